Background: an optimization exercise with open tools, aiming at small area, a short achievable clock period and few clock cycles per item. Do not read the settings as production practice.
Where RTL was checked, it was by simulation tests only, not by an equivalence proof against the original.
The runs stand in the order in which they began. Some may have run side by side, so a run need not build on the results above it, and the first need not be the original design.
Some runs may be left out. An edit can pass the tests and still lose a function that they never use.
For runs 3 to 7, 10, 14 to 16, 25 and 28 to 31, only the layout was checked, not whether the RTL still works.
Power is estimated from default activity; no workload was simulated.

==> flow/constraint.sdc <==
create_clock -name core_clock -period 5.0 [get_ports {scalerClock}]
set_input_delay 1.0000 -clock core_clock [delete_from_list [all_inputs] [get_ports {scalerClock}]]
set_output_delay 1.0000 -clock core_clock [all_outputs]
set_load 0.01 [all_outputs]
==> flow/config.mk <==
export PLATFORM = sky130hd
export DESIGN_NAME = video_pad_crop_filter
export DESIGN_NICKNAME = video_pad_crop_filter
export VERILOG_FILES = /design/flow/design.v
export SDC_FILE = /design/flow/constraint.sdc
export NUM_CORES = 4
export LEC_CHECK = 0
export CAP_MARGIN = 20
export CORE_MARGIN = 2
export CORE_UTILIZATION = 40
export SLEW_MARGIN = 20
==> flow/design.v <==
package video_pipeline_pkg;
  typedef enum logic [2:0] {
    REQ_IDLE  = 3'b001,
    REQ_READ  = 3'b010,
    REQ_STORE = 3'b100
  } req_state_e;
  typedef enum logic [1:0] {
    RESP_IDLE,
    RESP_FETCH,
    RESP_EMIT
  } resp_state_e;
  function automatic integer chunknum_bits(input integer hactive_bits, input integer chunk_bits);
    chunknum_bits = hactive_bits - chunk_bits;
  endfunction
  function automatic integer request_bits(input integer vactive_bits, input integer hactive_bits, input integer chunk_bits);
    request_bits = vactive_bits + chunknum_bits(hactive_bits, chunk_bits);
  endfunction
endpackage
module SyncFifo #(
  parameter int WIDTH     = 8,
  parameter int ADDR_BITS = 4
) (
  input  logic             clk,
  input  logic             rst,
  input  logic             wr_en_i,
  input  logic [WIDTH-1:0] wr_data_i,
  input  logic             rd_en_i,
  output logic [WIDTH-1:0] rd_data_o,
  output logic             empty_o,
  output logic             full_o
);
  logic [WIDTH-1:0]     mem_q [2**ADDR_BITS];
  logic [ADDR_BITS-1:0] wr_ptr_q, rd_ptr_q;
  logic [ADDR_BITS:0]   cnt_q;
  logic [WIDTH-1:0]     rd_data_q;
  logic                 push, pop;
  assign empty_o   = cnt_q == '0;
  assign full_o    = cnt_q[ADDR_BITS];
  assign push      = wr_en_i && !full_o;
  assign pop       = rd_en_i && !empty_o;
  assign rd_data_o = rd_data_q;
  always_ff @(posedge clk)
    if (push) mem_q[wr_ptr_q] <= wr_data_i;
  always_ff @(posedge clk)
    if (rst) begin
      wr_ptr_q  <= '0;
      rd_ptr_q  <= '0;
      cnt_q     <= '0;
      rd_data_q <= '0;
    end else begin
      if (push) wr_ptr_q <= wr_ptr_q + ADDR_BITS'(1);
      if (pop) begin
        rd_ptr_q  <= rd_ptr_q + ADDR_BITS'(1);
        rd_data_q <= mem_q[rd_ptr_q];
      end
      cnt_q <= cnt_q + (ADDR_BITS+1)'(push) - (ADDR_BITS+1)'(pop);
    end
endmodule
import video_pipeline_pkg::*;
module video_pad_crop_filter #(
  parameter int CHUNK_BITS         = 5,
  parameter int HACTIVE_BITS       = 11,
  parameter int VACTIVE_BITS       = 11,
  parameter int BITS_PER_PIXEL     = 16,
  parameter int REQ_FIFO_ADDR_BITS = HACTIVE_BITS - CHUNK_BITS,
  parameter int PIX_FIFO_ADDR_BITS = CHUNK_BITS + 1
) (
  input  logic                                        scalerClock,
  input  logic                                        reset,
  input  logic                                        bypass,
  input  logic [VACTIVE_BITS-1:0]                     padTopRows,
  input  logic [HACTIVE_BITS-CHUNK_BITS-1:0]          padLeftChunks,
  input  logic [VACTIVE_BITS-1:0]                     sourceRows,
  input  logic [HACTIVE_BITS-CHUNK_BITS-1:0]          sourceChunks,
  input  logic [BITS_PER_PIXEL-1:0]                   padColor,
  output logic                                        downstreamRequestFifoReadEnable,
  input  logic                                        downstreamRequestFifoEmpty,
  input  logic [VACTIVE_BITS+HACTIVE_BITS-CHUNK_BITS-1:0] downstreamRequestFifoReadData,
  output logic                                        downstreamResponseFifoWriteEnable,
  input  logic                                        downstreamResponseFifoFull,
  output logic [BITS_PER_PIXEL-1:0]                   downstreamResponseFifoWriteData,
  input  logic                                        upstreamRequestFifoReadEnable,
  output logic                                        upstreamRequestFifoEmpty,
  output logic [VACTIVE_BITS+HACTIVE_BITS-CHUNK_BITS-1:0] upstreamRequestFifoReadData,
  input  logic                                        upstreamResponseFifoWriteEnable,
  output logic                                        upstreamResponseFifoFull,
  input  logic [BITS_PER_PIXEL-1:0]                   upstreamResponseFifoWriteData
);
  localparam int CNB = HACTIVE_BITS - CHUNK_BITS;
  localparam int RB  = VACTIVE_BITS + CNB;
  logic [VACTIVE_BITS:0] win_row_end;
  logic [CNB:0]          win_chunk_end;
  logic                  in_win;
  video_pipeline_pkg::req_state_e                req_q, req_d;
  logic                      ds_rd_q, ds_vld_q, byp_q, up_push_q, pend_push_q, win_q, win;
  logic                      up_full, pend_full, pend_empty, can_go, room;
  logic [RB-1:0]             req_hold_q, req_cur, up_data_q;
  logic [VACTIVE_BITS-1:0]   req_row;
  logic [CNB-1:0]            req_chunk;
  assign req_cur = ds_vld_q ? downstreamRequestFifoReadData : req_hold_q;
  assign {req_row, req_chunk} = req_cur;
  assign win_row_end   = {1'b0, padTopRows} + {1'b0, sourceRows};
  assign win_chunk_end = {1'b0, padLeftChunks} + {1'b0, sourceChunks};
  assign in_win = req_row >= padTopRows && {1'b0, req_row} < win_row_end &&
                  req_chunk >= padLeftChunks && {1'b0, req_chunk} < win_chunk_end;
  assign win    = byp_q || in_win;
  assign room   = !up_full && !pend_full;
  assign can_go = !downstreamRequestFifoEmpty && room;
  assign downstreamRequestFifoReadEnable = ds_rd_q;
  always_comb
    req_d = (req_q == REQ_IDLE && can_go) ? REQ_READ :
            (req_q == REQ_READ && room)   ? REQ_STORE :
            (req_q == REQ_STORE)          ? REQ_IDLE : req_q;
  always_ff @(posedge scalerClock)
    if (reset) begin
      req_q       <= REQ_IDLE;
      ds_rd_q     <= 1'b0;
      ds_vld_q    <= 1'b0;
      byp_q       <= 1'b0;
      req_hold_q  <= '0;
      up_push_q   <= 1'b0;
      pend_push_q <= 1'b0;
      win_q       <= 1'b0;
      up_data_q   <= '0;
    end else begin
      req_q       <= req_d;
      ds_rd_q     <= req_q == REQ_IDLE && can_go;
      ds_vld_q    <= ds_rd_q;
      byp_q       <= req_q == REQ_IDLE ? bypass : byp_q;
      req_hold_q  <= req_cur;
      pend_push_q <= req_q == REQ_STORE;
      up_push_q   <= req_q == REQ_STORE && win;
      win_q       <= win;
      up_data_q   <= byp_q ? req_cur : {req_row - padTopRows, req_chunk - padLeftChunks};
    end
  SyncFifo #(.WIDTH(RB), .ADDR_BITS(REQ_FIFO_ADDR_BITS)) u_up_req (
    .clk(scalerClock), .rst(reset),
    .wr_en_i(up_push_q), .wr_data_i(up_data_q),
    .rd_en_i(upstreamRequestFifoReadEnable), .rd_data_o(upstreamRequestFifoReadData),
    .empty_o(upstreamRequestFifoEmpty), .full_o(up_full)
  );
  logic pend_rd, pend_win;
  SyncFifo #(.WIDTH(1), .ADDR_BITS(REQ_FIFO_ADDR_BITS)) u_pending (
    .clk(scalerClock), .rst(reset),
    .wr_en_i(pend_push_q), .wr_data_i(win_q),
    .rd_en_i(pend_rd), .rd_data_o(pend_win),
    .empty_o(pend_empty), .full_o(pend_full)
  );
  video_pipeline_pkg::resp_state_e               resp_q, resp_d;
  logic [CHUNK_BITS-1:0]     cnt_q, cnt_d;
  logic                      is_pad_q, wr_q, sel_pad_q, issue, pix_rd, pix_empty, pix_full;
  logic [BITS_PER_PIXEL-1:0] pix_data;
  assign pend_rd = resp_q == RESP_IDLE && !pend_empty;
  assign issue   = resp_q == RESP_EMIT && !downstreamResponseFifoFull && (is_pad_q || !pix_empty);
  assign pix_rd  = issue && !is_pad_q;
  always_comb begin
    resp_d = pend_rd                 ? RESP_FETCH :
             resp_q == RESP_FETCH    ? RESP_EMIT  :
             (issue && (&cnt_q))     ? RESP_IDLE  : resp_q;
    cnt_d  = resp_q == RESP_FETCH ? '0 : issue ? cnt_q + CHUNK_BITS'(1) : cnt_q;
  end
  always_ff @(posedge scalerClock)
    if (reset) begin
      resp_q    <= RESP_IDLE;
      cnt_q     <= '0;
      is_pad_q  <= 1'b0;
      wr_q      <= 1'b0;
      sel_pad_q <= 1'b0;
    end else begin
      resp_q    <= resp_d;
      cnt_q     <= cnt_d;
      is_pad_q  <= resp_q == RESP_FETCH ? !pend_win : is_pad_q;
      wr_q      <= issue;
      sel_pad_q <= is_pad_q;
    end
  SyncFifo #(.WIDTH(BITS_PER_PIXEL), .ADDR_BITS(PIX_FIFO_ADDR_BITS)) u_pix (
    .clk(scalerClock), .rst(reset),
    .wr_en_i(upstreamResponseFifoWriteEnable), .wr_data_i(upstreamResponseFifoWriteData),
    .rd_en_i(pix_rd), .rd_data_o(pix_data),
    .empty_o(pix_empty), .full_o(pix_full)
  );
  assign downstreamResponseFifoWriteEnable = wr_q;
  assign downstreamResponseFifoWriteData   = !wr_q ? '0 : sel_pad_q ? padColor : pix_data;
  assign upstreamResponseFifoFull          = pix_full || reset;
endmodule
==> flow/run.sh <==
#!/bin/bash
# synth_recipe.tcl (not shown) runs the flow's synth.tcl, then flattens the netlist and writes it again
# the make line also repeats each setting of config.mk as NAME=value (left out here)
make -C /OpenROAD-flow-scripts/flow DESIGN_CONFIG=/design/flow/config.mk WORK_HOME=/design/flow/orfs CLKGATE_MAP_FILE= SYNTH_SCRIPT=/design/flow/synth_recipe.tcl finish
==> Flow_metrics.wiki, run 1 <==
{| class="wikitable"
! Metric !! Value
|-
| Global Route Usage Sum || 0.190
|-
| Post-route fraction of the period consumed by the critical path || 0.730
|-
| DRC Markers || 0
|-
| Dominant cell type by area after synthesis || sky130_fd_sc_hd__edfxtp_1
|-
| Buffers inserted by post-CTS timing repair || 0
|-
| Max Clock Skew || 0.0683 ns
|-
| Cell breakdown of the critical path || buf_4, nor2_4, a22oi_1, nand3_1, a22oi_1, nand3_1
|-
| Total power divided by cell area || 433 mW/mm^2
|-
| Sinks on the clock net || 2320
|-
| Slew Viols, Final || 0
|-
| Number of flops mapped to enable cells by yosys || 2176
|-
| Number of detailed-route iterations in the first pass || 8
|-
| Number of H-tree levels || 4
|-
| IR drop worst, VDD || 0.358 mV
|-
| Worst-Skew Late Latency || 0.87 ns
|-
| Top cell type's share of synthesized area || 0.715
|-
| Num CTS Buffers || 231
|-
| Ports || 127
|-
| Starting Density || 0.402
|-
| Crit-path max cell delay || 0.83 ns
|-
| Mean instance size in the synthesized netlist || 19.9 sq um
|-
| Largest delay contributor family on the critical path || compound AO/OA/AOI/OAI gates
|-
| Sequential fraction of the synthesis area || 0.747
|-
| Post-DP HPWL || 132000 um
|-
| DRT iter0 DRCs || 4700
|-
| Maximum clock path buffer count || 3
|-
| Type of the worst min-delay path || flop to flop
|-
| Remaining max-slew budget at the tightest pin || 0.267
|-
| Startpoint-to-endpoint class of the critical path || flop to flop
|-
| Leakage power of the design || 32.8 nW
|-
| Hold_buf cts || 0
|-
| Number of port buffers || 126
|-
| Unrepaired setup endpoints after global routing || false
|-
| CTS resizes || 0
|-
| Endpoints failing setup || 0
|-
| Crit path max-delay cell type || sky130_fd_sc_hd__dfxtp_4
|-
| Routed wire length || 222000 um
|-
| Critical path data required time || 5.69 ns
|-
| Number of different library cells in the post-synthesis netlist || 72
|-
| Seq. cell area || 0.0683 sq mm
|-
| Vias per inst || 5.58
|-
| Main area contributors after synthesis || sky130_fd_sc_hd__edfxtp_1, sky130_fd_sc_hd__mux4_2, sky130_fd_sc_hd__dfxtp_1
|-
| Endpoints failing hold || 0
|-
| Gate Count Post-Synth || 4584
|-
| Antenna violations before repair || 5
|-
| Final weighted congestion in routability-driven placement || 0.825
|-
| Core area || 0.227 sq mm
|-
| Dominant register cell in the synthesized netlist || sky130_fd_sc_hd__edfxtp_1
|-
| Avg WL per Cell || 27.2 um
|-
| Transition at the pin with the smallest max-transition slack || 1.10 ns
|-
| Achievable clock frequency || 274 MHz
|-
| Status || finished clean
|-
| Reported max-cap violation count || 0
|-
| Total area of multi-input combinational cells || 0.0219 sq mm
|-
| CP Depth || 6
|-
| Global-route wire length before repair || 322000 um
|-
| CTS tree || built
|-
| Worst Path Max Fanout || 46
|-
| Via count of the first global-routing pass || 46100
|-
| Fillcell total || 19000
|-
| Share of the core filled with cells || 0.461
|-
| DR vias || 45500
|-
| Number of nets with antenna violations after detailed routing || 0
|-
| Number of synthesized register bits || 2320
|-
| Cell area after technology mapping || 0.0914 sq mm
|-
| Clock-pin slew on the worst setup and hold paths || 0.06 ns
|-
| Endpoint kind of the worst setup timing path || flop
|-
| Sort of element at the start of the critical path || flop
|-
| Async set or reset register ratio after synthesis || 0
|-
| Area added between synthesis and finish || 14.7%
|-
| Die Wd || 482 um
|-
| Register-to-Register Path Depth || 6
|-
| Cell depth of the worst hold path || 1
|-
| Fraction of final layout cells with drive strength greater than 1 || 0.240
|-
| Site row count || 175
|-
| Number of warnings printed during yosys synthesis || 4
|-
| Final net count || 5118
|-
| Setup TNS || 0 ns
|-
| Aggregate global routing overflow || 0
|-
| Crit path buf inv count || 1
|-
| Die Y || 482 um
|-
| Largest net degree at the start of global routing || 73
|-
| Die Area || 0.232 sq mm
|-
| Clock root buffer master || sky130_fd_sc_hd__clkbuf_16
|-
| Data arrival time at the worst-slack endpoint || 4.34 ns
|-
| Shortest clock period the worst path allows after layout || 3.65 ns
|-
| Syn_nets || 4765
|}
-- placed cells by master (no fill, tap or decap), types with 20 or more instances in the layout --
master / synthesis / routed
sky130_fd_sc_hd__edfxtp_1: 2176 / 2176
sky130_fd_sc_hd__a21oi_1: 58 / 58
sky130_fd_sc_hd__dfxtp_1: 144 / 120
sky130_fd_sc_hd__xnor2_1: 22 / 22
sky130_fd_sc_hd__clkbuf_16: 0 / 231
sky130_fd_sc_hd__xor2_1: 34 / 34
sky130_fd_sc_hd__a221oi_1: 77 / 77
sky130_fd_sc_hd__a22oi_1: 50 / 50
sky130_fd_sc_hd__clkinv_1: 1 / 67
sky130_fd_sc_hd__o21ai_0: 51 / 51
sky130_fd_sc_hd__nand2_1: 163 / 163
sky130_fd_sc_hd__nand3b_1: 30 / 30
sky130_fd_sc_hd__a22o_1: 35 / 35
sky130_fd_sc_hd__clkinv_2: 0 / 42
sky130_fd_sc_hd__inv_1: 65 / 65
sky130_fd_sc_hd__a221oi_2: 24 / 24
sky130_fd_sc_hd__clkdlybuf4s50_1: 0 / 109
sky130_fd_sc_hd__clkbuf_1: 135 / 55
sky130_fd_sc_hd__nand4_1: 27 / 27
sky130_fd_sc_hd__ha_1: 84 / 84
sky130_fd_sc_hd__mux4_2: 542 / 542
sky130_fd_sc_hd__nor2b_1: 46 / 43
sky130_fd_sc_hd__buf_4: 7 / 227
sky130_fd_sc_hd__mux2i_1: 119 / 119
sky130_fd_sc_hd__and2_1: 22 / 20
sky130_fd_sc_hd__nand3_1: 64 / 64
sky130_fd_sc_hd__nor2_1: 290 / 265
-- cell families after synthesis --
| group | after synthesis | share of synthesized area |
|---|---|---|
| DFF | 2320 | 0.747 |
| and+or+nand+nor | 716 | 0.0365 |
| muxes | 675 | 0.148 |
| AOI/OAI and AO/OA | 412 | 0.0349 |
| buffers and inverters | 314 | 0.0153 |
| adders and majority gates | 91 | 0.0130 |
| xor gates and xnor gates | 56 | 0.00537 |
-- flip-flops by register name (all words and copies together), names as in the netlist, 3 cells and up --
name / flops
u_pix.wr_ptr_q: 6
u_pix.mem_q: 1024
req_hold_q: 17
u_pending.mem_q: 64
u_up_req.rd_ptr_q: 6
u_pending.cnt_q: 7
u_pix.rd_data_q: 16
up_data_q: 17
req_q: 3
cnt_q: 5
u_up_req.wr_ptr_q: 6
u_up_req.mem_q: 1088
u_pending.rd_ptr_q: 6
u_pending.wr_ptr_q: 6
u_pix.cnt_q: 7
u_up_req.cnt_q: 7
u_up_req.rd_data_q: 17
u_pix.rd_ptr_q: 6
-- worst register-to-register path, delay by kind of cell (launching register included) --
family	cells	cell delay, ns
buffers and inverters	1	0.84
AOI/OAI and AO/OA	2	1.05
DFF	1	0.83
and+or+nand+nor	3	0.75
-- Yosys cell counts, types with 6 or more instances --
| cell type | n |
|---|---|
| sky130_fd_sc_hd__nor2_1 | 290 |
| sky130_fd_sc_hd__nand2_1 | 163 |
| sky130_fd_sc_hd__nand2b_1 | 9 |
| sky130_fd_sc_hd__clkbuf_1 | 135 |
| sky130_fd_sc_hd__ha_1 | 84 |
| sky130_fd_sc_hd__a31o_2 | 7 |
| sky130_fd_sc_hd__and2_1 | 22 |
| sky130_fd_sc_hd__o21bai_1 | 6 |
| sky130_fd_sc_hd__buf_4 | 7 |
| sky130_fd_sc_hd__edfxtp_1 | 2176 |
| sky130_fd_sc_hd__or3_1 | 10 |
| sky130_fd_sc_hd__nand3b_1 | 30 |
| sky130_fd_sc_hd__a221oi_2 | 24 |
| sky130_fd_sc_hd__mux2_2 | 14 |
| sky130_fd_sc_hd__mux2i_1 | 119 |
| sky130_fd_sc_hd__fa_1 | 7 |
| sky130_fd_sc_hd__nand3_1 | 64 |
| sky130_fd_sc_hd__o21ai_0 | 51 |
| sky130_fd_sc_hd__a21oi_1 | 58 |
| sky130_fd_sc_hd__buf_1 | 35 |
| sky130_fd_sc_hd__o21ai_1 | 8 |
| sky130_fd_sc_hd__a211oi_1 | 9 |
| sky130_fd_sc_hd__nor3_1 | 20 |
| sky130_fd_sc_hd__dfxtp_1 | 144 |
| sky130_fd_sc_hd__a221o_1 | 18 |
| sky130_fd_sc_hd__a22oi_1 | 50 |
| sky130_fd_sc_hd__xnor2_1 | 22 |
| sky130_fd_sc_hd__o21a_1 | 12 |
| sky130_fd_sc_hd__xor2_1 | 34 |
| sky130_fd_sc_hd__nand4_1 | 27 |
| sky130_fd_sc_hd__a221oi_1 | 77 |
| sky130_fd_sc_hd__mux4_2 | 542 |
| sky130_fd_sc_hd__inv_1 | 65 |
| sky130_fd_sc_hd__a22o_1 | 35 |
| sky130_fd_sc_hd__buf_6 | 16 |
| sky130_fd_sc_hd__buf_2 | 54 |
| sky130_fd_sc_hd__a21o_1 | 10 |
| sky130_fd_sc_hd__o22ai_1 | 17 |
| sky130_fd_sc_hd__nor2b_1 | 46 |
-- power breakdown --
group          leakage [nW]  switching [mW]  total, mW  internal (mW)
sequential             20.9           0.348       22.3           21.9
clock                  3.62            7.42       16.9           9.50
combinational          8.21            3.53       6.20           2.68
-- worst paths after layout --
check                 startpoint                 end  slack [ns]
max reg2reg    u_pix.rd_ptr_q[2]  u_pix.rd_data_q[8]        1.35
min          u_pending.rd_data_q            is_pad_q        0.44
min reg2reg  u_pending.rd_data_q            is_pad_q        0.44
max            u_pix.rd_ptr_q[2]  u_pix.rd_data_q[8]        1.35
-- layer usage --
metal,vias to the layer above,routed length [um],global-route usage
met5,-,28,0
met2,1501,111000,0.315
met1,24100,92100,0.260
li1,19500,-,-
met4,4,5890,0.0540
met3,330,12900,0.0306
-- area by class of cell --
type,count,area share
Inverter,66,0.00236
Timing Repair Buffer,368,0.0302
Tap cell,3009,0.0359
Clock buffer,288,0.0574
Clock inverter,151,0.0140
Multi-Input combinational cell,1950,0.209
Sequential cell,2320,0.651
Antenna cell,1,0.0000239
-- per-stage QoR --
stage | setup WS [ns] | cells | hold slack, ns | instance area [sq um] | power (mW)
after global routing | 1.22 | 8153 | 0.457 | 105000 | 47.0
final | 1.35 | 8153 | 0.445 | 105000 | 45.4
after floorplan | 1.44 | 4584 | 0.413 | 91400 | 26.7
after global placement | 0.575 | 7709 | 0.440 | 97300 | 28.9
after CTS | 1.27 | 8150 | 0.426 | 105000 | 45.9
after detailed placement | 0.568 | 7711 | 0.436 | 97300 | 29.0
Testbench counts, summed over its fixed seeds: cycles 39,256, pixels 36,864.
==> inputs of run 2 (changes only) <==
==> flow/design.v (replaced) <==
package video_pipeline_pkg;
  typedef enum logic [2:0] {
    REQ_IDLE  = 3'b001,
    REQ_READ  = 3'b010,
    REQ_STORE = 3'b100
  } req_state_e;
  typedef enum logic [1:0] {
    RESP_IDLE,
    RESP_FETCH,
    RESP_EMIT
  } resp_state_e;
  function automatic integer chunknum_bits(input integer hactive_bits, input integer chunk_bits);
    chunknum_bits = hactive_bits - chunk_bits;
  endfunction
  function automatic integer request_bits(input integer vactive_bits, input integer hactive_bits, input integer chunk_bits);
    request_bits = vactive_bits + chunknum_bits(hactive_bits, chunk_bits);
  endfunction
endpackage
module SyncFifo #(
  parameter int WIDTH     = 8,
  parameter int ADDR_BITS = 4
) (
  input  logic             clk,
  input  logic             rst,
  input  logic             wr_en_i,
  input  logic [WIDTH-1:0] wr_data_i,
  input  logic             rd_en_i,
  output logic [WIDTH-1:0] rd_data_o,
  output logic             empty_o,
  output logic             full_o
);
  logic [WIDTH-1:0]     mem_q [2**ADDR_BITS];
  logic [ADDR_BITS-1:0] wr_ptr_q, rd_ptr_q;
  logic [ADDR_BITS:0]   cnt_q;
  logic [WIDTH-1:0]     rd_data_q;
  logic                 push, pop;
  assign empty_o   = cnt_q == '0;
  assign full_o    = cnt_q[ADDR_BITS];
  assign push      = wr_en_i && !full_o;
  assign pop       = rd_en_i && !empty_o;
  assign rd_data_o = rd_data_q;
  always_ff @(posedge clk)
    if (push) mem_q[wr_ptr_q] <= wr_data_i;
  always_ff @(posedge clk)
    if (rst) begin
      wr_ptr_q  <= '0;
      rd_ptr_q  <= '0;
      cnt_q     <= '0;
      rd_data_q <= '0;
    end else begin
      if (push) wr_ptr_q <= wr_ptr_q + ADDR_BITS'(1);
      if (pop) begin
        rd_ptr_q  <= rd_ptr_q + ADDR_BITS'(1);
        rd_data_q <= mem_q[rd_ptr_q];
      end
      cnt_q <= cnt_q + (ADDR_BITS+1)'(push) - (ADDR_BITS+1)'(pop);
    end
endmodule
module video_pad_crop_filter #(
  parameter int CHUNK_BITS         = 5,
  parameter int HACTIVE_BITS       = 11,
  parameter int VACTIVE_BITS       = 11,
  parameter int BITS_PER_PIXEL     = 16,
  parameter int REQ_FIFO_ADDR_BITS = HACTIVE_BITS - CHUNK_BITS,
  parameter int PIX_FIFO_ADDR_BITS = CHUNK_BITS + 1
) (
  input  logic                                        scalerClock,
  input  logic                                        reset,
  input  logic                                        bypass,
  input  logic [VACTIVE_BITS-1:0]                     padTopRows,
  input  logic [HACTIVE_BITS-CHUNK_BITS-1:0]          padLeftChunks,
  input  logic [VACTIVE_BITS-1:0]                     sourceRows,
  input  logic [HACTIVE_BITS-CHUNK_BITS-1:0]          sourceChunks,
  input  logic [BITS_PER_PIXEL-1:0]                   padColor,
  output logic                                        downstreamRequestFifoReadEnable,
  input  logic                                        downstreamRequestFifoEmpty,
  input  logic [VACTIVE_BITS+HACTIVE_BITS-CHUNK_BITS-1:0] downstreamRequestFifoReadData,
  output logic                                        downstreamResponseFifoWriteEnable,
  input  logic                                        downstreamResponseFifoFull,
  output logic [BITS_PER_PIXEL-1:0]                   downstreamResponseFifoWriteData,
  input  logic                                        upstreamRequestFifoReadEnable,
  output logic                                        upstreamRequestFifoEmpty,
  output logic [VACTIVE_BITS+HACTIVE_BITS-CHUNK_BITS-1:0] upstreamRequestFifoReadData,
  input  logic                                        upstreamResponseFifoWriteEnable,
  output logic                                        upstreamResponseFifoFull,
  input  logic [BITS_PER_PIXEL-1:0]                   upstreamResponseFifoWriteData
);
  localparam int CNB = HACTIVE_BITS - CHUNK_BITS;
  localparam int RB  = VACTIVE_BITS + CNB;
  localparam int QA  = REQ_FIFO_ADDR_BITS;
  localparam int PA  = PIX_FIFO_ADDR_BITS;
  localparam int BPP = BITS_PER_PIXEL;
  logic                    rd_q, vld_q, st_q, busy_q, br_q, bc_q;
  logic [RB-1:0]           xl_q;
  logic [VACTIVE_BITS-1:0] in_row;
  logic [CNB-1:0]          in_chunk;
  logic [VACTIVE_BITS:0]   d_row;
  logic [CNB:0]            d_chunk;
  logic                    win, up_push, fl_push;
  logic                    up_full_q, fl_full_q;
  assign {in_row, in_chunk} = downstreamRequestFifoReadData;
  assign d_row   = {1'b0, in_row} - {1'b0, padTopRows};
  assign d_chunk = {1'b0, in_chunk} - {1'b0, padLeftChunks};
  assign win     = bypass || (!br_q && !bc_q &&
                              xl_q[RB-1:CNB] < sourceRows && xl_q[CNB-1:0] < sourceChunks);
  assign up_push = st_q && win;
  assign fl_push = st_q;
  assign downstreamRequestFifoReadEnable = rd_q;
  always_ff @(posedge scalerClock)
    if (reset) begin
      rd_q   <= 1'b0;
      vld_q  <= 1'b0;
      st_q   <= 1'b0;
      busy_q <= 1'b0;
    end else begin
      rd_q   <= !busy_q && !downstreamRequestFifoEmpty && !up_full_q && !fl_full_q;
      vld_q  <= rd_q;
      st_q   <= vld_q;
      busy_q <= busy_q ? !st_q : !downstreamRequestFifoEmpty && !up_full_q && !fl_full_q;
    end
  always_ff @(posedge scalerClock)
    if (vld_q) begin
      xl_q <= bypass ? downstreamRequestFifoReadData : {d_row[VACTIVE_BITS-1:0], d_chunk[CNB-1:0]};
      br_q <= d_row[VACTIVE_BITS];
      bc_q <= d_chunk[CNB];
    end
  logic [RB-1:0] umem [2**QA];
  logic [QA-1:0] u_wp, u_rp;
  logic [QA:0]   u_cnt, u_cnt_d;
  logic          u_pop, u_empty_q;
  logic [RB-1:0] u_rd_q;
  assign u_pop   = upstreamRequestFifoReadEnable && !u_empty_q;
  assign u_cnt_d = u_cnt + (QA+1)'(up_push) - (QA+1)'(u_pop);
  assign upstreamRequestFifoEmpty    = u_empty_q;
  assign upstreamRequestFifoReadData = u_rd_q;
  always_ff @(posedge scalerClock)
    if (up_push) umem[u_wp] <= xl_q;
  always_ff @(posedge scalerClock)
    if (u_pop) u_rd_q <= umem[u_rp];
  always_ff @(posedge scalerClock)
    if (reset) begin
      u_wp      <= '0;
      u_rp      <= '0;
      u_cnt     <= '0;
      u_empty_q <= 1'b1;
      up_full_q <= 1'b0;
    end else begin
      if (up_push) u_wp <= u_wp + QA'(1);
      if (u_pop)   u_rp <= u_rp + QA'(1);
      u_cnt     <= u_cnt_d;
      u_empty_q <= u_cnt_d == '0;
      up_full_q <= u_cnt_d[QA];
    end
  logic          fmem [2**QA];
  logic [QA-1:0] f_wp, f_rp;
  logic [QA:0]   f_cnt, f_cnt_d;
  logic          f_pop, f_empty_q;
  assign f_cnt_d = f_cnt + (QA+1)'(fl_push) - (QA+1)'(f_pop);
  always_ff @(posedge scalerClock)
    if (fl_push) fmem[f_wp] <= win;
  always_ff @(posedge scalerClock)
    if (reset) begin
      f_wp      <= '0;
      f_rp      <= '0;
      f_cnt     <= '0;
      f_empty_q <= 1'b1;
      fl_full_q <= 1'b0;
    end else begin
      if (fl_push) f_wp <= f_wp + QA'(1);
      if (f_pop)   f_rp <= f_rp + QA'(1);
      f_cnt     <= f_cnt_d;
      f_empty_q <= f_cnt_d == '0;
      fl_full_q <= f_cnt_d[QA];
    end
  logic [BPP-1:0] pmem [2**PA];
  logic [PA-1:0]  p_wp, p_rp;
  logic [PA:0]    p_cnt, p_cnt_d;
  logic           p_push, p_pop, p_empty_q, p_full_q;
  assign p_push  = upstreamResponseFifoWriteEnable && !p_full_q;
  assign p_cnt_d = p_cnt + (PA+1)'(p_push) - (PA+1)'(p_pop);
  assign upstreamResponseFifoFull = p_full_q || reset;
  always_ff @(posedge scalerClock)
    if (p_push) pmem[p_wp] <= upstreamResponseFifoWriteData;
  always_ff @(posedge scalerClock)
    if (reset) begin
      p_wp      <= '0;
      p_rp      <= '0;
      p_cnt     <= '0;
      p_empty_q <= 1'b1;
      p_full_q  <= 1'b0;
    end else begin
      if (p_push) p_wp <= p_wp + PA'(1);
      if (p_pop)  p_rp <= p_rp + PA'(1);
      p_cnt     <= p_cnt_d;
      p_empty_q <= p_cnt_d == '0;
      p_full_q  <= p_cnt_d[PA];
    end
  logic                  cur_v, cur_pad, issue, last, nxt;
  logic [CHUNK_BITS-1:0] idx;
  logic                  we_q;
  logic [BPP-1:0]        wd_q;
  assign issue = cur_v && !downstreamResponseFifoFull && (cur_pad || !p_empty_q);
  assign last  = issue && (&idx);
  assign nxt   = !cur_v || last;
  assign f_pop = nxt && !f_empty_q;
  assign p_pop = issue && !cur_pad;
  assign downstreamResponseFifoWriteEnable = we_q;
  assign downstreamResponseFifoWriteData   = wd_q;
  always_ff @(posedge scalerClock)
    if (reset) begin
      cur_v   <= 1'b0;
      cur_pad <= 1'b0;
      idx     <= '0;
      we_q    <= 1'b0;
      wd_q    <= '0;
    end else begin
      if (nxt) begin
        cur_v   <= !f_empty_q;
        cur_pad <= !fmem[f_rp];
      end
      if (issue) idx <= idx + CHUNK_BITS'(1);
      we_q <= issue;
      wd_q <= !issue ? '0 : cur_pad ? padColor : pmem[p_rp];
    end
endmodule
==> Flow_metrics.wiki, run 2 <==
{| class="wikitable"
! Metric !! Value
|-
| Sinks on the clock net || 2312
|-
| Cell depth of the worst hold path || 1
|-
| Data arrival time at the worst-slack endpoint || 4.60 ns
|-
| Endpoints failing hold || 0
|-
| Transition at the pin with the smallest max-transition slack || 1.08 ns
|-
| Mean instance size in the synthesized netlist || 21.6 sq um
|-
| Endpoint kind of the worst setup timing path || flop
|-
| Xor and xnor area share after synthesis || 0.00399
|-
| Min-Delay Startpoint || busy_q
|-
| Fillcell total || 18600
|-
| Clock root buffer master || sky130_fd_sc_hd__clkbuf_16
|-
| Setup TNS || 0 ns
|-
| Crit-path max cell delay || 0.43 ns
|-
| DRC Markers || 0
|-
| Number of nets with antenna violations after detailed routing || 0
|-
| Site row count || 174
|-
| Core area || 0.224 sq mm
|-
| Clock-pin slew on the worst setup and hold paths || 0.06 ns
|-
| Number of synthesized register bits || 2312
|-
| Status || finished clean
|-
| Antenna violations before repair || 3
|-
| Maximum clock path buffer count || 3
|-
| Terminus of the critical flop-to-flop path || f_empty_q
|-
| Post-route fraction of the period consumed by the critical path || 0.761
|-
| CTS resizes || 0
|-
| IR drop worst, VDD || 0.357 mV
|-
| Share of the core filled with cells || 0.464
|-
| Total power divided by cell area || 405 mW/mm^2
|-
| Num CTS Buffers || 231
|-
| Sequential fraction of the synthesis area || 0.760
|-
| Number of warnings printed during yosys synthesis || 1
|-
| Startpoint-to-endpoint class of the critical path || flop to flop
|-
| Type of the worst min-delay path || flop to flop
|-
| Total area of multi-input combinational cells || 0.0205 sq mm
|-
| Buffers inserted by post-CTS timing repair || 0
|-
| Die Y || 478 um
|-
| Largest net degree at the start of global routing || 73
|-
| Fraction of final layout cells with drive strength greater than 1 || 0.280
|-
| Cell area after technology mapping || 0.0900 sq mm
|-
| Worst Path Max Fanout || 5
|-
| Unrepaired setup endpoints after global routing || false
|-
| Dominant register cell in the synthesized netlist || sky130_fd_sc_hd__edfxtp_1
|-
| Most numerous cell on the critical path || sky130_fd_sc_hd__ha_1
|-
| Launch point of the worst reg-to-reg path || idx[0]
|-
| Endpoints failing setup || 0
|-
| Achievable clock frequency || 263 MHz
|-
| Routed wire length || 212000 um
|-
| Gate Count Post-Synth || 4174
|-
| Post-DP HPWL || 125000 um
|-
| Adder and majority cell fraction of the synthesized area || 0.00959
|-
| Simple-gate share of the synthesized area || 0.0257
|-
| Via count of the first global-routing pass || 43300
|-
| Number of different library cells in the post-synthesis netlist || 60
|-
| Main area contributors after synthesis || sky130_fd_sc_hd__edfxtp_1, sky130_fd_sc_hd__mux4_2, sky130_fd_sc_hd__dfxtp_1
|-
| Max FFs per register || 1088
|-
| Crit path max-delay cell type || sky130_fd_sc_hd__fa_1
|-
| Number of H-tree levels || 4
|-
| Hold_buf cts || 0
|-
| Top cell type's share of synthesized area || 0.738
|-
| Most numerous cell in the Yosys netlist || sky130_fd_sc_hd__edfxtp_1
|-
| Global Route Usage Sum || 0.184
|-
| Seq. cell area || 0.0685 sq mm
|-
| Aggregate global routing overflow || 0
|-
| Starting Density || 0.402
|-
| Shortest clock period the worst path allows after layout || 3.81 ns
|-
| Register-to-Register Path Depth || 17
|-
| Fraction of the mapped netlist area in compound gates || 0.0177
|-
| Remaining max-slew budget at the tightest pin || 0.277
|-
| Worst-Skew Late Latency || 0.89 ns
|-
| Number of flops mapped to enable cells by yosys || 2212
|-
| Final net count || 4710
|-
| Slew Viols, Final || 0
|-
| Worst min-delay path endpoint || busy_q
|-
| Number of detailed-route iterations in the first pass || 7
|-
| DRT iter0 DRCs || 4667
|-
| Final weighted congestion in routability-driven placement || 0.795
|-
| Global-route wire length before repair || 307000 um
|-
| Number of port buffers || 126
|-
| List of most frequent post-synthesis cells || sky130_fd_sc_hd__edfxtp_1, sky130_fd_sc_hd__mux4_2, sky130_fd_sc_hd__nor2_1
|-
| Ports || 127
|-
| R2R Setup Slk || 1.19 ns
|-
| Max Clock Skew || 0.0649 ns
|-
| Sort of element at the start of the critical path || flop
|-
| Highest-count cells in the layout ignoring fill and taps || sky130_fd_sc_hd__edfxtp_1, sky130_fd_sc_hd__mux4_2, sky130_fd_sc_hd__clkbuf_16
|-
| Die Area || 0.229 sq mm
|-
| Cell breakdown of the critical path || ha_1, and3_1, ha_1, nand2b_1, o21a_1, nor2_1, ha_1, inv_1, ha_1, inv_1, fa_1, nor2b_1, o21ai_0, a21oi_1, nor4_1, a311oi_1, a41o_1
|-
| Multiplexer share of the synthesized area || 0.169
|-
| Async set or reset register ratio after synthesis || 0
|-
| Leakage power of the design || 32.0 nW
|-
| Most common cell after layout, fill and taps aside || sky130_fd_sc_hd__edfxtp_1
|-
| Reported max-cap violation count || 0
|-
| Area added between synthesis and finish || 15.5%
|-
| Vias per inst || 5.53
|-
| Syn_nets || 4330
|-
| DR vias || 42800
|-
| CTS tree || built
|-
| Dominant combinational cell family by area after synthesis || multiplexers
|-
| Die Wd || 478 um
|-
| Critical path data required time || 5.79 ns
|-
| Power Total || 42.1 mW
|-
| Dominant cell type by area after synthesis || sky130_fd_sc_hd__edfxtp_1
|-
| Avg WL per Cell || 27.3 um
|}
run 2: cell count changes in the layout (fill, tap and decap cells not counted), moves of 36 or more:
cell / delta
sky130_fd_sc_hd__a221oi_1: -60
sky130_fd_sc_hd__mux2i_1: -68
sky130_fd_sc_hd__mux4_2: +103
sky130_fd_sc_hd__nand2_1: -55
sky130_fd_sc_hd__nor2_1: -49
sky130_fd_sc_hd__edfxtp_1: +36
sky130_fd_sc_hd__nor2_2: +37
sky130_fd_sc_hd__nand3_1: -44
run 2: where the power goes:
part,switching (mW),internal [mW]
logic,1.73,1.30
clock network,7.39,10.2
registers,0.144,21.4
run 2: cell type report:
cell class | instances | share of cell area
well taps | 2992 | 0.0360
clock inverters | 143 | 0.0164
flip-flops and latches | 2312 | 0.658
clock buffers | 293 | 0.0589
multi-input cells | 1567 | 0.197
diodes | 3 | 0.0000722
repair buffers | 365 | 0.0306
inverters | 77 | 0.00278
run 2: worst max-delay path by stage:
| stage | from | end | slack [ns] | depth (start not counted) |
|---|---|---|---|---|
| 2_1_floorplan | xl_q[7] | umem[17][0] | 0.40 | 6 |
| 3_3_place_gp | sourceRows[1] | u_empty_q | 0.50 | 16 |
| 3_5_place_dp | sourceRows[1] | u_empty_q | 0.52 | 16 |
| 4_1_cts | idx[0] | f_empty_q | 1.19 | 17 |
| 5_1_grt | idx[0] | f_empty_q | 0.90 | 17 |
| 6_report | idx[0] | f_empty_q | 1.19 | 17 |
run 2: logic make-up after synthesis:
logic type | Yosys count
AND/OR/NAND/NOR | 516
adder cells (fa/ha/maj) | 66
AO/OA/AOI/OAI | 232
XOR/XNOR | 41
flip-flops | 2312
buffers and inverters | 295
multiplexers | 712
run 2: critical path, delay by kind of cell (launching register included):
kind	cells	cell delay [ns]
compound gates	5	1.17
simple gates	5	0.76
flops	1	0.38
fa+ha+maj	5	1.28
buf+inv	2	0.12
run 2: per-layer routing:
layer	wire, um	global-route usage	up-vias
met1	91200	0.263	23000
met3	13200	0.0310	261
li1	-	-	18100
met4	4630	0.0455	0
met2	103000	0.294	1414
met5	0	0	-
run 2: stage by stage:
| stage | setup WS [ns] | hold WS [ns] | cell area (sq um) | cells |
|---|---|---|---|---|
| 2_1_floorplan | 0.400 | 0.417 | 90000 | 4174 |
| 3_3_place_gp | 0.498 | 0.426 | 96200 | 7313 |
| 3_5_place_dp | 0.520 | 0.452 | 96200 | 7313 |
| 4_1_cts | 1.19 | 0.458 | 104000 | 7749 |
| 5_1_grt | 0.895 | 0.474 | 104000 | 7750 |
| 6_report | 1.19 | 0.456 | 104000 | 7752 |
Testbench counts for the RTL of run 2, summed over its fixed seeds: cycles 36,980, pixels 36,864.
==> inputs of run 3 (changes only) <==
--- a/flow/design.v
+++ b/flow/design.v
@@ -92,3 +92,5 @@
   localparam int BPP = BITS_PER_PIXEL;
-  logic                    rd_q, vld_q, st_q, busy_q, br_q, bc_q;
+  localparam int QN  = 2**QA;
+  localparam int PN  = 2**PA;
+  logic                    rd_q, vld_q, cmp_q, st_q, busy_q, br_q, bc_q, win_q;
   logic [RB-1:0]           xl_q;
@@ -98,4 +100,4 @@
   logic [CNB:0]            d_chunk;
-  logic                    win, up_push, fl_push;
-  logic                    up_full_q, fl_full_q;
+  logic                    up_push, fl_push;
+  logic                    u_full_q, f_full_q;
   assign {in_row, in_chunk} = downstreamRequestFifoReadData;
@@ -103,5 +105,3 @@
   assign d_chunk = {1'b0, in_chunk} - {1'b0, padLeftChunks};
-  assign win     = bypass || (!br_q && !bc_q &&
-                              xl_q[RB-1:CNB] < sourceRows && xl_q[CNB-1:0] < sourceChunks);
-  assign up_push = st_q && win;
+  assign up_push = st_q && win_q;
   assign fl_push = st_q;
@@ -112,2 +112,3 @@
       vld_q  <= 1'b0;
+      cmp_q  <= 1'b0;
       st_q   <= 1'b0;
@@ -115,8 +116,9 @@
     end else begin
-      rd_q   <= !busy_q && !downstreamRequestFifoEmpty && !up_full_q && !fl_full_q;
+      rd_q   <= !busy_q && !downstreamRequestFifoEmpty && !u_full_q && !f_full_q;
       vld_q  <= rd_q;
-      st_q   <= vld_q;
-      busy_q <= busy_q ? !st_q : !downstreamRequestFifoEmpty && !up_full_q && !fl_full_q;
-    end
-  always_ff @(posedge scalerClock)
+      cmp_q  <= vld_q;
+      st_q   <= cmp_q;
+      busy_q <= busy_q ? !st_q : !downstreamRequestFifoEmpty && !u_full_q && !f_full_q;
+    end
+  always_ff @(posedge scalerClock) begin
     if (vld_q) begin
@@ -126,11 +128,22 @@
     end
-  logic [RB-1:0] umem [2**QA];
+    if (cmp_q)
+      win_q <= bypass || (!br_q && !bc_q &&
+                          xl_q[RB-1:CNB] < sourceRows && xl_q[CNB-1:0] < sourceChunks);
+  end
+  logic [RB-1:0] umem [QN];
   logic [QA-1:0] u_wp, u_rp;
-  logic [QA:0]   u_cnt, u_cnt_d;
+  logic [QA:0]   u_cnt;
   logic          u_pop, u_empty_q;
   logic [RB-1:0] u_rd_q;
-  assign u_pop   = upstreamRequestFifoReadEnable && !u_empty_q;
-  assign u_cnt_d = u_cnt + (QA+1)'(up_push) - (QA+1)'(u_pop);
+  logic [QN-1:0] u_sel;
+  logic [RB-1:0] u_rdata;
+  assign u_pop = upstreamRequestFifoReadEnable && !u_empty_q;
   assign upstreamRequestFifoEmpty    = u_empty_q;
   assign upstreamRequestFifoReadData = u_rd_q;
+  always_comb begin
+    u_sel = '0;
+    u_sel[u_rp] = 1'b1;
+    u_rdata = '0;
+    for (int i = 0; i < QN; i++) u_rdata = u_rdata | (umem[i] & {RB{u_sel[i]}});
+  end
   always_ff @(posedge scalerClock)
@@ -138,3 +151,3 @@
   always_ff @(posedge scalerClock)
-    if (u_pop) u_rd_q <= umem[u_rp];
+    if (u_pop) u_rd_q <= u_rdata;
   always_ff @(posedge scalerClock)
@@ -145,3 +158,3 @@
       u_empty_q <= 1'b1;
-      up_full_q <= 1'b0;
+      u_full_q  <= 1'b0;
     end else begin
@@ -149,13 +162,22 @@
       if (u_pop)   u_rp <= u_rp + QA'(1);
-      u_cnt     <= u_cnt_d;
-      u_empty_q <= u_cnt_d == '0;
-      up_full_q <= u_cnt_d[QA];
-    end
-  logic          fmem [2**QA];
+      case ({up_push, u_pop})
+        2'b10: begin
+          u_cnt     <= u_cnt + (QA+1)'(1);
+          u_empty_q <= 1'b0;
+          u_full_q  <= u_cnt == (QA+1)'(QN-1);
+        end
+        2'b01: begin
+          u_cnt     <= u_cnt - (QA+1)'(1);
+          u_empty_q <= u_cnt == (QA+1)'(1);
+          u_full_q  <= 1'b0;
+        end
+        default: ;
+      endcase
+    end
+  logic [QN-1:0] fmem;
   logic [QA-1:0] f_wp, f_rp;
-  logic [QA:0]   f_cnt, f_cnt_d;
+  logic [QA:0]   f_cnt;
   logic          f_pop, f_empty_q;
-  assign f_cnt_d = f_cnt + (QA+1)'(fl_push) - (QA+1)'(f_pop);
-  always_ff @(posedge scalerClock)
-    if (fl_push) fmem[f_wp] <= win;
+  always_ff @(posedge scalerClock)
+    if (fl_push) fmem[f_wp] <= win_q;
   always_ff @(posedge scalerClock)
@@ -166,3 +188,3 @@
       f_empty_q <= 1'b1;
-      fl_full_q <= 1'b0;
+      f_full_q  <= 1'b0;
     end else begin
@@ -170,13 +192,30 @@
       if (f_pop)   f_rp <= f_rp + QA'(1);
-      f_cnt     <= f_cnt_d;
-      f_empty_q <= f_cnt_d == '0;
-      fl_full_q <= f_cnt_d[QA];
-    end
-  logic [BPP-1:0] pmem [2**PA];
+      case ({fl_push, f_pop})
+        2'b10: begin
+          f_cnt     <= f_cnt + (QA+1)'(1);
+          f_empty_q <= 1'b0;
+          f_full_q  <= f_cnt == (QA+1)'(QN-1);
+        end
+        2'b01: begin
+          f_cnt     <= f_cnt - (QA+1)'(1);
+          f_empty_q <= f_cnt == (QA+1)'(1);
+          f_full_q  <= 1'b0;
+        end
+        default: ;
+      endcase
+    end
+  logic [BPP-1:0] pmem [PN];
   logic [PA-1:0]  p_wp, p_rp;
-  logic [PA:0]    p_cnt, p_cnt_d;
+  logic [PA:0]    p_cnt;
   logic           p_push, p_pop, p_empty_q, p_full_q;
-  assign p_push  = upstreamResponseFifoWriteEnable && !p_full_q;
-  assign p_cnt_d = p_cnt + (PA+1)'(p_push) - (PA+1)'(p_pop);
+  logic [PN-1:0]  p_sel;
+  logic [BPP-1:0] p_rdata;
+  assign p_push = upstreamResponseFifoWriteEnable && !p_full_q;
   assign upstreamResponseFifoFull = p_full_q || reset;
+  always_comb begin
+    p_sel = '0;
+    p_sel[p_rp] = 1'b1;
+    p_rdata = '0;
+    for (int i = 0; i < PN; i++) p_rdata = p_rdata | (pmem[i] & {BPP{p_sel[i]}});
+  end
   always_ff @(posedge scalerClock)
@@ -193,7 +232,17 @@
       if (p_pop)  p_rp <= p_rp + PA'(1);
-      p_cnt     <= p_cnt_d;
-      p_empty_q <= p_cnt_d == '0;
-      p_full_q  <= p_cnt_d[PA];
-    end
-  logic                  cur_v, cur_pad, issue, last, nxt;
+      case ({p_push, p_pop})
+        2'b10: begin
+          p_cnt     <= p_cnt + (PA+1)'(1);
+          p_empty_q <= 1'b0;
+          p_full_q  <= p_cnt == (PA+1)'(PN-1);
+        end
+        2'b01: begin
+          p_cnt     <= p_cnt - (PA+1)'(1);
+          p_empty_q <= p_cnt == (PA+1)'(1);
+          p_full_q  <= 1'b0;
+        end
+        default: ;
+      endcase
+    end
+  logic                  cur_v, cur_pad, i31_q, can, issue, nxt;
   logic [CHUNK_BITS-1:0] idx;
@@ -201,5 +250,5 @@
   logic [BPP-1:0]        wd_q;
-  assign issue = cur_v && !downstreamResponseFifoFull && (cur_pad || !p_empty_q);
-  assign last  = issue && (&idx);
-  assign nxt   = !cur_v || last;
+  assign can   = cur_v && (cur_pad || !p_empty_q);
+  assign issue = can && !downstreamResponseFifoFull;
+  assign nxt   = !cur_v || (issue && i31_q);
   assign f_pop = nxt && !f_empty_q;
@@ -213,2 +262,3 @@
       idx     <= '0;
+      i31_q   <= 1'b0;
       we_q    <= 1'b0;
@@ -220,5 +270,8 @@
       end
-      if (issue) idx <= idx + CHUNK_BITS'(1);
+      if (issue) begin
+        idx   <= idx + CHUNK_BITS'(1);
+        i31_q <= idx == CHUNK_BITS'(2**CHUNK_BITS-2);
+      end
       we_q <= issue;
-      wd_q <= !issue ? '0 : cur_pad ? padColor : pmem[p_rp];
+      wd_q <= !issue ? '0 : cur_pad ? padColor : p_rdata;
     end
--- a/flow/config.mk
+++ b/flow/config.mk
@@ -10,2 +10,3 @@
 export CORE_UTILIZATION = 40
+export SETUP_SLACK_MARGIN = 2.7
 export SLEW_MARGIN = 20
==> Flow_metrics.wiki, run 3 <==
{| class="wikitable"
! Metric !! Value
|-
| Status || finished clean
|-
| Max Clock Skew || 0.100 ns
|-
| Global-route met3 utilization || 0.101
|-
| Dominant register cell in the synthesized netlist || sky130_fd_sc_hd__edfxtp_1
|-
| Num CTS Buffers || 227
|-
| Antenna violations before repair || 16
|-
| Area added between synthesis and finish || 31.3%
|-
| Vias per inst || 6.63
|-
| Unrepaired setup endpoints after global routing || true
|-
| Clock-pin slew on the worst setup and hold paths || 0.06 ns
|-
| Dominant cell type by area after synthesis || sky130_fd_sc_hd__edfxtp_1
|-
| Number of nets with antenna violations after detailed routing || 0
|-
| Met1 layer usage reported by global route || 0.398
|-
| Main area contributors after synthesis || sky130_fd_sc_hd__edfxtp_1, sky130_fd_sc_hd__a22oi_1, sky130_fd_sc_hd__dfxtp_1
|-
| Crit-path max cell delay || 0.57 ns
|-
| Via count of the first global-routing pass || 57500
|-
| Avg WL per Cell || 38.0 um
|-
| Global Route Usage Sum || 0.306
|-
| Sinks on the clock net || 2306
|-
| Routed wire length || 355000 um
|-
| Number of port buffers || 126
|-
| Terminus of the critical flop-to-flop path || u_rd_q[4]
|-
| Number of synthesized register bits || 2306
|-
| Die Y || 471 um
|-
| Most numerous cell in the Yosys netlist || sky130_fd_sc_hd__edfxtp_1
|-
| Crit path max-delay cell type || sky130_fd_sc_hd__nor4_4
|-
| Endpoints failing setup || 0
|-
| Fillcell total || 16800
|-
| Gate Count Post-Synth || 5215
|-
| Cell area after technology mapping || 0.0873 sq mm
|-
| Global-route wire length before repair || 472000 um
|-
| DRT iter0 DRCs || 11900
|-
| Total power divided by cell area || 345 mW/mm^2
|-
| Worst Path Max Fanout || 11
|-
| Number of different library cells in the post-synthesis netlist || 78
|-
| R2R Setup Slk || 1.45 ns
|-
| CTS tree || built
|-
| IR drop worst, VDD || 0.383 mV
|-
| Final weighted congestion in routability-driven placement || 0.953
|-
| Register-to-Register Path Depth || 9
|-
| Starting Density || 0.402
|-
| Power Total || 39.5 mW
|-
| Cell Area, Placed || 0.0954 sq mm
|-
| Reported max-cap violation count || 0
|-
| Final net count || 6452
|-
| Number of H-tree levels || 4
|-
| Ports || 127
|-
| Clock root buffer master || sky130_fd_sc_hd__clkbuf_16
|-
| Largest net degree at the start of global routing || 77
|-
| Core area || 0.217 sq mm
|-
| Most used routing layer in global routing || met2
|-
| Endpoints failing hold || 0
|-
| Global-route track usage on met2 || 0.447
|-
| Aggregate global routing overflow || 0
|-
| Transition at the pin with the smallest max-transition slack || 1.35 ns
|-
| Top cell type's share of synthesized area || 0.761
|-
| DRC Markers || 0
|-
| Syn_nets || 5371
|-
| Achievable clock frequency || 282 MHz
|-
| Worst min-delay path endpoint || busy_q
|-
| Number of warnings printed during yosys synthesis || 1
|-
| Sequential fraction of the synthesis area || 0.782
|-
| Sort of element at the start of the critical path || flop
|-
| Most common cell after layout, fill and taps aside || sky130_fd_sc_hd__edfxtp_1
|-
| Number of detailed-route iterations in the first pass || 9
|-
| Startpoint-to-endpoint class of the critical path || flop to flop
|-
| Critical path data required time || 5.60 ns
|-
| Launch point of the worst reg-to-reg path || u_rp[3]
|-
| List of most frequent post-synthesis cells || sky130_fd_sc_hd__edfxtp_1, sky130_fd_sc_hd__a22oi_1, sky130_fd_sc_hd__nor2_1
|-
| Remaining max-slew budget at the tightest pin || 0.0917
|-
| Post-route fraction of the period consumed by the critical path || 0.710
|-
| Min-Delay Startpoint || busy_q
|-
| Post-DP HPWL || 202000 um
|-
| Site row count || 171
|-
| Most numerous cell on the critical path || sky130_fd_sc_hd__buf_4
|-
| Setup TNS || 0 ns
|-
| Largest delay contributor family on the critical path || simple AND/OR/NAND/NOR gates
|-
| Data arrival time at the worst-slack endpoint || 4.15 ns
|-
| Async set or reset register ratio after synthesis || 0
|-
| Endpoint kind of the worst setup timing path || flop
|-
| Die Wd || 471 um
|-
| Die Area || 0.222 sq mm
|-
| Cell breakdown of the critical path || o31a_1, or3_4, buf_4, nor3_4, buf_4, a222oi_1, nand4_1, nor4_4, nand3_2
|-
| Worst-Skew Late Latency || 0.96 ns
|-
| Maximum clock path buffer count || 3
|-
| Leakage power of the design || 37.0 nW
|-
| Final standard cell area without fillers || 0.115 sq mm
|-
| Cell depth of the worst hold path || 1
|-
| Mean instance size in the synthesized netlist || 16.7 sq um
|-
| Number of flops mapped to enable cells by yosys || 2213
|-
| Crit path buf inv count || 2
|-
| DR vias || 62000
|-
| Max FFs per register || 1088
|-
| Highest-count cells in the layout ignoring fill and taps || sky130_fd_sc_hd__edfxtp_1, sky130_fd_sc_hd__buf_4, sky130_fd_sc_hd__a22oi_1
|-
| Fraction of final layout cells with drive strength greater than 1 || 0.331
|-
| Type of the worst min-delay path || flop to flop
|-
| Slew Viols, Final || 0
|-
| Shortest clock period the worst path allows after layout || 3.55 ns
|}
run 3: worst max-delay path by stage:
stage / from / slack (ns) / endpoint / cells after the start
global route: p_rp[1] / 1.41 / wd_q[0] / 11
detailed placement: u_rp[2] / 0.25 / u_rd_q[4] / 9
finish: u_rp[3] / 1.45 / u_rd_q[4] / 9
global placement: u_rp[2] / 0.16 / u_rd_q[15] / 9
floorplan: u_rp[1] / 2.06 / u_rd_q[12] / 11
CTS: u_rp[2] / 1.62 / u_rd_q[4] / 10
run 3: final cells by class:
type                            count  area (sq um)  area share
Sequential cell                  2306         68400       0.597
Multi-Input combinational cell   2597         22900       0.200
Timing Repair Buffer             1097         12000       0.105
Clock buffer                      283          6030      0.0526
Tap cell                         2854          3570      0.0311
Clock inverter                    138          1400      0.0122
Inverter                           67           309     0.00269
Antenna cell                        8          20.0    0.000175
run 3: layer usage:
| layer | vias up | share of wire |
|---|---|---|
| met1 | 31000 | 0.34 |
| met2 | 5832 | 0.43 |
| met4 | 16 | 0.074 |
| li1 | 23800 | - |
| met5 | - | 0.00043 |
| met3 | 1333 | 0.15 |
run 3: kinds of logic after synthesis:
logic type / after synthesis / synth area share
mux: 62 / 0.0105
simple gates: 1004 / 0.0564
xor+xnor: 64 / 0.00642
fa+ha+maj: 66 / 0.00963
buf+inv: 321 / 0.0143
flops: 2306 / 0.782
compound gates: 1392 / 0.120
run 3: what timing repair did:
item                       4_1_cts  5_1_grt
hold buffers                     0        0
setup buffers                  548      159
resized for setup              767      254
setup endpoints to repair     2182      547
pin swaps                      324      194
cloned                          16        6
run 3: power breakdown:
| group | switching, mW | internal (mW) | total, mW |
|---|---|---|---|
| registers | 0.0488 | 21.1 | 21.2 |
| clock network | 7.74 | 9.42 | 17.2 |
| logic | 0.785 | 0.426 | 1.21 |
| total | 8.57 | 31.0 | 39.5 |
run 3: per-stage QoR:
stage               hold slack, ns   util  cells  worst slack (ns)
floorplan                    0.403      -   5215              2.06
global placement             0.430  0.439   8190             0.158
detailed placement           0.435  0.439   8192             0.250
CTS                          0.449  0.516   9177              1.62
global route                 0.469  0.528   9344              1.41
finish                       0.443  0.528   9350              1.45
==> inputs of run 4 (changes only) <==
--- a/flow/design.v
+++ b/flow/design.v
@@ -20,3 +20,3 @@
   parameter int WIDTH     = 8,
-  parameter int ADDR_BITS = 4
+  parameter int ADDR_BITS = 6
 ) (
@@ -27,3 +27,3 @@
   input  logic             rd_en_i,
-  output logic [WIDTH-1:0] rd_data_o,
+  output logic [WIDTH-1:0] head_o,
   output logic             empty_o,
@@ -31,27 +31,65 @@
 );
-  logic [WIDTH-1:0]     mem_q [2**ADDR_BITS];
-  logic [ADDR_BITS-1:0] wr_ptr_q, rd_ptr_q;
-  logic [ADDR_BITS:0]   cnt_q;
-  logic [WIDTH-1:0]     rd_data_q;
-  logic                 push, pop;
-  assign empty_o   = cnt_q == '0;
-  assign full_o    = cnt_q[ADDR_BITS];
-  assign push      = wr_en_i && !full_o;
-  assign pop       = rd_en_i && !empty_o;
-  assign rd_data_o = rd_data_q;
+  localparam int KB = ADDR_BITS - 1;
+  localparam int D  = 2**KB;
+  logic [WIDTH-1:0]     mem_q [2][D];
+  logic [WIDTH-1:0]     pre_q [2];
+  logic [D-1:0]         hot_q;           
+  logic [D-1:0]         sel [2];
+  logic [ADDR_BITS-1:0] wr_ptr_q;
+  logic                 rd_lo_q;         
+  logic [ADDR_BITS:0]   cnt_q, rcnt_q;
+  logic                 wr_d1_q, empty_q, full_q;
+  assign sel[1]  = hot_q;
+  assign sel[0]  = rd_lo_q ? {hot_q[D-2:0], hot_q[D-1]} : hot_q;
+  assign head_o  = pre_q[rd_lo_q];
+  assign empty_o = empty_q;
+  assign full_o  = full_q;
   always_ff @(posedge clk)
-    if (push) mem_q[wr_ptr_q] <= wr_data_i;
+    if (wr_en_i) mem_q[wr_ptr_q[0]][wr_ptr_q[ADDR_BITS-1:1]] <= wr_data_i;
+  always_ff @(posedge clk)
+    for (int l = 0; l < 2; l++) begin
+      logic [WIDTH-1:0] v;
+      v = '0;
+      for (int j = 0; j < D; j++) v = v | (mem_q[l][j] & {WIDTH{sel[l][j]}});
+      pre_q[l] <= v;
+    end
   always_ff @(posedge clk)
     if (rst) begin
-      wr_ptr_q  <= '0;
-      rd_ptr_q  <= '0;
-      cnt_q     <= '0;
-      rd_data_q <= '0;
-    end else begin
-      if (push) wr_ptr_q <= wr_ptr_q + ADDR_BITS'(1);
-      if (pop) begin
-        rd_ptr_q  <= rd_ptr_q + ADDR_BITS'(1);
-        rd_data_q <= mem_q[rd_ptr_q];
+      wr_ptr_q <= '0;
+      rd_lo_q  <= 1'b0;
+      hot_q    <= D'(1);
+      cnt_q    <= '0;
+      rcnt_q   <= '0;
+      wr_d1_q  <= 1'b0;
+      empty_q  <= 1'b1;
+      full_q   <= 1'b0;
+    end else begin
+      wr_d1_q <= wr_en_i;
+      if (wr_en_i) wr_ptr_q <= wr_ptr_q + ADDR_BITS'(1);
+      if (rd_en_i) begin
+        rd_lo_q <= !rd_lo_q;
+        if (rd_lo_q) hot_q <= {hot_q[D-2:0], hot_q[D-1]};
       end
-      cnt_q <= cnt_q + (ADDR_BITS+1)'(push) - (ADDR_BITS+1)'(pop);
+      case ({wr_en_i, rd_en_i})
+        2'b10: begin
+          cnt_q  <= cnt_q + (ADDR_BITS+1)'(1);
+          full_q <= cnt_q == (ADDR_BITS+1)'(2**ADDR_BITS-1);
+        end
+        2'b01: begin
+          cnt_q  <= cnt_q - (ADDR_BITS+1)'(1);
+          full_q <= 1'b0;
+        end
+        default: ;
+      endcase
+      case ({wr_d1_q, rd_en_i})
+        2'b10: begin
+          rcnt_q  <= rcnt_q + (ADDR_BITS+1)'(1);
+          empty_q <= 1'b0;
+        end
+        2'b01: begin
+          rcnt_q  <= rcnt_q - (ADDR_BITS+1)'(1);
+          empty_q <= rcnt_q == (ADDR_BITS+1)'(1);
+        end
+        default: ;
+      endcase
     end
@@ -90,6 +128,4 @@
   localparam int QA  = REQ_FIFO_ADDR_BITS;
-  localparam int PA  = PIX_FIFO_ADDR_BITS;
   localparam int BPP = BITS_PER_PIXEL;
   localparam int QN  = 2**QA;
-  localparam int PN  = 2**PA;
   logic                    rd_q, vld_q, cmp_q, st_q, busy_q, br_q, bc_q, win_q;
@@ -101,3 +137,3 @@
   logic                    up_push, fl_push;
-  logic                    u_full_q, f_full_q;
+  logic                    u_full, f_full_q;
   assign {in_row, in_chunk} = downstreamRequestFifoReadData;
@@ -116,3 +152,3 @@
     end else begin
-      rd_q   <= !busy_q && !downstreamRequestFifoEmpty && !u_full_q && !f_full_q;
+      rd_q   <= !busy_q && !downstreamRequestFifoEmpty && !u_full && !f_full_q;
       vld_q  <= rd_q;
@@ -120,3 +156,3 @@
       st_q   <= cmp_q;
-      busy_q <= busy_q ? !st_q : !downstreamRequestFifoEmpty && !u_full_q && !f_full_q;
+      busy_q <= busy_q ? !st_q : !downstreamRequestFifoEmpty && !u_full && !f_full_q;
     end
@@ -132,46 +168,15 @@
   end
-  logic [RB-1:0] umem [QN];
-  logic [QA-1:0] u_wp, u_rp;
-  logic [QA:0]   u_cnt;
-  logic          u_pop, u_empty_q;
-  logic [RB-1:0] u_rd_q;
-  logic [QN-1:0] u_sel;
-  logic [RB-1:0] u_rdata;
-  assign u_pop = upstreamRequestFifoReadEnable && !u_empty_q;
-  assign upstreamRequestFifoEmpty    = u_empty_q;
+  logic          u_pop, u_empty;
+  logic [RB-1:0] u_head, u_rd_q;
+  assign u_pop = upstreamRequestFifoReadEnable && !u_empty;
+  assign upstreamRequestFifoEmpty    = u_empty;
   assign upstreamRequestFifoReadData = u_rd_q;
-  always_comb begin
-    u_sel = '0;
-    u_sel[u_rp] = 1'b1;
-    u_rdata = '0;
-    for (int i = 0; i < QN; i++) u_rdata = u_rdata | (umem[i] & {RB{u_sel[i]}});
-  end
-  always_ff @(posedge scalerClock)
-    if (up_push) umem[u_wp] <= xl_q;
-  always_ff @(posedge scalerClock)
-    if (u_pop) u_rd_q <= u_rdata;
-  always_ff @(posedge scalerClock)
-    if (reset) begin
-      u_wp      <= '0;
-      u_rp      <= '0;
-      u_cnt     <= '0;
-      u_empty_q <= 1'b1;
-      u_full_q  <= 1'b0;
-    end else begin
-      if (up_push) u_wp <= u_wp + QA'(1);
-      if (u_pop)   u_rp <= u_rp + QA'(1);
-      case ({up_push, u_pop})
-        2'b10: begin
-          u_cnt     <= u_cnt + (QA+1)'(1);
-          u_empty_q <= 1'b0;
-          u_full_q  <= u_cnt == (QA+1)'(QN-1);
-        end
-        2'b01: begin
-          u_cnt     <= u_cnt - (QA+1)'(1);
-          u_empty_q <= u_cnt == (QA+1)'(1);
-          u_full_q  <= 1'b0;
-        end
-        default: ;
-      endcase
-    end
+  SyncFifo #(.WIDTH(RB), .ADDR_BITS(QA)) u_up_req (
+    .clk(scalerClock), .rst(reset),
+    .wr_en_i(up_push), .wr_data_i(xl_q),
+    .rd_en_i(u_pop), .head_o(u_head),
+    .empty_o(u_empty), .full_o(u_full)
+  );
+  always_ff @(posedge scalerClock)
+    if (u_pop) u_rd_q <= u_head;
   logic [QN-1:0] fmem;
@@ -179,5 +184,7 @@
   logic [QA:0]   f_cnt;
-  logic          f_pop, f_empty_q;
-  always_ff @(posedge scalerClock)
+  logic          f_pop, f_empty_q, f_head_q, f_rdy_q;
+  always_ff @(posedge scalerClock) begin
     if (fl_push) fmem[f_wp] <= win_q;
+    f_head_q <= fmem[f_rp];
+  end
   always_ff @(posedge scalerClock)
@@ -189,2 +196,3 @@
       f_full_q  <= 1'b0;
+      f_rdy_q   <= 1'b0;
     end else begin
@@ -192,2 +200,3 @@
       if (f_pop)   f_rp <= f_rp + QA'(1);
+      f_rdy_q <= !f_empty_q && !f_pop;
       case ({fl_push, f_pop})
@@ -206,42 +215,12 @@
     end
-  logic [BPP-1:0] pmem [PN];
-  logic [PA-1:0]  p_wp, p_rp;
-  logic [PA:0]    p_cnt;
-  logic           p_push, p_pop, p_empty_q, p_full_q;
-  logic [PN-1:0]  p_sel;
-  logic [BPP-1:0] p_rdata;
-  assign p_push = upstreamResponseFifoWriteEnable && !p_full_q;
-  assign upstreamResponseFifoFull = p_full_q || reset;
-  always_comb begin
-    p_sel = '0;
-    p_sel[p_rp] = 1'b1;
-    p_rdata = '0;
-    for (int i = 0; i < PN; i++) p_rdata = p_rdata | (pmem[i] & {BPP{p_sel[i]}});
-  end
-  always_ff @(posedge scalerClock)
-    if (p_push) pmem[p_wp] <= upstreamResponseFifoWriteData;
-  always_ff @(posedge scalerClock)
-    if (reset) begin
-      p_wp      <= '0;
-      p_rp      <= '0;
-      p_cnt     <= '0;
-      p_empty_q <= 1'b1;
-      p_full_q  <= 1'b0;
-    end else begin
-      if (p_push) p_wp <= p_wp + PA'(1);
-      if (p_pop)  p_rp <= p_rp + PA'(1);
-      case ({p_push, p_pop})
-        2'b10: begin
-          p_cnt     <= p_cnt + (PA+1)'(1);
-          p_empty_q <= 1'b0;
-          p_full_q  <= p_cnt == (PA+1)'(PN-1);
-        end
-        2'b01: begin
-          p_cnt     <= p_cnt - (PA+1)'(1);
-          p_empty_q <= p_cnt == (PA+1)'(1);
-          p_full_q  <= 1'b0;
-        end
-        default: ;
-      endcase
-    end
+  logic           p_push, p_pop, p_empty, p_full;
+  logic [BPP-1:0] p_head;
+  assign p_push = upstreamResponseFifoWriteEnable && !p_full;
+  assign upstreamResponseFifoFull = p_full || reset;
+  SyncFifo #(.WIDTH(BPP), .ADDR_BITS(PIX_FIFO_ADDR_BITS)) u_pix (
+    .clk(scalerClock), .rst(reset),
+    .wr_en_i(p_push), .wr_data_i(upstreamResponseFifoWriteData),
+    .rd_en_i(p_pop), .head_o(p_head),
+    .empty_o(p_empty), .full_o(p_full)
+  );
   logic                  cur_v, cur_pad, i31_q, can, issue, nxt;
@@ -250,6 +229,6 @@
   logic [BPP-1:0]        wd_q;
-  assign can   = cur_v && (cur_pad || !p_empty_q);
+  assign can   = cur_v && (cur_pad || !p_empty);
   assign issue = can && !downstreamResponseFifoFull;
   assign nxt   = !cur_v || (issue && i31_q);
-  assign f_pop = nxt && !f_empty_q;
+  assign f_pop = nxt && f_rdy_q;
   assign p_pop = issue && !cur_pad;
@@ -267,4 +246,4 @@
       if (nxt) begin
-        cur_v   <= !f_empty_q;
-        cur_pad <= !fmem[f_rp];
+        cur_v   <= f_rdy_q;
+        cur_pad <= !f_head_q;
       end
@@ -275,3 +254,3 @@
       we_q <= issue;
-      wd_q <= !issue ? '0 : cur_pad ? padColor : p_rdata;
+      wd_q <= !issue ? '0 : cur_pad ? padColor : p_head;
     end
==> Flow_metrics.wiki, run 4 <==
{| class="wikitable"
! Metric !! Value
|-
| Data arrival time at the worst-slack endpoint || 1.68 ns
|-
| Transition at the pin with the smallest max-transition slack || 1.02 ns
|-
| Min-Delay Startpoint || f_head_q
|-
| Global Route Usage Sum || 0.259
|-
| Dominant cell type by area after synthesis || sky130_fd_sc_hd__edfxtp_1
|-
| Top cell type's share of synthesized area || 0.729
|-
| Type of the worst min-delay path || flop to flop
|-
| Most numerous cell in the Yosys netlist || sky130_fd_sc_hd__edfxtp_1
|-
| Main area contributors after synthesis || sky130_fd_sc_hd__edfxtp_1, sky130_fd_sc_hd__a22oi_1, sky130_fd_sc_hd__dfxtp_1
|-
| R2R Setup Slk || 2.32 ns
|-
| Endpoints failing setup || 0
|-
| Worst Path Max Fanout || 24
|-
| DRT iter0 DRCs || 9844
|-
| Aggregate global routing overflow || 0
|-
| Total power divided by cell area || 368 mW/mm^2
|-
| Sequential fraction of the synthesis area || 0.779
|-
| Highest-count cells in the layout ignoring fill and taps || sky130_fd_sc_hd__edfxtp_1, sky130_fd_sc_hd__a22oi_1, sky130_fd_sc_hd__buf_4
|-
| Sinks on the clock net || 2444
|-
| Max Clock Skew || 0.105 ns
|-
| Achievable clock frequency || 373 MHz
|-
| Status || finished clean
|-
| Cell depth of the worst hold path || 1
|-
| Via count of the first global-routing pass || 55400
|-
| Final weighted congestion in routability-driven placement || 0.860
|-
| Share of the core filled with cells || 0.506
|-
| Number of H-tree levels || 4
|-
| Max FFs per register || 1088
|-
| Die Area || 0.232 sq mm
|-
| Routed wire length || 311000 um
|-
| Num CTS Buffers || 240
|-
| Endpoints failing hold || 0
|-
| List of most frequent post-synthesis cells || sky130_fd_sc_hd__edfxtp_1, sky130_fd_sc_hd__a22oi_1, sky130_fd_sc_hd__nor2_1
|-
| Number of detailed-route iterations in the first pass || 6
|-
| Die Y || 482 um
|-
| Ports || 127
|-
| Core area || 0.227 sq mm
|-
| Sort of element at the start of the critical path || primary input
|-
| Post-route fraction of the period consumed by the critical path || 0.536
|-
| Mean instance size in the synthesized netlist || 16.6 sq um
|-
| Starting Density || 0.402
|-
| Avg WL per Cell || 32.8 um
|-
| Total area of multi-input combinational cells || 0.0223 sq mm
|-
| Seq. cell area || 0.0712 sq mm
|-
| Slew Viols, Final || 0
|-
| Fillcell total || 18100
|-
| Number of nets with antenna violations after detailed routing || 0
|-
| Leakage power of the design || 37.4 nW
|-
| Clock root buffer master || sky130_fd_sc_hd__clkbuf_16
|-
| Setup TNS || 0 ns
|-
| Crit path max-delay cell type || sky130_fd_sc_hd__or2_4
|-
| Final net count || 6413
|-
| Global-route wire length before repair || 426000 um
|-
| Antenna violations before repair || 16
|-
| Critical path data required time || 4.00 ns
|-
| Die Wd || 482 um
|-
| Async set or reset register ratio after synthesis || 0
|-
| Number of synthesized register bits || 2444
|-
| CTS tree || built
|-
| Number of flops mapped to enable cells by yosys || 2213
|-
| Terminus of the critical flop-to-flop path || u_pix.pre_q[0][3]
|-
| Endpoint kind of the worst setup timing path || output pin
|-
| Syn_nets || 5662
|-
| Maximum clock path buffer count || 3
|-
| Register-to-Register Path Depth || 9
|-
| Largest net degree at the start of global routing || 69
|-
| Reported max-cap violation count || 0
|-
| Startpoint-to-endpoint class of the critical path || primary input to output pin
|-
| Dominant register cell in the synthesized netlist || sky130_fd_sc_hd__edfxtp_1
|-
| Number of port buffers || 126
|-
| DRC Markers || 0
|-
| Fraction of final layout cells with drive strength greater than 1 || 0.272
|-
| Crit-path max cell delay || 0.34 ns
|-
| Most numerous cell on the critical path || sky130_fd_sc_hd__buf_6
|-
| Area added between synthesis and finish || 26.0%
|-
| Clock-pin slew on the worst setup and hold paths || 0.06 ns
|-
| Cell area after technology mapping || 0.0912 sq mm
|-
| Cell breakdown of the critical path || buf_6, or2_4, buf_6
|-
| IR drop worst, VDD || 0.403 mV
|-
| Number of warnings printed during yosys synthesis || 7
|-
| Number of different library cells in the post-synthesis netlist || 57
|-
| Gate Count Post-Synth || 5502
|-
| Hold_buf cts || 0
|-
| Site row count || 175
|-
| Unrepaired setup endpoints after global routing || true
|-
| Post-DP HPWL || 164000 um
|-
| Most common cell after layout, fill and taps aside || sky130_fd_sc_hd__edfxtp_1
|-
| Remaining max-slew budget at the tightest pin || 0.323
|-
| Shortest clock period the worst path allows after layout || 2.68 ns
|-
| Worst min-delay path endpoint || cur_pad
|-
| Vias per inst || 6.24
|-
| Worst-Skew Late Latency || 0.91 ns
|-
| DR vias || 59200
|-
| Launch point of the worst reg-to-reg path || u_pix.rd_lo_q
|}
## run 4: changes by cell type after synthesis, sizes merged, moves of 27 or more
cell | previous run | this run
buf | 43 | 102
nor4 | 39 | 8
mux2 | 24 | 99
a21oi | 117 | 73
or4 | 15 | 63
a22oi | 520 | 798
nor3 | 49 | 81
a221oi | 134 | 165
a31oi | 30 | 3
nand2 | 198 | 98
dfxtp | 93 | 231
a222oi | 115 | 0
nor2 | 325 | 403
nand3 | 108 | 179
## run 4: cell families after synthesis
logic type | after synthesis | share of synthesized area
XOR/XNOR | 61 | 0.00586
multiplexers | 137 | 0.0201
flip-flops | 2444 | 0.779
adder cells (fa/ha/maj) | 70 | 0.00993
AO/OA/AOI/OAI | 1365 | 0.112
AND/OR/NAND/NOR | 1048 | 0.0559
buffers and inverters | 377 | 0.0169
## run 4: worst max path at each step
| stage | from | endpoint | slack [ns] | cells past startpoint |
|---|---|---|---|---|
| final | reset | upstreamResponseFifoFull | 2.32 | 3 |
| after global routing | cur_pad | u_pix.cnt_q[6] | 2.30 | 13 |
| after CTS | u_pix.full_q | upstreamResponseFifoFull | 2.28 | 2 |
| after detailed placement | downstreamResponseFifoFull | u_pix.cnt_q[6] | 0.75 | 14 |
| after global placement | downstreamResponseFifoFull | u_pix.cnt_q[6] | 0.76 | 14 |
| after floorplan | downstreamResponseFifoFull | u_pix.cnt_q[6] | 1.71 | 16 |
## run 4: layout make-up
type,count,share of cell area
clock buffer,316,0.0566
clock inverter,135,0.0149
antenna,6,0.000131
inverter,69,0.00287
sequential,2444,0.619
multi-input combinational,2700,0.194
timing repair buffer,795,0.0794
timing repair inverter,3,0.000359
tap,3009,0.0328
## run 4: worst max-delay path: cells and delay by family
kind / cells / cell delay [ns]
buffers and inverters: 2 / 0.31
AND/OR/NAND/NOR: 1 / 0.34
## run 4: stage by stage
step                cells  area (sq um)  power [mW]  hold WS, ns  setup slack, ns
global placement     8428         97000        23.8        0.423            0.756
floorplan            5502         92800        23.3        0.390             1.71
finish               9477        115000        42.3        0.361             2.32
global route         9472        115000        43.3        0.381             2.30
CTS                  9374        113000        42.4        0.372             2.28
detailed placement   8428         97000        23.9        0.425            0.753
## run 4: metal layers
layer | up-vias | track usage | share of wire
met1 | 30100 | 0.357 | 0.38
li1 | 23900 | - | -
met5 | - | 0 | 0.00018
met2 | 4407 | 0.392 | 0.45
met4 | 8 | 0.107 | 0.050
met3 | 791 | 0.0656 | 0.13
## run 4: repair_timing
item                                    in CTS  in global routing
endpoints found under the setup margin    2280                501
pin swaps                                  260                127
gates resized for setup                    564                185
cloned                                      30                  4
setup buffers                              465                 93
## run 4: report_power, final
part | switching [mW] | internal, mW | leakage [nW] | total [mW]
clock network | 7.97 | 10.7 | 3.99 | 18.7
registers | 0.0802 | 22.3 | 21.8 | 22.4
logic | 0.840 | 0.417 | 11.6 | 1.26
total | 8.89 | 33.4 | 37.4 | 42.3
==> inputs of run 5 (changes only) <==
--- a/flow/config.mk
+++ b/flow/config.mk
@@ -10,3 +10,2 @@
 export CORE_UTILIZATION = 40
-export SETUP_SLACK_MARGIN = 2.7
 export SLEW_MARGIN = 20
==> Flow_metrics.wiki, run 5 <==
{| class="wikitable"
! Metric !! Value
|-
| Highest-count cells in the layout ignoring fill and taps || sky130_fd_sc_hd__edfxtp_1, sky130_fd_sc_hd__a22oi_1, sky130_fd_sc_hd__nor2_1
|-
| Die Area || 0.232 sq mm
|-
| DRT iter0 DRCs || 8749
|-
| Syn_nets || 5662
|-
| Max FFs per register || 1088
|-
| Gate Count Post-Synth || 5502
|-
| Unrepaired setup endpoints after global routing || false
|-
| Sinks on the clock net || 2444
|-
| Post-route fraction of the period consumed by the critical path || 0.725
|-
| Routed met2 length || 130000 um
|-
| Met1 WL || 110000 um
|-
| Site row count || 175
|-
| Antenna violations before repair || 25
|-
| Vias per inst || 6.12
|-
| CTS tree || built
|-
| Endpoint kind of the worst setup timing path || flop
|-
| Max Clock Skew || 0.0982 ns
|-
| Setup TNS || 0 ns
|-
| Dominant cell type by area after synthesis || sky130_fd_sc_hd__edfxtp_1
|-
| Endpoints failing hold || 0
|-
| Remaining max-slew budget at the tightest pin || 0.232
|-
| Endpoints failing setup || 0
|-
| Final net count || 5938
|-
| Routed wire length || 282000 um
|-
| Top cell type's share of synthesized area || 0.729
|-
| Sequential fraction of the synthesis area || 0.779
|-
| Worst Path Max Fanout || 8
|-
| Via count of the first global-routing pass || 52600
|-
| Number of flops mapped to enable cells by yosys || 2213
|-
| Status || finished clean
|-
| Main area contributors after synthesis || sky130_fd_sc_hd__edfxtp_1, sky130_fd_sc_hd__a22oi_1, sky130_fd_sc_hd__dfxtp_1
|-
| Data arrival time at the worst-slack endpoint || 4.35 ns
|-
| Achievable clock frequency || 276 MHz
|-
| DRC Markers || 0
|-
| Largest net degree at the start of global routing || 70
|-
| Clock-pin slew on the worst setup and hold paths || 0.06 ns
|-
| Number of nets with antenna violations after detailed routing || 0
|-
| CTS resizes || 0
|-
| Number of H-tree levels || 4
|-
| Number of warnings printed during yosys synthesis || 7
|-
| Number of synthesized register bits || 2444
|-
| Buffers inserted by post-CTS timing repair || 0
|-
| Area added between synthesis and finish || 15.1%
|-
| Final weighted congestion in routability-driven placement || 0.887
|-
| Slew Viols, Final || 0
|-
| Shortest clock period the worst path allows after layout || 3.63 ns
|-
| Number of port buffers || 126
|-
| Most numerous cell in the Yosys netlist || sky130_fd_sc_hd__edfxtp_1
|-
| Critical path data required time || 5.72 ns
|-
| Core area || 0.227 sq mm
|-
| Avg WL per Cell || 31.3 um
|-
| Number of different library cells in the post-synthesis netlist || 57
|-
| Total power divided by cell area || 399 mW/mm^2
|-
| Met3 Routed Length || 29800 um
|-
| IR drop worst, VDD || 0.431 mV
|-
| Worst-Skew Late Latency || 0.90 ns
|-
| List of most frequent post-synthesis cells || sky130_fd_sc_hd__edfxtp_1, sky130_fd_sc_hd__a22oi_1, sky130_fd_sc_hd__nor2_1
|-
| Aggregate global routing overflow || 0
|-
| Type of the worst min-delay path || primary input to flop
|-
| Die Y || 482 um
|-
| Async set or reset register ratio after synthesis || 0
|-
| Clock root buffer master || sky130_fd_sc_hd__clkbuf_16
|-
| Startpoint-to-endpoint class of the critical path || primary input to flop
|-
| Number of detailed-route iterations in the first pass || 6
|-
| Reported max-cap violation count || 0
|-
| Num CTS Buffers || 236
|-
| Die Wd || 482 um
|-
| Global-route wire length before repair || 395000 um
|-
| Fraction of final layout cells with drive strength greater than 1 || 0.143
|-
| Maximum clock path buffer count || 3
|-
| Dominant register cell in the synthesized netlist || sky130_fd_sc_hd__edfxtp_1
|-
| Sort of element at the start of the critical path || primary input
|-
| Top routing layer in use || met5
|-
| Starting Density || 0.402
|-
| Mean instance size in the synthesized netlist || 16.6 sq um
|-
| Hold_buf cts || 0
|-
| DR vias || 55100
|-
| Ports || 127
|-
| Post-DP HPWL || 165000 um
|-
| Global Route Usage Sum || 0.238
|-
| Final Hold Slack || 0.399 ns
|-
| Transition at the pin with the smallest max-transition slack || 1.15 ns
|-
| Cell area after technology mapping || 0.0912 sq mm
|-
| Leakage power of the design || 33.3 nW
|-
| Most common cell after layout, fill and taps aside || sky130_fd_sc_hd__edfxtp_1
|}
-- run 5: report_power, final --
| group | internal [mW] | switching (mW) | total, mW |
|---|---|---|---|
| Clock | 10.5 | 7.92 | 18.4 |
| Combinational | 0.295 | 0.746 | 1.04 |
| Sequential | 22.3 | 0.0753 | 22.4 |
-- run 5: layout make-up --
class	instances	area [sq um]
fillers	19300	122000
flip-flops and latches	2444	71100
multi-input cells	2681	18900
clock buffers	297	6290
well taps	3009	3760
repair buffers	346	2840
clock inverters	153	1810
inverters	69	259
diodes	6	15.0
-- run 5: through the flow --
stage | instances | instance area (sq um) | setup WS (ns) | utilization | total power [mW]
finish | 9005 | 105000 | 1.37 | 0.462 | 41.9
global route | 9000 | 105000 | 1.32 | 0.462 | 42.8
CTS | 8998 | 105000 | 1.46 | 0.462 | 42.0
detailed placement | 8548 | 96900 | 0.549 | 0.427 | 23.8
global placement | 8548 | 96900 | 0.449 | 0.427 | 23.8
floorplan | 5502 | 91200 | 0.963 | - | 23.2
-- run 5: path summary, 6_finish.rpt --
path              slack, ns                              start                 end  cells past startpoint
setup reg to reg       1.51                            cur_pad      u_pix.cnt_q[6]                     15
hold reg to reg        0.43                           f_head_q             cur_pad                      1
setup / recovery       1.37         downstreamResponseFifoFull      u_pix.cnt_q[6]                     14
hold / removal         0.40  upstreamResponseFifoWriteData[10]  u_pix.mem_q[6][10]                      1
-- run 5: per-layer routing --
metal | vias up | GRT usage
met5 | - | 0
met3 | 589 | 0.0467
li1 | 22900 | -
met1 | 28200 | 0.327
met2 | 3336 | 0.373
met4 | 8 | 0.0946
-- run 5: logic make-up after synthesis --
kind of cell	after synthesis	synth area share
flip-flops	2444	0.779
adder cells (fa/ha/maj)	70	0.00993
AND/OR/NAND/NOR	1048	0.0559
buffers and inverters	377	0.0169
AO/OA/AOI/OAI	1365	0.112
XOR/XNOR	61	0.00586
multiplexers	137	0.0201
-- run 5: critical path, cell delays in order --
cell and delay (ns):
sky130_fd_sc_hd__clkdlybuf4s50_1 0.66, sky130_fd_sc_hd__nor2_1 0.23, sky130_fd_sc_hd__and2_1 0.17, sky130_fd_sc_hd__nand2b_1 0.08, sky130_fd_sc_hd__clkinv_1 0.18, sky130_fd_sc_hd__ha_1 0.38
sky130_fd_sc_hd__inv_1 0.18, sky130_fd_sc_hd__fa_1 0.40, sky130_fd_sc_hd__nor2b_1 0.17, sky130_fd_sc_hd__o21ai_0 0.10, sky130_fd_sc_hd__nand2_1 0.14, sky130_fd_sc_hd__a21boi_0 0.10
sky130_fd_sc_hd__a311o_1 0.28, sky130_fd_sc_hd__mux2_2 0.27
==> inputs of run 6 (changes only) <==
--- a/flow/design.v
+++ b/flow/design.v
@@ -33,12 +33,10 @@
   localparam int D  = 2**KB;
+  localparam int CB = ADDR_BITS + 1;
   logic [WIDTH-1:0]     mem_q [2][D];
   logic [WIDTH-1:0]     pre_q [2];
-  logic [D-1:0]         hot_q;           
-  logic [D-1:0]         sel [2];
+  logic [D-1:0]         hot_q [2];       
   logic [ADDR_BITS-1:0] wr_ptr_q;
   logic                 rd_lo_q;         
-  logic [ADDR_BITS:0]   cnt_q, rcnt_q;
+  logic [CB-1:0]        cnt_q, rcnt_q, cnt_inc, cnt_dec, rcnt_inc, rcnt_dec;
   logic                 wr_d1_q, empty_q, full_q;
-  assign sel[1]  = hot_q;
-  assign sel[0]  = rd_lo_q ? {hot_q[D-2:0], hot_q[D-1]} : hot_q;
   assign head_o  = pre_q[rd_lo_q];
@@ -46,2 +44,16 @@
   assign full_o  = full_q;
+  always_comb begin
+    logic ci, cd, ri, rd;
+    ci = 1'b1; cd = 1'b1; ri = 1'b1; rd = 1'b1;
+    for (int i = 0; i < CB; i++) begin
+      cnt_inc[i]  = cnt_q[i] ^ ci;
+      cnt_dec[i]  = cnt_q[i] ^ cd;
+      rcnt_inc[i] = rcnt_q[i] ^ ri;
+      rcnt_dec[i] = rcnt_q[i] ^ rd;
+      ci = ci & cnt_q[i];
+      cd = cd & !cnt_q[i];
+      ri = ri & rcnt_q[i];
+      rd = rd & !rcnt_q[i];
+    end
+  end
   always_ff @(posedge clk)
@@ -52,3 +64,3 @@
       v = '0;
-      for (int j = 0; j < D; j++) v = v | (mem_q[l][j] & {WIDTH{sel[l][j]}});
+      for (int j = 0; j < D; j++) v = v | (mem_q[l][j] & {WIDTH{hot_q[l][j]}});
       pre_q[l] <= v;
@@ -59,3 +71,4 @@
       rd_lo_q  <= 1'b0;
-      hot_q    <= D'(1);
+      hot_q[0] <= D'(1);
+      hot_q[1] <= D'(1);
       cnt_q    <= '0;
@@ -69,4 +82,4 @@
       if (rd_en_i) begin
-        rd_lo_q <= !rd_lo_q;
-        if (rd_lo_q) hot_q <= {hot_q[D-2:0], hot_q[D-1]};
+        rd_lo_q          <= !rd_lo_q;
+        hot_q[rd_lo_q]   <= {hot_q[rd_lo_q][D-2:0], hot_q[rd_lo_q][D-1]};
       end
@@ -74,7 +87,7 @@
         2'b10: begin
-          cnt_q  <= cnt_q + (ADDR_BITS+1)'(1);
-          full_q <= cnt_q == (ADDR_BITS+1)'(2**ADDR_BITS-1);
+          cnt_q  <= cnt_inc;
+          full_q <= cnt_q == CB'(2**ADDR_BITS-1);
         end
         2'b01: begin
-          cnt_q  <= cnt_q - (ADDR_BITS+1)'(1);
+          cnt_q  <= cnt_dec;
           full_q <= 1'b0;
@@ -85,3 +98,3 @@
         2'b10: begin
-          rcnt_q  <= rcnt_q + (ADDR_BITS+1)'(1);
+          rcnt_q  <= rcnt_inc;
           empty_q <= 1'b0;
@@ -89,4 +102,4 @@
         2'b01: begin
-          rcnt_q  <= rcnt_q - (ADDR_BITS+1)'(1);
-          empty_q <= rcnt_q == (ADDR_BITS+1)'(1);
+          rcnt_q  <= rcnt_dec;
+          empty_q <= rcnt_q == CB'(1);
         end
@@ -185,2 +198,13 @@
   logic          f_pop, f_empty_q, f_head_q, f_rdy_q;
+  logic [QA:0]   f_inc, f_dec;
+  always_comb begin
+    logic ci, cd;
+    ci = 1'b1; cd = 1'b1;
+    for (int i = 0; i <= QA; i++) begin
+      f_inc[i] = f_cnt[i] ^ ci;
+      f_dec[i] = f_cnt[i] ^ cd;
+      ci = ci & f_cnt[i];
+      cd = cd & !f_cnt[i];
+    end
+  end
   always_ff @(posedge scalerClock) begin
@@ -203,3 +227,3 @@
         2'b10: begin
-          f_cnt     <= f_cnt + (QA+1)'(1);
+          f_cnt     <= f_inc;
           f_empty_q <= 1'b0;
@@ -208,3 +232,3 @@
         2'b01: begin
-          f_cnt     <= f_cnt - (QA+1)'(1);
+          f_cnt     <= f_dec;
           f_empty_q <= f_cnt == (QA+1)'(1);
--- a/flow/config.mk
+++ b/flow/config.mk
@@ -10,2 +10,3 @@
 export CORE_UTILIZATION = 40
+export SETUP_SLACK_MARGIN = 2.7
 export SLEW_MARGIN = 20
==> Flow_metrics.wiki, run 6 <==
{| class="wikitable"
! Metric !! Value
|-
| Number of nets with antenna violations after detailed routing || 0
|-
| Post-DP HPWL || 179000 um
|-
| Dominant combinational cell family by area after synthesis || compound AO/OA/AOI/OAI gates
|-
| Mean instance size in the synthesized netlist || 17.0 sq um
|-
| Highest-count cells in the layout ignoring fill and taps || sky130_fd_sc_hd__edfxtp_1, sky130_fd_sc_hd__a22oi_1, sky130_fd_sc_hd__buf_4
|-
| Antenna violations before repair || 17
|-
| Xor and xnor area share after synthesis || 0.00624
|-
| Critical path data required time || 4.00 ns
|-
| CTS tree || built
|-
| Syn_nets || 5575
|-
| Clock-pin slew on the worst setup and hold paths || 0.06 ns
|-
| Worst Setup Slack, final || 2.28 ns
|-
| Die Area || 0.235 sq mm
|-
| Final weighted congestion in routability-driven placement || 0.894
|-
| Global Route Usage Sum || 0.258
|-
| Fraction of the mapped netlist area in compound gates || 0.101
|-
| Dominant register cell in the synthesized netlist || sky130_fd_sc_hd__edfxtp_1
|-
| Startpoint-to-endpoint class of the critical path || flop to output pin
|-
| Final net count || 6161
|-
| Aggregate global routing overflow || 0
|-
| Unrepaired setup endpoints after global routing || true
|-
| Hold_buf cts || 0
|-
| Largest net degree at the start of global routing || 80
|-
| DRC Markers || 0
|-
| Main area contributors after synthesis || sky130_fd_sc_hd__edfxtp_1, sky130_fd_sc_hd__a22oi_1, sky130_fd_sc_hd__dfxtp_1
|-
| Data arrival time at the worst-slack endpoint || 1.72 ns
|-
| Remaining max-slew budget at the tightest pin || 0.223
|-
| Die Wd || 485 um
|-
| Final standard cell area without fillers || 0.112 sq mm
|-
| Power Total || 43.9 mW
|-
| Post-route fraction of the period consumed by the critical path || 0.544
|-
| Vias per inst || 6.22
|-
| Number of warnings printed during yosys synthesis || 5
|-
| Crit path buf inv count || 1
|-
| Leakage power of the design || 35.5 nW
|-
| Worst-Skew Late Latency || 0.95 ns
|-
| Simple-gate share of the synthesized area || 0.0549
|-
| Adder and majority cell fraction of the synthesized area || 0.00679
|-
| DRT iter0 DRCs || 9474
|-
| IR drop worst, VDD || 0.345 mV
|-
| Cell area after technology mapping || 0.0925 sq mm
|-
| Fraction of final layout cells with drive strength greater than 1 || 0.208
|-
| Non-Filler Instances || 9251
|-
| Area added between synthesis and finish || 21.1%
|-
| DR vias || 57600
|-
| Sequential fraction of the synthesis area || 0.797
|-
| Setup slack at placement || 0.866 ns
|-
| Shortest clock period the worst path allows after layout || 2.72 ns
|-
| Number of synthesized register bits || 2510
|-
| Cell breakdown of the critical path || or2_4, buf_6
|-
| Slew Viols, Final || 0
|-
| Routed wire length || 311000 um
|-
| Max FFs per register || 1088
|-
| Cell Area, Placed || 0.0987 sq mm
|-
| Setup TNS || 0 ns
|-
| Die Y || 485 um
|-
| Sort of element at the start of the critical path || flop
|-
| Placed instance count || 8400
|-
| Fillcell total || 18900
|-
| Clock root buffer master || sky130_fd_sc_hd__clkbuf_16
|-
| Site row count || 176
|-
| Starting Density || 0.402
|-
| Via count of the first global-routing pass || 55200
|-
| Sinks on the clock net || 2510
|-
| Dominant cell type by area after synthesis || sky130_fd_sc_hd__edfxtp_1
|-
| Core area || 0.230 sq mm
|-
| Async set or reset register ratio after synthesis || 0
|-
| List of most frequent post-synthesis cells || sky130_fd_sc_hd__edfxtp_1, sky130_fd_sc_hd__a22oi_1, sky130_fd_sc_hd__nor2_1
|-
| Maximum clock path buffer count || 4
|-
| Gate Count Post-Synth || 5436
|-
| Total power divided by cell area || 392 mW/mm^2
|-
| Avg WL per Cell || 33.6 um
|-
| Endpoint kind of the worst setup timing path || output pin
|-
| Status || finished clean
|-
| Number of port buffers || 126
|-
| Type of the worst min-delay path || flop to flop
|-
| Crit path max-delay cell type || sky130_fd_sc_hd__dfxtp_4
|-
| Number of H-tree levels || 5
|-
| Ports || 127
|-
| Number of flops mapped to enable cells by yosys || 2341
|-
| Worst Path Max Fanout || 3
|-
| Crit-path max cell delay || 0.36 ns
|-
| Endpoints failing setup || 0
|-
| Largest delay contributor family on the critical path || flip-flops
|-
| Number of detailed-route iterations in the first pass || 5
|-
| Final Hold Slack || 0.365 ns
|-
| Top cell type's share of synthesized area || 0.760
|-
| Most common cell after layout, fill and taps aside || sky130_fd_sc_hd__edfxtp_1
|-
| Transition at the pin with the smallest max-transition slack || 1.17 ns
|-
| Endpoints failing hold || 0
|-
| Achievable clock frequency || 367 MHz
|-
| Num CTS Buffers || 278
|-
| Multiplexer share of the synthesized area || 0.0176
|-
| Share of the core filled with cells || 0.487
|-
| Global-route wire length before repair || 428000 um
|-
| Number of different library cells in the post-synthesis netlist || 72
|-
| Most numerous cell in the Yosys netlist || sky130_fd_sc_hd__edfxtp_1
|-
| Max Clock Skew || 0.0904 ns
|-
| Reported max-cap violation count || 0
|}
run 6: cell types whose count changed after synthesis, moves of 64 or more:
cell / before / now
sky130_fd_sc_hd__nand3_1: 179 / 16
sky130_fd_sc_hd__a221oi_1: 150 / 2
sky130_fd_sc_hd__edfxtp_1: 2213 / 2341
sky130_fd_sc_hd__mux2i_1: 22 / 86
sky130_fd_sc_hd__nand4_1: 135 / 283
sky130_fd_sc_hd__clkbuf_1: 206 / 294
sky130_fd_sc_hd__a22oi_1: 798 / 1062
sky130_fd_sc_hd__a22o_1: 137 / 0
run 6: per-layer routing:
layer  global-route usage  share of wire  vias to the layer above
met5                    0        0.00013                        -
met4                0.115          0.050                        6
met3               0.0610           0.12                      723
met2                0.395           0.45                     4052
met1                0.350           0.38                    29600
li1                     -              -                    23200
run 6: power by group:
group	switching (mW)	internal, mW
logic	1.16	0.475
clock network	8.07	11.2
registers	0.0772	23.0
total	9.31	34.6
run 6: cell families (layout without fill, tap and decap cells):
| logic type | after synthesis | count (layout) |
|---|---|---|
| AND/OR/NAND/NOR | 969 | 969 |
| other | 0 | 7 |
| flip-flops | 2510 | 2510 |
| adder cells (fa/ha/maj) | 49 | 49 |
| XOR/XNOR | 65 | 65 |
| multiplexers | 137 | 137 |
| AO/OA/AOI/OAI | 1300 | 1300 |
| buffers and inverters | 406 | 1188 |
run 6: final timing paths:
kind	start	endpoint	slack (ns)	depth (start not counted)
min reg2reg	f_head_q	cur_pad	0.37	1
max	u_pix.full_q	upstreamResponseFifoFull	2.28	2
max reg2reg	u_pix.full_q	u_pix.cnt_q[6]	2.54	11
min	f_head_q	cur_pad	0.37	1
run 6: repair_timing:
action | 4_1_cts | 5_1_grt
setup buffers | 300 | 67
cloned | 1 | 0
resized for setup | 268 | 69
pin swaps | 129 | 37
endpoints found under the setup margin | 2274 | 781
run 6: area by class of cell:
class                           instances  area [sq um]  area share
Timing Repair Buffer                  662          6930      0.0619
Clock buffer                          364          7530      0.0672
Antenna cell                            7          17.5    0.000156
Multi-Input combinational cell       2520         18900       0.169
Sequential cell                      2510         73700       0.658
Tap cell                             3026          3790      0.0338
Clock inverter                        112           897     0.00801
Inverter                               50           231     0.00207
==> inputs of run 7 (changes only) <==
--- a/flow/config.mk
+++ b/flow/config.mk
@@ -10,3 +10,3 @@
 export CORE_UTILIZATION = 40
-export SETUP_SLACK_MARGIN = 2.7
+export SETUP_SLACK_MARGIN = 2.5
 export SLEW_MARGIN = 20
==> Flow_metrics.wiki, run 7 <==
{| class="wikitable"
! Metric !! Value
|-
| Status || finished clean
|-
| Core area || 0.230 sq mm
|-
| Worst-Skew Late Latency || 0.92 ns
|-
| Clock root buffer master || sky130_fd_sc_hd__clkbuf_16
|-
| Post-route fraction of the period consumed by the critical path || 0.545
|-
| Sort of element at the start of the critical path || flop
|-
| Post-DP HPWL || 176000 um
|-
| Reported max-cap violation count || 0
|-
| Critical path data required time || 4.00 ns
|-
| Remaining max-slew budget at the tightest pin || 0.217
|-
| Type of the worst min-delay path || flop to flop
|-
| Setup TNS || 0 ns
|-
| Fraction of the mapped netlist area in compound gates || 0.101
|-
| Most numerous cell in the Yosys netlist || sky130_fd_sc_hd__edfxtp_1
|-
| Dominant register cell in the synthesized netlist || sky130_fd_sc_hd__edfxtp_1
|-
| Cell area after technology mapping || 0.0925 sq mm
|-
| Ports || 127
|-
| List of most frequent post-synthesis cells || sky130_fd_sc_hd__edfxtp_1, sky130_fd_sc_hd__a22oi_1, sky130_fd_sc_hd__nor2_1
|-
| Crit path max-delay cell type || sky130_fd_sc_hd__dfxtp_4
|-
| Endpoints failing hold || 0
|-
| Area added between synthesis and finish || 18.2%
|-
| Cell breakdown of the critical path || or2_4, buf_6
|-
| Adder and majority cell fraction of the synthesized area || 0.00679
|-
| Simple-gate share of the synthesized area || 0.0549
|-
| Highest-count cells in the layout ignoring fill and taps || sky130_fd_sc_hd__edfxtp_1, sky130_fd_sc_hd__a22oi_1, sky130_fd_sc_hd__clkbuf_16
|-
| Number of detailed-route iterations in the first pass || 6
|-
| Gate Count Post-Synth || 5436
|-
| Sinks on the clock net || 2510
|-
| Startpoint-to-endpoint class of the critical path || flop to output pin
|-
| Top routing layer in use || met5
|-
| Leakage power of the design || 34.2 nW
|-
| Worst Setup Slack, final || 2.27 ns
|-
| DRC Markers || 0
|-
| Site row count || 176
|-
| Maximum clock path buffer count || 4
|-
| DRT iter0 DRCs || 8436
|-
| Final net count || 5976
|-
| Mean instance size in the synthesized netlist || 17.0 sq um
|-
| Total power divided by cell area || 400 mW/mm^2
|-
| Via count of the first global-routing pass || 53200
|-
| Unrepaired setup endpoints after global routing || true
|-
| Async set or reset register ratio after synthesis || 0
|-
| Number of flops mapped to enable cells by yosys || 2341
|-
| Die Wd || 485 um
|-
| Crit-path max cell delay || 0.34 ns
|-
| Worst Path Max Fanout || 2
|-
| Max Clock Skew || 0.0808 ns
|-
| Global Route Usage Sum || 0.250
|-
| Syn_nets || 5575
|-
| Main area contributors after synthesis || sky130_fd_sc_hd__edfxtp_1, sky130_fd_sc_hd__a22oi_1, sky130_fd_sc_hd__dfxtp_1
|-
| Setup slack at placement || 0.930 ns
|-
| Number of port buffers || 126
|-
| Xor and xnor area share after synthesis || 0.00624
|-
| Largest net degree at the start of global routing || 71
|-
| Multiplexer share of the synthesized area || 0.0176
|-
| Endpoint kind of the worst setup timing path || output pin
|-
| Global-route wire length before repair || 416000 um
|-
| DR vias || 56600
|-
| Num CTS Buffers || 276
|-
| Hold_buf cts || 0
|-
| CTS tree || built
|-
| Max FFs per register || 1088
|-
| Top cell type's share of synthesized area || 0.760
|-
| Final weighted congestion in routability-driven placement || 0.893
|-
| Met3 Routed Length || 34600 um
|-
| Fraction of final layout cells with drive strength greater than 1 || 0.175
|-
| Routed wire length || 303000 um
|-
| Sequential fraction of the synthesis area || 0.797
|-
| Number of synthesized register bits || 2510
|-
| Routed met2 length || 140000 um
|-
| Number of nets with antenna violations after detailed routing || 0
|-
| Die Area || 0.235 sq mm
|-
| IR drop worst, VDD || 0.334 mV
|-
| Number of different library cells in the post-synthesis netlist || 72
|-
| Slew Viols, Final || 0
|-
| Dominant cell type by area after synthesis || sky130_fd_sc_hd__edfxtp_1
|-
| Dominant combinational cell family by area after synthesis || compound AO/OA/AOI/OAI gates
|-
| Shortest clock period the worst path allows after layout || 2.73 ns
|-
| Most common cell after layout, fill and taps aside || sky130_fd_sc_hd__edfxtp_1
|-
| Number of H-tree levels || 5
|-
| Endpoints failing setup || 0
|-
| Antenna violations before repair || 17
|-
| Avg WL per Cell || 33.4 um
|-
| Aggregate global routing overflow || 0
|-
| Power Total || 43.7 mW
|-
| Die Y || 485 um
|-
| Vias per inst || 6.24
|-
| Number of warnings printed during yosys synthesis || 5
|-
| Met1 WL || 114000 um
|-
| Data arrival time at the worst-slack endpoint || 1.73 ns
|-
| Clock-pin slew on the worst setup and hold paths || 0.06 ns
|-
| Achievable clock frequency || 367 MHz
|-
| Transition at the pin with the smallest max-transition slack || 1.17 ns
|-
| Starting Density || 0.402
|}
## run 7: cell counts after synthesis
No cell type changed its count.
## run 7: report_power, final
part	leakage (nW)	total, mW	internal [mW]	switching, mW
Clock	4.06	19.2	11.1	8.07
Sequential	22.6	23.1	23.0	0.111
Combinational	7.60	1.48	0.397	1.08
## run 7: timing repair
item	CTS	global route
setup endpoints to repair	1763	351
setup buffers	139	21
pin swaps	79	17
resized for setup	187	39
## run 7: logic make-up (layout without fill, tap and decap cells)
family / after synthesis / count (layout)
DFF: 2510 / 2510
AOI/OAI and AO/OA: 1300 / 1300
and+or+nand+nor: 969 / 969
buffers and inverters: 406 / 997
muxes: 137 / 137
xor gates and xnor gates: 65 / 65
adders and majority gates: 49 / 49
other: 0 / 11
## run 7: final cells by class
| type | count | area (sq um) |
|---|---|---|
| Multi-Input combinational cell | 2520 | 18500 |
| Tap cell | 3026 | 3790 |
| Fill cell | 19100 | 121000 |
| Timing Repair Buffer | 479 | 4760 |
| Clock inverter | 104 | 801 |
| Inverter | 50 | 213 |
| Sequential cell | 2510 | 73700 |
| Antenna cell | 11 | 27.5 |
| Clock buffer | 364 | 7520 |
## run 7: worst max-delay path, delay by kind of cell (launching register included)
kind | cells | cell delay, ns
and+or+nand+nor | 1 | 0.32
DFF | 1 | 0.34
buffers and inverters | 1 | 0.14
## run 7: path summary, 6_finish.rpt
| kind | start | endpoint | slack (ns) | cells past startpoint |
|---|---|---|---|---|
| worst max-delay path | u_pix.full_q | upstreamResponseFifoFull | 2.27 | 2 |
| worst min-delay path | f_empty_q | f_rdy_q | 0.37 | 1 |
| worst max register to register | u_pix.hot_q[0][4] | u_pix.pre_q[0][4] | 2.43 | 3 |
| worst min register to register | f_empty_q | f_rdy_q | 0.37 | 1 |
## run 7: stage by stage
stage,utilization,hold WS (ns),std cells,area (sq um)
finish,0.476,0.372,9064,109000
global route,0.476,0.379,9054,109000
CTS,0.474,0.369,9032,109000
detailed placement,0.429,0.420,8425,98700
global placement,0.429,0.423,8424,98700
floorplan,-,0.390,5436,93600
## run 7: layer usage
layer  track usage  vias to the layer above
met5             0                        -
met4         0.108                        6
met3        0.0544                      701
met2         0.389                     3919
met1         0.340                    29100
li1              -                    22900
==> inputs of run 8 (changes only) <==
--- a/flow/design.v
+++ b/flow/design.v
@@ -24,2 +24,3 @@
   input  logic             rst,
+  input  logic             rst_now_i,
   input  logic             wr_en_i,
@@ -68,2 +69,18 @@
   always_ff @(posedge clk)
+    if (rst || rst_now_i) begin
+      empty_q <= 1'b1;
+      full_q  <= 1'b0;
+    end else begin
+      case ({wr_en_i, rd_en_i})
+        2'b10:   full_q <= cnt_q == CB'(2**ADDR_BITS-1);
+        2'b01:   full_q <= 1'b0;
+        default: ;
+      endcase
+      case ({wr_d1_q, rd_en_i})
+        2'b10:   empty_q <= 1'b0;
+        2'b01:   empty_q <= rcnt_q == CB'(1);
+        default: ;
+      endcase
+    end
+  always_ff @(posedge clk)
     if (rst) begin
@@ -76,4 +93,2 @@
       wr_d1_q  <= 1'b0;
-      empty_q  <= 1'b1;
-      full_q   <= 1'b0;
     end else begin
@@ -86,10 +101,4 @@
       case ({wr_en_i, rd_en_i})
-        2'b10: begin
-          cnt_q  <= cnt_inc;
-          full_q <= cnt_q == CB'(2**ADDR_BITS-1);
-        end
-        2'b01: begin
-          cnt_q  <= cnt_dec;
-          full_q <= 1'b0;
-        end
+        2'b10:   cnt_q <= cnt_inc;
+        2'b01:   cnt_q <= cnt_dec;
         default: ;
@@ -97,10 +106,4 @@
       case ({wr_d1_q, rd_en_i})
-        2'b10: begin
-          rcnt_q  <= rcnt_inc;
-          empty_q <= 1'b0;
-        end
-        2'b01: begin
-          rcnt_q  <= rcnt_dec;
-          empty_q <= rcnt_q == CB'(1);
-        end
+        2'b10:   rcnt_q <= rcnt_inc;
+        2'b01:   rcnt_q <= rcnt_dec;
         default: ;
@@ -143,2 +146,4 @@
   localparam int QN  = 2**QA;
+  logic rst_q;
+  always_ff @(posedge scalerClock) rst_q <= reset;
   logic                    rd_q, vld_q, cmp_q, st_q, busy_q, br_q, bc_q, win_q;
@@ -158,4 +163,6 @@
   always_ff @(posedge scalerClock)
-    if (reset) begin
-      rd_q   <= 1'b0;
+    if (reset) rd_q <= 1'b0;
+    else       rd_q <= !rst_q && !busy_q && !downstreamRequestFifoEmpty && !u_full && !f_full_q;
+  always_ff @(posedge scalerClock)
+    if (rst_q) begin
       vld_q  <= 1'b0;
@@ -165,3 +172,2 @@
     end else begin
-      rd_q   <= !busy_q && !downstreamRequestFifoEmpty && !u_full && !f_full_q;
       vld_q  <= rd_q;
@@ -187,3 +193,3 @@
   SyncFifo #(.WIDTH(RB), .ADDR_BITS(QA)) u_up_req (
-    .clk(scalerClock), .rst(reset),
+    .clk(scalerClock), .rst(rst_q), .rst_now_i(reset),
     .wr_en_i(up_push), .wr_data_i(xl_q),
@@ -192,4 +198,3 @@
   );
-  always_ff @(posedge scalerClock)
-    if (u_pop) u_rd_q <= u_head;
+  always_ff @(posedge scalerClock) u_rd_q <= u_head;
   logic [QN-1:0] fmem;
@@ -214,3 +219,3 @@
   always_ff @(posedge scalerClock)
-    if (reset) begin
+    if (rst_q) begin
       f_wp      <= '0;
@@ -244,3 +249,3 @@
   SyncFifo #(.WIDTH(BPP), .ADDR_BITS(PIX_FIFO_ADDR_BITS)) u_pix (
-    .clk(scalerClock), .rst(reset),
+    .clk(scalerClock), .rst(rst_q), .rst_now_i(reset),
     .wr_en_i(p_push), .wr_data_i(upstreamResponseFifoWriteData),
@@ -261,3 +266,6 @@
   always_ff @(posedge scalerClock)
-    if (reset) begin
+    if (reset) we_q <= 1'b0;
+    else       we_q <= issue && !rst_q;
+  always_ff @(posedge scalerClock)
+    if (rst_q) begin
       cur_v   <= 1'b0;
@@ -266,3 +274,2 @@
       i31_q   <= 1'b0;
-      we_q    <= 1'b0;
       wd_q    <= '0;
@@ -277,3 +284,2 @@
       end
-      we_q <= issue;
       wd_q <= !issue ? '0 : cur_pad ? padColor : p_head;
==> Flow_metrics.wiki, run 8 <==
{| class="wikitable"
! Metric !! Value
|-
| DR vias || 56400
|-
| Gate Count Post-Synth || 5437
|-
| Most common cell after layout, fill and taps aside || sky130_fd_sc_hd__edfxtp_1
|-
| Starting Density || 0.402
|-
| Sort of element at the start of the critical path || flop
|-
| Clock-pin slew on the worst setup and hold paths || 0.06 ns
|-
| Total power divided by cell area || 401 mW/mm^2
|-
| Number of H-tree levels || 5
|-
| Number of port buffers || 126
|-
| Adder and majority cell fraction of the synthesized area || 0.00679
|-
| Syn_nets || 5576
|-
| Status || finished clean
|-
| Main area contributors after synthesis || sky130_fd_sc_hd__edfxtp_1, sky130_fd_sc_hd__a22oi_1, sky130_fd_sc_hd__dfxtp_1
|-
| CTS tree || built
|-
| Number of different library cells in the post-synthesis netlist || 71
|-
| Num CTS Buffers || 278
|-
| Global-route wire length before repair || 413000 um
|-
| Final net count || 5990
|-
| Achievable clock frequency || 374 MHz
|-
| Transition at the pin with the smallest max-transition slack || 1.10 ns
|-
| Die Area || 0.235 sq mm
|-
| Die Y || 485 um
|-
| Cell depth of the worst hold path || 1
|-
| Vias per inst || 6.21
|-
| Xor and xnor area share after synthesis || 0.00624
|-
| Largest net degree at the start of global routing || 72
|-
| Reported max-cap violation count || 0
|-
| Maximum clock path buffer count || 4
|-
| Multiplexer share of the synthesized area || 0.0181
|-
| Dominant register cell in the synthesized netlist || sky130_fd_sc_hd__edfxtp_1
|-
| Leakage power of the design || 34.6 nW
|-
| Async set or reset register ratio after synthesis || 0
|-
| Site row count || 176
|-
| Setup TNS || 0 ns
|-
| Number of synthesized register bits || 2511
|-
| Simple-gate share of the synthesized area || 0.0535
|-
| Number of nets with antenna violations after detailed routing || 0
|-
| Fraction of the mapped netlist area in compound gates || 0.104
|-
| Fraction of final layout cells with drive strength greater than 1 || 0.181
|-
| Register-to-Register Path Depth || 4
|-
| Max FFs per register || 1088
|-
| Routed wire length || 299000 um
|-
| Mean instance size in the synthesized netlist || 17.0 sq um
|-
| Endpoint kind of the worst setup timing path || output pin
|-
| Dominant cell type by area after synthesis || sky130_fd_sc_hd__edfxtp_1
|-
| DRC Markers || 0
|-
| Aggregate global routing overflow || 0
|-
| Number of warnings printed during yosys synthesis || 5
|-
| Dominant combinational cell family by area after synthesis || compound AO/OA/AOI/OAI gates
|-
| Post-route fraction of the period consumed by the critical path || 0.534
|-
| Avg WL per Cell || 32.9 um
|-
| Top cell type's share of synthesized area || 0.755
|-
| Hold_buf cts || 0
|-
| IR drop worst, VDD || 0.363 mV
|-
| Unrepaired setup endpoints after global routing || true
|-
| Area added between synthesis and finish || 18.8%
|-
| Die Wd || 485 um
|-
| Worst Path Max Fanout || 2
|-
| Endpoints failing hold || 0
|-
| Max Clock Skew || 0.0682 ns
|-
| Global Route Usage Sum || 0.247
|-
| DRT iter0 DRCs || 8554
|-
| Core area || 0.230 sq mm
|-
| Sequential fraction of the synthesis area || 0.795
|-
| Highest-count cells in the layout ignoring fill and taps || sky130_fd_sc_hd__edfxtp_1, sky130_fd_sc_hd__a22oi_1, sky130_fd_sc_hd__clkbuf_16
|-
| Worst-Skew Late Latency || 0.94 ns
|-
| Number of flops mapped to enable cells by yosys || 2324
|-
| Data arrival time at the worst-slack endpoint || 1.67 ns
|-
| Number of detailed-route iterations in the first pass || 10
|-
| List of most frequent post-synthesis cells || sky130_fd_sc_hd__edfxtp_1, sky130_fd_sc_hd__a22oi_1, sky130_fd_sc_hd__nor2_1
|-
| Share of the core filled with cells || 0.478
|-
| Slew Viols, Final || 0
|-
| Sinks on the clock net || 2511
|-
| Remaining max-slew budget at the tightest pin || 0.264
|-
| Clock root buffer master || sky130_fd_sc_hd__clkbuf_16
|-
| Most numerous cell in the Yosys netlist || sky130_fd_sc_hd__edfxtp_1
|-
| Post-DP HPWL || 173000 um
|-
| Endpoints failing setup || 0
|-
| Antenna violations before repair || 22
|-
| Cell area after technology mapping || 0.0925 sq mm
|-
| Critical path data required time || 4.00 ns
|-
| Ports || 127
|-
| Startpoint-to-endpoint class of the critical path || flop to output pin
|-
| Type of the worst min-delay path || flop to flop
|-
| Shortest clock period the worst path allows after layout || 2.67 ns
|-
| Final weighted congestion in routability-driven placement || 0.886
|-
| Via count of the first global-routing pass || 53800
|}
run 8: cell types whose count changed after synthesis, moves of 7 or more:
cell and change:
sky130_fd_sc_hd__a22oi_1 -269, sky130_fd_sc_hd__nand3_1 +134, sky130_fd_sc_hd__a22o_1 +132, sky130_fd_sc_hd__nand4_1 -132
sky130_fd_sc_hd__a221oi_1 +130, sky130_fd_sc_hd__dfxtp_1 +18, sky130_fd_sc_hd__edfxtp_1 -17, sky130_fd_sc_hd__nand2_1 +7
run 8: final timing paths:
path	startpoint	to	slack, ns
worst max-delay path	u_pix.full_q	upstreamResponseFifoFull	2.33
worst min-delay path	f_empty_q	f_rdy_q	0.40
worst max register to register	u_pix.hot_q[0][23]	u_pix.pre_q[0][13]	2.40
worst min register to register	f_empty_q	f_rdy_q	0.40
run 8: per-stage QoR:
step | setup slack (ns) | power, mW | area, sq um | hold slack [ns] | instances
floorplan | 2.04 | 24.0 | 93500 | 0.390 | 5437
global placement | 1.11 | 24.7 | 98700 | 0.417 | 8428
detailed placement | 1.03 | 24.7 | 98700 | 0.426 | 8428
CTS | 2.02 | 44.2 | 109000 | 0.360 | 9010
global route | 2.29 | 45.1 | 110000 | 0.410 | 9077
finish | 2.33 | 44.0 | 110000 | 0.405 | 9083
run 8: cells by family after synthesis:
family,count (synthesis)
flops,2511
compound gates,1291
simple gates,980
buf+inv,399
mux,142
xor+xnor,65
fa+ha+maj,49
run 8: per-layer routing:
layer,vias up,part of all wire,global-route usage
li1,22900,-,-
met1,29100,0.38,0.336
met2,3824,0.46,0.388
met3,597,0.11,0.0566
met4,6,0.040,0.0885
met5,-,0.00012,0
run 8: power breakdown:
group,internal (mW),switching (mW),total (mW),leakage [nW]
logic,0.377,0.981,1.36,7.74
clock network,11.6,8.08,19.7,4.27
registers,22.9,0.0884,23.0,22.6
total,34.9,9.15,44.0,34.6
run 8: area by class of cell:
type                       count  area (sq um)
multi-input combinational   2527         18800
inverter                      47           188
clock buffer                 373          7830
antenna                        8          20.0
tap                         3026          3790
clock inverter               105           867
timing repair inverter         1          7.51
timing repair buffer         485          4830
sequential                  2511         73600
fill                       19200        120000
run 8: timing repair:
item                       4_1_cts  5_1_grt
setup buffers                  103       65
gates cloned                     1        0
resized for setup              152       50
pin swaps                       58       42
setup endpoints to repair     2181      477
run 8: critical path: stages, from the launching register on:
cell,delay [ns]
sky130_fd_sc_hd__dfxtp_4,0.38
sky130_fd_sc_hd__or2_4,0.25
sky130_fd_sc_hd__buf_6,0.12
Testbench counts for the RTL of run 8, summed over its fixed seeds: cycles 37,032, pixels 36,864.
==> inputs of run 9 (changes only) <==
--- a/flow/config.mk
+++ b/flow/config.mk
@@ -10,2 +10,4 @@
 export CORE_UTILIZATION = 40
+export CTS_CLUSTER_DIAMETER = 100
+export CTS_CLUSTER_SIZE = 30
 export SETUP_SLACK_MARGIN = 2.5
==> Flow_metrics.wiki, run 9 <==
{| class="wikitable"
! Metric !! Value
|-
| Number of detailed-route iterations in the first pass || 8
|-
| Core area || 0.230 sq mm
|-
| List of most frequent post-synthesis cells || sky130_fd_sc_hd__edfxtp_1, sky130_fd_sc_hd__a22oi_1, sky130_fd_sc_hd__nor2_1
|-
| Remaining max-slew budget at the tightest pin || 0.243
|-
| Startpoint-to-endpoint class of the critical path || primary input to flop
|-
| Total power divided by cell area || 330 mW/mm^2
|-
| Min-Delay Startpoint || reset
|-
| Max FFs per register || 1088
|-
| Global-route met3 utilization || 0.0431
|-
| Number of warnings printed during yosys synthesis || 5
|-
| Final weighted congestion in routability-driven placement || 0.886
|-
| Leakage power of the design || 32.1 nW
|-
| Reported max-cap violation count || 0
|-
| Antenna violations before repair || 14
|-
| Terminus of the critical flop-to-flop path || u_pix.cnt_q[6]
|-
| Cell area after technology mapping || 0.0925 sq mm
|-
| Transition at the pin with the smallest max-transition slack || 1.13 ns
|-
| Largest delay contributor family on the critical path || simple AND/OR/NAND/NOR gates
|-
| DRC Markers || 0
|-
| Number of H-tree levels || 3
|-
| Most used routing layer in global routing || met2
|-
| Number of flops mapped to enable cells by yosys || 2324
|-
| Largest net degree at the start of global routing || 72
|-
| Main area contributors after synthesis || sky130_fd_sc_hd__edfxtp_1, sky130_fd_sc_hd__a22oi_1, sky130_fd_sc_hd__dfxtp_1
|-
| Number of port buffers || 126
|-
| Register-to-Register Path Depth || 10
|-
| Mean instance size in the synthesized netlist || 17.0 sq um
|-
| Worst min-delay path endpoint || rst_q
|-
| Syn_nets || 5576
|-
| Unrepaired setup endpoints after global routing || true
|-
| Sinks on the clock net || 2511
|-
| Dominant register cell in the synthesized netlist || sky130_fd_sc_hd__edfxtp_1
|-
| Launch point of the worst reg-to-reg path || u_pix.full_q
|-
| Total net switching power || 7.48 mW
|-
| R2R Setup Slk || 2.46 ns
|-
| Part of the power in combinational logic || 0.040
|-
| Gate Count Post-Synth || 5437
|-
| Area added between synthesis and finish || 13.3%
|-
| DRT iter0 DRCs || 8715
|-
| Global-route wire length before repair || 405000 um
|-
| Most common cell after layout, fill and taps aside || sky130_fd_sc_hd__edfxtp_1
|-
| Die Y || 485 um
|-
| Seq pwr share || 0.663
|-
| Clock root buffer master || sky130_fd_sc_hd__clkbuf_16
|-
| Worst Path Max Fanout || 6
|-
| Number of nets with antenna violations after detailed routing || 0
|-
| Sort of element at the start of the critical path || primary input
|-
| Endpoints failing setup || 0
|-
| Fraction of final layout cells with drive strength greater than 1 || 0.146
|-
| Crit path max-delay cell type || sky130_fd_sc_hd__or4b_4
|-
| Maximum clock path buffer count || 3
|-
| Num CTS Buffers || 97
|-
| Avg WL per Cell || 33.3 um
|-
| Crit-path max cell delay || 0.46 ns
|-
| Global Route Usage Sum || 0.242
|-
| Most numerous cell in the Yosys netlist || sky130_fd_sc_hd__edfxtp_1
|-
| Die Wd || 485 um
|-
| Setup slack at placement || 1.03 ns
|-
| Global-route track usage on met2 || 0.387
|-
| DR vias || 55000
|-
| Final net count || 5840
|-
| Via count of the first global-routing pass || 51800
|-
| Setup TNS || 0 ns
|-
| Aggregate global routing overflow || 0
|-
| Highest-count cells in the layout ignoring fill and taps || sky130_fd_sc_hd__edfxtp_1, sky130_fd_sc_hd__a22oi_1, sky130_fd_sc_hd__buf_4
|-
| Max Clock Skew || 0.0562 ns
|-
| Worst Setup Slack, final || 2.44 ns
|-
| Die Area || 0.235 sq mm
|-
| Cell depth of the worst hold path || 1
|-
| Starting Density || 0.402
|-
| Slew Viols, Final || 0
|-
| IR drop worst, VDD || 0.396 mV
|-
| Number of synthesized register bits || 2511
|-
| Vias per inst || 6.23
|-
| Top cell type's share of synthesized area || 0.755
|-
| Shortest clock period the worst path allows after layout || 2.56 ns
|-
| Clock-pin slew on the worst setup and hold paths || 0.10 ns
|-
| Critical path data required time || 5.63 ns
|-
| Worst-Skew Late Latency || 0.82 ns
|-
| Achievable clock frequency || 390 MHz
|-
| Type of the worst min-delay path || primary input to flop
|-
| Ports || 127
|-
| Async set or reset register ratio after synthesis || 0
|-
| Crit path buf inv count || 2
|-
| Met1 layer usage reported by global route || 0.337
|-
| Endpoint kind of the worst setup timing path || flop
|-
| Data arrival time at the worst-slack endpoint || 3.20 ns
|-
| Post-DP HPWL || 173000 um
|-
| Dominant cell type by area after synthesis || sky130_fd_sc_hd__edfxtp_1
|-
| Status || finished clean
|-
| Cell breakdown of the critical path || dlygate4sd2_1, nor2b_4, inv_4, ha_4, or4b_4, or2_4, or3_1, a21oi_2, xnor2_1, nor2_1
|-
| Endpoints failing hold || 0
|-
| Sequential fraction of the synthesis area || 0.795
|-
| Placed instance count || 8428
|-
| Clock network fraction of total power || 0.297
|-
| Int Power || 27.1 mW
|-
| Non-Filler Instances || 8822
|-
| Proportion of total power due to net switching || 0.216
|-
| Post-route fraction of the period consumed by the critical path || 0.513
|-
| Routed wire length || 294000 um
|-
| Number of different library cells in the post-synthesis netlist || 71
|-
| CTS tree || built
|-
| Hold_buf cts || 0
|-
| Site row count || 176
|}
[run 9: cell counts after synthesis]
Identical to the previous run, type by type.
[run 9: worst max-delay path by stage]
| stage | start | end | slack [ns] | cells past startpoint |
|---|---|---|---|---|
| floorplan | st_q | u_up_req.mem_q[0][0] | 2.04 | 5 |
| global route | u_pix.empty_q | u_pix.cnt_q[6] | 2.39 | 11 |
| finish | upstreamResponseFifoWriteEnable | u_pix.cnt_q[6] | 2.44 | 10 |
| detailed placement | upstreamResponseFifoWriteEnable | u_pix.mem_q[1][6] | 1.03 | 7 |
| global placement | upstreamResponseFifoWriteEnable | u_pix.mem_q[1][7] | 1.11 | 7 |
| CTS | u_pix.full_q | upstreamResponseFifoFull | 2.39 | 2 |
[run 9: metal layers]
| layer | part of all wire | up-vias |
|---|---|---|
| met3 | 0.11 | 461 |
| met4 | 0.037 | 4 |
| li1 | - | 22400 |
| met1 | 0.39 | 28600 |
| met5 | 0.000092 | - |
| met2 | 0.47 | 3457 |
[run 9: area by class of cell]
type,count,area (sq um)
diodes,11,27.5
clock buffers,163,2720
clock inverters,20,274
fillers,19600,125000
inverters,47,188
multi-input cells,2527,18800
flip-flops and latches,2511,73600
well taps,3026,3790
repair buffers,516,5400
repair inverters,1,7.51
[run 9: what timing repair did]
item / in CTS / in global routing
gates cloned: 1 / 0
setup buffers: 120 / 79
resized for setup: 88 / 52
setup endpoints to repair: 2267 / 592
pin swaps: 72 / 48
[run 9: power groups by stage]
stage	sequential, mW	combinational, mW	clock [mW]
2_1_floorplan	23.4	0.585	0
3_3_place_gp	23.4	1.26	0
3_5_place_dp	23.4	1.28	0
4_1_cts	22.9	1.31	10.4
5_1_grt	22.9	1.42	11.0
6_report	22.9	1.37	10.3
[run 9: cells by family (layout without fill, tap and decap cells)]
kind of cell / after synthesis / count (layout) / synth area share
AO/OA/AOI/OAI: 1291 / 1291 / 0.104
XOR/XNOR: 65 / 65 / 0.00624
adder cells (fa/ha/maj): 49 / 49 / 0.00679
buffers and inverters: 399 / 747 / 0.0167
flip-flops: 2511 / 2511 / 0.795
multiplexers: 142 / 142 / 0.0181
other: 0 / 11 / 0
AND/OR/NAND/NOR: 980 / 980 / 0.0535
[run 9: metrics by stage]
step,total power [mW],cell area [sq um],hold WS [ns],utilization
after global routing,35.4,105000,0.325,0.456
after global placement,24.7,98700,0.417,0.429
after CTS,34.6,104000,0.410,0.451
final,34.6,105000,0.336,0.456
after detailed placement,24.7,98700,0.426,0.429
after floorplan,24.0,93500,0.390,-
==> inputs of run 10 (changes only) <==
--- a/flow/design.v
+++ b/flow/design.v
@@ -27,2 +27,3 @@
   input  logic [WIDTH-1:0] wr_data_i,
+  input  logic             pend_i,
   input  logic             rd_en_i,
@@ -42,2 +43,3 @@
   logic                 wr_d1_q, empty_q, full_q;
+  logic                 e62, e63, e64;
   assign head_o  = pre_q[rd_lo_q];
@@ -45,2 +47,5 @@
   assign full_o  = full_q;
+  assign e62     = cnt_q == CB'(2**ADDR_BITS-2);
+  assign e63     = cnt_q == CB'(2**ADDR_BITS-1);
+  assign e64     = cnt_q == CB'(2**ADDR_BITS);
   always_comb begin
@@ -73,6 +78,7 @@
     end else begin
-      case ({wr_en_i, rd_en_i})
-        2'b10:   full_q <= cnt_q == CB'(2**ADDR_BITS-1);
-        2'b01:   full_q <= 1'b0;
-        default: ;
+      case ({wr_en_i, pend_i, rd_en_i})
+        3'b000, 3'b101, 3'b011: full_q <= e64;
+        3'b100, 3'b010:         full_q <= e63;
+        3'b110:                 full_q <= e62;
+        default:                full_q <= 1'b0;
       endcase
@@ -194,3 +200,3 @@
     .clk(scalerClock), .rst(rst_q), .rst_now_i(reset),
-    .wr_en_i(up_push), .wr_data_i(xl_q),
+    .wr_en_i(up_push), .wr_data_i(xl_q), .pend_i(1'b0),
     .rd_en_i(u_pop), .head_o(u_head),
@@ -201,5 +207,4 @@
   logic [QA-1:0] f_wp, f_rp;
-  logic [QA:0]   f_cnt;
+  logic [QA:0]   f_cnt, f_inc, f_dec;
   logic          f_pop, f_empty_q, f_head_q, f_rdy_q;
-  logic [QA:0]   f_inc, f_dec;
   always_comb begin
@@ -244,9 +249,14 @@
     end
-  logic           p_push, p_pop, p_empty, p_full;
-  logic [BPP-1:0] p_head;
-  assign p_push = upstreamResponseFifoWriteEnable && !p_full;
+  logic           p_acc, pin_v_q, p_pop, p_empty, p_full;
+  logic [BPP-1:0] pin_d_q, p_head;
+  assign p_acc = upstreamResponseFifoWriteEnable && !p_full;
   assign upstreamResponseFifoFull = p_full || reset;
+  always_ff @(posedge scalerClock) begin
+    if (rst_q) pin_v_q <= 1'b0;
+    else       pin_v_q <= p_acc;
+    pin_d_q <= upstreamResponseFifoWriteData;
+  end
   SyncFifo #(.WIDTH(BPP), .ADDR_BITS(PIX_FIFO_ADDR_BITS)) u_pix (
     .clk(scalerClock), .rst(rst_q), .rst_now_i(reset),
-    .wr_en_i(p_push), .wr_data_i(upstreamResponseFifoWriteData),
+    .wr_en_i(pin_v_q), .wr_data_i(pin_d_q), .pend_i(p_acc),
     .rd_en_i(p_pop), .head_o(p_head),
@@ -254,8 +264,8 @@
   );
-  logic                  cur_v, cur_pad, i31_q, can, issue, nxt;
+  logic                  cur_v, cur_pad, i31_q, adv, issue, nxt;
   logic [CHUNK_BITS-1:0] idx;
-  logic                  we_q;
+  logic                  ov_q, dsf_q;
   logic [BPP-1:0]        wd_q;
-  assign can   = cur_v && (cur_pad || !p_empty);
-  assign issue = can && !downstreamResponseFifoFull;
+  assign adv   = !ov_q || !dsf_q;
+  assign issue = adv && cur_v && (cur_pad || !p_empty) && !rst_q;
   assign nxt   = !cur_v || (issue && i31_q);
@@ -263,7 +273,10 @@
   assign p_pop = issue && !cur_pad;
-  assign downstreamResponseFifoWriteEnable = we_q;
+  assign downstreamResponseFifoWriteEnable = ov_q && !dsf_q;
   assign downstreamResponseFifoWriteData   = wd_q;
-  always_ff @(posedge scalerClock)
-    if (reset) we_q <= 1'b0;
-    else       we_q <= issue && !rst_q;
+  always_ff @(posedge scalerClock) begin
+    dsf_q <= downstreamResponseFifoFull;
+    if (reset)    ov_q <= 1'b0;
+    else if (adv) ov_q <= issue;
+    if (issue) wd_q <= cur_pad ? padColor : p_head;
+  end
   always_ff @(posedge scalerClock)
@@ -274,3 +287,2 @@
       i31_q   <= 1'b0;
-      wd_q    <= '0;
     end else begin
@@ -284,3 +296,2 @@
       end
-      wd_q <= !issue ? '0 : cur_pad ? padColor : p_head;
     end
==> Flow_metrics.wiki, run 10 <==
{| class="wikitable"
! Metric !! Value
|-
| Ports || 127
|-
| Crit path max-delay cell type || sky130_fd_sc_hd__dfxtp_1
|-
| Core area || 0.230 sq mm
|-
| Largest net degree at the start of global routing || 72
|-
| Post-route fraction of the period consumed by the critical path || 0.511
|-
| Min-Delay Startpoint || f_empty_q
|-
| Most common cell after layout, fill and taps aside || sky130_fd_sc_hd__edfxtp_1
|-
| Syn_nets || 5596
|-
| R2R Setup Slk || 2.44 ns
|-
| Worst Setup Slack, final || 2.44 ns
|-
| Number of synthesized register bits || 2529
|-
| Starting Density || 0.403
|-
| Dominant cell type by area after synthesis || sky130_fd_sc_hd__edfxtp_1
|-
| Cell breakdown of the critical path || inv_1, nor2_1, nand2_1, nor2_2, buf_4
|-
| Transition at the pin with the smallest max-transition slack || 1.24 ns
|-
| Global-route met3 utilization || 0.0425
|-
| Final net count || 5854
|-
| Unrepaired setup endpoints after global routing || true
|-
| Avg WL per Cell || 33.3 um
|-
| Top cell type's share of synthesized area || 0.757
|-
| Site row count || 176
|-
| Critical path data required time || 5.44 ns
|-
| Fraction of final layout cells with drive strength greater than 1 || 0.140
|-
| Clock root buffer master || sky130_fd_sc_hd__clkbuf_16
|-
| Final standard cell area without fillers || 0.105 sq mm
|-
| Clock-pin slew on the worst setup and hold paths || 0.12 ns
|-
| Cell area after technology mapping || 0.0928 sq mm
|-
| Sequential fraction of the synthesis area || 0.798
|-
| DR vias || 55100
|-
| IR drop worst, VDD || 0.299 mV
|-
| Endpoint kind of the worst setup timing path || flop
|-
| CTS tree || built
|-
| Data arrival time at the worst-slack endpoint || 2.99 ns
|-
| Aggregate global routing overflow || 0
|-
| Number of nets with antenna violations after detailed routing || 0
|-
| Endpoints failing setup || 0
|-
| Routed wire length || 295000 um
|-
| Leakage power of the design || 31.9 nW
|-
| Worst Path Max Fanout || 16
|-
| Number of H-tree levels || 3
|-
| Mean instance size in the synthesized netlist || 17.0 sq um
|-
| DRC Markers || 0
|-
| Max FFs per register || 1088
|-
| Status || finished clean
|-
| Number of different library cells in the post-synthesis netlist || 70
|-
| Crit-path max cell delay || 0.52 ns
|-
| Setup slack at placement || 1.35 ns
|-
| Sinks on the clock net || 2529
|-
| Die Area || 0.236 sq mm
|-
| Setup TNS || 0 ns
|-
| Non-Filler Instances || 8838
|-
| Achievable clock frequency || 391 MHz
|-
| Final weighted congestion in routability-driven placement || 0.835
|-
| Antenna violations before repair || 20
|-
| Endpoints failing hold || 0
|-
| Startpoint-to-endpoint class of the critical path || flop to flop
|-
| Type of the worst min-delay path || flop to flop
|-
| Terminus of the critical flop-to-flop path || u_pix.mem_q[36][6]
|-
| Global Route Usage Sum || 0.242
|-
| Worst min-delay path endpoint || f_rdy_q
|-
| Number of warnings printed during yosys synthesis || 5
|-
| Fillcell total || 19600
|-
| Die Wd || 486 um
|-
| Total power divided by cell area || 333 mW/mm^2
|-
| Remaining max-slew budget at the tightest pin || 0.172
|-
| Highest-count cells in the layout ignoring fill and taps || sky130_fd_sc_hd__edfxtp_1, sky130_fd_sc_hd__a22oi_1, sky130_fd_sc_hd__buf_4
|-
| Met1 layer usage reported by global route || 0.326
|-
| DRT iter0 DRCs || 8422
|-
| Most numerous cell in the Yosys netlist || sky130_fd_sc_hd__edfxtp_1
|-
| Async set or reset register ratio after synthesis || 0
|-
| Gate Count Post-Synth || 5456
|-
| Launch point of the worst reg-to-reg path || pin_v_q
|-
| Vias per inst || 6.23
|-
| Register-to-Register Path Depth || 5
|-
| Post-DP HPWL || 167000 um
|-
| Global-route track usage on met2 || 0.389
|-
| Reported max-cap violation count || 0
|-
| Number of port buffers || 126
|-
| Global-route wire length before repair || 405000 um
|-
| Cell Area, Placed || 0.0992 sq mm
|-
| Die Y || 486 um
|-
| Shortest clock period the worst path allows after layout || 2.56 ns
|-
| Cell depth of the worst hold path || 1
|-
| Worst-Skew Late Latency || 0.79 ns
|-
| Via count of the first global-routing pass || 51900
|-
| Sort of element at the start of the critical path || flop
|-
| Main area contributors after synthesis || sky130_fd_sc_hd__edfxtp_1, sky130_fd_sc_hd__a22oi_1, sky130_fd_sc_hd__dfxtp_1
|-
| Placed instance count || 8487
|-
| Num CTS Buffers || 100
|-
| Dominant register cell in the synthesized netlist || sky130_fd_sc_hd__edfxtp_1
|-
| Maximum clock path buffer count || 3
|-
| List of most frequent post-synthesis cells || sky130_fd_sc_hd__edfxtp_1, sky130_fd_sc_hd__a22oi_1, sky130_fd_sc_hd__nor2_1
|-
| Max Clock Skew || 0.0537 ns
|-
| Slew Viols, Final || 0
|-
| Area added between synthesis and finish || 12.8%
|-
| Number of detailed-route iterations in the first pass || 6
|-
| Number of flops mapped to enable cells by yosys || 2340
|-
| Most used routing layer in global routing || met2
|}
-- run 10: cell types whose count changed in the layout (fill, tap and decap cells not counted), moves of 25 or more --
cell and change:
sky130_fd_sc_hd__buf_12 -29, sky130_fd_sc_hd__a22o_1 -128, sky130_fd_sc_hd__a22oi_1 +265, sky130_fd_sc_hd__nor2_4 -25
sky130_fd_sc_hd__a221oi_1 -120, sky130_fd_sc_hd__nor2_1 -28, sky130_fd_sc_hd__nand3_1 -124, sky130_fd_sc_hd__nand4_1 +129
-- run 10: layer usage --
| layer | share of wire | wire length [um] |
|---|---|---|
| met5 | 0.00027 | 80 |
| met1 | 0.38 | 111000 |
| met3 | 0.11 | 31800 |
| met4 | 0.044 | 13000 |
| met2 | 0.47 | 139000 |
-- run 10: timing repair --
| action | in CTS | in global routing |
|---|---|---|
| setup endpoints to repair | 1475 | 454 |
| hold buffers | 0 | 0 |
| gates cloned | 0 | 2 |
| resized for setup | 127 | 53 |
| pin swaps | 69 | 16 |
| setup buffers | 118 | 30 |
-- run 10: cells by family (layout without fill, tap and decap cells) --
kind of cell / count (synthesis) / in the layout / synth area share
AO/OA/AOI/OAI: 1304 / 1304 / 0.101
XOR/XNOR: 64 / 64 / 0.00612
adder cells (fa/ha/maj): 50 / 50 / 0.00690
buffers and inverters: 405 / 750 / 0.0171
flip-flops: 2529 / 2529 / 0.798
multiplexers: 141 / 141 / 0.0180
other: 0 / 10 / 0
AND/OR/NAND/NOR: 963 / 964 / 0.0536
-- run 10: cell type report --
cell class / instances / area, sq um / area share
multi-input cells: 2523 / 18300 / 0.175
clock inverters: 21 / 337 / 0.00321
repair buffers: 507 / 5130 / 0.0489
inverters: 53 / 211 / 0.00202
clock buffers: 169 / 2810 / 0.0269
well taps: 3026 / 3790 / 0.0361
flip-flops and latches: 2529 / 74100 / 0.708
diodes: 10 / 25.0 / 0.000239
-- run 10: how the worst max path moves through the flow --
| stage | start | end | cells past startpoint |
|---|---|---|---|
| global route | pin_v_q | u_pix.mem_q[36][6] | 5 |
| floorplan | st_q | u_up_req.mem_q[58][0] | 5 |
| finish | pin_v_q | u_pix.mem_q[36][6] | 5 |
| CTS | u_pix.full_q | upstreamResponseFifoFull | 2 |
| global placement | reset | upstreamResponseFifoFull | 3 |
| detailed placement | reset | upstreamResponseFifoFull | 3 |
-- run 10: power by group --
group          total [mW]  internal [mW]  switching, mW  leakage [nW]
Sequential           23.1           23.0          0.136          22.7
Combinational        1.22          0.366          0.852          7.70
Clock                10.5           4.03           6.51          1.49
Total                34.9           27.4           7.50          31.9
-- run 10: metrics by stage --
stage / power [mW] / hold WS (ns) / utilization
final: 34.9 / 0.443 / 0.455
after global routing: 35.7 / 0.394 / 0.455
after CTS: 35.0 / 0.426 / 0.452
after detailed placement: 24.8 / 0.428 / 0.430
after global placement: 24.8 / 0.426 / 0.430
after floorplan: 24.1 / 0.401 / -
-- run 10: worst max-delay path: cells and delay by family (launching register included) --
kind / cells / cell delay, ns
buffers and inverters: 2 / 0.63
and+or+nand+nor: 3 / 1.05
DFF: 1 / 0.52
==> inputs of run 11 (changes only) <==
--- a/flow/design.v
+++ b/flow/design.v
@@ -39,3 +39,7 @@
   logic [D-1:0]         hot_q [2];       
-  logic [ADDR_BITS-1:0] wr_ptr_q;
+  localparam int AB = 2;                 
+  localparam int BB = KB - AB;
+  logic                 wr_lo_q;         
+  logic [2**AB-1:0]     wa_q;
+  logic [2**BB-1:0]     wb_q;
   logic                 rd_lo_q;         
@@ -65,3 +69,6 @@
   always_ff @(posedge clk)
-    if (wr_en_i) mem_q[wr_ptr_q[0]][wr_ptr_q[ADDR_BITS-1:1]] <= wr_data_i;
+    for (int l = 0; l < 2; l++)
+      for (int b = 0; b < 2**BB; b++)
+        for (int a = 0; a < 2**AB; a++)
+          if (wr_en_i && wr_lo_q == l[0] && wb_q[b] && wa_q[a]) mem_q[l][b*2**AB+a] <= wr_data_i;
   always_ff @(posedge clk)
@@ -92,3 +99,5 @@
     if (rst) begin
-      wr_ptr_q <= '0;
+      wr_lo_q  <= 1'b0;
+      wa_q     <= (2**AB)'(1);
+      wb_q     <= (2**BB)'(1);
       rd_lo_q  <= 1'b0;
@@ -101,3 +110,9 @@
       wr_d1_q <= wr_en_i;
-      if (wr_en_i) wr_ptr_q <= wr_ptr_q + ADDR_BITS'(1);
+      if (wr_en_i) begin
+        wr_lo_q <= !wr_lo_q;
+        if (wr_lo_q) begin
+          wa_q <= {wa_q[2**AB-2:0], wa_q[2**AB-1]};
+          if (wa_q[2**AB-1]) wb_q <= {wb_q[2**BB-2:0], wb_q[2**BB-1]};
+        end
+      end
       if (rd_en_i) begin
--- a/flow/config.mk
+++ b/flow/config.mk
@@ -12,3 +12,3 @@
 export CTS_CLUSTER_SIZE = 30
-export SETUP_SLACK_MARGIN = 2.5
+export SETUP_SLACK_MARGIN = 2.65
 export SLEW_MARGIN = 20
==> Flow_metrics.wiki, run 11 <==
{| class="wikitable"
! Metric !! Value
|-
| Status || finished clean
|-
| Cell breakdown of the critical path || buf_2, or2_4, buf_6
|-
| Number of flops mapped to enable cells by yosys || 2340
|-
| Register-to-Register Path Depth || 14
|-
| Shortest clock period the worst path allows after layout || 2.58 ns
|-
| Starting Density || 0.402
|-
| DRT iter0 DRCs || 8136
|-
| Crit path buf inv count || 2
|-
| Endpoints failing hold || 0
|-
| Largest delay contributor family on the critical path || buffers and inverters
|-
| Leakage power of the design || 33.1 nW
|-
| Post-route fraction of the period consumed by the critical path || 0.517
|-
| Unrepaired setup endpoints after global routing || true
|-
| Max Clock Skew || 0.0682 ns
|-
| Placed instance count || 8494
|-
| Gate Count Post-Synth || 5459
|-
| CTS tree || built
|-
| Final weighted congestion in routability-driven placement || 0.843
|-
| Num CTS Buffers || 99
|-
| DR vias || 55100
|-
| Startpoint-to-endpoint class of the critical path || primary input to output pin
|-
| Sinks on the clock net || 2543
|-
| R2R Setup Slk || 2.43 ns
|-
| Min-Delay Startpoint || busy_q
|-
| Largest net degree at the start of global routing || 72
|-
| Die Y || 487 um
|-
| List of most frequent post-synthesis cells || sky130_fd_sc_hd__edfxtp_1, sky130_fd_sc_hd__a22oi_1, sky130_fd_sc_hd__clkbuf_1
|-
| Final standard cell area without fillers || 0.106 sq mm
|-
| Core area || 0.232 sq mm
|-
| Most numerous cell in the Yosys netlist || sky130_fd_sc_hd__edfxtp_1
|-
| Maximum clock path buffer count || 3
|-
| Worst min-delay path endpoint || rd_q
|-
| Slew Viols, Final || 0
|-
| Terminus of the critical flop-to-flop path || u_pix.rcnt_q[6]
|-
| Final net count || 5888
|-
| Post-DP HPWL || 171000 um
|-
| Die Area || 0.237 sq mm
|-
| Number of synthesized register bits || 2543
|-
| Setup slack at placement || 1.25 ns
|-
| Sort of element at the start of the critical path || primary input
|-
| Global Route Usage Sum || 0.245
|-
| Setup TNS || 0 ns
|-
| Worst Path Max Fanout || 4
|-
| Die Wd || 487 um
|-
| Crit-path max cell delay || 0.28 ns
|-
| Avg WL per Cell || 34.0 um
|-
| Clock root buffer master || sky130_fd_sc_hd__clkbuf_16
|-
| Launch point of the worst reg-to-reg path || cur_pad
|-
| Number of port buffers || 126
|-
| Number of detailed-route iterations in the first pass || 6
|-
| Endpoints failing setup || 0
|-
| Site row count || 177
|-
| Endpoint kind of the worst setup timing path || output pin
|-
| Aggregate global routing overflow || 0
|-
| Via count of the first global-routing pass || 51700
|-
| IR drop worst, VDD || 0.294 mV
|-
| Max FFs per register || 1088
|-
| Global-route track usage on met2 || 0.399
|-
| Ports || 127
|-
| Main area contributors after synthesis || sky130_fd_sc_hd__edfxtp_1, sky130_fd_sc_hd__a22oi_1, sky130_fd_sc_hd__dfxtp_1
|-
| Remaining max-slew budget at the tightest pin || 0.150
|-
| Critical path data required time || 4.00 ns
|-
| Hold_buf cts || 0
|-
| Transition at the pin with the smallest max-transition slack || 1.26 ns
|-
| Crit path max-delay cell type || sky130_fd_sc_hd__or2_4
|-
| Total power divided by cell area || 333 mW/mm^2
|-
| Met1 layer usage reported by global route || 0.318
|-
| Routed wire length || 302000 um
|-
| Syn_nets || 5597
|-
| Data arrival time at the worst-slack endpoint || 1.58 ns
|-
| Cell depth of the worst hold path || 1
|-
| Worst Setup Slack, final || 2.42 ns
|-
| Fraction of final layout cells with drive strength greater than 1 || 0.159
|-
| Worst-Skew Late Latency || 0.83 ns
|-
| Type of the worst min-delay path || flop to flop
|-
| Sequential fraction of the synthesis area || 0.796
|-
| Power Total || 35.2 mW
|-
| Number of different library cells in the post-synthesis netlist || 64
|-
| Non-Filler Instances || 8887
|-
| DRC Markers || 0
|-
| Cell Area, Placed || 0.0991 sq mm
|-
| Highest-count cells in the layout ignoring fill and taps || sky130_fd_sc_hd__edfxtp_1, sky130_fd_sc_hd__a22oi_1, sky130_fd_sc_hd__buf_4
|-
| Dominant register cell in the synthesized netlist || sky130_fd_sc_hd__edfxtp_1
|-
| Area added between synthesis and finish || 13.2%
|-
| Number of nets with antenna violations after detailed routing || 0
|-
| Most common cell after layout, fill and taps aside || sky130_fd_sc_hd__edfxtp_1
|-
| Most used routing layer in global routing || met2
|-
| Global-route wire length before repair || 409000 um
|-
| Top cell type's share of synthesized area || 0.752
|-
| Achievable clock frequency || 387 MHz
|-
| Antenna violations before repair || 15
|-
| Mean instance size in the synthesized netlist || 17.1 sq um
|-
| Clock-pin slew on the worst setup and hold paths || 0.10 ns
|-
| Number of H-tree levels || 3
|-
| Vias per inst || 6.20
|-
| Reported max-cap violation count || 0
|-
| Async set or reset register ratio after synthesis || 0
|-
| Cell area after technology mapping || 0.0934 sq mm
|-
| Dominant cell type by area after synthesis || sky130_fd_sc_hd__edfxtp_1
|-
| Number of warnings printed during yosys synthesis || 7
|-
| Global-route met3 utilization || 0.0406
|}
-- run 11: cell count changes after synthesis, moves of 10 or more --
cell and delta:
sky130_fd_sc_hd__nand4_1 -135, sky130_fd_sc_hd__o21ai_0 +30, sky130_fd_sc_hd__a221oi_1 +129, sky130_fd_sc_hd__o21ai_1 -31
sky130_fd_sc_hd__a22o_1 +128, sky130_fd_sc_hd__a21oi_1 +22, sky130_fd_sc_hd__inv_1 +11, sky130_fd_sc_hd__nand3_1 +132
sky130_fd_sc_hd__clkbuf_1 +10, sky130_fd_sc_hd__and2_1 +47, sky130_fd_sc_hd__dfxtp_1 +14, sky130_fd_sc_hd__nor2_1 -150
sky130_fd_sc_hd__a22oi_1 -264, sky130_fd_sc_hd__and3_1 +74
-- run 11: how the worst max path moves through the flow --
stage	start	end	slack, ns	cells after the start
after floorplan	upstreamRequestFifoReadEnable	u_up_req.rcnt_q[6]	2.14	10
after global placement	upstreamRequestFifoReadEnable	u_up_req.rcnt_q[6]	1.25	10
after detailed placement	upstreamRequestFifoReadEnable	u_up_req.rcnt_q[6]	1.25	10
after CTS	ov_q	downstreamResponseFifoWriteEnable	2.34	2
after global routing	cur_pad	u_pix.rcnt_q[6]	2.32	14
final	reset	upstreamResponseFifoFull	2.42	3
-- run 11: per-layer routing --
metal / part of all wire / vias to the layer above
met5: 0.000046 / -
met4: 0.062 / 2
met1: 0.36 / 28600
met2: 0.48 / 3351
li1: - / 22600
met3: 0.098 / 572
-- run 11: cell families (layout without fill, tap and decap cells) --
kind of cell / after synthesis / in the layout / synth area share
DFF: 2543 / 2543 / 0.796
AOI/OAI and AO/OA: 1325 / 1325 / 0.105
and+or+nand+nor: 924 / 930 / 0.0523
buffers and inverters: 420 / 792 / 0.0171
muxes: 140 / 140 / 0.0177
xor gates and xnor gates: 59 / 59 / 0.00553
adders and majority gates: 48 / 48 / 0.00659
other: 0 / 7 / 0
-- run 11: area by class of cell --
type                            instances  area (sq um)
Inverter                               66           314
Antenna cell                            7          17.5
Multi-Input combinational cell       2502         18800
Clock inverter                         21           313
Clock buffer                          167          2800
Timing Repair Buffer                  537          5260
Sequential cell                      2543         74400
Tap cell                             3043          3810
Fill cell                           19800        127000
Timing Repair inverter                  1          8.76
-- run 11: where the power goes --
group          switching (mW)  internal [mW]
Combinational           0.965          0.418
Clock                    6.54           4.05
Sequential             0.0783           23.1
Total                    7.58           27.6
-- run 11: worst reg2reg max path, stage by stage (launching register included) --
cell and delay [ns]:
sky130_fd_sc_hd__dfxtp_4 0.37, sky130_fd_sc_hd__buf_12 0.09, sky130_fd_sc_hd__nor2b_4 0.04, sky130_fd_sc_hd__or2_4 0.23, sky130_fd_sc_hd__or3b_4 0.45, sky130_fd_sc_hd__inv_12 0.08, sky130_fd_sc_hd__nand2b_4 0.06, sky130_fd_sc_hd__clkinv_4 0.06
sky130_fd_sc_hd__ha_4 0.14, sky130_fd_sc_hd__nand2b_4 0.06, sky130_fd_sc_hd__nor4_4 0.14, sky130_fd_sc_hd__or3b_4 0.41, sky130_fd_sc_hd__a21oi_2 0.14, sky130_fd_sc_hd__xnor2_1 0.12, sky130_fd_sc_hd__nor2_1 0.05
-- run 11: timing repair --
action | CTS | global route
pin swaps | 32 | 84
resized for setup | 315 | 254
setup buffers | 89 | 86
gates cloned | 8 | 13
setup endpoints to repair | 1108 | 826
endpoints found under the hold margin | 0 | 0
-- run 11: through the flow --
| stage | hold slack [ns] | utilization |
|---|---|---|
| after floorplan | 0.390 | - |
| final | 0.433 | 0.455 |
| after global routing | 0.420 | 0.455 |
| after global placement | 0.414 | 0.427 |
| after detailed placement | 0.421 | 0.427 |
| after CTS | 0.422 | 0.446 |
Testbench counts for the RTL of run 11, summed over its fixed seeds: cycles 37,036, pixels 36,864.
==> inputs of run 12 (changes only) <==
--- a/flow/config.mk
+++ b/flow/config.mk
@@ -12,3 +12,3 @@
 export CTS_CLUSTER_SIZE = 30
-export SETUP_SLACK_MARGIN = 2.65
+export SETUP_SLACK_MARGIN = 2.5
 export SLEW_MARGIN = 20
==> Flow_metrics.wiki, run 12 <==
{| class="wikitable"
! Metric !! Value
|-
| Type of the worst min-delay path || flop to flop
|-
| Highest-count cells in the layout ignoring fill and taps || sky130_fd_sc_hd__edfxtp_1, sky130_fd_sc_hd__a22oi_1, sky130_fd_sc_hd__buf_4
|-
| Async set or reset register ratio after synthesis || 0
|-
| CTS tree || built
|-
| Num CTS Buffers || 99
|-
| Cell depth of the worst hold path || 1
|-
| Die Y || 487 um
|-
| Hold_buf cts || 0
|-
| Global-route wire length before repair || 409000 um
|-
| Largest net degree at the start of global routing || 71
|-
| Transition at the pin with the smallest max-transition slack || 1.27 ns
|-
| Dominant cell type by area after synthesis || sky130_fd_sc_hd__edfxtp_1
|-
| Number of synthesized register bits || 2543
|-
| Starting Density || 0.402
|-
| Cell area after technology mapping || 0.0934 sq mm
|-
| Number of different library cells in the post-synthesis netlist || 64
|-
| Slew Viols, Final || 0
|-
| Number of flops mapped to enable cells by yosys || 2340
|-
| Shortest clock period the worst path allows after layout || 2.64 ns
|-
| Final Hold Slack || 0.425 ns
|-
| Most common cell after layout, fill and taps aside || sky130_fd_sc_hd__edfxtp_1
|-
| Number of port buffers || 126
|-
| Number of H-tree levels || 3
|-
| Syn_nets || 5597
|-
| Mean instance size in the synthesized netlist || 17.1 sq um
|-
| Status || finished clean
|-
| Post-route fraction of the period consumed by the critical path || 0.528
|-
| Antenna violations before repair || 23
|-
| Launch point of the worst reg-to-reg path || dsf_q
|-
| Max FFs per register || 1088
|-
| Worst setup startpoint || u_pix.full_q
|-
| Share of the core filled with cells || 0.445
|-
| Global Route Usage Sum || 0.246
|-
| Number of warnings printed during yosys synthesis || 7
|-
| Sort of element at the start of the critical path || flop
|-
| Worst-Skew Late Latency || 0.84 ns
|-
| Setup TNS || 0 ns
|-
| Number of detailed-route iterations in the first pass || 7
|-
| Register-to-Register Path Depth || 13
|-
| Gate Count Post-Synth || 5459
|-
| Sinks on the clock net || 2543
|-
| Remaining max-slew budget at the tightest pin || 0.152
|-
| Routed wire length || 300000 um
|-
| Max Clock Skew || 0.0809 ns
|-
| DR vias || 54700
|-
| List of most frequent post-synthesis cells || sky130_fd_sc_hd__edfxtp_1, sky130_fd_sc_hd__a22oi_1, sky130_fd_sc_hd__clkbuf_1
|-
| Core area || 0.232 sq mm
|-
| Startpoint-to-endpoint class of the critical path || flop to output pin
|-
| Sequential fraction of the synthesis area || 0.796
|-
| Area added between synthesis and finish || 10.6%
|-
| Worst Path Max Fanout || 2
|-
| Critical path data required time || 4.00 ns
|-
| Number of nets with antenna violations after detailed routing || 0
|-
| Die Area || 0.237 sq mm
|-
| Total power divided by cell area || 340 mW/mm^2
|-
| Die Wd || 487 um
|-
| Fraction of final layout cells with drive strength greater than 1 || 0.117
|-
| Via count of the first global-routing pass || 51400
|-
| Achievable clock frequency || 378 MHz
|-
| Main area contributors after synthesis || sky130_fd_sc_hd__edfxtp_1, sky130_fd_sc_hd__a22oi_1, sky130_fd_sc_hd__dfxtp_1
|-
| R2R Setup Slk || 2.42 ns
|-
| Vias per inst || 6.22
|-
| Final net count || 5803
|-
| Most numerous cell in the Yosys netlist || sky130_fd_sc_hd__edfxtp_1
|-
| Maximum clock path buffer count || 3
|-
| IR drop worst, VDD || 0.377 mV
|-
| Aggregate global routing overflow || 0
|-
| Endpoints failing hold || 0
|-
| Dominant register cell in the synthesized netlist || sky130_fd_sc_hd__edfxtp_1
|-
| Avg WL per Cell || 34.1 um
|-
| Clock root buffer master || sky130_fd_sc_hd__clkbuf_16
|-
| Endpoints failing setup || 0
|-
| Terminus of the critical flop-to-flop path || u_pix.rcnt_q[6]
|-
| Worst setup endpoint || upstreamResponseFifoFull
|-
| Final weighted congestion in routability-driven placement || 0.868
|-
| DRT iter0 DRCs || 8258
|-
| Unrepaired setup endpoints after global routing || true
|-
| Clock-pin slew on the worst setup and hold paths || 0.12 ns
|-
| Post-DP HPWL || 176000 um
|-
| Site row count || 177
|-
| Data arrival time at the worst-slack endpoint || 1.64 ns
|-
| Top cell type's share of synthesized area || 0.752
|-
| DRC Markers || 0
|-
| Reported max-cap violation count || 0
|-
| Ports || 127
|-
| Leakage power of the design || 32.3 nW
|-
| Endpoint kind of the worst setup timing path || output pin
|}
## run 12: cell counts after synthesis
No cell type changed its count.
## run 12: kinds of logic (layout without fill, tap and decap cells)
logic type	after synthesis	in the layout	synth area share
flip-flops	2543	2543	0.796
AO/OA/AOI/OAI	1325	1325	0.105
AND/OR/NAND/NOR	924	928	0.0523
buffers and inverters	420	709	0.0171
multiplexers	140	140	0.0177
XOR/XNOR	59	59	0.00553
adder cells (fa/ha/maj)	48	48	0.00659
other	0	7	0
## run 12: final cells by class
cell class                 instances  area, sq um
fill                           19900       129000
sequential                      2543        74400
multi-input combinational       2500        18000
tap                             3043         3810
timing repair buffer             454         3710
clock buffer                     166         2760
clock inverter                    22          319
inverter                          66          274
antenna                            7         17.5
timing repair inverter             1         8.76
## run 12: critical path: stages, from the launching register on
cell	delay (ns)
sky130_fd_sc_hd__dfxtp_4	0.42
sky130_fd_sc_hd__or2_2	0.31
sky130_fd_sc_hd__buf_6	0.12
## run 12: how the worst min path moves through the flow
| stage | startpoint | end |
|---|---|---|
| 2_1_floorplan | f_head_q | cur_pad |
| 3_3_place_gp | busy_q | rd_q |
| 3_5_place_dp | f_head_q | cur_pad |
| 4_1_cts | reset | rst_q |
| 5_1_grt | reset | rst_q |
| 6_report | f_head_q | cur_pad |
## run 12: what timing repair did
| item | 4_1_cts | 5_1_grt |
|---|---|---|
| cloned | 2 | 3 |
| resized for setup | 158 | 61 |
| pin swaps | 9 | 15 |
| endpoints found under the setup margin | 460 | 383 |
| setup buffers | 34 | 23 |
## run 12: where the power goes
group / internal, mW / leakage [nW] / switching, mW
Clock: 4.00 / 1.46 / 6.54
Sequential: 23.1 / 22.8 / 0.0958
Combinational: 0.382 / 7.98 / 0.925
Total: 27.5 / 32.3 / 7.56
## run 12: stage by stage
step	cell area, sq um	setup WS (ns)	total power [mW]	std cells
after global placement	99300	1.24	24.9	8543
after global routing	103000	2.30	35.8	8796
after CTS	103000	2.22	35.1	8768
after floorplan	93600	2.14	24.3	5459
final	103000	2.36	35.1	8802
after detailed placement	99300	1.28	24.9	8544
## run 12: layer usage
layer  track usage  share of wire  vias up
met4         0.132          0.064       14
met1         0.319           0.37    28300
met3        0.0460          0.098      596
met5             0        0.00032        -
li1              -              -    22400
met2         0.392           0.47     3390
==> inputs of run 13 (changes only) <==
--- a/flow/config.mk
+++ b/flow/config.mk
@@ -9,5 +9,6 @@
 export CORE_MARGIN = 2
-export CORE_UTILIZATION = 40
+export CORE_UTILIZATION = 60
 export CTS_CLUSTER_DIAMETER = 100
 export CTS_CLUSTER_SIZE = 30
+export PLACE_DENSITY = 0.72
 export SETUP_SLACK_MARGIN = 2.5
==> Flow_metrics.wiki, run 13 <==
{| class="wikitable"
! Metric !! Value
|-
| Status || finished clean
|-
| Cell Area, Placed || 0.0978 sq mm
|-
| Die Area || 0.159 sq mm
|-
| Async set or reset register ratio after synthesis || 0
|-
| Largest net degree at the start of global routing || 75
|-
| Number of detailed-route iterations in the first pass || 6
|-
| Aggregate global routing overflow || 0
|-
| Cell breakdown of the critical path || nor2b_4, or2_4, or3b_4, inv_12, nand2b_4, inv_6, ha_4, nand2b_4, nor4_4, or3b_4, a21oi_2, xnor2_1, nor2_1
|-
| Number of synthesized register bits || 2543
|-
| CTS tree || built
|-
| Crit-path max cell delay || 0.43 ns
|-
| Number of port buffers || 126
|-
| Number of H-tree levels || 3
|-
| Avg WL per Cell || 35.0 um
|-
| Slew Viols, Final || 0
|-
| DR vias || 55000
|-
| Remaining max-slew budget at the tightest pin || 0.149
|-
| Post-route fraction of the period consumed by the critical path || 0.547
|-
| Unrepaired setup endpoints after global routing || true
|-
| Final standard cell area without fillers || 0.102 sq mm
|-
| Number of different library cells in the post-synthesis netlist || 64
|-
| Worst-Skew Late Latency || 0.79 ns
|-
| Critical path data required time || 5.62 ns
|-
| Die Y || 399 um
|-
| Post-DP HPWL || 158000 um
|-
| Area added between synthesis and finish || 8.90%
|-
| Most numerous cell in the Yosys netlist || sky130_fd_sc_hd__edfxtp_1
|-
| Routed wire length || 272000 um
|-
| Crit path max-delay cell type || sky130_fd_sc_hd__or3b_4
|-
| Int Power || 27.3 mW
|-
| Maximum clock path buffer count || 3
|-
| Site row count || 144
|-
| Worst setup startpoint || u_pix.empty_q
|-
| DRT iter0 DRCs || 8840
|-
| Multiplexer share of the synthesized area || 0.0177
|-
| Sinks on the clock net || 2543
|-
| Number of nets with antenna violations after detailed routing || 0
|-
| Fraction of final layout cells with drive strength greater than 1 || 0.110
|-
| Die Wd || 399 um
|-
| Type of the worst min-delay path || primary input to flop
|-
| Sort of element at the start of the critical path || flop
|-
| Crit path buf inv count || 2
|-
| Part of the power in combinational logic || 0.035
|-
| Via count of the first global-routing pass || 51600
|-
| Clock network fraction of total power || 0.289
|-
| Launch point of the worst reg-to-reg path || u_pix.empty_q
|-
| Ports || 127
|-
| Gate Count Post-Synth || 5459
|-
| Total power divided by cell area || 338 mW/mm^2
|-
| Number of flops mapped to enable cells by yosys || 2340
|-
| Global Route Usage Sum || 0.338
|-
| Leakage power of the design || 32.0 nW
|-
| Starting Density || 0.605
|-
| Xor and xnor area share after synthesis || 0.00553
|-
| Proportion of total power due to net switching || 0.206
|-
| Fraction of the mapped netlist area in compound gates || 0.105
|-
| Top cell type's share of synthesized area || 0.752
|-
| Final weighted congestion in routability-driven placement || 0.890
|-
| Total net switching power || 7.09 mW
|-
| Global-route wire length before repair || 377000 um
|-
| Dominant combinational cell family by area after synthesis || compound AO/OA/AOI/OAI gates
|-
| Startpoint-to-endpoint class of the critical path || flop to flop
|-
| Achievable clock frequency || 366 MHz
|-
| Endpoints failing hold || 0
|-
| Syn_nets || 5597
|-
| Highest-count cells in the layout ignoring fill and taps || sky130_fd_sc_hd__edfxtp_1, sky130_fd_sc_hd__a22oi_1, sky130_fd_sc_hd__buf_4
|-
| Min-Delay Startpoint || reset
|-
| Dominant register cell in the synthesized netlist || sky130_fd_sc_hd__edfxtp_1
|-
| DRC Markers || 0
|-
| Hold_buf cts || 0
|-
| Simple-gate share of the synthesized area || 0.0523
|-
| IR drop worst, VDD || 0.328 mV
|-
| Worst Path Max Fanout || 5
|-
| Transition at the pin with the smallest max-transition slack || 1.28 ns
|-
| Max FFs per register || 1088
|-
| Fillcell total || 10500
|-
| List of most frequent post-synthesis cells || sky130_fd_sc_hd__edfxtp_1, sky130_fd_sc_hd__a22oi_1, sky130_fd_sc_hd__clkbuf_1
|-
| Vias per inst || 7.07
|-
| Endpoint kind of the worst setup timing path || flop
|-
| Shortest clock period the worst path allows after layout || 2.74 ns
|-
| Data arrival time at the worst-slack endpoint || 3.36 ns
|-
| Antenna violations before repair || 16
|-
| Sequential fraction of the synthesis area || 0.796
|-
| Most common cell after layout, fill and taps aside || sky130_fd_sc_hd__edfxtp_1
|-
| Cell area after technology mapping || 0.0934 sq mm
|-
| Clock-pin slew on the worst setup and hold paths || 0.11 ns
|-
| Largest delay contributor family on the critical path || simple AND/OR/NAND/NOR gates
|-
| Setup TNS || 0 ns
|-
| Final net count || 5776
|-
| Max Clock Skew || 0.0471 ns
|-
| Endpoints failing setup || 0
|-
| Adder and majority cell fraction of the synthesized area || 0.00659
|-
| Clock root buffer master || sky130_fd_sc_hd__clkbuf_16
|-
| Main area contributors after synthesis || sky130_fd_sc_hd__edfxtp_1, sky130_fd_sc_hd__a22oi_1, sky130_fd_sc_hd__dfxtp_1
|-
| Share of the core filled with cells || 0.659
|-
| Power Total || 34.4 mW
|-
| Placed instance count || 7508
|-
| Reported max-cap violation count || 0
|-
| Non-Filler Instances || 7771
|-
| Dominant cell type by area after synthesis || sky130_fd_sc_hd__edfxtp_1
|-
| Seq pwr share || 0.676
|-
| Mean instance size in the synthesized netlist || 17.1 sq um
|-
| Number of warnings printed during yosys synthesis || 7
|-
| Num CTS Buffers || 94
|-
| Core area || 0.154 sq mm
|}
-- run 13: cell count changes in the layout (fill, tap and decap cells not counted), moves of 9 or more --
cell / before / now
sky130_fd_sc_hd__clkbuf_1: 65 / 74
sky130_fd_sc_hd__and2_2: 2 / 11
sky130_fd_sc_hd__clkdlybuf4s15_1: 4 / 13
sky130_fd_sc_hd__buf_4: 320 / 293
sky130_fd_sc_hd__buf_2: 14 / 2
-- run 13: cells by family (layout without fill, tap and decap cells) --
| logic type | after synthesis | after routing |
|---|---|---|
| xor gates and xnor gates | 59 | 59 |
| adders and majority gates | 48 | 48 |
| AOI/OAI and AO/OA | 1325 | 1325 |
| other | 0 | 8 |
| buffers and inverters | 420 | 677 |
| and+or+nand+nor | 924 | 927 |
| DFF | 2543 | 2543 |
| muxes | 140 | 140 |
-- run 13: worst paths after layout --
| path | depth (start not counted) | endpoint | slack (ns) |
|---|---|---|---|
| hold / removal | 1 | rst_q | 0.38 |
| setup reg to reg | 13 | u_pix.rcnt_q[6] | 2.26 |
| setup / recovery | 13 | u_pix.rcnt_q[6] | 2.26 |
| hold reg to reg | 1 | rd_q | 0.43 |
-- run 13: layout make-up --
type / instances / area, sq um / area share
Sequential cell: 2543 / 74400 / 0.732
Multi-Input combinational cell: 2499 / 18000 / 0.177
Timing Repair Buffer: 433 / 3640 / 0.0358
Clock buffer: 172 / 2730 / 0.0268
Tap cell: 2044 / 2560 / 0.0251
Inverter: 66 / 293 / 0.00288
Clock inverter: 5 / 90.1 / 0.000886
Antenna cell: 8 / 20.0 / 0.000197
Timing Repair inverter: 1 / 8.76 / 0.0000861
-- run 13: metrics by stage --
step / setup WS, ns / hold WS (ns)
after CTS: 2.21 / 0.343
final: 2.26 / 0.375
after floorplan: 2.14 / 0.382
after detailed placement: 1.38 / 0.423
after global placement: 1.33 / 0.415
after global routing: 2.16 / 0.346
-- run 13: power by group through the flow --
stage               sequential [mW]  combinational, mW  clock [mW]
floorplan                      23.7              0.557           0
global placement               23.7               1.09           0
detailed placement             23.7               1.11           0
CTS                            23.2               1.16        9.90
global route                   23.2               1.26        10.6
finish                         23.2               1.21        9.92
-- run 13: worst register-to-register path, stage by stage (launching register included) --
cell,delay [ns]
sky130_fd_sc_hd__dfxtp_4,0.39
sky130_fd_sc_hd__nor2b_4,0.13
sky130_fd_sc_hd__or2_4,0.24
sky130_fd_sc_hd__or3b_4,0.43
sky130_fd_sc_hd__inv_12,0.07
sky130_fd_sc_hd__nand2b_4,0.10
sky130_fd_sc_hd__inv_6,0.10
sky130_fd_sc_hd__ha_4,0.17
sky130_fd_sc_hd__nand2b_4,0.07
sky130_fd_sc_hd__nor4_4,0.17
sky130_fd_sc_hd__or3b_4,0.42
sky130_fd_sc_hd__a21oi_2,0.14
sky130_fd_sc_hd__xnor2_1,0.14
sky130_fd_sc_hd__nor2_1,0.06
-- run 13: timing repair --
item / 4_1_cts / 5_1_grt
cloned: 4 / 0
pin swaps: 11 / 17
gates resized for setup: 146 / 59
setup buffers: 32 / 41
endpoints found under the setup margin: 668 / 163
-- run 13: layer usage --
layer	routed length, um	global-route usage	up-vias
li1	-	-	22400
met1	93200	0.445	27600
met2	128000	0.539	4200
met3	34300	0.0774	801
met4	15900	0.160	20
met5	137	0	-
==> inputs of run 14 (changes only) <==
--- a/flow/design.v
+++ b/flow/design.v
@@ -45,5 +45,4 @@
   logic                 rd_lo_q;         
-  logic [CB-1:0]        cnt_q, rcnt_q, cnt_inc, cnt_dec, rcnt_inc, rcnt_dec;
-  logic                 wr_d1_q, empty_q, full_q;
-  logic                 e62, e63, e64;
+  logic [CB-1:0]        cnt_q, rcnt_q, cnt_nx, rcnt_nx;
+  logic                 wr_d1_q, rd_d1_q, empty_q, full_q;
   assign head_o  = pre_q[rd_lo_q];
@@ -51,19 +50,4 @@
   assign full_o  = full_q;
-  assign e62     = cnt_q == CB'(2**ADDR_BITS-2);
-  assign e63     = cnt_q == CB'(2**ADDR_BITS-1);
-  assign e64     = cnt_q == CB'(2**ADDR_BITS);
-  always_comb begin
-    logic ci, cd, ri, rd;
-    ci = 1'b1; cd = 1'b1; ri = 1'b1; rd = 1'b1;
-    for (int i = 0; i < CB; i++) begin
-      cnt_inc[i]  = cnt_q[i] ^ ci;
-      cnt_dec[i]  = cnt_q[i] ^ cd;
-      rcnt_inc[i] = rcnt_q[i] ^ ri;
-      rcnt_dec[i] = rcnt_q[i] ^ rd;
-      ci = ci & cnt_q[i];
-      cd = cd & !cnt_q[i];
-      ri = ri & rcnt_q[i];
-      rd = rd & !rcnt_q[i];
-    end
-  end
+  assign cnt_nx  = cnt_q + CB'(wr_en_i) - CB'(rd_d1_q);
+  assign rcnt_nx = rcnt_q + CB'(wr_d1_q) - CB'(rd_d1_q);
   always_ff @(posedge clk)
@@ -85,13 +69,8 @@
     end else begin
-      case ({wr_en_i, pend_i, rd_en_i})
-        3'b000, 3'b101, 3'b011: full_q <= e64;
-        3'b100, 3'b010:         full_q <= e63;
-        3'b110:                 full_q <= e62;
-        default:                full_q <= 1'b0;
+      case ({pend_i, rd_en_i})
+        2'b10:   full_q <= cnt_nx == CB'(2**ADDR_BITS-1);
+        2'b01:   full_q <= cnt_nx == CB'(2**ADDR_BITS+1);
+        default: full_q <= cnt_nx == CB'(2**ADDR_BITS);
       endcase
-      case ({wr_d1_q, rd_en_i})
-        2'b10:   empty_q <= 1'b0;
-        2'b01:   empty_q <= rcnt_q == CB'(1);
-        default: ;
-      endcase
+      empty_q <= rd_en_i ? rcnt_nx == CB'(1) : rcnt_nx == CB'(0);
     end
@@ -108,4 +87,6 @@
       wr_d1_q  <= 1'b0;
+      rd_d1_q  <= 1'b0;
     end else begin
       wr_d1_q <= wr_en_i;
+      rd_d1_q <= rd_en_i;
       if (wr_en_i) begin
@@ -121,12 +102,4 @@
       end
-      case ({wr_en_i, rd_en_i})
-        2'b10:   cnt_q <= cnt_inc;
-        2'b01:   cnt_q <= cnt_dec;
-        default: ;
-      endcase
-      case ({wr_d1_q, rd_en_i})
-        2'b10:   rcnt_q <= rcnt_inc;
-        2'b01:   rcnt_q <= rcnt_dec;
-        default: ;
-      endcase
+      cnt_q  <= cnt_nx;
+      rcnt_q <= rcnt_nx;
     end
--- a/flow/config.mk
+++ b/flow/config.mk
@@ -9,6 +9,5 @@
 export CORE_MARGIN = 2
-export CORE_UTILIZATION = 60
+export CORE_UTILIZATION = 40
 export CTS_CLUSTER_DIAMETER = 100
 export CTS_CLUSTER_SIZE = 30
-export PLACE_DENSITY = 0.72
 export SETUP_SLACK_MARGIN = 2.5
==> Flow_metrics.wiki, run 14 <==
{| class="wikitable"
! Metric !! Value
|-
| Status || finished clean
|-
| Hold_buf cts || 0
|-
| Number of port buffers || 126
|-
| Adder and majority cell fraction of the synthesized area || 0.0106
|-
| Fillcell total || 20000
|-
| Final net count || 5850
|-
| Sequential fraction of the synthesis area || 0.794
|-
| Critical path data required time || 5.69 ns
|-
| Met1 layer usage reported by global route || 0.317
|-
| Core area || 0.233 sq mm
|-
| Clock-pin slew on the worst setup and hold paths || 0.10 ns
|-
| Reported max-cap violation count || 0
|-
| Type of the worst min-delay path || flop to flop
|-
| Simple-gate share of the synthesized area || 0.0499
|-
| Unrepaired setup endpoints after global routing || true
|-
| Top cell type's share of synthesized area || 0.750
|-
| Worst-Skew Late Latency || 0.84 ns
|-
| Die Y || 488 um
|-
| Die Wd || 488 um
|-
| Clock root buffer master || sky130_fd_sc_hd__clkbuf_16
|-
| Cell depth of the worst hold path || 1
|-
| Die Area || 0.238 sq mm
|-
| Largest net degree at the start of global routing || 71
|-
| Cell area after technology mapping || 0.0937 sq mm
|-
| Max Clock Skew || 0.0907 ns
|-
| Xor and xnor area share after synthesis || 0.00552
|-
| Setup slack at placement || 1.33 ns
|-
| Achievable clock frequency || 359 MHz
|-
| Number of warnings printed during yosys synthesis || 7
|-
| Main area contributors after synthesis || sky130_fd_sc_hd__edfxtp_1, sky130_fd_sc_hd__a22oi_1, sky130_fd_sc_hd__dfxtp_1
|-
| Number of H-tree levels || 3
|-
| IR drop worst, VDD || 0.306 mV
|-
| Total power divided by cell area || 353 mW/mm^2
|-
| Cell breakdown of the critical path || ha_1, inv_1, ha_2, inv_2, fa_2, and2b_1, o31a_1, a21oi_2, or2_0, or4b_4, a2111oi_4
|-
| Global Route Usage Sum || 0.237
|-
| Dominant cell type by area after synthesis || sky130_fd_sc_hd__edfxtp_1
|-
| Seq. cell area || 0.0744 sq mm
|-
| Max FFs per register || 1088
|-
| Avg WL per Cell || 32.5 um
|-
| Vias per inst || 6.11
|-
| Fraction of final layout cells with drive strength greater than 1 || 0.114
|-
| Crit-path max cell delay || 0.54 ns
|-
| Number of detailed-route iterations in the first pass || 6
|-
| Endpoints failing setup || 0
|-
| Maximum clock path buffer count || 3
|-
| Transition at the pin with the smallest max-transition slack || 1.30 ns
|-
| Global-route track usage on met2 || 0.388
|-
| Leakage power of the design || 32.8 nW
|-
| Crit path max-delay cell type || sky130_fd_sc_hd__or4b_4
|-
| Worst Path Max Fanout || 2
|-
| Ports || 127
|-
| Mean instance size in the synthesized netlist || 17.1 sq um
|-
| Shortest clock period the worst path allows after layout || 2.79 ns
|-
| List of most frequent post-synthesis cells || sky130_fd_sc_hd__edfxtp_1, sky130_fd_sc_hd__a22oi_1, sky130_fd_sc_hd__clkbuf_1
|-
| Num CTS Buffers || 103
|-
| Antenna violations before repair || 15
|-
| Global-route met3 utilization || 0.0413
|-
| Sinks on the clock net || 2545
|-
| Most used routing layer in global routing || met2
|-
| Post-DP HPWL || 167000 um
|-
| Fraction of the mapped netlist area in compound gates || 0.104
|-
| Post-route fraction of the period consumed by the critical path || 0.558
|-
| DRC Markers || 0
|-
| Global-route wire length before repair || 400000 um
|-
| Startpoint-to-endpoint class of the critical path || flop to flop
|-
| Site row count || 177
|-
| Slew Viols, Final || 0
|-
| Starting Density || 0.403
|-
| Dominant combinational cell family by area after synthesis || compound AO/OA/AOI/OAI gates
|-
| Dominant register cell in the synthesized netlist || sky130_fd_sc_hd__edfxtp_1
|-
| Endpoints failing hold || 0
|-
| Final weighted congestion in routability-driven placement || 0.858
|-
| Number of different library cells in the post-synthesis netlist || 63
|-
| Gate Count Post-Synth || 5478
|-
| Setup TNS || 0 ns
|-
| Area added between synthesis and finish || 11.1%
|-
| Number of synthesized register bits || 2545
|-
| DRT iter0 DRCs || 8408
|-
| Routed wire length || 289000 um
|-
| Via count of the first global-routing pass || 51500
|-
| Syn_nets || 5644
|-
| Sort of element at the start of the critical path || flop
|-
| DR vias || 54500
|-
| Most numerous cell in the Yosys netlist || sky130_fd_sc_hd__edfxtp_1
|-
| Async set or reset register ratio after synthesis || 0
|-
| Worst Setup Slack, final || 2.21 ns
|-
| Data arrival time at the worst-slack endpoint || 3.48 ns
|-
| Aggregate global routing overflow || 0
|-
| Total area of multi-input combinational cells || 0.0181 sq mm
|-
| Most common cell after layout, fill and taps aside || sky130_fd_sc_hd__edfxtp_1
|-
| Endpoint kind of the worst setup timing path || flop
|-
| Number of nets with antenna violations after detailed routing || 0
|-
| CTS tree || built
|-
| Number of flops mapped to enable cells by yosys || 2340
|-
| Remaining max-slew budget at the tightest pin || 0.136
|-
| Multiplexer share of the synthesized area || 0.0178
|-
| Register-to-Register Path Depth || 11
|-
| Highest-count cells in the layout ignoring fill and taps || sky130_fd_sc_hd__edfxtp_1, sky130_fd_sc_hd__a22oi_1, sky130_fd_sc_hd__buf_4
|}
==> run 14: cell count changes in the layout (fill, tap and decap cells not counted), sizes merged, moves of 13 or more <==
cell	change
ha	+24
buf	+21
or3	-13
inv	+40
and3	+18
a21oi	-15
and2	-22
==> run 14: worst paths after layout <==
| path | start | endpoint | slack, ns |
|---|---|---|---|
| worst max-delay path | u_pix.rd_d1_q | u_pix.full_q | 2.21 |
| worst min-delay path | busy_q | rd_q | 0.43 |
| worst max register to register | u_pix.rd_d1_q | u_pix.full_q | 2.21 |
| worst min register to register | busy_q | rd_q | 0.43 |
==> run 14: power breakdown <==
| part | leakage [nW] | internal (mW) | switching [mW] |
|---|---|---|---|
| logic | 8.36 | 0.942 | 1.54 |
| registers | 22.9 | 23.2 | 0.200 |
| clock network | 1.56 | 4.15 | 6.68 |
| total | 32.8 | 28.3 | 8.41 |
==> run 14: cells by family (layout without fill, tap and decap cells) <==
kind of cell	Yosys count	after routing
flops	2545	2545
compound gates	1319	1319
simple gates	891	892
buf+inv	446	736
mux	142	142
fa+ha+maj	76	76
xor+xnor	59	59
other cells	0	7
==> run 14: cell type report <==
type,instances,share of cell area
diodes,7,0.000168
clock buffers,163,0.0271
clock inverters,27,0.00441
inverters,96,0.00375
multi-input cells,2488,0.173
flip-flops and latches,2545,0.715
well taps,3132,0.0376
repair buffers,450,0.0386
==> run 14: critical path: cells and delay by family, from the launching register on <==
kind                     cells  cell delay (ns)
flip-flops                   1             0.35
AO/OA/AOI/OAI                3             0.49
AND/OR/NAND/NOR              3             0.96
adder cells (fa/ha/maj)      3             0.80
buffers and inverters        2             0.10
==> run 14: repair_timing <==
action | 4_1_cts | 5_1_grt
hold endpoints to repair | 0 | 0
pin swaps | 16 | 24
setup buffers | 47 | 25
cloned | 3 | 0
endpoints found under the setup margin | 715 | 171
resized for setup | 142 | 62
==> run 14: metal layers <==
layer / vias to the layer above / share of wire
met5: - / 0.00026
met3: 531 / 0.10
li1: 22500 / -
met4: 12 / 0.044
met1: 28200 / 0.38
met2: 3260 / 0.48
==> run 14: metrics by stage <==
stage / hold WS (ns) / area, sq um / utilization / total power [mW] / std cells
after floorplan: 0.390 / 93800 / - / 25.2 / 5478
after global placement: 0.415 / 99500 / 0.428 / 26.1 / 8629
after detailed placement: 0.422 / 99600 / 0.428 / 26.1 / 8633
after CTS: 0.437 / 104000 / 0.445 / 36.7 / 8873
after global routing: 0.470 / 104000 / 0.447 / 37.7 / 8902
final: 0.431 / 104000 / 0.447 / 36.8 / 8908
==> inputs of run 15 (changes only) <==
--- a/flow/design.v
+++ b/flow/design.v
@@ -36,7 +36,9 @@
   localparam int CB = ADDR_BITS + 1;
+  localparam int AB = 2;                 
+  localparam int BB = KB - AB;
   logic [WIDTH-1:0]     mem_q [2][D];
   logic [WIDTH-1:0]     pre_q [2];
-  logic [D-1:0]         hot_q [2];       
-  localparam int AB = 2;                 
-  localparam int BB = KB - AB;
+  logic [2**AB-1:0]     ra_q  [2];
+  logic [2**BB-1:0]     rb_q  [2];
+  logic [D-1:0]         hot   [2];
   logic                 wr_lo_q;         
@@ -57,2 +59,5 @@
           if (wr_en_i && wr_lo_q == l[0] && wb_q[b] && wa_q[a]) mem_q[l][b*2**AB+a] <= wr_data_i;
+  always_comb
+    for (int l = 0; l < 2; l++)
+      for (int j = 0; j < D; j++) hot[l][j] = rb_q[l][j / 2**AB] && ra_q[l][j % 2**AB];
   always_ff @(posedge clk)
@@ -61,3 +66,3 @@
       v = '0;
-      for (int j = 0; j < D; j++) v = v | (mem_q[l][j] & {WIDTH{hot_q[l][j]}});
+      for (int j = 0; j < D; j++) v = v | (mem_q[l][j] & {WIDTH{hot[l][j]}});
       pre_q[l] <= v;
@@ -82,4 +87,6 @@
       rd_lo_q  <= 1'b0;
-      hot_q[0] <= D'(1);
-      hot_q[1] <= D'(1);
+      for (int l = 0; l < 2; l++) begin
+        ra_q[l] <= (2**AB)'(1);
+        rb_q[l] <= (2**BB)'(1);
+      end
       cnt_q    <= '0;
@@ -100,3 +107,5 @@
         rd_lo_q          <= !rd_lo_q;
-        hot_q[rd_lo_q]   <= {hot_q[rd_lo_q][D-2:0], hot_q[rd_lo_q][D-1]};
+        ra_q[rd_lo_q] <= {ra_q[rd_lo_q][2**AB-2:0], ra_q[rd_lo_q][2**AB-1]};
+        if (ra_q[rd_lo_q][2**AB-1])
+          rb_q[rd_lo_q] <= {rb_q[rd_lo_q][2**BB-2:0], rb_q[rd_lo_q][2**BB-1]};
       end
==> Flow_metrics.wiki, run 15 <==
{| class="wikitable"
! Metric !! Value
|-
| R2R Setup Slk || 2.35 ns
|-
| Global Route Usage Sum || 0.226
|-
| Most common cell after layout, fill and taps aside || sky130_fd_sc_hd__edfxtp_1
|-
| Number of detailed-route iterations in the first pass || 10
|-
| Sequential fraction of the synthesis area || 0.776
|-
| Aggregate global routing overflow || 0
|-
| Worst-Skew Late Latency || 0.82 ns
|-
| Startpoint-to-endpoint class of the critical path || flop to flop
|-
| Hold_buf cts || 0
|-
| Critical path data required time || 5.63 ns
|-
| Largest delay contributor family on the critical path || compound AO/OA/AOI/OAI gates
|-
| Worst min-delay path endpoint || f_rdy_q
|-
| Cell depth of the worst hold path || 1
|-
| Async set or reset register ratio after synthesis || 0
|-
| CTS tree || built
|-
| Final Hold Slack || 0.428 ns
|-
| Most numerous cell in the Yosys netlist || sky130_fd_sc_hd__edfxtp_1
|-
| Status || finished clean
|-
| Launch point of the worst reg-to-reg path || u_up_req.ra_q[1][0]
|-
| DR vias || 55400
|-
| Crit path max-delay cell type || sky130_fd_sc_hd__a222oi_1
|-
| Remaining max-slew budget at the tightest pin || 0.206
|-
| Cell area after technology mapping || 0.0928 sq mm
|-
| Number of nets with antenna violations after detailed routing || 0
|-
| Dominant register cell in the synthesized netlist || sky130_fd_sc_hd__edfxtp_1
|-
| Total power divided by cell area || 344 mW/mm^2
|-
| Final weighted congestion in routability-driven placement || 0.846
|-
| Core area || 0.230 sq mm
|-
| IR drop worst, VDD || 0.284 mV
|-
| DRT iter0 DRCs || 9426
|-
| Endpoint kind of the worst setup timing path || flop
|-
| Starting Density || 0.403
|-
| Largest net degree at the start of global routing || 86
|-
| Endpoints failing setup || 0
|-
| Number of port buffers || 126
|-
| Top cell type's share of synthesized area || 0.732
|-
| Endpoints failing hold || 0
|-
| Die Wd || 486 um
|-
| Via count of the first global-routing pass || 52700
|-
| Reported max-cap violation count || 0
|-
| Number of flops mapped to enable cells by yosys || 2260
|-
| Crit path buf inv count || 2
|-
| Number of different library cells in the post-synthesis netlist || 71
|-
| Clock root buffer master || sky130_fd_sc_hd__clkbuf_16
|-
| Register-to-Register Path Depth || 5
|-
| Die Y || 486 um
|-
| Mean instance size in the synthesized netlist || 16.5 sq um
|-
| Sort of element at the start of the critical path || flop
|-
| Dominant cell type by area after synthesis || sky130_fd_sc_hd__edfxtp_1
|-
| Data arrival time at the worst-slack endpoint || 3.27 ns
|-
| DRC Markers || 0
|-
| Clock-pin slew on the worst setup and hold paths || 0.12 ns
|-
| Type of the worst min-delay path || flop to flop
|-
| Fraction of final layout cells with drive strength greater than 1 || 0.112
|-
| Vias per inst || 6.21
|-
| Number of warnings printed during yosys synthesis || 9
|-
| Worst Path Max Fanout || 26
|-
| Number of synthesized register bits || 2465
|-
| List of most frequent post-synthesis cells || sky130_fd_sc_hd__edfxtp_1, sky130_fd_sc_hd__a22oi_1, sky130_fd_sc_hd__clkbuf_1
|-
| Num CTS Buffers || 98
|-
| Unrepaired setup endpoints after global routing || true
|-
| Sinks on the clock net || 2465
|-
| Setup TNS || 0 ns
|-
| Cell breakdown of the critical path || clkbuf_16, a222oi_1, inv_1, a222oi_1, nand2_1
|-
| Ports || 127
|-
| Leakage power of the design || 32.5 nW
|-
| Cell Area, Placed || 0.0982 sq mm
|-
| Main area contributors after synthesis || sky130_fd_sc_hd__edfxtp_1, sky130_fd_sc_hd__dfxtp_1, sky130_fd_sc_hd__a22oi_1
|-
| Gate Count Post-Synth || 5635
|-
| Terminus of the critical flop-to-flop path || u_up_req.pre_q[1][12]
|-
| Antenna violations before repair || 15
|-
| Global-route wire length before repair || 390000 um
|-
| Max FFs per register || 1088
|-
| Final standard cell area without fillers || 0.103 sq mm
|-
| Post-DP HPWL || 158000 um
|-
| Min-Delay Startpoint || f_empty_q
|-
| Site row count || 176
|-
| Final net count || 5963
|-
| Crit-path max cell delay || 0.95 ns
|-
| Max Clock Skew || 0.0552 ns
|-
| Avg WL per Cell || 31.0 um
|-
| Maximum clock path buffer count || 3
|-
| Area added between synthesis and finish || 10.6%
|-
| Routed wire length || 276000 um
|-
| Slew Viols, Final || 0
|-
| Post-route fraction of the period consumed by the critical path || 0.529
|-
| Highest-count cells in the layout ignoring fill and taps || sky130_fd_sc_hd__edfxtp_1, sky130_fd_sc_hd__a22oi_1, sky130_fd_sc_hd__buf_4
|-
| Transition at the pin with the smallest max-transition slack || 1.19 ns
|-
| Number of H-tree levels || 3
|-
| Worst setup startpoint || u_up_req.ra_q[1][0]
|-
| Syn_nets || 5801
|-
| Die Area || 0.236 sq mm
|-
| Achievable clock frequency || 378 MHz
|-
| Most numerous cell on the critical path || sky130_fd_sc_hd__a222oi_1
|-
| Shortest clock period the worst path allows after layout || 2.65 ns
|}
run 15: cell types whose count changed in the layout (fill, tap and decap cells not counted), moves of 40 or more:
cell and delta:
sky130_fd_sc_hd__a32oi_1 +40, sky130_fd_sc_hd__nand4_1 -99, sky130_fd_sc_hd__nor2_1 -59, sky130_fd_sc_hd__a221oi_1 -77, sky130_fd_sc_hd__or4_1 -52, sky130_fd_sc_hd__a22oi_1 -315
sky130_fd_sc_hd__mux2i_1 -41, sky130_fd_sc_hd__a21oi_1 +122, sky130_fd_sc_hd__a22o_1 +56, sky130_fd_sc_hd__a31oi_1 +41, sky130_fd_sc_hd__edfxtp_1 -80, sky130_fd_sc_hd__a222oi_1 +191
sky130_fd_sc_hd__nand2_1 +105, sky130_fd_sc_hd__o22ai_1 +47
run 15: logic make-up after synthesis:
family | share of synthesized area
buffers and inverters | 0.0216
adder cells (fa/ha/maj) | 0.0107
AO/OA/AOI/OAI | 0.125
flip-flops | 0.776
XOR/XNOR | 0.00595
AND/OR/NAND/NOR | 0.0473
multiplexers | 0.0138
run 15: metrics by stage:
stage,power (mW),std cells,worst slack (ns),util
6_report,35.3,8909,2.35,0.445
3_5_place_dp,25.2,8620,1.24,0.426
2_1_floorplan,24.4,5635,2.24,-
5_1_grt,36.2,8907,2.38,0.445
3_3_place_gp,25.1,8619,1.26,0.426
4_1_cts,35.3,8876,2.33,0.443
run 15: area by class of cell:
| class | count | area (sq um) |
|---|---|---|
| repair buffers | 436 | 3880 |
| inverters | 139 | 576 |
| fillers | 20100 | 128000 |
| diodes | 2 | 5.00 |
| flip-flops and latches | 2465 | 72000 |
| clock buffers | 157 | 2720 |
| clock inverters | 27 | 343 |
| multi-input cells | 2657 | 19200 |
| well taps | 3026 | 3790 |
run 15: what timing repair did:
action | CTS | global route
gates resized for setup | 148 | 56
cloned | 0 | 1
setup buffers | 72 | 29
pin swaps | 11 | 15
setup endpoints to repair | 1210 | 176
run 15: how the worst max path moves through the flow:
stage          cells after the start                  endpoint  slack [ns]
6_report                           5     u_up_req.pre_q[1][12]        2.35
5_1_grt                           12              u_pix.full_q        2.38
4_1_cts                            2  upstreamResponseFifoFull        2.33
3_5_place_dp                       3  upstreamResponseFifoFull        1.24
3_3_place_gp                       3  upstreamResponseFifoFull        1.26
2_1_floorplan                     12           u_up_req.full_q        2.24
run 15: per-layer routing:
layer  vias up  share of wire  GRT usage
met3       433          0.095     0.0328
met4         8          0.032     0.0649
met2      3135           0.47      0.368
li1      23100              -          -
met1     28700           0.40      0.317
met5         -        0.00018          0
run 15: where the power goes:
part           total [mW]  internal (mW)  switching [mW]
combinational        2.34          0.879            1.46
sequential           22.6           22.5           0.108
clock                10.4           3.97            6.39
total                35.3           27.3            7.96
==> inputs of run 16 (changes only) <==
--- a/flow/design.v
+++ b/flow/design.v
@@ -27,3 +27,3 @@
   input  logic [WIDTH-1:0] wr_data_i,
-  input  logic             pend_i,
+  input  logic             commit_i,
   input  logic             rd_en_i,
@@ -40,5 +40,3 @@
   logic [WIDTH-1:0]     pre_q [2];
-  logic [2**AB-1:0]     ra_q  [2];
-  logic [2**BB-1:0]     rb_q  [2];
-  logic [D-1:0]         hot   [2];
+  logic [D-1:0]         hot_q [2];       
   logic                 wr_lo_q;         
@@ -48,3 +46,3 @@
   logic [CB-1:0]        cnt_q, rcnt_q, cnt_nx, rcnt_nx;
-  logic                 wr_d1_q, rd_d1_q, empty_q, full_q;
+  logic                 cm_d1_q, rd_d1_q, empty_q, full_q;
   assign head_o  = pre_q[rd_lo_q];
@@ -52,4 +50,16 @@
   assign full_o  = full_q;
-  assign cnt_nx  = cnt_q + CB'(wr_en_i) - CB'(rd_d1_q);
-  assign rcnt_nx = rcnt_q + CB'(wr_d1_q) - CB'(rd_d1_q);
+  assign cnt_nx  = cnt_q + CB'(cm_d1_q) - CB'(rd_d1_q);
+  assign rcnt_nx = rcnt_q + CB'(cm_d1_q) - CB'(rd_d1_q);
+  logic [3:0] c_is;
+  logic [1:0] r_is;
+  always_comb begin
+    logic up, dn;
+    up = cm_d1_q && !rd_d1_q;
+    dn = rd_d1_q && !cm_d1_q;
+    for (int i = 0; i < 4; i++)
+      c_is[i] = up ? cnt_q == CB'(2**ADDR_BITS-3+i) :
+                dn ? cnt_q == CB'(2**ADDR_BITS-1+i) : cnt_q == CB'(2**ADDR_BITS-2+i);
+    r_is[0] = up ? 1'b0 : dn ? rcnt_q == CB'(1) : rcnt_q == CB'(0);
+    r_is[1] = up ? rcnt_q == CB'(0) : dn ? rcnt_q == CB'(2) : rcnt_q == CB'(1);
+  end
   always_ff @(posedge clk)
@@ -59,5 +69,2 @@
           if (wr_en_i && wr_lo_q == l[0] && wb_q[b] && wa_q[a]) mem_q[l][b*2**AB+a] <= wr_data_i;
-  always_comb
-    for (int l = 0; l < 2; l++)
-      for (int j = 0; j < D; j++) hot[l][j] = rb_q[l][j / 2**AB] && ra_q[l][j % 2**AB];
   always_ff @(posedge clk)
@@ -66,3 +73,3 @@
       v = '0;
-      for (int j = 0; j < D; j++) v = v | (mem_q[l][j] & {WIDTH{hot[l][j]}});
+      for (int j = 0; j < D; j++) v = v | (mem_q[l][j] & {WIDTH{hot_q[l][j]}});
       pre_q[l] <= v;
@@ -74,8 +81,8 @@
     end else begin
-      case ({pend_i, rd_en_i})
-        2'b10:   full_q <= cnt_nx == CB'(2**ADDR_BITS-1);
-        2'b01:   full_q <= cnt_nx == CB'(2**ADDR_BITS+1);
-        default: full_q <= cnt_nx == CB'(2**ADDR_BITS);
+      case ({commit_i, rd_en_i})
+        2'b10:   full_q <= c_is[1];
+        2'b01:   full_q <= c_is[3];
+        default: full_q <= c_is[2];
       endcase
-      empty_q <= rd_en_i ? rcnt_nx == CB'(1) : rcnt_nx == CB'(0);
+      empty_q <= rd_en_i ? r_is[1] : r_is[0];
     end
@@ -87,14 +94,12 @@
       rd_lo_q  <= 1'b0;
-      for (int l = 0; l < 2; l++) begin
-        ra_q[l] <= (2**AB)'(1);
-        rb_q[l] <= (2**BB)'(1);
-      end
+      hot_q[0] <= D'(1);
+      hot_q[1] <= D'(1);
       cnt_q    <= '0;
       rcnt_q   <= '0;
-      wr_d1_q  <= 1'b0;
+      cm_d1_q  <= 1'b0;
       rd_d1_q  <= 1'b0;
     end else begin
-      wr_d1_q <= wr_en_i;
+      cm_d1_q <= commit_i;
       rd_d1_q <= rd_en_i;
-      if (wr_en_i) begin
+      if (commit_i) begin
         wr_lo_q <= !wr_lo_q;
@@ -107,5 +112,3 @@
         rd_lo_q          <= !rd_lo_q;
-        ra_q[rd_lo_q] <= {ra_q[rd_lo_q][2**AB-2:0], ra_q[rd_lo_q][2**AB-1]};
-        if (ra_q[rd_lo_q][2**AB-1])
-          rb_q[rd_lo_q] <= {rb_q[rd_lo_q][2**BB-2:0], rb_q[rd_lo_q][2**BB-1]};
+        hot_q[rd_lo_q] <= {hot_q[rd_lo_q][D-2:0], hot_q[rd_lo_q][D-1]};
       end
@@ -151,13 +154,19 @@
   always_ff @(posedge scalerClock) rst_q <= reset;
-  logic                    rd_q, vld_q, cmp_q, st_q, busy_q, br_q, bc_q, win_q;
-  logic [RB-1:0]           xl_q;
+  logic                    rd_q, vld_q, st_q, busy_q, win_q;
   logic [VACTIVE_BITS-1:0] in_row;
   logic [CNB-1:0]          in_chunk;
-  logic [VACTIVE_BITS:0]   d_row;
-  logic [CNB:0]            d_chunk;
-  logic                    up_push, fl_push;
+  logic [VACTIVE_BITS:0]   d_row, row_end;
+  logic [CNB:0]            d_chunk, chunk_end;
+  logic [RB-1:0]           xl;
+  logic                    in_win, up_push, fl_push;
   logic                    u_full, f_full_q;
   assign {in_row, in_chunk} = downstreamRequestFifoReadData;
-  assign d_row   = {1'b0, in_row} - {1'b0, padTopRows};
-  assign d_chunk = {1'b0, in_chunk} - {1'b0, padLeftChunks};
+  assign d_row     = {1'b0, in_row} - {1'b0, padTopRows};
+  assign d_chunk   = {1'b0, in_chunk} - {1'b0, padLeftChunks};
+  assign row_end   = {1'b0, padTopRows} + {1'b0, sourceRows};
+  assign chunk_end = {1'b0, padLeftChunks} + {1'b0, sourceChunks};
+  assign in_win = !d_row[VACTIVE_BITS] && {1'b0, in_row} < row_end &&
+                  !d_chunk[CNB] && {1'b0, in_chunk} < chunk_end;
+  assign xl      = bypass ? downstreamRequestFifoReadData
+                          : {d_row[VACTIVE_BITS-1:0], d_chunk[CNB-1:0]};
   assign up_push = st_q && win_q;
@@ -171,3 +180,2 @@
       vld_q  <= 1'b0;
-      cmp_q  <= 1'b0;
       st_q   <= 1'b0;
@@ -176,16 +184,7 @@
       vld_q  <= rd_q;
-      cmp_q  <= vld_q;
-      st_q   <= cmp_q;
+      st_q   <= vld_q;
       busy_q <= busy_q ? !st_q : !downstreamRequestFifoEmpty && !u_full && !f_full_q;
     end
-  always_ff @(posedge scalerClock) begin
-    if (vld_q) begin
-      xl_q <= bypass ? downstreamRequestFifoReadData : {d_row[VACTIVE_BITS-1:0], d_chunk[CNB-1:0]};
-      br_q <= d_row[VACTIVE_BITS];
-      bc_q <= d_chunk[CNB];
-    end
-    if (cmp_q)
-      win_q <= bypass || (!br_q && !bc_q &&
-                          xl_q[RB-1:CNB] < sourceRows && xl_q[CNB-1:0] < sourceChunks);
-  end
+  always_ff @(posedge scalerClock)
+    if (vld_q) win_q <= bypass || in_win;
   logic          u_pop, u_empty;
@@ -197,3 +196,3 @@
     .clk(scalerClock), .rst(rst_q), .rst_now_i(reset),
-    .wr_en_i(up_push), .wr_data_i(xl_q), .pend_i(1'b0),
+    .wr_en_i(vld_q), .wr_data_i(xl), .commit_i(up_push),
     .rd_en_i(u_pop), .head_o(u_head),
@@ -246,14 +245,9 @@
     end
-  logic           p_acc, pin_v_q, p_pop, p_empty, p_full;
-  logic [BPP-1:0] pin_d_q, p_head;
+  logic           p_acc, p_pop, p_empty, p_full;
+  logic [BPP-1:0] p_head;
   assign p_acc = upstreamResponseFifoWriteEnable && !p_full;
   assign upstreamResponseFifoFull = p_full || reset;
-  always_ff @(posedge scalerClock) begin
-    if (rst_q) pin_v_q <= 1'b0;
-    else       pin_v_q <= p_acc;
-    pin_d_q <= upstreamResponseFifoWriteData;
-  end
   SyncFifo #(.WIDTH(BPP), .ADDR_BITS(PIX_FIFO_ADDR_BITS)) u_pix (
     .clk(scalerClock), .rst(rst_q), .rst_now_i(reset),
-    .wr_en_i(pin_v_q), .wr_data_i(pin_d_q), .pend_i(p_acc),
+    .wr_en_i(p_acc), .wr_data_i(upstreamResponseFifoWriteData), .commit_i(p_acc),
     .rd_en_i(p_pop), .head_o(p_head),
==> Flow_metrics.wiki, run 16 <==
{| class="wikitable"
! Metric !! Value
|-
| Vias per inst || 6.20
|-
| Async set or reset register ratio after synthesis || 0
|-
| Worst Path Max Fanout || 2
|-
| Post-DP HPWL || 171000 um
|-
| Endpoints failing setup || 0
|-
| Total power divided by cell area || 353 mW/mm^2
|-
| Leakage power of the design || 33.0 nW
|-
| Routed wire length || 296000 um
|-
| Antenna violations before repair || 20
|-
| Achievable clock frequency || 326 MHz
|-
| Cell Area, Placed || 0.100 sq mm
|-
| Maximum clock path buffer count || 3
|-
| Die Area || 0.238 sq mm
|-
| Critical path data required time || 5.54 ns
|-
| Transition at the pin with the smallest max-transition slack || 1.13 ns
|-
| Syn_nets || 5758
|-
| Number of port buffers || 126
|-
| Cell area after technology mapping || 0.0937 sq mm
|-
| Remaining max-slew budget at the tightest pin || 0.247
|-
| Final standard cell area without fillers || 0.104 sq mm
|-
| Most numerous cell in the Yosys netlist || sky130_fd_sc_hd__edfxtp_1
|-
| Aggregate global routing overflow || 0
|-
| Number of different library cells in the post-synthesis netlist || 67
|-
| Crit path buf inv count || 1
|-
| Number of warnings printed during yosys synthesis || 7
|-
| Final net count || 5994
|-
| List of most frequent post-synthesis cells || sky130_fd_sc_hd__edfxtp_1, sky130_fd_sc_hd__a22oi_1, sky130_fd_sc_hd__clkbuf_1
|-
| Clock root buffer master || sky130_fd_sc_hd__clkbuf_16
|-
| Via count of the first global-routing pass || 52400
|-
| Highest-count cells in the layout ignoring fill and taps || sky130_fd_sc_hd__edfxtp_1, sky130_fd_sc_hd__a22oi_1, sky130_fd_sc_hd__buf_4
|-
| Fillcell total || 20100
|-
| Area added between synthesis and finish || 11.4%
|-
| Post-route fraction of the period consumed by the critical path || 0.614
|-
| Global-route wire length before repair || 408000 um
|-
| Final weighted congestion in routability-driven placement || 0.859
|-
| Avg WL per Cell || 32.9 um
|-
| Mean instance size in the synthesized netlist || 16.9 sq um
|-
| IR drop worst, VDD || 0.271 mV
|-
| Crit-path max cell delay || 0.34 ns
|-
| Clock-pin slew on the worst setup and hold paths || 0.11 ns
|-
| Startpoint-to-endpoint class of the critical path || primary input to flop
|-
| Seq. cell area || 0.0735 sq mm
|-
| Die Wd || 488 um
|-
| Dominant register cell in the synthesized netlist || sky130_fd_sc_hd__edfxtp_1
|-
| Reported max-cap violation count || 0
|-
| Number of flops mapped to enable cells by yosys || 2321
|-
| DRC Markers || 0
|-
| Fraction of final layout cells with drive strength greater than 1 || 0.126
|-
| Max Clock Skew || 0.0499 ns
|-
| Crit path max-delay cell type || sky130_fd_sc_hd__fa_2
|-
| Type of the worst min-delay path || flop to flop
|-
| Sinks on the clock net || 2508
|-
| CTS tree || built
|-
| Number of synthesized register bits || 2508
|-
| Worst Setup Slack, final || 1.93 ns
|-
| DRT iter0 DRCs || 9604
|-
| Core area || 0.233 sq mm
|-
| Global Route Usage Sum || 0.242
|-
| Shortest clock period the worst path allows after layout || 3.07 ns
|-
| Hold_buf cts || 0
|-
| Largest delay contributor family on the critical path || compound AO/OA/AOI/OAI gates
|-
| Number of H-tree levels || 3
|-
| Ports || 127
|-
| Endpoint kind of the worst setup timing path || flop
|-
| Gate Count Post-Synth || 5558
|-
| Setup TNS || 0 ns
|-
| Cell breakdown of the critical path || buf_8, ha_4, fa_2, a21o_1, a211oi_4, o21ai_2, a31o_2, a21oi_2, xnor2_1, ha_1, o21ai_1, nor2_1, o221ai_1, a31oi_1, o21ai_1, and3_1
|-
| Total area of multi-input combinational cells || 0.0194 sq mm
|-
| Sequential fraction of the synthesis area || 0.784
|-
| Status || finished clean
|-
| Setup slack at placement || 0.560 ns
|-
| Most numerous cell on the critical path || sky130_fd_sc_hd__o21ai_1
|-
| Unrepaired setup endpoints after global routing || true
|-
| Dominant cell type by area after synthesis || sky130_fd_sc_hd__edfxtp_1
|-
| Die Y || 488 um
|-
| Endpoints failing hold || 0
|-
| Site row count || 177
|-
| Number of nets with antenna violations after detailed routing || 0
|-
| Max FFs per register || 1088
|-
| Starting Density || 0.403
|-
| Worst-Skew Late Latency || 0.81 ns
|-
| Data arrival time at the worst-slack endpoint || 3.61 ns
|-
| Slew Viols, Final || 0
|-
| Main area contributors after synthesis || sky130_fd_sc_hd__edfxtp_1, sky130_fd_sc_hd__a22oi_1, sky130_fd_sc_hd__dfxtp_1
|-
| Num CTS Buffers || 97
|-
| Share of the core filled with cells || 0.449
|-
| Largest net degree at the start of global routing || 78
|-
| Top cell type's share of synthesized area || 0.744
|-
| Number of detailed-route iterations in the first pass || 7
|-
| DR vias || 55800
|-
| Sort of element at the start of the critical path || primary input
|-
| Most common cell after layout, fill and taps aside || sky130_fd_sc_hd__edfxtp_1
|}
## run 16: cell count changes in the layout (fill, tap and decap cells not counted), moves of 56 or more
cell / delta
sky130_fd_sc_hd__a221oi_1: +77
sky130_fd_sc_hd__a22oi_1: +318
sky130_fd_sc_hd__a222oi_1: -191
sky130_fd_sc_hd__nand4_1: +102
sky130_fd_sc_hd__nor2_1: +74
sky130_fd_sc_hd__a21oi_1: -113
sky130_fd_sc_hd__a22o_1: -56
sky130_fd_sc_hd__nand2_1: -112
sky130_fd_sc_hd__edfxtp_1: +61
## run 16: worst paths after layout
| check | start | end | slack [ns] | cells after the start |
|---|---|---|---|---|
| max | padTopRows[0] | win_q | 1.93 | 16 |
| min | f_rdy_q | cur_v | 0.46 | 2 |
| max reg2reg | u_pix.hot_q[1][9] | u_pix.pre_q[1][8] | 2.49 | 3 |
| min reg2reg | f_rdy_q | cur_v | 0.46 | 2 |
## run 16: repair_timing
item / in CTS / in global routing
setup buffers: 41 / 35
endpoints found under the hold margin: 0 / 0
pin swaps: 20 / 25
gates resized for setup: 217 / 86
gates cloned: 4 / 5
endpoints found under the setup margin: 1706 / 620
## run 16: tightest hold or removal path, stage by stage (launching register included)
cell and delay [ns]:
sky130_fd_sc_hd__dfxtp_1 0.33, sky130_fd_sc_hd__inv_1 0.05, sky130_fd_sc_hd__a21oi_1 0.05
## run 16: per-stage QoR
step | total power [mW] | instances | hold slack [ns]
2_1_floorplan | 25.4 | 5558 | 0.390
3_5_place_dp | 26.7 | 8741 | 0.428
3_3_place_gp | 26.6 | 8740 | 0.434
4_1_cts | 36.7 | 8963 | 0.422
6_report | 36.8 | 9011 | 0.465
5_1_grt | 37.8 | 9007 | 0.437
## run 16: layer usage
metal	GRT usage	vias up	share of wire	wire (um)
li1	-	22800	-	-
met4	0.0783	6	0.036	10700
met5	0	-	0.00029	85
met3	0.0457	464	0.12	34300
met1	0.341	29000	0.39	115000
met2	0.380	3560	0.46	136000
## run 16: cell type report
cell class	count	area share
Sequential cell	2508	0.703
Tap cell	3132	0.0375
Inverter	87	0.00375
Clock buffer	160	0.0261
Clock inverter	17	0.00268
Timing Repair Buffer	485	0.0407
Antenna cell	7	0.000168
Multi-Input combinational cell	2615	0.186
## run 16: logic make-up (layout without fill, tap and decap cells)
kind of cell / count (synthesis) / count (layout) / synth area share
compound gates: 1347 / 1347 / 0.106
flops: 2508 / 2508 / 0.784
other cells: 0 / 7 / 0
fa+ha+maj: 110 / 110 / 0.0153
mux: 145 / 145 / 0.0182
simple gates: 940 / 940 / 0.0529
buf+inv: 435 / 749 / 0.0176
xor+xnor: 73 / 73 / 0.00682
## run 16: power by group
group,switching [mW],leakage [nW],internal [mW]
logic,2.06,8.96,1.03
clock network,6.37,1.43,3.96
registers,0.154,22.6,23.3
total,8.58,33.0,28.3
==> inputs of run 17 (changes only) <==
==> flow/design.v: back to that of run 11 <==
==> flow/flow/run.sh (new file) <==
#!/bin/bash
# Layout flow: the standard ORFS flow (standard.sh) with one change: the reset and
# upstreamResponseFifoFull ports, joined by a combinational path, are placed side by side.
set -euo pipefail
here=$(pwd)
bash standard.sh synth > synth.log 2>&1
bash standard.sh IO_CONSTRAINTS="$here/flow/io.tcl" finish > layout.log 2>&1
==> flow/flow/io.tcl (new file) <==
# reset -> upstreamResponseFifoFull is a combinational path: keep the two ports side by side
set_io_pin_constraint -group -order -pin_names {reset upstreamResponseFifoFull}
==> flow/standard.sh (new file) <==
#!/bin/bash
# synth_recipe.tcl (not shown) runs the flow's synth.tcl, then flattens the netlist and writes it again
# the make line also repeats each setting of config.mk as NAME=value (left out here)
make -C /OpenROAD-flow-scripts/flow DESIGN_CONFIG=/design/flow/config.mk WORK_HOME=/design/flow/orfs CLKGATE_MAP_FILE= SYNTH_SCRIPT=/design/flow/synth_recipe.tcl "${@:-finish}"
removed: flow/run.sh
==> Flow_metrics.wiki, run 17 <==
{| class="wikitable"
! Metric !! Value
|-
| CTS tree || built
|-
| Cell area after technology mapping || 0.0934 sq mm
|-
| Startpoint-to-endpoint class of the critical path || flop to output pin
|-
| Most common cell after layout, fill and taps aside || sky130_fd_sc_hd__edfxtp_1
|-
| Final net count || 5822
|-
| Starting Density || 0.402
|-
| Reported max-cap violation count || 0
|-
| Die Y || 487 um
|-
| Antenna violations before repair || 17
|-
| Number of nets with antenna violations after detailed routing || 0
|-
| List of most frequent post-synthesis cells || sky130_fd_sc_hd__edfxtp_1, sky130_fd_sc_hd__a22oi_1, sky130_fd_sc_hd__clkbuf_1
|-
| Fraction of final layout cells with drive strength greater than 1 || 0.123
|-
| Transition at the pin with the smallest max-transition slack || 1.25 ns
|-
| Type of the worst min-delay path || flop to flop
|-
| Clock-pin slew on the worst setup and hold paths || 0.11 ns
|-
| DRT iter0 DRCs || 7725
|-
| Number of H-tree levels || 3
|-
| Remaining max-slew budget at the tightest pin || 0.168
|-
| Area added between synthesis and finish || 11.0%
|-
| Num CTS Buffers || 101
|-
| Main area contributors after synthesis || sky130_fd_sc_hd__edfxtp_1, sky130_fd_sc_hd__a22oi_1, sky130_fd_sc_hd__dfxtp_1
|-
| Sinks on the clock net || 2543
|-
| Dominant register cell in the synthesized netlist || sky130_fd_sc_hd__edfxtp_1
|-
| Data arrival time at the worst-slack endpoint || 1.60 ns
|-
| Endpoints failing hold || 0
|-
| Top cell type's share of synthesized area || 0.752
|-
| Number of different library cells in the post-synthesis netlist || 64
|-
| Syn_nets || 5597
|-
| Critical path data required time || 4.00 ns
|-
| Achievable clock frequency || 385 MHz
|-
| Mean instance size in the synthesized netlist || 17.1 sq um
|-
| Via count of the first global-routing pass || 51800
|-
| Largest net degree at the start of global routing || 71
|-
| Worst-Skew Late Latency || 0.83 ns
|-
| Gate Count Post-Synth || 5459
|-
| Async set or reset register ratio after synthesis || 0
|-
| Fillcell total || 19800
|-
| Die Wd || 487 um
|-
| Site row count || 177
|-
| Most numerous cell in the Yosys netlist || sky130_fd_sc_hd__edfxtp_1
|-
| Leakage power of the design || 32.5 nW
|-
| Sort of element at the start of the critical path || flop
|-
| Core area || 0.232 sq mm
|-
| Global-route wire length before repair || 413000 um
|-
| Maximum clock path buffer count || 3
|-
| DRC Markers || 0
|-
| Routed wire length || 302000 um
|-
| Endpoints failing setup || 0
|-
| Number of port buffers || 126
|-
| Final Hold Slack || 0.417 ns
|-
| Number of flops mapped to enable cells by yosys || 2340
|-
| Setup TNS || 0 ns
|-
| IR drop worst, VDD || 0.390 mV
|-
| Aggregate global routing overflow || 0
|-
| Ports || 127
|-
| Total power divided by cell area || 341 mW/mm^2
|-
| Post-route fraction of the period consumed by the critical path || 0.519
|-
| Hold_buf cts || 0
|-
| Max FFs per register || 1088
|-
| Number of synthesized register bits || 2543
|-
| Clock root buffer master || sky130_fd_sc_hd__clkbuf_16
|-
| Number of warnings printed during yosys synthesis || 7
|-
| Number of detailed-route iterations in the first pass || 6
|-
| Highest-count cells in the layout ignoring fill and taps || sky130_fd_sc_hd__edfxtp_1, sky130_fd_sc_hd__a22oi_1, sky130_fd_sc_hd__buf_4
|-
| Max Clock Skew || 0.0643 ns
|-
| Post-DP HPWL || 177000 um
|-
| Die Area || 0.237 sq mm
|-
| Vias per inst || 6.24
|-
| Sequential fraction of the synthesis area || 0.796
|-
| Dominant cell type by area after synthesis || sky130_fd_sc_hd__edfxtp_1
|-
| Status || finished clean
|-
| Endpoint kind of the worst setup timing path || output pin
|-
| DR vias || 55000
|-
| Slew Viols, Final || 0
|-
| Power Total || 35.3 mW
|-
| Global Route Usage Sum || 0.247
|-
| Avg WL per Cell || 34.3 um
|-
| Shortest clock period the worst path allows after layout || 2.60 ns
|-
| Unrepaired setup endpoints after global routing || true
|-
| Worst Path Max Fanout || 3
|-
| Final weighted congestion in routability-driven placement || 0.859
|}
run 17: path summary, 6_finish.rpt:
path,slack (ns),depth (start not counted),start,endpoint
setup / recovery,2.40,2,ov_q,downstreamResponseFifoWriteEnable
hold / removal,0.42,1,busy_q,rd_q
setup reg to reg,2.43,13,ov_q,u_pix.rcnt_q[6]
hold reg to reg,0.42,1,busy_q,rd_q
run 17: cells by family after synthesis:
logic type               share of synthesized area
adder cells (fa/ha/maj)                    0.00659
buffers and inverters                       0.0171
flip-flops                                   0.796
AO/OA/AOI/OAI                                0.105
AND/OR/NAND/NOR                             0.0523
multiplexers                                0.0177
XOR/XNOR                                   0.00553
run 17: repair_timing:
item / in CTS / in global routing
endpoints found under the setup margin: 506 / 278
hold endpoints to repair: 0 / 0
pin swaps: 8 / 23
setup buffers: 35 / 47
gates resized for setup: 170 / 67
gates cloned: 5 / 0
run 17: power by group:
group | switching [mW] | internal, mW
clock network | 6.65 | 4.14
registers | 0.115 | 23.1
logic | 0.916 | 0.393
total | 7.69 | 27.7
run 17: area by class of cell:
| cell class | instances | area (sq um) | share of cell area |
|---|---|---|---|
| multi-input cells | 2500 | 18000 | 0.174 |
| well taps | 3043 | 3810 | 0.0367 |
| diodes | 5 | 12.5 | 0.000121 |
| clock inverters | 21 | 377 | 0.00363 |
| inverters | 66 | 282 | 0.00272 |
| clock buffers | 165 | 2830 | 0.0273 |
| flip-flops and latches | 2543 | 74400 | 0.718 |
| repair buffers | 471 | 3950 | 0.0381 |
| repair inverters | 1 | 8.76 | 0.0000845 |
run 17: through the flow:
stage / std cells / cell area, sq um / worst slack [ns] / utilization
2_1_floorplan: 5459 / 93600 / 2.14 / -
3_3_place_gp: 8533 / 99200 / 1.27 / 0.427
3_5_place_dp: 8535 / 99300 / 1.29 / 0.427
4_1_cts: 8761 / 103000 / 2.28 / 0.444
5_1_grt: 8812 / 104000 / 2.35 / 0.446
6_report: 8815 / 104000 / 2.40 / 0.446
run 17: worst max-delay path, cell delays in order, from the launching register on:
cell and delay, ns:
sky130_fd_sc_hd__dfxtp_2 0.36, sky130_fd_sc_hd__nor2b_4 0.29, sky130_fd_sc_hd__buf_6 0.15
run 17: per-layer routing:
layer  track usage  routed length (um)  vias up
li1              -                   -    22500
met2         0.399              142000     3325
met1         0.321              111000    28600
met4         0.126               18600        6
met5             0                  45        -
met3        0.0446               30200      591
Testbench counts for the RTL of run 17, summed over its fixed seeds: cycles 37,036, pixels 36,864.
==> inputs of run 18 (changes only) <==
==> flow/run.sh (new file) <==
#!/bin/bash
# synth_recipe.tcl (not shown) runs the flow's synth.tcl, then flattens the netlist and writes it again
# the make line also repeats each setting of config.mk as NAME=value (left out here)
make -C /OpenROAD-flow-scripts/flow DESIGN_CONFIG=/design/flow/config.mk WORK_HOME=/design/flow/orfs CLKGATE_MAP_FILE= SYNTH_SCRIPT=/design/flow/synth_recipe.tcl finish
--- a/flow/config.mk
+++ b/flow/config.mk
@@ -12,3 +12,3 @@
 export CTS_CLUSTER_SIZE = 30
-export SETUP_SLACK_MARGIN = 2.5
+export SETUP_SLACK_MARGIN = 2.4
 export SLEW_MARGIN = 20
removed: flow/flow/run.sh
removed: flow/flow/io.tcl
removed: flow/standard.sh
==> Flow_metrics.wiki, run 18 <==
{| class="wikitable"
! Metric !! Value
|-
| Async set or reset register ratio after synthesis || 0
|-
| Number of warnings printed during yosys synthesis || 7
|-
| Syn_nets || 5597
|-
| Critical path data required time || 5.68 ns
|-
| Transition at the pin with the smallest max-transition slack || 1.32 ns
|-
| Status || finished clean
|-
| Routed wire length || 292000 um
|-
| Remaining max-slew budget at the tightest pin || 0.123
|-
| Area added between synthesis and finish || 10.6%
|-
| Ports || 127
|-
| Most numerous cell in the Yosys netlist || sky130_fd_sc_hd__edfxtp_1
|-
| Avg WL per Cell || 33.2 um
|-
| Final net count || 5791
|-
| Fillcell total || 20000
|-
| Final Hold Slack || 0.342 ns
|-
| Starting Density || 0.402
|-
| Number of flops mapped to enable cells by yosys || 2340
|-
| Leakage power of the design || 32.2 nW
|-
| Startpoint-to-endpoint class of the critical path || flop to flop
|-
| Max FFs per register || 1088
|-
| Endpoints failing setup || 0
|-
| Post-route fraction of the period consumed by the critical path || 0.541
|-
| Number of H-tree levels || 3
|-
| Endpoints failing hold || 0
|-
| Largest net degree at the start of global routing || 66
|-
| Dominant register cell in the synthesized netlist || sky130_fd_sc_hd__edfxtp_1
|-
| Highest-count cells in the layout ignoring fill and taps || sky130_fd_sc_hd__edfxtp_1, sky130_fd_sc_hd__a22oi_1, sky130_fd_sc_hd__buf_4
|-
| DR vias || 54900
|-
| DRC Markers || 0
|-
| Vias per inst || 6.24
|-
| Via count of the first global-routing pass || 51400
|-
| Num CTS Buffers || 102
|-
| Die Y || 487 um
|-
| Clock-pin slew on the worst setup and hold paths || 0.11 ns
|-
| Most common cell after layout, fill and taps aside || sky130_fd_sc_hd__edfxtp_1
|-
| Maximum clock path buffer count || 3
|-
| Aggregate global routing overflow || 0
|-
| Number of different library cells in the post-synthesis netlist || 64
|-
| Crit-path max cell delay || 0.43 ns
|-
| Antenna violations before repair || 19
|-
| Number of port buffers || 126
|-
| List of most frequent post-synthesis cells || sky130_fd_sc_hd__edfxtp_1, sky130_fd_sc_hd__a22oi_1, sky130_fd_sc_hd__clkbuf_1
|-
| Global-route wire length before repair || 402000 um
|-
| Achievable clock frequency || 370 MHz
|-
| Main area contributors after synthesis || sky130_fd_sc_hd__edfxtp_1, sky130_fd_sc_hd__a22oi_1, sky130_fd_sc_hd__dfxtp_1
|-
| Crit path max-delay cell type || sky130_fd_sc_hd__or3b_4
|-
| Sequential fraction of the synthesis area || 0.796
|-
| IR drop worst, VDD || 0.281 mV
|-
| Top cell type's share of synthesized area || 0.752
|-
| Unrepaired setup endpoints after global routing || true
|-
| Cell breakdown of the critical path || nor2b_4, or2_4, or3b_4, inv_12, nand2b_4, inv_8, ha_4, nand2b_4, nor4_4, or3b_4, a21oi_2, xnor2_1, nor2_1
|-
| Number of synthesized register bits || 2543
|-
| CTS tree || built
|-
| Type of the worst min-delay path || primary input to flop
|-
| Post-DP HPWL || 168000 um
|-
| Data arrival time at the worst-slack endpoint || 3.38 ns
|-
| Clock root buffer master || sky130_fd_sc_hd__clkbuf_16
|-
| Dominant cell type by area after synthesis || sky130_fd_sc_hd__edfxtp_1
|-
| Die Area || 0.237 sq mm
|-
| Gate Count Post-Synth || 5459
|-
| Slew Viols, Final || 0
|-
| Sinks on the clock net || 2543
|-
| Number of nets with antenna violations after detailed routing || 0
|-
| Cell area after technology mapping || 0.0934 sq mm
|-
| Reported max-cap violation count || 0
|-
| Max Clock Skew || 0.0653 ns
|-
| Site row count || 177
|-
| Worst Path Max Fanout || 3
|-
| DRT iter0 DRCs || 8229
|-
| Mean instance size in the synthesized netlist || 17.1 sq um
|-
| Total power divided by cell area || 341 mW/mm^2
|-
| Shortest clock period the worst path allows after layout || 2.70 ns
|-
| Final weighted congestion in routability-driven placement || 0.850
|-
| Endpoint kind of the worst setup timing path || flop
|-
| Sort of element at the start of the critical path || flop
|-
| Setup TNS || 0 ns
|-
| Die Wd || 487 um
|-
| Worst-Skew Late Latency || 0.83 ns
|-
| Global Route Usage Sum || 0.239
|-
| Core area || 0.232 sq mm
|-
| Fraction of final layout cells with drive strength greater than 1 || 0.110
|-
| Number of detailed-route iterations in the first pass || 6
|}
==> run 18: final cells by class <==
cell class,instances,area [sq um],share of cell area
inverter,66,284,0.00275
timing repair inverter,1,8.76,0.0000848
tap,3043,3810,0.0369
clock buffer,168,2850,0.0276
antenna,9,22.5,0.000218
clock inverter,25,388,0.00376
timing repair buffer,438,3670,0.0356
sequential,2543,74400,0.720
multi-input combinational,2501,17900,0.173
==> run 18: report_power, final <==
part / internal [mW] / leakage [nW] / switching [mW] / total, mW
Combinational: 0.376 / 7.86 / 0.874 / 1.25
Sequential: 23.1 / 22.8 / 0.119 / 23.2
Clock: 4.12 / 1.54 / 6.66 / 10.8
Total: 27.6 / 32.2 / 7.65 / 35.3
==> run 18: metal layers <==
layer / share of wire / global-route usage / up-vias / routed length, um
li1: - / - / 22400 / -
met1: 0.39 / 0.329 / 28700 / 112000
met2: 0.47 / 0.384 / 3335 / 137000
met3: 0.10 / 0.0375 / 492 / 30100
met4: 0.043 / 0.0865 / 4 / 12400
met5: 0.000092 / 0 / - / 27
==> run 18: timing repair <==
action | CTS | global route
setup buffers | 29 | 18
resized for setup | 90 | 59
pin swaps | 9 | 13
hold buffers | 0 | 0
setup endpoints to repair | 292 | 334
gates cloned | 4 | 2
==> run 18: metrics by stage <==
stage	power (mW)	std cells	instance area, sq um	worst slack (ns)	utilization
2_1_floorplan	24.3	5459	93500	2.14	-
3_3_place_gp	24.9	8535	99200	1.53	0.427
3_5_place_dp	24.9	8539	99300	1.54	0.427
4_1_cts	35.3	8765	103000	2.31	0.443
5_1_grt	36.1	8787	103000	2.18	0.445
6_report	35.3	8794	103000	2.30	0.445
==> run 18: final timing paths <==
check | start | end | slack, ns | cells past startpoint
setup / recovery | u_pix.empty_q | u_pix.rcnt_q[6] | 2.30 | 13
hold / removal | reset | rst_q | 0.34 | 1
setup reg to reg | u_pix.empty_q | u_pix.rcnt_q[6] | 2.30 | 13
hold reg to reg | f_empty_q | f_rdy_q | 0.44 | 1
==> run 18: critical path, delay by kind of cell, from the launching register on <==
kind	cells	cell delay, ns
AOI/OAI and AO/OA	1	0.15
DFF	1	0.41
buffers and inverters	2	0.17
xor gates and xnor gates	1	0.12
adders and majority gates	1	0.15
and+or+nand+nor	8	1.56
==> run 18: cell families after synthesis <==
logic type               Yosys count  share of synthesized area
adder cells (fa/ha/maj)           48                    0.00659
buffers and inverters            420                     0.0171
AO/OA/AOI/OAI                   1325                      0.105
multiplexers                     140                     0.0177
flip-flops                      2543                      0.796
AND/OR/NAND/NOR                  924                     0.0523
XOR/XNOR                          59                    0.00553
==> inputs of run 19 (changes only) <==
--- a/flow/design.v
+++ b/flow/design.v
@@ -27,2 +27,3 @@
   input  logic [WIDTH-1:0] wr_data_i,
+  input  logic             commit_i,
   input  logic             pend_i,
@@ -36,2 +37,4 @@
   localparam int CB = ADDR_BITS + 1;
+  localparam int AB = 2;                 
+  localparam int BB = KB - AB;
   logic [WIDTH-1:0]     mem_q [2][D];
@@ -39,4 +42,2 @@
   logic [D-1:0]         hot_q [2];       
-  localparam int AB = 2;                 
-  localparam int BB = KB - AB;
   logic                 wr_lo_q;         
@@ -45,5 +46,4 @@
   logic                 rd_lo_q;         
-  logic [CB-1:0]        cnt_q, rcnt_q, cnt_inc, cnt_dec, rcnt_inc, rcnt_dec;
-  logic                 wr_d1_q, empty_q, full_q;
-  logic                 e62, e63, e64;
+  logic [CB-1:0]        cnt_q, rcnt_q, cnt_nx, rcnt_nx;
+  logic                 cm_d1_q, rd_d1_q, empty_q, full_q;
   assign head_o  = pre_q[rd_lo_q];
@@ -51,18 +51,15 @@
   assign full_o  = full_q;
-  assign e62     = cnt_q == CB'(2**ADDR_BITS-2);
-  assign e63     = cnt_q == CB'(2**ADDR_BITS-1);
-  assign e64     = cnt_q == CB'(2**ADDR_BITS);
+  assign cnt_nx  = cnt_q + CB'(cm_d1_q) - CB'(rd_d1_q);
+  assign rcnt_nx = rcnt_q + CB'(cm_d1_q) - CB'(rd_d1_q);
+  logic [3:0] c_is;
+  logic [1:0] r_is;
   always_comb begin
-    logic ci, cd, ri, rd;
-    ci = 1'b1; cd = 1'b1; ri = 1'b1; rd = 1'b1;
-    for (int i = 0; i < CB; i++) begin
-      cnt_inc[i]  = cnt_q[i] ^ ci;
-      cnt_dec[i]  = cnt_q[i] ^ cd;
-      rcnt_inc[i] = rcnt_q[i] ^ ri;
-      rcnt_dec[i] = rcnt_q[i] ^ rd;
-      ci = ci & cnt_q[i];
-      cd = cd & !cnt_q[i];
-      ri = ri & rcnt_q[i];
-      rd = rd & !rcnt_q[i];
-    end
+    logic up, dn;
+    up = cm_d1_q && !rd_d1_q;
+    dn = rd_d1_q && !cm_d1_q;
+    for (int i = 0; i < 4; i++)
+      c_is[i] = up ? cnt_q == CB'(2**ADDR_BITS-3+i) :
+                dn ? cnt_q == CB'(2**ADDR_BITS-1+i) : cnt_q == CB'(2**ADDR_BITS-2+i);
+    r_is[0] = up ? 1'b0 : dn ? rcnt_q == CB'(1) : rcnt_q == CB'(0);
+    r_is[1] = up ? rcnt_q == CB'(0) : dn ? rcnt_q == CB'(2) : rcnt_q == CB'(1);
   end
@@ -85,13 +82,9 @@
     end else begin
-      case ({wr_en_i, pend_i, rd_en_i})
-        3'b000, 3'b101, 3'b011: full_q <= e64;
-        3'b100, 3'b010:         full_q <= e63;
-        3'b110:                 full_q <= e62;
-        default:                full_q <= 1'b0;
-      endcase
-      case ({wr_d1_q, rd_en_i})
-        2'b10:   empty_q <= 1'b0;
-        2'b01:   empty_q <= rcnt_q == CB'(1);
-        default: ;
+      case ({commit_i, pend_i, rd_en_i})
+        3'b110:                 full_q <= c_is[0];
+        3'b100, 3'b010, 3'b111: full_q <= c_is[1];
+        3'b001:                 full_q <= c_is[3];
+        default:                full_q <= c_is[2];
       endcase
+      empty_q <= rd_en_i ? r_is[1] : r_is[0];
     end
@@ -107,6 +100,8 @@
       rcnt_q   <= '0;
-      wr_d1_q  <= 1'b0;
+      cm_d1_q  <= 1'b0;
+      rd_d1_q  <= 1'b0;
     end else begin
-      wr_d1_q <= wr_en_i;
-      if (wr_en_i) begin
+      cm_d1_q <= commit_i;
+      rd_d1_q <= rd_en_i;
+      if (commit_i) begin
         wr_lo_q <= !wr_lo_q;
@@ -119,14 +114,6 @@
         rd_lo_q          <= !rd_lo_q;
-        hot_q[rd_lo_q]   <= {hot_q[rd_lo_q][D-2:0], hot_q[rd_lo_q][D-1]};
+        hot_q[rd_lo_q] <= {hot_q[rd_lo_q][D-2:0], hot_q[rd_lo_q][D-1]};
       end
-      case ({wr_en_i, rd_en_i})
-        2'b10:   cnt_q <= cnt_inc;
-        2'b01:   cnt_q <= cnt_dec;
-        default: ;
-      endcase
-      case ({wr_d1_q, rd_en_i})
-        2'b10:   rcnt_q <= rcnt_inc;
-        2'b01:   rcnt_q <= rcnt_dec;
-        default: ;
-      endcase
+      cnt_q  <= cnt_nx;
+      rcnt_q <= rcnt_nx;
     end
@@ -215,3 +202,3 @@
     .clk(scalerClock), .rst(rst_q), .rst_now_i(reset),
-    .wr_en_i(up_push), .wr_data_i(xl_q), .pend_i(1'b0),
+    .wr_en_i(cmp_q), .wr_data_i(xl_q), .commit_i(up_push), .pend_i(1'b0),
     .rd_en_i(u_pop), .head_o(u_head),
@@ -275,3 +262,3 @@
     .clk(scalerClock), .rst(rst_q), .rst_now_i(reset),
-    .wr_en_i(pin_v_q), .wr_data_i(pin_d_q), .pend_i(p_acc),
+    .wr_en_i(pin_v_q), .wr_data_i(pin_d_q), .commit_i(pin_v_q), .pend_i(p_acc),
     .rd_en_i(p_pop), .head_o(p_head),
--- a/flow/config.mk
+++ b/flow/config.mk
@@ -12,3 +12,3 @@
 export CTS_CLUSTER_SIZE = 30
-export SETUP_SLACK_MARGIN = 2.4
+export SETUP_SLACK_MARGIN = 2.5
 export SLEW_MARGIN = 20
==> Flow_metrics.wiki, run 19 <==
{| class="wikitable"
! Metric !! Value
|-
| Status || finished clean
|-
| Number of detailed-route iterations in the first pass || 6
|-
| Dominant register cell in the synthesized netlist || sky130_fd_sc_hd__edfxtp_1
|-
| Transition at the pin with the smallest max-transition slack || 1.18 ns
|-
| Number of different library cells in the post-synthesis netlist || 68
|-
| Main area contributors after synthesis || sky130_fd_sc_hd__edfxtp_1, sky130_fd_sc_hd__a22oi_1, sky130_fd_sc_hd__dfxtp_1
|-
| Async set or reset register ratio after synthesis || 0
|-
| Maximum clock path buffer count || 3
|-
| Sinks on the clock net || 2545
|-
| Clock-pin slew on the worst setup and hold paths || 0.11 ns
|-
| Most common cell after layout, fill and taps aside || sky130_fd_sc_hd__edfxtp_1
|-
| Max Clock Skew || 0.0569 ns
|-
| Endpoints failing setup || 0
|-
| Share of the core filled with cells || 0.443
|-
| Num CTS Buffers || 97
|-
| Fillcell total || 20500
|-
| Min-Delay Startpoint || busy_q
|-
| Leakage power of the design || 32.7 nW
|-
| Site row count || 178
|-
| Crit path max-delay cell type || sky130_fd_sc_hd__edfxtp_1
|-
| Critical path data required time || 4.00 ns
|-
| Placed instance count || 8720
|-
| Global Route Usage Sum || 0.244
|-
| Met1 layer usage reported by global route || 0.330
|-
| Ports || 127
|-
| Number of synthesized register bits || 2545
|-
| Vias per inst || 6.18
|-
| Worst Setup Slack, final || 2.39 ns
|-
| Fraction of final layout cells with drive strength greater than 1 || 0.110
|-
| Number of warnings printed during yosys synthesis || 7
|-
| Post-DP HPWL || 171000 um
|-
| Largest delay contributor family on the critical path || flip-flops
|-
| Total area of multi-input combinational cells || 0.0185 sq mm
|-
| Crit path buf inv count || 1
|-
| Slew Viols, Final || 0
|-
| Number of flops mapped to enable cells by yosys || 2340
|-
| Post-route fraction of the period consumed by the critical path || 0.521
|-
| CTS tree || built
|-
| Setup slack at placement || 1.41 ns
|-
| Global-route wire length before repair || 410000 um
|-
| Global-route met3 utilization || 0.0465
|-
| DRT iter0 DRCs || 8611
|-
| Type of the worst min-delay path || flop to flop
|-
| List of most frequent post-synthesis cells || sky130_fd_sc_hd__edfxtp_1, sky130_fd_sc_hd__a22oi_1, sky130_fd_sc_hd__clkbuf_1
|-
| Final weighted congestion in routability-driven placement || 0.840
|-
| DRC Markers || 0
|-
| DR vias || 55500
|-
| Final net count || 5914
|-
| Core area || 0.235 sq mm
|-
| Gate Count Post-Synth || 5522
|-
| Non-Filler Instances || 8976
|-
| Worst setup startpoint || wd_q[0]
|-
| Power Total || 35.9 mW
|-
| Die Wd || 489 um
|-
| Number of port buffers || 126
|-
| Max FFs per register || 1088
|-
| Mean instance size in the synthesized netlist || 17.0 sq um
|-
| Launch point of the worst reg-to-reg path || u_pix.hot_q[1][10]
|-
| Sequential fraction of the synthesis area || 0.790
|-
| Aggregate global routing overflow || 0
|-
| Largest net degree at the start of global routing || 66
|-
| Data arrival time at the worst-slack endpoint || 1.61 ns
|-
| Startpoint-to-endpoint class of the critical path || flop to output pin
|-
| Most numerous cell in the Yosys netlist || sky130_fd_sc_hd__edfxtp_1
|-
| Unrepaired setup endpoints after global routing || true
|-
| Remaining max-slew budget at the tightest pin || 0.210
|-
| Seq. cell area || 0.0744 sq mm
|-
| Total power divided by cell area || 345 mW/mm^2
|-
| Highest-count cells in the layout ignoring fill and taps || sky130_fd_sc_hd__edfxtp_1, sky130_fd_sc_hd__a22oi_1, sky130_fd_sc_hd__buf_4
|-
| Worst Path Max Fanout || 1
|-
| Die Y || 489 um
|-
| Achievable clock frequency || 384 MHz
|-
| Shortest clock period the worst path allows after layout || 2.61 ns
|-
| IR drop worst, VDD || 0.273 mV
|-
| Worst-Skew Late Latency || 0.81 ns
|-
| Cell breakdown of the critical path || buf_2
|-
| Setup TNS || 0 ns
|-
| Endpoint kind of the worst setup timing path || output pin
|-
| Sort of element at the start of the critical path || flop
|-
| Clock root buffer master || sky130_fd_sc_hd__clkbuf_16
|-
| Routed wire length || 300000 um
|-
| Syn_nets || 5701
|-
| Crit-path max cell delay || 0.61 ns
|-
| Die Area || 0.239 sq mm
|-
| Endpoints failing hold || 0
|-
| Number of nets with antenna violations after detailed routing || 0
|-
| Cell area after technology mapping || 0.0941 sq mm
|-
| Via count of the first global-routing pass || 52000
|-
| Dominant cell type by area after synthesis || sky130_fd_sc_hd__edfxtp_1
|-
| Top cell type's share of synthesized area || 0.746
|-
| Avg WL per Cell || 33.4 um
|-
| Starting Density || 0.401
|-
| Reported max-cap violation count || 0
|-
| Most used routing layer in global routing || met2
|-
| Antenna violations before repair || 14
|-
| Area added between synthesis and finish || 10.5%
|-
| Global-route track usage on met2 || 0.399
|-
| Number of H-tree levels || 3
|}
==> run 19: changes by cell type after synthesis, moves of 7 or more <==
| cell | previous run | this run |
|---|---|---|
| sky130_fd_sc_hd__and2_1 | 52 | 60 |
| sky130_fd_sc_hd__ha_1 | 46 | 83 |
| sky130_fd_sc_hd__inv_1 | 64 | 95 |
| sky130_fd_sc_hd__nand2_1 | 110 | 103 |
| sky130_fd_sc_hd__nand2b_1 | 13 | 24 |
| sky130_fd_sc_hd__nor2_1 | 217 | 202 |
| sky130_fd_sc_hd__or3_1 | 23 | 11 |
==> run 19: logic make-up after synthesis <==
| logic type | share of synthesized area |
|---|---|
| flip-flops | 0.790 |
| buffers and inverters | 0.0179 |
| multiplexers | 0.0179 |
| AND/OR/NAND/NOR | 0.0516 |
| AO/OA/AOI/OAI | 0.105 |
| XOR/XNOR | 0.00549 |
| adder cells (fa/ha/maj) | 0.0123 |
==> run 19: cell type report <==
cell class | count | area share
repair buffers | 457 | 0.0369
clock buffers | 161 | 0.0259
clock inverters | 15 | 0.00179
diodes | 14 | 0.000337
multi-input cells | 2538 | 0.178
well taps | 3150 | 0.0379
inverters | 96 | 0.00363
flip-flops and latches | 2545 | 0.715
==> run 19: final timing paths <==
kind	slack, ns	endpoint	depth (start not counted)
max reg2reg	2.46	u_pix.pre_q[1][14]	5
min	0.43	rd_q	1
min reg2reg	0.43	rd_q	1
max	2.39	downstreamResponseFifoWriteData[0]	1
==> run 19: stage by stage <==
stage                     area (sq um)  hold WS (ns)
after floorplan                  94200         0.390
after global placement          100000         0.412
after detailed placement        100000         0.425
after CTS                       104000         0.381
after global routing            104000         0.386
final                           104000         0.430
==> run 19: power breakdown <==
| group | internal (mW) | total, mW | switching, mW |
|---|---|---|---|
| clock | 3.83 | 10.3 | 6.44 |
| sequential | 23.2 | 23.4 | 0.204 |
| combinational | 0.765 | 2.20 | 1.44 |
| total | 27.8 | 35.9 | 8.08 |
==> run 19: timing repair <==
action,in CTS,in global routing
cloned,2,4
setup endpoints to repair,412,186
setup buffers,32,28
hold buffers,0,0
pin swaps,8,14
gates resized for setup,124,57
==> run 19: routing by layer <==
metal  part of all wire  vias to the layer above  wire [um]
met1               0.38                    28800     113000
met4              0.035                        4      10500
met3               0.11                      476      32900
li1                   -                    22600          -
met5           0.000083                        -         25
met2               0.48                     3515     143000
Testbench counts for the RTL of run 19, summed over its fixed seeds: cycles 37,036, pixels 36,864.
==> inputs of run 20 (changes only) <==
--- a/flow/config.mk
+++ b/flow/config.mk
@@ -11,3 +11,3 @@
 export CTS_CLUSTER_DIAMETER = 100
-export CTS_CLUSTER_SIZE = 30
+export CTS_CLUSTER_SIZE = 26
 export SETUP_SLACK_MARGIN = 2.5
==> Flow_metrics.wiki, run 20 <==
{| class="wikitable"
! Metric !! Value
|-
| Final net count || 5913
|-
| Max FFs per register || 1088
|-
| Multiplexer share of the synthesized area || 0.0179
|-
| Die Area || 0.239 sq mm
|-
| Critical path data required time || 4.00 ns
|-
| Global Route Usage Sum || 0.244
|-
| IR drop worst, VDD || 0.302 mV
|-
| Aggregate global routing overflow || 0
|-
| Endpoints failing setup || 0
|-
| Ports || 127
|-
| Number of nets with antenna violations after detailed routing || 0
|-
| CTS tree || built
|-
| Dominant combinational cell family by area after synthesis || compound AO/OA/AOI/OAI gates
|-
| Data arrival time at the worst-slack endpoint || 1.68 ns
|-
| Number of port buffers || 126
|-
| Final standard cell area without fillers || 0.104 sq mm
|-
| Area added between synthesis and finish || 10.8%
|-
| Achievable clock frequency || 373 MHz
|-
| Final Hold Slack || 0.401 ns
|-
| Starting Density || 0.401
|-
| Cell area after technology mapping || 0.0941 sq mm
|-
| Cell breakdown of the critical path || buf_2
|-
| Total power divided by cell area || 351 mW/mm^2
|-
| Type of the worst min-delay path || primary input to flop
|-
| Number of warnings printed during yosys synthesis || 7
|-
| Die Wd || 489 um
|-
| Async set or reset register ratio after synthesis || 0
|-
| Most common cell after layout, fill and taps aside || sky130_fd_sc_hd__edfxtp_1
|-
| Crit path buf inv count || 1
|-
| Dominant cell type by area after synthesis || sky130_fd_sc_hd__edfxtp_1
|-
| Hold_buf cts || 0
|-
| Fraction of final layout cells with drive strength greater than 1 || 0.110
|-
| Slew Viols, Final || 0
|-
| Worst-Skew Late Latency || 0.83 ns
|-
| DR vias || 55700
|-
| Xor and xnor area share after synthesis || 0.00549
|-
| Most numerous cell in the Yosys netlist || sky130_fd_sc_hd__edfxtp_1
|-
| Max Clock Skew || 0.0419 ns
|-
| Via count of the first global-routing pass || 52100
|-
| Number of different library cells in the post-synthesis netlist || 68
|-
| Clock-pin slew on the worst setup and hold paths || 0.10 ns
|-
| Gate Count Post-Synth || 5522
|-
| Startpoint-to-endpoint class of the critical path || flop to output pin
|-
| DRC Markers || 0
|-
| Core area || 0.235 sq mm
|-
| Syn_nets || 5701
|-
| Largest delay contributor family on the critical path || flip-flops
|-
| Fraction of the mapped netlist area in compound gates || 0.105
|-
| Sort of element at the start of the critical path || flop
|-
| Num CTS Buffers || 110
|-
| Simple-gate share of the synthesized area || 0.0516
|-
| Reported max-cap violation count || 0
|-
| Status || finished clean
|-
| Highest-count cells in the layout ignoring fill and taps || sky130_fd_sc_hd__edfxtp_1, sky130_fd_sc_hd__a22oi_1, sky130_fd_sc_hd__buf_4
|-
| Number of detailed-route iterations in the first pass || 8
|-
| Number of flops mapped to enable cells by yosys || 2340
|-
| Endpoint kind of the worst setup timing path || output pin
|-
| Vias per inst || 6.20
|-
| Setup TNS || 0 ns
|-
| Adder and majority cell fraction of the synthesized area || 0.0123
|-
| Crit path max-delay cell type || sky130_fd_sc_hd__edfxtp_1
|-
| Endpoints failing hold || 0
|-
| Fillcell total || 20400
|-
| Setup slack at placement || 1.41 ns
|-
| Site row count || 178
|-
| Clock root buffer master || sky130_fd_sc_hd__clkbuf_16
|-
| Largest net degree at the start of global routing || 66
|-
| Top cell type's share of synthesized area || 0.746
|-
| Worst Setup Slack, final || 2.32 ns
|-
| Final weighted congestion in routability-driven placement || 0.840
|-
| Leakage power of the design || 32.8 nW
|-
| DRT iter0 DRCs || 8651
|-
| Sequential fraction of the synthesis area || 0.790
|-
| List of most frequent post-synthesis cells || sky130_fd_sc_hd__edfxtp_1, sky130_fd_sc_hd__a22oi_1, sky130_fd_sc_hd__clkbuf_1
|-
| Post-DP HPWL || 171000 um
|-
| Cell Area, Placed || 0.100 sq mm
|-
| Shortest clock period the worst path allows after layout || 2.68 ns
|-
| Crit-path max cell delay || 0.65 ns
|-
| Routed wire length || 300000 um
|-
| Number of H-tree levels || 3
|-
| Post-route fraction of the period consumed by the critical path || 0.536
|-
| Antenna violations before repair || 17
|-
| Avg WL per Cell || 33.4 um
|-
| Global-route wire length before repair || 411000 um
|-
| Sinks on the clock net || 2545
|-
| Number of synthesized register bits || 2545
|-
| Transition at the pin with the smallest max-transition slack || 1.18 ns
|-
| Remaining max-slew budget at the tightest pin || 0.215
|-
| Main area contributors after synthesis || sky130_fd_sc_hd__edfxtp_1, sky130_fd_sc_hd__a22oi_1, sky130_fd_sc_hd__dfxtp_1
|-
| Maximum clock path buffer count || 3
|-
| Die Y || 489 um
|-
| Worst Path Max Fanout || 5
|-
| Power Total || 36.6 mW
|-
| Unrepaired setup endpoints after global routing || true
|-
| Mean instance size in the synthesized netlist || 17.0 sq um
|-
| Dominant register cell in the synthesized netlist || sky130_fd_sc_hd__edfxtp_1
|}
[run 20: stage by stage]
step / instances / utilization
after CTS: 8949 / 0.443
after floorplan: 5522 / -
after global placement: 8718 / 0.427
final: 8984 / 0.444
after detailed placement: 8720 / 0.427
after global routing: 8982 / 0.444
[run 20: repair_timing]
action / CTS / global route
endpoints found under the setup margin: 435 / 181
setup buffers: 25 / 22
pin swaps: 7 / 14
gates cloned: 1 / 3
gates resized for setup: 134 / 51
[run 20: report_power, final]
part | switching, mW | internal (mW) | leakage (nW) | total (mW)
Sequential | 0.211 | 23.2 | 22.9 | 23.4
Combinational | 1.43 | 0.760 | 8.35 | 2.19
Clock | 6.59 | 4.38 | 1.57 | 11.0
Total | 8.23 | 28.4 | 32.8 | 36.6
[run 20: worst paths after layout]
kind                                       startpoint                                 end  slack (ns)  cells after the start
worst min register to register                 busy_q                                rd_q        0.43                      1
worst max register to register  u_up_req.hot_q[1][10]                u_up_req.pre_q[1][3]        2.46                      4
worst min-delay path                            reset                               rst_q        0.40                      1
worst max-delay path                          wd_q[0]  downstreamResponseFifoWriteData[0]        2.32                      1
[run 20: layout make-up]
type	instances	area, sq um	area share
clock buffer	189	3100	0.0297
clock inverter	14	200	0.00192
tap	3150	3940	0.0378
antenna	9	22.5	0.000216
timing repair buffer	445	3730	0.0358
sequential	2545	74400	0.714
inverter	96	378	0.00362
multi-input combinational	2536	18500	0.177
[run 20: metal layers]
layer | vias to the layer above | part of all wire | track usage
li1 | 22600 | - | -
met5 | - | 0.00018 | 0
met1 | 29100 | 0.38 | 0.330
met3 | 490 | 0.10 | 0.0478
met2 | 3379 | 0.48 | 0.398
met4 | 8 | 0.037 | 0.0785
[run 20: logic make-up after synthesis]
group                    after synthesis
AO/OA/AOI/OAI                       1334
multiplexers                         144
buffers and inverters                444
adder cells (fa/ha/maj)               89
flip-flops                          2545
XOR/XNOR                              59
AND/OR/NAND/NOR                      907
==> inputs of run 21 (changes only) <==
--- a/flow/design.v
+++ b/flow/design.v
@@ -27,3 +27,2 @@
   input  logic [WIDTH-1:0] wr_data_i,
-  input  logic             commit_i,
   input  logic             pend_i,
@@ -37,4 +36,2 @@
   localparam int CB = ADDR_BITS + 1;
-  localparam int AB = 2;                 
-  localparam int BB = KB - AB;
   logic [WIDTH-1:0]     mem_q [2][D];
@@ -42,2 +39,4 @@
   logic [D-1:0]         hot_q [2];       
+  localparam int AB = 2;                 
+  localparam int BB = KB - AB;
   logic                 wr_lo_q;         
@@ -47,3 +46,3 @@
   logic [CB-1:0]        cnt_q, rcnt_q, cnt_nx, rcnt_nx;
-  logic                 cm_d1_q, rd_d1_q, empty_q, full_q;
+  logic                 wr_d1_q, rd_d1_q, empty_q, full_q;
   assign head_o  = pre_q[rd_lo_q];
@@ -51,4 +50,4 @@
   assign full_o  = full_q;
-  assign cnt_nx  = cnt_q + CB'(cm_d1_q) - CB'(rd_d1_q);
-  assign rcnt_nx = rcnt_q + CB'(cm_d1_q) - CB'(rd_d1_q);
+  assign cnt_nx  = cnt_q + CB'(wr_en_i) - CB'(rd_d1_q);
+  assign rcnt_nx = rcnt_q + CB'(wr_d1_q) - CB'(rd_d1_q);
   logic [3:0] c_is;
@@ -56,5 +55,7 @@
   always_comb begin
-    logic up, dn;
-    up = cm_d1_q && !rd_d1_q;
-    dn = rd_d1_q && !cm_d1_q;
+    logic up, dn, rup, rdn;
+    up  = wr_en_i && !rd_d1_q;
+    dn  = rd_d1_q && !wr_en_i;
+    rup = wr_d1_q && !rd_d1_q;
+    rdn = rd_d1_q && !wr_d1_q;
     for (int i = 0; i < 4; i++)
@@ -62,4 +63,4 @@
                 dn ? cnt_q == CB'(2**ADDR_BITS-1+i) : cnt_q == CB'(2**ADDR_BITS-2+i);
-    r_is[0] = up ? 1'b0 : dn ? rcnt_q == CB'(1) : rcnt_q == CB'(0);
-    r_is[1] = up ? rcnt_q == CB'(0) : dn ? rcnt_q == CB'(2) : rcnt_q == CB'(1);
+    r_is[0] = rup ? 1'b0 : rdn ? rcnt_q == CB'(1) : rcnt_q == CB'(0);
+    r_is[1] = rup ? rcnt_q == CB'(0) : rdn ? rcnt_q == CB'(2) : rcnt_q == CB'(1);
   end
@@ -82,7 +83,6 @@
     end else begin
-      case ({commit_i, pend_i, rd_en_i})
-        3'b110:                 full_q <= c_is[0];
-        3'b100, 3'b010, 3'b111: full_q <= c_is[1];
-        3'b001:                 full_q <= c_is[3];
-        default:                full_q <= c_is[2];
+      case ({pend_i, rd_en_i})
+        2'b10:   full_q <= c_is[1];
+        2'b01:   full_q <= c_is[3];
+        default: full_q <= c_is[2];
       endcase
@@ -100,8 +100,8 @@
       rcnt_q   <= '0;
-      cm_d1_q  <= 1'b0;
+      wr_d1_q  <= 1'b0;
       rd_d1_q  <= 1'b0;
     end else begin
-      cm_d1_q <= commit_i;
+      wr_d1_q <= wr_en_i;
       rd_d1_q <= rd_en_i;
-      if (commit_i) begin
+      if (wr_en_i) begin
         wr_lo_q <= !wr_lo_q;
@@ -114,3 +114,3 @@
         rd_lo_q          <= !rd_lo_q;
-        hot_q[rd_lo_q] <= {hot_q[rd_lo_q][D-2:0], hot_q[rd_lo_q][D-1]};
+        hot_q[rd_lo_q]   <= {hot_q[rd_lo_q][D-2:0], hot_q[rd_lo_q][D-1]};
       end
@@ -202,3 +202,3 @@
     .clk(scalerClock), .rst(rst_q), .rst_now_i(reset),
-    .wr_en_i(cmp_q), .wr_data_i(xl_q), .commit_i(up_push), .pend_i(1'b0),
+    .wr_en_i(up_push), .wr_data_i(xl_q), .pend_i(1'b0),
     .rd_en_i(u_pop), .head_o(u_head),
@@ -262,3 +262,3 @@
     .clk(scalerClock), .rst(rst_q), .rst_now_i(reset),
-    .wr_en_i(pin_v_q), .wr_data_i(pin_d_q), .commit_i(pin_v_q), .pend_i(p_acc),
+    .wr_en_i(pin_v_q), .wr_data_i(pin_d_q), .pend_i(p_acc),
     .rd_en_i(p_pop), .head_o(p_head),
--- a/flow/config.mk
+++ b/flow/config.mk
@@ -11,3 +11,3 @@
 export CTS_CLUSTER_DIAMETER = 100
-export CTS_CLUSTER_SIZE = 26
+export CTS_CLUSTER_SIZE = 30
 export SETUP_SLACK_MARGIN = 2.5
==> Flow_metrics.wiki, run 21 <==
{| class="wikitable"
! Metric !! Value
|-
| Global Route Usage Sum || 0.242
|-
| CTS tree || built
|-
| Maximum clock path buffer count || 3
|-
| Die Wd || 489 um
|-
| Number of port buffers || 126
|-
| Transition at the pin with the smallest max-transition slack || 1.27 ns
|-
| Status || finished clean
|-
| Highest-count cells in the layout ignoring fill and taps || sky130_fd_sc_hd__edfxtp_1, sky130_fd_sc_hd__a22oi_1, sky130_fd_sc_hd__buf_4
|-
| Placed instance count || 8710
|-
| Critical path data required time || 5.50 ns
|-
| Number of warnings printed during yosys synthesis || 7
|-
| Number of different library cells in the post-synthesis netlist || 67
|-
| Hold_buf cts || 0
|-
| Avg WL per Cell || 33.2 um
|-
| Aggregate global routing overflow || 0
|-
| Total area of multi-input combinational cells || 0.0183 sq mm
|-
| Final standard cell area without fillers || 0.104 sq mm
|-
| Top cell type's share of synthesized area || 0.747
|-
| Number of flops mapped to enable cells by yosys || 2340
|-
| Largest net degree at the start of global routing || 71
|-
| Max Clock Skew || 0.0424 ns
|-
| Reported max-cap violation count || 0
|-
| DRT iter0 DRCs || 8599
|-
| Syn_nets || 5694
|-
| Endpoints failing hold || 0
|-
| Cell area after technology mapping || 0.0941 sq mm
|-
| Most common cell after layout, fill and taps aside || sky130_fd_sc_hd__edfxtp_1
|-
| Type of the worst min-delay path || flop to flop
|-
| Leakage power of the design || 32.7 nW
|-
| Ports || 127
|-
| Num CTS Buffers || 97
|-
| DRC Markers || 0
|-
| Endpoints failing setup || 0
|-
| Worst-Skew Late Latency || 0.83 ns
|-
| Non-Filler Instances || 8946
|-
| Seq pwr share || 0.652
|-
| Antenna violations before repair || 12
|-
| Routed wire length || 297000 um
|-
| Die Y || 489 um
|-
| Main area contributors after synthesis || sky130_fd_sc_hd__edfxtp_1, sky130_fd_sc_hd__a22oi_1, sky130_fd_sc_hd__dfxtp_1
|-
| Dominant register cell in the synthesized netlist || sky130_fd_sc_hd__edfxtp_1
|-
| Dominant cell type by area after synthesis || sky130_fd_sc_hd__edfxtp_1
|-
| Shortest clock period the worst path allows after layout || 2.57 ns
|-
| Sequential fraction of the synthesis area || 0.791
|-
| Post-route fraction of the period consumed by the critical path || 0.515
|-
| Remaining max-slew budget at the tightest pin || 0.155
|-
| Number of detailed-route iterations in the first pass || 8
|-
| Setup slack at placement || 1.19 ns
|-
| Proportion of total power due to net switching || 0.225
|-
| Total power divided by cell area || 346 mW/mm^2
|-
| Part of the power in combinational logic || 0.061
|-
| IR drop worst, VDD || 0.279 mV
|-
| Global-route wire length before repair || 408000 um
|-
| Fraction of final layout cells with drive strength greater than 1 || 0.108
|-
| Worst Path Max Fanout || 11
|-
| Clock network fraction of total power || 0.287
|-
| List of most frequent post-synthesis cells || sky130_fd_sc_hd__edfxtp_1, sky130_fd_sc_hd__a22oi_1, sky130_fd_sc_hd__clkbuf_1
|-
| Achievable clock frequency || 388 MHz
|-
| Starting Density || 0.401
|-
| Clock-pin slew on the worst setup and hold paths || 0.11 ns
|-
| Most numerous cell in the Yosys netlist || sky130_fd_sc_hd__edfxtp_1
|-
| Fillcell total || 20200
|-
| Final weighted congestion in routability-driven placement || 0.855
|-
| Post-DP HPWL || 174000 um
|-
| Cell Area, Placed || 0.100 sq mm
|-
| Setup TNS || 0 ns
|-
| Sort of element at the start of the critical path || flop
|-
| Number of nets with antenna violations after detailed routing || 0
|-
| Endpoint kind of the worst setup timing path || flop
|-
| Vias per inst || 6.14
|-
| Int Power || 27.9 mW
|-
| Startpoint-to-endpoint class of the critical path || flop to flop
|-
| Clock root buffer master || sky130_fd_sc_hd__clkbuf_16
|-
| Site row count || 178
|-
| Gate Count Post-Synth || 5513
|-
| Worst Setup Slack, final || 2.43 ns
|-
| Async set or reset register ratio after synthesis || 0
|-
| Share of the core filled with cells || 0.443
|-
| Seq. cell area || 0.0744 sq mm
|-
| Data arrival time at the worst-slack endpoint || 3.08 ns
|-
| Number of H-tree levels || 3
|-
| DR vias || 54900
|-
| Sinks on the clock net || 2545
|-
| Final net count || 5891
|-
| Number of synthesized register bits || 2545
|-
| Mean instance size in the synthesized netlist || 17.1 sq um
|-
| Via count of the first global-routing pass || 51700
|-
| Total net switching power || 8.09 mW
|-
| Core area || 0.235 sq mm
|-
| Unrepaired setup endpoints after global routing || true
|-
| Slew Viols, Final || 0
|-
| Max FFs per register || 1088
|-
| Die Area || 0.239 sq mm
|-
| Area added between synthesis and finish || 10.5%
|}
==> run 21: metal layers <==
layer,routed length (um),track usage
met2,143000,0.400
met5,34,0
met1,112000,0.327
met4,10800,0.0783
met3,30700,0.0395
==> run 21: path summary, 6_finish.rpt <==
kind | from | to | slack, ns | cells after the start
setup / recovery | win_q | u_up_req.mem_q[36][9] | 2.43 | 7
hold / removal | busy_q | rd_q | 0.43 | 1
setup reg to reg | win_q | u_up_req.mem_q[36][9] | 2.43 | 7
hold reg to reg | busy_q | rd_q | 0.43 | 1
==> run 21: layout make-up <==
class | count | share of cell area
Clock inverter | 14 | 0.00181
Antenna cell | 4 | 0.0000963
Clock buffer | 167 | 0.0263
Tap cell | 3150 | 0.0379
Timing Repair Buffer | 442 | 0.0373
Sequential cell | 2545 | 0.716
Inverter | 105 | 0.00419
Multi-Input combinational cell | 2519 | 0.176
==> run 21: cell families after synthesis <==
group,Yosys count,share of synthesized area
muxes,142,0.0177
AOI/OAI and AO/OA,1329,0.104
xor gates and xnor gates,57,0.00547
DFF,2545,0.791
buffers and inverters,454,0.0190
adders and majority gates,91,0.0126
and+or+nand+nor,895,0.0506
==> run 21: what timing repair did <==
action,4_1_cts,5_1_grt
setup buffers,40,5
gates resized for setup,139,50
pin swaps,8,15
setup endpoints to repair,553,93
gates cloned,6,0
==> run 21: power by group through the flow <==
stage	registers, mW	clock network, mW	logic, mW
floorplan	23.9	0	1.20
global placement	24.0	0	1.97
detailed placement	24.0	0	2.03
CTS	23.5	10.4	2.13
global route	23.5	11.0	2.34
finish	23.5	10.3	2.19
==> run 21: critical path, stage by stage, from the launching register on <==
cell                       delay [ns]
sky130_fd_sc_hd__edfxtp_1        0.54
sky130_fd_sc_hd__buf_12          0.16
sky130_fd_sc_hd__nand2_8         0.06
sky130_fd_sc_hd__inv_8           0.05
sky130_fd_sc_hd__buf_4           0.12
sky130_fd_sc_hd__and3_1          0.34
sky130_fd_sc_hd__and2_1          0.60
sky130_fd_sc_hd__buf_4           0.39
==> run 21: metrics by stage <==
step	hold WS (ns)	power, mW
after global routing	0.452	36.9
after CTS	0.425	36.0
after floorplan	0.390	25.1
after global placement	0.415	25.9
after detailed placement	0.411	26.0
final	0.432	36.0
Testbench counts for the RTL of run 21, summed over its fixed seeds: cycles 37,036, pixels 36,864.
==> inputs of run 22 (changes only) <==
==> flow/design.v: back to that of run 19 <==
--- a/flow/config.mk
+++ b/flow/config.mk
@@ -9,5 +9,6 @@
 export CORE_MARGIN = 2
-export CORE_UTILIZATION = 40
+export CORE_UTILIZATION = 60
 export CTS_CLUSTER_DIAMETER = 100
-export CTS_CLUSTER_SIZE = 30
+export CTS_CLUSTER_SIZE = 26
+export PLACE_DENSITY = 0.72
 export SETUP_SLACK_MARGIN = 2.5
==> Flow_metrics.wiki, run 22 <==
{| class="wikitable"
! Metric !! Value
|-
| Max FFs per register || 1088
|-
| Die Wd || 400 um
|-
| Reported max-cap violation count || 0
|-
| Number of H-tree levels || 3
|-
| Post-route fraction of the period consumed by the critical path || 0.517
|-
| Crit-path max cell delay || 0.34 ns
|-
| Data arrival time at the worst-slack endpoint || 1.58 ns
|-
| Async set or reset register ratio after synthesis || 0
|-
| Worst Path Max Fanout || 2
|-
| Clock root buffer master || sky130_fd_sc_hd__clkbuf_16
|-
| DRT iter0 DRCs || 10300
|-
| Remaining max-slew budget at the tightest pin || 0.182
|-
| Launch point of the worst reg-to-reg path || xl_q[8]
|-
| Number of warnings printed during yosys synthesis || 7
|-
| Main area contributors after synthesis || sky130_fd_sc_hd__edfxtp_1, sky130_fd_sc_hd__a22oi_1, sky130_fd_sc_hd__dfxtp_1
|-
| Unrepaired setup endpoints after global routing || true
|-
| Maximum clock path buffer count || 3
|-
| Fraction of final layout cells with drive strength greater than 1 || 0.107
|-
| Antenna violations before repair || 19
|-
| Max Clock Skew || 0.0329 ns
|-
| Status || finished clean
|-
| Dominant register cell in the synthesized netlist || sky130_fd_sc_hd__edfxtp_1
|-
| Setup TNS || 0 ns
|-
| Cell Area, Placed || 0.0988 sq mm
|-
| Power Total || 36.3 mW
|-
| Syn_nets || 5701
|-
| Cell area after technology mapping || 0.0941 sq mm
|-
| Mean instance size in the synthesized netlist || 17.0 sq um
|-
| Avg WL per Cell || 37.0 um
|-
| Worst min-delay path endpoint || rst_q
|-
| Largest net degree at the start of global routing || 66
|-
| Fillcell total || 10400
|-
| Most common cell after layout, fill and taps aside || sky130_fd_sc_hd__edfxtp_1
|-
| Dominant cell type by area after synthesis || sky130_fd_sc_hd__edfxtp_1
|-
| Achievable clock frequency || 387 MHz
|-
| Starting Density || 0.603
|-
| Die Area || 0.160 sq mm
|-
| Clock-pin slew on the worst setup and hold paths || 0.10 ns
|-
| Cell breakdown of the critical path || nor2b_4, buf_6
|-
| Aggregate global routing overflow || 0
|-
| CTS tree || built
|-
| Crit path max-delay cell type || sky130_fd_sc_hd__dfxtp_2
|-
| Non-Filler Instances || 7897
|-
| Endpoints failing setup || 0
|-
| Global Route Usage Sum || 0.361
|-
| Num CTS Buffers || 108
|-
| Crit path buf inv count || 1
|-
| Number of different library cells in the post-synthesis netlist || 68
|-
| Shortest clock period the worst path allows after layout || 2.58 ns
|-
| Register-to-Register Path Depth || 5
|-
| Startpoint-to-endpoint class of the critical path || flop to output pin
|-
| Endpoints failing hold || 0
|-
| Area added between synthesis and finish || 9.45%
|-
| Final standard cell area without fillers || 0.103 sq mm
|-
| Worst-Skew Late Latency || 0.79 ns
|-
| Final net count || 5914
|-
| Most numerous cell in the Yosys netlist || sky130_fd_sc_hd__edfxtp_1
|-
| Largest delay contributor family on the critical path || flip-flops
|-
| Terminus of the critical flop-to-flop path || win_q
|-
| Slew Viols, Final || 0
|-
| Sort of element at the start of the critical path || flop
|-
| Die Y || 400 um
|-
| Ports || 127
|-
| IR drop worst, VDD || 0.302 mV
|-
| Min-Delay Startpoint || reset
|-
| Number of nets with antenna violations after detailed routing || 0
|-
| Top cell type's share of synthesized area || 0.746
|-
| R2R Setup Slk || 2.48 ns
|-
| Vias per inst || 7.20
|-
| Sinks on the clock net || 2545
|-
| Number of detailed-route iterations in the first pass || 8
|-
| Sequential fraction of the synthesis area || 0.790
|-
| DR vias || 56900
|-
| Number of port buffers || 126
|-
| Cell depth of the worst hold path || 1
|-
| Core area || 0.156 sq mm
|-
| DRC Markers || 0
|-
| Number of synthesized register bits || 2545
|-
| Post-DP HPWL || 170000 um
|-
| Final Hold Slack || 0.431 ns
|-
| Highest-count cells in the layout ignoring fill and taps || sky130_fd_sc_hd__edfxtp_1, sky130_fd_sc_hd__a22oi_1, sky130_fd_sc_hd__buf_4
|-
| Global-route wire length before repair || 400000 um
|-
| Site row count || 145
|-
| List of most frequent post-synthesis cells || sky130_fd_sc_hd__edfxtp_1, sky130_fd_sc_hd__a22oi_1, sky130_fd_sc_hd__clkbuf_1
|-
| Placed instance count || 7627
|-
| Total power divided by cell area || 352 mW/mm^2
|-
| Number of flops mapped to enable cells by yosys || 2340
|-
| Leakage power of the design || 32.8 nW
|-
| Transition at the pin with the smallest max-transition slack || 1.23 ns
|-
| Gate Count Post-Synth || 5522
|-
| Endpoint kind of the worst setup timing path || output pin
|-
| Routed wire length || 292000 um
|-
| Critical path data required time || 4.00 ns
|-
| Type of the worst min-delay path || primary input to flop
|-
| Final weighted congestion in routability-driven placement || 0.892
|-
| Via count of the first global-routing pass || 52800
|}
-- run 22: changes by cell type after synthesis, sizes merged, moves of 3 or more --
cell    change
nand4b      +4
a31oi       -3
nand3       +3
inv         -9
nand2b      +3
mux2i       +3
and2        +6
a21oi       -5
and3        +4
nor3        +4
nor2       -14
o21ai       +3
-- run 22: cell type report --
class / count / area, sq um / share of cell area
Antenna cell: 9 / 22.5 / 0.000219
Tap cell: 2058 / 2570 / 0.0250
Inverter: 96 / 383 / 0.00372
Sequential cell: 2545 / 74400 / 0.723
Clock buffer: 196 / 3060 / 0.0297
Multi-Input combinational cell: 2539 / 18500 / 0.180
Timing Repair Buffer: 445 / 3870 / 0.0376
Clock inverter: 9 / 136 / 0.00132
-- run 22: routing by layer --
metal / track usage / vias to the layer above / share of wire
met5: 0 / - / 0.00046
met4: 0.141 / 14 / 0.049
met3: 0.116 / 800 / 0.15
met2: 0.548 / 4964 / 0.45
met1: 0.490 / 28400 / 0.35
li1: - / 22700 / -
-- run 22: logic make-up (layout without fill, tap and decap cells) --
kind of cell               count (synthesis)  after routing  share of synthesized area
DFF                                     2545           2545                      0.790
AOI/OAI and AO/OA                       1334           1334                      0.105
and+or+nand+nor                          907            913                     0.0516
buffers and inverters                    444            746                     0.0179
muxes                                    144            144                     0.0179
adders and majority gates                 89             89                     0.0123
xor gates and xnor gates                  59             59                    0.00549
other                                      0              9                          0
-- run 22: how the worst max path moves through the flow --
stage	depth (start not counted)	startpoint	slack, ns	endpoint
2_1_floorplan	9	downstreamRequestFifoReadData[6]	2.30	xl_q[16]
3_3_place_gp	9	padTopRows[6]	1.30	xl_q[15]
3_5_place_dp	10	downstreamRequestFifoReadData[6]	1.32	xl_q[12]
4_1_cts	2	u_pix.full_q	2.34	upstreamResponseFifoFull
5_1_grt	2	ov_q	2.37	downstreamResponseFifoWriteEnable
6_report	2	ov_q	2.42	downstreamResponseFifoWriteEnable
-- run 22: timing repair --
action,in CTS,in global routing
resized for setup,125,69
hold buffers,0,0
gates cloned,6,0
setup endpoints to repair,296,252
pin swaps,9,19
setup buffers,19,28
-- run 22: report_power, final --
part	internal (mW)	switching (mW)	leakage, nW
logic	0.768	1.42	8.42
clock network	4.24	6.37	1.51
registers	23.2	0.253	22.9
total	28.2	8.05	32.8
-- run 22: per-stage QoR --
step                setup WS (ns)   util
floorplan                    2.30      -
global placement             1.30  0.633
detailed placement           1.32  0.633
CTS                          2.34  0.656
global route                 2.37  0.660
finish                       2.42  0.660
Testbench counts for the RTL of run 22, summed over its fixed seeds: cycles 37,036, pixels 36,864.
==> inputs of run 23 (changes only) <==
--- a/flow/config.mk
+++ b/flow/config.mk
@@ -9,6 +9,6 @@
 export CORE_MARGIN = 2
-export CORE_UTILIZATION = 60
+export CORE_UTILIZATION = 50
 export CTS_CLUSTER_DIAMETER = 100
 export CTS_CLUSTER_SIZE = 26
-export PLACE_DENSITY = 0.72
+export PLACE_DENSITY = 0.65
 export SETUP_SLACK_MARGIN = 2.5
==> Flow_metrics.wiki, run 23 <==
{| class="wikitable"
! Metric !! Value
|-
| Area added between synthesis and finish || 10.0%
|-
| Hold_buf cts || 0
|-
| Total area of multi-input combinational cells || 0.0185 sq mm
|-
| Post-route fraction of the period consumed by the critical path || 0.517
|-
| Sort of element at the start of the critical path || flop
|-
| Cell area after technology mapping || 0.0941 sq mm
|-
| Number of port buffers || 126
|-
| Total power divided by cell area || 351 mW/mm^2
|-
| Gate Count Post-Synth || 5522
|-
| Max Clock Skew || 0.0482 ns
|-
| Die Wd || 438 um
|-
| Status || finished clean
|-
| Most common cell after layout, fill and taps aside || sky130_fd_sc_hd__edfxtp_1
|-
| Crit path max-delay cell type || sky130_fd_sc_hd__edfxtp_1
|-
| Transition at the pin with the smallest max-transition slack || 1.22 ns
|-
| Core area || 0.187 sq mm
|-
| Remaining max-slew budget at the tightest pin || 0.186
|-
| Non-Filler Instances || 8325
|-
| Critical path data required time || 4.00 ns
|-
| Sinks on the clock net || 2545
|-
| List of most frequent post-synthesis cells || sky130_fd_sc_hd__edfxtp_1, sky130_fd_sc_hd__a22oi_1, sky130_fd_sc_hd__clkbuf_1
|-
| Placed instance count || 8055
|-
| Die Y || 438 um
|-
| Final net count || 5917
|-
| Crit-path max cell delay || 0.58 ns
|-
| Syn_nets || 5701
|-
| Data arrival time at the worst-slack endpoint || 1.58 ns
|-
| Fraction of final layout cells with drive strength greater than 1 || 0.110
|-
| Number of warnings printed during yosys synthesis || 7
|-
| DRC Markers || 0
|-
| Ports || 127
|-
| Number of H-tree levels || 3
|-
| Global-route wire length before repair || 398000 um
|-
| Dominant cell type by area after synthesis || sky130_fd_sc_hd__edfxtp_1
|-
| Most numerous cell in the Yosys netlist || sky130_fd_sc_hd__edfxtp_1
|-
| Top cell type's share of synthesized area || 0.746
|-
| Post-DP HPWL || 165000 um
|-
| Type of the worst min-delay path || primary input to flop
|-
| Cell breakdown of the critical path || buf_6
|-
| Clock root buffer master || sky130_fd_sc_hd__clkbuf_16
|-
| Number of detailed-route iterations in the first pass || 8
|-
| Reported max-cap violation count || 0
|-
| Worst Path Max Fanout || 1
|-
| Endpoint kind of the worst setup timing path || output pin
|-
| Achievable clock frequency || 387 MHz
|-
| Setup TNS || 0 ns
|-
| Num CTS Buffers || 109
|-
| Endpoints failing hold || 0
|-
| Sequential fraction of the synthesis area || 0.790
|-
| Vias per inst || 6.67
|-
| Leakage power of the design || 32.8 nW
|-
| Main area contributors after synthesis || sky130_fd_sc_hd__edfxtp_1, sky130_fd_sc_hd__a22oi_1, sky130_fd_sc_hd__dfxtp_1
|-
| Largest delay contributor family on the critical path || flip-flops
|-
| Shortest clock period the worst path allows after layout || 2.58 ns
|-
| Antenna violations before repair || 9
|-
| DR vias || 55500
|-
| Seq. cell area || 0.0744 sq mm
|-
| Site row count || 159
|-
| Global Route Usage Sum || 0.294
|-
| Number of flops mapped to enable cells by yosys || 2340
|-
| Worst-Skew Late Latency || 0.83 ns
|-
| Number of nets with antenna violations after detailed routing || 0
|-
| Endpoints failing setup || 0
|-
| Mean instance size in the synthesized netlist || 17.0 sq um
|-
| Fillcell total || 14600
|-
| Routed wire length || 288000 um
|-
| Die Area || 0.192 sq mm
|-
| Largest net degree at the start of global routing || 72
|-
| IR drop worst, VDD || 0.303 mV
|-
| Number of different library cells in the post-synthesis netlist || 68
|-
| Via count of the first global-routing pass || 52300
|-
| Max FFs per register || 1088
|-
| Avg WL per Cell || 34.6 um
|-
| Final weighted congestion in routability-driven placement || 0.867
|-
| Aggregate global routing overflow || 0
|-
| Startpoint-to-endpoint class of the critical path || flop to output pin
|-
| Highest-count cells in the layout ignoring fill and taps || sky130_fd_sc_hd__edfxtp_1, sky130_fd_sc_hd__a22oi_1, sky130_fd_sc_hd__buf_4
|-
| Clock-pin slew on the worst setup and hold paths || 0.11 ns
|-
| Unrepaired setup endpoints after global routing || true
|-
| Maximum clock path buffer count || 3
|-
| Slew Viols, Final || 0
|-
| Crit path buf inv count || 1
|-
| DRT iter0 DRCs || 8903
|-
| Number of synthesized register bits || 2545
|-
| CTS tree || built
|-
| Async set or reset register ratio after synthesis || 0
|-
| Dominant register cell in the synthesized netlist || sky130_fd_sc_hd__edfxtp_1
|-
| Starting Density || 0.502
|}
-- run 23: changes by cell type in the layout (fill, tap and decap cells not counted), moves of 4 or more --
cell | previous run | this run
sky130_fd_sc_hd__inv_1 | 87 | 92
sky130_fd_sc_hd__and3_2 | 13 | 22
sky130_fd_sc_hd__clkdlybuf4s15_1 | 16 | 10
sky130_fd_sc_hd__clkbuf_1 | 86 | 72
sky130_fd_sc_hd__buf_6 | 4 | 8
sky130_fd_sc_hd__and3_1 | 62 | 51
sky130_fd_sc_hd__clkdlybuf4s50_1 | 80 | 86
sky130_fd_sc_hd__buf_4 | 297 | 301
sky130_fd_sc_hd__buf_12 | 13 | 8
-- run 23: per-layer routing --
metal  track usage  routed length [um]
met1         0.392              105000
met2         0.484              140000
met3        0.0507               31500
met4         0.112               12300
met5             0                   0
-- run 23: worst reg2reg max path: stages (launching register included) --
cell and delay (ns):
sky130_fd_sc_hd__edfxtp_1 0.46, sky130_fd_sc_hd__buf_4 0.25, sky130_fd_sc_hd__a22o_1 0.27, sky130_fd_sc_hd__a221oi_1 0.24, sky130_fd_sc_hd__nand3_1 0.33, sky130_fd_sc_hd__or4_1 0.77
-- run 23: worst paths after layout --
path                            slack, ns               start                                   to  cells past startpoint
worst max-delay path                 2.42            wd_q[15]  downstreamResponseFifoWriteData[15]                      1
worst min-delay path                 0.36               reset                                rst_q                      1
worst max register to register       2.50  u_pix.hot_q[0][30]                   u_pix.pre_q[0][11]                      5
worst min register to register       0.42              busy_q                                 rd_q                      1
-- run 23: kinds of logic after synthesis --
group | count (synthesis) | share of synthesized area
adders and majority gates | 89 | 0.0123
xor gates and xnor gates | 59 | 0.00549
DFF | 2545 | 0.790
buffers and inverters | 444 | 0.0179
muxes | 144 | 0.0179
and+or+nand+nor | 907 | 0.0516
AOI/OAI and AO/OA | 1334 | 0.105
-- run 23: report_power, final --
part / internal [mW] / switching (mW) / total (mW)
logic: 0.763 / 1.42 / 2.18
clock network: 4.24 / 6.47 / 10.7
registers: 23.2 / 0.190 / 23.4
total: 28.2 / 8.07 / 36.3
-- run 23: stage by stage --
stage	hold WS [ns]	utilization	worst slack (ns)	area, sq um	total power [mW]
6_report	0.364	0.553	2.42	104000	36.3
5_1_grt	0.359	0.553	2.42	104000	37.2
4_1_cts	0.375	0.550	2.21	103000	36.2
3_5_place_dp	0.417	0.530	1.37	99300	26.0
3_3_place_gp	0.412	0.530	1.47	99300	25.9
2_1_floorplan	0.390	-	2.30	94200	25.1
-- run 23: final cells by class --
class | instances | share of cell area
Inverter | 96 | 0.00364
Sequential cell | 2545 | 0.719
Timing Repair Buffer | 446 | 0.0372
Clock inverter | 12 | 0.00167
Multi-Input combinational cell | 2540 | 0.179
Tap cell | 2495 | 0.0301
Clock buffer | 183 | 0.0293
Antenna cell | 8 | 0.000193
-- run 23: what timing repair did --
item | CTS | global route
cloned | 5 | 4
pin swaps | 2 | 15
setup buffers | 28 | 29
resized for setup | 143 | 70
setup endpoints to repair | 377 | 243
==> inputs of run 24 (changes only) <==
--- a/flow/config.mk
+++ b/flow/config.mk
@@ -13,3 +13,3 @@
 export PLACE_DENSITY = 0.65
-export SETUP_SLACK_MARGIN = 2.5
+export SETUP_SLACK_MARGIN = 2.6
 export SLEW_MARGIN = 20
==> Flow_metrics.wiki, run 24 <==
{| class="wikitable"
! Metric !! Value
|-
| Dominant register cell in the synthesized netlist || sky130_fd_sc_hd__edfxtp_1
|-
| Number of H-tree levels || 3
|-
| Setup TNS || 0 ns
|-
| Number of synthesized register bits || 2545
|-
| Status || finished clean
|-
| Core area || 0.187 sq mm
|-
| Worst setup startpoint || u_pix.full_q
|-
| Sequential fraction of the synthesis area || 0.790
|-
| Main area contributors after synthesis || sky130_fd_sc_hd__edfxtp_1, sky130_fd_sc_hd__a22oi_1, sky130_fd_sc_hd__dfxtp_1
|-
| Mean instance size in the synthesized netlist || 17.0 sq um
|-
| Power Total || 36.4 mW
|-
| Seq pwr share || 0.644
|-
| Num CTS Buffers || 109
|-
| Data arrival time at the worst-slack endpoint || 1.56 ns
|-
| Cell area after technology mapping || 0.0941 sq mm
|-
| Remaining max-slew budget at the tightest pin || 0.246
|-
| Slew Viols, Final || 0
|-
| Number of detailed-route iterations in the first pass || 9
|-
| Final weighted congestion in routability-driven placement || 0.867
|-
| Area added between synthesis and finish || 9.91%
|-
| Launch point of the worst reg-to-reg path || u_up_req.hot_q[0][13]
|-
| Worst-Skew Late Latency || 0.84 ns
|-
| Max Clock Skew || 0.0787 ns
|-
| Transition at the pin with the smallest max-transition slack || 1.13 ns
|-
| Ports || 127
|-
| Via count of the first global-routing pass || 52700
|-
| Final standard cell area without fillers || 0.103 sq mm
|-
| Startpoint-to-endpoint class of the critical path || flop to output pin
|-
| Die Area || 0.192 sq mm
|-
| Shortest clock period the worst path allows after layout || 2.56 ns
|-
| Achievable clock frequency || 390 MHz
|-
| Most numerous cell in the Yosys netlist || sky130_fd_sc_hd__edfxtp_1
|-
| Unrepaired setup endpoints after global routing || true
|-
| Endpoints failing setup || 0
|-
| IR drop worst, VDD || 0.314 mV
|-
| DRC Markers || 0
|-
| Hold_buf cts || 0
|-
| Proportion of total power due to net switching || 0.223
|-
| Die Y || 438 um
|-
| Avg WL per Cell || 34.5 um
|-
| Post-route fraction of the period consumed by the critical path || 0.512
|-
| Most common cell after layout, fill and taps aside || sky130_fd_sc_hd__edfxtp_1
|-
| Gate Count Post-Synth || 5522
|-
| Max FFs per register || 1088
|-
| Total power divided by cell area || 352 mW/mm^2
|-
| Type of the worst min-delay path || primary input to flop
|-
| Clock-pin slew on the worst setup and hold paths || 0.11 ns
|-
| Die Wd || 438 um
|-
| Starting Density || 0.502
|-
| Number of different library cells in the post-synthesis netlist || 68
|-
| Global-route wire length before repair || 397000 um
|-
| Largest net degree at the start of global routing || 71
|-
| Critical path data required time || 4.00 ns
|-
| Async set or reset register ratio after synthesis || 0
|-
| Reported max-cap violation count || 0
|-
| Min-Delay Startpoint || reset
|-
| Total net switching power || 8.13 mW
|-
| Setup slack at placement || 1.48 ns
|-
| Total area of multi-input combinational cells || 0.0185 sq mm
|-
| Clock root buffer master || sky130_fd_sc_hd__clkbuf_16
|-
| CTS tree || built
|-
| Global Route Usage Sum || 0.293
|-
| Endpoint kind of the worst setup timing path || output pin
|-
| Antenna violations before repair || 13
|-
| Syn_nets || 5701
|-
| Number of port buffers || 126
|-
| DRT iter0 DRCs || 8842
|-
| Leakage power of the design || 32.8 nW
|-
| Sort of element at the start of the critical path || flop
|-
| Top cell type's share of synthesized area || 0.746
|-
| Site row count || 159
|-
| Vias per inst || 6.66
|-
| Maximum clock path buffer count || 3
|-
| List of most frequent post-synthesis cells || sky130_fd_sc_hd__edfxtp_1, sky130_fd_sc_hd__a22oi_1, sky130_fd_sc_hd__clkbuf_1
|-
| DR vias || 55600
|-
| Highest-count cells in the layout ignoring fill and taps || sky130_fd_sc_hd__edfxtp_1, sky130_fd_sc_hd__a22oi_1, sky130_fd_sc_hd__buf_4
|-
| Fillcell total || 14500
|-
| Cell Area, Placed || 0.0994 sq mm
|-
| Sinks on the clock net || 2545
|-
| Endpoints failing hold || 0
|-
| Number of warnings printed during yosys synthesis || 7
|-
| Routed wire length || 288000 um
|-
| Part of the power in combinational logic || 0.060
|-
| Int Power || 28.3 mW
|-
| Aggregate global routing overflow || 0
|-
| Number of nets with antenna violations after detailed routing || 0
|-
| Number of flops mapped to enable cells by yosys || 2340
|-
| Worst Path Max Fanout || 2
|-
| Final net count || 5929
|-
| Seq. cell area || 0.0745 sq mm
|-
| Post-DP HPWL || 163000 um
|-
| Fraction of final layout cells with drive strength greater than 1 || 0.118
|-
| Worst Setup Slack, final || 2.44 ns
|-
| Clock network fraction of total power || 0.296
|-
| Dominant cell type by area after synthesis || sky130_fd_sc_hd__edfxtp_1
|}
## run 24: cell counts after synthesis
No cell type changed its count.
## run 24: final timing paths
kind                              end  slack, ns  cells after the start
min                             rst_q       0.34                      1
min reg2reg                   cur_pad       0.41                      1
max reg2reg      u_up_req.pre_q[0][3]       2.59                      4
max          upstreamResponseFifoFull       2.44                      2
## run 24: through the flow
stage | hold slack (ns) | std cells | util
final | 0.341 | 8344 | 0.552
after global placement | 0.404 | 8066 | 0.530
after global routing | 0.312 | 8343 | 0.552
after detailed placement | 0.404 | 8068 | 0.530
after CTS | 0.393 | 8318 | 0.550
after floorplan | 0.390 | 5522 | -
## run 24: timing repair
action | in CTS | in global routing
gates resized for setup | 220 | 70
pin swaps | 12 | 22
endpoints found under the setup margin | 389 | 168
gates cloned | 1 | 1
setup buffers | 41 | 23
## run 24: critical path: stages, from the launching register on
cell and delay [ns]:
sky130_fd_sc_hd__dfxtp_4 0.39, sky130_fd_sc_hd__or2_4 0.23, sky130_fd_sc_hd__buf_6 0.12
## run 24: cell families (layout without fill, tap and decap cells)
logic type               count (synthesis)  after routing  share of synthesized area
AO/OA/AOI/OAI                         1334           1334                      0.105
multiplexers                           144            144                     0.0179
buffers and inverters                  444            767                     0.0179
flip-flops                            2545           2545                      0.790
adder cells (fa/ha/maj)                 89             89                     0.0123
XOR/XNOR                                59             59                    0.00549
AND/OR/NAND/NOR                        907            909                     0.0516
other                                    0              2                          0
## run 24: layer usage
layer,up-vias,GRT usage,wire [um]
li1,22700,-,-
met2,3816,0.486,139000
met3,688,0.0440,29900
met1,28400,0.382,102000
met4,8,0.142,16600
met5,-,0,53
## run 24: final cells by class
cell class / count / share of cell area
multi-input combinational: 2535 / 0.179
timing repair buffer: 463 / 0.0360
antenna: 2 / 0.0000484
inverter: 96 / 0.00368
clock buffer: 197 / 0.0296
clock inverter: 11 / 0.00206
sequential: 2545 / 0.720
tap: 2495 / 0.0302
## run 24: power groups by stage
stage                     sequential, mW  clock (mW)  combinational, mW
after floorplan                     23.9           0               1.20
after global placement              24.0           0               1.96
after detailed placement            24.0           0               2.00
after CTS                           23.4        10.8               2.08
after global routing                23.5        11.5               2.31
final                               23.4        10.8               2.18
==> inputs of run 25 (changes only) <==
--- a/flow/design.v
+++ b/flow/design.v
@@ -186,10 +186,7 @@
   always_ff @(posedge scalerClock) begin
-    if (vld_q) begin
-      xl_q <= bypass ? downstreamRequestFifoReadData : {d_row[VACTIVE_BITS-1:0], d_chunk[CNB-1:0]};
-      br_q <= d_row[VACTIVE_BITS];
-      bc_q <= d_chunk[CNB];
-    end
-    if (cmp_q)
-      win_q <= bypass || (!br_q && !bc_q &&
-                          xl_q[RB-1:CNB] < sourceRows && xl_q[CNB-1:0] < sourceChunks);
+    xl_q  <= bypass ? downstreamRequestFifoReadData : {d_row[VACTIVE_BITS-1:0], d_chunk[CNB-1:0]};
+    br_q  <= d_row[VACTIVE_BITS];
+    bc_q  <= d_chunk[CNB];
+    win_q <= bypass || (!br_q && !bc_q &&
+                        xl_q[RB-1:CNB] < sourceRows && xl_q[CNB-1:0] < sourceChunks);
   end
--- a/flow/config.mk
+++ b/flow/config.mk
@@ -13,3 +13,3 @@
 export PLACE_DENSITY = 0.65
-export SETUP_SLACK_MARGIN = 2.6
+export SETUP_SLACK_MARGIN = 2.5
 export SLEW_MARGIN = 20
==> Flow_metrics.wiki, run 25 <==
{| class="wikitable"
! Metric !! Value
|-
| Status || finished clean
|-
| Global Route Usage Sum || 0.290
|-
| Most common cell after layout, fill and taps aside || sky130_fd_sc_hd__edfxtp_1
|-
| Main area contributors after synthesis || sky130_fd_sc_hd__edfxtp_1, sky130_fd_sc_hd__a22oi_1, sky130_fd_sc_hd__dfxtp_1
|-
| Placed instance count || 8061
|-
| Data arrival time at the worst-slack endpoint || 1.66 ns
|-
| Starting Density || 0.502
|-
| Sinks on the clock net || 2545
|-
| Gate Count Post-Synth || 5528
|-
| Final net count || 5876
|-
| Number of nets with antenna violations after detailed routing || 0
|-
| Routed wire length || 283000 um
|-
| Largest delay contributor family on the critical path || buffers and inverters
|-
| Post-route fraction of the period consumed by the critical path || 0.531
|-
| Die Wd || 437 um
|-
| Non-Filler Instances || 8295
|-
| CTS tree || built
|-
| Crit-path max cell delay || 0.30 ns
|-
| Core area || 0.187 sq mm
|-
| Maximum clock path buffer count || 3
|-
| Num CTS Buffers || 108
|-
| Post-DP HPWL || 162000 um
|-
| Top cell type's share of synthesized area || 0.742
|-
| Remaining max-slew budget at the tightest pin || 0.156
|-
| Setup TNS || 0 ns
|-
| Dominant cell type by area after synthesis || sky130_fd_sc_hd__edfxtp_1
|-
| Endpoints failing setup || 0
|-
| Type of the worst min-delay path || flop to flop
|-
| Crit path buf inv count || 3
|-
| Mean instance size in the synthesized netlist || 17.0 sq um
|-
| Global-route wire length before repair || 394000 um
|-
| Unrepaired setup endpoints after global routing || true
|-
| DRC Markers || 0
|-
| Endpoint kind of the worst setup timing path || output pin
|-
| Antenna violations before repair || 9
|-
| IR drop worst, VDD || 0.373 mV
|-
| Number of synthesized register bits || 2545
|-
| Largest net degree at the start of global routing || 66
|-
| Via count of the first global-routing pass || 52300
|-
| DR vias || 55000
|-
| Aggregate global routing overflow || 0
|-
| Max Clock Skew || 0.0279 ns
|-
| Vias per inst || 6.63
|-
| Avg WL per Cell || 34.1 um
|-
| Min-Delay Startpoint || f_empty_q
|-
| Async set or reset register ratio after synthesis || 0
|-
| Highest-count cells in the layout ignoring fill and taps || sky130_fd_sc_hd__edfxtp_1, sky130_fd_sc_hd__a22oi_1, sky130_fd_sc_hd__buf_4
|-
| Die Y || 437 um
|-
| Dominant register cell in the synthesized netlist || sky130_fd_sc_hd__edfxtp_1
|-
| Sequential fraction of the synthesis area || 0.790
|-
| Leakage power of the design || 32.6 nW
|-
| Shortest clock period the worst path allows after layout || 2.66 ns
|-
| Fraction of final layout cells with drive strength greater than 1 || 0.100
|-
| Cell area after technology mapping || 0.0939 sq mm
|-
| Number of detailed-route iterations in the first pass || 8
|-
| Hold_buf cts || 0
|-
| List of most frequent post-synthesis cells || sky130_fd_sc_hd__edfxtp_1, sky130_fd_sc_hd__a22oi_1, sky130_fd_sc_hd__clkbuf_1
|-
| Critical path data required time || 4.00 ns
|-
| Final weighted congestion in routability-driven placement || 0.854
|-
| Sort of element at the start of the critical path || primary input
|-
| Transition at the pin with the smallest max-transition slack || 1.27 ns
|-
| Number of warnings printed during yosys synthesis || 7
|-
| Number of different library cells in the post-synthesis netlist || 65
|-
| Slew Viols, Final || 0
|-
| Reported max-cap violation count || 0
|-
| Achievable clock frequency || 376 MHz
|-
| Number of port buffers || 126
|-
| Number of flops mapped to enable cells by yosys || 2320
|-
| Max FFs per register || 1088
|-
| Die Area || 0.191 sq mm
|-
| Final Hold Slack || 0.425 ns
|-
| Startpoint-to-endpoint class of the critical path || primary input to output pin
|-
| Launch point of the worst reg-to-reg path || u_up_req.hot_q[1][20]
|-
| Total power divided by cell area || 359 mW/mm^2
|-
| Ports || 127
|-
| Syn_nets || 5707
|-
| Worst setup startpoint || reset
|-
| Worst Path Max Fanout || 2
|-
| Endpoints failing hold || 0
|-
| Clock-pin slew on the worst setup and hold paths || 0.11 ns
|-
| DRT iter0 DRCs || 8214
|-
| Most numerous cell on the critical path || sky130_fd_sc_hd__buf_6
|-
| Most numerous cell in the Yosys netlist || sky130_fd_sc_hd__edfxtp_1
|-
| Area added between synthesis and finish || 9.40%
|-
| Crit path max-delay cell type || sky130_fd_sc_hd__or2_4
|-
| Share of the core filled with cells || 0.549
|-
| Cell breakdown of the critical path || buf_6, buf_6, or2_4, buf_6
|-
| Clock root buffer master || sky130_fd_sc_hd__clkbuf_16
|-
| Number of H-tree levels || 3
|-
| Site row count || 159
|-
| Worst-Skew Late Latency || 0.80 ns
|}
-- run 25: worst paths after layout --
kind | end | slack, ns | depth (start not counted)
min reg2reg | f_rdy_q | 0.42 | 1
min | f_rdy_q | 0.42 | 1
max | upstreamResponseFifoFull | 2.34 | 4
max reg2reg | u_up_req.pre_q[1][11] | 2.52 | 5
-- run 25: layout make-up --
cell class,instances,area [sq um]
inverters,98,384
flip-flops and latches,2545,74300
clock buffers,195,3070
repair buffers,400,3370
well taps,2495,3120
clock inverters,9,109
fillers,14700,84500
diodes,9,22.5
multi-input cells,2544,18400
-- run 25: repair_timing --
| item | CTS | global route |
|---|---|---|
| setup buffers | 5 | 8 |
| pin swaps | 1 | 8 |
| gates resized for setup | 87 | 58 |
| endpoints found under the setup margin | 225 | 212 |
| cloned | 6 | 1 |
-- run 25: logic make-up after synthesis --
logic type | share of synthesized area
buf+inv | 0.0181
mux | 0.0175
xor+xnor | 0.00541
compound gates | 0.105
simple gates | 0.0514
flops | 0.790
fa+ha+maj | 0.0123
-- run 25: power breakdown --
part           total [mW]  internal [mW]  switching, mW
combinational        2.38          0.761           1.62
clock                10.6           4.26           6.39
sequential           23.8           23.5          0.279
-- run 25: metal layers --
layer	track usage	share of wire
met1	0.384	0.36
met2	0.480	0.48
met3	0.0491	0.11
met4	0.113	0.047
met5	0	0.000049
-- run 25: through the flow --
stage	total power, mW	setup slack, ns	cell area, sq um
2_1_floorplan	25.5	2.39	94000
3_3_place_gp	26.5	1.43	99000
3_5_place_dp	26.6	1.38	99100
4_1_cts	36.8	2.29	102000
5_1_grt	37.7	2.34	103000
6_report	36.8	2.34	103000
==> inputs of run 26 (changes only) <==
--- a/flow/design.v
+++ b/flow/design.v
@@ -186,7 +186,10 @@
   always_ff @(posedge scalerClock) begin
-    xl_q  <= bypass ? downstreamRequestFifoReadData : {d_row[VACTIVE_BITS-1:0], d_chunk[CNB-1:0]};
-    br_q  <= d_row[VACTIVE_BITS];
-    bc_q  <= d_chunk[CNB];
-    win_q <= bypass || (!br_q && !bc_q &&
-                        xl_q[RB-1:CNB] < sourceRows && xl_q[CNB-1:0] < sourceChunks);
+    if (vld_q) begin
+      xl_q <= bypass ? downstreamRequestFifoReadData : {d_row[VACTIVE_BITS-1:0], d_chunk[CNB-1:0]};
+      br_q <= d_row[VACTIVE_BITS];
+      bc_q <= d_chunk[CNB];
+    end
+    if (cmp_q)
+      win_q <= bypass || (!br_q && !bc_q &&
+                          xl_q[RB-1:CNB] < sourceRows && xl_q[CNB-1:0] < sourceChunks);
   end
--- a/flow/config.mk
+++ b/flow/config.mk
@@ -11,3 +11,3 @@
 export CTS_CLUSTER_DIAMETER = 100
-export CTS_CLUSTER_SIZE = 26
+export CTS_CLUSTER_SIZE = 30
 export PLACE_DENSITY = 0.65
==> Flow_metrics.wiki, run 26 <==
{| class="wikitable"
! Metric !! Value
|-
| Total power divided by cell area || 348 mW/mm^2
|-
| Vias per inst || 6.64
|-
| CTS tree || built
|-
| Post-route fraction of the period consumed by the critical path || 0.511
|-
| Clock root buffer master || sky130_fd_sc_hd__clkbuf_16
|-
| Async set or reset register ratio after synthesis || 0
|-
| Die Y || 438 um
|-
| Max Clock Skew || 0.0631 ns
|-
| Reported max-cap violation count || 0
|-
| Achievable clock frequency || 391 MHz
|-
| Dominant register cell in the synthesized netlist || sky130_fd_sc_hd__edfxtp_1
|-
| Area added between synthesis and finish || 9.79%
|-
| Site row count || 159
|-
| Worst Path Max Fanout || 1
|-
| Fraction of final layout cells with drive strength greater than 1 || 0.110
|-
| Final weighted congestion in routability-driven placement || 0.867
|-
| Largest net degree at the start of global routing || 72
|-
| Syn_nets || 5701
|-
| Crit path buf inv count || 1
|-
| Antenna violations before repair || 10
|-
| Number of warnings printed during yosys synthesis || 7
|-
| Leakage power of the design || 32.7 nW
|-
| Data arrival time at the worst-slack endpoint || 1.56 ns
|-
| Die Area || 0.192 sq mm
|-
| Global Route Usage Sum || 0.294
|-
| Sinks on the clock net || 2545
|-
| Starting Density || 0.502
|-
| Routed wire length || 289000 um
|-
| Core area || 0.187 sq mm
|-
| IR drop worst, VDD || 0.267 mV
|-
| Post-DP HPWL || 165000 um
|-
| Worst Setup Slack, final || 2.44 ns
|-
| DRC Markers || 0
|-
| Setup TNS || 0 ns
|-
| Number of H-tree levels || 3
|-
| Final net count || 5903
|-
| Via count of the first global-routing pass || 52000
|-
| Num CTS Buffers || 97
|-
| Worst-Skew Late Latency || 0.82 ns
|-
| Slew Viols, Final || 0
|-
| Number of nets with antenna violations after detailed routing || 0
|-
| Shortest clock period the worst path allows after layout || 2.56 ns
|-
| Number of different library cells in the post-synthesis netlist || 68
|-
| Highest-count cells in the layout ignoring fill and taps || sky130_fd_sc_hd__edfxtp_1, sky130_fd_sc_hd__a22oi_1, sky130_fd_sc_hd__buf_4
|-
| Transition at the pin with the smallest max-transition slack || 1.21 ns
|-
| Sequential fraction of the synthesis area || 0.790
|-
| Die Wd || 438 um
|-
| Cell area after technology mapping || 0.0941 sq mm
|-
| Startpoint-to-endpoint class of the critical path || flop to output pin
|-
| DR vias || 55100
|-
| Top cell type's share of synthesized area || 0.746
|-
| Clock-pin slew on the worst setup and hold paths || 0.11 ns
|-
| Setup slack at placement || 1.37 ns
|-
| Cell breakdown of the critical path || buf_6
|-
| Endpoints failing setup || 0
|-
| Type of the worst min-delay path || primary input to flop
|-
| Number of flops mapped to enable cells by yosys || 2340
|-
| DRT iter0 DRCs || 8986
|-
| Global-route wire length before repair || 398000 um
|-
| Avg WL per Cell || 34.8 um
|-
| Status || finished clean
|-
| Most numerous cell in the Yosys netlist || sky130_fd_sc_hd__edfxtp_1
|-
| Critical path data required time || 4.00 ns
|-
| Gate Count Post-Synth || 5522
|-
| Endpoints failing hold || 0
|-
| Sort of element at the start of the critical path || flop
|-
| Mean instance size in the synthesized netlist || 17.0 sq um
|-
| Remaining max-slew budget at the tightest pin || 0.194
|-
| Main area contributors after synthesis || sky130_fd_sc_hd__edfxtp_1, sky130_fd_sc_hd__a22oi_1, sky130_fd_sc_hd__dfxtp_1
|-
| Unrepaired setup endpoints after global routing || true
|-
| List of most frequent post-synthesis cells || sky130_fd_sc_hd__edfxtp_1, sky130_fd_sc_hd__a22oi_1, sky130_fd_sc_hd__clkbuf_1
|-
| Number of detailed-route iterations in the first pass || 8
|-
| Maximum clock path buffer count || 3
|-
| Dominant cell type by area after synthesis || sky130_fd_sc_hd__edfxtp_1
|-
| Aggregate global routing overflow || 0
|-
| Crit path max-delay cell type || sky130_fd_sc_hd__edfxtp_1
|-
| Endpoint kind of the worst setup timing path || output pin
|-
| Most common cell after layout, fill and taps aside || sky130_fd_sc_hd__edfxtp_1
|-
| Number of port buffers || 126
|-
| Max FFs per register || 1088
|-
| Ports || 127
|-
| Number of synthesized register bits || 2545
|-
| Largest delay contributor family on the critical path || flip-flops
|-
| R2R Setup Slk || 2.49 ns
|-
| Crit-path max cell delay || 0.56 ns
|}
==> run 26: changes by cell type after synthesis, sizes merged, moves of 3 or more <==
cell	previous run	this run
edfxtp	2320	2340
and2	63	60
nand2	108	105
mux2i	90	94
nor2	214	202
dfxtp	225	205
buf	44	51
clkbuf	304	297
a21oi	66	61
a22oi	798	793
nand3	142	150
==> run 26: report_power, final <==
group          switching [mW]  internal, mW  total [mW]  leakage, nW
logic                    1.42         0.768        2.19         8.46
registers               0.190          23.2        23.4         22.9
clock network            6.40          3.96        10.4         1.41
total                    8.00          28.0        36.0         32.7
==> run 26: layout make-up <==
type / instances / area [sq um]
fillers: 14600 / 84000
clock buffers: 158 / 2720
inverters: 96 / 377
diodes: 4 / 10.0
flip-flops and latches: 2545 / 74500
well taps: 2495 / 3120
multi-input cells: 2540 / 18600
clock inverters: 14 / 235
repair buffers: 444 / 3870
==> run 26: final timing paths <==
check,startpoint,end,cells past startpoint
hold reg to reg,busy_q,rd_q,1
setup reg to reg,dsf_q,f_cnt[5],11
hold / removal,reset,rst_q,1
setup / recovery,wd_q[15],downstreamResponseFifoWriteData[15],1
==> run 26: repair_timing <==
item	in CTS	in global routing
pin swaps	5	14
hold buffers	0	0
setup buffers	25	30
gates resized for setup	144	80
setup endpoints to repair	374	268
gates cloned	7	3
==> run 26: per-layer routing <==
| layer | vias to the layer above | track usage | wire [um] |
|---|---|---|---|
| met4 | 0 | 0.108 | 11800 |
| met3 | 484 | 0.0535 | 31600 |
| met1 | 28400 | 0.391 | 105000 |
| met5 | - | 0 | 0 |
| met2 | 3604 | 0.485 | 141000 |
| li1 | 22600 | - | - |
==> run 26: cells by family after synthesis <==
kind of cell    count (synthesis)  synth area share
simple gates                  907            0.0516
mux                           144            0.0179
fa+ha+maj                      89            0.0123
compound gates               1334             0.105
flops                        2545             0.790
xor+xnor                       59           0.00549
buf+inv                       444            0.0179
==> run 26: per-stage QoR <==
stage                     utilization  std cells  power [mW]  hold WS (ns)  instance area [sq um]
after floorplan                     -       5522        25.1         0.390                  94200
after global placement          0.530       8052        25.9         0.412                  99300
after detailed placement        0.530       8055        26.0         0.417                  99300
after CTS                       0.548       8259        35.9         0.403                 103000
after global routing            0.551       8294        36.8         0.379                 103000
final                           0.552       8296        36.0         0.398                 103000
Testbench counts for the RTL of run 26, summed over its fixed seeds: cycles 37,036, pixels 36,864.
==> inputs of run 27 (changes only) <==
--- a/flow/config.mk
+++ b/flow/config.mk
@@ -9,6 +9,6 @@
 export CORE_MARGIN = 2
-export CORE_UTILIZATION = 50
+export CORE_UTILIZATION = 45
 export CTS_CLUSTER_DIAMETER = 100
-export CTS_CLUSTER_SIZE = 30
-export PLACE_DENSITY = 0.65
+export CTS_CLUSTER_SIZE = 26
+export PLACE_DENSITY = 0.62
 export SETUP_SLACK_MARGIN = 2.5
==> Flow_metrics.wiki, run 27 <==
{| class="wikitable"
! Metric !! Value
|-
| Dominant cell type by area after synthesis || sky130_fd_sc_hd__edfxtp_1
|-
| Mean instance size in the synthesized netlist || 17.0 sq um
|-
| Worst Path Max Fanout || 1
|-
| Total power divided by cell area || 352 mW/mm^2
|-
| Endpoints failing setup || 0
|-
| Most common cell after layout, fill and taps aside || sky130_fd_sc_hd__edfxtp_1
|-
| DRT iter0 DRCs || 8422
|-
| Highest-count cells in the layout ignoring fill and taps || sky130_fd_sc_hd__edfxtp_1, sky130_fd_sc_hd__a22oi_1, sky130_fd_sc_hd__buf_4
|-
| Site row count || 167
|-
| Clock network fraction of total power || 0.299
|-
| Endpoint kind of the worst setup timing path || output pin
|-
| Global Route Usage Sum || 0.270
|-
| Worst setup endpoint || downstreamResponseFifoWriteData[14]
|-
| Setup slack at placement || 1.40 ns
|-
| Share of the core filled with cells || 0.501
|-
| Part of the power in combinational logic || 0.060
|-
| Maximum clock path buffer count || 3
|-
| Number of port buffers || 126
|-
| Vias per inst || 6.43
|-
| Number of detailed-route iterations in the first pass || 6
|-
| Main area contributors after synthesis || sky130_fd_sc_hd__edfxtp_1, sky130_fd_sc_hd__a22oi_1, sky130_fd_sc_hd__dfxtp_1
|-
| Non-Filler Instances || 8624
|-
| Post-DP HPWL || 167000 um
|-
| IR drop worst, VDD || 0.318 mV
|-
| Global-route wire length before repair || 403000 um
|-
| Antenna violations before repair || 16
|-
| Max Clock Skew || 0.0382 ns
|-
| Number of synthesized register bits || 2545
|-
| CP Depth || 1
|-
| Launch point of the worst reg-to-reg path || u_pix.hot_q[0][7]
|-
| Aggregate global routing overflow || 0
|-
| Via count of the first global-routing pass || 52600
|-
| Largest delay contributor family on the critical path || flip-flops
|-
| Die Y || 461 um
|-
| Total net switching power || 8.12 mW
|-
| Critical path data required time || 4.00 ns
|-
| Max FFs per register || 1088
|-
| Data arrival time at the worst-slack endpoint || 1.59 ns
|-
| Worst-Skew Late Latency || 0.81 ns
|-
| Transition at the pin with the smallest max-transition slack || 1.26 ns
|-
| DRC Markers || 0
|-
| Die Wd || 461 um
|-
| Shortest clock period the worst path allows after layout || 2.59 ns
|-
| Dominant register cell in the synthesized netlist || sky130_fd_sc_hd__edfxtp_1
|-
| List of most frequent post-synthesis cells || sky130_fd_sc_hd__edfxtp_1, sky130_fd_sc_hd__a22oi_1, sky130_fd_sc_hd__clkbuf_1
|-
| Number of flops mapped to enable cells by yosys || 2340
|-
| Clock root buffer master || sky130_fd_sc_hd__clkbuf_16
|-
| Final weighted congestion in routability-driven placement || 0.844
|-
| Gate Count Post-Synth || 5522
|-
| Most numerous cell in the Yosys netlist || sky130_fd_sc_hd__edfxtp_1
|-
| Endpoints failing hold || 0
|-
| Top cell type's share of synthesized area || 0.746
|-
| Die Area || 0.213 sq mm
|-
| Setup TNS || 0 ns
|-
| Cell breakdown of the critical path || buf_2
|-
| Worst setup startpoint || wd_q[14]
|-
| Terminus of the critical flop-to-flop path || u_pix.pre_q[0][0]
|-
| Num CTS Buffers || 110
|-
| Number of different library cells in the post-synthesis netlist || 68
|-
| Placed instance count || 8359
|-
| Sequential fraction of the synthesis area || 0.790
|-
| Status || finished clean
|-
| Core area || 0.207 sq mm
|-
| Syn_nets || 5701
|-
| Avg WL per Cell || 34.0 um
|-
| Number of H-tree levels || 3
|-
| Seq pwr share || 0.641
|-
| Routed wire length || 294000 um
|-
| Reported max-cap violation count || 0
|-
| Register-to-Register Path Depth || 5
|-
| Proportion of total power due to net switching || 0.222
|-
| Sort of element at the start of the critical path || flop
|-
| Fraction of final layout cells with drive strength greater than 1 || 0.109
|-
| Clock-pin slew on the worst setup and hold paths || 0.10 ns
|-
| Unrepaired setup endpoints after global routing || true
|-
| Int Power || 28.4 mW
|-
| DR vias || 55500
|-
| R2R Setup Slk || 2.45 ns
|-
| Worst Setup Slack, final || 2.41 ns
|-
| Largest net degree at the start of global routing || 86
|-
| Number of nets with antenna violations after detailed routing || 0
|-
| Starting Density || 0.454
|-
| Leakage power of the design || 32.8 nW
|-
| CTS tree || built
|-
| Crit path max-delay cell type || sky130_fd_sc_hd__edfxtp_1
|-
| Ports || 127
|-
| Crit-path max cell delay || 0.56 ns
|-
| Async set or reset register ratio after synthesis || 0
|-
| Final net count || 5917
|-
| Area added between synthesis and finish || 10.3%
|-
| Remaining max-slew budget at the tightest pin || 0.159
|-
| Number of warnings printed during yosys synthesis || 7
|-
| Post-route fraction of the period consumed by the critical path || 0.518
|-
| Cell area after technology mapping || 0.0941 sq mm
|-
| Crit path buf inv count || 1
|-
| Startpoint-to-endpoint class of the critical path || flop to output pin
|-
| Slew Viols, Final || 0
|-
| Sinks on the clock net || 2545
|-
| Achievable clock frequency || 386 MHz
|-
| Type of the worst min-delay path || flop to flop
|}
-- run 27: cell types whose count changed in the layout (fill, tap and decap cells not counted), moves of 3 or more --
cell	delta
sky130_fd_sc_hd__buf_4	+8
sky130_fd_sc_hd__and3_2	-7
sky130_fd_sc_hd__and3_1	+8
sky130_fd_sc_hd__diode_2	-3
sky130_fd_sc_hd__buf_12	-4
sky130_fd_sc_hd__clkbuf_16	+14
sky130_fd_sc_hd__clkbuf_1	+27
sky130_fd_sc_hd__dfxtp_4	-4
sky130_fd_sc_hd__clkbuf_2	+3
-- run 27: kinds of logic after synthesis --
| family | Yosys count | synth area share |
|---|---|---|
| compound gates | 1334 | 0.105 |
| fa+ha+maj | 89 | 0.0123 |
| flops | 2545 | 0.790 |
| simple gates | 907 | 0.0516 |
| mux | 144 | 0.0179 |
| buf+inv | 444 | 0.0179 |
| xor+xnor | 59 | 0.00549 |
-- run 27: worst reg2reg max path: stages, from the launching register on --
cell and delay (ns):
sky130_fd_sc_hd__edfxtp_1 0.71, sky130_fd_sc_hd__buf_4 0.36, sky130_fd_sc_hd__a22o_1 0.23, sky130_fd_sc_hd__a221oi_1 0.21
sky130_fd_sc_hd__nand3_1 0.29, sky130_fd_sc_hd__or4_1 0.63
-- run 27: timing repair --
action,CTS,global route
resized for setup,137,58
cloned,5,2
endpoints found under the hold margin,0,0
hold buffers,0,0
pin swaps,2,19
endpoints found under the setup margin,348,175
setup buffers,20,26
-- run 27: area by class of cell --
type / instances / area [sq um]
multi-input cells: 2540 / 18500
inverters: 96 / 373
flip-flops and latches: 2545 / 74400
repair buffers: 445 / 3730
clock inverters: 8 / 121
fillers: 16900 / 104000
clock buffers: 201 / 3210
well taps: 2788 / 3490
diodes: 1 / 2.50
-- run 27: metrics by stage --
stage	power, mW	instance area (sq um)	hold slack, ns
4_1_cts	36.5	104000	0.434
5_1_grt	37.5	104000	0.456
3_5_place_dp	26.0	99800	0.427
2_1_floorplan	25.1	94200	0.390
6_report	36.5	104000	0.431
3_3_place_gp	25.9	99700	0.424
-- run 27: how the worst min path moves through the flow --
stage,from,end,slack [ns],cells after the start
after detailed placement,busy_q,rd_q,0.43,1
after floorplan,f_head_q,cur_pad,0.39,1
after global placement,busy_q,rd_q,0.42,1
final,busy_q,rd_q,0.43,1
after global routing,f_empty_q,f_rdy_q,0.46,1
after CTS,busy_q,rd_q,0.43,1
-- run 27: power groups by stage --
stage	clock (mW)	sequential [mW]	combinational, mW
CTS	11.0	23.4	2.10
global route	11.7	23.4	2.33
floorplan	0	23.9	1.20
finish	10.9	23.4	2.18
global placement	0	23.9	2.00
detailed placement	0	23.9	2.04
-- run 27: metal layers --
| layer | routed length [um] | GRT usage |
|---|---|---|
| met1 | 109000 | 0.361 |
| met2 | 141000 | 0.442 |
| met3 | 32600 | 0.0560 |
| met4 | 10600 | 0.0863 |
| met5 | 44 | 0 |
==> inputs of run 28 (changes only) <==
--- a/flow/design.v
+++ b/flow/design.v
@@ -24,3 +24,4 @@
   input  logic             rst,
-  input  logic             rst_now_i,
+  input  logic             rst_empty_now_i,
+  input  logic             rst_full_now_i,
   input  logic             wr_en_i,
@@ -78,6 +79,4 @@
   always_ff @(posedge clk)
-    if (rst || rst_now_i) begin
-      empty_q <= 1'b1;
-      full_q  <= 1'b0;
-    end else begin
+    if (rst || rst_full_now_i) full_q <= 1'b0;
+    else
       case ({commit_i, pend_i, rd_en_i})
@@ -88,4 +87,5 @@
       endcase
-      empty_q <= rd_en_i ? r_is[1] : r_is[0];
-    end
+  always_ff @(posedge clk)
+    if (rst || rst_empty_now_i) empty_q <= 1'b1;
+    else                        empty_q <= rd_en_i ? r_is[1] : r_is[0];
   always_ff @(posedge clk)
@@ -186,10 +186,7 @@
   always_ff @(posedge scalerClock) begin
-    if (vld_q) begin
-      xl_q <= bypass ? downstreamRequestFifoReadData : {d_row[VACTIVE_BITS-1:0], d_chunk[CNB-1:0]};
-      br_q <= d_row[VACTIVE_BITS];
-      bc_q <= d_chunk[CNB];
-    end
-    if (cmp_q)
-      win_q <= bypass || (!br_q && !bc_q &&
-                          xl_q[RB-1:CNB] < sourceRows && xl_q[CNB-1:0] < sourceChunks);
+    xl_q  <= bypass ? downstreamRequestFifoReadData : {d_row[VACTIVE_BITS-1:0], d_chunk[CNB-1:0]};
+    br_q  <= d_row[VACTIVE_BITS];
+    bc_q  <= d_chunk[CNB];
+    win_q <= bypass || (!br_q && !bc_q &&
+                        xl_q[RB-1:CNB] < sourceRows && xl_q[CNB-1:0] < sourceChunks);
   end
@@ -201,3 +198,3 @@
   SyncFifo #(.WIDTH(RB), .ADDR_BITS(QA)) u_up_req (
-    .clk(scalerClock), .rst(rst_q), .rst_now_i(reset),
+    .clk(scalerClock), .rst(rst_q), .rst_empty_now_i(reset), .rst_full_now_i(1'b0),
     .wr_en_i(cmp_q), .wr_data_i(xl_q), .commit_i(up_push), .pend_i(1'b0),
@@ -261,3 +258,3 @@
   SyncFifo #(.WIDTH(BPP), .ADDR_BITS(PIX_FIFO_ADDR_BITS)) u_pix (
-    .clk(scalerClock), .rst(rst_q), .rst_now_i(reset),
+    .clk(scalerClock), .rst(rst_q), .rst_empty_now_i(1'b0), .rst_full_now_i(reset),
     .wr_en_i(pin_v_q), .wr_data_i(pin_d_q), .commit_i(pin_v_q), .pend_i(p_acc),
--- a/flow/config.mk
+++ b/flow/config.mk
@@ -9,6 +9,6 @@
 export CORE_MARGIN = 2
-export CORE_UTILIZATION = 45
+export CORE_UTILIZATION = 50
 export CTS_CLUSTER_DIAMETER = 100
 export CTS_CLUSTER_SIZE = 26
-export PLACE_DENSITY = 0.62
+export PLACE_DENSITY = 0.65
 export SETUP_SLACK_MARGIN = 2.5
==> Flow_metrics.wiki, run 28 <==
{| class="wikitable"
! Metric !! Value
|-
| Core area || 0.187 sq mm
|-
| Number of H-tree levels || 3
|-
| Total area of multi-input combinational cells || 0.0183 sq mm
|-
| Global-route met3 utilization || 0.0670
|-
| Site row count || 159
|-
| Area added between synthesis and finish || 9.47%
|-
| Endpoints failing hold || 0
|-
| Final Hold Slack || 0.432 ns
|-
| IR drop worst, VDD || 0.392 mV
|-
| Global-route wire length before repair || 392000 um
|-
| Number of nets with antenna violations after detailed routing || 0
|-
| Syn_nets || 5709
|-
| Shortest clock period the worst path allows after layout || 2.55 ns
|-
| Crit path buf inv count || 2
|-
| Avg WL per Cell || 34.2 um
|-
| Die Y || 437 um
|-
| Slew Viols, Final || 0
|-
| Via count of the first global-routing pass || 51400
|-
| Die Wd || 437 um
|-
| Post-DP HPWL || 165000 um
|-
| Remaining max-slew budget at the tightest pin || 0.183
|-
| Dominant register cell in the synthesized netlist || sky130_fd_sc_hd__edfxtp_1
|-
| Cell breakdown of the critical path || buf_2, or2_4, buf_6
|-
| Clock root buffer master || sky130_fd_sc_hd__clkbuf_16
|-
| Maximum clock path buffer count || 3
|-
| DRC Markers || 0
|-
| Leakage power of the design || 32.6 nW
|-
| Fraction of final layout cells with drive strength greater than 1 || 0.105
|-
| Dominant cell type by area after synthesis || sky130_fd_sc_hd__edfxtp_1
|-
| Die Area || 0.191 sq mm
|-
| Status || finished clean
|-
| Main area contributors after synthesis || sky130_fd_sc_hd__edfxtp_1, sky130_fd_sc_hd__a22oi_1, sky130_fd_sc_hd__dfxtp_1
|-
| Number of synthesized register bits || 2545
|-
| Achievable clock frequency || 393 MHz
|-
| Fillcell total || 14400
|-
| Post-route fraction of the period consumed by the critical path || 0.509
|-
| Most numerous cell in the Yosys netlist || sky130_fd_sc_hd__edfxtp_1
|-
| Vias per inst || 6.62
|-
| Setup TNS || 0 ns
|-
| Worst-Skew Late Latency || 0.80 ns
|-
| Transition at the pin with the smallest max-transition slack || 1.23 ns
|-
| Sort of element at the start of the critical path || primary input
|-
| Final net count || 5892
|-
| Max Clock Skew || 0.0361 ns
|-
| Most used routing layer in global routing || met2
|-
| Seq. cell area || 0.0743 sq mm
|-
| Number of flops mapped to enable cells by yosys || 2320
|-
| Endpoints failing setup || 0
|-
| Power Total || 36.9 mW
|-
| Number of detailed-route iterations in the first pass || 6
|-
| Starting Density || 0.502
|-
| Met1 layer usage reported by global route || 0.385
|-
| Cell depth of the worst hold path || 1
|-
| Aggregate global routing overflow || 0
|-
| Crit-path max cell delay || 0.27 ns
|-
| Number of warnings printed during yosys synthesis || 7
|-
| Non-Filler Instances || 8312
|-
| Sinks on the clock net || 2545
|-
| Global Route Usage Sum || 0.290
|-
| Highest-count cells in the layout ignoring fill and taps || sky130_fd_sc_hd__edfxtp_1, sky130_fd_sc_hd__a22oi_1, sky130_fd_sc_hd__buf_4
|-
| Critical path data required time || 4.00 ns
|-
| Num CTS Buffers || 108
|-
| Worst Path Max Fanout || 6
|-
| Top cell type's share of synthesized area || 0.742
|-
| CP Depth || 3
|-
| Total power divided by cell area || 359 mW/mm^2
|-
| Global-route track usage on met2 || 0.468
|-
| Number of port buffers || 126
|-
| Endpoint kind of the worst setup timing path || output pin
|-
| Largest delay contributor family on the critical path || buffers and inverters
|-
| Reported max-cap violation count || 0
|-
| Data arrival time at the worst-slack endpoint || 1.55 ns
|-
| Async set or reset register ratio after synthesis || 0
|-
| Clock-pin slew on the worst setup and hold paths || 0.10 ns
|-
| Gate Count Post-Synth || 5530
|-
| Most common cell after layout, fill and taps aside || sky130_fd_sc_hd__edfxtp_1
|-
| Startpoint-to-endpoint class of the critical path || primary input to output pin
|-
| Routed wire length || 284000 um
|-
| Type of the worst min-delay path || primary input to flop
|-
| Register-to-Register Path Depth || 5
|-
| Mean instance size in the synthesized netlist || 17.0 sq um
|-
| Max FFs per register || 1088
|-
| DRT iter0 DRCs || 8721
|-
| Worst Setup Slack, final || 2.45 ns
|-
| Largest net degree at the start of global routing || 76
|-
| List of most frequent post-synthesis cells || sky130_fd_sc_hd__edfxtp_1, sky130_fd_sc_hd__a22oi_1, sky130_fd_sc_hd__clkbuf_1
|-
| Placed instance count || 8050
|-
| CTS tree || built
|-
| Ports || 127
|-
| Setup slack at placement || 1.54 ns
|-
| DR vias || 55000
|-
| Sequential fraction of the synthesis area || 0.790
|-
| Final weighted congestion in routability-driven placement || 0.867
|-
| Number of different library cells in the post-synthesis netlist || 69
|-
| Antenna violations before repair || 19
|-
| Crit path max-delay cell type || sky130_fd_sc_hd__or2_4
|-
| Cell area after technology mapping || 0.0939 sq mm
|-
| Unrepaired setup endpoints after global routing || true
|}
-- run 28: what timing repair did --
action / CTS / global route
setup endpoints to repair: 305 / 152
pin swaps: 1 / 11
gates resized for setup: 108 / 53
setup buffers: 25 / 23
hold buffers: 0 / 0
-- run 28: power breakdown --
part | total, mW | switching (mW) | internal [mW] | leakage (nW)
logic | 2.56 | 1.77 | 0.797 | 8.19
registers | 23.8 | 0.216 | 23.6 | 22.9
clock network | 10.6 | 6.37 | 4.24 | 1.50
total | 36.9 | 8.36 | 28.6 | 32.6
-- run 28: final timing paths --
kind | from | to | slack, ns
max | reset | upstreamResponseFifoFull | 2.45
min | reset | rst_q | 0.43
max reg2reg | u_up_req.hot_q[1][20] | u_up_req.pre_q[1][2] | 2.47
min reg2reg | vld_q | cmp_q | 0.46
-- run 28: cell families after synthesis --
| group | synth area share |
|---|---|
| flops | 0.790 |
| compound gates | 0.105 |
| simple gates | 0.0520 |
| buf+inv | 0.0181 |
| mux | 0.0177 |
| fa+ha+maj | 0.0123 |
| xor+xnor | 0.00541 |
-- run 28: layer usage --
| layer | vias up | routed length, um | part of all wire |
|---|---|---|---|
| met5 | - | 60 | 0.00021 |
| met3 | 528 | 33000 | 0.12 |
| met1 | 28300 | 103000 | 0.36 |
| met2 | 3640 | 136000 | 0.48 |
| li1 | 22600 | - | - |
| met4 | 8 | 11800 | 0.041 |
-- run 28: through the flow --
| stage | area [sq um] | util |
|---|---|---|
| finish | 103000 | 0.549 |
| global route | 103000 | 0.549 |
| CTS | 102000 | 0.547 |
| detailed placement | 99000 | 0.529 |
| global placement | 99000 | 0.529 |
| floorplan | 94000 | - |
-- run 28: cell type report --
type,instances,share of cell area
diodes,8,0.000195
clock buffers,199,0.0300
multi-input cells,2538,0.178
clock inverters,7,0.000852
flip-flops and latches,2545,0.722
inverters,98,0.00375
repair buffers,422,0.0343
well taps,2495,0.0304
==> inputs of run 29 (changes only) <==
--- a/flow/config.mk
+++ b/flow/config.mk
@@ -11,3 +11,3 @@
 export CTS_CLUSTER_DIAMETER = 100
-export CTS_CLUSTER_SIZE = 26
+export CTS_CLUSTER_SIZE = 30
 export PLACE_DENSITY = 0.65
==> Flow_metrics.wiki, run 29 <==
{| class="wikitable"
! Metric !! Value
|-
| Status || finished clean
|-
| Routed wire length || 285000 um
|-
| Slew Viols, Final || 0
|-
| Post-DP HPWL || 165000 um
|-
| Terminus of the critical flop-to-flop path || u_up_req.pre_q[1][15]
|-
| Total power divided by cell area || 355 mW/mm^2
|-
| Endpoint kind of the worst setup timing path || output pin
|-
| Xor and xnor area share after synthesis || 0.00541
|-
| Avg WL per Cell || 34.4 um
|-
| Cell breakdown of the critical path || buf_2, or2_4, buf_6
|-
| Worst-Skew Late Latency || 0.79 ns
|-
| Largest net degree at the start of global routing || 76
|-
| Number of different library cells in the post-synthesis netlist || 69
|-
| Hold_buf cts || 0
|-
| Dominant register cell in the synthesized netlist || sky130_fd_sc_hd__edfxtp_1
|-
| CTS tree || built
|-
| DR vias || 55200
|-
| Die Area || 0.191 sq mm
|-
| Sequential fraction of the synthesis area || 0.790
|-
| Global-route met3 utilization || 0.0596
|-
| Endpoints failing setup || 0
|-
| Worst setup startpoint || reset
|-
| Achievable clock frequency || 392 MHz
|-
| Highest-count cells in the layout ignoring fill and taps || sky130_fd_sc_hd__edfxtp_1, sky130_fd_sc_hd__a22oi_1, sky130_fd_sc_hd__buf_4
|-
| Crit-path max cell delay || 0.27 ns
|-
| Power Total || 36.3 mW
|-
| Dominant cell type by area after synthesis || sky130_fd_sc_hd__edfxtp_1
|-
| Multiplexer share of the synthesized area || 0.0177
|-
| Mean instance size in the synthesized netlist || 17.0 sq um
|-
| Critical path data required time || 4.00 ns
|-
| DRC Markers || 0
|-
| Transition at the pin with the smallest max-transition slack || 1.25 ns
|-
| Worst Path Max Fanout || 6
|-
| Fraction of final layout cells with drive strength greater than 1 || 0.103
|-
| Clock-pin slew on the worst setup and hold paths || 0.11 ns
|-
| Number of flops mapped to enable cells by yosys || 2320
|-
| Final weighted congestion in routability-driven placement || 0.867
|-
| Unrepaired setup endpoints after global routing || true
|-
| Remaining max-slew budget at the tightest pin || 0.164
|-
| Die Wd || 437 um
|-
| Max Clock Skew || 0.0396 ns
|-
| Global-route track usage on met2 || 0.469
|-
| Number of H-tree levels || 3
|-
| Post-route fraction of the period consumed by the critical path || 0.510
|-
| Ports || 127
|-
| Top cell type's share of synthesized area || 0.742
|-
| Shortest clock period the worst path allows after layout || 2.55 ns
|-
| Most used routing layer in global routing || met2
|-
| Number of detailed-route iterations in the first pass || 7
|-
| Dominant combinational cell family by area after synthesis || compound AO/OA/AOI/OAI gates
|-
| Fraction of the mapped netlist area in compound gates || 0.105
|-
| Most common cell after layout, fill and taps aside || sky130_fd_sc_hd__edfxtp_1
|-
| Launch point of the worst reg-to-reg path || u_up_req.hot_q[1][20]
|-
| Leakage power of the design || 32.4 nW
|-
| Crit path max-delay cell type || sky130_fd_sc_hd__or2_4
|-
| Sort of element at the start of the critical path || primary input
|-
| Core area || 0.187 sq mm
|-
| Simple-gate share of the synthesized area || 0.0520
|-
| Async set or reset register ratio after synthesis || 0
|-
| Global Route Usage Sum || 0.290
|-
| IR drop worst, VDD || 0.392 mV
|-
| Most numerous cell in the Yosys netlist || sky130_fd_sc_hd__edfxtp_1
|-
| Data arrival time at the worst-slack endpoint || 1.55 ns
|-
| DRT iter0 DRCs || 9069
|-
| Max FFs per register || 1088
|-
| Setup TNS || 0 ns
|-
| Number of nets with antenna violations after detailed routing || 0
|-
| Number of warnings printed during yosys synthesis || 7
|-
| Register-to-Register Path Depth || 4
|-
| Num CTS Buffers || 95
|-
| Sinks on the clock net || 2545
|-
| Number of port buffers || 126
|-
| Starting Density || 0.502
|-
| Area added between synthesis and finish || 9.08%
|-
| Aggregate global routing overflow || 0
|-
| Site row count || 159
|-
| Reported max-cap violation count || 0
|-
| Final net count || 5881
|-
| Adder and majority cell fraction of the synthesized area || 0.0123
|-
| Setup slack at placement || 1.54 ns
|-
| Maximum clock path buffer count || 3
|-
| Startpoint-to-endpoint class of the critical path || primary input to output pin
|-
| R2R Setup Slk || 2.48 ns
|-
| Worst Setup Slack, final || 2.45 ns
|-
| Type of the worst min-delay path || primary input to flop
|-
| Number of synthesized register bits || 2545
|-
| Die Y || 437 um
|-
| Met1 layer usage reported by global route || 0.390
|-
| Vias per inst || 6.66
|-
| Endpoints failing hold || 0
|-
| Clock root buffer master || sky130_fd_sc_hd__clkbuf_16
|-
| Antenna violations before repair || 13
|-
| Gate Count Post-Synth || 5530
|-
| Via count of the first global-routing pass || 51500
|-
| Worst setup endpoint || upstreamResponseFifoFull
|-
| Syn_nets || 5709
|-
| Main area contributors after synthesis || sky130_fd_sc_hd__edfxtp_1, sky130_fd_sc_hd__a22oi_1, sky130_fd_sc_hd__dfxtp_1
|-
| Global-route wire length before repair || 392000 um
|-
| List of most frequent post-synthesis cells || sky130_fd_sc_hd__edfxtp_1, sky130_fd_sc_hd__a22oi_1, sky130_fd_sc_hd__clkbuf_1
|-
| Cell area after technology mapping || 0.0939 sq mm
|}
==> run 29: cell types whose count changed in the layout (fill, tap and decap cells not counted), moves of 2 or more <==
cell / change
sky130_fd_sc_hd__clkbuf_1: -17
sky130_fd_sc_hd__nand2_4: -5
sky130_fd_sc_hd__and2_4: -2
sky130_fd_sc_hd__buf_12: +2
sky130_fd_sc_hd__and2_1: +2
sky130_fd_sc_hd__clkinv_8: -2
sky130_fd_sc_hd__clkbuf_16: -12
sky130_fd_sc_hd__diode_2: -2
sky130_fd_sc_hd__nand2_2: +5
sky130_fd_sc_hd__nor2_2: -3
sky130_fd_sc_hd__nor2_1: +3
==> run 29: worst max-delay path: cells and delay by family <==
kind | cells | cell delay (ns)
buffers and inverters | 2 | 0.28
AND/OR/NAND/NOR | 1 | 0.27
==> run 29: cells by family (layout without fill, tap and decap cells) <==
group                    after synthesis  after routing
flip-flops                          2545           2545
buffers and inverters                447            700
other                                  0              6
XOR/XNOR                              58             58
AND/OR/NAND/NOR                      918            918
adder cells (fa/ha/maj)               89             89
multiplexers                         142            142
AO/OA/AOI/OAI                       1331           1331
==> run 29: power breakdown <==
group / leakage (nW) / internal (mW) / switching, mW
clock network: 1.33 / 3.77 / 6.23
logic: 8.16 / 0.797 / 1.77
registers: 22.9 / 23.6 / 0.216
total: 32.4 / 28.1 / 8.22
==> run 29: repair_timing <==
| action | CTS | global route |
|---|---|---|
| gates cloned | 0 | 1 |
| pin swaps | 0 | 11 |
| gates resized for setup | 101 | 55 |
| setup buffers | 24 | 25 |
| endpoints found under the setup margin | 313 | 160 |
==> run 29: how the worst min path moves through the flow <==
stage | slack [ns] | startpoint | cells past startpoint | end
floorplan | 0.39 | f_head_q | 1 | cur_pad
global placement | 0.42 | vld_q | 1 | cmp_q
detailed placement | 0.43 | vld_q | 1 | cmp_q
CTS | 0.40 | reset | 1 | rst_q
global route | 0.40 | reset | 1 | rst_q
finish | 0.44 | reset | 1 | rst_q
==> run 29: through the flow <==
stage               utilization  hold slack, ns  instances  cell area, sq um
floorplan                     -           0.390       5530             94000
global placement          0.529           0.421       8049             99000
detailed placement        0.529           0.429       8050             99000
CTS                       0.545           0.396       8252            102000
global route              0.547           0.398       8282            102000
finish                    0.547           0.440       8284            102000
==> run 29: cell type report <==
cell class | instances | area [sq um]
clock inverter | 8 | 76.3
antenna | 6 | 15.0
sequential | 2545 | 74300
multi-input combinational | 2538 | 18300
fill | 14400 | 84700
inverter | 98 | 385
clock buffer | 170 | 2710
timing repair buffer | 424 | 3580
tap | 2495 | 3120
==> run 29: layer usage <==
metal / share of wire / wire [um]
met2: 0.48 / 136000
met4: 0.041 / 11700
met3: 0.12 / 33100
met5: 0.00019 / 53
met1: 0.36 / 103000
==> inputs of run 30 (changes only) <==
--- a/flow/config.mk
+++ b/flow/config.mk
@@ -11,3 +11,4 @@
 export CTS_CLUSTER_DIAMETER = 100
-export CTS_CLUSTER_SIZE = 30
+export CTS_CLUSTER_SIZE = 26
+export GPL_ROUTABILITY_DRIVEN = 0
 export PLACE_DENSITY = 0.65
==> Flow_metrics.wiki, run 30 <==
{| class="wikitable"
! Metric !! Value
|-
| Sequential fraction of the synthesis area || 0.790
|-
| Largest delay contributor family on the critical path || buffers and inverters
|-
| Die Wd || 437 um
|-
| Type of the worst min-delay path || primary input to flop
|-
| Async set or reset register ratio after synthesis || 0
|-
| Share of the core filled with cells || 0.549
|-
| Number of flops mapped to enable cells by yosys || 2320
|-
| Die Y || 437 um
|-
| DRT iter0 DRCs || 8721
|-
| Crit path max-delay cell type || sky130_fd_sc_hd__or2_4
|-
| Slew Viols, Final || 0
|-
| Core area || 0.187 sq mm
|-
| Critical path data required time || 4.00 ns
|-
| Data arrival time at the worst-slack endpoint || 1.55 ns
|-
| Site row count || 159
|-
| Cell breakdown of the critical path || buf_2, or2_4, buf_6
|-
| Cell area after technology mapping || 0.0939 sq mm
|-
| Most numerous cell in the Yosys netlist || sky130_fd_sc_hd__edfxtp_1
|-
| Worst-Skew Late Latency || 0.80 ns
|-
| Via count of the first global-routing pass || 51400
|-
| Area added between synthesis and finish || 9.47%
|-
| Hold_buf cts || 0
|-
| Reported max-cap violation count || 0
|-
| Sinks on the clock net || 2545
|-
| Global-route wire length before repair || 392000 um
|-
| List of most frequent post-synthesis cells || sky130_fd_sc_hd__edfxtp_1, sky130_fd_sc_hd__a22oi_1, sky130_fd_sc_hd__clkbuf_1
|-
| Number of nets with antenna violations after detailed routing || 0
|-
| Largest net degree at the start of global routing || 76
|-
| Most used routing layer in global routing || met2
|-
| Global Route Usage Sum || 0.290
|-
| Total power divided by cell area || 359 mW/mm^2
|-
| Total area of multi-input combinational cells || 0.0183 sq mm
|-
| Post-route fraction of the period consumed by the critical path || 0.509
|-
| Worst Path Max Fanout || 6
|-
| Unrepaired setup endpoints after global routing || true
|-
| Clock root buffer master || sky130_fd_sc_hd__clkbuf_16
|-
| Die Area || 0.191 sq mm
|-
| Dominant register cell in the synthesized netlist || sky130_fd_sc_hd__edfxtp_1
|-
| Seq. cell area || 0.0743 sq mm
|-
| Main area contributors after synthesis || sky130_fd_sc_hd__edfxtp_1, sky130_fd_sc_hd__a22oi_1, sky130_fd_sc_hd__dfxtp_1
|-
| Number of warnings printed during yosys synthesis || 7
|-
| Endpoint kind of the worst setup timing path || output pin
|-
| Fillcell total || 14400
|-
| Most common cell after layout, fill and taps aside || sky130_fd_sc_hd__edfxtp_1
|-
| Starting Density || 0.502
|-
| CTS tree || built
|-
| IR drop worst, VDD || 0.392 mV
|-
| Sort of element at the start of the critical path || primary input
|-
| Achievable clock frequency || 393 MHz
|-
| Number of synthesized register bits || 2545
|-
| Endpoints failing setup || 0
|-
| Gate Count Post-Synth || 5530
|-
| Top cell type's share of synthesized area || 0.742
|-
| Crit-path max cell delay || 0.27 ns
|-
| Antenna violations before repair || 19
|-
| Max Clock Skew || 0.0361 ns
|-
| Syn_nets || 5709
|-
| Highest-count cells in the layout ignoring fill and taps || sky130_fd_sc_hd__edfxtp_1, sky130_fd_sc_hd__a22oi_1, sky130_fd_sc_hd__buf_4
|-
| Vias per inst || 6.62
|-
| Startpoint-to-endpoint class of the critical path || primary input to output pin
|-
| Global-route track usage on met2 || 0.468
|-
| Leakage power of the design || 32.6 nW
|-
| Shortest clock period the worst path allows after layout || 2.55 ns
|-
| Avg WL per Cell || 34.2 um
|-
| DR vias || 55000
|-
| Dominant cell type by area after synthesis || sky130_fd_sc_hd__edfxtp_1
|-
| Setup TNS || 0 ns
|-
| Post-DP HPWL || 165000 um
|-
| Number of different library cells in the post-synthesis netlist || 69
|-
| Mean instance size in the synthesized netlist || 17.0 sq um
|-
| Crit path buf inv count || 2
|-
| Status || finished clean
|-
| Transition at the pin with the smallest max-transition slack || 1.23 ns
|-
| Remaining max-slew budget at the tightest pin || 0.183
|-
| Aggregate global routing overflow || 0
|-
| Global-route met3 utilization || 0.0670
|-
| Num CTS Buffers || 108
|-
| Number of H-tree levels || 3
|-
| Number of detailed-route iterations in the first pass || 6
|-
| Endpoints failing hold || 0
|-
| Max FFs per register || 1088
|-
| Fraction of final layout cells with drive strength greater than 1 || 0.105
|-
| DRC Markers || 0
|-
| Clock-pin slew on the worst setup and hold paths || 0.10 ns
|-
| Number of port buffers || 126
|-
| Ports || 127
|-
| Final net count || 5892
|-
| Met1 layer usage reported by global route || 0.385
|-
| Routed wire length || 284000 um
|-
| Maximum clock path buffer count || 3
|}
-- run 30: cell counts after synthesis --
Identical to the previous run, type by type.
-- run 30: cell families (layout without fill, tap and decap cells) --
group,Yosys count,in the layout,share of synthesized area
XOR/XNOR,58,58,0.00541
multiplexers,142,142,0.0177
flip-flops,2545,2545,0.790
other,0,8,0
adder cells (fa/ha/maj),89,89,0.0123
AO/OA/AOI/OAI,1331,1331,0.105
AND/OR/NAND/NOR,918,918,0.0520
buffers and inverters,447,726,0.0181
-- run 30: final cells by class --
class                      instances  share of cell area
sequential                      2545               0.722
multi-input combinational       2538               0.178
timing repair buffer             422              0.0343
tap                             2495              0.0304
clock buffer                     199              0.0300
inverter                          98             0.00375
clock inverter                     7            0.000852
antenna                            8            0.000195
-- run 30: power by group --
part | switching [mW] | internal (mW) | total (mW)
Combinational | 1.77 | 0.797 | 2.56
Clock | 6.37 | 4.24 | 10.6
Sequential | 0.216 | 23.6 | 23.8
-- run 30: path summary, 6_finish.rpt --
kind	start	to	slack, ns	depth (start not counted)
hold / removal	reset	rst_q	0.43	1
hold reg to reg	vld_q	cmp_q	0.46	1
setup reg to reg	u_up_req.hot_q[1][20]	u_up_req.pre_q[1][2]	2.47	5
setup / recovery	reset	upstreamResponseFifoFull	2.45	3
-- run 30: per-stage QoR --
stage | power, mW | hold slack (ns) | cells | area [sq um] | setup slack, ns
floorplan | 25.5 | 0.390 | 5530 | 94000 | 2.39
global placement | 26.6 | 0.421 | 8049 | 99000 | 1.54
detailed placement | 26.7 | 0.429 | 8050 | 99000 | 1.54
CTS | 36.9 | 0.388 | 8281 | 102000 | 2.25
global route | 37.8 | 0.387 | 8308 | 103000 | 2.43
finish | 36.9 | 0.432 | 8312 | 103000 | 2.45
-- run 30: metal layers --
| layer | wire length (um) | up-vias |
|---|---|---|
| met5 | 60 | - |
| met4 | 11800 | 8 |
| met3 | 33000 | 528 |
| met2 | 136000 | 3640 |
| met1 | 103000 | 28300 |
| li1 | - | 22600 |
-- run 30: timing repair --
item | 4_1_cts | 5_1_grt
pin swaps | 1 | 11
endpoints found under the setup margin | 305 | 152
setup buffers | 25 | 23
gates resized for setup | 108 | 53
-- run 30: worst reg2reg max path, cell delays in order, from the launching register on --
cell and delay [ns]:
sky130_fd_sc_hd__edfxtp_1 0.41, sky130_fd_sc_hd__buf_4 0.27, sky130_fd_sc_hd__a22o_1 0.25, sky130_fd_sc_hd__a221oi_1 0.42, sky130_fd_sc_hd__nand3_1 0.38, sky130_fd_sc_hd__or4_1 0.67
==> inputs of run 31 (changes only) <==
--- a/flow/config.mk
+++ b/flow/config.mk
@@ -12,4 +12,3 @@
 export CTS_CLUSTER_SIZE = 26
-export GPL_ROUTABILITY_DRIVEN = 0
-export PLACE_DENSITY = 0.65
+export PLACE_DENSITY = 0.72
 export SETUP_SLACK_MARGIN = 2.5
==> Flow_metrics.wiki, run 31 <==
{| class="wikitable"
! Metric !! Value
|-
| Number of different library cells in the post-synthesis netlist || 69
|-
| Number of detailed-route iterations in the first pass || 8
|-
| Status || finished clean
|-
| Worst-Skew Late Latency || 0.83 ns
|-
| IR drop worst, VDD || 0.415 mV
|-
| Fraction of final layout cells with drive strength greater than 1 || 0.101
|-
| Leakage power of the design || 32.4 nW
|-
| Site row count || 159
|-
| Setup TNS || 0 ns
|-
| Most numerous cell in the Yosys netlist || sky130_fd_sc_hd__edfxtp_1
|-
| Fillcell total || 14300
|-
| Sinks on the clock net || 2545
|-
| Worst setup startpoint || u_pix.hot_q[0][7]
|-
| Max Clock Skew || 0.0887 ns
|-
| Adder and majority cell fraction of the synthesized area || 0.0123
|-
| Total power divided by cell area || 361 mW/mm^2
|-
| Crit-path max cell delay || 0.73 ns
|-
| List of most frequent post-synthesis cells || sky130_fd_sc_hd__edfxtp_1, sky130_fd_sc_hd__a22oi_1, sky130_fd_sc_hd__clkbuf_1
|-
| Avg WL per Cell || 33.3 um
|-
| Crit path max-delay cell type || sky130_fd_sc_hd__edfxtp_1
|-
| Endpoints failing setup || 0
|-
| Mean instance size in the synthesized netlist || 17.0 sq um
|-
| Die Wd || 437 um
|-
| Startpoint-to-endpoint class of the critical path || flop to flop
|-
| DR vias || 55500
|-
| Die Y || 437 um
|-
| Achievable clock frequency || 392 MHz
|-
| Simple-gate share of the synthesized area || 0.0520
|-
| Die Area || 0.191 sq mm
|-
| Number of warnings printed during yosys synthesis || 7
|-
| Post-route fraction of the period consumed by the critical path || 0.510
|-
| Final net count || 5861
|-
| Number of synthesized register bits || 2545
|-
| Launch point of the worst reg-to-reg path || u_pix.hot_q[0][7]
|-
| Clock-pin slew on the worst setup and hold paths || 0.10 ns
|-
| Remaining max-slew budget at the tightest pin || 0.183
|-
| Dominant combinational cell family by area after synthesis || compound AO/OA/AOI/OAI gates
|-
| Min-Delay Startpoint || reset
|-
| Global Route Usage Sum || 0.282
|-
| Starting Density || 0.502
|-
| Unrepaired setup endpoints after global routing || true
|-
| Num CTS Buffers || 109
|-
| Highest-count cells in the layout ignoring fill and taps || sky130_fd_sc_hd__edfxtp_1, sky130_fd_sc_hd__a22oi_1, sky130_fd_sc_hd__buf_4
|-
| Main area contributors after synthesis || sky130_fd_sc_hd__edfxtp_1, sky130_fd_sc_hd__a22oi_1, sky130_fd_sc_hd__dfxtp_1
|-
| Aggregate global routing overflow || 0
|-
| Fraction of the mapped netlist area in compound gates || 0.105
|-
| Cell area after technology mapping || 0.0939 sq mm
|-
| Reported max-cap violation count || 0
|-
| Endpoint kind of the worst setup timing path || flop
|-
| Critical path data required time || 5.65 ns
|-
| Largest net degree at the start of global routing || 73
|-
| Transition at the pin with the smallest max-transition slack || 1.23 ns
|-
| Gate Count Post-Synth || 5530
|-
| Area added between synthesis and finish || 9.21%
|-
| Shortest clock period the worst path allows after layout || 2.55 ns
|-
| Worst Path Max Fanout || 11
|-
| Ports || 127
|-
| DRC Markers || 0
|-
| Number of flops mapped to enable cells by yosys || 2320
|-
| Data arrival time at the worst-slack endpoint || 3.19 ns
|-
| Clock root buffer master || sky130_fd_sc_hd__clkbuf_16
|-
| Top cell type's share of synthesized area || 0.742
|-
| Xor and xnor area share after synthesis || 0.00541
|-
| Number of H-tree levels || 3
|-
| Slew Viols, Final || 0
|-
| Multiplexer share of the synthesized area || 0.0177
|-
| Final weighted congestion in routability-driven placement || 0.872
|-
| Dominant cell type by area after synthesis || sky130_fd_sc_hd__edfxtp_1
|-
| Via count of the first global-routing pass || 52800
|-
| DRT iter0 DRCs || 9494
|-
| Sort of element at the start of the critical path || flop
|-
| Type of the worst min-delay path || primary input to flop
|-
| Power Total || 37.0 mW
|-
| Maximum clock path buffer count || 3
|-
| CTS tree || built
|-
| Global-route wire length before repair || 386000 um
|-
| Core area || 0.187 sq mm
|-
| Vias per inst || 6.70
|-
| Post-DP HPWL || 160000 um
|-
| Async set or reset register ratio after synthesis || 0
|-
| Endpoints failing hold || 0
|-
| Syn_nets || 5709
|-
| Most common cell after layout, fill and taps aside || sky130_fd_sc_hd__edfxtp_1
|-
| Sequential fraction of the synthesis area || 0.790
|-
| Max FFs per register || 1088
|-
| Routed wire length || 276000 um
|-
| Dominant register cell in the synthesized netlist || sky130_fd_sc_hd__edfxtp_1
|-
| Antenna violations before repair || 17
|-
| Cell breakdown of the critical path || buf_4, a22o_1, a221oi_1, nand3_1, or4_1
|-
| Number of port buffers || 126
|-
| Number of nets with antenna violations after detailed routing || 0
|}
==> run 31: changes by cell type in the layout (fill, tap and decap cells not counted), sizes merged <==
cell / delta
buf: -29
inv: +4
dlymetal6s2s: +1
dlygate4sd2: -5
clkinvlp: +1
clkdlybuf4s15: -5
clkbuf: -1
nand2b: +1
diode: -2
bufinv: +1
clkinv: +1
==> run 31: power by group <==
group	switching (mW)	internal, mW
clock	6.42	4.30
combinational	1.68	0.771
sequential	0.269	23.5
==> run 31: path summary, 6_finish.rpt <==
path                              to  slack, ns  depth (start not counted)
hold reg to reg              cur_pad       0.41                          1
hold / removal                 rst_q       0.41                          1
setup reg to reg  u_pix.pre_q[0][14]       2.45                          5
setup / recovery  u_pix.pre_q[0][14]       2.45                          5
==> run 31: layout make-up <==
type	instances	area [sq um]	share of cell area
Multi-Input combinational cell	2539	18300	0.178
Sequential cell	2545	74300	0.724
Clock buffer	193	3060	0.0299
Inverter	98	385	0.00376
Timing Repair Buffer	389	3230	0.0315
Tap cell	2495	3120	0.0304
Antenna cell	6	15.0	0.000146
Clock inverter	14	209	0.00204
==> run 31: metrics by stage <==
| stage | instance area [sq um] | hold WS, ns | utilization | worst slack, ns | cells |
|---|---|---|---|---|---|
| after detailed placement | 99000 | 0.404 | 0.529 | 1.37 | 8048 |
| after CTS | 102000 | 0.382 | 0.547 | 2.31 | 8260 |
| after global placement | 98900 | 0.400 | 0.528 | 1.43 | 8045 |
| after floorplan | 94000 | 0.390 | - | 2.39 | 5530 |
| final | 103000 | 0.412 | 0.548 | 2.45 | 8279 |
| after global routing | 103000 | 0.390 | 0.548 | 2.36 | 8273 |
==> run 31: repair_timing <==
item | in CTS | in global routing
cloned | 1 | 0
pin swaps | 0 | 6
hold buffers | 0 | 0
setup buffers | 4 | 12
gates resized for setup | 118 | 49
setup endpoints to repair | 269 | 119
==> run 31: routing by layer <==
layer	track usage	vias to the layer above	wire length, um
met4	0.132	12	15400
li1	-	22500	-
met5	0	-	95
met1	0.366	27900	94500
met2	0.460	4299	131000
met3	0.0548	761	34200
==> run 31: worst max-delay path: cells and delay by family (launching register included) <==
family | cells | cell delay, ns
AOI/OAI and AO/OA | 2 | 0.47
buffers and inverters | 1 | 0.35
DFF | 1 | 0.73
and+or+nand+nor | 2 | 0.81
==> run 31: cells by family (layout without fill, tap and decap cells) <==
logic type,Yosys count,after routing
DFF,2545,2545
buffers and inverters,447,694
and+or+nand+nor,918,919
adders and majority gates,89,89
xor gates and xnor gates,58,58
other,0,6
AOI/OAI and AO/OA,1331,1331
muxes,142,142

==> static timing again, ports no longer ideal <==
The results above use ideal ports. As a check the final layouts listed here were re-extracted and re-timed, cells and wires unchanged.
Step 1 sets driving cells, clkbuf_16 on the clock port and buf_2 on the other inputs (assumed; they add their load-dependent delay and slew).
Step 2, shift: input delay + t, output delay - t, t = (earliest + latest rising clock arrival at the registers) / 2. This alone moves slack from input paths to output paths.
Three values: no drivers, after step 1, after step 2; two values: the first two.
| run | t, ns | setup WS [ns] | hold WS [ns] | worst setup path at the end | clock arrival spread, ns |
|---|---|---|---|---|---|
| run 1 | 0.932 | 1.352 / 1.314 / 0.513 | 0.445 / 0.429 / 0.445 | input to register | 0.075 / 0.076 |
| run 2 | 0.946 | 1.193 / 1.193 / 0.408 | 0.456 / 0.450 / 0.456 | input to register | 0.068 / 0.068 |
| run 3 | 0.986 | 1.450 / 1.450 / 1.450 | 0.443 / 0.443 / 0.443 | register to register | 0.113 / 0.114 |
| run 4 | 0.951 | 2.318 / 2.259 / 1.481 | 0.361 / 0.361 / 0.361 | input to register | 0.118 / 0.118 |
| run 5 | 0.946 | 1.374 / 1.435 / 0.489 | 0.399 / 0.330 / 0.426 | input to register | 0.110 / 0.109 |
| run 6 | 0.999 | 2.279 / 2.186 / 1.683 | 0.365 / 0.365 / 0.365 | input to register | 0.098 / 0.098 |
| run 7 | 0.980 | 2.275 / 2.182 / 1.558 | 0.372 / 0.372 / 0.372 | input to register | 0.091 / 0.091 |
| run 8 | 0.983 | 2.328 / 2.244 / 1.492 | 0.405 / 0.359 / 0.405 | input to register | 0.078 / 0.079 |
| run 9 | 0.869 | 2.435 / 2.394 / 1.593 | 0.336 / 0.287 / 0.438 | input to register | 0.059 / 0.059 |
| run 10 | 0.875 | 2.443 / 2.350 / 1.661 | 0.443 / 0.376 / 0.443 | input to register | 0.085 / 0.085 |
| run 11 | 0.890 | 2.415 / 2.331 / 1.791 | 0.433 / 0.409 / 0.433 | input to register | 0.074 / 0.074 |
| run 12 | 0.887 | 2.358 / 2.270 / 1.673 | 0.425 / 0.396 / 0.425 | input to register | 0.083 / 0.084 |
| run 13 | 0.845 | 2.265 / 2.265 / 1.754 | 0.375 / 0.319 / 0.430 | input to register | 0.052 / 0.053 |
| run 14 | 0.895 | 2.212 / 2.212 / 1.678 | 0.431 / 0.431 / 0.431 | input to register | 0.099 / 0.099 |
| run 15 | 0.879 | 2.353 / 2.353 / 1.819 | 0.428 / 0.394 / 0.428 | input to register | 0.063 / 0.063 |
| run 16 | 0.877 | 1.932 / 1.970 / 1.092 | 0.465 / 0.424 / 0.465 | input to register | 0.064 / 0.065 |
| run 17 | 0.900 | 2.404 / 2.305 / 1.752 | 0.417 / 0.365 / 0.417 | input to register | 0.073 / 0.072 |
| run 18 | 0.883 | 2.296 / 2.296 / 1.714 | 0.342 / 0.279 / 0.440 | input to register | 0.068 / 0.068 |
| run 19 | 0.869 | 2.393 / 2.309 / 1.710 | 0.430 / 0.376 / 0.430 | input to register | 0.060 / 0.061 |
| run 20 | 0.891 | 2.322 / 2.239 / 1.699 | 0.401 / 0.345 / 0.429 | input to register | 0.048 / 0.048 |
| run 21 | 0.901 | 2.426 / 2.375 / 1.744 | 0.432 / 0.432 / 0.432 | input to register | 0.049 / 0.050 |
| run 22 | 0.863 | 2.416 / 2.330 / 1.726 | 0.431 / 0.367 / 0.452 | input to register | 0.039 / 0.039 |
| run 23 | 0.881 | 2.415 / 2.331 / 1.726 | 0.364 / 0.305 / 0.415 | input to register | 0.071 / 0.071 |
| run 24 | 0.891 | 2.439 / 2.351 / 1.818 | 0.341 / 0.277 / 0.412 | input to register | 0.089 / 0.089 |
| run 25 | 0.877 | 2.343 / 2.310 / 1.774 | 0.425 / 0.425 / 0.425 | input to register | 0.029 / 0.029 |
| run 26 | 0.892 | 2.443 / 2.343 / 1.733 | 0.398 / 0.322 / 0.426 | input to register | 0.063 / 0.064 |
| run 27 | 0.877 | 2.412 / 2.328 / 1.699 | 0.431 / 0.431 / 0.431 | input to register | 0.046 / 0.045 |
| run 28 | 0.861 | 2.454 / 2.409 / 1.745 | 0.432 / 0.377 / 0.457 | input to register | 0.042 / 0.042 |
| run 29 | 0.855 | 2.452 / 2.400 / 1.734 | 0.440 / 0.381 / 0.455 | input to register | 0.040 / 0.041 |
| run 30 | 0.861 | 2.454 / 2.409 / 1.745 | 0.432 / 0.377 / 0.457 | input to register | 0.042 / 0.042 |
| run 31 | 0.880 | 2.451 / 2.372 / 1.787 | 0.412 / 0.339 / 0.415 | input to register | 0.096 / 0.096 |
After both steps every run listed still meets setup and hold. The setup slack of run 5, which loses most, moves by +0.061 ns with the drivers and by -0.885 ns with both steps.
